This design comes from an exercise in tuning for small area and a short achievable clock period on the open sky130 flow, not from production work.
RTL that was checked went through simulation tests only; none was proved equivalent to the original.
Order is by start time. A run may have started before the one above it ended, and the first run may already hold edits.
Some runs may be left out. An edit can pass the tests and still lose a function that they never use.
Only the layout flow was run in runs 6, 7, 11 and 12; the RTL was not checked for function there.
Power and IR drop assume default switching activity.

## flow/config.mk

```make
export PLATFORM = sky130hd
export DESIGN_NAME = peak_search_top
export DESIGN_NICKNAME = peak_search_top
export VERILOG_FILES = /design/flow/design.v
export SDC_FILE = /design/flow/constraint.sdc
export NUM_CORES = 4
export LEC_CHECK = 0
export CAP_MARGIN = 20
export CORE_MARGIN = 2
export CORE_UTILIZATION = 40
export SLEW_MARGIN = 20
```

## flow/constraint.sdc

```tcl
create_clock -name core_clock -period 7.5 [get_ports {clk}]
set_input_delay 1.5000 -clock core_clock [delete_from_list [all_inputs] [get_ports {clk}]]
set_output_delay 1.5000 -clock core_clock [all_outputs]
set_load 0.01 [all_outputs]
```

## flow/design.v

```verilog
`default_nettype none
package sample_pkg;
   typedef logic signed [12-1:0] sample_t;
   typedef logic [(12 + 1)-1:0] power_t;
   typedef logic [10-1:0] index_t;
   typedef logic [16-1:0] count_t;
   typedef logic [$clog2(1024):0] frame_len_t;
endpackage
`default_nettype wire
`default_nettype none
package apb_regs_pkg;
   typedef logic [31:0] apb_data_t;
   typedef logic [1:0] ctrl_t;
   typedef enum logic [8-1:0] {
      ADDR_CTRL        = 8'h00,
      ADDR_FRAME_LEN   = 8'h04,
      ADDR_STATUS      = 8'h08,
      ADDR_PEAK_POWER  = 8'h0C,
      ADDR_PEAK_INDEX  = 8'h10,
      ADDR_FRAME_COUNT = 8'h14
   } reg_addr_e;
   localparam int CTRL_ENABLE_BIT = 0;
   localparam int CTRL_IRQ_EN_BIT = 1;
   localparam int STATUS_DONE_BIT = 0;
   localparam int STATUS_BUSY_BIT = 1;
endpackage
`default_nettype wire
`timescale 1ns/1ns
`default_nettype none
module iq_power (
   input  wire                 clk,
   input  wire                 i_rst_n,
   input  wire                 i_valid,
   output logic                o_ready,
   input  wire sample_pkg::sample_t i_i,
   input  wire sample_pkg::sample_t i_q,
   output logic                o_pwr_valid,
   input  wire                 i_pwr_ready,
   output sample_pkg::power_t  o_pwr_power
);
   localparam int SQ_W = 2 * 12;
   logic signed [SQ_W-1:0] i_sq;
   logic signed [SQ_W-1:0] q_sq;
   sample_pkg::power_t                 pwr_d;
   logic                   take;
   assign i_sq = i_i * i_i;
   assign q_sq = i_q * i_q;
   assign pwr_d = (12 + 1)'(i_sq[SQ_W-2:12-1])
                + (12 + 1)'(q_sq[SQ_W-2:12-1]);
   assign o_ready = i_pwr_ready | ~o_pwr_valid;
   assign take    = i_valid & o_ready;
   always_ff @(posedge clk) begin
      if (!i_rst_n) begin
         o_pwr_valid <= 1'b0;
      end else if (take) begin
         o_pwr_valid <= 1'b1;
      end else if (i_pwr_ready) begin
         o_pwr_valid <= 1'b0;
      end
   end
   always_ff @(posedge clk) begin
      if (take) begin
         o_pwr_power <= pwr_d;
      end
   end
endmodule
`default_nettype wire
`timescale 1ns/1ns
`default_nettype none
module frame_arg_max (
   input  wire                     clk,
   input  wire                     i_rst_n,
   input  wire                     i_enable,
   input  wire sample_pkg::frame_len_t i_frame_len,
   input  wire                     i_pwr_valid,
   output logic                    o_pwr_ready,
   input  wire sample_pkg::power_t i_pwr_power,
   output logic                    o_res_valid,
   output sample_pkg::power_t      o_peak_power,
   output sample_pkg::index_t      o_peak_index,
   output sample_pkg::count_t      o_frame_count,
   input  wire                     i_res_busy,
   output logic                    o_busy
);
   typedef enum logic {
      ST_COLLECT,
      ST_HOLD
   } state_e;
   state_e     state_q;
   sample_pkg::index_t     cnt_q;
   sample_pkg::frame_len_t len_q;
   sample_pkg::frame_len_t cur_len;
   sample_pkg::power_t     max_q;
   sample_pkg::index_t     idx_q;
   sample_pkg::power_t     max_d;
   sample_pkg::index_t     idx_d;
   logic       take;
   logic       last;
   assign o_pwr_ready = i_enable && (state_q == ST_COLLECT);
   assign take        = i_pwr_valid && o_pwr_ready;
   assign cur_len = (cnt_q == '0) ? i_frame_len : len_q;
   assign last    = ({1'b0, cnt_q} == cur_len - 1'b1);
   assign o_busy = (cnt_q != '0) || (state_q == ST_HOLD);
   always_comb begin
      max_d = max_q;
      idx_d = idx_q;
      if (cnt_q == '0 || i_pwr_power > max_q) begin
         max_d = i_pwr_power;
         idx_d = cnt_q;
      end
   end
   always_ff @(posedge clk) begin
      if (!i_rst_n) begin
         state_q       <= ST_COLLECT;
         cnt_q         <= '0;
         o_res_valid   <= 1'b0;
         o_frame_count <= '0;
      end else begin
         o_res_valid <= 1'b0;
         case (state_q)
            ST_COLLECT: begin
               if (take) begin
                  if (last) begin
                     cnt_q         <= '0;
                     o_frame_count <= o_frame_count + 1'b1;
                     if (i_res_busy || o_res_valid) begin
                        state_q <= ST_HOLD;
                     end else begin
                        o_res_valid <= 1'b1;
                     end
                  end else begin
                     cnt_q <= cnt_q + 1'b1;
                  end
               end
            end
            ST_HOLD: begin
               if (!i_res_busy) begin
                  state_q     <= ST_COLLECT;
                  o_res_valid <= 1'b1;
               end
            end
            default: state_q <= ST_COLLECT;
         endcase
      end
   end
   always_ff @(posedge clk) begin
      if (take) begin
         max_q <= max_d;
         idx_q <= idx_d;
         if (cnt_q == '0) begin
            len_q <= i_frame_len;
         end
         if (last) begin
            o_peak_power <= max_d;
            o_peak_index <= idx_d;
         end
      end
   end
endmodule
`default_nettype wire
`timescale 1ns/1ns
`default_nettype none
module peak_apb_regs (
   input  wire                      clk,
   input  wire                      i_rst_n,
   input  wire                      i_psel,
   input  wire                      i_penable,
   input  wire                      i_pwrite,
   input  wire logic [8-1:0]  i_paddr,
   input  wire apb_regs_pkg::apb_data_t i_pwdata,
   output apb_regs_pkg::apb_data_t  o_prdata,
   output logic                     o_pready,
   output logic                     o_pslverr,
   output logic                     o_enable,
   output sample_pkg::frame_len_t   o_frame_len,
   input  wire                      i_res_valid,
   input  wire sample_pkg::power_t  i_peak_power,
   input  wire sample_pkg::index_t  i_peak_index,
   input  wire sample_pkg::count_t  i_frame_count,
   input  wire                      i_busy,
   output logic                     o_res_busy,
   output logic                     o_irq
);
   apb_regs_pkg::ctrl_t      ctrl_q;
   sample_pkg::frame_len_t frame_len_q;
   logic       done_q;
   logic       irq_q;
   sample_pkg::power_t     peak_power_q;
   sample_pkg::index_t     peak_index_q;
   sample_pkg::count_t     frame_count_q;
   logic [8-1:0] addr;
   logic       access;
   logic       mapped;
   logic       wr_en;
   apb_regs_pkg::apb_data_t  rdata;
   localparam int FL_W = $clog2(1024) + 1;
   function automatic sample_pkg::frame_len_t clamp_len(input apb_regs_pkg::apb_data_t wdata);
      if (wdata == '0 || wdata > 1024) begin
         clamp_len = 1024;
      end else begin
         clamp_len = wdata[FL_W-1:0];
      end
   endfunction
   assign addr   = i_paddr;
   assign access = i_psel & i_penable;
   assign wr_en  = access & i_pwrite & mapped;
   always_comb begin
      mapped = 1'b1;
      rdata  = '0;
      case (addr)
         apb_regs_pkg::ADDR_CTRL:        rdata = 32'(ctrl_q);
         apb_regs_pkg::ADDR_FRAME_LEN:   rdata = 32'(frame_len_q);
         apb_regs_pkg::ADDR_STATUS: begin
            rdata[apb_regs_pkg::STATUS_DONE_BIT] = done_q;
            rdata[apb_regs_pkg::STATUS_BUSY_BIT] = i_busy;
         end
         apb_regs_pkg::ADDR_PEAK_POWER:  rdata = 32'(peak_power_q);
         apb_regs_pkg::ADDR_PEAK_INDEX:  rdata = 32'(peak_index_q);
         apb_regs_pkg::ADDR_FRAME_COUNT: rdata = 32'(frame_count_q);
         default:          mapped = 1'b0;
      endcase
   end
   assign o_prdata  = rdata;
   assign o_pready  = 1'b1;
   assign o_pslverr = access & ~mapped;
   always_ff @(posedge clk) begin
      if (!i_rst_n) begin
         ctrl_q        <= '0;
         frame_len_q   <= 1024;
         done_q        <= 1'b0;
         irq_q         <= 1'b0;
         frame_count_q <= '0;
      end else begin
         irq_q <= done_q & ctrl_q[apb_regs_pkg::CTRL_IRQ_EN_BIT];
         if (wr_en && addr == apb_regs_pkg::ADDR_CTRL) begin
            ctrl_q <= i_pwdata[1:0];
         end
         if (wr_en && addr == apb_regs_pkg::ADDR_FRAME_LEN) begin
            frame_len_q <= clamp_len(i_pwdata);
         end
         if (i_res_valid) begin
            done_q        <= 1'b1;
            frame_count_q <= i_frame_count;
         end else if (wr_en && addr == apb_regs_pkg::ADDR_STATUS && i_pwdata[apb_regs_pkg::STATUS_DONE_BIT]) begin
            done_q <= 1'b0;
         end
      end
   end
   always_ff @(posedge clk) begin
      if (i_res_valid) begin
         peak_power_q <= i_peak_power;
         peak_index_q <= i_peak_index;
      end
   end
   assign o_enable    = ctrl_q[apb_regs_pkg::CTRL_ENABLE_BIT];
   assign o_frame_len = frame_len_q;
   assign o_res_busy  = done_q;
   assign o_irq       = irq_q;
endmodule
`default_nettype wire
`timescale 1ns/1ns
`default_nettype none
module peak_search_top (
   input  wire                      clk,
   input  wire                      i_rst_n,
   input  wire                      i_s_valid,
   output wire                      o_s_ready,
   input  wire sample_pkg::sample_t i_s_i,
   input  wire sample_pkg::sample_t i_s_q,
   input  wire                      i_psel,
   input  wire                      i_penable,
   input  wire                      i_pwrite,
   input  wire logic [8-1:0]  i_paddr,
   input  wire apb_regs_pkg::apb_data_t i_pwdata,
   output wire apb_regs_pkg::apb_data_t o_prdata,
   output wire                      o_pready,
   output wire                      o_pslverr,
   output wire                      o_irq
);
   logic       enable;
   sample_pkg::frame_len_t frame_len;
   logic       res_valid;
   sample_pkg::power_t     peak_power;
   sample_pkg::index_t     peak_index;
   sample_pkg::count_t     frame_count;
   logic       res_busy;
   logic       busy;
   logic       pwr_valid;
   logic       pwr_ready;
   sample_pkg::power_t     pwr_power;
   iq_power power0 (
      .clk     (clk),
      .i_rst_n (i_rst_n),
      .i_valid (i_s_valid),
      .o_ready (o_s_ready),
      .i_i     (i_s_i),
      .i_q     (i_s_q),
      .o_pwr_valid (pwr_valid),
      .i_pwr_ready (pwr_ready),
      .o_pwr_power (pwr_power)
   );
   frame_arg_max search0 (
      .clk           (clk),
      .i_rst_n       (i_rst_n),
      .i_enable      (enable),
      .i_frame_len   (frame_len),
      .i_pwr_valid   (pwr_valid),
      .o_pwr_ready   (pwr_ready),
      .i_pwr_power   (pwr_power),
      .o_res_valid   (res_valid),
      .o_peak_power  (peak_power),
      .o_peak_index  (peak_index),
      .o_frame_count (frame_count),
      .i_res_busy    (res_busy),
      .o_busy        (busy)
   );
   peak_apb_regs regs0 (
      .clk           (clk),
      .i_rst_n       (i_rst_n),
      .i_psel        (i_psel),
      .i_penable     (i_penable),
      .i_pwrite      (i_pwrite),
      .i_paddr       (i_paddr),
      .i_pwdata      (i_pwdata),
      .o_prdata      (o_prdata),
      .o_pready      (o_pready),
      .o_pslverr     (o_pslverr),
      .o_enable      (enable),
      .o_frame_len   (frame_len),
      .i_res_valid   (res_valid),
      .i_peak_power  (peak_power),
      .i_peak_index  (peak_index),
      .i_frame_count (frame_count),
      .i_busy        (busy),
      .o_res_busy    (res_busy),
      .o_irq         (o_irq)
   );
endmodule
`default_nettype wire
```

## flow/run.sh

```bash
#!/bin/bash
# synth_recipe.tcl (not shown) runs the flow's synth.tcl, then flattens the netlist and writes it again
# the make line also repeats each setting of config.mk as NAME=value (left out here)
make -C /OpenROAD-flow-scripts/flow DESIGN_CONFIG=/design/flow/config.mk WORK_HOME=/design/flow/orfs CLKGATE_MAP_FILE= SYNTH_SCRIPT=/design/flow/synth_recipe.tcl finish
```

==> results of run 1 <==
## kinds of logic (layout without fill, tap and decap cells)
group	Yosys count	in the layout	share of synthesized area (%)
XOR/XNOR	74	74	3.90
flip-flops	153	153	24.0
other	2	17	0.0451
multiplexers	71	71	4.64
AO/OA/AOI/OAI	139	139	5.37
buffers and inverters	431	675	10.3
adder cells (fa/ha/maj)	366	366	38.1
AND/OR/NAND/NOR	449	449	13.6
## per-stage QoR
step	setup slack (ps)	hold slack [ps]	TNS, ps	area [µm²]
floorplan	-19.8	400	-19.8	16700
global placement	-737	401	-4400	19300
detailed placement	-974	405	-6190	19300
CTS	6.97	415	0	20000
global route	-12.9	421	-20.2	20100
finish	308	414	0	20100
## layout make-up
type / instances / area (µm²) / share of cell area (%)
clock buffers: 22 / 505 / 2.51
repair buffers: 285 / 2300 / 11.4
clock inverters: 10 / 97.6 / 0.485
inverters: 358 / 1340 / 6.67
well taps: 532 / 666 / 3.31
flip-flops and latches: 153 / 4000 / 19.9
multi-input cells: 1116 / 11200 / 55.8
## final timing paths
path	cells after the start	endpoint
setup / recovery	28	power0.o_pwr_power[12]
setup reg to reg	14	search0.o_frame_count[12]
hold reg to reg	0	regs0.peak_power_q[7]
hold / removal	0	regs0.peak_power_q[7]
## routing by layer
| layer | global-route usage, % | share of wire, % | up-vias |
|---|---|---|---|
| li1 | - | - | 5786 |
| met1 | 21.9 | 44 | 5983 |
| met2 | 30.4 | 51 | 204 |
| met3 | 2.19 | 3.6 | 23 |
| met4 | 2.84 | 0.93 | 0 |
| met5 | 0 | 0 | - |
## sequential cells by signal, summed over array words and instances, names as in the netlist, 2 cells and up
signal / count
search0.idx_q: 10
search0.cnt_q: 10
search0.o_frame_count: 16
regs0.peak_power_q: 13
power0.o_pwr_power: 13
regs0.frame_len_q: 11
search0.len_q: 11
regs0.peak_index_q: 10
search0.max_q: 13
regs0.ctrl_q: 2
search0.o_peak_power: 13
regs0.frame_count_q: 16
search0.o_peak_index: 10
## Yosys cell counts (all sizes together), types with 3 or more instances
library cell,instances
a21o,6
nor3,19
o31ai,8
or3,8
nor4b,3
or4,10
a31oi,4
a21oi,41
o21a,10
nor4,16
inv,357
xor2,20
o211ai,3
clkbuf,43
and3,14
nand3,21
nand4,14
nor2b,11
or2,5
mux2,29
ha,131
o21bai,4
fa,235
nand2,132
edfxtp,93
xnor2,54
a22oi,12
nor2,112
and2,70
o21ai,32
nand2b,8
dfxtp,60
mux2i,40
buf,30
a211oi,4
## worst register-to-register path, cell delays in order (launching register included)
cell     delay [ps]
dfxtp_1         380
inv_1           130
ha_1            140
nor2b_1         350
nand3_2         370
mux2_2          420
inv_1            60
ha_1            400
nor4b_1         390
xnor2_1         170
a21oi_1          80
nor3_1          530
nand4_4         500
or4_1           650
a21oi_1         150
## what timing repair did
item / CTS / global route
gates resized for setup: 46 / 87
pin swaps: 17 / 30
setup buffers: 3 / 2
gates cloned: 0 / 2
endpoints found under the setup margin: 7 / 6
==> results.ini, run 1 <==
[global_routing]
grt_usage_pct = 16.8
antenna_found_initial = 0
grt.overflow.total = 0
grt_pass1_wl_mm = 60.2
grt_max_degree = 46
grt_pass1_vias = 12600

[worst_setup_path]
end_kind = flip-flop
cp_common_cell = fa_1
timing.rr.start = search0.cnt_q[0]
slowest_stage = fa_1
cp-start-kind = input pin
critPathMaxStageDelay_ps = 540
arrival_ps = 7350
critical_path_required_ps = 7660
crit_path_start = i_s_q[2]
critPathBufInv = 6
crit_fanout = 7
r2r_slack_ps = 2720
path_delay_family = adder cells
path_class = input pin to flip-flop

[clocking]
root_buffer = clkbuf_16
htreeDepth = 4
cts-hold-fix-buffers = 0
cts_sinks = 153
insertion_delay_ps = 430
cts_max_path_buffers = 2
tritoncts = done
clk_pin_slew_ps = 70
numCtsBuffers = 17

[placed_design]
numPortBuffers = 88
place_congestion = 0.851
dpl.cell_count = 2437
dp_hpwl_mm = 28.9

[timing]
slew_headroom_pct = 36.3
fin_crit_sh_pct = 95.9
fin_worst_skew_ps = 13.1
tightest_slew_ps = 953
min_period_ps = 7190
max_freq_ghz = 0.139
drv_slew = 0
hold_viol = 0
setup-violations-final = 0

[synth]
synth_area_mm2 = 0.0166
synth-main-ff-cell = edfxtp_1
yosysTopAreaCellShare_pct = 28.3
synth-edff-count = 93
yosys-top-cells-area = fa_1, edfxtp_1, ha_1, inv_1, dfxtp_1
yosysUniqueCellTypes = 69
ys_seq_area_share_pct = 24.0
yosysWarnings = 3
syn-instance-count = 1685
synth_largest_area_cell = fa_1
ys_seq_elements = 153
syn_area_per_cell_um2 = 9.87
ys_async_sr_fraction_pct = 0

[layout]
finalNonFillerCells = 2476
layout_common_cells = inv_1, fa_1, buf_4
antenna_cells = 0
layout.nets = 2367
nFillCells = 3812
postLayoutCoreUtil_pct = 49.2
final_common_cell = inv_1
areaGrowthSynthToFinish_pct = 21.1
drive_gt1_share_pct = 18.1

[route]
drt_iter0_drc = 537
drc_errors = 0
wl_per_cell_um = 14.2
via_count = 12000
antenna_left = 0
via_per_inst = 4.84
firstDrtPassIters = 5
routed_wl_mm = 35.3

[worst_hold_path]
hp-class = flip-flop to flip-flop
worstHoldStart = search0.o_peak_power[7]

[die]
initial_utilization_pct = 40.6
die_x_um = 208
die_h_um = 208
dieArea_mm2 = 0.0432
ios = 106
num_rows = 74
core-area_mm2 = 0.0409

[job]
maxCapViolations = 0

[status]
status = complete, no violations

Power of run 1 is not shown: default switching activity piles up to over one toggle a cycle in this logic, so the estimate is an artifact.
==> inputs of run 2 (changes only) <==
--- a/flow/design.v
+++ b/flow/design.v
@@ -27,6 +27,344 @@
 `default_nettype wire
 `timescale 1ns/1ns
 `default_nettype none
+module iq_pwr_tree (
+   input  wire [11:0] i_i,
+   input  wire [11:0] i_q,
+   output wire [12:0] o_h1,
+   output wire [12:0] o_h2,
+   output wire        o_ca,
+   output wire        o_cb
+);
+   wire hs1, hc2;
+   assign hs1 = (i_i[2] & i_i[1]) ^ (i_i[0] & i_i[4]);
+   assign hc2 = (i_i[2] & i_i[1]) & (i_i[0] & i_i[4]);
+   wire hs3, hc4;
+   assign hs3 = (i_q[2] & i_q[1]) ^ (i_q[0] & i_q[4]);
+   assign hc4 = (i_q[2] & i_q[1]) & (i_q[0] & i_q[4]);
+   wire fs5, fc6;
+   assign fs5 = (i_i[3] & ~i_i[2]) ^ (i_i[0] & i_i[5]) ^ (i_i[1] & i_i[4]);
+   assign fc6 = ((i_i[3] & ~i_i[2]) & (i_i[0] & i_i[5])) | ((i_i[3] & ~i_i[2]) & (i_i[1] & i_i[4])) | ((i_i[0] & i_i[5]) & (i_i[1] & i_i[4]));
+   wire fs7, fc8;
+   assign fs7 = (i_q[3] & ~i_q[2]) ^ (i_q[0] & i_q[5]) ^ (i_q[1] & i_q[4]);
+   assign fc8 = ((i_q[3] & ~i_q[2]) & (i_q[0] & i_q[5])) | ((i_q[3] & ~i_q[2]) & (i_q[1] & i_q[4])) | ((i_q[0] & i_q[5]) & (i_q[1] & i_q[4]));
+   wire fs9, fc10;
+   assign fs9 = (i_i[3] & i_i[2]) ^ (i_i[0] & i_i[6]) ^ (i_i[1] & i_i[5]);
+   assign fc10 = ((i_i[3] & i_i[2]) & (i_i[0] & i_i[6])) | ((i_i[3] & i_i[2]) & (i_i[1] & i_i[5])) | ((i_i[0] & i_i[6]) & (i_i[1] & i_i[5]));
+   wire hs11, hc12;
+   assign hs11 = (i_i[2] & i_i[4]) ^ fc6;
+   assign hc12 = (i_i[2] & i_i[4]) & fc6;
+   wire fs13, fc14;
+   assign fs13 = (i_q[3] & i_q[2]) ^ (i_q[0] & i_q[6]) ^ (i_q[1] & i_q[5]);
+   assign fc14 = ((i_q[3] & i_q[2]) & (i_q[0] & i_q[6])) | ((i_q[3] & i_q[2]) & (i_q[1] & i_q[5])) | ((i_q[0] & i_q[6]) & (i_q[1] & i_q[5]));
+   wire hs15, hc16;
+   assign hs15 = (i_q[2] & i_q[4]) ^ fc8;
+   assign hc16 = (i_q[2] & i_q[4]) & fc8;
+   wire fs17, fc18;
+   assign fs17 = (i_i[4] & ~i_i[3]) ^ (i_i[0] & i_i[7]) ^ (i_i[1] & i_i[6]);
+   assign fc18 = ((i_i[4] & ~i_i[3]) & (i_i[0] & i_i[7])) | ((i_i[4] & ~i_i[3]) & (i_i[1] & i_i[6])) | ((i_i[0] & i_i[7]) & (i_i[1] & i_i[6]));
+   wire fs19, fc20;
+   assign fs19 = (i_i[2] & i_i[5]) ^ fc10 ^ fs17;
+   assign fc20 = ((i_i[2] & i_i[5]) & fc10) | ((i_i[2] & i_i[5]) & fs17) | (fc10 & fs17);
+   wire fs21, fc22;
+   assign fs21 = (i_q[4] & ~i_q[3]) ^ (i_q[0] & i_q[7]) ^ (i_q[1] & i_q[6]);
+   assign fc22 = ((i_q[4] & ~i_q[3]) & (i_q[0] & i_q[7])) | ((i_q[4] & ~i_q[3]) & (i_q[1] & i_q[6])) | ((i_q[0] & i_q[7]) & (i_q[1] & i_q[6]));
+   wire fs23, fc24;
+   assign fs23 = (i_q[2] & i_q[5]) ^ fc14 ^ fs21;
+   assign fc24 = ((i_q[2] & i_q[5]) & fc14) | ((i_q[2] & i_q[5]) & fs21) | (fc14 & fs21);
+   wire fs25, fc26;
+   assign fs25 = (i_i[4] & i_i[3]) ^ (i_i[0] & i_i[8]) ^ (i_i[1] & i_i[7]);
+   assign fc26 = ((i_i[4] & i_i[3]) & (i_i[0] & i_i[8])) | ((i_i[4] & i_i[3]) & (i_i[1] & i_i[7])) | ((i_i[0] & i_i[8]) & (i_i[1] & i_i[7]));
+   wire fs27, fc28;
+   assign fs27 = (i_i[2] & i_i[6]) ^ (i_i[3] & i_i[5]) ^ fc18;
+   assign fc28 = ((i_i[2] & i_i[6]) & (i_i[3] & i_i[5])) | ((i_i[2] & i_i[6]) & fc18) | ((i_i[3] & i_i[5]) & fc18);
+   wire hs29, hc30;
+   assign hs29 = fs25 ^ fc20;
+   assign hc30 = fs25 & fc20;
+   wire fs31, fc32;
+   assign fs31 = (i_q[4] & i_q[3]) ^ (i_q[0] & i_q[8]) ^ (i_q[1] & i_q[7]);
+   assign fc32 = ((i_q[4] & i_q[3]) & (i_q[0] & i_q[8])) | ((i_q[4] & i_q[3]) & (i_q[1] & i_q[7])) | ((i_q[0] & i_q[8]) & (i_q[1] & i_q[7]));
+   wire fs33, fc34;
+   assign fs33 = (i_q[2] & i_q[6]) ^ (i_q[3] & i_q[5]) ^ fc22;
+   assign fc34 = ((i_q[2] & i_q[6]) & (i_q[3] & i_q[5])) | ((i_q[2] & i_q[6]) & fc22) | ((i_q[3] & i_q[5]) & fc22);
+   wire hs35, hc36;
+   assign hs35 = fs31 ^ fc24;
+   assign hc36 = fs31 & fc24;
+   wire fs37, fc38;
+   assign fs37 = (i_i[5] & ~i_i[4]) ^ (i_i[0] & i_i[9]) ^ (i_i[1] & i_i[8]);
+   assign fc38 = ((i_i[5] & ~i_i[4]) & (i_i[0] & i_i[9])) | ((i_i[5] & ~i_i[4]) & (i_i[1] & i_i[8])) | ((i_i[0] & i_i[9]) & (i_i[1] & i_i[8]));
+   wire fs39, fc40;
+   assign fs39 = (i_i[2] & i_i[7]) ^ (i_i[3] & i_i[6]) ^ fc26;
+   assign fc40 = ((i_i[2] & i_i[7]) & (i_i[3] & i_i[6])) | ((i_i[2] & i_i[7]) & fc26) | ((i_i[3] & i_i[6]) & fc26);
+   wire fs41, fc42;
+   assign fs41 = fs37 ^ fc28 ^ fs39;
+   assign fc42 = (fs37 & fc28) | (fs37 & fs39) | (fc28 & fs39);
+   wire fs43, fc44;
+   assign fs43 = (i_q[5] & ~i_q[4]) ^ (i_q[0] & i_q[9]) ^ (i_q[1] & i_q[8]);
+   assign fc44 = ((i_q[5] & ~i_q[4]) & (i_q[0] & i_q[9])) | ((i_q[5] & ~i_q[4]) & (i_q[1] & i_q[8])) | ((i_q[0] & i_q[9]) & (i_q[1] & i_q[8]));
+   wire fs45, fc46;
+   assign fs45 = (i_q[2] & i_q[7]) ^ (i_q[3] & i_q[6]) ^ fc32;
+   assign fc46 = ((i_q[2] & i_q[7]) & (i_q[3] & i_q[6])) | ((i_q[2] & i_q[7]) & fc32) | ((i_q[3] & i_q[6]) & fc32);
+   wire fs47, fc48;
+   assign fs47 = fs43 ^ fc34 ^ fs45;
+   assign fc48 = (fs43 & fc34) | (fs43 & fs45) | (fc34 & fs45);
+   wire fs49, fc50;
+   assign fs49 = (i_i[5] & i_i[4]) ^ (i_i[0] & i_i[10]) ^ (i_i[1] & i_i[9]);
+   assign fc50 = ((i_i[5] & i_i[4]) & (i_i[0] & i_i[10])) | ((i_i[5] & i_i[4]) & (i_i[1] & i_i[9])) | ((i_i[0] & i_i[10]) & (i_i[1] & i_i[9]));
+   wire fs51, fc52;
+   assign fs51 = (i_i[2] & i_i[8]) ^ (i_i[3] & i_i[7]) ^ (i_i[4] & i_i[6]);
+   assign fc52 = ((i_i[2] & i_i[8]) & (i_i[3] & i_i[7])) | ((i_i[2] & i_i[8]) & (i_i[4] & i_i[6])) | ((i_i[3] & i_i[7]) & (i_i[4] & i_i[6]));
+   wire fs53, fc54;
+   assign fs53 = (i_q[5] & i_q[4]) ^ (i_q[0] & i_q[10]) ^ (i_q[1] & i_q[9]);
+   assign fc54 = ((i_q[5] & i_q[4]) & (i_q[0] & i_q[10])) | ((i_q[5] & i_q[4]) & (i_q[1] & i_q[9])) | ((i_q[0] & i_q[10]) & (i_q[1] & i_q[9]));
+   wire fs55, fc56;
+   assign fs55 = (i_q[2] & i_q[8]) ^ (i_q[3] & i_q[7]) ^ (i_q[4] & i_q[6]);
+   assign fc56 = ((i_q[2] & i_q[8]) & (i_q[3] & i_q[7])) | ((i_q[2] & i_q[8]) & (i_q[4] & i_q[6])) | ((i_q[3] & i_q[7]) & (i_q[4] & i_q[6]));
+   wire fs57, fc58;
+   assign fs57 = fc38 ^ fc44 ^ fs49;
+   assign fc58 = (fc38 & fc44) | (fc38 & fs49) | (fc44 & fs49);
+   wire fs59, fc60;
+   assign fs59 = fs51 ^ fs53 ^ fs55;
+   assign fc60 = (fs51 & fs53) | (fs51 & fs55) | (fs53 & fs55);
+   wire fs61, fc62;
+   assign fs61 = fc40 ^ fc46 ^ fs57;
+   assign fc62 = (fc40 & fc46) | (fc40 & fs57) | (fc46 & fs57);
+   wire fs63, fc64;
+   assign fs63 = fs59 ^ fc42 ^ fc48;
+   assign fc64 = (fs59 & fc42) | (fs59 & fc48) | (fc42 & fc48);
+   wire fs65, fc66;
+   assign fs65 = (i_i[6] & ~i_i[5]) ^ (i_i[1] & i_i[10]) ^ (i_i[2] & i_i[9]);
+   assign fc66 = ((i_i[6] & ~i_i[5]) & (i_i[1] & i_i[10])) | ((i_i[6] & ~i_i[5]) & (i_i[2] & i_i[9])) | ((i_i[1] & i_i[10]) & (i_i[2] & i_i[9]));
+   wire fs67, fc68;
+   assign fs67 = (i_i[3] & i_i[8]) ^ (i_i[4] & i_i[7]) ^ (i_i[11] & i_i[0]);
+   assign fc68 = ((i_i[3] & i_i[8]) & (i_i[4] & i_i[7])) | ((i_i[3] & i_i[8]) & (i_i[11] & i_i[0])) | ((i_i[4] & i_i[7]) & (i_i[11] & i_i[0]));
+   wire fs69, fc70;
+   assign fs69 = (i_q[6] & ~i_q[5]) ^ (i_q[1] & i_q[10]) ^ (i_q[2] & i_q[9]);
+   assign fc70 = ((i_q[6] & ~i_q[5]) & (i_q[1] & i_q[10])) | ((i_q[6] & ~i_q[5]) & (i_q[2] & i_q[9])) | ((i_q[1] & i_q[10]) & (i_q[2] & i_q[9]));
+   wire fs71, fc72;
+   assign fs71 = (i_q[3] & i_q[8]) ^ (i_q[4] & i_q[7]) ^ (i_q[11] & i_q[0]);
+   assign fc72 = ((i_q[3] & i_q[8]) & (i_q[4] & i_q[7])) | ((i_q[3] & i_q[8]) & (i_q[11] & i_q[0])) | ((i_q[4] & i_q[7]) & (i_q[11] & i_q[0]));
+   wire fs73, fc74;
+   assign fs73 = fc50 ^ fc52 ^ fc54;
+   assign fc74 = (fc50 & fc52) | (fc50 & fc54) | (fc52 & fc54);
+   wire fs75, fc76;
+   assign fs75 = fc56 ^ fs65 ^ fs67;
+   assign fc76 = (fc56 & fs65) | (fc56 & fs67) | (fs65 & fs67);
+   wire fs77, fc78;
+   assign fs77 = fs69 ^ fs71 ^ fc58;
+   assign fc78 = (fs69 & fs71) | (fs69 & fc58) | (fs71 & fc58);
+   wire fs79, fc80;
+   assign fs79 = fc60 ^ fs73 ^ fs75;
+   assign fc80 = (fc60 & fs73) | (fc60 & fs75) | (fs73 & fs75);
+   wire fs81, fc82;
+   assign fs81 = fc62 ^ fs77 ^ fs79;
+   assign fc82 = (fc62 & fs77) | (fc62 & fs79) | (fs77 & fs79);
+   wire fs83, fc84;
+   assign fs83 = (i_i[6] & i_i[5]) ^ (i_i[2] & i_i[10]) ^ (i_i[3] & i_i[9]);
+   assign fc84 = ((i_i[6] & i_i[5]) & (i_i[2] & i_i[10])) | ((i_i[6] & i_i[5]) & (i_i[3] & i_i[9])) | ((i_i[2] & i_i[10]) & (i_i[3] & i_i[9]));
+   wire fs85, fc86;
+   assign fs85 = (i_i[4] & i_i[8]) ^ (i_i[5] & i_i[7]) ^ (i_i[11] & ~i_i[0]);
+   assign fc86 = ((i_i[4] & i_i[8]) & (i_i[5] & i_i[7])) | ((i_i[4] & i_i[8]) & (i_i[11] & ~i_i[0])) | ((i_i[5] & i_i[7]) & (i_i[11] & ~i_i[0]));
+   wire fs87, fc88;
+   assign fs87 = (i_i[11] & ~i_i[1]) ^ (i_q[6] & i_q[5]) ^ (i_q[2] & i_q[10]);
+   assign fc88 = ((i_i[11] & ~i_i[1]) & (i_q[6] & i_q[5])) | ((i_i[11] & ~i_i[1]) & (i_q[2] & i_q[10])) | ((i_q[6] & i_q[5]) & (i_q[2] & i_q[10]));
+   wire fs89, fc90;
+   assign fs89 = (i_q[3] & i_q[9]) ^ (i_q[4] & i_q[8]) ^ (i_q[5] & i_q[7]);
+   assign fc90 = ((i_q[3] & i_q[9]) & (i_q[4] & i_q[8])) | ((i_q[3] & i_q[9]) & (i_q[5] & i_q[7])) | ((i_q[4] & i_q[8]) & (i_q[5] & i_q[7]));
+   wire fs91, fc92;
+   assign fs91 = (i_q[11] & ~i_q[0]) ^ (i_q[11] & ~i_q[1]) ^ fc66;
+   assign fc92 = ((i_q[11] & ~i_q[0]) & (i_q[11] & ~i_q[1])) | ((i_q[11] & ~i_q[0]) & fc66) | ((i_q[11] & ~i_q[1]) & fc66);
+   wire fs93, fc94;
+   assign fs93 = fc68 ^ fc70 ^ fc72;
+   assign fc94 = (fc68 & fc70) | (fc68 & fc72) | (fc70 & fc72);
+   wire fs95, fc96;
+   assign fs95 = fs83 ^ fs85 ^ fs87;
+   assign fc96 = (fs83 & fs85) | (fs83 & fs87) | (fs85 & fs87);
+   wire fs97, fc98;
+   assign fs97 = fs89 ^ fc74 ^ fc76;
+   assign fc98 = (fs89 & fc74) | (fs89 & fc76) | (fc74 & fc76);
+   wire fs99, fc100;
+   assign fs99 = fs91 ^ fs93 ^ fs95;
+   assign fc100 = (fs91 & fs93) | (fs91 & fs95) | (fs93 & fs95);
+   wire fs101, fc102;
+   assign fs101 = fc78 ^ fc80 ^ fs97;
+   assign fc102 = (fc78 & fc80) | (fc78 & fs97) | (fc80 & fs97);
+   wire hs103, hc104;
+   assign hs103 = fs99 ^ fc82;
+   assign hc104 = fs99 & fc82;
+   wire fs105, fc106;
+   assign fs105 = (i_i[7] & ~i_i[6]) ^ (i_i[3] & i_i[10]) ^ (i_i[4] & i_i[9]);
+   assign fc106 = ((i_i[7] & ~i_i[6]) & (i_i[3] & i_i[10])) | ((i_i[7] & ~i_i[6]) & (i_i[4] & i_i[9])) | ((i_i[3] & i_i[10]) & (i_i[4] & i_i[9]));
+   wire fs107, fc108;
+   assign fs107 = (i_i[5] & i_i[8]) ^ (i_i[11] & ~i_i[2]) ^ (i_q[7] & ~i_q[6]);
+   assign fc108 = ((i_i[5] & i_i[8]) & (i_i[11] & ~i_i[2])) | ((i_i[5] & i_i[8]) & (i_q[7] & ~i_q[6])) | ((i_i[11] & ~i_i[2]) & (i_q[7] & ~i_q[6]));
+   wire fs109, fc110;
+   assign fs109 = (i_q[3] & i_q[10]) ^ (i_q[4] & i_q[9]) ^ (i_q[5] & i_q[8]);
+   assign fc110 = ((i_q[3] & i_q[10]) & (i_q[4] & i_q[9])) | ((i_q[3] & i_q[10]) & (i_q[5] & i_q[8])) | ((i_q[4] & i_q[9]) & (i_q[5] & i_q[8]));
+   wire fs111, fc112;
+   assign fs111 = (i_q[11] & ~i_q[2]) ^ fc84 ^ fc86;
+   assign fc112 = ((i_q[11] & ~i_q[2]) & fc84) | ((i_q[11] & ~i_q[2]) & fc86) | (fc84 & fc86);
+   wire fs113, fc114;
+   assign fs113 = fc88 ^ fc90 ^ fs105;
+   assign fc114 = (fc88 & fc90) | (fc88 & fs105) | (fc90 & fs105);
+   wire fs115, fc116;
+   assign fs115 = fs107 ^ fs109 ^ fc92;
+   assign fc116 = (fs107 & fs109) | (fs107 & fc92) | (fs109 & fc92);
+   wire fs117, fc118;
+   assign fs117 = fc94 ^ fc96 ^ fs111;
+   assign fc118 = (fc94 & fc96) | (fc94 & fs111) | (fc96 & fs111);
+   wire fs119, fc120;
+   assign fs119 = fs113 ^ fc98 ^ fs115;
+   assign fc120 = (fs113 & fc98) | (fs113 & fs115) | (fc98 & fs115);
+   wire fs121, fc122;
+   assign fs121 = fc100 ^ fs117 ^ fc102;
+   assign fc122 = (fc100 & fs117) | (fc100 & fc102) | (fs117 & fc102);
+   wire hs123, hc124;
+   assign hs123 = fs119 ^ hc104;
+   assign hc124 = fs119 & hc104;
+   wire fs125, fc126;
+   assign fs125 = (i_i[7] & i_i[6]) ^ (i_i[4] & i_i[10]) ^ (i_i[5] & i_i[9]);
+   assign fc126 = ((i_i[7] & i_i[6]) & (i_i[4] & i_i[10])) | ((i_i[7] & i_i[6]) & (i_i[5] & i_i[9])) | ((i_i[4] & i_i[10]) & (i_i[5] & i_i[9]));
+   wire fs127, fc128;
+   assign fs127 = (i_i[6] & i_i[8]) ^ (i_i[11] & ~i_i[3]) ^ (i_q[7] & i_q[6]);
+   assign fc128 = ((i_i[6] & i_i[8]) & (i_i[11] & ~i_i[3])) | ((i_i[6] & i_i[8]) & (i_q[7] & i_q[6])) | ((i_i[11] & ~i_i[3]) & (i_q[7] & i_q[6]));
+   wire fs129, fc130;
+   assign fs129 = (i_q[4] & i_q[10]) ^ (i_q[5] & i_q[9]) ^ (i_q[6] & i_q[8]);
+   assign fc130 = ((i_q[4] & i_q[10]) & (i_q[5] & i_q[9])) | ((i_q[4] & i_q[10]) & (i_q[6] & i_q[8])) | ((i_q[5] & i_q[9]) & (i_q[6] & i_q[8]));
+   wire fs131, fc132;
+   assign fs131 = (i_q[11] & ~i_q[3]) ^ fc106 ^ fc108;
+   assign fc132 = ((i_q[11] & ~i_q[3]) & fc106) | ((i_q[11] & ~i_q[3]) & fc108) | (fc106 & fc108);
+   wire fs133, fc134;
+   assign fs133 = fc110 ^ fs125 ^ fs127;
+   assign fc134 = (fc110 & fs125) | (fc110 & fs127) | (fs125 & fs127);
+   wire fs135, fc136;
+   assign fs135 = fs129 ^ fc112 ^ fc114;
+   assign fc136 = (fs129 & fc112) | (fs129 & fc114) | (fc112 & fc114);
+   wire fs137, fc138;
+   assign fs137 = fs131 ^ fs133 ^ fc116;
+   assign fc138 = (fs131 & fs133) | (fs131 & fc116) | (fs133 & fc116);
+   wire fs139, fc140;
+   assign fs139 = fc118 ^ fs135 ^ fc120;
+   assign fc140 = (fc118 & fs135) | (fc118 & fc120) | (fs135 & fc120);
+   wire fs141, fc142;
+   assign fs141 = fs137 ^ fc122 ^ fs139;
+   assign fc142 = (fs137 & fc122) | (fs137 & fs139) | (fc122 & fs139);
+   wire fs143, fc144;
+   assign fs143 = (i_i[8] & ~i_i[7]) ^ (i_i[5] & i_i[10]) ^ (i_i[6] & i_i[9]);
+   assign fc144 = ((i_i[8] & ~i_i[7]) & (i_i[5] & i_i[10])) | ((i_i[8] & ~i_i[7]) & (i_i[6] & i_i[9])) | ((i_i[5] & i_i[10]) & (i_i[6] & i_i[9]));
+   wire fs145, fc146;
+   assign fs145 = (i_i[11] & ~i_i[4]) ^ (i_q[8] & ~i_q[7]) ^ (i_q[5] & i_q[10]);
+   assign fc146 = ((i_i[11] & ~i_i[4]) & (i_q[8] & ~i_q[7])) | ((i_i[11] & ~i_i[4]) & (i_q[5] & i_q[10])) | ((i_q[8] & ~i_q[7]) & (i_q[5] & i_q[10]));
+   wire fs147, fc148;
+   assign fs147 = (i_q[6] & i_q[9]) ^ (i_q[11] & ~i_q[4]) ^ fc126;
+   assign fc148 = ((i_q[6] & i_q[9]) & (i_q[11] & ~i_q[4])) | ((i_q[6] & i_q[9]) & fc126) | ((i_q[11] & ~i_q[4]) & fc126);
+   wire fs149, fc150;
+   assign fs149 = fc128 ^ fc130 ^ fs143;
+   assign fc150 = (fc128 & fc130) | (fc128 & fs143) | (fc130 & fs143);
+   wire fs151, fc152;
+   assign fs151 = fs145 ^ fc132 ^ fc134;
+   assign fc152 = (fs145 & fc132) | (fs145 & fc134) | (fc132 & fc134);
+   wire fs153, fc154;
+   assign fs153 = fs147 ^ fs149 ^ fc136;
+   assign fc154 = (fs147 & fs149) | (fs147 & fc136) | (fs149 & fc136);
+   wire fs155, fc156;
+   assign fs155 = fs151 ^ fc138 ^ fs153;
+   assign fc156 = (fs151 & fc138) | (fs151 & fs153) | (fc138 & fs153);
+   wire hs157, hc158;
+   assign hs157 = fc140 ^ fs155;
+   assign hc158 = fc140 & fs155;
+   wire fs159, fc160;
+   assign fs159 = (i_i[8] & i_i[7]) ^ (i_i[6] & i_i[10]) ^ (i_i[7] & i_i[9]);
+   assign fc160 = ((i_i[8] & i_i[7]) & (i_i[6] & i_i[10])) | ((i_i[8] & i_i[7]) & (i_i[7] & i_i[9])) | ((i_i[6] & i_i[10]) & (i_i[7] & i_i[9]));
+   wire fs161, fc162;
+   assign fs161 = (i_i[11] & ~i_i[5]) ^ (i_q[8] & i_q[7]) ^ (i_q[6] & i_q[10]);
+   assign fc162 = ((i_i[11] & ~i_i[5]) & (i_q[8] & i_q[7])) | ((i_i[11] & ~i_i[5]) & (i_q[6] & i_q[10])) | ((i_q[8] & i_q[7]) & (i_q[6] & i_q[10]));
+   wire fs163, fc164;
+   assign fs163 = (i_q[7] & i_q[9]) ^ (i_q[11] & ~i_q[5]) ^ fc144;
+   assign fc164 = ((i_q[7] & i_q[9]) & (i_q[11] & ~i_q[5])) | ((i_q[7] & i_q[9]) & fc144) | ((i_q[11] & ~i_q[5]) & fc144);
+   wire fs165, fc166;
+   assign fs165 = fc146 ^ fs159 ^ fs161;
+   assign fc166 = (fc146 & fs159) | (fc146 & fs161) | (fs159 & fs161);
+   wire fs167, fc168;
+   assign fs167 = fc148 ^ fc150 ^ fs163;
+   assign fc168 = (fc148 & fc150) | (fc148 & fs163) | (fc150 & fs163);
+   wire fs169, fc170;
+   assign fs169 = fs165 ^ fc152 ^ fs167;
+   assign fc170 = (fs165 & fc152) | (fs165 & fs167) | (fc152 & fs167);
+   wire fs171, fc172;
+   assign fs171 = fc154 ^ fs169 ^ fc156;
+   assign fc172 = (fc154 & fs169) | (fc154 & fc156) | (fs169 & fc156);
+   wire fs173, fc174;
+   assign fs173 = (i_i[9] & ~i_i[8]) ^ (i_i[7] & i_i[10]) ^ (i_i[11] & ~i_i[6]);
+   assign fc174 = ((i_i[9] & ~i_i[8]) & (i_i[7] & i_i[10])) | ((i_i[9] & ~i_i[8]) & (i_i[11] & ~i_i[6])) | ((i_i[7] & i_i[10]) & (i_i[11] & ~i_i[6]));
+   wire fs175, fc176;
+   assign fs175 = (i_q[9] & ~i_q[8]) ^ (i_q[7] & i_q[10]) ^ (i_q[11] & ~i_q[6]);
+   assign fc176 = ((i_q[9] & ~i_q[8]) & (i_q[7] & i_q[10])) | ((i_q[9] & ~i_q[8]) & (i_q[11] & ~i_q[6])) | ((i_q[7] & i_q[10]) & (i_q[11] & ~i_q[6]));
+   wire fs177, fc178;
+   assign fs177 = fc160 ^ fc162 ^ fs173;
+   assign fc178 = (fc160 & fc162) | (fc160 & fs173) | (fc162 & fs173);
+   wire fs179, fc180;
+   assign fs179 = fs175 ^ fc164 ^ fc166;
+   assign fc180 = (fs175 & fc164) | (fs175 & fc166) | (fc164 & fc166);
+   wire fs181, fc182;
+   assign fs181 = fs177 ^ fc168 ^ fs179;
+   assign fc182 = (fs177 & fc168) | (fs177 & fs179) | (fc168 & fs179);
+   wire hs183, hc184;
+   assign hs183 = fc170 ^ fs181;
+   assign hc184 = fc170 & fs181;
+   wire fs185, fc186;
+   assign fs185 = (i_i[9] & i_i[8]) ^ (i_i[8] & i_i[10]) ^ (i_i[11] & ~i_i[7]);
+   assign fc186 = ((i_i[9] & i_i[8]) & (i_i[8] & i_i[10])) | ((i_i[9] & i_i[8]) & (i_i[11] & ~i_i[7])) | ((i_i[8] & i_i[10]) & (i_i[11] & ~i_i[7]));
+   wire fs187, fc188;
+   assign fs187 = (i_q[9] & i_q[8]) ^ (i_q[8] & i_q[10]) ^ (i_q[11] & ~i_q[7]);
+   assign fc188 = ((i_q[9] & i_q[8]) & (i_q[8] & i_q[10])) | ((i_q[9] & i_q[8]) & (i_q[11] & ~i_q[7])) | ((i_q[8] & i_q[10]) & (i_q[11] & ~i_q[7]));
+   wire fs189, fc190;
+   assign fs189 = fc174 ^ fc176 ^ fs185;
+   assign fc190 = (fc174 & fc176) | (fc174 & fs185) | (fc176 & fs185);
+   wire fs191, fc192;
+   assign fs191 = fs187 ^ fc178 ^ fs189;
+   assign fc192 = (fs187 & fc178) | (fs187 & fs189) | (fc178 & fs189);
+   wire fs193, fc194;
+   assign fs193 = fc180 ^ fs191 ^ fc182;
+   assign fc194 = (fc180 & fs191) | (fc180 & fc182) | (fs191 & fc182);
+   wire fs195, fc196;
+   assign fs195 = (i_i[10] & ~i_i[9]) ^ (i_i[11] & ~i_i[8]) ^ (i_q[10] & ~i_q[9]);
+   assign fc196 = ((i_i[10] & ~i_i[9]) & (i_i[11] & ~i_i[8])) | ((i_i[10] & ~i_i[9]) & (i_q[10] & ~i_q[9])) | ((i_i[11] & ~i_i[8]) & (i_q[10] & ~i_q[9]));
+   wire fs197, fc198;
+   assign fs197 = (i_q[11] & ~i_q[8]) ^ fc186 ^ fc188;
+   assign fc198 = ((i_q[11] & ~i_q[8]) & fc186) | ((i_q[11] & ~i_q[8]) & fc188) | (fc186 & fc188);
+   wire fs199, fc200;
+   assign fs199 = fs195 ^ fc190 ^ fs197;
+   assign fc200 = (fs195 & fc190) | (fs195 & fs197) | (fc190 & fs197);
+   wire hs201, hc202;
+   assign hs201 = fc192 ^ fs199;
+   assign hc202 = fc192 & fs199;
+   wire fs203, fc204;
+   assign fs203 = (i_i[10] & i_i[9]) ^ (i_i[11] & ~i_i[9]) ^ (i_q[10] & i_q[9]);
+   assign fc204 = ((i_i[10] & i_i[9]) & (i_i[11] & ~i_i[9])) | ((i_i[10] & i_i[9]) & (i_q[10] & i_q[9])) | ((i_i[11] & ~i_i[9]) & (i_q[10] & i_q[9]));
+   wire fs205, fc206;
+   assign fs205 = (i_q[11] & ~i_q[9]) ^ fc196 ^ fs203;
+   assign fc206 = ((i_q[11] & ~i_q[9]) & fc196) | ((i_q[11] & ~i_q[9]) & fs203) | (fc196 & fs203);
+   wire fs207, fc208;
+   assign fs207 = fc198 ^ fs205 ^ fc200;
+   assign fc208 = (fc198 & fs205) | (fc198 & fc200) | (fs205 & fc200);
+   wire fs209, fc210;
+   assign fs209 = (i_i[11] & i_i[10]) ^ (i_q[11] & i_q[10]) ^ fc204;
+   assign fc210 = ((i_i[11] & i_i[10]) & (i_q[11] & i_q[10])) | ((i_i[11] & i_i[10]) & fc204) | ((i_q[11] & i_q[10]) & fc204);
+   wire hs211, hc212;
+   assign hs211 = fc206 ^ fs209;
+   assign hc212 = fc206 & fs209;
+   wire fs213, fc214;
+   assign fs213 = (i_i[11] & i_i[10]) ^ (i_q[11] & i_q[10]) ^ fc210;
+   assign fc214 = ((i_i[11] & i_i[10]) & (i_q[11] & i_q[10])) | ((i_i[11] & i_i[10]) & fc210) | ((i_q[11] & i_q[10]) & fc210);
+   wire [11:0] low_A;
+   assign low_A = {1'b0, hc30, fs27, hc12, fs9, hc2, (i_i[1] & i_i[3]), (i_i[2] & ~i_i[1]), (i_i[1] & i_i[0]), (i_i[1] & ~i_i[0]), 1'b0, i_i[0]} + {1'b0, fs41, hs29, fs19, hs11, fs5, hs1, (i_i[0] & i_i[3]), (i_i[0] & i_i[2]), 1'b0, 1'b0, 1'b0};
+   wire [11:0] low_B;
+   assign low_B = {1'b0, hc36, fs33, hc16, fs13, hc4, (i_q[1] & i_q[3]), (i_q[2] & ~i_q[1]), (i_q[1] & i_q[0]), (i_q[1] & ~i_q[0]), 1'b0, i_q[0]} + {1'b0, fs47, hs35, fs23, hs15, fs7, hs3, (i_q[0] & i_q[3]), (i_q[0] & i_q[2]), 1'b0, 1'b0, 1'b0};
+   assign o_h1 = {hc212, fc208, hc202, fc194, hc184, fc172, hc158, fc142, hc124, fs121, fs101, fc64, fs61};
+   assign o_h2 = {fs213, hs211, fs207, hs201, fs193, hs183, fs171, hs157, fs141, hs123, hs103, fs81, fs63};
+   assign o_ca = low_A[11];
+   assign o_cb = low_B[11];
+endmodule
 module iq_power (
    input  wire                 clk,
    input  wire                 i_rst_n,
@@ -38,15 +376,19 @@
    input  wire                 i_pwr_ready,
    output sample_pkg::power_t  o_pwr_power
 );
-   localparam int SQ_W = 2 * 12;
-   logic signed [SQ_W-1:0] i_sq;
-   logic signed [SQ_W-1:0] q_sq;
-   sample_pkg::power_t                 pwr_d;
-   logic                   take;
-   assign i_sq = i_i * i_i;
-   assign q_sq = i_q * i_q;
-   assign pwr_d = (12 + 1)'(i_sq[SQ_W-2:12-1])
-                + (12 + 1)'(q_sq[SQ_W-2:12-1]);
+   logic [12:0] h1, h2;
+   logic        ca, cb;
+   sample_pkg::power_t pwr_d;
+   logic        take;
+   iq_pwr_tree tree0 (
+      .i_i  (i_i),
+      .i_q  (i_q),
+      .o_h1 (h1),
+      .o_h2 (h2),
+      .o_ca (ca),
+      .o_cb (cb)
+   );
+   assign pwr_d = h1 + h2 + {12'd0, ca} + {12'd0, cb};
    assign o_ready = i_pwr_ready | ~o_pwr_valid;
    assign take    = i_valid & o_ready;
    always_ff @(posedge clk) begin
@@ -78,84 +420,67 @@
    output logic                    o_res_valid,
    output sample_pkg::power_t      o_peak_power,
    output sample_pkg::index_t      o_peak_index,
-   output sample_pkg::count_t      o_frame_count,
    input  wire                     i_res_busy,
    output logic                    o_busy
 );
-   typedef enum logic {
-      ST_COLLECT,
-      ST_HOLD
-   } state_e;
-   state_e     state_q;
+   logic                   hold_q;
    sample_pkg::index_t     cnt_q;
-   sample_pkg::frame_len_t len_q;
-   sample_pkg::frame_len_t cur_len;
+   sample_pkg::index_t     cnt_inc;
+   sample_pkg::index_t     len_q;
+   sample_pkg::index_t     cur_len;
    sample_pkg::power_t     max_q;
    sample_pkg::index_t     idx_q;
-   sample_pkg::power_t     max_d;
-   sample_pkg::index_t     idx_d;
-   logic       take;
-   logic       last;
-   assign o_pwr_ready = i_enable && (state_q == ST_COLLECT);
-   assign take        = i_pwr_valid && o_pwr_ready;
-   assign cur_len = (cnt_q == '0) ? i_frame_len : len_q;
-   assign last    = ({1'b0, cnt_q} == cur_len - 1'b1);
-   assign o_busy = (cnt_q != '0) || (state_q == ST_HOLD);
-   always_comb begin
-      max_d = max_q;
-      idx_d = idx_q;
-      if (cnt_q == '0 || i_pwr_power > max_q) begin
-         max_d = i_pwr_power;
-         idx_d = cnt_q;
-      end
-   end
+   logic                   first;
+   logic                   take;
+   logic                   last;
+   logic                   upd;
+   assign o_pwr_ready = i_enable & ~hold_q;
+   assign take        = i_pwr_valid & o_pwr_ready;
+   assign first   = (cnt_q == '0);
+   assign cnt_inc = cnt_q + 1'b1;
+   assign cur_len = first ? i_frame_len[10-1:0] : len_q;
+   assign last    = (cnt_inc == cur_len);
+   assign o_busy = ~first | hold_q;
+   assign upd = first | (i_pwr_power > max_q);
    always_ff @(posedge clk) begin
       if (!i_rst_n) begin
-         state_q       <= ST_COLLECT;
-         cnt_q         <= '0;
-         o_res_valid   <= 1'b0;
-         o_frame_count <= '0;
+         hold_q      <= 1'b0;
+         cnt_q       <= '0;
+         o_res_valid <= 1'b0;
       end else begin
          o_res_valid <= 1'b0;
-         case (state_q)
-            ST_COLLECT: begin
-               if (take) begin
-                  if (last) begin
-                     cnt_q         <= '0;
-                     o_frame_count <= o_frame_count + 1'b1;
-                     if (i_res_busy || o_res_valid) begin
-                        state_q <= ST_HOLD;
-                     end else begin
-                        o_res_valid <= 1'b1;
-                     end
-                  end else begin
-                     cnt_q <= cnt_q + 1'b1;
-                  end
-               end
+         if (hold_q) begin
+            if (!i_res_busy) begin
+               hold_q      <= 1'b0;
+               o_res_valid <= 1'b1;
             end
-            ST_HOLD: begin
-               if (!i_res_busy) begin
-                  state_q     <= ST_COLLECT;
+         end else if (take) begin
+            if (last) begin
+               cnt_q <= '0;
+               if (i_res_busy || o_res_valid) begin
+                  hold_q <= 1'b1;
+               end else begin
                   o_res_valid <= 1'b1;
                end
+            end else begin
+               cnt_q <= cnt_inc;
             end
-            default: state_q <= ST_COLLECT;
-         endcase
+         end
       end
    end
    always_ff @(posedge clk) begin
       if (take) begin
-         max_q <= max_d;
-         idx_q <= idx_d;
-         if (cnt_q == '0) begin
-            len_q <= i_frame_len;
+         if (upd) begin
+            max_q <= i_pwr_power;
+            idx_q <= cnt_q;
          end
-         if (last) begin
-            o_peak_power <= max_d;
-            o_peak_index <= idx_d;
+         if (first) begin
+            len_q <= i_frame_len[10-1:0];
          end
       end
    end
+   assign o_peak_power = max_q;
+   assign o_peak_index = idx_q;
 endmodule
 `default_nettype wire
 `timescale 1ns/1ns
@@ -176,7 +501,6 @@
    input  wire                      i_res_valid,
    input  wire sample_pkg::power_t  i_peak_power,
    input  wire sample_pkg::index_t  i_peak_index,
-   input  wire sample_pkg::count_t  i_frame_count,
    input  wire                      i_busy,
    output logic                     o_res_busy,
    output logic                     o_irq
@@ -188,10 +512,10 @@
    sample_pkg::power_t     peak_power_q;
    sample_pkg::index_t     peak_index_q;
    sample_pkg::count_t     frame_count_q;
-   logic [8-1:0] addr;
    logic       access;
-   logic       mapped;
-   logic       wr_en;
+   logic [5:0] sel_d;
+   logic [5:0] sel_q;
+   logic       wr;
    apb_regs_pkg::apb_data_t  rdata;
    localparam int FL_W = $clog2(1024) + 1;
    function automatic sample_pkg::frame_len_t clamp_len(input apb_regs_pkg::apb_data_t wdata);
@@ -201,28 +525,29 @@
          clamp_len = wdata[FL_W-1:0];
       end
    endfunction
-   assign addr   = i_paddr;
+   assign sel_d[0] = (i_paddr == 8'h00);
+   assign sel_d[1] = (i_paddr == 8'h04);
+   assign sel_d[2] = (i_paddr == 8'h08);
+   assign sel_d[3] = (i_paddr == 8'h0C);
+   assign sel_d[4] = (i_paddr == 8'h10);
+   assign sel_d[5] = (i_paddr == 8'h14);
+   always_ff @(posedge clk) begin
+      sel_q <= sel_d;
+   end
    assign access = i_psel & i_penable;
-   assign wr_en  = access & i_pwrite & mapped;
+   assign wr     = access & i_pwrite;
    always_comb begin
-      mapped = 1'b1;
-      rdata  = '0;
-      case (addr)
-         apb_regs_pkg::ADDR_CTRL:        rdata = 32'(ctrl_q);
-         apb_regs_pkg::ADDR_FRAME_LEN:   rdata = 32'(frame_len_q);
-         apb_regs_pkg::ADDR_STATUS: begin
-            rdata[apb_regs_pkg::STATUS_DONE_BIT] = done_q;
-            rdata[apb_regs_pkg::STATUS_BUSY_BIT] = i_busy;
-         end
-         apb_regs_pkg::ADDR_PEAK_POWER:  rdata = 32'(peak_power_q);
-         apb_regs_pkg::ADDR_PEAK_INDEX:  rdata = 32'(peak_index_q);
-         apb_regs_pkg::ADDR_FRAME_COUNT: rdata = 32'(frame_count_q);
-         default:          mapped = 1'b0;
-      endcase
+      rdata = '0;
+      rdata[1:0]   = rdata[1:0]   | ({2{sel_q[0]}} & ctrl_q);
+      rdata[10:0]  = rdata[10:0]  | ({11{sel_q[1]}} & frame_len_q);
+      rdata[1:0]   = rdata[1:0]   | ({2{sel_q[2]}} & {i_busy, done_q});
+      rdata[12:0]  = rdata[12:0]  | ({13{sel_q[3]}} & peak_power_q);
+      rdata[9:0]   = rdata[9:0]   | ({10{sel_q[4]}} & peak_index_q);
+      rdata[15:0]  = rdata[15:0]  | ({16{sel_q[5]}} & frame_count_q);
    end
    assign o_prdata  = rdata;
    assign o_pready  = 1'b1;
-   assign o_pslverr = access & ~mapped;
+   assign o_pslverr = ~|sel_q;
    always_ff @(posedge clk) begin
       if (!i_rst_n) begin
          ctrl_q        <= '0;
@@ -232,16 +557,16 @@
          frame_count_q <= '0;
       end else begin
          irq_q <= done_q & ctrl_q[apb_regs_pkg::CTRL_IRQ_EN_BIT];
-         if (wr_en && addr == apb_regs_pkg::ADDR_CTRL) begin
+         if (wr && sel_q[0]) begin
             ctrl_q <= i_pwdata[1:0];
          end
-         if (wr_en && addr == apb_regs_pkg::ADDR_FRAME_LEN) begin
+         if (wr && sel_q[1]) begin
             frame_len_q <= clamp_len(i_pwdata);
          end
          if (i_res_valid) begin
             done_q        <= 1'b1;
-            frame_count_q <= i_frame_count;
-         end else if (wr_en && addr == apb_regs_pkg::ADDR_STATUS && i_pwdata[apb_regs_pkg::STATUS_DONE_BIT]) begin
+            frame_count_q <= frame_count_q + 1'b1;
+         end else if (wr && sel_q[2] && i_pwdata[apb_regs_pkg::STATUS_DONE_BIT]) begin
             done_q <= 1'b0;
          end
       end
@@ -282,7 +607,6 @@
    logic       res_valid;
    sample_pkg::power_t     peak_power;
    sample_pkg::index_t     peak_index;
-   sample_pkg::count_t     frame_count;
    logic       res_busy;
    logic       busy;
    logic       pwr_valid;
@@ -310,7 +634,6 @@
       .o_res_valid   (res_valid),
       .o_peak_power  (peak_power),
       .o_peak_index  (peak_index),
-      .o_frame_count (frame_count),
       .i_res_busy    (res_busy),
       .o_busy        (busy)
    );
@@ -330,7 +653,6 @@
       .i_res_valid   (res_valid),
       .i_peak_power  (peak_power),
       .i_peak_index  (peak_index),
-      .i_frame_count (frame_count),
       .i_busy        (busy),
       .o_res_busy    (res_busy),
       .o_irq         (o_irq)
==> run 2 against run 1 <==
  * Critical path type unchanged
  * Sequential share of layout area is 6.6 points higher
  * Global-route usage up 0.59 points
  * Non-clock buffer count fell by 177
  * Still clean
  * Synthesized cell count fell by 41%
  * Largest cell class unchanged
  * First-iteration DRC count decreased by 34%
  * Hold slack better by 10 ps
  * Setup slack better by 500 ps
==> results.ini, run 2 <==
[status]
status = complete, no violations

[synth]
synth_largest_area_cell = edfxtp_1
ys_seq_elements = 119
ys_seq_area_share_pct = 31.4
synthAdderAreaFrac_pct = 27.8
synth_area_mm2 = 0.00978
yosysWarnings = 3
yosys-top-cells-area = edfxtp_1, fa_1, dfxtp_1, ha_1, inv_1
synth-edff-count = 69
synth_most_common_cell = inv_1
syn-instance-count = 986
synth-compound-area-share_pct = 9.20
synth-xor-area-share_pct = 3.40
synthTopCellsByCount = inv_1, fa_1, nand2_1
synth_mux_area_share_pct = 0.896
ys_async_sr_fraction_pct = 0
synth-main-ff-cell = edfxtp_1
yosysTopAreaCellShare_pct = 21.2
yosysUniqueCellTypes = 68
synthSimpleGateAreaFrac_pct = 19.4
synth_comb_area_leader = adder cells
syn_area_per_cell_um2 = 9.92

[die]
num_rows = 57
die_x_um = 160
initial_utilization_pct = 40.4
ios = 106
core-area_mm2 = 0.0242
die_h_um = 160
dieArea_mm2 = 0.0257

[timing]
tns_ps = 0
min_period_ps = 6700
drv_slew = 0
fin_worst_skew_ps = 8.22
tightest_slew_ps = 822
fin_crit_sh_pct = 89.3
slew_headroom_pct = 45.1
setup-violations-final = 0
rsz0062_at_grt = false
max_freq_ghz = 0.149
hold_viol = 0

[layout]
final_common_cell = inv_1
drive_gt1_share_pct = 6.75
areaGrowthSynthToFinish_pct = 18.6
layout.nets = 1298
nFillCells = 2221
layout_common_cells = inv_1, fa_1, nand2_1
regMostFlops = regs0.frame_count_q
finalNonFillerCells = 1405
antenna_cells = 0
largest_register_ffs = 16
fin_area_mm2 = 0.0116

[route]
via_count = 7089
via_per_inst = 5.05
firstDrtPassIters = 5
drt_iter0_drc = 356
drc_errors = 0
route.met2.wl_mm = 10.7
wl_per_cell_um = 15.4
routed_wl_mm = 21.7
maxUsedRoutingLayer = met4
met1_length_mm = 9.69
antenna_left = 0
wl_met3_um = 922

[clocking]
insertion_delay_ps = 400
clk_pin_slew_ps = 50
cts-hold-fix-buffers = 0
root_buffer = clkbuf_16
postCtsResizedCells = 0
cts_max_path_buffers = 2
htreeDepth = 4
numCtsBuffers = 17
cts_setup_buffers = 0
cts_sinks = 119
tritoncts = done

[power]
vdd_drop_max_mv = 0.182
p_sw_share_pct = 33.8
power_frac_seq_pct = 27.4
p_leak_nw = 4.94
combPwrFrac_pct = 45.6
p_int_mw = 2.04
clkPwrFrac_pct = 27.0
cellPowerDensity_mw_per_mm2 = 266
p_sw_mw = 1.04

[placed_design]
place_congestion = 0.827
dp_hpwl_mm = 17.4
dpl.cell_count = 1373
numPortBuffers = 88
post_dp_cell_area_mm2 = 0.0110

[worst_setup_path]
cp-start-kind = input pin
arrival_ps = 6840
critPathMaxStageDelay_ps = 720
path_class = input pin to flip-flop
cp_cell_sequence = clkdlybuf4s50_1 -> nand2_1 -> fa_1 -> fa_1 -> inv_1 -> fa_1 -> ha_1 -> nand2_1 -> nor2_1 -> a211oi_1 -> fa_1 -> inv_1 -> ha_1 -> inv_1 -> fa_1 -> nor2b_1 -> o21ai_0 -> a21boi_0 -> o211ai_1 -> a21oi_1 -> o31ai_1 -> xnor2_1
critPathBufInv = 4
path_delay_family = adder cells
slowest_stage = clkdlybuf4s50_1
cp_common_cell = fa_1
end_kind = flip-flop
critical_path_required_ps = 7650
r2r_slack_ps = 4360
crit_fanout = 13

[global_routing]
grt_max_degree = 43
antenna_found_initial = 0
grt_usage_pct = 17.4
grt_pass1_wl_mm = 36.4
grt_pass1_vias = 7267
grt.overflow.total = 0

[worst_hold_path]
hp-class = flip-flop to flip-flop

[job]
maxCapViolations = 0

run 2: cell count changes after synthesis, sizes merged, moves of 18 or more:
cell,previous run,this run
inv,357,127
mux2,29,6
nor2b,11,35
nand2,132,89
mux2i,40,2
o21ai,32,14
nor2,112,45
fa,235,95
ha,131,65
xnor2,54,24
a22oi,12,30
edfxtp,93,69
run 2: layout make-up:
cell class              count  area, µm²  area share, %
clock buffers              23        458           3.95
clock inverters             9        151           1.31
inverters                 127        477           4.11
multi-input cells         695       6000           51.7
flip-flops and latches    119       3070           26.5
well taps                 324        405           3.50
repair buffers            108       1030           8.89
run 2: per-stage QoR:
step | total power [mW] | hold WS (ps) | util, % | setup WS (ps)
final | 3.08 | 424 | 48.0 | 805
after global routing | 3.35 | 424 | 48.0 | 378
after CTS | 3.13 | 420 | 47.9 | 803
after detailed placement | 2.28 | 407 | 45.4 | 360
after global placement | 2.26 | 408 | 45.4 | 515
after floorplan | 1.97 | 400 | - | 1270
run 2: worst paths after layout:
| kind | start | endpoint | depth (start not counted) |
|---|---|---|---|
| worst min-delay path | search0.idx_q[5] | regs0.peak_index_q[5] | 0 |
| worst max register to register | search0.cnt_q[0] | search0.hold_q | 9 |
| worst min register to register | search0.idx_q[5] | regs0.peak_index_q[5] | 0 |
| worst max-delay path | i_s_q[4] | power0.o_pwr_power[12] | 22 |
run 2: cells by family after synthesis:
kind of cell,count (synthesis)
AO/OA/AOI/OAI,123
other,2
adder cells (fa/ha/maj),160
buffers and inverters,187
flip-flops,119
XOR/XNOR,38
AND/OR/NAND/NOR,349
multiplexers,8
run 2: power by group through the flow:
| stage | sequential [mW] | clock [mW] | combinational (mW) |
|---|---|---|---|
| global route | 0.849 | 0.873 | 1.63 |
| CTS | 0.844 | 0.847 | 1.43 |
| finish | 0.844 | 0.833 | 1.41 |
| floorplan | 0.849 | 0 | 1.12 |
| global placement | 0.856 | 0 | 1.41 |
| detailed placement | 0.858 | 0 | 1.42 |
run 2: routing by layer:
metal | vias up | global-route usage [%]
met5 | - | 0
met4 | 0 | 5.57
met3 | 23 | 2.32
met2 | 182 | 30.7
met1 | 3463 | 22.3
li1 | 3421 | -
==> inputs of run 3 (changes only) <==
--- a/flow/design.v
+++ b/flow/design.v
@@ -374,21 +374,10 @@
    input  wire sample_pkg::sample_t i_q,
    output logic                o_pwr_valid,
    input  wire                 i_pwr_ready,
-   output sample_pkg::power_t  o_pwr_power
+   output sample_pkg::sample_t o_i,
+   output sample_pkg::sample_t o_q
 );
-   logic [12:0] h1, h2;
-   logic        ca, cb;
-   sample_pkg::power_t pwr_d;
-   logic        take;
-   iq_pwr_tree tree0 (
-      .i_i  (i_i),
-      .i_q  (i_q),
-      .o_h1 (h1),
-      .o_h2 (h2),
-      .o_ca (ca),
-      .o_cb (cb)
-   );
-   assign pwr_d = h1 + h2 + {12'd0, ca} + {12'd0, cb};
+   logic take;
    assign o_ready = i_pwr_ready | ~o_pwr_valid;
    assign take    = i_valid & o_ready;
    always_ff @(posedge clk) begin
@@ -402,7 +391,8 @@
    end
    always_ff @(posedge clk) begin
       if (take) begin
-         o_pwr_power <= pwr_d;
+         o_i <= i_i;
+         o_q <= i_q;
       end
    end
 endmodule
@@ -416,7 +406,8 @@
    input  wire sample_pkg::frame_len_t i_frame_len,
    input  wire                     i_pwr_valid,
    output logic                    o_pwr_ready,
-   input  wire sample_pkg::power_t i_pwr_power,
+   input  wire sample_pkg::sample_t i_i,
+   input  wire sample_pkg::sample_t i_q,
    output logic                    o_res_valid,
    output sample_pkg::power_t      o_peak_power,
    output sample_pkg::index_t      o_peak_index,
@@ -428,11 +419,19 @@
    sample_pkg::index_t     cnt_inc;
    sample_pkg::index_t     len_q;
    sample_pkg::index_t     cur_len;
-   sample_pkg::power_t     max_q;
-   sample_pkg::index_t     idx_q;
    logic                   first;
    logic                   take;
    logic                   last;
+   logic                   lag_v_q;
+   logic                   lag_first_q;
+   sample_pkg::index_t     lag_idx_q;
+   logic [12:0]            h1, h2, lag_h1_q, lag_h2_q;
+   logic                   ca, cb, lag_ca_q, lag_cb_q;
+   sample_pkg::power_t     lag_pwr;
+   sample_pkg::power_t     max_q;
+   sample_pkg::index_t     idx_q;
+   sample_pkg::power_t     max_d;
+   sample_pkg::index_t     idx_d;
    logic                   upd;
    assign o_pwr_ready = i_enable & ~hold_q;
    assign take        = i_pwr_valid & o_pwr_ready;
@@ -441,14 +440,15 @@
    assign cur_len = first ? i_frame_len[10-1:0] : len_q;
    assign last    = (cnt_inc == cur_len);
    assign o_busy = ~first | hold_q;
-   assign upd = first | (i_pwr_power > max_q);
    always_ff @(posedge clk) begin
       if (!i_rst_n) begin
          hold_q      <= 1'b0;
          cnt_q       <= '0;
          o_res_valid <= 1'b0;
+         lag_v_q     <= 1'b0;
       end else begin
          o_res_valid <= 1'b0;
+         lag_v_q     <= take;
          if (hold_q) begin
             if (!i_res_busy) begin
                hold_q      <= 1'b0;
@@ -469,18 +469,36 @@
       end
    end
    always_ff @(posedge clk) begin
-      if (take) begin
-         if (upd) begin
-            max_q <= i_pwr_power;
-            idx_q <= cnt_q;
-         end
-         if (first) begin
-            len_q <= i_frame_len[10-1:0];
-         end
+      if (take && first) begin
+         len_q <= i_frame_len[10-1:0];
       end
    end
-   assign o_peak_power = max_q;
-   assign o_peak_index = idx_q;
+   iq_pwr_tree tree0 (
+      .i_i  (i_i),
+      .i_q  (i_q),
+      .o_h1 (h1),
+      .o_h2 (h2),
+      .o_ca (ca),
+      .o_cb (cb)
+   );
+   always_ff @(posedge clk) begin
+      lag_h1_q    <= h1;
+      lag_h2_q    <= h2;
+      lag_ca_q    <= ca;
+      lag_cb_q    <= cb;
+      lag_idx_q   <= cnt_q;
+      lag_first_q <= first;
+   end
+   assign lag_pwr = lag_h1_q + lag_h2_q + {12'd0, lag_ca_q} + {12'd0, lag_cb_q};
+   assign upd   = lag_v_q & (lag_first_q | (lag_pwr > max_q));
+   assign max_d = upd ? lag_pwr : max_q;
+   assign idx_d = upd ? lag_idx_q : idx_q;
+   always_ff @(posedge clk) begin
+      max_q <= max_d;
+      idx_q <= idx_d;
+   end
+   assign o_peak_power = max_d;
+   assign o_peak_index = idx_d;
 endmodule
 `default_nettype wire
 `timescale 1ns/1ns
@@ -611,7 +629,8 @@
    logic       busy;
    logic       pwr_valid;
    logic       pwr_ready;
-   sample_pkg::power_t     pwr_power;
+   sample_pkg::sample_t    pwr_i;
+   sample_pkg::sample_t    pwr_q;
    iq_power power0 (
       .clk     (clk),
       .i_rst_n (i_rst_n),
@@ -621,7 +640,8 @@
       .i_q     (i_s_q),
       .o_pwr_valid (pwr_valid),
       .i_pwr_ready (pwr_ready),
-      .o_pwr_power (pwr_power)
+      .o_i     (pwr_i),
+      .o_q     (pwr_q)
    );
    frame_arg_max search0 (
       .clk           (clk),
@@ -630,7 +650,8 @@
       .i_frame_len   (frame_len),
       .i_pwr_valid   (pwr_valid),
       .o_pwr_ready   (pwr_ready),
-      .i_pwr_power   (pwr_power),
+      .i_i           (pwr_i),
+      .i_q           (pwr_q),
       .o_res_valid   (res_valid),
       .o_peak_power  (peak_power),
       .o_peak_index  (peak_index),
==> run 3 against run 2 <==
  * Routed wire length grew 5.6%
  * Count of clock-buffer cells in the layout shrank 3
  * Highest routed layer unchanged
  * Synthesized area grew 13%
  * Still clean
  * Largest cell class unchanged
  * Critical path type is now flip-flop to flip-flop
==> results.ini, run 3 <==
[layout]
largest_register_ffs = 16
regMostFlops = regs0.frame_count_q
areaGrowthSynthToFinish_pct = 14.5
nFillCells = 2506
drive_gt1_share_pct = 6.56
layout.nets = 1346
layout_common_cells = dfxtp_1, inv_1, and2_1
antenna_cells = 0
finalNonFillerCells = 1469
final_common_cell = dfxtp_1
fin_area_mm2 = 0.0126

[clocking]
numCtsBuffers = 17
cts_sinks = 170
cts-hold-fix-buffers = 0
clk_pin_slew_ps = 70
tritoncts = done
postCtsResizedCells = 0
cts_setup_buffers = 0
cts_max_path_buffers = 2
root_buffer = clkbuf_16
insertion_delay_ps = 440
htreeDepth = 4

[route]
wl_per_cell_um = 15.6
via_count = 7395
firstDrtPassIters = 5
drt_iter0_drc = 495
via_per_inst = 5.03
drc_errors = 0
routed_wl_mm = 22.9
antenna_left = 0

[synth]
ys_seq_elements = 170
synth-edff-count = 57
synth-main-ff-cell = dfxtp_1
ys_seq_area_share_pct = 36.0
yosysUniqueCellTypes = 70
syn_area_per_cell_um2 = 10.4
yosys-top-cells-area = dfxtp_1, fa_1, edfxtp_1, ha_1, and2_1
synth_most_common_cell = dfxtp_1
ys_async_sr_fraction_pct = 0
yosysWarnings = 3
syn-instance-count = 1058
synth_area_mm2 = 0.0110
synthTopCellsByCount = dfxtp_1, inv_1, and2_1
yosysTopAreaCellShare_pct = 20.5
synth_largest_area_cell = dfxtp_1

[timing]
tightest_slew_ps = 875
tns_ps = 0
min_period_ps = 5110
hold_viol = 0
max_freq_ghz = 0.196
rsz0062_at_grt = false
fin_worst_skew_ps = 23.7
fin_crit_sh_pct = 68.1
setup-violations-final = 0
drv_slew = 0
slew_headroom_pct = 41.5

[placed_design]
numPortBuffers = 88
dpl.cell_count = 1437
place_congestion = 0.806
dp_hpwl_mm = 17.5
post_dp_cell_area_mm2 = 0.0121

[status]
status = complete, no violations

[power]
vdd_drop_max_mv = 0.193
p_leak_nw = 5.32
cellPowerDensity_mw_per_mm2 = 252

[global_routing]
antenna_found_initial = 0
grt_pass1_wl_mm = 38.3
grt_pass1_vias = 7435
grt.overflow.total = 0
grt_max_degree = 55
grt_usage_pct = 16.8

[worst_setup_path]
cp-start-kind = flip-flop
arrival_ps = 5270
critPathMaxStageDelay_ps = 550
r2r_slack_ps = 2390
critical_path_required_ps = 7670
slowest_stage = fa_1
crit_fanout = 17
path_class = flip-flop to flip-flop
end_kind = flip-flop
cp_cell_sequence = fa_1 -> ha_1 -> inv_1 -> fa_1 -> nor2b_1 -> o21ai_0 -> a21oi_1 -> o21ai_0 -> a21oi_1 -> nor4b_1 -> a211o_1 -> ha_1 -> a21oi_1 -> nor2b_1 -> o21ai_0 -> nand2_1 -> o21ba_2 -> o21ai_2 -> buf_4 -> mux2_2

[die]
die_x_um = 170
num_rows = 60
dieArea_mm2 = 0.0289
ios = 106
initial_utilization_pct = 40.8
core-area_mm2 = 0.0270
die_h_um = 170

[job]
maxCapViolations = 0

[worst_hold_path]
hp-class = flip-flop to flip-flop

[run 3: changes by cell type after synthesis, moves of 6 or more]
| cell | previous run | this run |
|---|---|---|
| a21oi_1 | 30 | 21 |
| and2_1 | 73 | 101 |
| buf_6 | 0 | 6 |
| dfxtp_1 | 50 | 113 |
| edfxtp_1 | 69 | 57 |
| inv_1 | 127 | 111 |
| mux2_2 | 6 | 23 |
| mux2i_1 | 2 | 9 |
| nand2_1 | 89 | 74 |
| nand3_1 | 24 | 31 |
| nor2_1 | 45 | 20 |
| nor2b_1 | 35 | 53 |
| nor4_1 | 12 | 6 |
[run 3: routing by layer]
layer / wire [µm] / vias to the layer above / global-route usage, % / part of all wire, %
li1: - / 3584 / - / -
met1: 10700 / 3653 / 22.9 / 47
met2: 11100 / 134 / 27.7 / 49
met3: 715 / 24 / 2.63 / 3.1
met4: 352 / 0 / 4.61 / 1.5
met5: 0 / - / 0 / 0
[run 3: area by class of cell]
| cell class | count | area [µm²] | share of cell area, % |
|---|---|---|---|
| Clock inverter | 12 | 128 | 1.01 |
| Clock buffer | 20 | 447 | 3.54 |
| Inverter | 111 | 417 | 3.30 |
| Multi-Input combinational cell | 723 | 6330 | 50.1 |
| Sequential cell | 170 | 3970 | 31.5 |
| Tap cell | 341 | 427 | 3.38 |
| Timing Repair Buffer | 92 | 911 | 7.21 |
[run 3: cell families (layout without fill, tap and decap cells)]
kind of cell    Yosys count  count (layout)  synth area share (%)
other cells               2              17                0.0681
compound gates          114             114                  7.12
buf+inv                 180             235                  7.19
flops                   170             170                  36.0
fa+ha+maj               161             161                  24.8
mux                      32              32                  3.16
simple gates            362             362                  18.7
xor+xnor                 37              37                  2.94
[run 3: metrics by stage]
| step | power (mW) | utilization, % | hold WS, ps | worst slack, ps |
|---|---|---|---|---|
| 6_report | 3.18 | 46.7 | 475 | 2390 |
| 5_1_grt | 3.48 | 46.7 | 493 | 2010 |
| 4_1_cts | 3.24 | 46.7 | 477 | 2400 |
| 3_5_place_dp | 2.36 | 44.6 | 451 | 2430 |
| 3_3_place_gp | 2.34 | 44.6 | 453 | 2470 |
| 2_1_floorplan | 2.04 | - | 330 | 2820 |
[run 3: report_power, final]
group	total [mW]	internal (mW)	switching, mW
combinational	1.24	0.583	0.660
sequential	1.07	1.03	0.0458
clock	0.865	0.477	0.387
total	3.18	2.09	1.09
[run 3: worst paths after layout]
path | end | startpoint | cells past startpoint
max | regs0.peak_power_q[8] | search0.lag_cb_q | 20
min | search0.idx_q[5] | search0.idx_q[5] | 1
max reg2reg | regs0.peak_power_q[8] | search0.lag_cb_q | 20
min reg2reg | search0.idx_q[5] | search0.idx_q[5] | 1
[run 3: worst max-delay path, delay by kind of cell (launching register included)]
family / cells / cell delay (ps)
simple gates: 4 / 360
mux: 1 / 380
buf+inv: 2 / 390
compound gates: 9 / 1990
flops: 1 / 320
fa+ha+maj: 4 / 1430
==> inputs of run 4 (changes only) <==
--- a/flow/config.mk
+++ b/flow/config.mk
@@ -5,6 +5,7 @@
 export SDC_FILE = /design/flow/constraint.sdc
 export NUM_CORES = 4
 export LEC_CHECK = 0
+export ABC_CLOCK_PERIOD_IN_PS = 3000
 export CAP_MARGIN = 20
 export CORE_MARGIN = 2
 export CORE_UTILIZATION = 40
==> run 4 against run 3 <==
  * Maximum frequency stayed put
  * Synthesized cell count stayed put
  * Clock skew stayed put
  * Core utilization stayed put
  * Global-route usage stayed put
  * Final area stayed put
  * Setup slack stayed put
  * First-iteration DRC count stayed put
  * Critical path depth stayed put
  * Critical endpoint unchanged
  * Highest routed layer unchanged
==> results.ini, run 4 <==
[status]
status = complete, no violations

[die]
dieArea_mm2 = 0.0289
num_rows = 60
die_x_um = 170
initial_utilization_pct = 40.8
ios = 106
die_h_um = 170
core-area_mm2 = 0.0270

[synth]
synth_area_mm2 = 0.0110
syn-instance-count = 1058
ys_seq_area_share_pct = 36.0
syn_area_per_cell_um2 = 10.4
synth-edff-count = 57
ys_seq_elements = 170
synth_most_common_cell = dfxtp_1
ys_async_sr_fraction_pct = 0
yosys-top-cells-area = dfxtp_1, fa_1, edfxtp_1, ha_1, and2_1
yosysTopAreaCellShare_pct = 20.5
synth_largest_area_cell = dfxtp_1
yosysUniqueCellTypes = 70
yosysWarnings = 3
synthTopCellsByCount = dfxtp_1, inv_1, and2_1
synth-main-ff-cell = dfxtp_1

[global_routing]
antenna_found_initial = 0
grt_usage_pct = 16.8
grt_pass1_vias = 7435
grt_pass1_wl_mm = 38.3
grt.overflow.total = 0
grt_max_degree = 55

[timing]
tightest_slew_ps = 875
hold_viol = 0
tns_ps = 0
slew_headroom_pct = 41.5
fin_worst_skew_ps = 23.7
min_period_ps = 5110
setup-violations-final = 0
max_freq_ghz = 0.196
fin_crit_sh_pct = 68.1
drv_slew = 0
rsz0062_at_grt = false

[layout]
final_common_cell = dfxtp_1
regMostFlops = regs0.frame_count_q
layout_common_cells = dfxtp_1, inv_1, and2_1
antenna_cells = 0
finalNonFillerCells = 1469
layout.nets = 1346
fin_area_mm2 = 0.0126
drive_gt1_share_pct = 6.56
areaGrowthSynthToFinish_pct = 14.5
largest_register_ffs = 16

[clocking]
cts_sinks = 170
insertion_delay_ps = 440
numCtsBuffers = 17
tritoncts = done
htreeDepth = 4
clk_pin_slew_ps = 70
postCtsResizedCells = 0
cts_max_path_buffers = 2
cts_setup_buffers = 0
root_buffer = clkbuf_16
cts-hold-fix-buffers = 0

[worst_setup_path]
cp_cell_sequence = fa_1 -> ha_1 -> inv_1 -> fa_1 -> nor2b_1 -> o21ai_0 -> a21oi_1 -> o21ai_0 -> a21oi_1 -> nor4b_1 -> a211o_1 -> ha_1 -> a21oi_1 -> nor2b_1 -> o21ai_0 -> nand2_1 -> o21ba_2 -> o21ai_2 -> buf_4 -> mux2_2
arrival_ps = 5270
cp-start-kind = flip-flop
path_class = flip-flop to flip-flop
critical_path_required_ps = 7670
crit_fanout = 17
end_kind = flip-flop
slowest_stage = fa_1
critPathMaxStageDelay_ps = 550

[power]
vdd_drop_max_mv = 0.193
finalPower_mw = 3.18
p_leak_nw = 5.32
cellPowerDensity_mw_per_mm2 = 252

[placed_design]
numPortBuffers = 88
place_congestion = 0.806
post_dp_cell_area_mm2 = 0.0121
dpl.cell_count = 1437
dp_hpwl_mm = 17.5

[route]
firstDrtPassIters = 5
drc_errors = 0
wl_per_cell_um = 15.6
antenna_left = 0
drt_iter0_drc = 495
via_per_inst = 5.03
routed_wl_mm = 22.9
via_count = 7395

[worst_hold_path]
hp-class = flip-flop to flip-flop

[job]
maxCapViolations = 0

[run 4: cells by family (layout without fill, tap and decap cells)]
logic type	after synthesis	in the layout	share of synthesized area, %
xor+xnor	37	37	2.94
other cells	2	17	0.0681
fa+ha+maj	161	161	24.8
compound gates	114	114	7.12
mux	32	32	3.16
flops	170	170	36.0
buf+inv	180	235	7.19
simple gates	362	362	18.7
[run 4: path summary, 6_finish.rpt]
path / slack, ps / depth (start not counted) / startpoint / endpoint
worst max-delay path: 2390 / 20 / search0.lag_cb_q / regs0.peak_power_q[8]
worst min-delay path: 470 / 1 / search0.idx_q[5] / search0.idx_q[5]
worst max register to register: 2390 / 20 / search0.lag_cb_q / regs0.peak_power_q[8]
worst min register to register: 470 / 1 / search0.idx_q[5] / search0.idx_q[5]
[run 4: routing by layer]
layer / track usage [%] / share of wire (%)
met1: 22.9 / 47
met2: 27.7 / 49
met3: 2.63 / 3.1
met4: 4.61 / 1.5
met5: 0 / 0
[run 4: area by class of cell]
class	count	area (µm²)
clock buffer	20	447
clock inverter	12	128
fill	2506	14400
inverter	111	417
multi-input combinational	723	6330
sequential	170	3970
tap	341	427
timing repair buffer	92	911
[run 4: through the flow]
step	hold slack (ps)	util (%)	setup slack (ps)
4_1_cts	477	46.7	2400
2_1_floorplan	330	-	2820
3_5_place_dp	451	44.6	2430
3_3_place_gp	453	44.6	2470
6_report	475	46.7	2390
5_1_grt	493	46.7	2010
[run 4: where the power goes]
| group | switching, mW | leakage (nW) | total (mW) | internal, mW |
|---|---|---|---|---|
| combinational | 0.660 | 3.57 | 1.24 | 0.583 |
| sequential | 0.0458 | 1.48 | 1.07 | 1.03 |
| clock | 0.387 | 0.278 | 0.865 | 0.477 |
| total | 1.09 | 5.32 | 3.18 | 2.09 |
[run 4: critical path, delay by kind of cell, from the launching register on]
kind / cells / cell delay [ps]
compound gates: 9 / 1990
fa+ha+maj: 4 / 1430
buf+inv: 2 / 390
mux: 1 / 380
simple gates: 4 / 360
flops: 1 / 320
==> inputs of run 5 (changes only) <==
--- a/flow/config.mk
+++ b/flow/config.mk
@@ -5,8 +5,8 @@
 export SDC_FILE = /design/flow/constraint.sdc
 export NUM_CORES = 4
 export LEC_CHECK = 0
-export ABC_CLOCK_PERIOD_IN_PS = 3000
 export CAP_MARGIN = 20
 export CORE_MARGIN = 2
 export CORE_UTILIZATION = 40
+export SETUP_SLACK_MARGIN = 3.0
 export SLEW_MARGIN = 20
==> run 5 against run 4 <==
  * Global-route usage is 0.77 points higher
  * Cell count is 1.2% higher
  * Clock power is 2% higher
  * Synthesized cell count stayed put
  * Die area stayed put
  * Sequential cell count stayed put
  * Hold slack worse by 14 ps
  * Clock skew is 13 ps lower
  * Non-clock buffer count is 16 higher
  * Critical path type unchanged
==> results.ini, run 5 <==
[placed_design]
dp_hpwl_mm = 17.8
dpl.cell_count = 1437
place_congestion = 0.807
post_dp_cell_area_mm2 = 0.0121
numPortBuffers = 88
dp_slack_ps = 2360

[power]
cellPowerDensity_mw_per_mm2 = 260
finalPower_mw = 3.37
p_sw_share_pct = 34.9
p_leak_nw = 5.50
clkPwrFrac_pct = 26.1
p_sw_mw = 1.18
combPwrFrac_pct = 42.0
vdd_drop_max_mv = 0.218
p_int_mw = 2.20
power_frac_seq_pct = 31.9

[worst_setup_path]
r2r_slack_ps = 3010
cp-start-kind = flip-flop
worst_r2r_path_depth = 22
crit_fanout = 5
arrival_ps = 4660
critical_path_required_ps = 7680
timing.rr.start = search0.lag_h1_q[0]
end_kind = flip-flop
path_class = flip-flop to flip-flop
crit_path_start = search0.lag_h1_q[0]
reg2reg_to = regs0.peak_index_q[1]

[synth]
ys_seq_area_share_pct = 36.0
synth-main-ff-cell = dfxtp_1
yosysTopAreaCellShare_pct = 20.5
yosys-top-cells-area = dfxtp_1, fa_1, edfxtp_1, ha_1, and2_1
syn_area_per_cell_um2 = 10.4
synth_area_mm2 = 0.0110
syn-instance-count = 1058
ys_async_sr_fraction_pct = 0
yosysWarnings = 3
synth_most_common_cell = dfxtp_1
synthTopCellsByCount = dfxtp_1, inv_1, and2_1
yosysUniqueCellTypes = 70
synth-edff-count = 57
synth_largest_area_cell = dfxtp_1
ys_seq_elements = 170

[route]
via_count = 7469
drc_errors = 0
routed_wl_mm = 24.0
drt_iter0_drc = 439
wl_per_cell_um = 16.1
firstDrtPassIters = 5
antenna_left = 0
via_per_inst = 5.03

[layout]
largest_register_ffs = 16
antenna_cells = 0
fin_area_mm2 = 0.0130
regMostFlops = regs0.frame_count_q
layout_common_cells = dfxtp_1, inv_1, and2_1
areaGrowthSynthToFinish_pct = 17.5
final_common_cell = dfxtp_1
drive_gt1_share_pct = 9.61
postLayoutCoreUtil_pct = 48.0
layout.nets = 1363
finalNonFillerCells = 1486

[clocking]
cts-hold-fix-buffers = 0
clk_pin_slew_ps = 80
tritoncts = done
htreeDepth = 4
cts_max_path_buffers = 2
numCtsBuffers = 17
cts_sinks = 170
insertion_delay_ps = 430
root_buffer = clkbuf_16

[worst_hold_path]
hp-class = flip-flop to flip-flop
worstHoldStart = search0.cnt_q[9]
hold_end = search0.lag_idx_q[9]
min_path_cells = 0

[timing]
hold_viol = 0
slew_headroom_pct = 43.1
rsz0062_at_grt = true
setup-violations-final = 0
tightest_slew_ps = 850
fin_crit_sh_pct = 59.8
setup_slack_ps = 3010
max_freq_ghz = 0.223
tns_ps = 0
fin_worst_skew_ps = 10.9
timing.hold.ws_ps = 460
min_period_ps = 4490
drv_slew = 0

[global_routing]
grt_usage_pct = 17.5
antenna_found_initial = 0
grt_pass1_vias = 7654
grt_pass1_wl_mm = 39.6
grt_max_degree = 55
grt.overflow.total = 0

[status]
status = complete, no violations

[die]
dieArea_mm2 = 0.0289
die_h_um = 170
num_rows = 60
initial_utilization_pct = 40.8
die_x_um = 170
ios = 106
core-area_mm2 = 0.0270

[job]
maxCapViolations = 0

run 5: cell counts after synthesis:
No cell type changed its count.
run 5: power groups by stage:
stage	Clock, mW	Combinational, mW	Sequential, mW
floorplan	0	0.979	1.07
global placement	0	1.25	1.09
detailed placement	0	1.26	1.10
CTS	0.901	1.34	1.08
global route	0.939	1.65	1.08
finish	0.881	1.42	1.08
run 5: final cells by class:
cell class | instances | area [µm²]
Fill cell | 2483 | 14100
Multi-Input combinational cell | 724 | 6520
Sequential cell | 170 | 3980
Timing Repair Buffer | 108 | 1050
Clock buffer | 19 | 453
Tap cell | 341 | 427
Inverter | 111 | 417
Clock inverter | 13 | 129
run 5: worst max-delay path: stages (launching register included):
cell,delay (ps)
dfxtp_2,320
fa_1,540
ha_2,200
inv_2,40
fa_2,360
nor2b_2,130
o21ai_2,80
a21oi_2,180
o21ai_2,80
a21oi_2,200
buf_4,150
buf_4,100
nand4_1,100
nand3_2,150
ha_4,210
nand4_1,130
nor2_2,70
a21oi_1,110
nand2_1,80
o21ba_4,210
o21ai_4,280
buf_4,170
mux2_2,330
run 5: routing by layer:
layer  vias to the layer above  track usage (%)  wire length (µm)
met5                         -                0                 0
met4                         0             4.91               374
met3                        23             3.56               804
met2                       124             29.0             11800
met1                      3702             23.4             11000
li1                       3620                -                 -
run 5: kinds of logic after synthesis:
kind of cell | share of synthesized area, %
multiplexers | 3.16
flip-flops | 36.0
buffers and inverters | 7.19
AO/OA/AOI/OAI | 7.12
AND/OR/NAND/NOR | 18.7
other | 0.0681
adder cells (fa/ha/maj) | 24.8
XOR/XNOR | 2.94
run 5: how the worst max path moves through the flow:
stage	depth (start not counted)	to	slack [ps]
6_report	22	regs0.peak_index_q[1]	3010
5_1_grt	22	regs0.peak_index_q[1]	2780
4_1_cts	20	regs0.peak_index_q[6]	3000
3_5_place_dp	20	regs0.peak_index_q[0]	2360
3_3_place_gp	20	regs0.peak_index_q[9]	2080
2_1_floorplan	20	regs0.peak_power_q[10]	3010
run 5: timing repair:
action / 4_1_cts / 5_1_grt
pin swaps: 8 / 20
resized for setup: 14 / 35
gates cloned: 1 / 0
endpoints found under the setup margin: 46 / 46
setup buffers: 9 / 7
==> inputs of run 6 (changes only) <==
==> flow/design.v (replaced) <==
`default_nettype none
package sample_pkg;
   typedef logic signed [12-1:0] sample_t;
   typedef logic [(12 + 1)-1:0] power_t;
   typedef logic [10-1:0] index_t;
   typedef logic [16-1:0] count_t;
   typedef logic [$clog2(1024):0] frame_len_t;
endpackage
`default_nettype wire
`default_nettype none
package apb_regs_pkg;
   typedef logic [31:0] apb_data_t;
   typedef logic [1:0] ctrl_t;
   typedef enum logic [8-1:0] {
      ADDR_CTRL        = 8'h00,
      ADDR_FRAME_LEN   = 8'h04,
      ADDR_STATUS      = 8'h08,
      ADDR_PEAK_POWER  = 8'h0C,
      ADDR_PEAK_INDEX  = 8'h10,
      ADDR_FRAME_COUNT = 8'h14
   } reg_addr_e;
   localparam int CTRL_ENABLE_BIT = 0;
   localparam int CTRL_IRQ_EN_BIT = 1;
   localparam int STATUS_DONE_BIT = 0;
   localparam int STATUS_BUSY_BIT = 1;
endpackage
`default_nettype wire
`timescale 1ns/1ns
`default_nettype none
module iq_pwr_tree (
   input  wire [10:0] i_xi,
   input  wire        i_si,
   input  wire [10:0] i_xq,
   input  wire        i_sq,
   output wire [12:0] o_r0,
   output wire [12:0] o_r1,
   output wire [12:0] o_r2
);
   wire hs1, hc2;
   assign hs1 = (i_si & i_xi[0]) ^ (i_xi[1] & ~i_xi[0]);
   assign hc2 = (i_si & i_xi[0]) & (i_xi[1] & ~i_xi[0]);
   wire hs3, hc4;
   assign hs3 = (i_sq & i_xq[0]) ^ (i_xq[1] & ~i_xq[0]);
   assign hc4 = (i_sq & i_xq[0]) & (i_xq[1] & ~i_xq[0]);
   wire fs5, fc6;
   assign fs5 = (i_xi[1] & i_xi[0]) ^ (i_si & i_xi[2]) ^ (i_xi[0] & i_xi[2]);
   assign fc6 = ((i_xi[1] & i_xi[0]) & (i_si & i_xi[2])) | ((i_xi[1] & i_xi[0]) & (i_xi[0] & i_xi[2])) | ((i_si & i_xi[2]) & (i_xi[0] & i_xi[2]));
   wire fs7, fc8;
   assign fs7 = (i_xq[1] & i_xq[0]) ^ (i_sq & i_xq[2]) ^ (i_xq[0] & i_xq[2]);
   assign fc8 = ((i_xq[1] & i_xq[0]) & (i_sq & i_xq[2])) | ((i_xq[1] & i_xq[0]) & (i_xq[0] & i_xq[2])) | ((i_sq & i_xq[2]) & (i_xq[0] & i_xq[2]));
   wire fs9, fc10;
   assign fs9 = (i_xi[2] & ~i_xi[1]) ^ (i_si & i_xi[3]) ^ (i_xi[0] & i_xi[3]);
   assign fc10 = ((i_xi[2] & ~i_xi[1]) & (i_si & i_xi[3])) | ((i_xi[2] & ~i_xi[1]) & (i_xi[0] & i_xi[3])) | ((i_si & i_xi[3]) & (i_xi[0] & i_xi[3]));
   wire fs11, fc12;
   assign fs11 = (i_xq[2] & ~i_xq[1]) ^ (i_sq & i_xq[3]) ^ (i_xq[0] & i_xq[3]);
   assign fc12 = ((i_xq[2] & ~i_xq[1]) & (i_sq & i_xq[3])) | ((i_xq[2] & ~i_xq[1]) & (i_xq[0] & i_xq[3])) | ((i_sq & i_xq[3]) & (i_xq[0] & i_xq[3]));
   wire fs13, fc14;
   assign fs13 = (i_xi[2] & i_xi[1]) ^ (i_si & i_xi[4]) ^ (i_xi[0] & i_xi[4]);
   assign fc14 = ((i_xi[2] & i_xi[1]) & (i_si & i_xi[4])) | ((i_xi[2] & i_xi[1]) & (i_xi[0] & i_xi[4])) | ((i_si & i_xi[4]) & (i_xi[0] & i_xi[4]));
   wire hs15, hc16;
   assign hs15 = (i_xi[1] & i_xi[3]) ^ fc10;
   assign hc16 = (i_xi[1] & i_xi[3]) & fc10;
   wire fs17, fc18;
   assign fs17 = (i_xq[2] & i_xq[1]) ^ (i_sq & i_xq[4]) ^ (i_xq[0] & i_xq[4]);
   assign fc18 = ((i_xq[2] & i_xq[1]) & (i_sq & i_xq[4])) | ((i_xq[2] & i_xq[1]) & (i_xq[0] & i_xq[4])) | ((i_sq & i_xq[4]) & (i_xq[0] & i_xq[4]));
   wire hs19, hc20;
   assign hs19 = (i_xq[1] & i_xq[3]) ^ fc12;
   assign hc20 = (i_xq[1] & i_xq[3]) & fc12;
   wire fs21, fc22;
   assign fs21 = (i_xi[3] & ~i_xi[2]) ^ (i_si & i_xi[5]) ^ (i_xi[0] & i_xi[5]);
   assign fc22 = ((i_xi[3] & ~i_xi[2]) & (i_si & i_xi[5])) | ((i_xi[3] & ~i_xi[2]) & (i_xi[0] & i_xi[5])) | ((i_si & i_xi[5]) & (i_xi[0] & i_xi[5]));
   wire fs23, fc24;
   assign fs23 = (i_xi[1] & i_xi[4]) ^ fc14 ^ fs21;
   assign fc24 = ((i_xi[1] & i_xi[4]) & fc14) | ((i_xi[1] & i_xi[4]) & fs21) | (fc14 & fs21);
   wire fs25, fc26;
   assign fs25 = (i_xq[3] & ~i_xq[2]) ^ (i_sq & i_xq[5]) ^ (i_xq[0] & i_xq[5]);
   assign fc26 = ((i_xq[3] & ~i_xq[2]) & (i_sq & i_xq[5])) | ((i_xq[3] & ~i_xq[2]) & (i_xq[0] & i_xq[5])) | ((i_sq & i_xq[5]) & (i_xq[0] & i_xq[5]));
   wire fs27, fc28;
   assign fs27 = (i_xq[1] & i_xq[4]) ^ fc18 ^ fs25;
   assign fc28 = ((i_xq[1] & i_xq[4]) & fc18) | ((i_xq[1] & i_xq[4]) & fs25) | (fc18 & fs25);
   wire fs29, fc30;
   assign fs29 = (i_xi[3] & i_xi[2]) ^ (i_si & i_xi[6]) ^ (i_xi[0] & i_xi[6]);
   assign fc30 = ((i_xi[3] & i_xi[2]) & (i_si & i_xi[6])) | ((i_xi[3] & i_xi[2]) & (i_xi[0] & i_xi[6])) | ((i_si & i_xi[6]) & (i_xi[0] & i_xi[6]));
   wire fs31, fc32;
   assign fs31 = (i_xi[1] & i_xi[5]) ^ (i_xi[2] & i_xi[4]) ^ fc22;
   assign fc32 = ((i_xi[1] & i_xi[5]) & (i_xi[2] & i_xi[4])) | ((i_xi[1] & i_xi[5]) & fc22) | ((i_xi[2] & i_xi[4]) & fc22);
   wire hs33, hc34;
   assign hs33 = fs29 ^ fc24;
   assign hc34 = fs29 & fc24;
   wire fs35, fc36;
   assign fs35 = (i_xq[3] & i_xq[2]) ^ (i_sq & i_xq[6]) ^ (i_xq[0] & i_xq[6]);
   assign fc36 = ((i_xq[3] & i_xq[2]) & (i_sq & i_xq[6])) | ((i_xq[3] & i_xq[2]) & (i_xq[0] & i_xq[6])) | ((i_sq & i_xq[6]) & (i_xq[0] & i_xq[6]));
   wire fs37, fc38;
   assign fs37 = (i_xq[1] & i_xq[5]) ^ (i_xq[2] & i_xq[4]) ^ fc26;
   assign fc38 = ((i_xq[1] & i_xq[5]) & (i_xq[2] & i_xq[4])) | ((i_xq[1] & i_xq[5]) & fc26) | ((i_xq[2] & i_xq[4]) & fc26);
   wire hs39, hc40;
   assign hs39 = fs35 ^ fc28;
   assign hc40 = fs35 & fc28;
   wire fs41, fc42;
   assign fs41 = (i_xi[4] & ~i_xi[3]) ^ (i_si & i_xi[7]) ^ (i_xi[0] & i_xi[7]);
   assign fc42 = ((i_xi[4] & ~i_xi[3]) & (i_si & i_xi[7])) | ((i_xi[4] & ~i_xi[3]) & (i_xi[0] & i_xi[7])) | ((i_si & i_xi[7]) & (i_xi[0] & i_xi[7]));
   wire fs43, fc44;
   assign fs43 = (i_xi[1] & i_xi[6]) ^ (i_xi[2] & i_xi[5]) ^ fc30;
   assign fc44 = ((i_xi[1] & i_xi[6]) & (i_xi[2] & i_xi[5])) | ((i_xi[1] & i_xi[6]) & fc30) | ((i_xi[2] & i_xi[5]) & fc30);
   wire fs45, fc46;
   assign fs45 = fs41 ^ fc32 ^ fs43;
   assign fc46 = (fs41 & fc32) | (fs41 & fs43) | (fc32 & fs43);
   wire fs47, fc48;
   assign fs47 = (i_xq[4] & ~i_xq[3]) ^ (i_sq & i_xq[7]) ^ (i_xq[0] & i_xq[7]);
   assign fc48 = ((i_xq[4] & ~i_xq[3]) & (i_sq & i_xq[7])) | ((i_xq[4] & ~i_xq[3]) & (i_xq[0] & i_xq[7])) | ((i_sq & i_xq[7]) & (i_xq[0] & i_xq[7]));
   wire fs49, fc50;
   assign fs49 = (i_xq[1] & i_xq[6]) ^ (i_xq[2] & i_xq[5]) ^ fc36;
   assign fc50 = ((i_xq[1] & i_xq[6]) & (i_xq[2] & i_xq[5])) | ((i_xq[1] & i_xq[6]) & fc36) | ((i_xq[2] & i_xq[5]) & fc36);
   wire fs51, fc52;
   assign fs51 = fs47 ^ fc38 ^ fs49;
   assign fc52 = (fs47 & fc38) | (fs47 & fs49) | (fc38 & fs49);
   wire fs53, fc54;
   assign fs53 = (i_xi[4] & i_xi[3]) ^ (i_si & i_xi[8]) ^ (i_xi[0] & i_xi[8]);
   assign fc54 = ((i_xi[4] & i_xi[3]) & (i_si & i_xi[8])) | ((i_xi[4] & i_xi[3]) & (i_xi[0] & i_xi[8])) | ((i_si & i_xi[8]) & (i_xi[0] & i_xi[8]));
   wire fs55, fc56;
   assign fs55 = (i_xi[1] & i_xi[7]) ^ (i_xi[2] & i_xi[6]) ^ (i_xi[3] & i_xi[5]);
   assign fc56 = ((i_xi[1] & i_xi[7]) & (i_xi[2] & i_xi[6])) | ((i_xi[1] & i_xi[7]) & (i_xi[3] & i_xi[5])) | ((i_xi[2] & i_xi[6]) & (i_xi[3] & i_xi[5]));
   wire fs57, fc58;
   assign fs57 = fc42 ^ fs53 ^ fs55;
   assign fc58 = (fc42 & fs53) | (fc42 & fs55) | (fs53 & fs55);
   wire hs59, hc60;
   assign hs59 = fc44 ^ fs57;
   assign hc60 = fc44 & fs57;
   wire fs61, fc62;
   assign fs61 = (i_xq[4] & i_xq[3]) ^ (i_sq & i_xq[8]) ^ (i_xq[0] & i_xq[8]);
   assign fc62 = ((i_xq[4] & i_xq[3]) & (i_sq & i_xq[8])) | ((i_xq[4] & i_xq[3]) & (i_xq[0] & i_xq[8])) | ((i_sq & i_xq[8]) & (i_xq[0] & i_xq[8]));
   wire fs63, fc64;
   assign fs63 = (i_xq[1] & i_xq[7]) ^ (i_xq[2] & i_xq[6]) ^ (i_xq[3] & i_xq[5]);
   assign fc64 = ((i_xq[1] & i_xq[7]) & (i_xq[2] & i_xq[6])) | ((i_xq[1] & i_xq[7]) & (i_xq[3] & i_xq[5])) | ((i_xq[2] & i_xq[6]) & (i_xq[3] & i_xq[5]));
   wire fs65, fc66;
   assign fs65 = fc48 ^ fs61 ^ fs63;
   assign fc66 = (fc48 & fs61) | (fc48 & fs63) | (fs61 & fs63);
   wire hs67, hc68;
   assign hs67 = fc50 ^ fs65;
   assign hc68 = fc50 & fs65;
   wire fs69, fc70;
   assign fs69 = (i_xi[5] & ~i_xi[4]) ^ (i_si & i_xi[9]) ^ (i_xi[0] & i_xi[9]);
   assign fc70 = ((i_xi[5] & ~i_xi[4]) & (i_si & i_xi[9])) | ((i_xi[5] & ~i_xi[4]) & (i_xi[0] & i_xi[9])) | ((i_si & i_xi[9]) & (i_xi[0] & i_xi[9]));
   wire fs71, fc72;
   assign fs71 = (i_xi[1] & i_xi[8]) ^ (i_xi[2] & i_xi[7]) ^ (i_xi[3] & i_xi[6]);
   assign fc72 = ((i_xi[1] & i_xi[8]) & (i_xi[2] & i_xi[7])) | ((i_xi[1] & i_xi[8]) & (i_xi[3] & i_xi[6])) | ((i_xi[2] & i_xi[7]) & (i_xi[3] & i_xi[6]));
   wire fs73, fc74;
   assign fs73 = fc54 ^ fc56 ^ fs69;
   assign fc74 = (fc54 & fc56) | (fc54 & fs69) | (fc56 & fs69);
   wire fs75, fc76;
   assign fs75 = fs71 ^ fc58 ^ fs73;
   assign fc76 = (fs71 & fc58) | (fs71 & fs73) | (fc58 & fs73);
   wire fs77, fc78;
   assign fs77 = (i_xq[5] & ~i_xq[4]) ^ (i_sq & i_xq[9]) ^ (i_xq[0] & i_xq[9]);
   assign fc78 = ((i_xq[5] & ~i_xq[4]) & (i_sq & i_xq[9])) | ((i_xq[5] & ~i_xq[4]) & (i_xq[0] & i_xq[9])) | ((i_sq & i_xq[9]) & (i_xq[0] & i_xq[9]));
   wire fs79, fc80;
   assign fs79 = (i_xq[1] & i_xq[8]) ^ (i_xq[2] & i_xq[7]) ^ (i_xq[3] & i_xq[6]);
   assign fc80 = ((i_xq[1] & i_xq[8]) & (i_xq[2] & i_xq[7])) | ((i_xq[1] & i_xq[8]) & (i_xq[3] & i_xq[6])) | ((i_xq[2] & i_xq[7]) & (i_xq[3] & i_xq[6]));
   wire fs81, fc82;
   assign fs81 = fc62 ^ fc64 ^ fs77;
   assign fc82 = (fc62 & fc64) | (fc62 & fs77) | (fc64 & fs77);
   wire fs83, fc84;
   assign fs83 = fs79 ^ fc66 ^ fs81;
   assign fc84 = (fs79 & fc66) | (fs79 & fs81) | (fc66 & fs81);
   wire [11:0] low_A;
   assign low_A = {1'b0, hc60, fc46, hc34, fs31, hc16, fs13, fc6, hc2, (i_si & i_xi[1]), 1'b0, (i_xi[0] ^ i_si)} + {1'b0, fs75, hs59, fs45, hs33, fs23, hs15, fs9, fs5, hs1, 1'b0, 1'b0};
   wire [11:0] low_B;
   assign low_B = {1'b0, hc68, fc52, hc40, fs37, hc20, fs17, fc8, hc4, (i_sq & i_xq[1]), 1'b0, (i_xq[0] ^ i_sq)} + {1'b0, fs83, hs67, fs51, hs39, fs27, hs19, fs11, fs7, hs3, 1'b0, 1'b0};
   wire fs85, fc86;
   assign fs85 = (i_xi[5] & i_xi[4]) ^ (i_si & i_xi[10]) ^ (i_xi[0] & i_xi[10]);
   assign fc86 = ((i_xi[5] & i_xi[4]) & (i_si & i_xi[10])) | ((i_xi[5] & i_xi[4]) & (i_xi[0] & i_xi[10])) | ((i_si & i_xi[10]) & (i_xi[0] & i_xi[10]));
   wire fs87, fc88;
   assign fs87 = (i_xi[1] & i_xi[9]) ^ (i_xi[2] & i_xi[8]) ^ (i_xi[3] & i_xi[7]);
   assign fc88 = ((i_xi[1] & i_xi[9]) & (i_xi[2] & i_xi[8])) | ((i_xi[1] & i_xi[9]) & (i_xi[3] & i_xi[7])) | ((i_xi[2] & i_xi[8]) & (i_xi[3] & i_xi[7]));
   wire fs89, fc90;
   assign fs89 = (i_xi[4] & i_xi[6]) ^ (i_xq[5] & i_xq[4]) ^ (i_sq & i_xq[10]);
   assign fc90 = ((i_xi[4] & i_xi[6]) & (i_xq[5] & i_xq[4])) | ((i_xi[4] & i_xi[6]) & (i_sq & i_xq[10])) | ((i_xq[5] & i_xq[4]) & (i_sq & i_xq[10]));
   wire fs91, fc92;
   assign fs91 = (i_xq[0] & i_xq[10]) ^ (i_xq[1] & i_xq[9]) ^ (i_xq[2] & i_xq[8]);
   assign fc92 = ((i_xq[0] & i_xq[10]) & (i_xq[1] & i_xq[9])) | ((i_xq[0] & i_xq[10]) & (i_xq[2] & i_xq[8])) | ((i_xq[1] & i_xq[9]) & (i_xq[2] & i_xq[8]));
   wire fs93, fc94;
   assign fs93 = (i_xq[3] & i_xq[7]) ^ (i_xq[4] & i_xq[6]) ^ fc70;
   assign fc94 = ((i_xq[3] & i_xq[7]) & (i_xq[4] & i_xq[6])) | ((i_xq[3] & i_xq[7]) & fc70) | ((i_xq[4] & i_xq[6]) & fc70);
   wire fs95, fc96;
   assign fs95 = fc72 ^ fc78 ^ fc80;
   assign fc96 = (fc72 & fc78) | (fc72 & fc80) | (fc78 & fc80);
   wire fs97, fc98;
   assign fs97 = fs85 ^ fs87 ^ fs89;
   assign fc98 = (fs85 & fs87) | (fs85 & fs89) | (fs87 & fs89);
   wire fs99, fc100;
   assign fs99 = fs91 ^ fc74 ^ fc82;
   assign fc100 = (fs91 & fc74) | (fs91 & fc82) | (fc74 & fc82);
   wire fs101, fc102;
   assign fs101 = fs93 ^ fs95 ^ fs97;
   assign fc102 = (fs93 & fs95) | (fs93 & fs97) | (fs95 & fs97);
   wire fs103, fc104;
   assign fs103 = fs99 ^ fc76 ^ fc84;
   assign fc104 = (fs99 & fc76) | (fs99 & fc84) | (fc76 & fc84);
   wire hs105, hc106;
   assign hs105 = fs101 ^ fs103;
   assign hc106 = fs101 & fs103;
   wire fs107, fc108;
   assign fs107 = (i_xi[6] & ~i_xi[5]) ^ (i_xi[1] & i_xi[10]) ^ (i_xi[2] & i_xi[9]);
   assign fc108 = ((i_xi[6] & ~i_xi[5]) & (i_xi[1] & i_xi[10])) | ((i_xi[6] & ~i_xi[5]) & (i_xi[2] & i_xi[9])) | ((i_xi[1] & i_xi[10]) & (i_xi[2] & i_xi[9]));
   wire fs109, fc110;
   assign fs109 = (i_xi[3] & i_xi[8]) ^ (i_xi[4] & i_xi[7]) ^ (i_xq[6] & ~i_xq[5]);
   assign fc110 = ((i_xi[3] & i_xi[8]) & (i_xi[4] & i_xi[7])) | ((i_xi[3] & i_xi[8]) & (i_xq[6] & ~i_xq[5])) | ((i_xi[4] & i_xi[7]) & (i_xq[6] & ~i_xq[5]));
   wire fs111, fc112;
   assign fs111 = (i_xq[1] & i_xq[10]) ^ (i_xq[2] & i_xq[9]) ^ (i_xq[3] & i_xq[8]);
   assign fc112 = ((i_xq[1] & i_xq[10]) & (i_xq[2] & i_xq[9])) | ((i_xq[1] & i_xq[10]) & (i_xq[3] & i_xq[8])) | ((i_xq[2] & i_xq[9]) & (i_xq[3] & i_xq[8]));
   wire fs113, fc114;
   assign fs113 = (i_xq[4] & i_xq[7]) ^ fc86 ^ fc88;
   assign fc114 = ((i_xq[4] & i_xq[7]) & fc86) | ((i_xq[4] & i_xq[7]) & fc88) | (fc86 & fc88);
   wire fs115, fc116;
   assign fs115 = fc90 ^ fc92 ^ fs107;
   assign fc116 = (fc90 & fc92) | (fc90 & fs107) | (fc92 & fs107);
   wire fs117, fc118;
   assign fs117 = fs109 ^ fs111 ^ fc94;
   assign fc118 = (fs109 & fs111) | (fs109 & fc94) | (fs111 & fc94);
   wire fs119, fc120;
   assign fs119 = fc96 ^ fc98 ^ fs113;
   assign fc120 = (fc96 & fc98) | (fc96 & fs113) | (fc98 & fs113);
   wire fs121, fc122;
   assign fs121 = fs115 ^ fc100 ^ fs117;
   assign fc122 = (fs115 & fc100) | (fs115 & fs117) | (fc100 & fs117);
   wire fs123, fc124;
   assign fs123 = fs119 ^ fc102 ^ fc104;
   assign fc124 = (fs119 & fc102) | (fs119 & fc104) | (fc102 & fc104);
   wire fs125, fc126;
   assign fs125 = (i_xi[6] & i_xi[5]) ^ (i_xi[2] & i_xi[10]) ^ (i_xi[3] & i_xi[9]);
   assign fc126 = ((i_xi[6] & i_xi[5]) & (i_xi[2] & i_xi[10])) | ((i_xi[6] & i_xi[5]) & (i_xi[3] & i_xi[9])) | ((i_xi[2] & i_xi[10]) & (i_xi[3] & i_xi[9]));
   wire fs127, fc128;
   assign fs127 = (i_xi[4] & i_xi[8]) ^ (i_xi[5] & i_xi[7]) ^ (i_xq[6] & i_xq[5]);
   assign fc128 = ((i_xi[4] & i_xi[8]) & (i_xi[5] & i_xi[7])) | ((i_xi[4] & i_xi[8]) & (i_xq[6] & i_xq[5])) | ((i_xi[5] & i_xi[7]) & (i_xq[6] & i_xq[5]));
   wire fs129, fc130;
   assign fs129 = (i_xq[2] & i_xq[10]) ^ (i_xq[3] & i_xq[9]) ^ (i_xq[4] & i_xq[8]);
   assign fc130 = ((i_xq[2] & i_xq[10]) & (i_xq[3] & i_xq[9])) | ((i_xq[2] & i_xq[10]) & (i_xq[4] & i_xq[8])) | ((i_xq[3] & i_xq[9]) & (i_xq[4] & i_xq[8]));
   wire fs131, fc132;
   assign fs131 = (i_xq[5] & i_xq[7]) ^ fc108 ^ fc110;
   assign fc132 = ((i_xq[5] & i_xq[7]) & fc108) | ((i_xq[5] & i_xq[7]) & fc110) | (fc108 & fc110);
   wire fs133, fc134;
   assign fs133 = fc112 ^ fs125 ^ fs127;
   assign fc134 = (fc112 & fs125) | (fc112 & fs127) | (fs125 & fs127);
   wire fs135, fc136;
   assign fs135 = fs129 ^ fc114 ^ fc116;
   assign fc136 = (fs129 & fc114) | (fs129 & fc116) | (fc114 & fc116);
   wire fs137, fc138;
   assign fs137 = fs131 ^ fs133 ^ fc118;
   assign fc138 = (fs131 & fs133) | (fs131 & fc118) | (fs133 & fc118);
   wire fs139, fc140;
   assign fs139 = fc120 ^ fs135 ^ fs137;
   assign fc140 = (fc120 & fs135) | (fc120 & fs137) | (fs135 & fs137);
   wire fs141, fc142;
   assign fs141 = (i_xi[7] & ~i_xi[6]) ^ (i_xi[3] & i_xi[10]) ^ (i_xi[4] & i_xi[9]);
   assign fc142 = ((i_xi[7] & ~i_xi[6]) & (i_xi[3] & i_xi[10])) | ((i_xi[7] & ~i_xi[6]) & (i_xi[4] & i_xi[9])) | ((i_xi[3] & i_xi[10]) & (i_xi[4] & i_xi[9]));
   wire fs143, fc144;
   assign fs143 = (i_xi[5] & i_xi[8]) ^ (i_xq[7] & ~i_xq[6]) ^ (i_xq[3] & i_xq[10]);
   assign fc144 = ((i_xi[5] & i_xi[8]) & (i_xq[7] & ~i_xq[6])) | ((i_xi[5] & i_xi[8]) & (i_xq[3] & i_xq[10])) | ((i_xq[7] & ~i_xq[6]) & (i_xq[3] & i_xq[10]));
   wire fs145, fc146;
   assign fs145 = (i_xq[4] & i_xq[9]) ^ (i_xq[5] & i_xq[8]) ^ fc126;
   assign fc146 = ((i_xq[4] & i_xq[9]) & (i_xq[5] & i_xq[8])) | ((i_xq[4] & i_xq[9]) & fc126) | ((i_xq[5] & i_xq[8]) & fc126);
   wire fs147, fc148;
   assign fs147 = fc128 ^ fc130 ^ fs141;
   assign fc148 = (fc128 & fc130) | (fc128 & fs141) | (fc130 & fs141);
   wire fs149, fc150;
   assign fs149 = fs143 ^ fc132 ^ fc134;
   assign fc150 = (fs143 & fc132) | (fs143 & fc134) | (fc132 & fc134);
   wire fs151, fc152;
   assign fs151 = fs145 ^ fs147 ^ fc136;
   assign fc152 = (fs145 & fs147) | (fs145 & fc136) | (fs147 & fc136);
   wire hs153, hc154;
   assign hs153 = fs149 ^ fc138;
   assign hc154 = fs149 & fc138;
   wire fs155, fc156;
   assign fs155 = (i_xi[7] & i_xi[6]) ^ (i_xi[4] & i_xi[10]) ^ (i_xi[5] & i_xi[9]);
   assign fc156 = ((i_xi[7] & i_xi[6]) & (i_xi[4] & i_xi[10])) | ((i_xi[7] & i_xi[6]) & (i_xi[5] & i_xi[9])) | ((i_xi[4] & i_xi[10]) & (i_xi[5] & i_xi[9]));
   wire fs157, fc158;
   assign fs157 = (i_xi[6] & i_xi[8]) ^ (i_xq[7] & i_xq[6]) ^ (i_xq[4] & i_xq[10]);
   assign fc158 = ((i_xi[6] & i_xi[8]) & (i_xq[7] & i_xq[6])) | ((i_xi[6] & i_xi[8]) & (i_xq[4] & i_xq[10])) | ((i_xq[7] & i_xq[6]) & (i_xq[4] & i_xq[10]));
   wire fs159, fc160;
   assign fs159 = (i_xq[5] & i_xq[9]) ^ (i_xq[6] & i_xq[8]) ^ fc142;
   assign fc160 = ((i_xq[5] & i_xq[9]) & (i_xq[6] & i_xq[8])) | ((i_xq[5] & i_xq[9]) & fc142) | ((i_xq[6] & i_xq[8]) & fc142);
   wire fs161, fc162;
   assign fs161 = fc144 ^ fs155 ^ fs157;
   assign fc162 = (fc144 & fs155) | (fc144 & fs157) | (fs155 & fs157);
   wire fs163, fc164;
   assign fs163 = fc146 ^ fc148 ^ fs159;
   assign fc164 = (fc146 & fc148) | (fc146 & fs159) | (fc148 & fs159);
   wire fs165, fc166;
   assign fs165 = fs161 ^ fc150 ^ fs163;
   assign fc166 = (fs161 & fc150) | (fs161 & fs163) | (fc150 & fs163);
   wire fs167, fc168;
   assign fs167 = (i_xi[8] & ~i_xi[7]) ^ (i_xi[5] & i_xi[10]) ^ (i_xi[6] & i_xi[9]);
   assign fc168 = ((i_xi[8] & ~i_xi[7]) & (i_xi[5] & i_xi[10])) | ((i_xi[8] & ~i_xi[7]) & (i_xi[6] & i_xi[9])) | ((i_xi[5] & i_xi[10]) & (i_xi[6] & i_xi[9]));
   wire fs169, fc170;
   assign fs169 = (i_xq[8] & ~i_xq[7]) ^ (i_xq[5] & i_xq[10]) ^ (i_xq[6] & i_xq[9]);
   assign fc170 = ((i_xq[8] & ~i_xq[7]) & (i_xq[5] & i_xq[10])) | ((i_xq[8] & ~i_xq[7]) & (i_xq[6] & i_xq[9])) | ((i_xq[5] & i_xq[10]) & (i_xq[6] & i_xq[9]));
   wire fs171, fc172;
   assign fs171 = fc156 ^ fc158 ^ fs167;
   assign fc172 = (fc156 & fc158) | (fc156 & fs167) | (fc158 & fs167);
   wire fs173, fc174;
   assign fs173 = fs169 ^ fc160 ^ fc162;
   assign fc174 = (fs169 & fc160) | (fs169 & fc162) | (fc160 & fc162);
   wire hs175, hc176;
   assign hs175 = fs171 ^ fc164;
   assign hc176 = fs171 & fc164;
   wire fs177, fc178;
   assign fs177 = (i_xi[8] & i_xi[7]) ^ (i_xi[6] & i_xi[10]) ^ (i_xi[7] & i_xi[9]);
   assign fc178 = ((i_xi[8] & i_xi[7]) & (i_xi[6] & i_xi[10])) | ((i_xi[8] & i_xi[7]) & (i_xi[7] & i_xi[9])) | ((i_xi[6] & i_xi[10]) & (i_xi[7] & i_xi[9]));
   wire fs179, fc180;
   assign fs179 = (i_xq[8] & i_xq[7]) ^ (i_xq[6] & i_xq[10]) ^ (i_xq[7] & i_xq[9]);
   assign fc180 = ((i_xq[8] & i_xq[7]) & (i_xq[6] & i_xq[10])) | ((i_xq[8] & i_xq[7]) & (i_xq[7] & i_xq[9])) | ((i_xq[6] & i_xq[10]) & (i_xq[7] & i_xq[9]));
   wire fs181, fc182;
   assign fs181 = fc168 ^ fc170 ^ fs177;
   assign fc182 = (fc168 & fc170) | (fc168 & fs177) | (fc170 & fs177);
   wire fs183, fc184;
   assign fs183 = fs179 ^ fc172 ^ fs181;
   assign fc184 = (fs179 & fc172) | (fs179 & fs181) | (fc172 & fs181);
   wire fs185, fc186;
   assign fs185 = (i_xi[9] & ~i_xi[8]) ^ (i_xi[7] & i_xi[10]) ^ (i_xq[9] & ~i_xq[8]);
   assign fc186 = ((i_xi[9] & ~i_xi[8]) & (i_xi[7] & i_xi[10])) | ((i_xi[9] & ~i_xi[8]) & (i_xq[9] & ~i_xq[8])) | ((i_xi[7] & i_xi[10]) & (i_xq[9] & ~i_xq[8]));
   wire fs187, fc188;
   assign fs187 = (i_xq[7] & i_xq[10]) ^ fc178 ^ fc180;
   assign fc188 = ((i_xq[7] & i_xq[10]) & fc178) | ((i_xq[7] & i_xq[10]) & fc180) | (fc178 & fc180);
   wire hs189, hc190;
   assign hs189 = fs185 ^ fc182;
   assign hc190 = fs185 & fc182;
   wire fs191, fc192;
   assign fs191 = (i_xi[9] & i_xi[8]) ^ (i_xi[8] & i_xi[10]) ^ (i_xq[9] & i_xq[8]);
   assign fc192 = ((i_xi[9] & i_xi[8]) & (i_xi[8] & i_xi[10])) | ((i_xi[9] & i_xi[8]) & (i_xq[9] & i_xq[8])) | ((i_xi[8] & i_xi[10]) & (i_xq[9] & i_xq[8]));
   wire fs193, fc194;
   assign fs193 = (i_xq[8] & i_xq[10]) ^ fc186 ^ fs191;
   assign fc194 = ((i_xq[8] & i_xq[10]) & fc186) | ((i_xq[8] & i_xq[10]) & fs191) | (fc186 & fs191);
   wire hs195, hc196;
   assign hs195 = (i_xi[10] & ~i_xi[9]) ^ (i_xq[10] & ~i_xq[9]);
   assign hc196 = (i_xi[10] & ~i_xi[9]) & (i_xq[10] & ~i_xq[9]);
   assign o_r0 = {1'b0, 1'b0, (i_xi[10] & i_xi[9]), fc192, fc188, fc184, fc174, fc166, fc152, fc140, fc122, hc106, low_A[11]};
   assign o_r1 = {1'b0, 1'b0, (i_xq[10] & i_xq[9]), fc194, hc190, fs187, hc176, fs173, hc154, fs151, fc124, fs121, low_B[11]};
   assign o_r2 = {1'b0, 1'b0, hc196, hs195, fs193, hs189, fs183, hs175, fs165, hs153, fs139, fs123, hs105};
endmodule
module iq_power (
   input  wire                 clk,
   input  wire                 i_rst_n,
   input  wire                 i_valid,
   output logic                o_ready,
   input  wire sample_pkg::sample_t i_i,
   input  wire sample_pkg::sample_t i_q,
   output logic                o_pwr_valid,
   input  wire                 i_pwr_ready,
   output logic [10:0]         o_xi,
   output logic                o_si,
   output logic [10:0]         o_xq,
   output logic                o_sq
);
   logic take;
   assign o_ready = i_pwr_ready | ~o_pwr_valid;
   assign take    = i_valid & o_ready;
   always_ff @(posedge clk) begin
      if (!i_rst_n) begin
         o_pwr_valid <= 1'b0;
      end else if (take) begin
         o_pwr_valid <= 1'b1;
      end else if (i_pwr_ready) begin
         o_pwr_valid <= 1'b0;
      end
   end
   always_ff @(posedge clk) begin
      if (take) begin
         o_xi <= i_i[10:0] ^ {11{i_i[11]}};
         o_si <= i_i[11];
         o_xq <= i_q[10:0] ^ {11{i_q[11]}};
         o_sq <= i_q[11];
      end
   end
endmodule
`default_nettype wire
`timescale 1ns/1ns
`default_nettype none
module frame_arg_max (
   input  wire                     clk,
   input  wire                     i_rst_n,
   input  wire                     i_enable,
   input  wire sample_pkg::frame_len_t i_frame_len,
   input  wire                     i_pwr_valid,
   output logic                    o_pwr_ready,
   input  wire [10:0]              i_xi,
   input  wire                     i_si,
   input  wire [10:0]              i_xq,
   input  wire                     i_sq,
   output logic                    o_res_valid,
   output sample_pkg::power_t      o_peak_power,
   output sample_pkg::index_t      o_peak_index,
   input  wire                     i_res_busy,
   output logic                    o_busy
);
   logic                   hold_q;
   logic                   hold_d;
   logic                   infr_q;      
   logic                   infr_d;
   logic                   res_d;
   sample_pkg::index_t     cnt_q;
   sample_pkg::index_t     cnt_inc;
   sample_pkg::index_t     len_q;
   sample_pkg::index_t     cur_len;
   logic                   first;
   logic                   take;
   logic                   last;
   logic                   lag_v_q;
   logic                   lag_first_q;
   sample_pkg::index_t     lag_idx_q;
   logic [12:0]            r0, r1, r2;
   logic [12:0]            lag_r0_q, lag_r1_q, lag_r2_q;
   sample_pkg::power_t     lag_pwr;
   logic [14:0]            gt_sum;
   logic                   gt;
   sample_pkg::power_t     max_q;
   sample_pkg::index_t     idx_q;
   sample_pkg::power_t     max_d;
   sample_pkg::index_t     idx_d;
   logic                   upd;
   assign o_pwr_ready = i_enable & ~hold_q;
   assign take        = i_pwr_valid & o_pwr_ready;
   assign first   = ~infr_q;
   assign cnt_inc = cnt_q + 1'b1;
   assign cur_len = first ? i_frame_len[10-1:0] : len_q;
   assign last    = (cnt_inc == cur_len);
   always_comb begin
      hold_d = hold_q;
      infr_d = infr_q;
      res_d  = 1'b0;
      if (hold_q) begin
         if (!i_res_busy) begin
            hold_d = 1'b0;
            res_d  = 1'b1;
         end
      end else if (take) begin
         infr_d = ~last;
         if (last) begin
            if (i_res_busy || o_res_valid) begin
               hold_d = 1'b1;
            end else begin
               res_d  = 1'b1;
            end
         end
      end
   end
   always_ff @(posedge clk) begin
      if (!i_rst_n) begin
         hold_q      <= 1'b0;
         infr_q      <= 1'b0;
         o_busy      <= 1'b0;
         cnt_q       <= '0;
         o_res_valid <= 1'b0;
         lag_v_q     <= 1'b0;
      end else begin
         hold_q      <= hold_d;
         infr_q      <= infr_d;
         o_busy      <= hold_d | infr_d;
         o_res_valid <= res_d;
         lag_v_q     <= take;
         if (take) begin
            cnt_q <= last ? '0 : cnt_inc;
         end
      end
   end
   always_ff @(posedge clk) begin
      if (take && first) begin
         len_q <= i_frame_len[10-1:0];
      end
   end
   iq_pwr_tree tree0 (
      .i_xi (i_xi),
      .i_si (i_si),
      .i_xq (i_xq),
      .i_sq (i_sq),
      .o_r0 (r0),
      .o_r1 (r1),
      .o_r2 (r2)
   );
   always_ff @(posedge clk) begin
      lag_r0_q    <= r0;
      lag_r1_q    <= r1;
      lag_r2_q    <= r2;
      lag_idx_q   <= cnt_q;
      lag_first_q <= first;
   end
   assign lag_pwr = lag_r0_q + lag_r1_q + lag_r2_q;
   assign gt_sum  = {2'b00, lag_r0_q} + {2'b00, lag_r1_q} + {2'b00, lag_r2_q} + {2'b00, ~max_q};
   assign gt      = gt_sum[13];
   assign upd   = lag_v_q & (lag_first_q | gt);
   assign max_d = upd ? lag_pwr : max_q;
   assign idx_d = upd ? lag_idx_q : idx_q;
   always_ff @(posedge clk) begin
      max_q <= max_d;
      idx_q <= idx_d;
   end
   assign o_peak_power = max_d;
   assign o_peak_index = idx_d;
endmodule
`default_nettype wire
`timescale 1ns/1ns
`default_nettype none
module peak_apb_regs (
   input  wire                      clk,
   input  wire                      i_rst_n,
   input  wire                      i_psel,
   input  wire                      i_penable,
   input  wire                      i_pwrite,
   input  wire logic [8-1:0]  i_paddr,
   input  wire apb_regs_pkg::apb_data_t i_pwdata,
   output apb_regs_pkg::apb_data_t  o_prdata,
   output logic                     o_pready,
   output logic                     o_pslverr,
   output logic                     o_enable,
   output sample_pkg::frame_len_t   o_frame_len,
   input  wire                      i_res_valid,
   input  wire sample_pkg::power_t  i_peak_power,
   input  wire sample_pkg::index_t  i_peak_index,
   input  wire                      i_busy,
   output logic                     o_res_busy,
   output logic                     o_irq
);
   apb_regs_pkg::ctrl_t      ctrl_q;
   sample_pkg::frame_len_t frame_len_q;
   logic       done_q;
   logic       irq_q;
   sample_pkg::power_t     peak_power_q;
   sample_pkg::index_t     peak_index_q;
   sample_pkg::count_t     frame_count_q;
   logic       access;
   logic [5:0] sel_d;
   logic [5:0] sel_q;
   logic       unmapped_q;
   logic       wr;
   apb_regs_pkg::apb_data_t  rdata;
   localparam int FL_W = $clog2(1024) + 1;
   function automatic sample_pkg::frame_len_t clamp_len(input apb_regs_pkg::apb_data_t wdata);
      if (wdata == '0 || wdata > 1024) begin
         clamp_len = 1024;
      end else begin
         clamp_len = wdata[FL_W-1:0];
      end
   endfunction
   assign sel_d[0] = (i_paddr == 8'h00);
   assign sel_d[1] = (i_paddr == 8'h04);
   assign sel_d[2] = (i_paddr == 8'h08);
   assign sel_d[3] = (i_paddr == 8'h0C);
   assign sel_d[4] = (i_paddr == 8'h10);
   assign sel_d[5] = (i_paddr == 8'h14);
   always_ff @(posedge clk) begin
      sel_q      <= sel_d;
      unmapped_q <= ~|sel_d;
   end
   assign access = i_psel & i_penable;
   assign wr     = access & i_pwrite;
   always_comb begin
      rdata = '0;
      rdata[1:0]   = rdata[1:0]   | ({2{sel_q[0]}} & ctrl_q);
      rdata[10:0]  = rdata[10:0]  | ({11{sel_q[1]}} & frame_len_q);
      rdata[1:0]   = rdata[1:0]   | ({2{sel_q[2]}} & {i_busy, done_q});
      rdata[12:0]  = rdata[12:0]  | ({13{sel_q[3]}} & peak_power_q);
      rdata[9:0]   = rdata[9:0]   | ({10{sel_q[4]}} & peak_index_q);
      rdata[15:0]  = rdata[15:0]  | ({16{sel_q[5]}} & frame_count_q);
   end
   assign o_prdata  = rdata;
   assign o_pready  = 1'b1;
   assign o_pslverr = unmapped_q;
   always_ff @(posedge clk) begin
      if (!i_rst_n) begin
         ctrl_q        <= '0;
         frame_len_q   <= 1024;
         done_q        <= 1'b0;
         irq_q         <= 1'b0;
         frame_count_q <= '0;
      end else begin
         irq_q <= done_q & ctrl_q[apb_regs_pkg::CTRL_IRQ_EN_BIT];
         if (wr && sel_q[0]) begin
            ctrl_q <= i_pwdata[1:0];
         end
         if (wr && sel_q[1]) begin
            frame_len_q <= clamp_len(i_pwdata);
         end
         if (i_res_valid) begin
            done_q        <= 1'b1;
            frame_count_q <= frame_count_q + 1'b1;
         end else if (wr && sel_q[2] && i_pwdata[apb_regs_pkg::STATUS_DONE_BIT]) begin
            done_q <= 1'b0;
         end
      end
   end
   always_ff @(posedge clk) begin
      if (i_res_valid) begin
         peak_power_q <= i_peak_power;
         peak_index_q <= i_peak_index;
      end
   end
   assign o_enable    = ctrl_q[apb_regs_pkg::CTRL_ENABLE_BIT];
   assign o_frame_len = frame_len_q;
   assign o_res_busy  = done_q;
   assign o_irq       = irq_q;
endmodule
`default_nettype wire
`timescale 1ns/1ns
`default_nettype none
module peak_search_top (
   input  wire                      clk,
   input  wire                      i_rst_n,
   input  wire                      i_s_valid,
   output wire                      o_s_ready,
   input  wire sample_pkg::sample_t i_s_i,
   input  wire sample_pkg::sample_t i_s_q,
   input  wire                      i_psel,
   input  wire                      i_penable,
   input  wire                      i_pwrite,
   input  wire logic [8-1:0]  i_paddr,
   input  wire apb_regs_pkg::apb_data_t i_pwdata,
   output wire apb_regs_pkg::apb_data_t o_prdata,
   output wire                      o_pready,
   output wire                      o_pslverr,
   output wire                      o_irq
);
   logic       enable;
   sample_pkg::frame_len_t frame_len;
   logic       res_valid;
   sample_pkg::power_t     peak_power;
   sample_pkg::index_t     peak_index;
   logic       res_busy;
   logic       busy;
   logic       pwr_valid;
   logic       pwr_ready;
   logic [10:0] pwr_xi;
   logic        pwr_si;
   logic [10:0] pwr_xq;
   logic        pwr_sq;
   iq_power power0 (
      .clk     (clk),
      .i_rst_n (i_rst_n),
      .i_valid (i_s_valid),
      .o_ready (o_s_ready),
      .i_i     (i_s_i),
      .i_q     (i_s_q),
      .o_pwr_valid (pwr_valid),
      .i_pwr_ready (pwr_ready),
      .o_xi    (pwr_xi),
      .o_si    (pwr_si),
      .o_xq    (pwr_xq),
      .o_sq    (pwr_sq)
   );
   frame_arg_max search0 (
      .clk           (clk),
      .i_rst_n       (i_rst_n),
      .i_enable      (enable),
      .i_frame_len   (frame_len),
      .i_pwr_valid   (pwr_valid),
      .o_pwr_ready   (pwr_ready),
      .i_xi          (pwr_xi),
      .i_si          (pwr_si),
      .i_xq          (pwr_xq),
      .i_sq          (pwr_sq),
      .o_res_valid   (res_valid),
      .o_peak_power  (peak_power),
      .o_peak_index  (peak_index),
      .i_res_busy    (res_busy),
      .o_busy        (busy)
   );
   peak_apb_regs regs0 (
      .clk           (clk),
      .i_rst_n       (i_rst_n),
      .i_psel        (i_psel),
      .i_penable     (i_penable),
      .i_pwrite      (i_pwrite),
      .i_paddr       (i_paddr),
      .i_pwdata      (i_pwdata),
      .o_prdata      (o_prdata),
      .o_pready      (o_pready),
      .o_pslverr     (o_pslverr),
      .o_enable      (enable),
      .o_frame_len   (frame_len),
      .i_res_valid   (res_valid),
      .i_peak_power  (peak_power),
      .i_peak_index  (peak_index),
      .i_busy        (busy),
      .o_res_busy    (res_busy),
      .o_irq         (o_irq)
   );
endmodule
`default_nettype wire
--- a/flow/config.mk
+++ b/flow/config.mk
@@ -8,5 +8,5 @@
 export CAP_MARGIN = 20
 export CORE_MARGIN = 2
 export CORE_UTILIZATION = 40
-export SETUP_SLACK_MARGIN = 3.0
+export SETUP_SLACK_MARGIN = 4.5
 export SLEW_MARGIN = 20
==> run 6 against run 5 <==
  * Sequential share of layout area shrank 1.5 points
  * Final area rose by 10%
  * Die area is 3.1% higher
  * Highest routed layer unchanged
==> results.ini, run 6 <==
[layout]
multiInputGateArea_mm2 = 0.00698
register_area_mm2 = 0.00415
reg_top3 = regs0.frame_count_q: 16 flops, regs0.peak_power_q: 13 flops, search0.max_q: 13 flops
fin_area_mm2 = 0.0143
layout_common_cells = dfxtp_1, and2_1, inv_1
regMostFlops = regs0.frame_count_q
drive_gt1_share_pct = 20.7
largest_register_ffs = 16
final_common_cell = dfxtp_1
antenna_cells = 0
nFillCells = 2542
areaGrowthSynthToFinish_pct = 25.3
layout.nets = 1469
postLayoutCoreUtil_pct = 51.1

[job]
maxCapViolations = 0

[route]
via_count = 8115
antenna_left = 0
via_per_inst = 4.98
maxUsedRoutingLayer = met4
drc_errors = 0
met1_length_mm = 11.7
route.met2.wl_mm = 13.1
firstDrtPassIters = 5
routed_wl_mm = 26.2
wl_met3_um = 930
wl_per_cell_um = 16.1
drt_iter0_drc = 519

[die]
dieArea_mm2 = 0.0298
die_x_um = 173
die_h_um = 173
num_rows = 61
core-area_mm2 = 0.0279
ios = 106
initial_utilization_pct = 40.8

[timing]
hold_viol = 0
fin_worst_skew_ps = 18.3
timing.hold.ws_ps = 410
rsz0062_at_grt = true
tns_ps = 0
drv_slew = 0
max_freq_ghz = 0.236
slew_headroom_pct = 44.3
tightest_slew_ps = 815
min_period_ps = 4250
fin_crit_sh_pct = 56.6
setup-violations-final = 0

[worst_setup_path]
end_kind = flip-flop
path_class = flip-flop to flip-flop
arrival_ps = 4430
crit_fanout = 6
critical_path_required_ps = 7680
cp-start-kind = flip-flop

[clocking]
cts-hold-fix-buffers = 0
root_buffer = clkbuf_16
numCtsBuffers = 17
clk_pin_slew_ps = 70
cts_max_path_buffers = 2
cts_sinks = 178
insertion_delay_ps = 440
tritoncts = done
htreeDepth = 4

[synth]
yosysUniqueCellTypes = 62
synthTopCellsByCount = dfxtp_1, and2_1, inv_1
yosysTopAreaCellShare_pct = 21.3
ys_seq_elements = 178
yosysWarnings = 3
ys_seq_area_share_pct = 36.3
synth_largest_area_cell = dfxtp_1
synth-main-ff-cell = dfxtp_1
synth-edff-count = 57
synth_most_common_cell = dfxtp_1
ys_async_sr_fraction_pct = 0
yosys-top-cells-area = dfxtp_1, fa_1, edfxtp_1, ha_1, and2_1
syn-instance-count = 1084
synth_area_mm2 = 0.0114
syn_area_per_cell_um2 = 10.5

[power]
finalPower_mw = 3.73
vdd_drop_max_mv = 0.157
p_leak_nw = 6.14
cellPowerDensity_mw_per_mm2 = 261

[placed_design]
post_dp_cell_area_mm2 = 0.0126
numPortBuffers = 88
place_congestion = 0.834
dp_hpwl_mm = 18.6

[status]
status = complete, no violations

[global_routing]
grt_pass1_wl_mm = 43.0
grt_max_degree = 39
grt_usage_pct = 18.0
grt_pass1_vias = 8238
antenna_found_initial = 0
grt.overflow.total = 0

[worst_hold_path]
hp-class = flip-flop to flip-flop

[run 6: area by class of cell]
class / instances / area share, %
Clock buffer: 17 / 2.98
Clock inverter: 15 / 1.41
Inverter: 101 / 2.66
Multi-Input combinational cell: 759 / 48.9
Sequential cell: 178 / 29.1
Tap cell: 378 / 3.32
Timing Repair Buffer: 181 / 11.6
[run 6: repair_timing]
item,CTS,global route
gates cloned,2,0
setup buffers,68,19
endpoints found under the setup margin,88,78
pin swaps,24,43
resized for setup,92,88
[run 6: kinds of logic after synthesis]
family                   share of synthesized area, %
buffers and inverters                            6.47
AO/OA/AOI/OAI                                    8.72
XOR/XNOR                                         5.04
flip-flops                                       36.3
other                                          0.0660
multiplexers                                     3.38
adder cells (fa/ha/maj)                          24.1
AND/OR/NAND/NOR                                  15.9
[run 6: through the flow]
step                      setup WS, ps  instances
after floorplan                   3260       1101
after global placement            2770       1508
after detailed placement          2690       1508
after CTS                         3090       1610
after global routing              2980       1629
final                             3250       1629
[run 6: metal layers]
layer	GRT usage (%)	vias up
li1	-	3924
met1	22.9	3992
met2	31.7	176
met3	3.21	23
met4	4.38	0
met5	0	-
[run 6: report_power, final]
group,internal (mW),switching (mW)
Combinational,0.795,0.865
Sequential,1.08,0.0620
Clock,0.458,0.466
[run 6: worst paths after layout]
| check | from | to | slack, ps | cells past startpoint |
|---|---|---|---|---|
| worst max-delay path | search0.lag_r0_q[0] | regs0.peak_power_q[7] | 3250 | 17 |
| worst min-delay path | search0.cnt_q[1] | search0.lag_idx_q[1] | 410 | 0 |
| worst max register to register | search0.lag_r0_q[0] | regs0.peak_power_q[7] | 3250 | 17 |
| worst min register to register | search0.cnt_q[1] | search0.lag_idx_q[1] | 410 | 0 |
[run 6: worst max-delay path, stage by stage (launching register included)]
cell       delay (ps)
dfxtp_2           330
ha_4              160
fa_2              330
a21o_1            170
a21oi_2           140
o21bai_1          100
a21oi_2           170
o21bai_2          100
buf_4             150
nand4_1           100
o311ai_2          140
fa_1              460
ha_1              300
a2111oi_1         490
o21ai_2           140
o311ai_4          200
buf_12            200
mux2_4            310
==> inputs of run 7 (changes only) <==
--- a/flow/config.mk
+++ b/flow/config.mk
@@ -8,5 +8,4 @@
 export CAP_MARGIN = 20
 export CORE_MARGIN = 2
 export CORE_UTILIZATION = 40
-export SETUP_SLACK_MARGIN = 4.5
 export SLEW_MARGIN = 20
==> run 7 against run 6 <==
  * Still clean on timing, DRC and antenna
  * Sequential power is essentially flat
  * Count of clock-buffer cells in the layout grew 1
  * Sequential share of layout area up 2.5 points
  * Critical path depth up 1
  * Via count shrank 6.5%
  * Clock skew is 3.0 ps lower
  * Synthesized area unchanged
  * Core utilization is 4.3 points lower
  * Final area decreased by 8.4%
  * Maximum frequency down 18%
  * Non-clock buffer count down 89
  * Largest cell class unchanged
  * Highest routed layer unchanged
==> results.ini, run 7 <==
[status]
status = complete, no violations

[die]
initial_utilization_pct = 40.8
die_h_um = 173
num_rows = 61
dieArea_mm2 = 0.0298
die_x_um = 173
core-area_mm2 = 0.0279
ios = 106

[power]
cellPowerDensity_mw_per_mm2 = 264
vdd_drop_max_mv = 0.184
p_leak_nw = 5.52
finalPower_mw = 3.45

[synth]
yosysWarnings = 3
ys_seq_area_share_pct = 36.3
synth-edff-count = 57
synth_largest_area_cell = dfxtp_1
synth-main-ff-cell = dfxtp_1
synth_area_mm2 = 0.0114
ys_async_sr_fraction_pct = 0
synthTopCellsByCount = dfxtp_1, and2_1, inv_1
yosysTopAreaCellShare_pct = 21.3
yosys-top-cells-area = dfxtp_1, fa_1, edfxtp_1, ha_1, and2_1
syn_area_per_cell_um2 = 10.5
synth_most_common_cell = dfxtp_1
ys_seq_elements = 178
yosysUniqueCellTypes = 62
syn-instance-count = 1084

[worst_setup_path]
worstSetupPathDepth = 18
end_kind = flip-flop
crit_fanout = 23
path_delay_family = compound AO/OA/AOI/OAI gates
path_class = flip-flop to flip-flop
crit_path_start = search0.lag_r1_q[0]
critPathBufInv = 1
arrival_ps = 5360
worst_r2r_path_depth = 18
slowest_stage = fa_1
cp_cell_sequence = ha_1 -> fa_1 -> a21o_1 -> a21oi_1 -> o21bai_1 -> a21oi_1 -> o21bai_1 -> xor2_1 -> fa_1 -> ha_1 -> or3_1 -> a2111oi_0 -> o21ai_0 -> a31oi_1 -> o21ai_0 -> o311ai_4 -> buf_4 -> mux2_2
critical_path_required_ps = 7670
critPathMaxStageDelay_ps = 470
timing.rr.start = search0.lag_r1_q[0]
cp-start-kind = flip-flop

[global_routing]
grt_usage_pct = 16.5
grt_pass1_vias = 7819
grt_pass1_wl_mm = 39.9
antenna_found_initial = 0
grt.overflow.total = 0
grt_max_degree = 33

[layout]
nFillCells = 2639
layout_common_cells = dfxtp_1, inv_1, and2_1
largest_register_ffs = 16
fin_area_mm2 = 0.0131
layout.nets = 1380
final_common_cell = dfxtp_1
finalNonFillerCells = 1540
areaGrowthSynthToFinish_pct = 14.8
drive_gt1_share_pct = 6.20
regMostFlops = regs0.frame_count_q
antenna_cells = 0
reg_top3 = regs0.frame_count_q: 16 flops, regs0.peak_power_q: 13 flops, search0.max_q: 13 flops

[placed_design]
dpl.cell_count = 1508
numPortBuffers = 88
dp_hpwl_mm = 18.0
place_congestion = 0.823
post_dp_cell_area_mm2 = 0.0125

[route]
wl_per_cell_um = 15.2
antenna_left = 0
firstDrtPassIters = 5
drt_iter0_drc = 461
drc_errors = 0
routed_wl_mm = 23.4
via_per_inst = 4.93
via_count = 7587

[timing]
timing.hold.ws_ps = 427
rsz0062_at_grt = false
tns_ps = 0
fin_worst_skew_ps = 15.3
hold_viol = 0
tightest_slew_ps = 815
fin_crit_sh_pct = 69.1
min_period_ps = 5180
setup-violations-final = 0
max_freq_ghz = 0.193
slew_headroom_pct = 45.4
drv_slew = 0

[clocking]
cts_sinks = 178
tritoncts = done
cts_max_path_buffers = 2
numCtsBuffers = 17
cts-hold-fix-buffers = 0
insertion_delay_ps = 440
htreeDepth = 4
cts_setup_buffers = 0
root_buffer = clkbuf_16
clk_pin_slew_ps = 80
postCtsResizedCells = 0

[worst_hold_path]
worstHoldStart = search0.cnt_q[1]
hp-class = flip-flop to flip-flop
min_path_cells = 0

[job]
maxCapViolations = 0

run 7: cell count changes in the layout (fill, tap and decap cells not counted), sizes merged:
cell           previous run  this run
dlygate4sd2               4         0
clkdlybuf4s15             1         0
clkdlybuf4s50            70        88
buf                     104         4
clkinvlp                  2         0
clkbuf                   19        18
inv                     106       111
clkinv                    8         4
run 7: path summary, 6_finish.rpt:
| path | endpoint | slack [ps] |
|---|---|---|
| worst max-delay path | regs0.peak_power_q[9] | 2320 |
| worst min-delay path | search0.lag_idx_q[1] | 430 |
| worst max register to register | regs0.peak_power_q[9] | 2320 |
| worst min register to register | search0.lag_idx_q[1] | 430 |
run 7: metal layers:
layer	track usage (%)	share of wire, %	routed length, µm
met1	21.9	47	11000
met2	28.0	49	11400
met3	2.75	2.7	639
met4	4.63	1.5	357
met5	0	0	0
run 7: where the power goes:
part / switching (mW) / internal (mW)
clock network: 0.432 / 0.449
logic: 0.744 / 0.664
registers: 0.0802 / 1.08
run 7: kinds of logic after synthesis:
family | count (synthesis) | synth area share, %
AO/OA/AOI/OAI | 145 | 8.72
XOR/XNOR | 64 | 5.04
adder cells (fa/ha/maj) | 161 | 24.1
buffers and inverters | 164 | 6.47
flip-flops | 178 | 36.3
multiplexers | 34 | 3.38
other | 2 | 0.0660
AND/OR/NAND/NOR | 336 | 15.9
run 7: metrics by stage:
step                util, %  setup slack [ps]
finish                 46.8              2320
global route           46.8              1830
CTS                    46.8              2250
detailed placement     44.7              2270
global placement       44.7              2340
floorplan                 -              2890
run 7: cell type report:
class / instances / area (µm²) / area share (%)
well taps: 378 / 473 / 3.62
clock inverters: 14 / 155 / 1.19
inverters: 101 / 379 / 2.90
repair buffers: 92 / 911 / 6.97
multi-input cells: 759 / 6590 / 50.4
flip-flops and latches: 178 / 4130 / 31.6
clock buffers: 18 / 429 / 3.28
run 7: worst reg2reg max path, delay by kind of cell, from the launching register on:
kind            cells  cell delay (ps)
compound gates     10             1840
xor+xnor            1              280
fa+ha+maj           4             1360
buf+inv             1              380
flops               1              300
mux                 1              410
simple gates        1              360
==> inputs of run 8 (changes only) <==
--- a/flow/design.v
+++ b/flow/design.v
@@ -411,7 +411,8 @@
    logic [12:0]            r0, r1, r2;
    logic [12:0]            lag_r0_q, lag_r1_q, lag_r2_q;
    sample_pkg::power_t     lag_pwr;
-   logic [14:0]            gt_sum;
+   logic [12:0]            s1, c1, nm;
+   logic [13:0]            s2, c2, gt_sum;
    logic                   gt;
    sample_pkg::power_t     max_q;
    sample_pkg::index_t     idx_q;
@@ -484,9 +485,15 @@
       lag_idx_q   <= cnt_q;
       lag_first_q <= first;
    end
-   assign lag_pwr = lag_r0_q + lag_r1_q + lag_r2_q;
-   assign gt_sum  = {2'b00, lag_r0_q} + {2'b00, lag_r1_q} + {2'b00, lag_r2_q} + {2'b00, ~max_q};
-   assign gt      = gt_sum[13];
+   assign s1 = lag_r0_q ^ lag_r1_q ^ lag_r2_q;
+   assign c1 = {(lag_r0_q[11:0] & lag_r1_q[11:0]) | (lag_r0_q[11:0] & lag_r2_q[11:0]) |
+                (lag_r1_q[11:0] & lag_r2_q[11:0]), 1'b0};
+   assign lag_pwr = s1 + c1;
+   assign nm = ~max_q;
+   assign s2 = {1'b0, s1 ^ c1 ^ nm};
+   assign c2 = {(s1 & c1) | (s1 & nm) | (c1 & nm), 1'b0};
+   assign gt_sum = s2 + c2;
+   assign gt     = gt_sum[13];
    assign upd   = lag_v_q & (lag_first_q | gt);
    assign max_d = upd ? lag_pwr : max_q;
    assign idx_d = upd ? lag_idx_q : idx_q;
==> run 8 against run 7 <==
  * Register-to-register slack improved by 1800 ps
  * Global-route usage is 0.22 points higher
  * Die area fell by 4.9%
  * Cell count shrank 8.3%
  * Power is 7.1% lower
  * Sequential cell count did not move
  * Non-clock buffer count unchanged
  * Core utilization shrank 0.22 points
  * Clock skew fell by 5.0 ps
  * Routed wire length decreased by 5.3%
  * Critical endpoint is now o_prdata[1]
  * Largest cell class unchanged
==> results.ini, run 8 <==
[clocking]
postCtsResizedCells = 0
htreeDepth = 4
cts-hold-fix-buffers = 0
tritoncts = done
cts_max_path_buffers = 2
numCtsBuffers = 17
cts_setup_buffers = 0
cts_sinks = 178
insertion_delay_ps = 430
root_buffer = clkbuf_16
clk_pin_slew_ps = 70

[die]
dieArea_mm2 = 0.0284
ios = 106
initial_utilization_pct = 40.5
die_h_um = 168
num_rows = 60
core-area_mm2 = 0.0267
die_x_um = 168

[placed_design]
post_dp_cell_area_mm2 = 0.0119
place_congestion = 0.809
numPortBuffers = 88
dp_hpwl_mm = 17.0

[job]
maxCapViolations = 0

[worst_setup_path]
end_kind = primary output
arrival_ps = 2140
slowest_stage = dfxtp_1
critical_path_required_ps = 6000
critPathMaxStageDelay_ps = 800
critPathBufInv = 1
cp_cell_sequence = a22oi_1 -> nand3_1 -> clkdlybuf4s50_1
path_delay_family = flip-flops
crit_fanout = 16
cp-start-kind = flip-flop
path_class = flip-flop to primary output

[synth]
yosysUniqueCellTypes = 59
synth_most_common_cell = dfxtp_1
yosysWarnings = 3
synth-edff-count = 57
synth-main-ff-cell = dfxtp_1
yosys-top-cells-area = dfxtp_1, fa_1, edfxtp_1, ha_1, and2_1
ys_seq_elements = 178
syn_area_per_cell_um2 = 10.9
ys_seq_area_share_pct = 38.2
synth_area_mm2 = 0.0108
ys_async_sr_fraction_pct = 0
yosysTopAreaCellShare_pct = 22.4
synthTopCellsByCount = dfxtp_1, fa_1, and2_1
synth_largest_area_cell = dfxtp_1
syn-instance-count = 993

[power]
combPwrFrac_pct = 37.0
p_int_mw = 2.11
clkPwrFrac_pct = 27.3
p_sw_share_pct = 34.2
vdd_drop_max_mv = 0.131
p_sw_mw = 1.10
power_frac_seq_pct = 35.7
finalPower_mw = 3.21
p_leak_nw = 5.20
cellPowerDensity_mw_per_mm2 = 258

[layout]
layout_common_cells = dfxtp_1, fa_1, clkdlybuf4s50_1
multiInputGateArea_mm2 = 0.00612
reg_top3 = regs0.frame_count_q: 16 flops, regs0.peak_power_q: 13 flops, search0.max_q: 13 flops
largest_register_ffs = 16
final_common_cell = dfxtp_1
antenna_cells = 0
drive_gt1_share_pct = 5.79
regMostFlops = regs0.frame_count_q
nFillCells = 2483
areaGrowthSynthToFinish_pct = 15.1
register_area_mm2 = 0.00413
layout.nets = 1286
fin_area_mm2 = 0.0124

[route]
drc_errors = 0
antenna_left = 0
via_per_inst = 4.95
routed_wl_mm = 22.1
wl_per_cell_um = 15.7
firstDrtPassIters = 5
via_count = 6990
drt_iter0_drc = 416

[global_routing]
antenna_found_initial = 0
grt_usage_pct = 16.7
grt_max_degree = 34
grt_pass1_vias = 7378
grt_pass1_wl_mm = 37.8
grt.overflow.total = 0

[timing]
hold_viol = 0
rsz0062_at_grt = false
fin_crit_sh_pct = 48.5
timing.hold.ws_ps = 419
setup-violations-final = 0
tns_ps = 0
drv_slew = 0
max_freq_ghz = 0.275
tightest_slew_ps = 906
fin_worst_skew_ps = 10.3
min_period_ps = 3640
slew_headroom_pct = 39.4

[worst_hold_path]
hp-class = flip-flop to flip-flop

[status]
status = complete, no violations

==> run 8: cell types whose count changed in the layout (fill, tap and decap cells not counted), sizes merged, moves of 8 or more <==
cell | previous run | this run
a21oi | 34 | 20
and2 | 101 | 86
fa | 97 | 107
ha | 64 | 51
inv | 111 | 80
xnor2 | 23 | 15
==> run 8: final timing paths <==
check,depth (start not counted),to,startpoint,slack [ps]
hold reg to reg,0,search0.lag_idx_q[9],search0.cnt_q[9],420
setup / recovery,3,o_prdata[1],regs0.sel_q[5],3860
hold / removal,0,search0.lag_idx_q[9],search0.cnt_q[9],420
setup reg to reg,11,regs0.peak_power_q[0],search0.lag_r2_q[2],4080
==> run 8: layer usage <==
layer / part of all wire (%) / global-route usage (%) / wire length (µm)
met4: 0.79 / 3.37 / 174
met2: 50 / 29.3 / 11100
met3: 4.0 / 3.22 / 883
met1: 45 / 21.7 / 9910
met5: 0 / 0 / 0
==> run 8: per-stage QoR <==
step | utilization (%) | instances | setup WS (ps)
final | 46.6 | 1412 | 3860
after global routing | 46.6 | 1412 | 3730
after floorplan | - | 1010 | 4190
after detailed placement | 44.4 | 1380 | 3890
after CTS | 46.6 | 1412 | 3830
after global placement | 44.4 | 1380 | 3990
==> run 8: logic make-up after synthesis <==
group	after synthesis	share of synthesized area, %
mux	34	3.33
simple gates	315	15.1
xor+xnor	61	4.94
other cells	2	0.0695
buf+inv	138	5.81
compound gates	107	6.85
fa+ha+maj	158	25.7
flops	178	38.2
==> run 8: power by group through the flow <==
stage	Clock, mW	Sequential (mW)	Combinational (mW)
6_report	0.875	1.15	1.19
5_1_grt	0.944	1.16	1.39
4_1_cts	0.895	1.15	1.21
3_5_place_dp	0	1.17	1.20
3_3_place_gp	0	1.17	1.18
2_1_floorplan	0	1.13	0.923
==> run 8: area by class of cell <==
type                            count  share of cell area (%)
Sequential cell                   178                    33.2
Multi-Input combinational cell    694                    49.1
Clock buffer                       19                    3.48
Clock inverter                     13                    1.17
Inverter                           75                    2.26
Timing Repair Buffer               92                    7.32
Tap cell                          341                    3.43
==> run 8: worst reg2reg max path, stage by stage, from the launching register on <==
cell and delay [ps]:
dfxtp_1 320, fa_1 640, fa_1 450, ha_1 290, and4b_1 170, o21a_1 160, o21ai_0 150, a21oi_1 90
a211oi_1 260, o21ai_2 70, buf_4 250, mux2_2 340
==> inputs of run 9 (changes only) <==
--- a/flow/config.mk
+++ b/flow/config.mk
@@ -8,4 +8,5 @@
 export CAP_MARGIN = 20
 export CORE_MARGIN = 2
 export CORE_UTILIZATION = 40
+export SETUP_SLACK_MARGIN = 4.0
 export SLEW_MARGIN = 20
==> run 9 against run 8 <==
  * First-iteration DRC count fell by 1.7%
  * Non-clock buffer count did not move
  * Count of clock-buffer cells in the layout did not move
  * Register-to-register slack improved by 80 ps
  * Sequential share of layout area barely moved
  * Largest power group unchanged
==> results.ini, run 9 <==
[status]
status = complete, no violations

[die]
die_h_um = 168
dieArea_mm2 = 0.0284
num_rows = 60
core-area_mm2 = 0.0267
ios = 106
initial_utilization_pct = 40.5
die_x_um = 168

[global_routing]
grt_pass1_vias = 7378
grt.overflow.total = 0
grt_usage_pct = 16.7
grt_pass1_wl_mm = 37.8
grt_max_degree = 34
antenna_found_initial = 0

[timing]
min_period_ps = 3350
slew_headroom_pct = 39.1
fin_worst_skew_ps = 9.90
hold_viol = 0
max_freq_ghz = 0.299
drv_slew = 0
setup_slack_ps = 4150
rsz0062_at_grt = false
tns_ps = 0
setup-violations-final = 0
tightest_slew_ps = 910
timing.hold.ws_ps = 418
fin_crit_sh_pct = 44.7

[job]
maxCapViolations = 0

[clocking]
numCtsBuffers = 17
htreeDepth = 4
cts_setup_buffers = 0
root_buffer = clkbuf_16
cts_max_path_buffers = 2
cts_sinks = 178
clk_pin_slew_ps = 70
tritoncts = done
cts-hold-fix-buffers = 0
insertion_delay_ps = 430

[layout]
nFillCells = 2480
register_area_mm2 = 0.00414
antenna_cells = 0
regMostFlops = regs0.frame_count_q
fin_area_mm2 = 0.0125
drive_gt1_share_pct = 6.26
layout.nets = 1286
largest_register_ffs = 16
multiInputGateArea_mm2 = 0.00612
reg_top3 = regs0.frame_count_q: 16 flops, regs0.peak_power_q: 13 flops, search0.max_q: 13 flops
areaGrowthSynthToFinish_pct = 15.2
layout_common_cells = dfxtp_1, fa_1, clkdlybuf4s50_1
final_common_cell = dfxtp_1
postLayoutCoreUtil_pct = 46.6
finalNonFillerCells = 1412

[synth]
ys_seq_area_share_pct = 38.2
syn_area_per_cell_um2 = 10.9
yosysTopAreaCellShare_pct = 22.4
yosysWarnings = 3
yosys-top-cells-area = dfxtp_1, fa_1, edfxtp_1, ha_1, and2_1
ys_seq_elements = 178
synth-main-ff-cell = dfxtp_1
ys_async_sr_fraction_pct = 0
synthTopCellsByCount = dfxtp_1, fa_1, and2_1
synth_largest_area_cell = dfxtp_1
synth_most_common_cell = dfxtp_1
yosysUniqueCellTypes = 59
syn-instance-count = 993
synth-edff-count = 57
synth_area_mm2 = 0.0108

[worst_setup_path]
crit_fanout = 16
worst_r2r_path_depth = 11
slowest_stage = clkdlybuf4s50_1
cp-start-kind = flip-flop
critPathMaxStageDelay_ps = 480
arrival_ps = 1850
path_class = flip-flop to primary output
critical_path_required_ps = 6000
r2r_slack_ps = 4160
end_kind = primary output
reg2reg_to = regs0.peak_power_q[0]
cp_cell_sequence = a222oi_1 -> inv_1 -> clkdlybuf4s50_1
timing.rr.start = search0.lag_r2_q[2]

[placed_design]
place_congestion = 0.809
dpl.cell_count = 1380
dp_hpwl_mm = 17.0
post_dp_cell_area_mm2 = 0.0119
dp_slack_ps = 3890
numPortBuffers = 88

[worst_hold_path]
worstHoldStart = search0.cnt_q[9]
min_path_cells = 0
hp-class = flip-flop to flip-flop
hold_end = search0.lag_idx_q[9]

[power]
p_int_mw = 2.11
vdd_drop_max_mv = 0.131
combPwrFrac_pct = 37.0
power_frac_seq_pct = 35.7
cellPowerDensity_mw_per_mm2 = 258
clkPwrFrac_pct = 27.3
p_sw_share_pct = 34.2
finalPower_mw = 3.21
p_sw_mw = 1.10
p_leak_nw = 5.20

[route]
drt_iter0_drc = 409
via_count = 7001
drc_errors = 0
antenna_left = 0
routed_wl_mm = 22.1
via_per_inst = 4.96
firstDrtPassIters = 5
wl_per_cell_um = 15.7

[run 9: layout make-up]
cell class | instances | area share, %
clock buffers | 19 | 3.47
clock inverters | 13 | 1.16
inverters | 75 | 2.26
multi-input cells | 694 | 49.1
flip-flops and latches | 178 | 33.2
well taps | 341 | 3.42
repair buffers | 92 | 7.34
[run 9: logic make-up after synthesis]
family,Yosys count,synth area share (%)
AND/OR/NAND/NOR,315,15.1
flip-flops,178,38.2
adder cells (fa/ha/maj),158,25.7
buffers and inverters,138,5.81
AO/OA/AOI/OAI,107,6.85
XOR/XNOR,61,4.94
multiplexers,34,3.33
other,2,0.0695
[run 9: layer usage]
metal | share of wire (%) | vias up | track usage (%)
met4 | 0.72 | 0 | 3.37
met2 | 50 | 142 | 29.3
met3 | 4.2 | 17 | 3.22
met1 | 45 | 3464 | 21.7
met5 | 0 | - | 0
li1 | - | 3378 | -
[run 9: power by group through the flow]
stage          clock [mW]  sequential (mW)  combinational [mW]
2_1_floorplan           0             1.13               0.923
3_5_place_dp            0             1.17                1.20
6_report            0.877             1.15                1.19
5_1_grt             0.944             1.16                1.39
4_1_cts             0.895             1.15                1.21
3_3_place_gp            0             1.17                1.18
[run 9: critical path, delay by kind of cell, from the launching register on]
family | cells | cell delay (ps)
buffers and inverters | 2 | 560
flip-flops | 1 | 440
AO/OA/AOI/OAI | 1 | 410
[run 9: timing repair]
action                     4_1_cts  5_1_grt
gates resized for setup          3        3
hold endpoints to repair         0        0
setup endpoints to repair       16       18
[run 9: worst max path at each step]
stage,startpoint,endpoint,slack [ps],cells after the start
floorplan,search0.lag_r2_q[2],regs0.peak_power_q[4],4190,11
global placement,i_pwrite,regs0.frame_len_q[7],3990,7
detailed placement,i_pwrite,regs0.frame_len_q[5],3890,7
CTS,search0.lag_r2_q[2],regs0.peak_index_q[5],4030,11
global route,search0.lag_r2_q[1],regs0.peak_power_q[4],4040,11
finish,regs0.sel_q[5],o_prdata[10],4150,3
==> inputs of run 10 (changes only) <==
--- a/flow/config.mk
+++ b/flow/config.mk
@@ -8,5 +8,5 @@
 export CAP_MARGIN = 20
 export CORE_MARGIN = 2
 export CORE_UTILIZATION = 40
-export SETUP_SLACK_MARGIN = 4.0
+export SETUP_SLACK_MARGIN = 4.8
 export SLEW_MARGIN = 20
==> run 10 against run 9 <==
  * Power increased by 7.1%
  * Critical path depth grew 8
  * Clock power up 1%
  * Largest power group unchanged
==> results.ini, run 10 <==
[worst_setup_path]
timing.rr.start = search0.lag_r2_q[2]
crit_path_start = search0.lag_r2_q[2]
crit_fanout = 21
cp-endpoint = regs0.peak_power_q[4]
r2r_slack_ps = 4270
reg2reg_to = regs0.peak_power_q[4]
cp-start-kind = flip-flop
critical_path_required_ps = 7680
end_kind = flip-flop
path_class = flip-flop to flip-flop
arrival_ps = 3410
worst_r2r_path_depth = 11

[layout]
fin_area_mm2 = 0.0139
areaGrowthSynthToFinish_pct = 28.2
nFillCells = 2339
register_area_mm2 = 0.00415
regMostFlops = regs0.frame_count_q
antenna_cells = 0
final_common_cell = dfxtp_1
drive_gt1_share_pct = 25.4
largest_register_ffs = 16
multiInputGateArea_mm2 = 0.00663
layout.nets = 1389
layout_common_cells = dfxtp_1, nand2_1, fa_1
reg_top3 = regs0.frame_count_q: 16 flops, regs0.peak_power_q: 13 flops, search0.max_q: 13 flops

[timing]
setup-violations-final = 0
fin_crit_sh_pct = 43.1
tns_ps = 0
max_freq_ghz = 0.309
fin_worst_skew_ps = 11.2
rsz0062_at_grt = true
tightest_slew_ps = 858
drv_slew = 0
min_period_ps = 3230
slew_headroom_pct = 42.6
hold_viol = 0

[clocking]
root_buffer = clkbuf_16
insertion_delay_ps = 440
numCtsBuffers = 17
htreeDepth = 4
tritoncts = done
cts-hold-fix-buffers = 0
cts_sinks = 178
clk_pin_slew_ps = 70
cts_max_path_buffers = 2

[status]
status = complete, no violations

[synth]
synth_largest_area_cell = dfxtp_1
ys_seq_area_share_pct = 38.2
synthTopCellsByCount = dfxtp_1, fa_1, and2_1
yosysUniqueCellTypes = 59
yosys-top-cells-area = dfxtp_1, fa_1, edfxtp_1, ha_1, and2_1
synth_area_mm2 = 0.0108
syn-instance-count = 993
synth-main-ff-cell = dfxtp_1
yosysTopAreaCellShare_pct = 22.4
synth-edff-count = 57
ys_seq_elements = 178
ys_async_sr_fraction_pct = 0
syn_area_per_cell_um2 = 10.9
yosysWarnings = 3
synth_most_common_cell = dfxtp_1

[die]
core-area_mm2 = 0.0267
ios = 106
die_x_um = 168
num_rows = 60
initial_utilization_pct = 40.5
die_h_um = 168
dieArea_mm2 = 0.0284

[route]
antenna_left = 0
drt_iter0_drc = 340
routed_wl_mm = 24.6
drc_errors = 0
via_per_inst = 4.91
via_count = 7442
firstDrtPassIters = 4
wl_per_cell_um = 16.2

[placed_design]
dp_hpwl_mm = 17.2
post_dp_cell_area_mm2 = 0.0120
numPortBuffers = 88
place_congestion = 0.835

[global_routing]
met1_usage_pct = 22.4
grt_pass1_vias = 7723
grt.busiest_layer = met2
grt.overflow.total = 0
grt_pass1_wl_mm = 40.3
use_met3_pct = 3.13
grt_usage_pct = 18.2
antenna_found_initial = 0
grt_max_degree = 36
use_met2_pct = 31.5

[power]
cellPowerDensity_mw_per_mm2 = 248
p_leak_nw = 5.94
vdd_drop_max_mv = 0.191

[worst_hold_path]
hp-class = flip-flop to flip-flop
worstHoldStart = search0.cnt_q[9]

[job]
maxCapViolations = 0

==> run 10: changes by cell type in the layout (fill, tap and decap cells not counted), moves of 15 or more <==
cell / previous run / this run
clkdlybuf4s50_1: 88 / 62
buf_4: 3 / 69
and2_4: 0 / 15
fa_2: 1 / 26
a22oi_1: 31 / 11
a22oi_2: 0 / 20
and2_1: 86 / 70
fa_1: 106 / 81
buf_6: 1 / 38
==> run 10: repair_timing <==
| item | 4_1_cts | 5_1_grt |
|---|---|---|
| resized for setup | 182 | 57 |
| endpoints found under the hold margin | 0 | 0 |
| gates cloned | 0 | 1 |
| setup buffers | 94 | 10 |
| endpoints found under the setup margin | 140 | 94 |
| pin swaps | 49 | 46 |
==> run 10: per-layer routing <==
metal  wire length, µm  vias up  part of all wire, %
li1                  -     3604                    -
met1             10600     3628                   43
met2             12300      160                   50
met3               855       50                  3.5
met4               865        0                  3.5
met5                 0        -                    0
==> run 10: cells by family after synthesis <==
logic type      after synthesis  synth area share [%]
simple gates                315                  15.1
other cells                   2                0.0695
fa+ha+maj                   158                  25.7
buf+inv                     138                  5.81
mux                          34                  3.33
flops                       178                  38.2
compound gates              107                  6.85
xor+xnor                     61                  4.94
==> run 10: layout make-up <==
type | count | share of cell area [%]
Multi-Input combinational cell | 695 | 47.8
Sequential cell | 178 | 30.0
Timing Repair Buffer | 194 | 12.8
Tap cell | 341 | 3.08
Clock buffer | 17 | 3.07
Inverter | 75 | 2.09
Clock inverter | 15 | 1.13
==> run 10: worst min-delay path by stage <==
stage / endpoint / cells after the start
floorplan: search0.lag_idx_q[2] / 0
global placement: search0.lag_idx_q[9] / 0
detailed placement: search0.lag_idx_q[9] / 0
CTS: search0.lag_idx_q[9] / 0
global route: search0.lag_idx_q[9] / 0
finish: search0.lag_idx_q[9] / 0
==> run 10: power breakdown <==
group,switching (mW),total (mW),internal (mW)
logic,0.736,1.43,0.695
registers,0.0507,1.12,1.07
clock network,0.437,0.887,0.450
==> run 10: through the flow <==
step                      hold slack (ps)  power (mW)  utilization (%)  worst slack [ps]  instances
after floorplan                       326        2.10                -              4370       1010
after global placement                398        2.38             44.8              3140       1378
after detailed placement              390        2.42             44.8              3110       1378
after CTS                             401        3.43             50.7              4170       1504
after global routing                  404        3.72             51.9              4160       1515
final                                 399        3.44             51.9              4270       1515
==> run 10: worst max-delay path: stages, from the launching register on <==
cell,delay [ps]
dfxtp_1,320
fa_1,580
fa_1,420
ha_1,270
and4b_1,170
o21a_1,180
o21ai_2,120
a21oi_2,70
a211oi_2,220
o21ai_2,120
buf_12,190
mux2_4,320
==> inputs of run 11 (changes only) <==
--- a/flow/design.v
+++ b/flow/design.v
@@ -365,7 +365,7 @@
       end
    end
    always_ff @(posedge clk) begin
-      if (take) begin
+      if (o_ready) begin
          o_xi <= i_i[10:0] ^ {11{i_i[11]}};
          o_si <= i_i[11];
          o_xq <= i_q[10:0] ^ {11{i_q[11]}};
@@ -538,16 +538,11 @@
    logic [5:0] sel_d;
    logic [5:0] sel_q;
    logic       unmapped_q;
+   logic       write_q;
+   logic       clamp_q;
    logic       wr;
    apb_regs_pkg::apb_data_t  rdata;
    localparam int FL_W = $clog2(1024) + 1;
-   function automatic sample_pkg::frame_len_t clamp_len(input apb_regs_pkg::apb_data_t wdata);
-      if (wdata == '0 || wdata > 1024) begin
-         clamp_len = 1024;
-      end else begin
-         clamp_len = wdata[FL_W-1:0];
-      end
-   endfunction
    assign sel_d[0] = (i_paddr == 8'h00);
    assign sel_d[1] = (i_paddr == 8'h04);
    assign sel_d[2] = (i_paddr == 8'h08);
@@ -557,9 +552,11 @@
    always_ff @(posedge clk) begin
       sel_q      <= sel_d;
       unmapped_q <= ~|sel_d;
+      write_q    <= i_pwrite;
+      clamp_q    <= (i_pwdata == '0) || (i_pwdata > 1024);
    end
    assign access = i_psel & i_penable;
-   assign wr     = access & i_pwrite;
+   assign wr     = access & write_q;
    always_comb begin
       rdata = '0;
       rdata[1:0]   = rdata[1:0]   | ({2{sel_q[0]}} & ctrl_q);
@@ -585,7 +582,7 @@
             ctrl_q <= i_pwdata[1:0];
          end
          if (wr && sel_q[1]) begin
-            frame_len_q <= clamp_len(i_pwdata);
+            frame_len_q <= clamp_q ? FL_W'(1024) : i_pwdata[FL_W-1:0];
          end
          if (i_res_valid) begin
             done_q        <= 1'b1;
--- a/flow/config.mk
+++ b/flow/config.mk
@@ -8,5 +8,5 @@
 export CAP_MARGIN = 20
 export CORE_MARGIN = 2
 export CORE_UTILIZATION = 40
-export SETUP_SLACK_MARGIN = 4.8
+export SETUP_SLACK_MARGIN = 4.0
 export SLEW_MARGIN = 20
==> run 11 against run 10 <==
  * Count of clock-buffer cells in the layout unchanged
  * Final area shrank 8.2%
  * Synthesized area increased by 1.4%
  * Cell count decreased by 5.5%
  * Sequential power rose by 5%
  * Critical endpoint is now regs0.peak_index_q[2]
  * Highest routed layer unchanged
==> results.ini, run 11 <==
[timing]
slew_headroom_pct = 43.6
max_freq_ghz = 0.290
setup-violations-final = 0
fin_crit_sh_pct = 46.0
min_period_ps = 3450
hold_viol = 0
fin_worst_skew_ps = 14.3
tightest_slew_ps = 843
rsz0062_at_grt = true
drv_slew = 0
tns_ps = 0

[worst_setup_path]
end_kind = flip-flop
path_class = flip-flop to flip-flop
crit_fanout = 12
cp-start-kind = flip-flop
critical_path_required_ps = 7690
arrival_ps = 3640
worst_r2r_path_depth = 11

[clocking]
clk_pin_slew_ps = 80
insertion_delay_ps = 450
tritoncts = done
cts_setup_buffers = 0
cts_max_path_buffers = 2
numCtsBuffers = 17
root_buffer = clkbuf_16
cts_sinks = 180
htreeDepth = 4

[synth]
yosysUniqueCellTypes = 56
yosysTopAreaCellShare_pct = 22.5
synth-main-ff-cell = dfxtp_1
ys_seq_elements = 180
synthTopCellsByCount = dfxtp_1, fa_1, and2_1
yosysWarnings = 3
syn-instance-count = 1011
ys_seq_area_share_pct = 38.1
ys_async_sr_fraction_pct = 0
synth_area_mm2 = 0.0110
synth_most_common_cell = dfxtp_1
yosys-top-cells-area = dfxtp_1, fa_1, edfxtp_1, ha_1, and2_1
synth_largest_area_cell = dfxtp_1
synth-edff-count = 57
syn_area_per_cell_um2 = 10.8

[route]
firstDrtPassIters = 5
via_count = 7092
drc_errors = 0
drt_iter0_drc = 323
routed_wl_mm = 22.1
antenna_left = 0
via_per_inst = 4.95
wl_per_cell_um = 15.5

[die]
initial_utilization_pct = 40.7
num_rows = 60
die_x_um = 170
die_h_um = 170
core-area_mm2 = 0.0270
dieArea_mm2 = 0.0288
ios = 106

[global_routing]
antenna_found_initial = 0
grt_max_degree = 41
grt_pass1_vias = 7325
grt_usage_pct = 16.4
grt.overflow.total = 0
grt_pass1_wl_mm = 37.1

[power]
cellPowerDensity_mw_per_mm2 = 280
vdd_drop_max_mv = 0.212
p_leak_nw = 5.19

[status]
status = complete, no violations

[layout]
antenna_cells = 0
regMostFlops = regs0.frame_count_q
reg_top3 = regs0.frame_count_q: 16 flops, regs0.peak_power_q: 13 flops, search0.max_q: 13 flops
postLayoutCoreUtil_pct = 47.2
final_common_cell = dfxtp_1
layout.nets = 1306
drive_gt1_share_pct = 5.96
largest_register_ffs = 16
layout_common_cells = dfxtp_1, fa_1, and2_1
areaGrowthSynthToFinish_pct = 16.1

[job]
maxCapViolations = 0

[worst_hold_path]
min_path_cells = 0
hp-class = flip-flop to flip-flop

[placed_design]
dp_hpwl_mm = 17.0
numPortBuffers = 88
place_congestion = 0.810

==> run 11: changes by cell type in the layout (fill, tap and decap cells not counted), sizes merged, moves of 7 or more <==
cell / before / now
xor2: 46 / 32
and2: 87 / 98
nor2: 49 / 30
nor3b: 2 / 13
nor2b: 18 / 29
a21oi: 20 / 27
clkdlybuf4s50: 62 / 88
buf: 123 / 4
a22oi: 31 / 22
xnor2: 15 / 32
==> run 11: cells by family after synthesis <==
kind of cell / Yosys count / share of synthesized area, %
other: 2 / 0.0685
XOR/XNOR: 65 / 5.32
AO/OA/AOI/OAI: 100 / 6.14
multiplexers: 34 / 3.29
buffers and inverters: 137 / 5.38
adder cells (fa/ha/maj): 158 / 25.4
flip-flops: 180 / 38.1
AND/OR/NAND/NOR: 335 / 16.4
==> run 11: area by class of cell <==
class / instances / area, µm²
Inverter: 75 / 282
Multi-Input combinational cell: 711 / 6290
Clock buffer: 17 / 425
Clock inverter: 15 / 164
Tap cell: 341 / 427
Timing Repair Buffer: 93 / 961
Sequential cell: 180 / 4180
Fill cell: 2454 / 14200
==> run 11: power breakdown <==
group          internal, mW  leakage, nW  switching, mW
Sequential             1.10         1.57         0.0800
Combinational         0.708         3.34          0.785
Clock                 0.473        0.286          0.423
Total                  2.28         5.19           1.29
==> run 11: worst paths after layout <==
kind	startpoint	to	slack [ps]
hold reg to reg	search0.cnt_q[1]	search0.lag_idx_q[1]	440
setup / recovery	search0.lag_r0_q[2]	regs0.peak_index_q[2]	4050
hold / removal	search0.cnt_q[1]	search0.lag_idx_q[1]	440
setup reg to reg	search0.lag_r0_q[2]	regs0.peak_index_q[2]	4050
==> run 11: critical path: stages (launching register included) <==
cell and delay, ps:
dfxtp_1 320, fa_2 610, fa_1 430, ha_1 300, and4b_1 170, o21a_1 170, o21ai_2 110, a21oi_1 70
o21a_1 190, o311a_4 340, buf_12 160, mux2_1 320
==> run 11: metrics by stage <==
step	hold slack [ps]	cells	power [mW]	setup WS, ps	instance area (µm²)
6_report	441	1432	3.56	4050	12700
5_1_grt	455	1432	3.90	3960	12700
4_1_cts	438	1431	3.60	3990	12700
3_5_place_dp	427	1399	2.70	3940	12100
3_3_place_gp	426	1399	2.67	4010	12100
2_1_floorplan	326	1028	2.31	4010	11000
==> run 11: layer usage <==
layer | global-route usage, % | routed length, µm | vias up
li1 | - | - | 3457
met1 | 21.5 | 10100 | 3445
met2 | 27.4 | 10700 | 163
met3 | 2.82 | 912 | 27
met4 | 5.80 | 459 | 0
met5 | 0 | 0 | -
==> run 11: what timing repair did <==
| action | CTS | global route |
|---|---|---|
| gates cloned | 0 | 1 |
| endpoints found under the setup margin | 21 | 26 |
| gates resized for setup | 4 | 10 |
| hold buffers | 0 | 0 |
| pin swaps | 0 | 2 |
==> inputs of run 12 (changes only) <==
--- a/flow/config.mk
+++ b/flow/config.mk
@@ -8,5 +8,5 @@
 export CAP_MARGIN = 20
 export CORE_MARGIN = 2
 export CORE_UTILIZATION = 40
-export SETUP_SLACK_MARGIN = 4.0
+export SETUP_SLACK_MARGIN = 4.3
 export SLEW_MARGIN = 20
==> run 12 against run 11 <==
  * Clock power down 5.8%
  * First-iteration DRC count up 32%
  * Non-clock buffer count is 36 higher
  * Synthesized cell count did not move
  * Setup slack improved by 77 ps
  * Critical path type unchanged
  * Critical endpoint unchanged
  * Largest power group unchanged
  * Highest routed layer unchanged
==> results.ini, run 12 <==
[status]
status = complete, no violations

[global_routing]
grt_max_degree = 41
grt_usage_pct = 16.2
grt_pass1_wl_mm = 36.5
antenna_found_initial = 0
grt.overflow.total = 0
grt_pass1_vias = 7145

[worst_setup_path]
cp-start-kind = flip-flop
cp_common_cell = o21a_1
critPathMaxStageDelay_ps = 590
critical_path_required_ps = 7690
crit_path_start = search0.lag_r2_q[2]
arrival_ps = 3560
crit_fanout = 23
timing.rr.start = search0.lag_r2_q[2]
end_kind = flip-flop
path_class = flip-flop to flip-flop
cp_cell_sequence = fa_2 -> fa_1 -> ha_1 -> and4b_1 -> o21a_1 -> o21ai_1 -> a21oi_1 -> o21a_1 -> o311a_1 -> buf_12 -> mux2_4
slowest_stage = fa_2

[synth]
synth_area_mm2 = 0.0110
yosysTopAreaCellShare_pct = 22.5
ys_seq_elements = 180
synth_most_common_cell = dfxtp_1
yosys-top-cells-area = dfxtp_1, fa_1, edfxtp_1, ha_1, and2_1
ys_seq_area_share_pct = 38.1
ys_async_sr_fraction_pct = 0
syn_area_per_cell_um2 = 10.8
synth-main-ff-cell = dfxtp_1
synth-compound-area-share_pct = 6.14
synthAdderAreaFrac_pct = 25.4
yosysUniqueCellTypes = 56
synth-edff-count = 57
synthSimpleGateAreaFrac_pct = 16.4
synth_largest_area_cell = dfxtp_1
synth_mux_area_share_pct = 3.29
synthTopCellsByCount = dfxtp_1, fa_1, and2_1
synth_comb_area_leader = adder cells
syn-instance-count = 1011
yosysWarnings = 3
synth-xor-area-share_pct = 5.32

[placed_design]
dp_slack_ps = 3990
numPortBuffers = 88
dp_hpwl_mm = 16.9
place_congestion = 0.807

[die]
dieArea_mm2 = 0.0288
initial_utilization_pct = 40.7
ios = 106
num_rows = 60
die_x_um = 170
core-area_mm2 = 0.0270
die_h_um = 170

[power]
clkPwrFrac_pct = 23.8
vdd_drop_max_mv = 0.202
p_sw_share_pct = 36.2
combPwrFrac_pct = 43.7
p_leak_nw = 5.56
p_sw_mw = 1.29
power_frac_seq_pct = 32.6
finalPower_mw = 3.55
cellPowerDensity_mw_per_mm2 = 273
p_int_mw = 2.27

[route]
firstDrtPassIters = 5
drt_iter0_drc = 427
routed_wl_mm = 22.5
via_count = 7134
via_per_inst = 4.86
antenna_left = 0
drc_errors = 0
wl_per_cell_um = 15.3

[layout]
layout.nets = 1342
nFillCells = 2444
layout_common_cells = dfxtp_1, fa_1, and2_1
reg_top3 = regs0.frame_count_q: 16 flops, regs0.peak_power_q: 13 flops, search0.max_q: 13 flops
regMostFlops = regs0.frame_count_q
register_area_mm2 = 0.00420
multiInputGateArea_mm2 = 0.00631
drive_gt1_share_pct = 10.4
areaGrowthSynthToFinish_pct = 18.7
largest_register_ffs = 16
final_common_cell = dfxtp_1
antenna_cells = 0

[timing]
setup_slack_ps = 4130
tns_ps = 0
tightest_slew_ps = 878
max_freq_ghz = 0.297
timing.hold.ws_ps = 437
min_period_ps = 3370
setup-violations-final = 0
fin_worst_skew_ps = 13.9
drv_slew = 0
hold_viol = 0
fin_crit_sh_pct = 45.0
rsz0062_at_grt = true
slew_headroom_pct = 41.3

[clocking]
cts_max_path_buffers = 2
root_buffer = clkbuf_16
insertion_delay_ps = 440
tritoncts = done
cts_sinks = 180
clk_pin_slew_ps = 70
htreeDepth = 4
numCtsBuffers = 17

[worst_hold_path]
hp-class = flip-flop to flip-flop
worstHoldStart = search0.cnt_q[9]

[job]
maxCapViolations = 0

## run 12: path summary, 6_finish.rpt
check,cells past startpoint,end,slack [ps]
min reg2reg,0,search0.lag_idx_q[9],440
min,0,search0.lag_idx_q[9],440
max reg2reg,11,regs0.peak_index_q[2],4130
max,11,regs0.peak_index_q[2],4130
## run 12: final cells by class
class / instances / area share (%)
Clock buffer: 18 / 3.30
Clock inverter: 14 / 0.923
Inverter: 75 / 2.16
Multi-Input combinational cell: 711 / 48.5
Sequential cell: 180 / 32.3
Tap cell: 341 / 3.28
Timing Repair Buffer: 129 / 9.58
## run 12: repair_timing
action / in CTS / in global routing
pin swaps: 1 / 1
hold buffers: 0 / 0
gates resized for setup: 16 / 31
setup buffers: 5 / 32
setup endpoints to repair: 66 / 68
## run 12: per-stage QoR
stage / cell area (µm²) / instances / util, %
3_5_place_dp: 12100 / 1399 / 44.8
5_1_grt: 13000 / 1468 / 48.3
4_1_cts: 12700 / 1436 / 47.1
3_3_place_gp: 12100 / 1399 / 44.8
6_report: 13000 / 1468 / 48.3
2_1_floorplan: 11100 / 1028 / -
## run 12: critical path, delay by kind of cell (launching register included)
family / cells / cell delay [ps]
mux: 1 / 310
compound gates: 5 / 850
fa+ha+maj: 3 / 1290
buf+inv: 1 / 180
flops: 1 / 320
simple gates: 1 / 180
## run 12: kinds of logic (layout without fill, tap and decap cells)
group                      count (synthesis)  after routing
muxes                                     34             34
adders and majority gates                158            158
buffers and inverters                    137            236
DFF                                      180            180
and+or+nand+nor                          335            335
xor gates and xnor gates                  65             65
AOI/OAI and AO/OA                        100            100
other                                      2             19
## run 12: power groups by stage
| stage | Clock (mW) | Sequential, mW | Combinational (mW) |
|---|---|---|---|
| after CTS | 0.865 | 1.17 | 1.54 |
| after detailed placement | 0 | 1.20 | 1.50 |
| final | 0.843 | 1.16 | 1.55 |
| after global routing | 0.901 | 1.17 | 1.81 |
| after floorplan | 0 | 1.16 | 1.15 |
| after global placement | 0 | 1.20 | 1.48 |
## run 12: per-layer routing
metal	vias to the layer above	track usage, %	wire, µm
met2	128	27.4	10900
li1	3515	-	-
met5	-	0	0
met1	3460	20.9	10400
met4	0	6.50	569
met3	31	2.61	650
==> inputs of run 13 (changes only) <==
--- a/flow/design.v
+++ b/flow/design.v
@@ -365,7 +365,7 @@
       end
    end
    always_ff @(posedge clk) begin
-      if (o_ready) begin
+      if (take) begin
          o_xi <= i_i[10:0] ^ {11{i_i[11]}};
          o_si <= i_i[11];
          o_xq <= i_q[10:0] ^ {11{i_q[11]}};
@@ -538,11 +538,16 @@
    logic [5:0] sel_d;
    logic [5:0] sel_q;
    logic       unmapped_q;
-   logic       write_q;
-   logic       clamp_q;
    logic       wr;
    apb_regs_pkg::apb_data_t  rdata;
    localparam int FL_W = $clog2(1024) + 1;
+   function automatic sample_pkg::frame_len_t clamp_len(input apb_regs_pkg::apb_data_t wdata);
+      if (wdata == '0 || wdata > 1024) begin
+         clamp_len = 1024;
+      end else begin
+         clamp_len = wdata[FL_W-1:0];
+      end
+   endfunction
    assign sel_d[0] = (i_paddr == 8'h00);
    assign sel_d[1] = (i_paddr == 8'h04);
    assign sel_d[2] = (i_paddr == 8'h08);
@@ -552,11 +557,9 @@
    always_ff @(posedge clk) begin
       sel_q      <= sel_d;
       unmapped_q <= ~|sel_d;
-      write_q    <= i_pwrite;
-      clamp_q    <= (i_pwdata == '0) || (i_pwdata > 1024);
    end
    assign access = i_psel & i_penable;
-   assign wr     = access & write_q;
+   assign wr     = access & i_pwrite;
    always_comb begin
       rdata = '0;
       rdata[1:0]   = rdata[1:0]   | ({2{sel_q[0]}} & ctrl_q);
@@ -582,7 +585,7 @@
             ctrl_q <= i_pwdata[1:0];
          end
          if (wr && sel_q[1]) begin
-            frame_len_q <= clamp_q ? FL_W'(1024) : i_pwdata[FL_W-1:0];
+            frame_len_q <= clamp_len(i_pwdata);
          end
          if (i_res_valid) begin
             done_q        <= 1'b1;
==> flow/flow/run.sh (new file) <==
#!/bin/bash
set -euo pipefail
bash standard.sh BUFFER_PORTS_ARGS="-buffer_cell sky130_fd_sc_hd__buf_1" MATCH_CELL_FOOTPRINT=0 finish > standard_flow.log 2>&1
==> flow/standard.sh (new file) <==
#!/bin/bash
# synth_recipe.tcl (not shown) runs the flow's synth.tcl, then flattens the netlist and writes it again
# the make line also repeats each setting of config.mk as NAME=value (left out here)
make -C /OpenROAD-flow-scripts/flow DESIGN_CONFIG=/design/flow/config.mk WORK_HOME=/design/flow/orfs CLKGATE_MAP_FILE= SYNTH_SCRIPT=/design/flow/synth_recipe.tcl "${@:-finish}"
--- a/flow/config.mk
+++ b/flow/config.mk
@@ -8,5 +8,5 @@
 export CAP_MARGIN = 20
 export CORE_MARGIN = 2
 export CORE_UTILIZATION = 40
-export SETUP_SLACK_MARGIN = 4.3
+export SETUP_SLACK_MARGIN = 4.0
 export SLEW_MARGIN = 20
removed: flow/run.sh
==> run 13 against run 12 <==
  * Clock skew grew 0.64 ps
  * Synthesized area decreased by 1.4%
  * Maximum frequency decreased by 0.32%
  * Sequential cell count is 2 lower
  * Final area shrank 8.8%
  * Highest routed layer unchanged
==> results.ini, run 13 <==
[power]
cellPowerDensity_mw_per_mm2 = 266
p_sw_mw = 1.10
p_int_mw = 2.06
p_sw_share_pct = 34.9
vdd_drop_max_mv = 0.167
p_leak_nw = 4.97
combPwrFrac_pct = 36.8
clkPwrFrac_pct = 27.0
power_frac_seq_pct = 36.2

[die]
num_rows = 60
ios = 106
initial_utilization_pct = 40.5
dieArea_mm2 = 0.0284
die_h_um = 168
core-area_mm2 = 0.0267
die_x_um = 168

[worst_setup_path]
critical_path_required_ps = 7680
reg2reg_to = regs0.peak_index_q[9]
path_class = flip-flop to flip-flop
worst_r2r_path_depth = 11
cp-start-kind = flip-flop
critPathBufInv = 1
arrival_ps = 3560
worstSetupPathDepth = 11
r2r_slack_ps = 4120
crit_path_start = search0.lag_r2_q[2]
crit_fanout = 23
slowest_stage = fa_1
timing.rr.start = search0.lag_r2_q[2]
end_kind = flip-flop
critPathMaxStageDelay_ps = 630
cp_common_cell = fa_1
cp-endpoint = regs0.peak_index_q[9]
cp_cell_sequence = fa_1 -> fa_1 -> ha_1 -> and4b_1 -> o21a_1 -> o21ai_0 -> a21oi_1 -> a211oi_1 -> o21ai_2 -> buf_6 -> mux2_2
path_delay_family = adder cells

[synth]
synth-edff-count = 57
synth_area_mm2 = 0.0108
syn-instance-count = 993
yosys-top-cells-area = dfxtp_1, fa_1, edfxtp_1, ha_1, and2_1
ys_async_sr_fraction_pct = 0
yosysWarnings = 3
synthTopCellsByCount = dfxtp_1, fa_1, and2_1
synth-main-ff-cell = dfxtp_1
ys_seq_elements = 178
synth_most_common_cell = dfxtp_1
yosysTopAreaCellShare_pct = 22.4
synth_largest_area_cell = dfxtp_1
syn_area_per_cell_um2 = 10.9
yosysUniqueCellTypes = 59
ys_seq_area_share_pct = 38.2

[route]
routed_wl_mm = 21.9
drc_errors = 0
via_count = 6982
drt_iter0_drc = 397
firstDrtPassIters = 5
antenna_left = 0
via_per_inst = 4.95
wl_per_cell_um = 15.5

[layout]
largest_register_ffs = 16
multiInputGateArea_mm2 = 0.00612
postLayoutCoreUtil_pct = 44.4
layout.nets = 1286
layout_common_cells = dfxtp_1, fa_1, buf_1
final_common_cell = dfxtp_1
reg_top3 = regs0.frame_count_q: 16 flops, regs0.peak_power_q: 13 flops, search0.max_q: 13 flops
nFillCells = 2556
areaGrowthSynthToFinish_pct = 9.80
regMostFlops = regs0.frame_count_q
register_area_mm2 = 0.00413
drive_gt1_share_pct = 5.79
antenna_cells = 0

[timing]
fin_worst_skew_ps = 14.5
fin_crit_sh_pct = 45.1
drv_slew = 0
slew_headroom_pct = 31.9
tns_ps = 0
tightest_slew_ps = 1020
max_freq_ghz = 0.296
hold_viol = 0
setup-violations-final = 0
rsz0062_at_grt = false
min_period_ps = 3380

[clocking]
clk_pin_slew_ps = 80
cts_setup_buffers = 0
tritoncts = done
cts_max_path_buffers = 2
htreeDepth = 4
cts-hold-fix-buffers = 0
root_buffer = clkbuf_16
numCtsBuffers = 17
insertion_delay_ps = 440
cts_sinks = 178

[global_routing]
grt_pass1_wl_mm = 36.9
grt_pass1_vias = 7279
grt_max_degree = 34
grt_usage_pct = 16.4
grt.overflow.total = 0
antenna_found_initial = 0

[placed_design]
numPortBuffers = 88
place_congestion = 0.818
dp_hpwl_mm = 16.7

[status]
status = complete, no violations

[job]
maxCapViolations = 0

[worst_hold_path]
hp-class = flip-flop to flip-flop

## run 13: cells by family (layout without fill, tap and decap cells)
logic type / count (synthesis) / count (layout) / synth area share, %
fa+ha+maj: 158 / 158 / 25.7
buf+inv: 138 / 198 / 5.81
xor+xnor: 61 / 61 / 4.94
flops: 178 / 178 / 38.2
mux: 34 / 34 / 3.33
simple gates: 315 / 315 / 15.1
other cells: 2 / 19 / 0.0695
compound gates: 107 / 107 / 6.85
## run 13: power groups by stage
stage / Clock, mW / Combinational, mW / Sequential [mW]
finish: 0.853 / 1.16 / 1.14
CTS: 0.872 / 1.18 / 1.15
global route: 0.913 / 1.36 / 1.16
floorplan: 0 / 0.923 / 1.13
detailed placement: 0 / 1.17 / 1.17
global placement: 0 / 1.15 / 1.17
## run 13: area by class of cell
| type | instances | share of cell area [%] |
|---|---|---|
| timing repair buffer | 92 | 3.07 |
| multi-input combinational | 694 | 51.5 |
| sequential | 178 | 34.8 |
| clock inverter | 13 | 1.00 |
| inverter | 75 | 2.37 |
| tap | 341 | 3.59 |
| clock buffer | 18 | 3.61 |
## run 13: worst register-to-register path, cell delays in order (launching register included)
cell,delay (ps)
dfxtp_1,320
fa_1,630
fa_1,450
ha_1,290
and4b_1,170
o21a_1,160
o21ai_0,150
a21oi_1,100
a211oi_1,280
o21ai_2,80
buf_6,200
mux2_2,310
## run 13: through the flow
stage	area (µm²)	cells	total power, mW	worst slack, ps	hold WS (ps)
final	11900	1411	3.16	4120	414
after floorplan	10900	1010	2.06	4190	326
after detailed placement	11300	1380	2.34	4040	394
after global routing	11900	1411	3.43	4000	423
after CTS	11900	1411	3.20	4010	417
after global placement	11300	1380	2.32	4080	394
## run 13: timing repair
| action | CTS | global route |
|---|---|---|
| resized for setup | 0 | 1 |
| endpoints found under the setup margin | 0 | 16 |
| endpoints found under the hold margin | 0 | 0 |
## run 13: metal layers
metal | wire length (µm) | track usage, %
met2 | 10700 | 28.1
met5 | 0 | 0
met3 | 776 | 3.06
met1 | 10100 | 21.3
met4 | 357 | 4.57
## run 13: how the worst min path moves through the flow
stage | start | end | slack (ps) | cells past startpoint
2_1_floorplan | search0.cnt_q[2] | search0.lag_idx_q[2] | 330 | 0
3_3_place_gp | search0.cnt_q[9] | search0.lag_idx_q[9] | 390 | 0
3_5_place_dp | search0.cnt_q[9] | search0.lag_idx_q[9] | 390 | 0
4_1_cts | search0.cnt_q[9] | search0.lag_idx_q[9] | 420 | 0
5_1_grt | search0.cnt_q[9] | search0.lag_idx_q[9] | 420 | 0
6_report | search0.cnt_q[9] | search0.lag_idx_q[9] | 410 | 0
==> inputs of run 14 (changes only) <==
==> flow/flow/run.sh (replaced) <==
#!/bin/bash
set -euo pipefail
bash standard.sh BUFFER_PORTS_ARGS="-buffer_cell sky130_fd_sc_hd__buf_1" RECOVER_POWER=100 finish > standard_flow.log 2>&1
==> run 14 against run 13 <==
  * Now fails the layout checks on max-capacitance violations, max-slew violations
  * Sequential share of layout area increased by 0.088 points
  * Combinational power is essentially flat
  * Global-route usage unchanged
  * Via count shrank 0.11%
  * Largest cell class unchanged
==> results.ini, run 14 <==
[synth]
ys_seq_area_share_pct = 38.2
synth_largest_area_cell = dfxtp_1
yosysUniqueCellTypes = 59
synth_most_common_cell = dfxtp_1
yosysTopAreaCellShare_pct = 22.4
yosysWarnings = 3
ys_async_sr_fraction_pct = 0
ys_seq_elements = 178
syn-instance-count = 993
syn_area_per_cell_um2 = 10.9
yosys-top-cells-area = dfxtp_1, fa_1, edfxtp_1, ha_1, and2_1
synth_area_mm2 = 0.0108
synth-main-ff-cell = dfxtp_1
synth-edff-count = 57
synthTopCellsByCount = dfxtp_1, fa_1, and2_1

[clocking]
clk_pin_slew_ps = 80
cts_sinks = 178
cts_max_path_buffers = 2
numCtsBuffers = 17
root_buffer = clkbuf_16
cts-hold-fix-buffers = 0
htreeDepth = 4
cts_setup_buffers = 0
tritoncts = done
insertion_delay_ps = 440

[route]
routed_wl_mm = 21.9
drc_errors = 0
via_per_inst = 4.94
via_count = 6974
antenna_left = 0
firstDrtPassIters = 4
drt_iter0_drc = 390
wl_per_cell_um = 15.5

[worst_setup_path]
path_class = flip-flop to flip-flop
arrival_ps = 4300
timing.rr.start = search0.lag_r2_q[2]
critical_path_required_ps = 7670
cp-start-kind = flip-flop
crit_path_start = search0.lag_r2_q[2]
end_kind = flip-flop
crit_fanout = 23

[die]
core-area_mm2 = 0.0267
die_h_um = 168
ios = 106
initial_utilization_pct = 40.5
die_x_um = 168
dieArea_mm2 = 0.0284
num_rows = 60

[power]
power_frac_seq_pct = 36.3
p_leak_nw = 4.96
p_int_mw = 2.06
clkPwrFrac_pct = 27.0
vdd_drop_max_mv = 0.167
p_sw_mw = 1.10
p_sw_share_pct = 34.9
combPwrFrac_pct = 36.7
cellPowerDensity_mw_per_mm2 = 267

[global_routing]
antenna_found_initial = 0
use_met3_pct = 3.06
grt_pass1_wl_mm = 36.9
grt_max_degree = 34
use_met2_pct = 28.1
grt.busiest_layer = met2
grt_pass1_vias = 7279
grt_usage_pct = 16.4
met1_usage_pct = 21.3
grt.overflow.total = 0

[timing]
max_freq_ghz = 0.242
fin_worst_skew_ps = 14.8
slew_headroom_pct = -13.9
hold_viol = 0
fin_crit_sh_pct = 55.1
rsz0062_at_grt = false
setup_slack_ps = 3370
tns_ps = 0
timing.hold.ws_ps = 413
setup-violations-final = 0
tightest_slew_ps = 1710
min_period_ps = 4130
drv_slew = 65

[placed_design]
dp_slack_ps = 4040
place_congestion = 0.818
dp_hpwl_mm = 16.7
numPortBuffers = 88

[status]
status = complete, but fails checks
so_faults = max-capacitance violations, max-slew violations

[worst_hold_path]
worstHoldStart = search0.cnt_q[9]
hp-class = flip-flop to flip-flop

[layout]
antenna_cells = 0
layout.nets = 1286
areaGrowthSynthToFinish_pct = 9.52
largest_register_ffs = 16
reg_top3 = regs0.frame_count_q: 16 flops, regs0.peak_power_q: 13 flops, search0.max_q: 13 flops
final_common_cell = dfxtp_1
layout_common_cells = dfxtp_1, fa_1, nand2_1, buf_1, and2_1
regMostFlops = regs0.frame_count_q
postLayoutCoreUtil_pct = 44.3
drive_gt1_share_pct = 4.30

[job]
maxCapViolations = 2

## run 14: what timing repair did
action / 4_1_cts / 5_1_grt
gates resized for setup: 0 / 1
setup endpoints to repair: 0 / 16
hold endpoints to repair: 0 / 0
## run 14: kinds of logic (layout without fill, tap and decap cells)
| kind of cell | Yosys count | in the layout | synth area share (%) |
|---|---|---|---|
| flip-flops | 178 | 178 | 38.2 |
| XOR/XNOR | 61 | 61 | 4.94 |
| AND/OR/NAND/NOR | 315 | 315 | 15.1 |
| buffers and inverters | 138 | 198 | 5.81 |
| other | 2 | 19 | 0.0695 |
| adder cells (fa/ha/maj) | 158 | 158 | 25.7 |
| AO/OA/AOI/OAI | 107 | 107 | 6.85 |
| multiplexers | 34 | 34 | 3.33 |
## run 14: worst max-delay path: stages (launching register included)
cell and delay [ps]:
dfxtp_1 320, fa_1 630, fa_1 450, ha_1 280
and4b_1 180, o21a_1 100, o21ai_0 70, a21oi_1 170
a211oi_1 80, o21ai_2 110, clkbuf_1 1040, mux2_2 440
## run 14: final cells by class
type	instances	area [µm²]
Tap cell	341	427
Multi-Input combinational cell	694	6110
Inverter	75	282
Clock inverter	13	119
Clock buffer	18	429
Sequential cell	178	4130
Timing Repair Buffer	92	345
Fill cell	2563	14900
## run 14: worst paths after layout
kind	endpoint	slack, ps	depth (start not counted)
worst min-delay path	search0.lag_idx_q[9]	410	0
worst min register to register	search0.lag_idx_q[9]	410	0
worst max-delay path	regs0.peak_index_q[3]	3370	11
worst max register to register	regs0.peak_index_q[3]	3370	11
## run 14: power groups by stage
| stage | clock [mW] | sequential (mW) | combinational, mW |
|---|---|---|---|
| floorplan | 0 | 1.13 | 0.923 |
| global placement | 0 | 1.17 | 1.15 |
| detailed placement | 0 | 1.17 | 1.17 |
| CTS | 0.872 | 1.15 | 1.18 |
| global route | 0.913 | 1.16 | 1.36 |
| finish | 0.853 | 1.15 | 1.16 |
## run 14: per-layer routing
layer	routed length [µm]	vias to the layer above	part of all wire [%]
li1	-	3380	-
met4	328	0	1.5
met3	704	25	3.2
met1	10100	3446	46
met5	0	-	0
met2	10800	123	49
## run 14: stage by stage
stage / std cells / cell area (µm²) / total power, mW
after floorplan: 1010 / 10900 / 2.06
after global placement: 1380 / 11300 / 2.32
after detailed placement: 1380 / 11300 / 2.34
after CTS: 1411 / 11900 / 3.20
after global routing: 1411 / 11800 / 3.43
final: 1411 / 11800 / 3.16
==> inputs of run 15 (changes only) <==
==> flow/flow/run.sh (replaced) <==
#!/bin/bash
# Standard layout, with plain buffers (not delay cells) on the ports.
set -euo pipefail
bash standard.sh BUFFER_PORTS_ARGS="-buffer_cell sky130_fd_sc_hd__buf_1" finish > standard_flow.log 2>&1
==> run 15 against run 14 <==
  * Now clean on timing, DRC and antenna
  * Sequential cell count did not move
  * Die area unchanged
  * Non-clock buffer count did not move
  * Sequential power barely moved
  * Critical endpoint is now regs0.peak_index_q[9]
==> results.ini, run 15 <==
[power]
p_int_mw = 2.06
p_leak_nw = 4.97
clkPwrFrac_pct = 27.0
vdd_drop_max_mv = 0.167
finalPower_mw = 3.16
cellPowerDensity_mw_per_mm2 = 266
p_sw_mw = 1.10
combPwrFrac_pct = 36.8
p_sw_share_pct = 34.9
power_frac_seq_pct = 36.2

[timing]
tightest_slew_ps = 1020
slew_headroom_pct = 31.9
fin_worst_skew_ps = 14.5
max_freq_ghz = 0.296
rsz0062_at_grt = false
setup-violations-final = 0
fin_crit_sh_pct = 45.1
hold_viol = 0
drv_slew = 0
setup_slack_ps = 4120
min_period_ps = 3380
timing.hold.ws_ps = 414
tns_ps = 0

[worst_setup_path]
path_class = flip-flop to flip-flop
path_delay_family = adder cells
timing.rr.start = search0.lag_r2_q[2]
slowest_stage = fa_1
critPathBufInv = 1
crit_fanout = 23
r2r_slack_ps = 4120
end_kind = flip-flop
arrival_ps = 3560
critical_path_required_ps = 7680
cp_cell_sequence = fa_1 -> fa_1 -> ha_1 -> and4b_1 -> o21a_1 -> o21ai_0 -> a21oi_1 -> a211oi_1 -> o21ai_2 -> buf_6 -> mux2_2
cp_common_cell = fa_1
cp-start-kind = flip-flop
worst_r2r_path_depth = 11
critPathMaxStageDelay_ps = 630
reg2reg_to = regs0.peak_index_q[9]

[die]
dieArea_mm2 = 0.0284
ios = 106
num_rows = 60
initial_utilization_pct = 40.5
core-area_mm2 = 0.0267
die_h_um = 168
die_x_um = 168

[global_routing]
grt_pass1_wl_mm = 36.9
grt.overflow.total = 0
grt_max_degree = 34
grt_usage_pct = 16.4
grt_pass1_vias = 7279
antenna_found_initial = 0

[layout]
layout_common_cells = dfxtp_1, fa_1, buf_1
reg_top3 = regs0.frame_count_q: 16 flops, regs0.peak_power_q: 13 flops, search0.max_q: 13 flops
antenna_cells = 0
layout.nets = 1286
final_common_cell = dfxtp_1
areaGrowthSynthToFinish_pct = 9.80
largest_register_ffs = 16
drive_gt1_share_pct = 5.79
nFillCells = 2556
regMostFlops = regs0.frame_count_q

[synth]
syn-instance-count = 993
ys_seq_elements = 178
yosysUniqueCellTypes = 59
synth_most_common_cell = dfxtp_1
synthTopCellsByCount = dfxtp_1, fa_1, and2_1
synth_largest_area_cell = dfxtp_1
syn_area_per_cell_um2 = 10.9
yosysTopAreaCellShare_pct = 22.4
ys_async_sr_fraction_pct = 0
synth_area_mm2 = 0.0108
yosys-top-cells-area = dfxtp_1, fa_1, edfxtp_1, ha_1, and2_1
yosysWarnings = 3
synth-edff-count = 57
synth-main-ff-cell = dfxtp_1
ys_seq_area_share_pct = 38.2

[clocking]
cts_max_path_buffers = 2
clk_pin_slew_ps = 80
insertion_delay_ps = 440
cts_sinks = 178
htreeDepth = 4
tritoncts = done
cts-hold-fix-buffers = 0
numCtsBuffers = 17
root_buffer = clkbuf_16

[route]
via_count = 6982
antenna_left = 0
firstDrtPassIters = 5
drc_errors = 0
routed_wl_mm = 21.9
wl_per_cell_um = 15.5
drt_iter0_drc = 397
via_per_inst = 4.95

[placed_design]
place_congestion = 0.818
dp_hpwl_mm = 16.7
dp_slack_ps = 4040
numPortBuffers = 88

[worst_hold_path]
worstHoldStart = search0.cnt_q[9]
hp-class = flip-flop to flip-flop
min_path_cells = 0
hold_end = search0.lag_idx_q[9]

[job]
maxCapViolations = 0

[status]
status = complete, no violations

[run 15: routing by layer]
metal / wire length (µm) / part of all wire, % / GRT usage (%)
met4: 357 / 1.6 / 4.57
met1: 10100 / 46 / 21.3
met5: 0 / 0 / 0
met3: 776 / 3.5 / 3.06
met2: 10700 / 49 / 28.1
[run 15: cell families after synthesis]
logic type	after synthesis	synth area share [%]
fa+ha+maj	158	25.7
other cells	2	0.0695
compound gates	107	6.85
simple gates	315	15.1
buf+inv	138	5.81
flops	178	38.2
mux	34	3.33
xor+xnor	61	4.94
[run 15: per-stage QoR]
step / utilization (%) / std cells / area, µm²
final: 44.4 / 1411 / 11900
after global routing: 44.4 / 1411 / 11900
after CTS: 44.4 / 1411 / 11900
after detailed placement: 42.4 / 1380 / 11300
after global placement: 42.4 / 1380 / 11300
after floorplan: - / 1010 / 10900
[run 15: cell type report]
class	count	area, µm²	area share [%]
clock buffers	18	429	3.61
repair buffers	92	364	3.07
clock inverters	13	119	1.00
well taps	341	427	3.59
multi-input cells	694	6120	51.5
inverters	75	282	2.37
flip-flops and latches	178	4130	34.8
[run 15: power by group through the flow]
| stage | Combinational (mW) | Clock [mW] | Sequential, mW |
|---|---|---|---|
| after floorplan | 0.923 | 0 | 1.13 |
| after global placement | 1.15 | 0 | 1.17 |
| after detailed placement | 1.17 | 0 | 1.17 |
| after CTS | 1.18 | 0.872 | 1.15 |
| after global routing | 1.36 | 0.913 | 1.16 |
| final | 1.16 | 0.853 | 1.14 |
[run 15: worst max path at each step]
stage | startpoint | endpoint | slack (ps) | cells past startpoint
global placement | search0.lag_r2_q[2] | regs0.peak_index_q[1] | 4080 | 11
floorplan | search0.lag_r2_q[2] | regs0.peak_power_q[4] | 4190 | 11
finish | search0.lag_r2_q[2] | regs0.peak_index_q[9] | 4120 | 11
detailed placement | search0.lag_r2_q[2] | regs0.peak_index_q[9] | 4040 | 11
global route | search0.lag_r2_q[2] | regs0.peak_index_q[0] | 4000 | 11
CTS | search0.lag_r2_q[2] | regs0.peak_index_q[3] | 4010 | 11
[run 15: worst register-to-register path, stage by stage, from the launching register on]
cell and delay (ps):
dfxtp_1 320, fa_1 630, fa_1 450, ha_1 290
and4b_1 170, o21a_1 160, o21ai_0 150, a21oi_1 100
a211oi_1 280, o21ai_2 80, buf_6 200, mux2_2 310
[run 15: timing repair]
item                                    in CTS  in global routing
gates resized for setup                      0                  1
hold endpoints to repair                     0                  0
endpoints found under the setup margin       0                 16
setup buffers                                0                  0
==> inputs of run 16 (changes only) <==
--- a/flow/config.mk
+++ b/flow/config.mk
@@ -7,6 +7,6 @@
 export LEC_CHECK = 0
 export CAP_MARGIN = 20
 export CORE_MARGIN = 2
-export CORE_UTILIZATION = 40
+export CORE_UTILIZATION = 60
 export SETUP_SLACK_MARGIN = 4.0
 export SLEW_MARGIN = 20
==> run 16 against run 15 <==
  * Still clean on timing, DRC and antenna
  * Hold slack lost 11 ps
  * Global-route usage up 7.1 points
  * Final area decreased by 0.79%
  * First-iteration DRC count shrank 15%
  * Sequential share of layout area is 0.28 points higher
  * Non-clock buffer count down 2
  * Setup slack better by 66 ps
  * Maximum frequency is 2.0% higher
  * Core utilization up 22 points
  * Combinational power hardly changed
  * Sequential power hardly changed
  * Largest cell class unchanged
==> results.ini, run 16 <==
[clocking]
cts_setup_buffers = 0
cts_sinks = 178
htreeDepth = 4
root_buffer = clkbuf_16
clk_pin_slew_ps = 80
insertion_delay_ps = 440
tritoncts = done
cts_max_path_buffers = 2
numCtsBuffers = 17

[timing]
tns_ps = 0
min_period_ps = 3320
max_freq_ghz = 0.301
drv_slew = 0
setup_slack_ps = 4180
timing.hold.ws_ps = 403
hold_viol = 0
tightest_slew_ps = 858
setup-violations-final = 0
fin_worst_skew_ps = 19.1
slew_headroom_pct = 42.6
fin_crit_sh_pct = 44.2
rsz0062_at_grt = false

[synth]
yosys-top-cells-area = dfxtp_1, fa_1, edfxtp_1, ha_1, and2_1
synthTopCellsByCount = dfxtp_1, fa_1, and2_1
syn_area_per_cell_um2 = 10.9
yosysTopAreaCellShare_pct = 22.4
synth_area_mm2 = 0.0108
synth_most_common_cell = dfxtp_1
ys_seq_area_share_pct = 38.2
synth_largest_area_cell = dfxtp_1
yosysUniqueCellTypes = 59
ys_seq_elements = 178
syn-instance-count = 993
synth-edff-count = 57
ys_async_sr_fraction_pct = 0
yosysWarnings = 3
synth-main-ff-cell = dfxtp_1

[worst_setup_path]
crit_fanout = 23
cp-start-kind = flip-flop
r2r_slack_ps = 4180
path_class = flip-flop to flip-flop
cp-endpoint = regs0.peak_power_q[2]
worst_r2r_path_depth = 11
reg2reg_to = regs0.peak_power_q[2]
end_kind = flip-flop
arrival_ps = 3490
crit_path_start = search0.lag_r2_q[2]
critical_path_required_ps = 7670
timing.rr.start = search0.lag_r2_q[2]

[die]
die_h_um = 138
core-area_mm2 = 0.0178
num_rows = 49
die_x_um = 138
initial_utilization_pct = 60.6
dieArea_mm2 = 0.0191
ios = 106

[layout]
reg_top3 = regs0.frame_count_q: 16 flops, regs0.peak_power_q: 13 flops, search0.max_q: 13 flops
layout.nets = 1284
finalNonFillerCells = 1298
nFillCells = 1467
layout_common_cells = dfxtp_1, fa_1, buf_1
largest_register_ffs = 16
final_common_cell = dfxtp_1
drive_gt1_share_pct = 6.08
antenna_cells = 0
regMostFlops = regs0.frame_count_q
areaGrowthSynthToFinish_pct = 8.93

[job]
maxCapViolations = 0

[global_routing]
grt_pass1_vias = 7353
grt.busiest_layer = met2
antenna_found_initial = 0
use_met2_pct = 40.7
grt.overflow.total = 0
grt_pass1_wl_mm = 35.9
grt_usage_pct = 23.4
met1_usage_pct = 29.5
use_met3_pct = 4.19
grt_max_degree = 36

[placed_design]
dpl.cell_count = 1266
dp_hpwl_mm = 15.9
numPortBuffers = 88
dp_slack_ps = 3440
place_congestion = 0.827

[status]
status = complete, no violations

[power]
finalPower_mw = 3.20
cellPowerDensity_mw_per_mm2 = 272
vdd_drop_max_mv = 0.260
p_leak_nw = 4.98

[worst_hold_path]
hp-class = flip-flop to flip-flop

[route]
wl_per_cell_um = 16.2
drt_iter0_drc = 337
via_per_inst = 5.38
drc_errors = 0
via_count = 6977
routed_wl_mm = 21.0
firstDrtPassIters = 5
antenna_left = 0

[run 16: cell types whose count changed in the layout (fill, tap and decap cells not counted), moves of 2 or more]
cell	previous run	this run
inv_8	4	0
buf_4	3	1
clkinv_4	0	2
inv_4	2	0
inv_6	4	6
[run 16: stage by stage]
stage               utilization [%]  cell area, µm²
CTS                            66.0           11800
finish                         66.0           11800
detailed placement             62.6           11200
floorplan                         -           10900
global route                   66.0           11800
global placement               62.6           11200
[run 16: cell families (layout without fill, tap and decap cells)]
kind of cell    count (synthesis)  after routing  synth area share (%)
compound gates                107            107                  6.85
xor+xnor                       61             61                  4.94
fa+ha+maj                     158            158                  25.7
buf+inv                       138            197                  5.81
flops                         178            178                  38.2
mux                            34             34                  3.33
other cells                     2             19                0.0695
simple gates                  315            315                  15.1
[run 16: what timing repair did]
action | CTS | global route
resized for setup | 1 | 4
endpoints found under the setup margin | 2 | 39
hold buffers | 0 | 0
gates cloned | 0 | 0
pin swaps | 0 | 0
[run 16: worst min-delay path by stage]
stage                                       to  cells past startpoint  slack [ps]        startpoint
after global placement    search0.lag_idx_q[9]                      0         410  search0.cnt_q[9]
after floorplan           search0.lag_idx_q[2]                      0         330  search0.cnt_q[2]
after detailed placement  search0.lag_idx_q[9]                      0         410  search0.cnt_q[9]
after CTS                 search0.lag_idx_q[9]                      0         410  search0.cnt_q[9]
final                     search0.lag_idx_q[9]                      0         400  search0.cnt_q[9]
after global routing      search0.lag_idx_q[9]                      0         420  search0.cnt_q[9]
[run 16: per-layer routing]
metal	wire [µm]	vias to the layer above
li1	-	3376
met5	0	-
met2	10500	176
met3	895	30
met4	437	0
met1	9200	3395
[run 16: area by class of cell]
class	instances	area [µm²]	area share (%)
multi-input cells	694	6130	52.0
flip-flops and latches	178	4130	35.1
clock buffers	19	454	3.86
repair buffers	90	349	2.96
well taps	229	287	2.43
inverters	75	283	2.40
clock inverters	13	145	1.23
[run 16: worst max-delay path, stage by stage, from the launching register on]
cell and delay [ps]:
dfxtp_1 320, fa_2 620, fa_1 430, ha_1 280
and4b_1 180, o21a_1 120, o21ai_1 60, a21oi_1 200
a211oi_2 70, o21ai_2 120, buf_6 270, mux2_2 380
[run 16: power breakdown]
group,internal [mW],switching (mW)
sequential,1.08,0.0699
clock,0.490,0.407
combinational,0.549,0.612
total,2.11,1.09
==> inputs of run 17 (changes only) <==
--- a/flow/config.mk
+++ b/flow/config.mk
@@ -8,5 +8,5 @@
 export CAP_MARGIN = 20
 export CORE_MARGIN = 2
 export CORE_UTILIZATION = 60
-export SETUP_SLACK_MARGIN = 4.0
+export SETUP_SLACK_MARGIN = 4.3
 export SLEW_MARGIN = 20
==> run 17 against run 16 <==
  * Combinational power increased by 9%
  * Sequential power barely moved
  * Setup slack improved by 45 ps
  * Critical path depth grew 1
  * Still clean on timing, DRC and antenna
  * Synthesized cell count stayed put
  * First-iteration DRC count is 33% lower
  * Non-clock buffer count increased by 53
  * Cell count grew 4.1%
  * Count of clock-buffer cells in the layout shrank 1
  * Routed wire length is 3.3% higher
==> results.ini, run 17 <==
[status]
status = complete, no violations

[timing]
rsz0062_at_grt = true
hold_viol = 0
max_freq_ghz = 0.306
fin_worst_skew_ps = 13.2
setup-violations-final = 0
min_period_ps = 3270
timing.hold.ws_ps = 418
tns_ps = 0
tightest_slew_ps = 1010
drv_slew = 0
slew_headroom_pct = 32.2
fin_crit_sh_pct = 43.6

[synth]
syn_area_per_cell_um2 = 10.9
yosysTopAreaCellShare_pct = 22.4
syn-instance-count = 993
yosysWarnings = 3
synth-xor-area-share_pct = 4.94
ys_seq_elements = 178
synth-edff-count = 57
ys_seq_area_share_pct = 38.2
synth-main-ff-cell = dfxtp_1
ys_async_sr_fraction_pct = 0
synth_area_mm2 = 0.0108
synth-compound-area-share_pct = 6.85
synthSimpleGateAreaFrac_pct = 15.1
synth_comb_area_leader = adder cells
synthAdderAreaFrac_pct = 25.7
synth_largest_area_cell = dfxtp_1
yosys-top-cells-area = dfxtp_1, fa_1, edfxtp_1, ha_1, and2_1
synthTopCellsByCount = dfxtp_1, fa_1, and2_1
synth_most_common_cell = dfxtp_1
yosysUniqueCellTypes = 59
synth_mux_area_share_pct = 3.33

[die]
core-area_mm2 = 0.0178
num_rows = 49
dieArea_mm2 = 0.0191
ios = 106
initial_utilization_pct = 60.6
die_h_um = 138
die_x_um = 138

[layout]
final_common_cell = dfxtp_1
layout.nets = 1337
reg_top3 = regs0.frame_count_q: 16 flops, regs0.peak_power_q: 13 flops, search0.max_q: 13 flops
nFillCells = 1396
fin_area_mm2 = 0.0122
drive_gt1_share_pct = 11.2
areaGrowthSynthToFinish_pct = 12.9
layout_common_cells = dfxtp_1, fa_1, buf_1
largest_register_ffs = 16
regMostFlops = regs0.frame_count_q
antenna_cells = 0

[route]
wl_per_cell_um = 16.1
drt_iter0_drc = 225
via_count = 7148
drc_errors = 0
firstDrtPassIters = 5
antenna_left = 0
routed_wl_mm = 21.7
via_per_inst = 5.29

[global_routing]
grt_pass1_vias = 7273
grt_max_degree = 36
antenna_found_initial = 0
grt_pass1_wl_mm = 35.9
grt.overflow.total = 0
grt_usage_pct = 23.5

[worst_setup_path]
cp-start-kind = flip-flop
path_class = flip-flop to flip-flop
end_kind = flip-flop
crit_fanout = 11
critical_path_required_ps = 7680
arrival_ps = 3460

[clocking]
htreeDepth = 4
numCtsBuffers = 17
cts-hold-fix-buffers = 0
root_buffer = clkbuf_16
cts_max_path_buffers = 2
insertion_delay_ps = 440
tritoncts = done
clk_pin_slew_ps = 70
cts_sinks = 178

[power]
power_frac_seq_pct = 34.7
p_leak_nw = 5.25
vdd_drop_max_mv = 0.213
p_int_mw = 2.13
p_sw_share_pct = 34.7
combPwrFrac_pct = 38.6
p_sw_mw = 1.13
cellPowerDensity_mw_per_mm2 = 267
clkPwrFrac_pct = 26.7
finalPower_mw = 3.26

[placed_design]
dp_hpwl_mm = 15.8
post_dp_cell_area_mm2 = 0.0112
place_congestion = 0.840
numPortBuffers = 88

[worst_hold_path]
hp-class = flip-flop to flip-flop

[job]
maxCapViolations = 0

run 17: cell counts after synthesis:
Identical to the previous run, type by type.
run 17: path summary, 6_finish.rpt:
check / from / to / slack, ps / depth (start not counted)
max: search0.lag_r0_q[2] / regs0.peak_power_q[10] / 4230 / 12
min: search0.cnt_q[9] / search0.lag_idx_q[9] / 420 / 0
max reg2reg: search0.lag_r0_q[2] / regs0.peak_power_q[10] / 4230 / 12
min reg2reg: search0.cnt_q[9] / search0.lag_idx_q[9] / 420 / 0
run 17: metal layers:
| layer | GRT usage, % | vias up | wire (µm) |
|---|---|---|---|
| met5 | 0 | - | 0 |
| met2 | 41.5 | 123 | 11200 |
| met3 | 4.05 | 30 | 648 |
| met4 | 7.36 | 0 | 429 |
| met1 | 29.6 | 3514 | 9480 |
| li1 | - | 3481 | - |
run 17: per-stage QoR:
step / setup WS [ps] / util, % / instances
after floorplan: 4300 / - / 1010
after global placement: 3420 / 62.6 / 1266
after detailed placement: 3370 / 62.6 / 1266
after CTS: 4210 / 66.7 / 1310
after global routing: 4110 / 68.4 / 1351
final: 4230 / 68.4 / 1351
run 17: worst max-delay path: stages (launching register included):
cell and delay (ps):
dfxtp_2 330, fa_2 590, fa_1 420, ha_1 290
and4b_1 180, o21a_1 180, o21ai_2 120, a21oi_2 80
a211oi_2 170, o21ai_2 90, buf_6 150, buf_16 150
mux2_2 280
run 17: what timing repair did:
item,in CTS,in global routing
pin swaps,1,0
endpoints found under the setup margin,48,58
resized for setup,12,4
setup buffers,11,41
gates cloned,1,0
run 17: power groups by stage:
stage	clock [mW]	combinational, mW	sequential (mW)
floorplan	0	0.933	1.13
global placement	0	1.14	1.17
detailed placement	0	1.15	1.17
CTS	0.887	1.23	1.14
global route	0.930	1.47	1.14
finish	0.870	1.26	1.13
run 17: cell type report:
cell class,count,area [µm²],area share [%]
Clock buffer,18,439,3.60
Clock inverter,14,140,1.15
Inverter,75,284,2.33
Multi-Input combinational cell,694,6140,50.3
Sequential cell,178,4140,33.9
Tap cell,229,287,2.35
Timing Repair Buffer,143,777,6.36
run 17: kinds of logic (layout without fill, tap and decap cells):
group,after synthesis,in the layout
xor gates and xnor gates,61,61
buffers and inverters,138,250
adders and majority gates,158,158
DFF,178,178
muxes,34,34
other,2,19
AOI/OAI and AO/OA,107,107
and+or+nand+nor,315,315
==> inputs of run 18 (changes only) <==
--- a/flow/config.mk
+++ b/flow/config.mk
@@ -8,5 +8,7 @@
 export CAP_MARGIN = 20
 export CORE_MARGIN = 2
 export CORE_UTILIZATION = 60
-export SETUP_SLACK_MARGIN = 4.3
+export CTS_BUF_LIST = sky130_fd_sc_hd__clkbuf_4 sky130_fd_sc_hd__clkbuf_8
+export CTS_CLUSTER_SIZE = 30
+export SETUP_SLACK_MARGIN = 4.0
 export SLEW_MARGIN = 20
==> run 18 against run 17 <==
  * Still clean
  * Clock power fell by 21%
  * Sequential share of layout area up 1.8 points
  * Critical path depth down 1
  * Core utilization down 3.4 points
  * Sequential cell count is the same
  * Clock skew increased by 1.1 ps
  * Power down 8.3%
==> results.ini, run 18 <==
[status]
status = complete, no violations

[route]
wl_per_cell_um = 16.0
antenna_left = 0
firstDrtPassIters = 5
via_per_inst = 5.37
drc_errors = 0
via_count = 6965
drt_iter0_drc = 258
routed_wl_mm = 20.8

[die]
initial_utilization_pct = 60.6
ios = 106
dieArea_mm2 = 0.0191
die_x_um = 138
num_rows = 49
die_h_um = 138
core-area_mm2 = 0.0178

[worst_setup_path]
worst_r2r_path_depth = 11
critPathBufInv = 1
arrival_ps = 3530
critPathMaxStageDelay_ps = 620
critical_path_required_ps = 7710
path_class = flip-flop to flip-flop
end_kind = flip-flop
cp-start-kind = flip-flop
path_delay_family = adder cells
crit_fanout = 23
cp_cell_sequence = fa_2 -> fa_1 -> ha_1 -> and4b_1 -> o21a_1 -> o21ai_1 -> a21oi_1 -> a211oi_2 -> o21ai_2 -> buf_6 -> mux2_2
worstSetupPathDepth = 11
slowest_stage = fa_2

[timing]
setup-violations-final = 0
slew_headroom_pct = 42.6
hold_viol = 0
tns_ps = 0
max_freq_ghz = 0.301
rsz0062_at_grt = false
drv_slew = 0
min_period_ps = 3320
fin_worst_skew_ps = 14.3
tightest_slew_ps = 857
fin_crit_sh_pct = 44.3

[power]
vdd_drop_max_mv = 0.211
cellPowerDensity_mw_per_mm2 = 258
p_leak_nw = 4.90
finalPower_mw = 2.99

[clocking]
numCtsBuffers = 17
htreeDepth = 4
clk_pin_slew_ps = 100
insertion_delay_ps = 470
cts_max_path_buffers = 2
root_buffer = clkbuf_8
cts_sinks = 178
cts-hold-fix-buffers = 0
tritoncts = done

[synth]
synth-edff-count = 57
yosysUniqueCellTypes = 59
yosysTopAreaCellShare_pct = 22.4
synth_largest_area_cell = dfxtp_1
yosysWarnings = 3
synth-main-ff-cell = dfxtp_1
synth_most_common_cell = dfxtp_1
ys_seq_area_share_pct = 38.2
synthTopCellsByCount = dfxtp_1, fa_1, and2_1
synth_area_mm2 = 0.0108
syn_area_per_cell_um2 = 10.9
yosys-top-cells-area = dfxtp_1, fa_1, edfxtp_1, ha_1, and2_1
syn-instance-count = 993
ys_async_sr_fraction_pct = 0
ys_seq_elements = 178

[placed_design]
post_dp_cell_area_mm2 = 0.0112
dpl.cell_count = 1266
dp_hpwl_mm = 15.9
place_congestion = 0.827
numPortBuffers = 88

[layout]
largest_register_ffs = 16
fin_area_mm2 = 0.0116
multiInputGateArea_mm2 = 0.00613
areaGrowthSynthToFinish_pct = 7.24
regMostFlops = regs0.frame_count_q
final_common_cell = dfxtp_1
antenna_cells = 0
layout.nets = 1284
register_area_mm2 = 0.00413
layout_common_cells = dfxtp_1, fa_1, buf_1
finalNonFillerCells = 1298
reg_top3 = regs0.frame_count_q: 16 flops, regs0.peak_power_q: 13 flops, search0.max_q: 13 flops
drive_gt1_share_pct = 6.17
nFillCells = 1492

[global_routing]
antenna_found_initial = 0
grt_usage_pct = 23.1
grt_pass1_wl_mm = 35.4
grt_max_degree = 36
grt_pass1_vias = 7291
grt.overflow.total = 0

[worst_hold_path]
min_path_cells = 0
hp-class = flip-flop to flip-flop

[job]
maxCapViolations = 0

-- run 18: cell counts after synthesis --
No cell type changed its count.
-- run 18: per-layer routing --
| layer | GRT usage [%] | share of wire [%] |
|---|---|---|
| met2 | 39.9 | 49 |
| met1 | 29.3 | 44 |
| met5 | 0 | 0 |
| met3 | 4.64 | 4.4 |
| met4 | 7.89 | 2.3 |
-- run 18: cell families (layout without fill, tap and decap cells) --
kind of cell | count (synthesis) | count (layout) | synth area share [%]
AO/OA/AOI/OAI | 107 | 107 | 6.85
XOR/XNOR | 61 | 61 | 4.94
other | 2 | 19 | 0.0695
AND/OR/NAND/NOR | 315 | 315 | 15.1
buffers and inverters | 138 | 197 | 5.81
adder cells (fa/ha/maj) | 158 | 158 | 25.7
multiplexers | 34 | 34 | 3.33
flip-flops | 178 | 178 | 38.2
-- run 18: final timing paths --
check                           start                     to  slack (ps)
setup / recovery  search0.lag_r2_q[2]  regs0.peak_index_q[4]        4180
setup reg to reg  search0.lag_r2_q[2]  regs0.peak_index_q[4]        4180
hold reg to reg      search0.cnt_q[9]   search0.lag_idx_q[9]         400
hold / removal       search0.cnt_q[9]   search0.lag_idx_q[9]         400
-- run 18: worst reg2reg max path: stages, from the launching register on --
cell and delay [ps]:
dfxtp_1 330, fa_2 620, fa_1 430, ha_1 280, and4b_1 180, o21a_1 120, o21ai_1 60, a21oi_1 210
a211oi_2 70, o21ai_2 120, buf_6 260, mux2_2 390
-- run 18: what timing repair did --
action | CTS | global route
setup endpoints to repair | 2 | 40
gates resized for setup | 1 | 4
setup buffers | 0 | 0
-- run 18: report_power, final --
part / switching, mW / internal [mW] / leakage [nW]
Sequential: 0.0698 / 1.08 / 1.60
Combinational: 0.608 / 0.547 / 3.09
Clock: 0.378 / 0.312 / 0.208
Total: 1.05 / 1.93 / 4.90
-- run 18: area by class of cell --
class / count / area share (%)
clock buffers: 18 / 2.08
clock inverters: 14 / 1.51
inverters: 75 / 2.44
multi-input cells: 694 / 52.8
flip-flops and latches: 178 / 35.6
well taps: 229 / 2.47
repair buffers: 90 / 3.01
-- run 18: metrics by stage --
step / hold WS, ps / setup slack [ps] / utilization (%)
2_1_floorplan: 326 / 4190 / -
3_3_place_gp: 408 / 3430 / 62.6
3_5_place_dp: 408 / 3440 / 62.6
4_1_cts: 405 / 4000 / 64.9
5_1_grt: 417 / 4010 / 65.0
6_report: 403 / 4180 / 65.0
==> inputs of run 19 (changes only) <==
--- a/flow/config.mk
+++ b/flow/config.mk
@@ -7,7 +7,7 @@
 export LEC_CHECK = 0
 export CAP_MARGIN = 20
 export CORE_MARGIN = 2
-export CORE_UTILIZATION = 60
+export CORE_UTILIZATION = 70
 export CTS_BUF_LIST = sky130_fd_sc_hd__clkbuf_4 sky130_fd_sc_hd__clkbuf_8
 export CTS_CLUSTER_SIZE = 30
 export SETUP_SLACK_MARGIN = 4.0
==> run 19 against run 18 <==
  * Hold slack better by 9.5 ps
  * Die area is 14% lower
  * Critical path depth stayed put
  * Final area is 0.41% lower
  * Count of clock-buffer cells in the layout is 1 lower
  * Core utilization is 11 points higher
  * Cell count is 3.2% lower
  * Global-route usage is 3.6 points higher
  * Sequential power hardly changed
  * Maximum frequency hardly changed
  * Routed wire length is 2.8% lower
  * Combinational power hardly changed
  * Largest cell class unchanged
==> results.ini, run 19 <==
[layout]
reg_top3 = regs0.frame_count_q: 16 flops, regs0.peak_power_q: 13 flops, search0.max_q: 13 flops
layout.nets = 1284
nFillCells = 1074
multiInputGateArea_mm2 = 0.00613
register_area_mm2 = 0.00413
areaGrowthSynthToFinish_pct = 6.80
antenna_cells = 0
final_common_cell = dfxtp_1
regMostFlops = regs0.frame_count_q
largest_register_ffs = 16
layout_common_cells = dfxtp_1, fa_1, buf_1
drive_gt1_share_pct = 6.17

[clocking]
insertion_delay_ps = 470
numCtsBuffers = 17
htreeDepth = 4
tritoncts = done
cts_max_path_buffers = 2
root_buffer = clkbuf_8
clk_pin_slew_ps = 100
cts_sinks = 178

[timing]
tns_ps = 0
rsz0062_at_grt = false
tightest_slew_ps = 871
drv_slew = 0
fin_crit_sh_pct = 44.3
slew_headroom_pct = 41.7
max_freq_ghz = 0.301
setup_slack_ps = 4180
min_period_ps = 3320
hold_viol = 0
setup-violations-final = 0
timing.hold.ws_ps = 413
fin_worst_skew_ps = 17.0

[route]
wl_per_cell_um = 16.1
drt_iter0_drc = 339
antenna_left = 0
drc_errors = 0
routed_wl_mm = 20.2
via_per_inst = 5.59
via_count = 7031
firstDrtPassIters = 5

[placed_design]
dp_slack_ps = 3270
place_congestion = 0.847
dp_hpwl_mm = 15.2
numPortBuffers = 88

[synth]
ys_seq_area_share_pct = 38.2
synth_most_common_cell = dfxtp_1
synth_largest_area_cell = dfxtp_1
yosysWarnings = 3
synth_area_mm2 = 0.0108
syn_area_per_cell_um2 = 10.9
synth-main-ff-cell = dfxtp_1
synthTopCellsByCount = dfxtp_1, fa_1, and2_1
synth-edff-count = 57
yosys-top-cells-area = dfxtp_1, fa_1, edfxtp_1, ha_1, and2_1
yosysTopAreaCellShare_pct = 22.4
ys_async_sr_fraction_pct = 0
syn-instance-count = 993
ys_seq_elements = 178
yosysUniqueCellTypes = 59

[power]
vdd_drop_max_mv = 0.164
p_leak_nw = 4.90
cellPowerDensity_mw_per_mm2 = 259

[global_routing]
antenna_found_initial = 0
grt.overflow.total = 0
grt_pass1_wl_mm = 34.3
grt_max_degree = 36
grt_pass1_vias = 7117
grt_usage_pct = 26.7

[die]
dieArea_mm2 = 0.0165
initial_utilization_pct = 71.4
ios = 106
num_rows = 45
die_h_um = 128
core-area_mm2 = 0.0151
die_x_um = 128

[worst_setup_path]
arrival_ps = 3540
path_class = flip-flop to flip-flop
critical_path_required_ps = 7720
crit_fanout = 23
end_kind = flip-flop
cp-start-kind = flip-flop

[status]
status = complete, no violations

[worst_hold_path]
hp-class = flip-flop to flip-flop

[job]
maxCapViolations = 0

## run 19: cell counts after synthesis
No cell type changed its count.
## run 19: cell type report
class	instances	area share, %
multi-input combinational	694	53.1
sequential	178	35.8
timing repair buffer	90	3.06
inverter	75	2.45
tap	188	2.04
clock buffer	17	2.03
clock inverter	15	1.58
## run 19: final timing paths
kind	startpoint	to	slack, ps	depth (start not counted)
worst max-delay path	search0.lag_r2_q[2]	regs0.peak_index_q[0]	4180	11
worst min-delay path	search0.cnt_q[9]	search0.lag_idx_q[9]	410	0
worst max register to register	search0.lag_r2_q[2]	regs0.peak_index_q[0]	4180	11
worst min register to register	search0.cnt_q[9]	search0.lag_idx_q[9]	410	0
## run 19: where the power goes
part / switching, mW / internal, mW
Combinational: 0.620 / 0.550
Sequential: 0.0684 / 1.08
Clock: 0.390 / 0.284
## run 19: timing repair
item                       in CTS  in global routing
setup buffers                   0                  0
pin swaps                       0                  1
hold buffers                    0                  0
setup endpoints to repair      18                 16
resized for setup               4                  2
## run 19: per-stage QoR
step                      std cells  utilization (%)  instance area [µm²]  total power, mW
after floorplan                1010                -                10900             2.06
after CTS                      1257             76.2                11500             3.02
after global routing           1257             76.2                11500             3.26
after global placement         1225             73.4                11100             2.28
final                          1257             76.2                11500             2.99
after detailed placement       1225             73.4                11100             2.32
## run 19: critical path, stage by stage (launching register included)
cell and delay, ps:
dfxtp_1 330, fa_2 620, fa_1 430, ha_1 280, and4b_1 190, o21a_1 110
o21ai_1 70, a21oi_1 210, a211oi_2 60, o21ai_2 150, buf_8 240, mux2_2 370
## run 19: kinds of logic (layout without fill, tap and decap cells)
group	Yosys count	in the layout	share of synthesized area [%]
AOI/OAI and AO/OA	107	107	6.85
xor gates and xnor gates	61	61	4.94
adders and majority gates	158	158	25.7
buffers and inverters	138	197	5.81
DFF	178	178	38.2
muxes	34	34	3.33
other	2	19	0.0695
and+or+nand+nor	315	315	15.1
## run 19: layer usage
| layer | vias to the layer above | share of wire, % | global-route usage, % |
|---|---|---|---|
| met5 | - | 0 | 0 |
| met1 | 3440 | 43 | 34.3 |
| li1 | 3375 | - | - |
| met3 | 31 | 4.5 | 4.92 |
| met2 | 185 | 51 | 46.2 |
| met4 | 0 | 2.0 | 8.60 |
==> inputs of run 20 (changes only) <==
--- a/flow/config.mk
+++ b/flow/config.mk
@@ -7,8 +7,8 @@
 export LEC_CHECK = 0
 export CAP_MARGIN = 20
 export CORE_MARGIN = 2
-export CORE_UTILIZATION = 70
+export CORE_UTILIZATION = 60
 export CTS_BUF_LIST = sky130_fd_sc_hd__clkbuf_4 sky130_fd_sc_hd__clkbuf_8
 export CTS_CLUSTER_SIZE = 30
-export SETUP_SLACK_MARGIN = 4.0
+export SETUP_SLACK_MARGIN = 4.2
 export SLEW_MARGIN = 20
==> run 20 against run 19 <==
  * Hold slack gained 4.3 ps
  * Register-to-register slack gained 60 ps
  * Largest power group unchanged
  * Die area grew 16%
  * Setup slack gained 56 ps
  * Critical path depth is the same
  * Critical endpoint is now regs0.peak_index_q[1]
  * Global-route usage shrank 3.7 points
  * Cell count grew 4.7%
  * Power grew 1.5%
  * Sequential cell count is the same
  * Core utilization shrank 11 points
  * Critical path type unchanged
  * Clock skew grew 3.4 ps
==> results.ini, run 20 <==
[worst_setup_path]
arrival_ps = 3480
cp-start-kind = flip-flop
worst_r2r_path_depth = 11
critical_path_required_ps = 7720
path_class = flip-flop to flip-flop
end_kind = flip-flop
crit_fanout = 23

[power]
finalPower_mw = 3.03
p_sw_mw = 1.10
cellPowerDensity_mw_per_mm2 = 259
clkPwrFrac_pct = 21.9
vdd_drop_max_mv = 0.161
p_int_mw = 1.93
combPwrFrac_pct = 40.6
power_frac_seq_pct = 37.6
p_sw_share_pct = 36.2
p_leak_nw = 4.97

[synth]
synth-edff-count = 57
synthTopCellsByCount = dfxtp_1, fa_1, and2_1
ys_seq_area_share_pct = 38.2
synth-main-ff-cell = dfxtp_1
syn_area_per_cell_um2 = 10.9
yosysTopAreaCellShare_pct = 22.4
yosysUniqueCellTypes = 59
synth_area_mm2 = 0.0108
ys_async_sr_fraction_pct = 0
syn-instance-count = 993
ys_seq_elements = 178
yosys-top-cells-area = dfxtp_1, fa_1, edfxtp_1, ha_1, and2_1
yosysWarnings = 3
synth_most_common_cell = dfxtp_1
synth_largest_area_cell = dfxtp_1

[timing]
rsz0062_at_grt = true
drv_slew = 0
fin_worst_skew_ps = 20.4
tightest_slew_ps = 901
slew_headroom_pct = 39.7
setup-violations-final = 0
max_freq_ghz = 0.306
hold_viol = 0
min_period_ps = 3270
timing.hold.ws_ps = 417
tns_ps = 0
fin_crit_sh_pct = 43.6

[die]
die_x_um = 138
ios = 106
core-area_mm2 = 0.0178
num_rows = 49
initial_utilization_pct = 60.6
dieArea_mm2 = 0.0191
die_h_um = 138

[layout]
antenna_cells = 0
areaGrowthSynthToFinish_pct = 8.47
layout.nets = 1302
layout_common_cells = dfxtp_1, fa_1, buf_1
postLayoutCoreUtil_pct = 65.7
largest_register_ffs = 16
drive_gt1_share_pct = 7.82
reg_top3 = regs0.frame_count_q: 16 flops, regs0.peak_power_q: 13 flops, search0.max_q: 13 flops
regMostFlops = regs0.frame_count_q
finalNonFillerCells = 1316
final_common_cell = dfxtp_1

[status]
status = complete, no violations

[route]
via_count = 7034
drc_errors = 0
antenna_left = 0
firstDrtPassIters = 5
routed_wl_mm = 21.0
wl_per_cell_um = 15.9
via_per_inst = 5.34
drt_iter0_drc = 271

[clocking]
cts_sinks = 178
cts-hold-fix-buffers = 0
insertion_delay_ps = 480
htreeDepth = 4
clk_pin_slew_ps = 100
cts_max_path_buffers = 2
root_buffer = clkbuf_8
numCtsBuffers = 17
tritoncts = done

[global_routing]
grt_pass1_wl_mm = 35.4
grt.overflow.total = 0
antenna_found_initial = 0
grt_usage_pct = 23.0
grt_max_degree = 34
grt_pass1_vias = 7132

[job]
maxCapViolations = 0

[placed_design]
numPortBuffers = 88
place_congestion = 0.832
dp_hpwl_mm = 16.1
dpl.cell_count = 1267

[worst_hold_path]
min_path_cells = 0
hp-class = flip-flop to flip-flop

==> run 20: power groups by stage <==
stage | sequential, mW | combinational (mW) | clock, mW
final | 1.14 | 1.23 | 0.663
after global routing | 1.15 | 1.43 | 0.719
after CTS | 1.15 | 1.22 | 0.681
after detailed placement | 1.17 | 1.17 | 0
after global placement | 1.17 | 1.15 | 0
after floorplan | 1.13 | 0.923 | 0
==> run 20: repair_timing <==
| action | CTS | global route |
|---|---|---|
| resized for setup | 8 | 1 |
| hold endpoints to repair | 0 | 0 |
| pin swaps | 1 | 1 |
| setup endpoints to repair | 41 | 42 |
| setup buffers | 1 | 16 |
==> run 20: critical path, stage by stage, from the launching register on <==
cell and delay, ps:
dfxtp_1 340, fa_2 600, fa_1 430, ha_1 300, and4b_1 180, o21a_1 120, o21ai_2 60, a21oi_1 200
a211oi_2 60, o21ai_2 160, buf_12 210, mux2_2 360
==> run 20: kinds of logic (layout without fill, tap and decap cells) <==
| kind of cell | count (synthesis) | in the layout | synth area share, % |
|---|---|---|---|
| AND/OR/NAND/NOR | 315 | 315 | 15.1 |
| flip-flops | 178 | 178 | 38.2 |
| adder cells (fa/ha/maj) | 158 | 158 | 25.7 |
| buffers and inverters | 138 | 215 | 5.81 |
| AO/OA/AOI/OAI | 107 | 107 | 6.85 |
| XOR/XNOR | 61 | 61 | 4.94 |
| multiplexers | 34 | 34 | 3.33 |
| other | 2 | 19 | 0.0695 |
==> run 20: metrics by stage <==
| step | worst slack, ps | instance area (µm²) |
|---|---|---|
| detailed placement | 3980 | 11200 |
| global placement | 4030 | 11200 |
| finish | 4230 | 11700 |
| CTS | 4210 | 11600 |
| floorplan | 4220 | 10900 |
| global route | 4080 | 11700 |
==> run 20: layer usage <==
metal	vias up	part of all wire, %	GRT usage [%]	wire length (µm)
met2	135	51	39.9	10600
met4	0	1.7	5.96	363
met3	22	3.4	4.12	709
met1	3464	44	30.1	9310
li1	3413	-	-	-
met5	-	0	0	0
==> run 20: path summary, 6_finish.rpt <==
path	startpoint	to	slack, ps
worst max-delay path	search0.lag_r1_q[2]	regs0.peak_index_q[1]	4230
worst max register to register	search0.lag_r1_q[2]	regs0.peak_index_q[1]	4230
worst min register to register	search0.cnt_q[9]	search0.lag_idx_q[9]	420
worst min-delay path	search0.cnt_q[9]	search0.lag_idx_q[9]	420
==> run 20: layout make-up <==
type                            instances  area, µm²
Clock inverter                         15        165
Sequential cell                       178       4140
Multi-Input combinational cell        694       6130
Clock buffer                           17        234
Inverter                               75        282
Timing Repair Buffer                  108        493
Tap cell                              229        287
Fill cell                            1426       6110
==> inputs of run 21 (changes only) <==
--- a/flow/config.mk
+++ b/flow/config.mk
@@ -10,5 +10,5 @@
 export CORE_UTILIZATION = 60
 export CTS_BUF_LIST = sky130_fd_sc_hd__clkbuf_4 sky130_fd_sc_hd__clkbuf_8
 export CTS_CLUSTER_SIZE = 30
-export SETUP_SLACK_MARGIN = 4.2
+export SETUP_SLACK_MARGIN = 3.8
 export SLEW_MARGIN = 20
==> run 21 against run 20 <==
  * Register-to-register slack lost 180 ps
  * Via count shrank 1.2%
  * Cell count shrank 1.4%
  * Hold slack lost 14 ps
  * Count of clock-buffer cells in the layout grew 1
  * Sequential cell count is the same
  * Largest cell class unchanged
  * First-iteration DRC count shrank 3.7%
  * Non-clock buffer count shrank 18
  * Clock skew shrank 7.0 ps
  * Routed wire length shrank 0.88%
  * Combinational power shrank 7%
==> results.ini, run 21 <==
[worst_setup_path]
timing.rr.start = search0.lag_r2_q[2]
path_class = flip-flop to flip-flop
crit_fanout = 23
cp-start-kind = flip-flop
cp_common_cell = fa_1
critical_path_required_ps = 7710
path_delay_family = adder cells
critPathBufInv = 1
worst_r2r_path_depth = 11
r2r_slack_ps = 4060
arrival_ps = 3660
cp_cell_sequence = fa_1 -> fa_1 -> ha_1 -> and4b_1 -> o21a_1 -> o21ai_0 -> a21oi_1 -> a211oi_2 -> o21ai_2 -> buf_4 -> mux2_2
slowest_stage = fa_1
reg2reg_to = regs0.peak_index_q[4]
end_kind = flip-flop
critPathMaxStageDelay_ps = 630

[placed_design]
place_congestion = 0.827
dp_hpwl_mm = 15.9
numPortBuffers = 88

[global_routing]
grt_pass1_vias = 7291
antenna_found_initial = 0
grt_pass1_wl_mm = 35.4
grt.overflow.total = 0
grt_max_degree = 36
grt_usage_pct = 23.1

[route]
antenna_left = 0
wl_per_cell_um = 16.0
firstDrtPassIters = 5
drc_errors = 0
via_count = 6949
drt_iter0_drc = 261
routed_wl_mm = 20.8
via_per_inst = 5.35

[layout]
antenna_cells = 0
largest_register_ffs = 16
layout_common_cells = dfxtp_1, fa_1, buf_1
nFillCells = 1495
final_common_cell = dfxtp_1
areaGrowthSynthToFinish_pct = 7.21
postLayoutCoreUtil_pct = 65.0
layout.nets = 1284
regMostFlops = regs0.frame_count_q
drive_gt1_share_pct = 6.08
reg_top3 = regs0.frame_count_q: 16 flops, regs0.peak_power_q: 13 flops, search0.max_q: 13 flops

[power]
p_int_mw = 1.93
power_frac_seq_pct = 38.4
combPwrFrac_pct = 38.5
cellPowerDensity_mw_per_mm2 = 257
clkPwrFrac_pct = 23.1
p_sw_share_pct = 35.3
p_leak_nw = 4.90
p_sw_mw = 1.05
vdd_drop_max_mv = 0.211

[clocking]
tritoncts = done
cts-hold-fix-buffers = 0
numCtsBuffers = 17
insertion_delay_ps = 470
root_buffer = clkbuf_8
htreeDepth = 4
clk_pin_slew_ps = 100
cts_max_path_buffers = 2
cts_sinks = 178

[synth]
synth_largest_area_cell = dfxtp_1
syn_area_per_cell_um2 = 10.9
syn-instance-count = 993
yosysWarnings = 3
yosysTopAreaCellShare_pct = 22.4
synth-edff-count = 57
ys_seq_area_share_pct = 38.2
yosysUniqueCellTypes = 59
ys_seq_elements = 178
synthTopCellsByCount = dfxtp_1, fa_1, and2_1
ys_async_sr_fraction_pct = 0
synth_area_mm2 = 0.0108
synth_most_common_cell = dfxtp_1
yosys-top-cells-area = dfxtp_1, fa_1, edfxtp_1, ha_1, and2_1
synth-main-ff-cell = dfxtp_1

[die]
ios = 106
die_h_um = 138
dieArea_mm2 = 0.0191
core-area_mm2 = 0.0178
initial_utilization_pct = 60.6
num_rows = 49
die_x_um = 138

[timing]
fin_worst_skew_ps = 13.3
fin_crit_sh_pct = 45.9
drv_slew = 0
max_freq_ghz = 0.290
rsz0062_at_grt = false
slew_headroom_pct = 42.1
min_period_ps = 3440
setup-violations-final = 0
tns_ps = 0
tightest_slew_ps = 866
hold_viol = 0

[worst_hold_path]
hp-class = flip-flop to flip-flop
hold_end = search0.lag_idx_q[9]
worstHoldStart = search0.cnt_q[9]
min_path_cells = 0

[status]
status = complete, no violations

[job]
maxCapViolations = 0

[run 21: changes by cell type in the layout (fill, tap and decap cells not counted), moves of 2 or more]
cell | previous run | this run
fa_1 | 105 | 107
inv_8 | 2 | 0
buf_4 | 19 | 2
fa_2 | 2 | 0
clkinv_1 | 2 | 0
[run 21: power by group through the flow]
stage	registers, mW	clock network, mW	logic (mW)
after detailed placement	1.17	0	1.15
after global routing	1.16	0.744	1.37
after CTS	1.15	0.707	1.16
final	1.14	0.689	1.15
after global placement	1.17	0	1.13
after floorplan	1.13	0	0.923
[run 21: cell families (layout without fill, tap and decap cells)]
kind of cell	count (synthesis)	after routing	synth area share, %
AO/OA/AOI/OAI	107	107	6.85
flip-flops	178	178	38.2
XOR/XNOR	61	61	4.94
adder cells (fa/ha/maj)	158	158	25.7
buffers and inverters	138	197	5.81
multiplexers	34	34	3.33
AND/OR/NAND/NOR	315	315	15.1
other	2	19	0.0695
[run 21: repair_timing]
item | CTS | global route
setup endpoints to repair | 0 | 5
setup buffers | 0 | 0
resized for setup | 0 | 2
[run 21: area by class of cell]
type	count	area, µm²	area share, %
multi-input combinational	694	6120	52.8
sequential	178	4130	35.7
tap	229	287	2.47
timing repair buffer	90	345	2.98
clock buffer	18	241	2.08
clock inverter	14	175	1.51
inverter	75	285	2.46
[run 21: worst max path at each step]
| stage | from | end | slack, ps | cells after the start |
|---|---|---|---|---|
| after floorplan | search0.lag_r2_q[2] | regs0.peak_power_q[4] | 4190 | 11 |
| after global placement | i_rst_n | search0.cnt_q[3] | 3430 | 5 |
| after detailed placement | i_rst_n | search0.cnt_q[4] | 3440 | 5 |
| after CTS | i_rst_n | search0.cnt_q[4] | 3940 | 5 |
| after global routing | search0.lag_r2_q[2] | regs0.peak_index_q[4] | 3840 | 11 |
| final | search0.lag_r2_q[2] | regs0.peak_index_q[4] | 4060 | 11 |
[run 21: per-stage QoR]
stage / area (µm²) / hold slack, ps / power, mW / setup slack (ps) / instances
4_1_cts: 11600 / 405 / 3.01 / 3940 / 1298
5_1_grt: 11600 / 417 / 3.27 / 3840 / 1298
2_1_floorplan: 10900 / 326 / 2.06 / 4190 / 1010
3_5_place_dp: 11200 / 408 / 2.32 / 3440 / 1266
3_3_place_gp: 11200 / 408 / 2.30 / 3430 / 1266
6_report: 11600 / 403 / 2.98 / 4060 / 1298
[run 21: metal layers]
layer / global-route usage [%] / up-vias / wire length (µm)
met5: 0 / - / 0
li1: - / 3376 / -
met3: 4.64 / 31 / 923
met1: 29.3 / 3383 / 9150
met2: 39.9 / 159 / 10300
met4: 7.89 / 0 / 452
==> inputs of run 22 (changes only) <==
==> flow/flow/run.sh (replaced) <==
#!/bin/bash
# Own layout flow: the standard synthesis, then an inverter clean-up of its
# netlist (polopt.py: full adders computed on complemented signals where that
# saves inverters, De Morgan swaps of and/or gates), checked for
# equivalence with Yosys (flip-flops cut, so a purely combinational proof);
# then the standard layout with plain buffers (buf_1) on the ports.
set -euo pipefail
R=orfs/results/sky130hd/peak_search_top/base
bash standard.sh synth > standard_synth.log 2>&1
cp $R/1_2_yosys.v synth_netlist.v
if python3 flow/polopt.py synth_netlist.v polopt_netlist.v > polopt.log 2>&1 \
   && python3 flow/cutff.py synth_netlist.v eq_gold.v >> polopt.log 2>&1 \
   && python3 flow/cutff.py polopt_netlist.v eq_gate.v >> polopt.log 2>&1; then
  LIB=$FLOW_HOME/platforms/sky130hd/lib/sky130_fd_sc_hd__tt_025C_1v80.lib
  cat > eq.ys <<EOS
read_liberty -ignore_miss_func $LIB
read_verilog eq_gold.v
rename $FLOW_TOP gold
read_verilog eq_gate.v
rename $FLOW_TOP gate
flatten
miter -equiv -flatten -make_assert -ignore_gold_x gold gate m
hierarchy -top m
sat -verify -prove-asserts m
EOS
  if yosys -s eq.ys > equiv.log 2>&1; then
    echo "netlist clean-up proven equivalent, used" >> polopt.log
    cp polopt_netlist.v $R/1_2_yosys.v
    touch $R/1_2_yosys.v
    rm -f $R/1_synth.odb $R/1_synth.sdc
  else
    echo "equivalence not proven, standard netlist kept" >> polopt.log
  fi
fi
bash standard.sh BUFFER_PORTS_ARGS="-buffer_cell sky130_fd_sc_hd__buf_1" finish > standard_flow.log 2>&1
==> flow/flow/cutff.py (new file) <==
#!/usr/bin/env python3
# Turns a gate netlist combinational: each flip-flop's Q becomes an input and
# its D (and DE) an output, named after the instance. Usage: cutff.py in.v out.v
import re, sys
text = open(sys.argv[1]).read()
m = re.search(r"^(.*?)module (\w+)\((.*?)\);\n(.*?)\nendmodule", text, re.S)
pre, name, portlist, body = m.groups()
newports, decls = [], []
def repl(cm):
    t, inst, pins = cm.group(1), cm.group(2), cm.group(3)
    if not re.search(r"df|edf|dl", t):
        return cm.group(0)
    pd = dict((p, n.strip()) for p, n in re.findall(r"\.(\w+)\(([^()]*)\)", pins))
    key = re.sub(r"[^A-Za-z0-9_]", "_", inst)
    out = []
    for p, n in pd.items():
        if p in ("CLK", "CLK_N"):
            continue
        nn = n + " " if n.startswith("\\") else n
        if p in ("Q", "Q_N"):
            port = f"ffq_{p}_{key}"
            newports.append(port); decls.append(f"  input {port};")
            out.append(f"  assign {nn} = {port};")
        else:
            port = f"ffd_{p}_{key}"
            newports.append(port); decls.append(f"  output {port};")
            out.append(f"  assign {port} = {nn};")
    return "\n".join(out) + "\n"
body = re.sub(r"\s*(sky130_fd_sc_hd__\w+)\s+(\S+)\s*\((.*?)\);\n", repl, body + "\n", flags=re.S)
open(sys.argv[2], "w").write(pre + f"module {name}({portlist}, {', '.join(newports)});\n" + "\n".join(decls) + "\n" + body + "\nendmodule\n")
==> flow/flow/polopt.py (new file) <==
#!/usr/bin/env python3
"""Inverter clean-up on a Yosys gate netlist (sky130hd).

Each full adder, and each 2/3-input AND/OR-type and XOR-type gate, may work
on complemented inputs (I) and/or give a complemented output (O):
  - a full adder is self-dual, fa(~a,~b,~c) = ~fa(a,b,c): I = O
  - and/nand/or/nor: De Morgan, the cell type follows (I, O)
  - xor/xnor: complementing both inputs changes nothing; O picks xor/xnor
Inverters (not on ports) are dissolved and put back only where a pin needs
the complement of what its net carries; a simulated-annealing search picks
I and O to minimise the area of inverters and gates. Every flip-flop, port and
other cell sees exactly the values it saw before. Usage: polopt.py in.v out.v
"""
import re, sys, random

P = "sky130_fd_sc_hd__"
AREA = {"inv_1": 3.7536, "and2_1": 6.256, "nand2_1": 3.7536, "or2_1": 6.256, "nor2_1": 3.7536,
        "and3_1": 6.256, "nand3_1": 5.0048, "or3_1": 6.256, "nor3_1": 5.0048,
        "xor2_1": 8.7584, "xnor2_1": 8.7584}
# logical function -> cell for (I, O)
FAM = {
    "and":  {(0, 0): "and", (0, 1): "nand", (1, 0): "nor", (1, 1): "or"},
    "or":   {(0, 0): "or", (0, 1): "nor", (1, 0): "nand", (1, 1): "and"},
    "nand": {(0, 0): "nand", (0, 1): "and", (1, 0): "or", (1, 1): "nor"},
    "nor":  {(0, 0): "nor", (0, 1): "or", (1, 0): "and", (1, 1): "nand"},
    "xor":  {(0, 0): "xor", (0, 1): "xnor", (1, 0): "xor", (1, 1): "xnor"},
    "xnor": {(0, 0): "xnor", (0, 1): "xor", (1, 0): "xnor", (1, 1): "xor"},
}
OUTPINS = {"X", "Y", "Q", "Q_N", "SUM", "COUT", "HI", "LO"}

def parse(text):
    m = re.search(r"^(.*?\);\n)(.*?)(\nendmodule.*)$", text, re.S)
    head, body, tail = m.group(1), m.group(2), m.group(3)
    decls, cells = [], []
    for stmt in re.split(r"(?<=;)\n", body):
        s = stmt.strip()
        if not s:
            continue
        cm = re.match(r"(sky130_fd_sc_hd__\w+)\s+(\S+)\s*\((.*)\);?$", s, re.S)
        if cm:
            pins = [(p, n.strip()) for p, n in re.findall(r"\.(\w+)\(([^()]*)\)", cm.group(3))]
            cells.append([cm.group(1)[len(P):], cm.group(2), pins])
        else:
            decls.append(stmt)
    return head, decls, cells, tail

def esc(n):
    return n + " " if n.startswith("\\") else n

def family(t):
    m = re.match(r"(and|nand|or|nor|xor|xnor)([23])_1$", t)
    if m and (m.group(1) + m.group(2) + "_1") in AREA:
        return m.group(1), m.group(2)
    return None

def main():
    text = open(sys.argv[1]).read()
    head, decls, cells, tail = parse(text)
    assert not any(d.strip().startswith("assign") for d in decls), "assign statements not handled"
    ports = set()
    for d in [head] + decls:
        for m in re.finditer(r"^\s*(input|output)\s+(?:\[(\d+):(\d+)\]\s+)?(\S+);", d, re.M):
            if m.group(2):
                for i in range(int(m.group(3)), int(m.group(2)) + 1):
                    ports.add(f"{m.group(4)}[{i}]")
            else:
                ports.add(m.group(4))
    driver = {}
    for idx, (t, n, pins) in enumerate(cells):
        for p, net in pins:
            if p in OUTPINS:
                driver[net] = (idx, p)
    dissolve = set(i for i, c in enumerate(cells)
                   if re.match(r"(clk)?inv_\d+$", c[0]) and dict(c[2])["Y"] not in ports)
    def base(net):
        par = 0
        while net in driver and driver[net][0] in dissolve:
            net = dict(cells[driver[net][0]][2])["A"]
            par ^= 1
        return net, par
    # variables: kind 'fa' (I=O=v), 'gate' (I, O independent)
    kind = {}
    for i, c in enumerate(cells):
        if re.match(r"fa_\d+$", c[0]):
            kind[i] = "fa"
        elif family(c[0]):
            kind[i] = "gate"
    # cells that drive a port keep their output polarity
    for net in ports:
        d = driver.get(net)
        if d and d[0] in kind:
            if kind[d[0]] == "fa":
                del kind[d[0]]
            else:
                kind[d[0]] = "gate_in"
    I = {i: 0 for i in kind}
    O = {i: 0 for i in kind}
    pinlist = []
    for idx, (t, n, pins) in enumerate(cells):
        if idx in dissolve:
            continue
        for p, net in pins:
            if p in OUTPINS:
                continue
            b, q = base(net)
            pinlist.append((idx, p, b, q))
    # output ports fed straight from a dissolvable inverter cannot happen (kept)
    def gI(i): return I.get(i, 0)
    def gO_base(b):
        d = driver.get(b)
        return O.get(d[0], 0) if d else 0
    def pin_need(k):
        idx, p, b, q = pinlist[k]
        return q ^ gI(idx) ^ gO_base(b)
    pins_of_base, in_pins, outs_of = {}, {}, {}
    for k, (idx, p, b, q) in enumerate(pinlist):
        pins_of_base.setdefault(b, []).append(k)
        if idx in kind:
            in_pins.setdefault(idx, []).append(k)
    for b in pins_of_base:
        d = driver.get(b)
        if d and d[0] in kind:
            outs_of.setdefault(d[0], []).append(b)
    for b in list(ports):
        pass
    def celltype(i):
        t = cells[i][0]
        if kind.get(i) not in ("gate", "gate_in"):
            return t
        f, n = family(t)
        return FAM[f][(I[i], O[i])] + n + "_1"
    def gate_area(i):
        return AREA[celltype(i)]
    needcnt = {b: sum(pin_need(k) for k in ks) for b, ks in pins_of_base.items()}
    ninv = sum(1 for v in needcnt.values() if v > 0)
    garea = sum(gate_area(i) for i in kind if kind[i] in ("gate", "gate_in"))
    def total():
        return ninv * AREA["inv_1"] + garea
    def toggle(i, which):
        nonlocal ninv, garea
        if kind[i] in ("gate", "gate_in"):
            garea -= gate_area(i)
        if kind[i] == "fa":
            I[i] ^= 1; O[i] ^= 1
        elif which == 0:
            I[i] ^= 1
        else:
            O[i] ^= 1
        if kind[i] in ("gate", "gate_in"):
            garea += gate_area(i)
        touched = set()
        if kind[i] == "fa" or which == 1:
            touched.update(outs_of.get(i, []))
        if kind[i] == "fa" or which == 0:
            touched.update(pinlist[k][2] for k in in_pins.get(i, []))
        for b in touched:
            old = needcnt[b] > 0
            needcnt[b] = sum(pin_need(k) for k in pins_of_base[b])
            ninv += (needcnt[b] > 0) - old
    start = total()
    moves = [(i, 0) for i in kind] + [(i, 1) for i in kind if kind[i] == "gate"]
    rnd = random.Random(int(sys.argv[3]) if len(sys.argv) > 3 else 1)
    cur = start; best = cur; bestI, bestO = dict(I), dict(O)
    steps = 60000
    for st in range(steps):
        T = max(0.05, 3.0 * (1 - st / steps))
        i, w = rnd.choice(moves)
        toggle(i, w)
        c = total()
        if c <= cur or rnd.random() < pow(2.718281828, -(c - cur) / T):
            cur = c
            if c < best - 1e-9:
                best = c; bestI, bestO = dict(I), dict(O)
        else:
            toggle(i, w)
    I.update(bestI); O.update(bestO)
    needcnt = {b: sum(pin_need(k) for k in ks) for b, ks in pins_of_base.items()}
    need = [b for b, v in needcnt.items() if v > 0]
    sys.stderr.write(f"inverters+flexible gates: {start:.1f} -> {best:.1f} um2; inverters {len(dissolve)} -> {len(need)}\n")
    # write out
    newinv = {}
    for b in need:
        k = len(newinv) + 1
        newinv[b] = (f"_polinv_{k}_", f"_polnet_{k}_")
    newpins = {}
    for k, (idx, p, b, q) in enumerate(pinlist):
        newpins.setdefault(idx, {})[p] = newinv[b][1] if pin_need(k) else b
    lines = list(decls)
    for b, (iname, onet) in newinv.items():
        lines.append(f"  wire {onet};")
    for idx, (t, n, pins) in enumerate(cells):
        if idx in dissolve:
            continue
        np_ = [(p, newpins.get(idx, {}).get(p, net)) for p, net in pins]
        ct = celltype(idx)
        if ct != t:
            outpin = "X" if re.match(r"(and|or|xor)\d", ct) else "Y"
            np_ = [(outpin if p in ("X", "Y") else p, net) for p, net in np_]
        pin_s = ",\n".join(f"    .{p}({esc(net)})" for p, net in np_)
        lines.append(f"  {P}{ct} {n} (\n{pin_s}\n  );")
    for b, (iname, onet) in newinv.items():
        lines.append(f"  {P}inv_1 {iname} (\n    .A({esc(b)}),\n    .Y({onet})\n  );")
    open(sys.argv[2], "w").write(head + "\n".join(lines) + tail)

main()
--- a/flow/config.mk
+++ b/flow/config.mk
@@ -10,5 +10,5 @@
 export CORE_UTILIZATION = 60
 export CTS_BUF_LIST = sky130_fd_sc_hd__clkbuf_4 sky130_fd_sc_hd__clkbuf_8
 export CTS_CLUSTER_SIZE = 30
-export SETUP_SLACK_MARGIN = 3.8
+export SETUP_SLACK_MARGIN = 4.0
 export SLEW_MARGIN = 20
==> run 22 against run 21 <==
  * Clock power down 3.2%
  * Global-route usage up 2.1 points
  * Final area down 2.2%
  * Non-clock buffer count up 1
  * Register-to-register slack better by 120 ps
  * Cell count down 2.2%
  * Synthesized cell count down 2.5%
  * Synthesized area down 2.3%
  * Sequential power about the same
  * Critical path type unchanged
==> results.ini, run 22 <==
[status]
status = complete, no violations

[die]
die_h_um = 137
core-area_mm2 = 0.0172
dieArea_mm2 = 0.0187
ios = 106
initial_utilization_pct = 61.3
num_rows = 48
die_x_um = 137

[timing]
rsz0062_at_grt = false
setup-violations-final = 0
tightest_slew_ps = 797
max_freq_ghz = 0.301
drv_slew = 0
fin_crit_sh_pct = 44.3
hold_viol = 0
min_period_ps = 3320
fin_worst_skew_ps = 14.4
tns_ps = 0
slew_headroom_pct = 46.7

[layout]
fin_area_mm2 = 0.0113
final_common_cell = nor2_1
layout_common_cells = nor2_1, dfxtp_1, fa_1
areaGrowthSynthToFinish_pct = 7.27
nFillCells = 1423
reg_top3 = regs0.frame_count_q: 16 flops, regs0.peak_power_q: 13 flops, search0.max_q: 13 flops
layout.nets = 1260
antenna_cells = 0
postLayoutCoreUtil_pct = 65.7
largest_register_ffs = 16
multiInputGateArea_mm2 = 0.00597
regMostFlops = regs0.frame_count_q
register_area_mm2 = 0.00414
drive_gt1_share_pct = 6.41

[route]
via_per_inst = 5.41
routed_wl_mm = 21.5
wl_per_cell_um = 17.0
antenna_left = 0
drc_errors = 0
via_count = 6875
firstDrtPassIters = 5
drt_iter0_drc = 324

[worst_setup_path]
arrival_ps = 3660
end_kind = flip-flop
critPathMaxStageDelay_ps = 520
worst_r2r_path_depth = 7
cp_cell_sequence = inv_1 -> nor2_1 -> fa_1 -> fa_1 -> fa_1 -> fa_1 -> fa_1
cp_common_cell = fa_1
path_class = flip-flop to flip-flop
crit_fanout = 8
critical_path_required_ps = 7840
worstSetupPathDepth = 7
critPathBufInv = 1
slowest_stage = edfxtp_1
cp-start-kind = flip-flop
path_delay_family = adder cells

[power]
vdd_drop_max_mv = 0.179
finalPower_mw = 2.97
p_leak_nw = 4.81
cellPowerDensity_mw_per_mm2 = 262

[placed_design]
place_congestion = 0.968
post_dp_cell_area_mm2 = 0.0109
dp_hpwl_mm = 17.1
numPortBuffers = 88

[job]
maxCapViolations = 0

[global_routing]
grt.busiest_layer = met2
use_met2_pct = 45.9
use_met3_pct = 4.44
grt_pass1_wl_mm = 35.6
grt_pass1_vias = 7155
grt_usage_pct = 25.2
grt_max_degree = 32
met1_usage_pct = 30.4
antenna_found_initial = 0
grt.overflow.total = 0

[clocking]
htreeDepth = 4
cts_max_path_buffers = 2
cts_sinks = 178
tritoncts = done
root_buffer = clkbuf_8
cts-hold-fix-buffers = 0
clk_pin_slew_ps = 90
insertion_delay_ps = 460
numCtsBuffers = 17

[synth]
syn_area_per_cell_um2 = 10.9
synth_area_mm2 = 0.0106
yosysWarnings = 3
syn-instance-count = 968

[worst_hold_path]
hp-class = flip-flop to flip-flop
min_path_cells = 0

==> run 22: worst reg2reg max path: stages (launching register included) <==
cell	delay [ps]
edfxtp_1	520
inv_1	260
nor2_1	120
fa_1	460
fa_1	470
fa_1	490
fa_1	450
fa_1	430
==> run 22: timing repair <==
action,4_1_cts,5_1_grt
pin swaps,1,0
setup buffers,0,0
setup endpoints to repair,1,40
resized for setup,1,4
==> run 22: per-layer routing <==
layer	routed length, µm	part of all wire [%]
met5	0	0
met2	11200	52
met1	9080	42
met3	803	3.7
met4	414	1.9
==> run 22: metrics by stage <==
stage               setup slack (ps)  std cells  hold slack (ps)
floorplan                       4190        985              326
global placement                4050       1238              408
detailed placement              4000       1238              407
CTS                             4000       1270              420
global route                    4050       1270              429
finish                          4180       1270              417
==> run 22: worst paths after layout <==
check | to | slack (ps) | from
setup / recovery | search0.lag_r2_q[1] | 4180 | power0.o_xq[7]
hold / removal | search0.lag_idx_q[9] | 420 | search0.cnt_q[9]
setup reg to reg | search0.lag_r2_q[1] | 4180 | power0.o_xq[7]
hold reg to reg | search0.lag_idx_q[9] | 420 | search0.cnt_q[9]
==> run 22: power by group <==
group,internal (mW),switching (mW),leakage (nW)
Sequential,1.07,0.0481,1.60
Combinational,0.549,0.629,3.01
Clock,0.309,0.358,0.204
Total,1.93,1.04,4.81
==> run 22: layout make-up <==
| cell class | instances | share of cell area [%] |
|---|---|---|
| timing repair buffer | 91 | 3.15 |
| clock buffer | 19 | 2.20 |
| sequential | 178 | 36.5 |
| clock inverter | 13 | 1.32 |
| multi-input combinational | 694 | 52.7 |
| tap | 225 | 2.48 |
| inverter | 50 | 1.66 |
==> inputs of run 23 (changes only) <==
--- a/flow/config.mk
+++ b/flow/config.mk
@@ -10,5 +10,5 @@
 export CORE_UTILIZATION = 60
 export CTS_BUF_LIST = sky130_fd_sc_hd__clkbuf_4 sky130_fd_sc_hd__clkbuf_8
 export CTS_CLUSTER_SIZE = 30
-export SETUP_SLACK_MARGIN = 4.0
+export SETUP_SLACK_MARGIN = 4.2
 export SLEW_MARGIN = 20
==> run 23 against run 22 <==
  * Cell count up 0.55%
  * Non-clock buffer count up 7
  * Die area unchanged
  * Setup slack better by 110 ps
  * Register-to-register slack better by 130 ps
  * Final area up 0.74%
  * Clock power down 4.2%
  * Critical endpoint is now o_prdata[0]
  * Largest cell class unchanged
  * Highest routed layer unchanged
==> results.ini, run 23 <==
[status]
status = complete, no violations

[die]
die_h_um = 137
ios = 106
initial_utilization_pct = 61.3
dieArea_mm2 = 0.0187
die_x_um = 137
num_rows = 48
core-area_mm2 = 0.0172

[global_routing]
grt_pass1_wl_mm = 34.8
grt_pass1_vias = 6963
antenna_found_initial = 0
grt_max_degree = 36
grt.overflow.total = 0
grt_usage_pct = 24.5

[layout]
fin_area_mm2 = 0.0114
largest_register_ffs = 16
final_common_cell = nor2_1
areaGrowthSynthToFinish_pct = 8.07
regMostFlops = regs0.frame_count_q
reg_top3 = regs0.frame_count_q: 16 flops, regs0.peak_power_q: 13 flops, search0.max_q: 13 flops
finalNonFillerCells = 1277
layout.nets = 1267
antenna_cells = 0
layout_common_cells = nor2_1, dfxtp_1, fa_1
drive_gt1_share_pct = 9.03

[synth]
synth_area_mm2 = 0.0106
syn-instance-count = 968
syn_area_per_cell_um2 = 10.9
yosysWarnings = 3

[power]
cellPowerDensity_mw_per_mm2 = 261
vdd_drop_max_mv = 0.162
p_leak_nw = 4.81

[worst_setup_path]
r2r_slack_ps = 4310
slowest_stage = dfxtp_1
cp-start-kind = flip-flop
cp_cell_sequence = a22oi_1 -> nand3_1 -> buf_1
critPathMaxStageDelay_ps = 690
path_delay_family = flip-flops
arrival_ps = 1710
path_class = flip-flop to primary output
worst_r2r_path_depth = 11
timing.rr.start = search0.lag_r0_q[2]
reg2reg_to = regs0.peak_index_q[0]
crit_fanout = 13
critPathBufInv = 1
end_kind = primary output
critical_path_required_ps = 6000

[route]
wl_per_cell_um = 16.7
firstDrtPassIters = 5
drt_iter0_drc = 305
antenna_left = 0
via_per_inst = 5.38
routed_wl_mm = 21.3
via_count = 6868
drc_errors = 0

[worst_hold_path]
hold_end = search0.lag_idx_q[1]
hp-class = flip-flop to flip-flop
worstHoldStart = search0.cnt_q[1]
min_path_cells = 0

[clocking]
htreeDepth = 4
insertion_delay_ps = 470
cts_sinks = 178
numCtsBuffers = 17
clk_pin_slew_ps = 100
tritoncts = done
cts_max_path_buffers = 2
root_buffer = clkbuf_8
cts-hold-fix-buffers = 0

[placed_design]
numPortBuffers = 88
dpl.cell_count = 1237
post_dp_cell_area_mm2 = 0.0109
place_congestion = 0.893
dp_hpwl_mm = 16.7

[timing]
tightest_slew_ps = 843
slew_headroom_pct = 43.6
drv_slew = 0
rsz0062_at_grt = true
timing.hold.ws_ps = 418
hold_viol = 0
max_freq_ghz = 0.312
tns_ps = 0
fin_worst_skew_ps = 14.4
fin_crit_sh_pct = 42.8
setup-violations-final = 0
min_period_ps = 3210

[job]
maxCapViolations = 0

[run 23: changes by cell type in the layout (fill, tap and decap cells not counted), moves of 3 or more]
cell	change
buf_4	+7
clkinvlp_4	+3
inv_1	-18
inv_2	+10
inv_4	+6
inv_8	+3
[run 23: worst max path at each step]
| stage | startpoint | endpoint | slack (ps) | cells after the start |
|---|---|---|---|---|
| after CTS | power0.o_xi[2] | search0.lag_r2_q[1] | 4200 | 7 |
| after global routing | search0.lag_r0_q[2] | regs0.peak_power_q[10] | 4130 | 11 |
| after global placement | i_rst_n | search0.cnt_q[3] | 3860 | 5 |
| after floorplan | search0.lag_r2_q[2] | regs0.peak_power_q[1] | 4220 | 11 |
| final | regs0.sel_q[1] | o_prdata[0] | 4290 | 3 |
| after detailed placement | search0.lag_r2_q[2] | regs0.peak_index_q[7] | 4020 | 11 |
[run 23: final cells by class]
type / instances / area (µm²)
multi-input combinational: 694 / 5980
fill: 1404 / 5820
sequential: 178 / 4140
timing repair buffer: 98 / 418
tap: 225 / 282
clock buffer: 18 / 248
inverter: 50 / 213
clock inverter: 14 / 139
[run 23: timing repair]
action                     CTS  global route
setup endpoints to repair   42            40
gates resized for setup     13            18
pin swaps                    1             2
cloned                       0             0
setup buffers                1             7
[run 23: routing by layer]
layer,global-route usage [%],wire length [µm],share of wire (%)
met1,30.4,9020,42
met2,43.1,10900,51
met3,4.19,831,3.9
met4,8.68,581,2.7
met5,0,0,0
[run 23: worst reg2reg max path: cells and delay by family, from the launching register on]
kind,cells,cell delay [ps]
adders and majority gates,3,1300
muxes,1,370
AOI/OAI and AO/OA,5,560
and+or+nand+nor,1,170
DFF,1,330
buffers and inverters,1,210
[run 23: power breakdown]
part | switching [mW] | internal [mW] | leakage (nW)
Sequential | 0.0525 | 1.07 | 1.60
Clock | 0.383 | 0.256 | 0.202
Combinational | 0.645 | 0.571 | 3.01
Total | 1.08 | 1.90 | 4.81
[run 23: per-stage QoR]
step	worst slack, ps	power [mW]	utilization [%]
2_1_floorplan	4220	2.04	-
3_3_place_gp	3860	2.32	63.3
3_5_place_dp	4020	2.33	63.3
4_1_cts	4200	3.01	65.8
5_1_grt	4130	3.26	66.2
6_report	4290	2.98	66.2
==> inputs of run 24 (changes only) <==
--- a/flow/design.v
+++ b/flow/design.v
@@ -365,7 +365,7 @@
       end
    end
    always_ff @(posedge clk) begin
-      if (take) begin
+      if (o_ready) begin
          o_xi <= i_i[10:0] ^ {11{i_i[11]}};
          o_si <= i_i[11];
          o_xq <= i_q[10:0] ^ {11{i_q[11]}};
==> flow/flow/run.sh (replaced) <==
#!/bin/bash
# Own layout flow: the standard synthesis; its combinational logic re-mapped
# by ABC for delay (resyn.sh: flip-flops and their names untouched), checked
# for equivalence with Yosys (flip-flops cut, so a purely combinational
# proof) and used only if proven; then the standard layout with plain
# buffers (buf_1) on the ports.
set -euo pipefail
R=orfs/results/sky130hd/peak_search_top/base
LIB=$FLOW_HOME/platforms/sky130hd/lib/sky130_fd_sc_hd__tt_025C_1v80.lib
bash standard.sh synth > standard_synth.log 2>&1
cp $R/1_2_yosys.v synth_netlist.v
if bash flow/resyn.sh synth_netlist.v resyn_netlist.v $LIB \
   && python3 flow/cutff.py synth_netlist.v eq_gold.v > cutff.log 2>&1 \
   && python3 flow/cutff.py resyn_netlist.v eq_gate.v >> cutff.log 2>&1; then
  cat > eq.ys <<EOS
read_liberty -ignore_miss_func $LIB
read_verilog eq_gold.v
rename $FLOW_TOP gold
read_verilog eq_gate.v
rename $FLOW_TOP gate
flatten
miter -equiv -flatten -make_assert -ignore_gold_x gold gate m
hierarchy -top m
sat -verify -prove-asserts m
EOS
  if yosys -s eq.ys > equiv.log 2>&1; then
    echo "re-mapped netlist proven equivalent, used" > resyn_used.log
    cp resyn_netlist.v $R/1_2_yosys.v
    touch $R/1_2_yosys.v
    rm -f $R/1_synth.odb $R/1_synth.sdc
  else
    echo "equivalence not proven, standard netlist kept" > resyn_used.log
  fi
fi
bash standard.sh BUFFER_PORTS_ARGS="-buffer_cell sky130_fd_sc_hd__buf_1" finish > standard_flow.log 2>&1
==> flow/flow/resyn.sh (new file) <==
#!/bin/bash
# resyn.sh IN.v OUT.v LIB : re-maps the combinational logic of a gate netlist
# with ABC (delay-driven mapping, then gate sizing); the flip-flops and tie
# cells stay as they are, with their instance names.
set -euo pipefail
IN=$1; OUT=$2; LIB=$3; D=${RESYN_D:-1500}
DU="-dont_use *probe* -dont_use *lpflow* -dont_use *clkdly* -dont_use *dlygate* -dont_use *dlymetal* -dont_use *ebuf* -dont_use *einv* -dont_use *dlclkp* -dont_use *conb*"
cat > resyn.ys <<EOS
read_liberty -ignore_miss_func $LIB
read_verilog $IN
hierarchy -top $FLOW_TOP
blackbox sky130_fd_sc_hd__dfxtp_1 sky130_fd_sc_hd__edfxtp_1 sky130_fd_sc_hd__conb_1
flatten
opt_clean -purge
abc -liberty $LIB $DU -script "+strash; dch -f; map -D $D; topo; upsize -D $D; dnsize -D $D; stime"
opt_clean -purge
splitnets
opt_clean -purge
insbuf -buf sky130_fd_sc_hd__buf_1 A X
stat -liberty $LIB
write_verilog -noattr -noexpr -nohex -nodec $OUT
EOS
yosys -s resyn.ys > resyn.log 2>&1
--- a/flow/config.mk
+++ b/flow/config.mk
@@ -10,5 +10,5 @@
 export CORE_UTILIZATION = 60
 export CTS_BUF_LIST = sky130_fd_sc_hd__clkbuf_4 sky130_fd_sc_hd__clkbuf_8
 export CTS_CLUSTER_SIZE = 30
-export SETUP_SLACK_MARGIN = 4.2
+export SETUP_SLACK_MARGIN = 4.0
 export SLEW_MARGIN = 20
removed: flow/flow/polopt.py
==> run 24 against run 23 <==
  * Still clean
  * Clock power is 2% higher
  * Maximum frequency is 0.84% lower
  * Clock skew is 6.3 ps higher
  * Routed wire length is 22% higher
  * Setup slack worse by 27 ps
  * Cell count is 49% higher
  * Core utilization is 0.73 points higher
  * Die area is 3.5% higher
  * Final area is 5.0% higher
  * Critical path type unchanged
  * Highest routed layer unchanged
==> results.ini, run 24 <==
[route]
antenna_left = 0
drt_iter0_drc = 591
wl_per_cell_um = 13.7
drc_errors = 0
via_count = 10200
firstDrtPassIters = 5
routed_wl_mm = 26.1
via_per_inst = 5.37

[placed_design]
dp_hpwl_mm = 20.5
place_congestion = 0.944
dpl.cell_count = 1871
numPortBuffers = 88
post_dp_cell_area_mm2 = 0.0116

[layout]
final_common_cell = nand2_1
reg_top3 = regs0.frame_count_q: 16 flops, regs0.peak_power_q: 13 flops, search0.max_q: 13 flops
areaGrowthSynthToFinish_pct = 9.57
finalNonFillerCells = 1903
nFillCells = 1603
layout_common_cells = nand2_1, nor2_1, clkinv_1
fin_area_mm2 = 0.0120
drive_gt1_share_pct = 6.39
postLayoutCoreUtil_pct = 67.0
largest_register_ffs = 16
regMostFlops = regs0.frame_count_q
layout.nets = 1731
antenna_cells = 0

[clocking]
root_buffer = clkbuf_8
cts_sinks = 178
insertion_delay_ps = 480
cts-hold-fix-buffers = 0
cts_setup_buffers = 0
clk_pin_slew_ps = 110
cts_max_path_buffers = 2
tritoncts = done
postCtsResizedCells = 0
htreeDepth = 4
numCtsBuffers = 17

[power]
vdd_drop_max_mv = 0.167
finalPower_mw = 3.28
cellPowerDensity_mw_per_mm2 = 274
p_leak_nw = 4.83

[timing]
fin_crit_sh_pct = 43.1
fin_worst_skew_ps = 20.7
setup-violations-final = 0
tightest_slew_ps = 924
min_period_ps = 3240
max_freq_ghz = 0.309
tns_ps = 0
hold_viol = 0
rsz0062_at_grt = false
drv_slew = 0
slew_headroom_pct = 38.1

[global_routing]
grt_pass1_vias = 9294
grt_max_degree = 40
grt.overflow.total = 0
grt_usage_pct = 27.1
antenna_found_initial = 0
grt_pass1_wl_mm = 43.0

[synth]
syn_area_per_cell_um2 = 7.06
yosysWarnings = 3
syn-instance-count = 1549
synth_area_mm2 = 0.0109

[die]
ios = 106
die_x_um = 139
num_rows = 49
initial_utilization_pct = 61.1
die_h_um = 139
dieArea_mm2 = 0.0193
core-area_mm2 = 0.0179

[job]
maxCapViolations = 0

[worst_setup_path]
timing.rr.start = search0.infr_q
worst_r2r_path_depth = 11
end_kind = primary output
crit_fanout = 12
cp-start-kind = flip-flop
r2r_slack_ps = 4370
path_class = flip-flop to primary output
reg2reg_to = search0.o_res_valid
critical_path_required_ps = 6000
arrival_ps = 1740

[worst_hold_path]
min_path_cells = 0
hp-class = flip-flop to flip-flop
worstHoldStart = search0.cnt_q[2]
hold_end = search0.lag_idx_q[2]

[status]
status = complete, no violations

==> run 24: layout make-up <==
class / instances / area (µm²) / area share, %
sequential: 178 / 4130 / 34.5
tap: 229 / 287 / 2.39
timing repair buffer: 91 / 353 / 2.94
multi-input combinational: 1187 / 6120 / 51.0
clock buffer: 17 / 234 / 1.95
inverter: 186 / 698 / 5.82
clock inverter: 15 / 163 / 1.36
==> run 24: how the worst max path moves through the flow <==
stage                          from                   to  depth (start not counted)
floorplan           regs0.ctrl_q[0]            o_s_ready                          2
global placement            i_rst_n       search0.o_busy                          7
detailed placement          i_rst_n       search0.o_busy                          7
CTS                  regs0.sel_q[5]         o_prdata[11]                          3
global route         search0.infr_q  search0.o_res_valid                          9
finish               regs0.sel_q[5]         o_prdata[11]                          3
==> run 24: per-stage QoR <==
stage | hold WS (ps) | setup slack (ps)
after floorplan | 338 | 4320
after global placement | 365 | 4030
after detailed placement | 364 | 4000
after CTS | 384 | 4230
after global routing | 393 | 4070
final | 375 | 4260
==> run 24: worst max-delay path, stage by stage, from the launching register on <==
cell and delay [ps]:
dfxtp_1 640, clkinv_1 240, o21ai_0 200, buf_1 170
==> run 24: power by group <==
group	switching (mW)	total [mW]	internal [mW]
logic	0.916	1.47	0.552
clock network	0.397	0.649	0.253
registers	0.0697	1.17	1.10
==> run 24: routing by layer <==
| metal | GRT usage [%] | share of wire [%] |
|---|---|---|
| met1 | 32.8 | 43 |
| met2 | 48.8 | 49 |
| met3 | 4.39 | 5.9 |
| met4 | 10.1 | 2.8 |
| met5 | 0 | 0 |
==> inputs of run 25 (changes only) <==
--- a/flow/config.mk
+++ b/flow/config.mk
@@ -10,5 +10,5 @@
 export CORE_UTILIZATION = 60
 export CTS_BUF_LIST = sky130_fd_sc_hd__clkbuf_4 sky130_fd_sc_hd__clkbuf_8
 export CTS_CLUSTER_SIZE = 30
-export SETUP_SLACK_MARGIN = 4.0
+export SETUP_SLACK_MARGIN = 4.5
 export SLEW_MARGIN = 20
==> run 25 against run 24 <==
  * Register-to-register slack better by 310 ps
  * Setup slack better by 290 ps
  * First-iteration DRC count is 2.7% lower
  * Clock power about the same
  * Count of clock-buffer cells in the layout stayed put
  * Non-clock buffer count is 24 higher
  * Synthesized cell count unchanged
  * Clock skew up 1.7 ps
  * Largest cell class unchanged
  * Final area up 3.2%
==> results.ini, run 25 <==
[timing]
slew_headroom_pct = 48.6
tightest_slew_ps = 768
rsz0062_at_grt = true
min_period_ps = 2940
fin_crit_sh_pct = 39.2
fin_worst_skew_ps = 22.4
drv_slew = 0
setup-violations-final = 0
max_freq_ghz = 0.340
timing.hold.ws_ps = 398
tns_ps = 0
hold_viol = 0

[clocking]
cts_sinks = 178
htreeDepth = 4
root_buffer = clkbuf_8
numCtsBuffers = 17
clk_pin_slew_ps = 110
insertion_delay_ps = 490
tritoncts = done
cts_max_path_buffers = 2
cts-hold-fix-buffers = 0

[layout]
layout_common_cells = nand2_1, nor2_1, clkinv_1
multiInputGateArea_mm2 = 0.00624
nFillCells = 1563
reg_top3 = regs0.frame_count_q: 16 flops, regs0.peak_power_q: 13 flops, search0.max_q: 13 flops
final_common_cell = nand2_1
antenna_cells = 0
regMostFlops = regs0.frame_count_q
register_area_mm2 = 0.00415
layout.nets = 1758
largest_register_ffs = 16
drive_gt1_share_pct = 9.52
areaGrowthSynthToFinish_pct = 13.1

[worst_setup_path]
path_class = flip-flop to primary output
crit_fanout = 12
end_kind = primary output
critical_path_required_ps = 6000
arrival_ps = 1440
cp-start-kind = flip-flop

[die]
die_h_um = 139
num_rows = 49
dieArea_mm2 = 0.0193
initial_utilization_pct = 61.1
die_x_um = 139
ios = 106
core-area_mm2 = 0.0179

[global_routing]
grt_pass1_vias = 9429
antenna_found_initial = 0
grt_pass1_wl_mm = 44.1
grt_max_degree = 28
grt.overflow.total = 0
grt_usage_pct = 28.0

[power]
vdd_drop_max_mv = 0.179
combPwrFrac_pct = 47.0
clkPwrFrac_pct = 19.0
finalPower_mw = 3.42
p_int_mw = 1.96
p_sw_share_pct = 42.7
cellPowerDensity_mw_per_mm2 = 276
p_leak_nw = 4.98
p_sw_mw = 1.46
power_frac_seq_pct = 34.1

[synth]
yosysWarnings = 3
syn_area_per_cell_um2 = 7.06
syn-instance-count = 1549
synth_area_mm2 = 0.0109

[worst_hold_path]
hp-class = flip-flop to flip-flop

[placed_design]
place_congestion = 0.963
numPortBuffers = 88
dp_hpwl_mm = 20.5

[route]
routed_wl_mm = 27.4
via_per_inst = 5.40
via_count = 10400
firstDrtPassIters = 5
drc_errors = 0
drt_iter0_drc = 575
antenna_left = 0
wl_per_cell_um = 14.2

[status]
status = complete, no violations

[job]
maxCapViolations = 0

[run 25: stage by stage]
| step | setup WS, ps | utilization (%) | area [µm²] | std cells |
|---|---|---|---|---|
| 6_report | 4560 | 69.1 | 12400 | 1930 |
| 5_1_grt | 4390 | 69.1 | 12400 | 1930 |
| 4_1_cts | 4500 | 67.4 | 12100 | 1906 |
| 3_5_place_dp | 4010 | 64.7 | 11600 | 1871 |
| 3_3_place_gp | 4070 | 64.7 | 11600 | 1871 |
| 2_1_floorplan | 4760 | - | 11000 | 1567 |
[run 25: layer usage]
layer	track usage [%]	share of wire, %	vias to the layer above
li1	-	-	5390
met1	34.1	42	4637
met2	49.6	50	323
met3	3.90	5.0	64
met4	12.3	3.7	0
met5	0	0	-
[run 25: power groups by stage]
| stage | combinational (mW) | sequential, mW | clock [mW] |
|---|---|---|---|
| CTS | 1.48 | 1.17 | 0.649 |
| global route | 1.83 | 1.18 | 0.689 |
| floorplan | 1.21 | 1.17 | 0 |
| finish | 1.61 | 1.16 | 0.648 |
| detailed placement | 1.45 | 1.19 | 0 |
| global placement | 1.43 | 1.19 | 0 |
[run 25: worst paths after layout]
path,endpoint,depth (start not counted),startpoint,slack (ps)
setup / recovery,o_prdata[5],3,regs0.sel_q[1],4560
setup reg to reg,search0.lag_r2_q[2],10,power0.o_xi[7],4680
hold reg to reg,search0.lag_idx_q[2],0,search0.cnt_q[2],400
hold / removal,search0.lag_idx_q[2],0,search0.cnt_q[2],400
[run 25: what timing repair did]
action | 4_1_cts | 5_1_grt
cloned | 2 | 2
setup buffers | 1 | 22
resized for setup | 12 | 33
pin swaps | 2 | 3
setup endpoints to repair | 21 | 60
[run 25: area by class of cell]
class	count	share of cell area [%]
Multi-Input combinational cell	1190	50.5
Sequential cell	178	33.5
Inverter	186	5.95
Timing Repair Buffer	115	4.72
Tap cell	229	2.32
Clock buffer	17	1.89
Clock inverter	15	1.14
[run 25: worst max-delay path: stages, from the launching register on]
cell	delay [ps]
dfxtp_4	410
a22oi_1	270
nand2_1	120
buf_1	140
==> inputs of run 26 (changes only) <==
--- a/flow/design.v
+++ b/flow/design.v
@@ -365,7 +365,7 @@
       end
    end
    always_ff @(posedge clk) begin
-      if (o_ready) begin
+      if (take) begin
          o_xi <= i_i[10:0] ^ {11{i_i[11]}};
          o_si <= i_i[11];
          o_xq <= i_q[10:0] ^ {11{i_q[11]}};
==> flow/flow/run.sh (replaced) <==
#!/bin/bash
# Own layout flow: the standard synthesis, then an inverter clean-up of its
# netlist (polopt.py: full adders computed on complemented signals where that
# saves inverters, De Morgan swaps of and/or gates), checked for
# equivalence with Yosys (flip-flops cut, so a purely combinational proof);
# then the standard layout with plain buffers (buf_1) on the ports.
set -euo pipefail
R=orfs/results/sky130hd/peak_search_top/base
bash standard.sh synth > standard_synth.log 2>&1
cp $R/1_2_yosys.v synth_netlist.v
if python3 flow/polopt.py synth_netlist.v polopt_netlist.v > polopt.log 2>&1 \
   && python3 flow/cutff.py synth_netlist.v eq_gold.v >> polopt.log 2>&1 \
   && python3 flow/cutff.py polopt_netlist.v eq_gate.v >> polopt.log 2>&1; then
  LIB=$FLOW_HOME/platforms/sky130hd/lib/sky130_fd_sc_hd__tt_025C_1v80.lib
  cat > eq.ys <<EOS
read_liberty -ignore_miss_func $LIB
read_verilog eq_gold.v
rename $FLOW_TOP gold
read_verilog eq_gate.v
rename $FLOW_TOP gate
flatten
miter -equiv -flatten -make_assert -ignore_gold_x gold gate m
hierarchy -top m
sat -verify -prove-asserts m
EOS
  if yosys -s eq.ys > equiv.log 2>&1; then
    echo "netlist clean-up proven equivalent, used" >> polopt.log
    cp polopt_netlist.v $R/1_2_yosys.v
    touch $R/1_2_yosys.v
    rm -f $R/1_synth.odb $R/1_synth.sdc
  else
    echo "equivalence not proven, standard netlist kept" >> polopt.log
  fi
fi
bash standard.sh BUFFER_PORTS_ARGS="-buffer_cell sky130_fd_sc_hd__buf_1" finish > standard_flow.log 2>&1
==> flow/flow/polopt.py: back to that of run 22 <==
--- a/flow/config.mk
+++ b/flow/config.mk
@@ -10,5 +10,5 @@
 export CORE_UTILIZATION = 60
 export CTS_BUF_LIST = sky130_fd_sc_hd__clkbuf_4 sky130_fd_sc_hd__clkbuf_8
 export CTS_CLUSTER_SIZE = 30
-export SETUP_SLACK_MARGIN = 4.5
+export SETUP_SLACK_MARGIN = 4.4
 export SLEW_MARGIN = 20
removed: flow/flow/resyn.sh
==> run 26 against run 25 <==
  * Sequential cell count stayed put
  * Cell count is 33% lower
  * Routed wire length is 19% lower
  * Maximum frequency is 8.9% lower
  * Synthesized cell count is 38% lower
  * Register-to-register slack worse by 410 ps
  * Global-route usage is 2.5 points lower
  * Via count is 33% lower
  * Core utilization is 1.3 points lower
  * Count of clock-buffer cells in the layout is 4 higher
  * Power is 9.7% lower
  * Die area is 3.3% lower
  * Critical path type is now flip-flop to flip-flop
  * Critical endpoint is now regs0.peak_index_q[1]
  * Largest cell class unchanged
  * Highest routed layer unchanged
==> results.ini, run 26 <==
[power]
clkPwrFrac_pct = 23.2
p_leak_nw = 4.95
cellPowerDensity_mw_per_mm2 = 264
power_frac_seq_pct = 36.5
combPwrFrac_pct = 40.3
p_int_mw = 2.02
p_sw_mw = 1.07
p_sw_share_pct = 34.6
vdd_drop_max_mv = 0.179

[timing]
rsz0062_at_grt = true
timing.hold.ws_ps = 413
drv_slew = 0
max_freq_ghz = 0.310
fin_worst_skew_ps = 20.1
tns_ps = 0
fin_crit_sh_pct = 43.1
setup-violations-final = 0
hold_viol = 0
min_period_ps = 3230
tightest_slew_ps = 832
slew_headroom_pct = 44.6

[layout]
layout_common_cells = nor2_1, dfxtp_1, fa_1
drive_gt1_share_pct = 11.7
postLayoutCoreUtil_pct = 67.8
antenna_cells = 0
multiInputGateArea_mm2 = 0.00605
reg_top3 = regs0.frame_count_q: 16 flops, regs0.peak_power_q: 13 flops, search0.max_q: 13 flops
final_common_cell = nor2_1
areaGrowthSynthToFinish_pct = 10.6
nFillCells = 1376
layout.nets = 1286
largest_register_ffs = 16
register_area_mm2 = 0.00414
regMostFlops = regs0.frame_count_q

[worst_setup_path]
arrival_ps = 3450
cp-start-kind = flip-flop
path_class = flip-flop to flip-flop
critical_path_required_ps = 7720
slowest_stage = fa_1
critPathMaxStageDelay_ps = 570
cp_cell_sequence = fa_1 -> fa_1 -> ha_1 -> and4b_1 -> o21a_1 -> o21ai_2 -> a21oi_1 -> a211oi_2 -> o21ai_2 -> buf_12 -> mux2_2
crit_fanout = 23
end_kind = flip-flop

[die]
initial_utilization_pct = 61.3
ios = 106
dieArea_mm2 = 0.0187
die_h_um = 137
core-area_mm2 = 0.0172
die_x_um = 137
num_rows = 48

[route]
antenna_left = 0
wl_per_cell_um = 17.2
via_per_inst = 5.38
routed_wl_mm = 22.2
firstDrtPassIters = 5
drc_errors = 0
drt_iter0_drc = 322
via_count = 6975

[clocking]
root_buffer = clkbuf_8
cts_sinks = 178
cts-hold-fix-buffers = 0
htreeDepth = 4
cts_max_path_buffers = 2
numCtsBuffers = 17
clk_pin_slew_ps = 100
tritoncts = done
insertion_delay_ps = 470

[synth]
synth_area_mm2 = 0.0106
yosysWarnings = 3
syn-instance-count = 968
syn_area_per_cell_um2 = 10.9

[placed_design]
numPortBuffers = 88
place_congestion = 0.897
dp_hpwl_mm = 17.3

[global_routing]
grt_pass1_vias = 7010
grt_max_degree = 31
grt.overflow.total = 0
antenna_found_initial = 0
grt_pass1_wl_mm = 35.6
grt_usage_pct = 25.5

[status]
status = complete, no violations

[job]
maxCapViolations = 0

[worst_hold_path]
hp-class = flip-flop to flip-flop

run 26: cell types whose count changed in the layout (fill, tap and decap cells not counted), moves of 37 or more:
cell / delta
nand2_1: -341
nand3_1: -37
o21ai_0: -67
nor2_1: -66
clkinv_1: -155
fa_1: +103
xor2_1: -50
ha_1: +51
run 26: area by class of cell:
| type | instances | share of cell area (%) |
|---|---|---|
| multi-input cells | 694 | 51.8 |
| flip-flops and latches | 178 | 35.4 |
| repair buffers | 116 | 4.73 |
| well taps | 225 | 2.41 |
| clock buffers | 21 | 2.31 |
| inverters | 50 | 1.92 |
| clock inverters | 11 | 1.39 |
| repair inverters | 1 | 0.0428 |
run 26: power by group through the flow:
| stage | Clock [mW] | Combinational [mW] | Sequential, mW |
|---|---|---|---|
| after floorplan | 0 | 0.934 | 1.13 |
| after global placement | 0 | 1.18 | 1.14 |
| after detailed placement | 0 | 1.20 | 1.15 |
| after CTS | 0.734 | 1.23 | 1.13 |
| after global routing | 0.771 | 1.44 | 1.14 |
| final | 0.717 | 1.24 | 1.13 |
run 26: what timing repair did:
| item | in CTS | in global routing |
|---|---|---|
| setup endpoints to repair | 68 | 56 |
| resized for setup | 32 | 18 |
| cloned | 1 | 0 |
| pin swaps | 2 | 6 |
| setup buffers | 11 | 15 |
run 26: layer usage:
layer | GRT usage [%] | wire length (µm) | vias up
li1 | - | - | 3387
met1 | 29.9 | 8910 | 3378
met2 | 45.1 | 11500 | 169
met3 | 5.33 | 1040 | 41
met4 | 11.2 | 817 | 0
met5 | 0 | 0 | -
run 26: path summary, 6_finish.rpt:
check                            from                    end  slack [ps]  depth (start not counted)
setup / recovery  search0.lag_r2_q[2]  regs0.peak_index_q[1]        4270                         11
hold / removal       search0.cnt_q[9]   search0.lag_idx_q[9]         410                          0
setup reg to reg  search0.lag_r2_q[2]  regs0.peak_index_q[1]        4270                         11
hold reg to reg      search0.cnt_q[9]   search0.lag_idx_q[9]         410                          0
run 26: worst max-delay path, delay by kind of cell, from the launching register on:
family | cells | cell delay [ps]
fa+ha+maj | 3 | 1260
compound gates | 5 | 600
mux | 1 | 360
flops | 1 | 330
buf+inv | 1 | 220
simple gates | 1 | 180
run 26: stage by stage:
step | power (mW) | instances | setup slack [ps] | instance area [µm²]
after floorplan | 2.07 | 985 | 4370 | 10700
after global placement | 2.32 | 1237 | 3920 | 11000
after detailed placement | 2.35 | 1237 | 3830 | 11000
after global routing | 3.35 | 1296 | 4090 | 11700
final | 3.09 | 1296 | 4270 | 11700
after CTS | 3.09 | 1281 | 4160 | 11500
==> inputs of run 27 (changes only) <==
--- a/flow/design.v
+++ b/flow/design.v
@@ -365,7 +365,7 @@
       end
    end
    always_ff @(posedge clk) begin
-      if (take) begin
+      if (o_ready) begin
          o_xi <= i_i[10:0] ^ {11{i_i[11]}};
          o_si <= i_i[11];
          o_xq <= i_q[10:0] ^ {11{i_q[11]}};
==> flow/flow/run.sh (replaced) <==
#!/bin/bash
# Own layout flow: the standard synthesis; its combinational logic re-mapped
# by ABC for delay (resyn.sh: flip-flops and their names untouched), checked
# for equivalence with Yosys (flip-flops cut, so a purely combinational
# proof) and used only if proven; then the standard layout with plain
# buffers (buf_1) on the ports.
set -euo pipefail
R=orfs/results/sky130hd/peak_search_top/base
LIB=$FLOW_HOME/platforms/sky130hd/lib/sky130_fd_sc_hd__tt_025C_1v80.lib
bash standard.sh synth > standard_synth.log 2>&1
cp $R/1_2_yosys.v synth_netlist.v
if bash flow/resyn.sh synth_netlist.v resyn_netlist.v $LIB \
   && python3 flow/cutff.py synth_netlist.v eq_gold.v > cutff.log 2>&1 \
   && python3 flow/cutff.py resyn_netlist.v eq_gate.v >> cutff.log 2>&1; then
  cat > eq.ys <<EOS
read_liberty -ignore_miss_func $LIB
read_verilog eq_gold.v
rename $FLOW_TOP gold
read_verilog eq_gate.v
rename $FLOW_TOP gate
flatten
miter -equiv -flatten -make_assert -ignore_gold_x gold gate m
hierarchy -top m
sat -verify -prove-asserts m
EOS
  if yosys -s eq.ys > equiv.log 2>&1; then
    echo "re-mapped netlist proven equivalent, used" > resyn_used.log
    cp resyn_netlist.v $R/1_2_yosys.v
    touch $R/1_2_yosys.v
    rm -f $R/1_synth.odb $R/1_synth.sdc
  else
    echo "equivalence not proven, standard netlist kept" > resyn_used.log
  fi
fi
bash standard.sh BUFFER_PORTS_ARGS="-buffer_cell sky130_fd_sc_hd__buf_1" finish > standard_flow.log 2>&1
==> flow/flow/resyn.sh (new file) <==
#!/bin/bash
# resyn.sh IN.v OUT.v LIB : re-maps the combinational logic of a gate netlist
# with ABC (delay-driven mapping, then gate sizing); the flip-flops and tie
# cells stay as they are, with their instance names.
set -euo pipefail
IN=$1; OUT=$2; LIB=$3; D=${RESYN_D:-1500}
DU="-dont_use *probe* -dont_use *lpflow* -dont_use *clkdly* -dont_use *dlygate* -dont_use *dlymetal* -dont_use *ebuf* -dont_use *einv* -dont_use *dlclkp* -dont_use *conb*"
cat > resyn.ys <<EOS
read_liberty -ignore_miss_func $LIB
read_verilog $IN
hierarchy -top $FLOW_TOP
blackbox sky130_fd_sc_hd__dfxtp_1 sky130_fd_sc_hd__edfxtp_1 sky130_fd_sc_hd__conb_1
flatten
opt_clean -purge
abc -liberty $LIB $DU -script "+strash; &get -n; &st; &dch; &nf -D $D; &put; topo; upsize -D $D; dnsize -D $D; stime"
opt_clean -purge
splitnets
opt_clean -purge
insbuf -buf sky130_fd_sc_hd__buf_1 A X
stat -liberty $LIB
write_verilog -noattr -noexpr -nohex -nodec $OUT
EOS
yosys -s resyn.ys > resyn.log 2>&1
--- a/flow/config.mk
+++ b/flow/config.mk
@@ -10,5 +10,5 @@
 export CORE_UTILIZATION = 60
 export CTS_BUF_LIST = sky130_fd_sc_hd__clkbuf_4 sky130_fd_sc_hd__clkbuf_8
 export CTS_CLUSTER_SIZE = 30
-export SETUP_SLACK_MARGIN = 4.4
+export SETUP_SLACK_MARGIN = 4.5
 export SLEW_MARGIN = 20
removed: flow/flow/polopt.py
==> run 27 against run 26 <==
  * Hold slack improved by 13 ps
  * Clock skew fell by 0.65 ps
  * Synthesized area rose by 1.8%
  * Maximum frequency grew 7.0%
  * Sequential share of layout area fell by 1.4 points
  * Register-to-register slack improved by 340 ps
  * Final area up 4.3%
  * Combinational power rose by 46%
  * Global-route usage about the same
  * Core utilization up 2.2 points
  * Setup slack better by 210 ps
  * Power up 20%
  * Critical path type is now flip-flop to primary output
  * Largest cell class unchanged
==> results.ini, run 27 <==
[route]
drt_iter0_drc = 538
wl_per_cell_um = 15.8
antenna_left = 0
via_per_inst = 5.80
routed_wl_mm = 24.4
firstDrtPassIters = 8
via_count = 8945
drc_errors = 0

[power]
p_sw_share_pct = 38.1
p_sw_mw = 1.41
clkPwrFrac_pct = 19.1
cellPowerDensity_mw_per_mm2 = 304
finalPower_mw = 3.70
p_int_mw = 2.29
power_frac_seq_pct = 32.0
vdd_drop_max_mv = 0.200
p_leak_nw = 4.63
combPwrFrac_pct = 48.8

[placed_design]
dpl.cell_count = 1482
place_congestion = 0.908
post_dp_cell_area_mm2 = 0.0114
dp_hpwl_mm = 17.7
numPortBuffers = 88
dp_slack_ps = 3980

[die]
initial_utilization_pct = 61.7
die_h_um = 138
die_x_um = 138
ios = 106
num_rows = 48
dieArea_mm2 = 0.0190
core-area_mm2 = 0.0174

[synth]
synth_area_mm2 = 0.0108
syn-instance-count = 1164
syn_area_per_cell_um2 = 9.24
yosysWarnings = 3

[timing]
max_freq_ghz = 0.331
timing.hold.ws_ps = 426
setup-violations-final = 0
min_period_ps = 3020
tightest_slew_ps = 993
fin_worst_skew_ps = 19.4
rsz0062_at_grt = true
tns_ps = 0
hold_viol = 0
setup_slack_ps = 4480
drv_slew = 0
slew_headroom_pct = 33.5
fin_crit_sh_pct = 40.3

[worst_hold_path]
hp-class = flip-flop to flip-flop

[clocking]
tritoncts = done
cts_sinks = 178
clk_pin_slew_ps = 100
cts-hold-fix-buffers = 0
htreeDepth = 4
cts_max_path_buffers = 2
numCtsBuffers = 17
insertion_delay_ps = 460
root_buffer = clkbuf_8

[layout]
fin_area_mm2 = 0.0122
final_common_cell = nand2_1
nFillCells = 1420
layout.nets = 1375
layout_common_cells = nand2_1, dfxtp_1, xnor2_1
drive_gt1_share_pct = 7.97
finalNonFillerCells = 1543
postLayoutCoreUtil_pct = 69.9
regMostFlops = regs0.frame_count_q
multiInputGateArea_mm2 = 0.00662
antenna_cells = 0
areaGrowthSynthToFinish_pct = 13.3
largest_register_ffs = 16
register_area_mm2 = 0.00415
reg_top3 = regs0.frame_count_q: 16 flops, regs0.peak_power_q: 13 flops, search0.max_q: 13 flops

[worst_setup_path]
end_kind = primary output
cp-start-kind = flip-flop
critPathMaxStageDelay_ps = 430
slowest_stage = a222oi_1
path_class = flip-flop to primary output
cp_cell_sequence = a222oi_1 -> nand2_1 -> buf_1
critical_path_required_ps = 6000
arrival_ps = 1520
crit_fanout = 9

[global_routing]
grt_pass1_wl_mm = 37.8
antenna_found_initial = 0
grt_max_degree = 42
grt.overflow.total = 0
grt_pass1_vias = 7885
grt_usage_pct = 25.5

[job]
maxCapViolations = 0

[status]
status = complete, no violations

-- run 27: area by class of cell --
cell class                      instances  area share (%)
Clock buffer                           20            2.11
Clock inverter                         12            1.42
Inverter                               23           0.709
Multi-Input combinational cell        966            54.3
Sequential cell                       178            34.1
Tap cell                              225            2.31
Timing Repair Buffer                  119            5.04
-- run 27: worst max-delay path, delay by kind of cell (launching register included) --
kind	cells	cell delay [ps]
AO/OA/AOI/OAI	1	430
flip-flops	1	400
AND/OR/NAND/NOR	1	90
buffers and inverters	1	130
-- run 27: worst paths after layout --
kind	to	startpoint	slack (ps)	cells past startpoint
max	o_prdata[4]	regs0.sel_q[1]	4480	3
min	search0.lag_idx_q[4]	search0.cnt_q[4]	430	0
max reg2reg	regs0.peak_power_q[3]	search0.lag_r1_q[1]	4610	9
min reg2reg	search0.lag_idx_q[4]	search0.cnt_q[4]	430	0
-- run 27: repair_timing --
action                                  CTS  global route
setup buffers                             9            18
resized for setup                        19            21
endpoints found under the setup margin   76            54
pin swaps                                 6            16
gates cloned                              2             0
-- run 27: power by group through the flow --
stage                     registers, mW  logic [mW]  clock network (mW)
after global routing               1.20        1.99               0.755
after CTS                          1.19        1.72               0.717
after global placement             1.21        1.66                   0
final                              1.19        1.81               0.709
after detailed placement           1.21        1.69                   0
after floorplan                    1.18        1.44                   0
-- run 27: metal layers --
| layer | wire length, µm | global-route usage [%] |
|---|---|---|
| met1 | 10500 | 31.7 |
| met2 | 11900 | 44.2 |
| met3 | 1220 | 4.57 |
| met4 | 735 | 9.30 |
| met5 | 0 | 0 |
==> inputs of run 28 (changes only) <==
--- a/flow/flow/run.sh
+++ b/flow/flow/run.sh
@@ -9,7 +9,7 @@
 LIB=$FLOW_HOME/platforms/sky130hd/lib/sky130_fd_sc_hd__tt_025C_1v80.lib
 bash standard.sh synth > standard_synth.log 2>&1
 cp $R/1_2_yosys.v synth_netlist.v
-if bash flow/resyn.sh synth_netlist.v resyn_netlist.v $LIB \
+if RESYN_D=1800 bash flow/resyn.sh synth_netlist.v resyn_netlist.v $LIB \
    && python3 flow/cutff.py synth_netlist.v eq_gold.v > cutff.log 2>&1 \
    && python3 flow/cutff.py resyn_netlist.v eq_gate.v >> cutff.log 2>&1; then
   cat > eq.ys <<EOS
--- a/flow/flow/resyn.sh
+++ b/flow/flow/resyn.sh
@@ -12,7 +12,7 @@
 blackbox sky130_fd_sc_hd__dfxtp_1 sky130_fd_sc_hd__edfxtp_1 sky130_fd_sc_hd__conb_1
 flatten
 opt_clean -purge
-abc -liberty $LIB $DU -script "+strash; &get -n; &st; &dch; &nf -D $D; &put; topo; upsize -D $D; dnsize -D $D; stime"
+abc -liberty $LIB $DU -script "+strash; dch -f; map -D $D; topo; upsize -D $D; dnsize -D $D; stime"
 opt_clean -purge
 splitnets
 opt_clean -purge
--- a/flow/config.mk
+++ b/flow/config.mk
@@ -10,5 +10,5 @@
 export CORE_UTILIZATION = 60
 export CTS_BUF_LIST = sky130_fd_sc_hd__clkbuf_4 sky130_fd_sc_hd__clkbuf_8
 export CTS_CLUSTER_SIZE = 30
-export SETUP_SLACK_MARGIN = 4.5
+export SETUP_SLACK_MARGIN = 4.8
 export SLEW_MARGIN = 20
==> run 28 against run 27 <==
  * Clock power fell by 5.8%
  * Hold slack got worse by 36 ps
  * Die area rose by 0.66%
  * Global-route usage rose by 2.0 points
  * Final area rose by 9.7%
  * Register-to-register slack improved by 160 ps
  * Critical path type unchanged
  * Critical endpoint is now o_prdata[8]
==> results.ini, run 28 <==
[worst_setup_path]
r2r_slack_ps = 4770
reg2reg_to = regs0.peak_power_q[3]
arrival_ps = 1400
worst_r2r_path_depth = 15
crit_path_start = regs0.sel_q[1]
timing.rr.start = search0.lag_r1_q[9]
cp-start-kind = flip-flop
critical_path_required_ps = 6000
path_class = flip-flop to primary output
crit_fanout = 12
end_kind = primary output

[layout]
reg_top3 = regs0.frame_count_q: 16 flops, regs0.peak_power_q: 13 flops, search0.max_q: 13 flops
fin_area_mm2 = 0.0134
largest_register_ffs = 16
drive_gt1_share_pct = 19.0
final_common_cell = nand2_1
regMostFlops = regs0.frame_count_q
antenna_cells = 0
layout.nets = 1807
areaGrowthSynthToFinish_pct = 23.4
layout_common_cells = nand2_1, nor2_1, clkinv_1

[clocking]
tritoncts = done
cts-hold-fix-buffers = 0
htreeDepth = 4
numCtsBuffers = 17
clk_pin_slew_ps = 100
root_buffer = clkbuf_8
cts_sinks = 178
insertion_delay_ps = 480
cts_max_path_buffers = 2

[synth]
syn_area_per_cell_um2 = 7.00
syn-instance-count = 1546
yosysWarnings = 3
synth_area_mm2 = 0.0108

[timing]
min_period_ps = 2900
fin_crit_sh_pct = 38.7
drv_slew = 0
fin_worst_skew_ps = 20.0
tns_ps = 0
max_freq_ghz = 0.345
setup-violations-final = 0
hold_viol = 0
rsz0062_at_grt = true
slew_headroom_pct = 41.2
tightest_slew_ps = 878

[die]
die_x_um = 138
die_h_um = 138
core-area_mm2 = 0.0178
initial_utilization_pct = 60.7
num_rows = 49
ios = 106
dieArea_mm2 = 0.0191

[power]
cellPowerDensity_mw_per_mm2 = 280
vdd_drop_max_mv = 0.168
p_leak_nw = 5.29

[placed_design]
numPortBuffers = 88
post_dp_cell_area_mm2 = 0.0115
dp_hpwl_mm = 19.5
place_congestion = 0.920

[global_routing]
grt_max_degree = 28
antenna_found_initial = 0
grt.overflow.total = 0
grt_pass1_vias = 9462
grt_usage_pct = 27.4
grt_pass1_wl_mm = 43.2

[route]
antenna_left = 0
drt_iter0_drc = 618
drc_errors = 0
routed_wl_mm = 27.8
wl_per_cell_um = 14.1
firstDrtPassIters = 5
via_per_inst = 5.34
via_count = 10600

[worst_hold_path]
hp-class = flip-flop to flip-flop
hold_end = search0.lag_idx_q[1]
min_path_cells = 0
worstHoldStart = search0.cnt_q[1]

[job]
maxCapViolations = 0

[status]
status = complete, no violations

[run 28: timing repair]
item,4_1_cts,5_1_grt
setup buffers,10,61
gates resized for setup,50,190
setup endpoints to repair,81,85
pin swaps,6,31
cloned,2,6
[run 28: worst max-delay path by stage]
| stage | end | slack (ps) | depth (start not counted) |
|---|---|---|---|
| floorplan | o_s_ready | 4810 | 2 |
| CTS | o_prdata[8] | 4600 | 3 |
| global placement | search0.o_busy | 4090 | 7 |
| finish | o_prdata[8] | 4600 | 3 |
| detailed placement | search0.o_busy | 4060 | 7 |
| global route | o_prdata[8] | 4520 | 3 |
[run 28: critical path, stage by stage, from the launching register on]
cell	delay [ps]
dfxtp_4	420
a22oi_1	250
nand2_1	100
buf_1	140
[run 28: area by class of cell]
cell class	count	area [µm²]
repair buffers	164	1040
clock inverters	15	171
repair inverters	3	21.3
flip-flops and latches	178	4160
well taps	229	287
multi-input cells	1167	6590
fillers	1396	4480
clock buffers	17	234
inverters	206	860
[run 28: per-stage QoR]
step	cells	utilization [%]	setup WS [ps]	hold slack, ps	power [mW]
2_1_floorplan	1564	-	4810	338	2.45
4_1_cts	1912	68.2	4600	388	3.42
5_1_grt	1979	74.9	4520	397	4.02
6_report	1979	74.9	4600	390	3.74
3_5_place_dp	1868	64.3	4060	361	2.72
3_3_place_gp	1868	64.3	4090	372	2.68
[run 28: per-layer routing]
| metal | wire length [µm] | part of all wire [%] | global-route usage, % |
|---|---|---|---|
| met1 | 11100 | 40 | 32.2 |
| met2 | 14000 | 50 | 49.6 |
| met3 | 1360 | 4.9 | 4.81 |
| met4 | 1310 | 4.7 | 11.0 |
| met5 | 0 | 0 | 0 |
[run 28: where the power goes]
part / internal (mW) / switching (mW)
sequential: 1.10 / 0.0747
combinational: 0.756 / 1.15
clock: 0.279 / 0.389
==> inputs of run 29 (changes only) <==
--- a/flow/config.mk
+++ b/flow/config.mk
@@ -10,5 +10,5 @@
 export CORE_UTILIZATION = 60
 export CTS_BUF_LIST = sky130_fd_sc_hd__clkbuf_4 sky130_fd_sc_hd__clkbuf_8
 export CTS_CLUSTER_SIZE = 30
-export SETUP_SLACK_MARGIN = 4.8
+export SETUP_SLACK_MARGIN = 4.5
 export SLEW_MARGIN = 20
==> run 29 against run 28 <==
  * First-iteration DRC count grew 3.6%
  * Synthesized cell count is the same
  * Hold slack lost 17 ps
  * Sequential power is essentially flat
  * Sequential share of layout area grew 2.9 points
  * Clock skew grew 3.7 ps
  * Largest cell class unchanged
  * Final area shrank 9.0%
  * Register-to-register slack lost 60 ps
  * Via count shrank 4.4%
  * Global-route usage shrank 0.57 points
==> results.ini, run 29 <==
[status]
status = complete, no violations

[worst_setup_path]
cp_cell_sequence = a22oi_1 -> nand3_1 -> buf_1
arrival_ps = 1460
worst_r2r_path_depth = 13
r2r_slack_ps = 4710
crit_fanout = 12
path_class = flip-flop to primary output
slowest_stage = dfxtp_2
critPathMaxStageDelay_ps = 530
end_kind = primary output
reg2reg_to = search0.lag_r2_q[2]
timing.rr.start = power0.o_xi[10]
critical_path_required_ps = 6000
cp-start-kind = flip-flop

[clocking]
cts_sinks = 178
tritoncts = done
numCtsBuffers = 17
insertion_delay_ps = 490
cts_max_path_buffers = 2
clk_pin_slew_ps = 110
cts-hold-fix-buffers = 0
htreeDepth = 4
root_buffer = clkbuf_8

[die]
die_h_um = 138
ios = 106
die_x_um = 138
core-area_mm2 = 0.0178
dieArea_mm2 = 0.0191
initial_utilization_pct = 60.7
num_rows = 49

[layout]
multiInputGateArea_mm2 = 0.00600
reg_top3 = regs0.frame_count_q: 16 flops, regs0.peak_power_q: 13 flops, search0.max_q: 13 flops
layout.nets = 1749
antenna_cells = 0
drive_gt1_share_pct = 8.10
largest_register_ffs = 16
register_area_mm2 = 0.00415
nFillCells = 1586
layout_common_cells = nand2_1, nor2_1, clkinv_1
finalNonFillerCells = 1921
regMostFlops = regs0.frame_count_q
areaGrowthSynthToFinish_pct = 12.4
final_common_cell = nand2_1

[synth]
syn-instance-count = 1546
syn_area_per_cell_um2 = 7.00
yosysWarnings = 3
synth_area_mm2 = 0.0108

[global_routing]
grt_max_degree = 36
grt_usage_pct = 26.8
grt_pass1_vias = 9257
grt_pass1_wl_mm = 42.6
grt.overflow.total = 0
antenna_found_initial = 0

[placed_design]
dp_hpwl_mm = 19.4
numPortBuffers = 88
place_congestion = 0.929
dpl.cell_count = 1868

[power]
finalPower_mw = 3.37
vdd_drop_max_mv = 0.177
cellPowerDensity_mw_per_mm2 = 277
p_leak_nw = 4.77

[timing]
slew_headroom_pct = 45.1
drv_slew = 0
tns_ps = 0
timing.hold.ws_ps = 373
tightest_slew_ps = 820
max_freq_ghz = 0.338
min_period_ps = 2960
hold_viol = 0
rsz0062_at_grt = true
setup-violations-final = 0
fin_crit_sh_pct = 39.4
fin_worst_skew_ps = 23.7

[worst_hold_path]
worstHoldStart = search0.cnt_q[2]
min_path_cells = 0
hp-class = flip-flop to flip-flop
hold_end = search0.lag_idx_q[2]

[route]
drt_iter0_drc = 640
drc_errors = 0
via_per_inst = 5.26
antenna_left = 0
wl_per_cell_um = 13.3
routed_wl_mm = 25.6
via_count = 10100
firstDrtPassIters = 5

[job]
maxCapViolations = 0

-- run 29: layout make-up --
type / count / share of cell area [%]
clock inverter: 14 / 1.03
sequential: 178 / 34.1
multi-input combinational: 1165 / 49.3
clock buffer: 18 / 1.98
tap: 229 / 2.36
inverter: 206 / 6.72
timing repair buffer: 111 / 4.56
-- run 29: worst max-delay path by stage --
stage                     start  cells past startpoint  slack (ps)                   end
6_report         regs0.sel_q[1]                      3        4540           o_prdata[0]
5_1_grt        search0.cnt_q[0]                     16        4480   search0.o_res_valid
4_1_cts          regs0.sel_q[5]                      3        4490          o_prdata[11]
3_5_place_dp            i_rst_n                      7        4100        search0.o_busy
3_3_place_gp            i_rst_n                      7        4110        search0.o_busy
2_1_floorplan       i_pwdata[2]                      7        4760  regs0.frame_len_q[0]
-- run 29: timing repair --
item                                    in CTS  in global routing
pin swaps                                    1                  2
setup buffers                                1                 18
gates resized for setup                      9                 28
gates cloned                                 1                  1
endpoints found under the setup margin      16                 72
-- run 29: worst max-delay path, delay by kind of cell (launching register included) --
| family | cells | cell delay (ps) |
|---|---|---|
| buffers and inverters | 1 | 160 |
| AO/OA/AOI/OAI | 1 | 140 |
| AND/OR/NAND/NOR | 1 | 120 |
| flip-flops | 1 | 530 |
-- run 29: metrics by stage --
stage	util, %	area (µm²)	setup WS [ps]
floorplan	-	10900	4760
global placement	64.3	11500	4110
detailed placement	64.3	11500	4100
CTS	66.8	11900	4490
global route	68.2	12200	4480
finish	68.2	12200	4540
-- run 29: per-layer routing --
metal  vias to the layer above  track usage [%]  wire, µm
met2                       270             48.7     13000
met3                        42             4.92      1160
met5                         -                0         0
li1                       5263                -         -
met4                         0             9.18       612
met1                      4527             31.9     10900
-- run 29: report_power, final --
part,leakage [nW],internal [mW],switching [mW]
Sequential,1.52,1.10,0.0656
Clock,0.186,0.244,0.379
Combinational,3.07,0.616,0.974
==> inputs of run 30 (changes only) <==
--- a/flow/design.v
+++ b/flow/design.v
@@ -33,8 +33,7 @@
    input  wire [10:0] i_xq,
    input  wire        i_sq,
    output wire [12:0] o_r0,
-   output wire [12:0] o_r1,
-   output wire [12:0] o_r2
+   output wire [12:0] o_r1
 );
    wire hs1, hc2;
    assign hs1 = (i_si & i_xi[0]) ^ (i_xi[1] & ~i_xi[0]);
@@ -196,9 +195,9 @@
    wire fs103, fc104;
    assign fs103 = fs99 ^ fc76 ^ fc84;
    assign fc104 = (fs99 & fc76) | (fs99 & fc84) | (fc76 & fc84);
-   wire hs105, hc106;
-   assign hs105 = fs101 ^ fs103;
-   assign hc106 = fs101 & fs103;
+   wire fs105, fc106;
+   assign fs105 = fs101 ^ fs103 ^ low_A[11];
+   assign fc106 = (fs101 & fs103) | (fs101 & low_A[11]) | (fs103 & low_A[11]);
    wire fs107, fc108;
    assign fs107 = (i_xi[6] & ~i_xi[5]) ^ (i_xi[1] & i_xi[10]) ^ (i_xi[2] & i_xi[9]);
    assign fc108 = ((i_xi[6] & ~i_xi[5]) & (i_xi[1] & i_xi[10])) | ((i_xi[6] & ~i_xi[5]) & (i_xi[2] & i_xi[9])) | ((i_xi[1] & i_xi[10]) & (i_xi[2] & i_xi[9]));
@@ -226,117 +225,146 @@
    wire fs123, fc124;
    assign fs123 = fs119 ^ fc102 ^ fc104;
    assign fc124 = (fs119 & fc102) | (fs119 & fc104) | (fc102 & fc104);
-   wire fs125, fc126;
-   assign fs125 = (i_xi[6] & i_xi[5]) ^ (i_xi[2] & i_xi[10]) ^ (i_xi[3] & i_xi[9]);
-   assign fc126 = ((i_xi[6] & i_xi[5]) & (i_xi[2] & i_xi[10])) | ((i_xi[6] & i_xi[5]) & (i_xi[3] & i_xi[9])) | ((i_xi[2] & i_xi[10]) & (i_xi[3] & i_xi[9]));
+   wire hs125, hc126;
+   assign hs125 = fs121 ^ fs123;
+   assign hc126 = fs121 & fs123;
    wire fs127, fc128;
-   assign fs127 = (i_xi[4] & i_xi[8]) ^ (i_xi[5] & i_xi[7]) ^ (i_xq[6] & i_xq[5]);
-   assign fc128 = ((i_xi[4] & i_xi[8]) & (i_xi[5] & i_xi[7])) | ((i_xi[4] & i_xi[8]) & (i_xq[6] & i_xq[5])) | ((i_xi[5] & i_xi[7]) & (i_xq[6] & i_xq[5]));
+   assign fs127 = (i_xi[6] & i_xi[5]) ^ (i_xi[2] & i_xi[10]) ^ (i_xi[3] & i_xi[9]);
+   assign fc128 = ((i_xi[6] & i_xi[5]) & (i_xi[2] & i_xi[10])) | ((i_xi[6] & i_xi[5]) & (i_xi[3] & i_xi[9])) | ((i_xi[2] & i_xi[10]) & (i_xi[3] & i_xi[9]));
    wire fs129, fc130;
-   assign fs129 = (i_xq[2] & i_xq[10]) ^ (i_xq[3] & i_xq[9]) ^ (i_xq[4] & i_xq[8]);
-   assign fc130 = ((i_xq[2] & i_xq[10]) & (i_xq[3] & i_xq[9])) | ((i_xq[2] & i_xq[10]) & (i_xq[4] & i_xq[8])) | ((i_xq[3] & i_xq[9]) & (i_xq[4] & i_xq[8]));
+   assign fs129 = (i_xi[4] & i_xi[8]) ^ (i_xi[5] & i_xi[7]) ^ (i_xq[6] & i_xq[5]);
+   assign fc130 = ((i_xi[4] & i_xi[8]) & (i_xi[5] & i_xi[7])) | ((i_xi[4] & i_xi[8]) & (i_xq[6] & i_xq[5])) | ((i_xi[5] & i_xi[7]) & (i_xq[6] & i_xq[5]));
    wire fs131, fc132;
-   assign fs131 = (i_xq[5] & i_xq[7]) ^ fc108 ^ fc110;
-   assign fc132 = ((i_xq[5] & i_xq[7]) & fc108) | ((i_xq[5] & i_xq[7]) & fc110) | (fc108 & fc110);
+   assign fs131 = (i_xq[2] & i_xq[10]) ^ (i_xq[3] & i_xq[9]) ^ (i_xq[4] & i_xq[8]);
+   assign fc132 = ((i_xq[2] & i_xq[10]) & (i_xq[3] & i_xq[9])) | ((i_xq[2] & i_xq[10]) & (i_xq[4] & i_xq[8])) | ((i_xq[3] & i_xq[9]) & (i_xq[4] & i_xq[8]));
    wire fs133, fc134;
-   assign fs133 = fc112 ^ fs125 ^ fs127;
-   assign fc134 = (fc112 & fs125) | (fc112 & fs127) | (fs125 & fs127);
+   assign fs133 = (i_xq[5] & i_xq[7]) ^ fc108 ^ fc110;
+   assign fc134 = ((i_xq[5] & i_xq[7]) & fc108) | ((i_xq[5] & i_xq[7]) & fc110) | (fc108 & fc110);
    wire fs135, fc136;
-   assign fs135 = fs129 ^ fc114 ^ fc116;
-   assign fc136 = (fs129 & fc114) | (fs129 & fc116) | (fc114 & fc116);
+   assign fs135 = fc112 ^ fs127 ^ fs129;
+   assign fc136 = (fc112 & fs127) | (fc112 & fs129) | (fs127 & fs129);
    wire fs137, fc138;
-   assign fs137 = fs131 ^ fs133 ^ fc118;
-   assign fc138 = (fs131 & fs133) | (fs131 & fc118) | (fs133 & fc118);
+   assign fs137 = fs131 ^ fc114 ^ fc116;
+   assign fc138 = (fs131 & fc114) | (fs131 & fc116) | (fc114 & fc116);
    wire fs139, fc140;
-   assign fs139 = fc120 ^ fs135 ^ fs137;
-   assign fc140 = (fc120 & fs135) | (fc120 & fs137) | (fs135 & fs137);
+   assign fs139 = fs133 ^ fs135 ^ fc118;
+   assign fc140 = (fs133 & fs135) | (fs133 & fc118) | (fs135 & fc118);
    wire fs141, fc142;
-   assign fs141 = (i_xi[7] & ~i_xi[6]) ^ (i_xi[3] & i_xi[10]) ^ (i_xi[4] & i_xi[9]);
-   assign fc142 = ((i_xi[7] & ~i_xi[6]) & (i_xi[3] & i_xi[10])) | ((i_xi[7] & ~i_xi[6]) & (i_xi[4] & i_xi[9])) | ((i_xi[3] & i_xi[10]) & (i_xi[4] & i_xi[9]));
+   assign fs141 = fc120 ^ fs137 ^ fs139;
+   assign fc142 = (fc120 & fs137) | (fc120 & fs139) | (fs137 & fs139);
    wire fs143, fc144;
-   assign fs143 = (i_xi[5] & i_xi[8]) ^ (i_xq[7] & ~i_xq[6]) ^ (i_xq[3] & i_xq[10]);
-   assign fc144 = ((i_xi[5] & i_xi[8]) & (i_xq[7] & ~i_xq[6])) | ((i_xi[5] & i_xi[8]) & (i_xq[3] & i_xq[10])) | ((i_xq[7] & ~i_xq[6]) & (i_xq[3] & i_xq[10]));
+   assign fs143 = fc122 ^ fc124 ^ fs141;
+   assign fc144 = (fc122 & fc124) | (fc122 & fs141) | (fc124 & fs141);
    wire fs145, fc146;
-   assign fs145 = (i_xq[4] & i_xq[9]) ^ (i_xq[5] & i_xq[8]) ^ fc126;
-   assign fc146 = ((i_xq[4] & i_xq[9]) & (i_xq[5] & i_xq[8])) | ((i_xq[4] & i_xq[9]) & fc126) | ((i_xq[5] & i_xq[8]) & fc126);
+   assign fs145 = (i_xi[7] & ~i_xi[6]) ^ (i_xi[3] & i_xi[10]) ^ (i_xi[4] & i_xi[9]);
+   assign fc146 = ((i_xi[7] & ~i_xi[6]) & (i_xi[3] & i_xi[10])) | ((i_xi[7] & ~i_xi[6]) & (i_xi[4] & i_xi[9])) | ((i_xi[3] & i_xi[10]) & (i_xi[4] & i_xi[9]));
    wire fs147, fc148;
-   assign fs147 = fc128 ^ fc130 ^ fs141;
-   assign fc148 = (fc128 & fc130) | (fc128 & fs141) | (fc130 & fs141);
+   assign fs147 = (i_xi[5] & i_xi[8]) ^ (i_xq[7] & ~i_xq[6]) ^ (i_xq[3] & i_xq[10]);
+   assign fc148 = ((i_xi[5] & i_xi[8]) & (i_xq[7] & ~i_xq[6])) | ((i_xi[5] & i_xi[8]) & (i_xq[3] & i_xq[10])) | ((i_xq[7] & ~i_xq[6]) & (i_xq[3] & i_xq[10]));
    wire fs149, fc150;
-   assign fs149 = fs143 ^ fc132 ^ fc134;
-   assign fc150 = (fs143 & fc132) | (fs143 & fc134) | (fc132 & fc134);
+   assign fs149 = (i_xq[4] & i_xq[9]) ^ (i_xq[5] & i_xq[8]) ^ fc128;
+   assign fc150 = ((i_xq[4] & i_xq[9]) & (i_xq[5] & i_xq[8])) | ((i_xq[4] & i_xq[9]) & fc128) | ((i_xq[5] & i_xq[8]) & fc128);
    wire fs151, fc152;
-   assign fs151 = fs145 ^ fs147 ^ fc136;
-   assign fc152 = (fs145 & fs147) | (fs145 & fc136) | (fs147 & fc136);
-   wire hs153, hc154;
-   assign hs153 = fs149 ^ fc138;
-   assign hc154 = fs149 & fc138;
+   assign fs151 = fc130 ^ fc132 ^ fs145;
+   assign fc152 = (fc130 & fc132) | (fc130 & fs145) | (fc132 & fs145);
+   wire fs153, fc154;
+   assign fs153 = fs147 ^ fc134 ^ fc136;
+   assign fc154 = (fs147 & fc134) | (fs147 & fc136) | (fc134 & fc136);
    wire fs155, fc156;
-   assign fs155 = (i_xi[7] & i_xi[6]) ^ (i_xi[4] & i_xi[10]) ^ (i_xi[5] & i_xi[9]);
-   assign fc156 = ((i_xi[7] & i_xi[6]) & (i_xi[4] & i_xi[10])) | ((i_xi[7] & i_xi[6]) & (i_xi[5] & i_xi[9])) | ((i_xi[4] & i_xi[10]) & (i_xi[5] & i_xi[9]));
+   assign fs155 = fs149 ^ fs151 ^ fc138;
+   assign fc156 = (fs149 & fs151) | (fs149 & fc138) | (fs151 & fc138);
    wire fs157, fc158;
-   assign fs157 = (i_xi[6] & i_xi[8]) ^ (i_xq[7] & i_xq[6]) ^ (i_xq[4] & i_xq[10]);
-   assign fc158 = ((i_xi[6] & i_xi[8]) & (i_xq[7] & i_xq[6])) | ((i_xi[6] & i_xi[8]) & (i_xq[4] & i_xq[10])) | ((i_xq[7] & i_xq[6]) & (i_xq[4] & i_xq[10]));
-   wire fs159, fc160;
-   assign fs159 = (i_xq[5] & i_xq[9]) ^ (i_xq[6] & i_xq[8]) ^ fc142;
-   assign fc160 = ((i_xq[5] & i_xq[9]) & (i_xq[6] & i_xq[8])) | ((i_xq[5] & i_xq[9]) & fc142) | ((i_xq[6] & i_xq[8]) & fc142);
+   assign fs157 = fs153 ^ fc140 ^ fs155;
+   assign fc158 = (fs153 & fc140) | (fs153 & fs155) | (fc140 & fs155);
+   wire hs159, hc160;
+   assign hs159 = fc142 ^ fs157;
+   assign hc160 = fc142 & fs157;
    wire fs161, fc162;
-   assign fs161 = fc144 ^ fs155 ^ fs157;
-   assign fc162 = (fc144 & fs155) | (fc144 & fs157) | (fs155 & fs157);
+   assign fs161 = (i_xi[7] & i_xi[6]) ^ (i_xi[4] & i_xi[10]) ^ (i_xi[5] & i_xi[9]);
+   assign fc162 = ((i_xi[7] & i_xi[6]) & (i_xi[4] & i_xi[10])) | ((i_xi[7] & i_xi[6]) & (i_xi[5] & i_xi[9])) | ((i_xi[4] & i_xi[10]) & (i_xi[5] & i_xi[9]));
    wire fs163, fc164;
-   assign fs163 = fc146 ^ fc148 ^ fs159;
-   assign fc164 = (fc146 & fc148) | (fc146 & fs159) | (fc148 & fs159);
+   assign fs163 = (i_xi[6] & i_xi[8]) ^ (i_xq[7] & i_xq[6]) ^ (i_xq[4] & i_xq[10]);
+   assign fc164 = ((i_xi[6] & i_xi[8]) & (i_xq[7] & i_xq[6])) | ((i_xi[6] & i_xi[8]) & (i_xq[4] & i_xq[10])) | ((i_xq[7] & i_xq[6]) & (i_xq[4] & i_xq[10]));
    wire fs165, fc166;
-   assign fs165 = fs161 ^ fc150 ^ fs163;
-   assign fc166 = (fs161 & fc150) | (fs161 & fs163) | (fc150 & fs163);
+   assign fs165 = (i_xq[5] & i_xq[9]) ^ (i_xq[6] & i_xq[8]) ^ fc146;
+   assign fc166 = ((i_xq[5] & i_xq[9]) & (i_xq[6] & i_xq[8])) | ((i_xq[5] & i_xq[9]) & fc146) | ((i_xq[6] & i_xq[8]) & fc146);
    wire fs167, fc168;
-   assign fs167 = (i_xi[8] & ~i_xi[7]) ^ (i_xi[5] & i_xi[10]) ^ (i_xi[6] & i_xi[9]);
-   assign fc168 = ((i_xi[8] & ~i_xi[7]) & (i_xi[5] & i_xi[10])) | ((i_xi[8] & ~i_xi[7]) & (i_xi[6] & i_xi[9])) | ((i_xi[5] & i_xi[10]) & (i_xi[6] & i_xi[9]));
+   assign fs167 = fc148 ^ fs161 ^ fs163;
+   assign fc168 = (fc148 & fs161) | (fc148 & fs163) | (fs161 & fs163);
    wire fs169, fc170;
-   assign fs169 = (i_xq[8] & ~i_xq[7]) ^ (i_xq[5] & i_xq[10]) ^ (i_xq[6] & i_xq[9]);
-   assign fc170 = ((i_xq[8] & ~i_xq[7]) & (i_xq[5] & i_xq[10])) | ((i_xq[8] & ~i_xq[7]) & (i_xq[6] & i_xq[9])) | ((i_xq[5] & i_xq[10]) & (i_xq[6] & i_xq[9]));
+   assign fs169 = fc150 ^ fc152 ^ fs165;
+   assign fc170 = (fc150 & fc152) | (fc150 & fs165) | (fc152 & fs165);
    wire fs171, fc172;
-   assign fs171 = fc156 ^ fc158 ^ fs167;
-   assign fc172 = (fc156 & fc158) | (fc156 & fs167) | (fc158 & fs167);
+   assign fs171 = fs167 ^ fc154 ^ fs169;
+   assign fc172 = (fs167 & fc154) | (fs167 & fs169) | (fc154 & fs169);
    wire fs173, fc174;
-   assign fs173 = fs169 ^ fc160 ^ fc162;
-   assign fc174 = (fs169 & fc160) | (fs169 & fc162) | (fc160 & fc162);
-   wire hs175, hc176;
-   assign hs175 = fs171 ^ fc164;
-   assign hc176 = fs171 & fc164;
+   assign fs173 = fc156 ^ fs171 ^ fc158;
+   assign fc174 = (fc156 & fs171) | (fc156 & fc158) | (fs171 & fc158);
+   wire fs175, fc176;
+   assign fs175 = (i_xi[8] & ~i_xi[7]) ^ (i_xi[5] & i_xi[10]) ^ (i_xi[6] & i_xi[9]);
+   assign fc176 = ((i_xi[8] & ~i_xi[7]) & (i_xi[5] & i_xi[10])) | ((i_xi[8] & ~i_xi[7]) & (i_xi[6] & i_xi[9])) | ((i_xi[5] & i_xi[10]) & (i_xi[6] & i_xi[9]));
    wire fs177, fc178;
-   assign fs177 = (i_xi[8] & i_xi[7]) ^ (i_xi[6] & i_xi[10]) ^ (i_xi[7] & i_xi[9]);
-   assign fc178 = ((i_xi[8] & i_xi[7]) & (i_xi[6] & i_xi[10])) | ((i_xi[8] & i_xi[7]) & (i_xi[7] & i_xi[9])) | ((i_xi[6] & i_xi[10]) & (i_xi[7] & i_xi[9]));
+   assign fs177 = (i_xq[8] & ~i_xq[7]) ^ (i_xq[5] & i_xq[10]) ^ (i_xq[6] & i_xq[9]);
+   assign fc178 = ((i_xq[8] & ~i_xq[7]) & (i_xq[5] & i_xq[10])) | ((i_xq[8] & ~i_xq[7]) & (i_xq[6] & i_xq[9])) | ((i_xq[5] & i_xq[10]) & (i_xq[6] & i_xq[9]));
    wire fs179, fc180;
-   assign fs179 = (i_xq[8] & i_xq[7]) ^ (i_xq[6] & i_xq[10]) ^ (i_xq[7] & i_xq[9]);
-   assign fc180 = ((i_xq[8] & i_xq[7]) & (i_xq[6] & i_xq[10])) | ((i_xq[8] & i_xq[7]) & (i_xq[7] & i_xq[9])) | ((i_xq[6] & i_xq[10]) & (i_xq[7] & i_xq[9]));
+   assign fs179 = fc162 ^ fc164 ^ fs175;
+   assign fc180 = (fc162 & fc164) | (fc162 & fs175) | (fc164 & fs175);
    wire fs181, fc182;
-   assign fs181 = fc168 ^ fc170 ^ fs177;
-   assign fc182 = (fc168 & fc170) | (fc168 & fs177) | (fc170 & fs177);
+   assign fs181 = fs177 ^ fc166 ^ fc168;
+   assign fc182 = (fs177 & fc166) | (fs177 & fc168) | (fc166 & fc168);
    wire fs183, fc184;
-   assign fs183 = fs179 ^ fc172 ^ fs181;
-   assign fc184 = (fs179 & fc172) | (fs179 & fs181) | (fc172 & fs181);
-   wire fs185, fc186;
-   assign fs185 = (i_xi[9] & ~i_xi[8]) ^ (i_xi[7] & i_xi[10]) ^ (i_xq[9] & ~i_xq[8]);
-   assign fc186 = ((i_xi[9] & ~i_xi[8]) & (i_xi[7] & i_xi[10])) | ((i_xi[9] & ~i_xi[8]) & (i_xq[9] & ~i_xq[8])) | ((i_xi[7] & i_xi[10]) & (i_xq[9] & ~i_xq[8]));
+   assign fs183 = fs179 ^ fc170 ^ fs181;
+   assign fc184 = (fs179 & fc170) | (fs179 & fs181) | (fc170 & fs181);
+   wire hs185, hc186;
+   assign hs185 = fc172 ^ fs183;
+   assign hc186 = fc172 & fs183;
    wire fs187, fc188;
-   assign fs187 = (i_xq[7] & i_xq[10]) ^ fc178 ^ fc180;
-   assign fc188 = ((i_xq[7] & i_xq[10]) & fc178) | ((i_xq[7] & i_xq[10]) & fc180) | (fc178 & fc180);
-   wire hs189, hc190;
-   assign hs189 = fs185 ^ fc182;
-   assign hc190 = fs185 & fc182;
+   assign fs187 = (i_xi[8] & i_xi[7]) ^ (i_xi[6] & i_xi[10]) ^ (i_xi[7] & i_xi[9]);
+   assign fc188 = ((i_xi[8] & i_xi[7]) & (i_xi[6] & i_xi[10])) | ((i_xi[8] & i_xi[7]) & (i_xi[7] & i_xi[9])) | ((i_xi[6] & i_xi[10]) & (i_xi[7] & i_xi[9]));
+   wire fs189, fc190;
+   assign fs189 = (i_xq[8] & i_xq[7]) ^ (i_xq[6] & i_xq[10]) ^ (i_xq[7] & i_xq[9]);
+   assign fc190 = ((i_xq[8] & i_xq[7]) & (i_xq[6] & i_xq[10])) | ((i_xq[8] & i_xq[7]) & (i_xq[7] & i_xq[9])) | ((i_xq[6] & i_xq[10]) & (i_xq[7] & i_xq[9]));
    wire fs191, fc192;
-   assign fs191 = (i_xi[9] & i_xi[8]) ^ (i_xi[8] & i_xi[10]) ^ (i_xq[9] & i_xq[8]);
-   assign fc192 = ((i_xi[9] & i_xi[8]) & (i_xi[8] & i_xi[10])) | ((i_xi[9] & i_xi[8]) & (i_xq[9] & i_xq[8])) | ((i_xi[8] & i_xi[10]) & (i_xq[9] & i_xq[8]));
+   assign fs191 = fc176 ^ fc178 ^ fs187;
+   assign fc192 = (fc176 & fc178) | (fc176 & fs187) | (fc178 & fs187);
    wire fs193, fc194;
-   assign fs193 = (i_xq[8] & i_xq[10]) ^ fc186 ^ fs191;
-   assign fc194 = ((i_xq[8] & i_xq[10]) & fc186) | ((i_xq[8] & i_xq[10]) & fs191) | (fc186 & fs191);
-   wire hs195, hc196;
-   assign hs195 = (i_xi[10] & ~i_xi[9]) ^ (i_xq[10] & ~i_xq[9]);
-   assign hc196 = (i_xi[10] & ~i_xi[9]) & (i_xq[10] & ~i_xq[9]);
-   assign o_r0 = {1'b0, 1'b0, (i_xi[10] & i_xi[9]), fc192, fc188, fc184, fc174, fc166, fc152, fc140, fc122, hc106, low_A[11]};
-   assign o_r1 = {1'b0, 1'b0, (i_xq[10] & i_xq[9]), fc194, hc190, fs187, hc176, fs173, hc154, fs151, fc124, fs121, low_B[11]};
-   assign o_r2 = {1'b0, 1'b0, hc196, hs195, fs193, hs189, fs183, hs175, fs165, hs153, fs139, fs123, hs105};
+   assign fs193 = fs189 ^ fc180 ^ fs191;
+   assign fc194 = (fs189 & fc180) | (fs189 & fs191) | (fc180 & fs191);
+   wire fs195, fc196;
+   assign fs195 = fc182 ^ fs193 ^ fc184;
+   assign fc196 = (fc182 & fs193) | (fc182 & fc184) | (fs193 & fc184);
+   wire fs197, fc198;
+   assign fs197 = (i_xi[9] & ~i_xi[8]) ^ (i_xi[7] & i_xi[10]) ^ (i_xq[9] & ~i_xq[8]);
+   assign fc198 = ((i_xi[9] & ~i_xi[8]) & (i_xi[7] & i_xi[10])) | ((i_xi[9] & ~i_xi[8]) & (i_xq[9] & ~i_xq[8])) | ((i_xi[7] & i_xi[10]) & (i_xq[9] & ~i_xq[8]));
+   wire fs199, fc200;
+   assign fs199 = (i_xq[7] & i_xq[10]) ^ fc188 ^ fc190;
+   assign fc200 = ((i_xq[7] & i_xq[10]) & fc188) | ((i_xq[7] & i_xq[10]) & fc190) | (fc188 & fc190);
+   wire fs201, fc202;
+   assign fs201 = fs197 ^ fc192 ^ fs199;
+   assign fc202 = (fs197 & fc192) | (fs197 & fs199) | (fc192 & fs199);
+   wire hs203, hc204;
+   assign hs203 = fs201 ^ fc194;
+   assign hc204 = fs201 & fc194;
+   wire fs205, fc206;
+   assign fs205 = (i_xi[9] & i_xi[8]) ^ (i_xi[8] & i_xi[10]) ^ (i_xq[9] & i_xq[8]);
+   assign fc206 = ((i_xi[9] & i_xi[8]) & (i_xi[8] & i_xi[10])) | ((i_xi[9] & i_xi[8]) & (i_xq[9] & i_xq[8])) | ((i_xi[8] & i_xi[10]) & (i_xq[9] & i_xq[8]));
+   wire fs207, fc208;
+   assign fs207 = (i_xq[8] & i_xq[10]) ^ fc198 ^ fs205;
+   assign fc208 = ((i_xq[8] & i_xq[10]) & fc198) | ((i_xq[8] & i_xq[10]) & fs205) | (fc198 & fs205);
+   wire fs209, fc210;
+   assign fs209 = fc200 ^ fs207 ^ fc202;
+   assign fc210 = (fc200 & fs207) | (fc200 & fc202) | (fs207 & fc202);
+   wire fs211, fc212;
+   assign fs211 = (i_xi[10] & ~i_xi[9]) ^ (i_xq[10] & ~i_xq[9]) ^ fc206;
+   assign fc212 = ((i_xi[10] & ~i_xi[9]) & (i_xq[10] & ~i_xq[9])) | ((i_xi[10] & ~i_xi[9]) & fc206) | ((i_xq[10] & ~i_xq[9]) & fc206);
+   wire hs213, hc214;
+   assign hs213 = fc208 ^ fs211;
+   assign hc214 = fc208 & fs211;
+   wire fs215, fc216;
+   assign fs215 = (i_xi[10] & i_xi[9]) ^ (i_xq[10] & i_xq[9]) ^ fc212;
+   assign fc216 = ((i_xi[10] & i_xi[9]) & (i_xq[10] & i_xq[9])) | ((i_xi[10] & i_xi[9]) & fc212) | ((i_xq[10] & i_xq[9]) & fc212);
+   assign o_r0 = {1'b0, fc216, hc214, fc210, hc204, fc196, hc186, fc174, hc160, fc144, hc126, fc106, low_B[11]};
+   assign o_r1 = {1'b0, 1'b0, fs215, hs213, fs209, hs203, fs195, hs185, fs173, hs159, fs143, hs125, fs105};
 endmodule
 module iq_power (
    input  wire                 clk,
@@ -408,8 +436,8 @@
    logic                   lag_v_q;
    logic                   lag_first_q;
    sample_pkg::index_t     lag_idx_q;
-   logic [12:0]            r0, r1, r2;
-   logic [12:0]            lag_r0_q, lag_r1_q, lag_r2_q;
+   logic [12:0]            r0, r1;
+   logic [12:0]            lag_r0_q, lag_r1_q;
    sample_pkg::power_t     lag_pwr;
    logic [12:0]            s1, c1, nm;
    logic [13:0]            s2, c2, gt_sum;
@@ -475,19 +503,16 @@
       .i_xq (i_xq),
       .i_sq (i_sq),
       .o_r0 (r0),
-      .o_r1 (r1),
-      .o_r2 (r2)
+      .o_r1 (r1)
    );
    always_ff @(posedge clk) begin
       lag_r0_q    <= r0;
       lag_r1_q    <= r1;
-      lag_r2_q    <= r2;
       lag_idx_q   <= cnt_q;
       lag_first_q <= first;
    end
-   assign s1 = lag_r0_q ^ lag_r1_q ^ lag_r2_q;
-   assign c1 = {(lag_r0_q[11:0] & lag_r1_q[11:0]) | (lag_r0_q[11:0] & lag_r2_q[11:0]) |
-                (lag_r1_q[11:0] & lag_r2_q[11:0]), 1'b0};
+   assign s1 = lag_r0_q;
+   assign c1 = lag_r1_q;
    assign lag_pwr = s1 + c1;
    assign nm = ~max_q;
    assign s2 = {1'b0, s1 ^ c1 ^ nm};
@@ -538,16 +563,11 @@
    logic [5:0] sel_d;
    logic [5:0] sel_q;
    logic       unmapped_q;
+   logic       write_q;
+   logic       clamp_q;
    logic       wr;
    apb_regs_pkg::apb_data_t  rdata;
    localparam int FL_W = $clog2(1024) + 1;
-   function automatic sample_pkg::frame_len_t clamp_len(input apb_regs_pkg::apb_data_t wdata);
-      if (wdata == '0 || wdata > 1024) begin
-         clamp_len = 1024;
-      end else begin
-         clamp_len = wdata[FL_W-1:0];
-      end
-   endfunction
    assign sel_d[0] = (i_paddr == 8'h00);
    assign sel_d[1] = (i_paddr == 8'h04);
    assign sel_d[2] = (i_paddr == 8'h08);
@@ -557,9 +577,11 @@
    always_ff @(posedge clk) begin
       sel_q      <= sel_d;
       unmapped_q <= ~|sel_d;
+      write_q    <= i_pwrite;
+      clamp_q    <= (i_pwdata == '0) || (i_pwdata > 1024);
    end
    assign access = i_psel & i_penable;
-   assign wr     = access & i_pwrite;
+   assign wr     = access & write_q;
    always_comb begin
       rdata = '0;
       rdata[1:0]   = rdata[1:0]   | ({2{sel_q[0]}} & ctrl_q);
@@ -585,7 +607,7 @@
             ctrl_q <= i_pwdata[1:0];
          end
          if (wr && sel_q[1]) begin
-            frame_len_q <= clamp_len(i_pwdata);
+            frame_len_q <= clamp_q ? FL_W'(1024) : i_pwdata[FL_W-1:0];
          end
          if (i_res_valid) begin
             done_q        <= 1'b1;
==> flow/flow/run.sh (replaced) <==
#!/bin/bash
# Own layout flow: the standard synthesis; its combinational logic re-mapped
# by ABC for delay (resyn.sh: flip-flops and their names untouched); the
# re-mapped netlist is used only if ABC proves it equivalent to the standard
# one (flip-flops cut into inputs and outputs, a combinational miter); then
# the standard layout with plain buffers (buf_1) on the ports.
set -euo pipefail
R=orfs/results/sky130hd/peak_search_top/base
LIB=$FLOW_HOME/platforms/sky130hd/lib/sky130_fd_sc_hd__tt_025C_1v80.lib
bash standard.sh synth > standard_synth.log 2>&1
cp $R/1_2_yosys.v synth_netlist.v
echo "standard netlist kept" > resyn_used.log
if RESYN_D=${RESYN_D:-1800} bash flow/resyn.sh synth_netlist.v resyn_netlist.v $LIB \
   && python3 flow/cutff.py synth_netlist.v eq_gold.v > cutff.log 2>&1 \
   && python3 flow/cutff.py resyn_netlist.v eq_gate.v >> cutff.log 2>&1; then
  cat > miter.ys <<EOS
read_liberty -ignore_miss_func $LIB
read_verilog eq_gold.v
rename $FLOW_TOP gold
read_verilog eq_gate.v
rename $FLOW_TOP gate
flatten
miter -equiv -flatten gold gate m
hierarchy -top m
opt_clean
techmap
opt -fast
aigmap
write_aiger -zinit miter.aig
EOS
  if yosys -s miter.ys > miter.log 2>&1 \
     && yosys-abc -c "read miter.aig; strash; print_stats; iprove" > cec.log 2>&1 \
     && grep -q "^UNSATISFIABLE" cec.log; then
    echo "re-mapped netlist proven equivalent, used" > resyn_used.log
    cp resyn_netlist.v $R/1_2_yosys.v
    touch $R/1_2_yosys.v
    rm -f $R/1_synth.odb $R/1_synth.sdc
  fi
fi
bash standard.sh BUFFER_PORTS_ARGS="-buffer_cell sky130_fd_sc_hd__buf_1" finish > standard_flow.log 2>&1
--- a/flow/flow/resyn.sh
+++ b/flow/flow/resyn.sh
@@ -12,7 +12,7 @@
 blackbox sky130_fd_sc_hd__dfxtp_1 sky130_fd_sc_hd__edfxtp_1 sky130_fd_sc_hd__conb_1
 flatten
 opt_clean -purge
-abc -liberty $LIB $DU -script "+strash; dch -f; map -D $D; topo; upsize -D $D; dnsize -D $D; stime"
+abc -liberty $LIB $DU -script "+strash; &get -n; &st; &dch; &nf -D $D; &put; topo; upsize -D $D; dnsize -D $D; stime"
 opt_clean -purge
 splitnets
 opt_clean -purge
==> run 30 against run 29 <==
  * Setup slack lost 430 ps
  * Synthesized cell count fell by 29%
  * Sequential share of layout area down 3.9 points
  * Non-clock buffer count is 69 higher
  * Count of clock-buffer cells in the layout is the same
  * Hold slack better by 41 ps
  * Global-route usage fell by 1.2 points
  * Register-to-register slack lost 600 ps
  * Routed wire length decreased by 5.1%
  * Combinational power about the same
  * Sequential power is 6% lower
  * First-iteration DRC count down 48%
==> results.ini, run 30 <==
[layout]
largest_register_ffs = 16
fin_area_mm2 = 0.0132
antenna_cells = 0
drive_gt1_share_pct = 21.3
areaGrowthSynthToFinish_pct = 18.0
final_common_cell = inv_1
regMostFlops = regs0.frame_count_q
layout_common_cells = inv_1, dfxtp_1, nand2_1
nFillCells = 1390
reg_top3 = regs0.frame_count_q: 16 flops, regs0.peak_power_q: 13 flops, search0.max_q: 13 flops
layout.nets = 1482
finalNonFillerCells = 1501

[synth]
synth_most_common_cell = inv_1
yosysTopAreaCellShare_pct = 20.2
synth-edff-count = 57
syn_area_per_cell_um2 = 10.2
yosysUniqueCellTypes = 64
synth_area_mm2 = 0.0112
ys_seq_area_share_pct = 35.4
ys_seq_elements = 170
synth-main-ff-cell = dfxtp_1
synth_largest_area_cell = dfxtp_1
syn-instance-count = 1105
yosys-top-cells-area = dfxtp_1, fa_1, edfxtp_1, ha_1, and2_1
ys_async_sr_fraction_pct = 0
synthTopCellsByCount = inv_1, dfxtp_1, fa_1
yosysWarnings = 3

[global_routing]
grt.overflow.total = 0
grt_pass1_vias = 8020
grt_pass1_wl_mm = 39.6
grt_usage_pct = 25.6
antenna_found_initial = 0
grt_max_degree = 53

[worst_setup_path]
r2r_slack_ps = 4110
reg2reg_to = search0.lag_r1_q[2]
critPathMaxStageDelay_ps = 550
slowest_stage = fa_1
worst_r2r_path_depth = 9
timing.rr.start = power0.o_xi[4]
crit_fanout = 3
end_kind = flip-flop
arrival_ps = 3750
cp_common_cell = fa_1
critical_path_required_ps = 7860
path_class = flip-flop to flip-flop
cp_cell_sequence = buf_6 -> and2_4 -> fa_1 -> inv_2 -> fa_1 -> inv_2 -> fa_1 -> fa_1 -> fa_1
cp-start-kind = flip-flop

[placed_design]
place_congestion = 0.903
post_dp_cell_area_mm2 = 0.0116
dpl.cell_count = 1381
numPortBuffers = 88
dp_hpwl_mm = 17.2

[power]
clkPwrFrac_pct = 19.5
cellPowerDensity_mw_per_mm2 = 252
vdd_drop_max_mv = 0.198
power_frac_seq_pct = 32.8
p_leak_nw = 5.74
p_int_mw = 2.06
combPwrFrac_pct = 47.8
p_sw_share_pct = 38.3
p_sw_mw = 1.28

[timing]
slew_headroom_pct = 39.8
tightest_slew_ps = 899
timing.hold.ws_ps = 414
fin_crit_sh_pct = 45.2
min_period_ps = 3390
hold_viol = 0
fin_worst_skew_ps = 22.2
max_freq_ghz = 0.295
drv_slew = 0
tns_ps = 0
setup-violations-final = 0
rsz0062_at_grt = true

[worst_hold_path]
worstHoldStart = search0.cnt_q[1]
hp-class = flip-flop to flip-flop
min_path_cells = 0
hold_end = search0.lag_idx_q[1]

[clocking]
clk_pin_slew_ps = 100
root_buffer = clkbuf_8
tritoncts = done
htreeDepth = 4
cts_max_path_buffers = 2
insertion_delay_ps = 480
cts_sinks = 170
numCtsBuffers = 17

[route]
via_count = 7839
antenna_left = 0
routed_wl_mm = 24.3
wl_per_cell_um = 16.2
drc_errors = 0
drt_iter0_drc = 332
via_per_inst = 5.22
firstDrtPassIters = 4

[die]
num_rows = 50
initial_utilization_pct = 60.6
die_h_um = 141
dieArea_mm2 = 0.0198
core-area_mm2 = 0.0185
ios = 106
die_x_um = 141

[job]
maxCapViolations = 0

[status]
status = complete, no violations

run 30: worst max path at each step:
stage | start | end | slack [ps] | cells after the start
after floorplan | power0.o_xi[2] | search0.lag_r1_q[2] | 4210 | 9
after global placement | power0.o_xi[4] | search0.lag_r1_q[2] | 4040 | 12
final | power0.o_xi[4] | search0.lag_r1_q[2] | 4110 | 9
after detailed placement | power0.o_xi[4] | search0.lag_r1_q[2] | 4000 | 12
after CTS | power0.o_xi[5] | search0.lag_r1_q[2] | 4140 | 9
after global routing | power0.o_xi[4] | search0.lag_r1_q[0] | 4030 | 11
run 30: final cells by class:
cell class,count,area [µm²],share of cell area (%)
inverter,154,578,4.37
multi-input combinational,731,6770,51.1
clock inverter,14,150,1.13
timing repair buffer,180,1210,9.12
clock buffer,18,248,1.87
tap,234,293,2.21
sequential,170,4000,30.2
run 30: metal layers:
layer / routed length [µm] / track usage (%)
met4: 901 / 10.2
met5: 0 / 0
met3: 713 / 4.48
met2: 12200 / 44.5
met1: 10400 / 32.0
run 30: repair_timing:
item / in CTS / in global routing
pin swaps: 30 / 34
gates cloned: 3 / 1
hold buffers: 0 / 0
resized for setup: 63 / 97
endpoints found under the setup margin: 73 / 60
setup buffers: 64 / 20
run 30: logic make-up after synthesis:
group,Yosys count,share of synthesized area [%]
adder cells (fa/ha/maj),158,24.7
flip-flops,170,35.4
multiplexers,33,3.16
AND/OR/NAND/NOR,340,16.4
other,2,0.0669
buffers and inverters,221,8.27
AO/OA/AOI/OAI,120,7.14
XOR/XNOR,61,4.88
run 30: critical path, delay by kind of cell, from the launching register on:
family / cells / cell delay (ps)
flip-flops: 1 / 460
AND/OR/NAND/NOR: 1 / 160
buffers and inverters: 3 / 230
adder cells (fa/ha/maj): 5 / 2430
run 30: power groups by stage:
stage               combinational, mW  clock, mW  sequential [mW]
floorplan                        1.05          0             1.09
global placement                 1.26          0             1.13
detailed placement               1.31          0             1.13
CTS                              1.44      0.664             1.09
global route                     1.87      0.707             1.10
finish                           1.59      0.649             1.09
run 30: through the flow:
stage	power, mW	util, %	setup slack [ps]
after global routing	3.68	71.5	4030
final	3.34	71.5	4110
after detailed placement	2.45	62.8	4000
after floorplan	2.14	-	4210
after global placement	2.39	62.8	4040
after CTS	3.20	69.0	4140
==> inputs of run 31 (changes only) <==
--- a/flow/flow/cutff.py
+++ b/flow/flow/cutff.py
@@ -8,7 +8,7 @@
 newports, decls = [], []
 def repl(cm):
     t, inst, pins = cm.group(1), cm.group(2), cm.group(3)
-    if not re.search(r"df|edf|dl", t):
+    if not re.search(r"__(dfxtp|edfxtp|dfrtp|dfstp|dfxbp|dfrbp|dfsbp|dfbbp|dfbbn|dfrtn|edfxbp)_", t):
         return cm.group(0)
     pd = dict((p, n.strip()) for p, n in re.findall(r"\.(\w+)\(([^()]*)\)", pins))
     key = re.sub(r"[^A-Za-z0-9_]", "_", inst)
==> run 31 against run 30 <==
  * Still clean
  * Maximum frequency grew 11%
  * Critical path depth down 6
  * Power up 1.3%
  * Count of clock-buffer cells in the layout stayed put
  * Final area decreased by 7.8%
  * Critical path type is now flip-flop to primary output
==> results.ini, run 31 <==
[layout]
register_area_mm2 = 0.00400
antenna_cells = 0
finalNonFillerCells = 1527
layout_common_cells = nand2_1, dfxtp_1, xnor2_1
drive_gt1_share_pct = 13.8
fin_area_mm2 = 0.0122
final_common_cell = nand2_1
nFillCells = 1266
largest_register_ffs = 16
reg_top3 = regs0.frame_count_q: 16 flops, regs0.peak_power_q: 13 flops, search0.max_q: 13 flops
multiInputGateArea_mm2 = 0.00648
areaGrowthSynthToFinish_pct = 18.9
layout.nets = 1364
regMostFlops = regs0.frame_count_q
postLayoutCoreUtil_pct = 73.3

[worst_setup_path]
arrival_ps = 1550
timing.rr.start = search0.lag_r0_q[6]
cp-start-kind = flip-flop
crit_fanout = 11
end_kind = primary output
reg2reg_to = regs0.peak_index_q[2]
worst_r2r_path_depth = 10
crit_path_start = regs0.sel_q[5]
critical_path_required_ps = 6000
path_class = flip-flop to primary output
r2r_slack_ps = 4500

[die]
core-area_mm2 = 0.0166
dieArea_mm2 = 0.0182
die_x_um = 135
initial_utilization_pct = 61.7
num_rows = 47
die_h_um = 135
ios = 106

[clocking]
tritoncts = done
cts_max_path_buffers = 2
root_buffer = clkbuf_8
htreeDepth = 4
cts_sinks = 170
numCtsBuffers = 17
clk_pin_slew_ps = 90
cts-hold-fix-buffers = 0
insertion_delay_ps = 460

[power]
p_leak_nw = 4.68
cellPowerDensity_mw_per_mm2 = 277
vdd_drop_max_mv = 0.154
finalPower_mw = 3.38

[global_routing]
antenna_found_initial = 0
grt_pass1_wl_mm = 39.0
grt.overflow.total = 0
grt_usage_pct = 27.2
grt_max_degree = 47
grt_pass1_vias = 7953

[route]
routed_wl_mm = 25.8
via_count = 8921
wl_per_cell_um = 16.9
drc_errors = 0
via_per_inst = 5.84
antenna_left = 0
drt_iter0_drc = 584
firstDrtPassIters = 8

[worst_hold_path]
min_path_cells = 0
hp-class = flip-flop to flip-flop
worstHoldStart = search0.cnt_q[1]
hold_end = search0.lag_idx_q[1]

[placed_design]
numPortBuffers = 88
post_dp_cell_area_mm2 = 0.0109
dp_slack_ps = 4340
place_congestion = 0.891
dp_hpwl_mm = 17.5
dpl.cell_count = 1416

[synth]
syn-instance-count = 1102
synth_area_mm2 = 0.0103
yosysWarnings = 3
syn_area_per_cell_um2 = 9.31

[timing]
setup-violations-final = 0
fin_crit_sh_pct = 40.6
hold_viol = 0
tns_ps = 0
rsz0062_at_grt = true
max_freq_ghz = 0.328
timing.hold.ws_ps = 423
min_period_ps = 3050
fin_worst_skew_ps = 18.7
tightest_slew_ps = 874
drv_slew = 0
slew_headroom_pct = 41.5
setup_slack_ps = 4450

[status]
status = complete, no violations

[job]
maxCapViolations = 0

==> run 31: worst max-delay path: stages (launching register included) <==
cell and delay (ps):
dfxtp_4 400, a222oi_1 440, nand2_1 110, buf_1 150
==> run 31: cell type report <==
cell class	count	share of cell area (%)
Clock buffer	18	1.98
Clock inverter	14	1.34
Inverter	20	0.615
Multi-Input combinational cell	917	53.1
Sequential cell	170	32.8
Tap cell	220	2.26
Timing Repair Buffer	168	7.94
==> run 31: timing repair <==
action / CTS / global route
endpoints found under the setup margin: 24 / 69
pin swaps: 4 / 15
resized for setup: 11 / 66
gates cloned: 0 / 3
setup buffers: 37 / 39
==> run 31: worst max path at each step <==
stage                                to  slack [ps]  cells after the start
finish                      o_prdata[1]        4450                      3
global route        search0.lag_r1_q[4]        4380                     10
CTS                         o_prdata[9]        4420                      3
detailed placement  search0.lag_r1_q[4]        4340                      9
global placement    search0.lag_r0_q[1]        4420                      7
floorplan           search0.lag_r0_q[1]        4620                      7
==> run 31: per-layer routing <==
layer  part of all wire (%)  GRT usage, %  vias to the layer above
met3                    6.5          5.07                       52
met4                    2.9          9.94                        0
li1                       -             -                     4334
met5                      0             0                        -
met1                     41          33.1                     4163
met2                     50          48.0                      372
==> run 31: report_power, final <==
part / internal [mW] / total, mW / switching, mW
Sequential: 1.03 / 1.11 / 0.0796
Combinational: 0.773 / 1.60 / 0.829
Clock: 0.309 / 0.663 / 0.355
==> inputs of run 32 (changes only) <==
--- a/flow/flow/run.sh
+++ b/flow/flow/run.sh
@@ -1,6 +1,7 @@
 #!/bin/bash
 # Own layout flow: the standard synthesis; its combinational logic re-mapped
-# by ABC for delay (resyn.sh: flip-flops and their names untouched); the
+# by ABC for delay (resyn.sh: flip-flops and their names untouched) and its
+# inverters cleaned up (polopt.py); the
 # re-mapped netlist is used only if ABC proves it equivalent to the standard
 # one (flip-flops cut into inputs and outputs, a combinational miter); then
 # the standard layout with plain buffers (buf_1) on the ports.
@@ -10,7 +11,8 @@
 bash standard.sh synth > standard_synth.log 2>&1
 cp $R/1_2_yosys.v synth_netlist.v
 echo "standard netlist kept" > resyn_used.log
-if RESYN_D=${RESYN_D:-1800} bash flow/resyn.sh synth_netlist.v resyn_netlist.v $LIB \
+if RESYN_D=${RESYN_D:-1800} bash flow/resyn.sh synth_netlist.v resyn0_netlist.v $LIB \
+   && python3 flow/polopt.py resyn0_netlist.v resyn_netlist.v > polopt.log 2>&1 \
    && python3 flow/cutff.py synth_netlist.v eq_gold.v > cutff.log 2>&1 \
    && python3 flow/cutff.py resyn_netlist.v eq_gate.v >> cutff.log 2>&1; then
   cat > miter.ys <<EOS
==> flow/flow/polopt.py: back to that of run 22 <==
--- a/flow/flow/resyn.sh
+++ b/flow/flow/resyn.sh
@@ -12,7 +12,7 @@
 blackbox sky130_fd_sc_hd__dfxtp_1 sky130_fd_sc_hd__edfxtp_1 sky130_fd_sc_hd__conb_1
 flatten
 opt_clean -purge
-abc -liberty $LIB $DU -script "+strash; &get -n; &st; &dch; &nf -D $D; &put; topo; upsize -D $D; dnsize -D $D; stime"
+abc -liberty $LIB $DU -script "+strash; dch -f; map -D $D; topo; upsize -D $D; dnsize -D $D; stime"
 opt_clean -purge
 splitnets
 opt_clean -purge
==> run 32 against run 31 <==
  * Critical path depth did not move
  * Critical path type unchanged
  * Sequential cell count is the same
  * Still clean
  * Setup slack improved by 81 ps
==> results.ini, run 32 <==
[die]
core-area_mm2 = 0.0171
die_h_um = 136
num_rows = 48
die_x_um = 136
dieArea_mm2 = 0.0184
ios = 106
initial_utilization_pct = 60.7

[route]
firstDrtPassIters = 5
antenna_left = 0
wl_per_cell_um = 15.3
via_per_inst = 5.50
drt_iter0_drc = 831
via_count = 10000
drc_errors = 0
routed_wl_mm = 28.0

[placed_design]
place_congestion = 0.962
numPortBuffers = 88
dpl.cell_count = 1723
dp_hpwl_mm = 20.0
post_dp_cell_area_mm2 = 0.0110

[worst_setup_path]
path_class = flip-flop to primary output
cp-start-kind = flip-flop
slowest_stage = dfxtp_4
crit_fanout = 16
critPathMaxStageDelay_ps = 430
critical_path_required_ps = 6000
r2r_slack_ps = 4550
arrival_ps = 1470
end_kind = primary output
cp_cell_sequence = a22oi_1 -> nand2_1 -> buf_1
worst_r2r_path_depth = 12

[layout]
layout_common_cells = nand2_1, nor2_1, dfxtp_1
antenna_cells = 0
fin_area_mm2 = 0.0123
drive_gt1_share_pct = 12.3
final_common_cell = nand2_1
reg_top3 = regs0.frame_count_q: 16 flops, regs0.peak_power_q: 13 flops, search0.max_q: 13 flops
nFillCells = 1388
largest_register_ffs = 16
regMostFlops = regs0.frame_count_q
postLayoutCoreUtil_pct = 72.1
areaGrowthSynthToFinish_pct = 18.9
finalNonFillerCells = 1825
layout.nets = 1657

[clocking]
cts_sinks = 170
cts-hold-fix-buffers = 0
root_buffer = clkbuf_8
htreeDepth = 4
clk_pin_slew_ps = 100
insertion_delay_ps = 470
tritoncts = done
numCtsBuffers = 17
cts_max_path_buffers = 2

[global_routing]
grt_pass1_vias = 9049
grt_pass1_wl_mm = 43.3
grt_max_degree = 27
antenna_found_initial = 1
grt_usage_pct = 29.8
grt.overflow.total = 0

[timing]
drv_slew = 0
max_freq_ghz = 0.337
min_period_ps = 2970
fin_crit_sh_pct = 39.5
slew_headroom_pct = 31.0
setup-violations-final = 0
timing.hold.ws_ps = 387
fin_worst_skew_ps = 20.7
tightest_slew_ps = 1030
rsz0062_at_grt = true
hold_viol = 0
tns_ps = 0

[synth]
syn_area_per_cell_um2 = 7.37
synth_area_mm2 = 0.0104
syn-instance-count = 1408
yosysWarnings = 3

[status]
status = complete, no violations

[worst_hold_path]
min_path_cells = 0
hp-class = flip-flop to flip-flop

[power]
p_leak_nw = 5.25
cellPowerDensity_mw_per_mm2 = 262
vdd_drop_max_mv = 0.150

[job]
maxCapViolations = 0

## run 32: changes by cell type in the layout (fill, tap and decap cells not counted), sizes merged, moves of 19 or more
cell	delta
o21ai	+26
a22oi	+19
xnor2	-54
maj3	-47
nand3	+23
nor2	+100
mux2	-24
clkinv	-23
nand2	+216
inv	+100
nor2b	-26
or2	+26
## run 32: worst paths after layout
check,end,start
setup reg to reg,search0.lag_r1_q[2],power0.o_xi[4]
setup / recovery,o_prdata[5],regs0.sel_q[5]
hold / removal,search0.lag_idx_q[5],search0.cnt_q[5]
hold reg to reg,search0.lag_idx_q[5],search0.cnt_q[5]
## run 32: power by group
group          internal [mW]  switching (mW)  total [mW]
registers               1.04          0.0546        1.09
logic                  0.601           0.845        1.45
clock network          0.315           0.383       0.698
## run 32: timing repair
item                       CTS  global route
pin swaps                    2            12
setup buffers               22            45
cloned                       1             2
gates resized for setup     23            66
setup endpoints to repair   54            49
## run 32: area by class of cell
| class | count | area, µm² | share of cell area (%) |
|---|---|---|---|
| Clock buffer | 17 | 234 | 1.90 |
| Clock inverter | 15 | 201 | 1.63 |
| Inverter | 108 | 443 | 3.59 |
| Multi-Input combinational cell | 1132 | 6280 | 50.9 |
| Sequential cell | 170 | 3990 | 32.4 |
| Tap cell | 225 | 282 | 2.28 |
| Timing Repair Buffer | 157 | 907 | 7.35 |
| Timing Repair inverter | 1 | 5.00 | 0.0406 |
## run 32: per-layer routing
metal,vias to the layer above,track usage (%),share of wire [%]
met4,0,14.3,4.3
met2,392,53.4,50
met5,-,0,0
met3,94,4.86,6.3
met1,4488,34.5,40
li1,5068,-,-
## run 32: per-stage QoR
stage                     power, mW  setup WS, ps
after global routing           3.46          4300
after global placement         2.37          3800
after CTS                      3.13          4410
after detailed placement       2.40          3710
final                          3.24          4530
after floorplan                2.16          4510
## run 32: worst max-delay path, delay by kind of cell (launching register included)
family,cells,cell delay (ps)
AO/OA/AOI/OAI,1,340
flip-flops,1,430
buffers and inverters,1,130
AND/OR/NAND/NOR,1,90
==> inputs of run 33 (changes only) <==
--- a/flow/flow/run.sh
+++ b/flow/flow/run.sh
@@ -1,7 +1,6 @@
 #!/bin/bash
 # Own layout flow: the standard synthesis; its combinational logic re-mapped
-# by ABC for delay (resyn.sh: flip-flops and their names untouched) and its
-# inverters cleaned up (polopt.py); the
+# by ABC for delay (resyn.sh: flip-flops and their names untouched); the
 # re-mapped netlist is used only if ABC proves it equivalent to the standard
 # one (flip-flops cut into inputs and outputs, a combinational miter); then
 # the standard layout with plain buffers (buf_1) on the ports.
@@ -11,8 +10,7 @@
 bash standard.sh synth > standard_synth.log 2>&1
 cp $R/1_2_yosys.v synth_netlist.v
 echo "standard netlist kept" > resyn_used.log
-if RESYN_D=${RESYN_D:-1800} bash flow/resyn.sh synth_netlist.v resyn0_netlist.v $LIB \
-   && python3 flow/polopt.py resyn0_netlist.v resyn_netlist.v > polopt.log 2>&1 \
+if RESYN_D=${RESYN_D:-1800} bash flow/resyn.sh synth_netlist.v resyn_netlist.v $LIB \
    && python3 flow/cutff.py synth_netlist.v eq_gold.v > cutff.log 2>&1 \
    && python3 flow/cutff.py resyn_netlist.v eq_gate.v >> cutff.log 2>&1; then
   cat > miter.ys <<EOS
--- a/flow/config.mk
+++ b/flow/config.mk
@@ -7,7 +7,7 @@
 export LEC_CHECK = 0
 export CAP_MARGIN = 20
 export CORE_MARGIN = 2
-export CORE_UTILIZATION = 60
+export CORE_UTILIZATION = 70
 export CTS_BUF_LIST = sky130_fd_sc_hd__clkbuf_4 sky130_fd_sc_hd__clkbuf_8
 export CTS_CLUSTER_SIZE = 30
 export SETUP_SLACK_MARGIN = 4.5
removed: flow/flow/polopt.py
==> run 33 against run 32 <==
  * Core utilization is 10 points higher
  * Clock power shrank 6.9%
  * Final area fell by 2.6%
  * Critical path depth did not move
  * Sequential power hardly changed
  * Via count rose by 5.6%
  * Clock skew down 2.6 ps
  * Power decreased by 2.7%
  * Synthesized area grew 0.96%
  * Largest power group unchanged
==> results.ini, run 33 <==
[route]
routed_wl_mm = 28.1
drt_iter0_drc = 836
wl_per_cell_um = 15.4
antenna_left = 0
via_count = 10600
drc_errors = 0
firstDrtPassIters = 7
via_per_inst = 5.82

[layout]
areaGrowthSynthToFinish_pct = 14.7
regMostFlops = regs0.frame_count_q
drive_gt1_share_pct = 10.3
finalNonFillerCells = 1823
layout_common_cells = nand2_1, nor2_1, clkinv_1
reg_top3 = regs0.frame_count_q: 16 flops, regs0.peak_power_q: 13 flops, search0.max_q: 13 flops
nFillCells = 1023
antenna_cells = 0
layout.nets = 1696
largest_register_ffs = 16
final_common_cell = nand2_1

[power]
p_leak_nw = 4.92
p_int_mw = 1.86
p_sw_mw = 1.29
power_frac_seq_pct = 35.0
p_sw_share_pct = 40.8
vdd_drop_max_mv = 0.155
cellPowerDensity_mw_per_mm2 = 262
combPwrFrac_pct = 44.3
clkPwrFrac_pct = 20.6
finalPower_mw = 3.15

[worst_setup_path]
slowest_stage = dfxtp_4
end_kind = primary output
cp_cell_sequence = clkinv_1 -> o21ai_2 -> buf_1
arrival_ps = 1490
critical_path_required_ps = 6000
cp-start-kind = flip-flop
crit_fanout = 12
critPathMaxStageDelay_ps = 450
path_class = flip-flop to primary output

[global_routing]
grt_max_degree = 36
grt_usage_pct = 33.9
grt_pass1_vias = 9529
grt_pass1_wl_mm = 43.7
antenna_found_initial = 0
grt.overflow.total = 0

[job]
maxCapViolations = 0

[placed_design]
dp_hpwl_mm = 19.9
dpl.cell_count = 1745
place_congestion = 0.993
numPortBuffers = 88
dp_slack_ps = 3460

[clocking]
clk_pin_slew_ps = 100
tritoncts = done
cts_max_path_buffers = 2
htreeDepth = 4
cts_sinks = 170
insertion_delay_ps = 480
cts-hold-fix-buffers = 0
root_buffer = clkbuf_8
numCtsBuffers = 17

[timing]
rsz0062_at_grt = true
min_period_ps = 2990
tightest_slew_ps = 917
fin_crit_sh_pct = 39.8
setup_slack_ps = 4510
drv_slew = 0
tns_ps = 0
slew_headroom_pct = 38.6
setup-violations-final = 0
max_freq_ghz = 0.335
hold_viol = 0
fin_worst_skew_ps = 18.1

[worst_hold_path]
hp-class = flip-flop to flip-flop

[status]
status = complete, no violations

[die]
core-area_mm2 = 0.0146
initial_utilization_pct = 71.9
die_h_um = 126
die_x_um = 126
dieArea_mm2 = 0.0160
ios = 106
num_rows = 44

[synth]
syn_area_per_cell_um2 = 7.13
yosysWarnings = 3
syn-instance-count = 1470
synth_area_mm2 = 0.0105

run 33: changes by cell type in the layout (fill, tap and decap cells not counted), moves of 18 or more:
cell | previous run | this run
and2_1 | 30 | 5
buf_4 | 65 | 43
clkinv_1 | 0 | 139
inv_1 | 96 | 0
inv_2 | 2 | 21
nand2_1 | 362 | 407
or2_1 | 22 | 4
run 33: what timing repair did:
action | 4_1_cts | 5_1_grt
pin swaps | 2 | 5
gates resized for setup | 23 | 38
gates cloned | 1 | 1
endpoints found under the setup margin | 40 | 37
setup buffers | 8 | 36
run 33: worst paths after layout:
kind,slack [ps],startpoint,depth (start not counted),to
worst min register to register,390,search0.cnt_q[2],0,search0.lag_idx_q[2]
worst max register to register,4650,search0.lag_r0_q[0],15,regs0.peak_power_q[11]
worst max-delay path,4510,regs0.sel_q[5],3,o_prdata[11]
worst min-delay path,390,search0.cnt_q[2],0,search0.lag_idx_q[2]
run 33: power groups by stage:
stage	combinational, mW	clock [mW]	sequential, mW
3_5_place_dp	1.30	0	1.13
6_report	1.40	0.650	1.10
4_1_cts	1.32	0.648	1.11
3_3_place_gp	1.26	0	1.13
5_1_grt	1.56	0.688	1.11
2_1_floorplan	1.07	0	1.11
run 33: final cells by class:
cell class	instances	area (µm²)	area share, %
multi-input combinational	1132	5990	49.8
sequential	170	3990	33.1
timing repair buffer	135	754	6.27
inverter	170	669	5.57
clock buffer	17	234	1.95
tap	184	230	1.91
clock inverter	15	161	1.34
run 33: metal layers:
| layer | GRT usage [%] | vias to the layer above | wire (µm) |
|---|---|---|---|
| met5 | 0 | - | 0 |
| met4 | 17.5 | 0 | 1560 |
| met3 | 6.62 | 144 | 1960 |
| met2 | 60.5 | 497 | 14000 |
| met1 | 38.4 | 4817 | 10600 |
| li1 | - | 5149 | - |
run 33: stage by stage:
stage | hold slack, ps | util, % | cell area (µm²)
after floorplan | 355 | - | 10600
after global placement | 374 | 75.9 | 11100
after detailed placement | 372 | 75.9 | 11100
after CTS | 393 | 79.6 | 11600
after global routing | 405 | 82.4 | 12000
final | 395 | 82.4 | 12000
run 33: worst max-delay path: cells and delay by family (launching register included):
| kind | cells | cell delay (ps) |
|---|---|---|
| flops | 1 | 450 |
| buf+inv | 2 | 360 |
| compound gates | 1 | 200 |
==> inputs of run 34 (changes only) <==
--- a/flow/config.mk
+++ b/flow/config.mk
@@ -7,7 +7,7 @@
 export LEC_CHECK = 0
 export CAP_MARGIN = 20
 export CORE_MARGIN = 2
-export CORE_UTILIZATION = 70
+export CORE_UTILIZATION = 60
 export CTS_BUF_LIST = sky130_fd_sc_hd__clkbuf_4 sky130_fd_sc_hd__clkbuf_8
 export CTS_CLUSTER_SIZE = 30
 export SETUP_SLACK_MARGIN = 4.5
==> run 34 against run 33 <==
  * Count of clock-buffer cells in the layout rose by 1
  * Maximum frequency is 0.90% higher
  * First-iteration DRC count shrank 25%
  * Sequential share of layout area decreased by 0.16 points
  * Setup slack improved by 27 ps
  * Non-clock buffer count rose by 2
  * Largest cell class unchanged
==> results.ini, run 34 <==
[layout]
final_common_cell = nand2_1
fin_area_mm2 = 0.0121
reg_top3 = regs0.frame_count_q: 16 flops, regs0.peak_power_q: 13 flops, search0.max_q: 13 flops
areaGrowthSynthToFinish_pct = 15.2
drive_gt1_share_pct = 9.57
largest_register_ffs = 16
layout_common_cells = nand2_1, nor2_1, clkinv_1
regMostFlops = regs0.frame_count_q
layout.nets = 1698
nFillCells = 1506
antenna_cells = 0

[timing]
drv_slew = 0
tns_ps = 0
slew_headroom_pct = 41.3
min_period_ps = 2960
rsz0062_at_grt = true
hold_viol = 0
max_freq_ghz = 0.338
timing.hold.ws_ps = 369
fin_crit_sh_pct = 39.5
setup_slack_ps = 4540
tightest_slew_ps = 878
fin_worst_skew_ps = 17.8
setup-violations-final = 0

[job]
maxCapViolations = 0

[synth]
yosysWarnings = 3
syn_area_per_cell_um2 = 7.13
synth_area_mm2 = 0.0105
syn-instance-count = 1470

[placed_design]
post_dp_cell_area_mm2 = 0.0111
dp_hpwl_mm = 20.5
dp_slack_ps = 4400
place_congestion = 0.965
numPortBuffers = 88

[die]
dieArea_mm2 = 0.0185
initial_utilization_pct = 61.0
ios = 106
core-area_mm2 = 0.0172
die_x_um = 136
num_rows = 48
die_h_um = 136

[clocking]
clk_pin_slew_ps = 100
insertion_delay_ps = 480
tritoncts = done
cts-hold-fix-buffers = 0
htreeDepth = 4
cts_sinks = 170
cts_max_path_buffers = 2
numCtsBuffers = 17
root_buffer = clkbuf_8

[worst_setup_path]
crit_fanout = 13
cp-start-kind = flip-flop
timing.rr.start = power0.o_xq[7]
arrival_ps = 1460
worst_r2r_path_depth = 12
r2r_slack_ps = 4600
end_kind = primary output
reg2reg_to = search0.lag_r1_q[2]
path_class = flip-flop to primary output
critical_path_required_ps = 6000

[route]
firstDrtPassIters = 7
via_count = 10300
routed_wl_mm = 27.9
wl_per_cell_um = 15.0
drt_iter0_drc = 623
drc_errors = 0
antenna_left = 0
via_per_inst = 5.51

[power]
p_leak_nw = 4.94
vdd_drop_max_mv = 0.147
cellPowerDensity_mw_per_mm2 = 268

[global_routing]
grt.overflow.total = 0
use_met2_pct = 54.3
grt_max_degree = 36
grt_usage_pct = 29.8
grt_pass1_wl_mm = 43.3
met1_usage_pct = 33.9
grt_pass1_vias = 9205
antenna_found_initial = 0
use_met3_pct = 5.37
grt.busiest_layer = met2

[worst_hold_path]
hp-class = flip-flop to flip-flop
min_path_cells = 0
hold_end = search0.lag_idx_q[4]
worstHoldStart = search0.cnt_q[4]

[status]
status = complete, no violations

==> run 34: worst max-delay path by stage <==
stage	startpoint	end	slack [ps]	depth (start not counted)
2_1_floorplan	search0.o_res_valid	regs0.frame_count_q[15]	4640	18
3_3_place_gp	i_psel	regs0.frame_len_q[10]	4420	6
3_5_place_dp	i_psel	regs0.frame_len_q[10]	4400	6
4_1_cts	regs0.sel_q[5]	o_prdata[11]	4470	3
5_1_grt	regs0.sel_q[5]	o_prdata[11]	4460	3
6_report	regs0.sel_q[5]	o_prdata[5]	4540	3
==> run 34: stage by stage <==
step | util [%] | total power [mW] | instances
2_1_floorplan | - | 2.18 | 1487
3_3_place_gp | 64.8 | 2.42 | 1788
3_5_place_dp | 64.8 | 2.45 | 1788
4_1_cts | 68.1 | 3.19 | 1825
5_1_grt | 70.3 | 3.47 | 1866
6_report | 70.3 | 3.24 | 1866
==> run 34: metal layers <==
metal	up-vias	wire, µm
li1	5162	-
met1	4640	11000
met2	374	14000
met3	97	1650
met4	0	1330
met5	-	0
==> run 34: where the power goes <==
part / total [mW] / switching, mW / internal [mW]
Sequential: 1.10 / 0.0642 / 1.04
Clock: 0.737 / 0.384 / 0.353
Combinational: 1.40 / 0.849 / 0.552
Total: 3.24 / 1.30 / 1.94
==> run 34: final cells by class <==
cell class	count	area [µm²]	share of cell area (%)
tap	225	282	2.33
inverter	170	667	5.52
timing repair buffer	137	737	6.10
clock buffer	18	248	2.05
clock inverter	14	204	1.69
sequential	170	3980	33.0
multi-input combinational	1132	5960	49.3
==> run 34: what timing repair did <==
item	in CTS	in global routing
setup buffers	4	40
pin swaps	3	4
hold endpoints to repair	0	0
endpoints found under the setup margin	23	32
cloned	1	1
gates resized for setup	18	25
==> run 34: worst max-delay path, cell delays in order, from the launching register on <==
cell     delay [ps]
dfxtp_4         420
a22oi_1         330
nand2_1         100
buf_1           140
==> inputs of run 35 (changes only) <==
--- a/flow/flow/run.sh
+++ b/flow/flow/run.sh
@@ -10,7 +10,7 @@
 bash standard.sh synth > standard_synth.log 2>&1
 cp $R/1_2_yosys.v synth_netlist.v
 echo "standard netlist kept" > resyn_used.log
-if RESYN_D=${RESYN_D:-1800} bash flow/resyn.sh synth_netlist.v resyn_netlist.v $LIB \
+if RESYN_D=${RESYN_D:-2000} bash flow/resyn.sh synth_netlist.v resyn_netlist.v $LIB \
    && python3 flow/cutff.py synth_netlist.v eq_gold.v > cutff.log 2>&1 \
    && python3 flow/cutff.py resyn_netlist.v eq_gate.v >> cutff.log 2>&1; then
   cat > miter.ys <<EOS
==> run 35 against run 34 <==
  * Still clean on timing, DRC and antenna
  * Sequential cell count is the same
  * Combinational power hardly changed
  * Clock power fell by 11%
  * Global-route usage fell by 1.7 points
  * Core utilization increased by 1.5 points
  * Setup slack got worse by 27 ps
  * Clock skew shrank 1.8 ps
  * Hold slack improved by 16 ps
  * Sequential share of layout area is 0.63 points lower
  * Cell count is 1.6% higher
  * Power is 2.7% lower
  * Critical path type is now flip-flop to flip-flop
==> results.ini, run 35 <==
[clocking]
cts-hold-fix-buffers = 0
numCtsBuffers = 17
insertion_delay_ps = 470
htreeDepth = 4
cts_max_path_buffers = 2
root_buffer = clkbuf_8
cts_sinks = 170
tritoncts = done
clk_pin_slew_ps = 110

[timing]
max_freq_ghz = 0.335
drv_slew = 0
slew_headroom_pct = 39.9
min_period_ps = 2990
tightest_slew_ps = 899
hold_viol = 0
setup-violations-final = 0
rsz0062_at_grt = true
fin_crit_sh_pct = 39.8
tns_ps = 0
fin_worst_skew_ps = 16.0

[layout]
largest_register_ffs = 16
layout.nets = 1728
layout_common_cells = nand2_1, nor2_1, clkinv_1
fin_area_mm2 = 0.0123
antenna_cells = 0
areaGrowthSynthToFinish_pct = 18.1
drive_gt1_share_pct = 12.2
regMostFlops = regs0.frame_count_q
reg_top3 = regs0.frame_count_q: 16 flops, regs0.peak_power_q: 13 flops, search0.max_q: 13 flops
final_common_cell = nand2_1

[worst_setup_path]
crit_path_start = power0.o_xq[7]
arrival_ps = 3350
cp-start-kind = flip-flop
timing.rr.start = power0.o_xq[7]
cp_cell_sequence = buf_4 -> nand2_1 -> nor2_1 -> o21ai_0 -> clkinv_1 -> or2_2 -> nand2_1 -> xnor2_1 -> nand2_1 -> a22o_1 -> nand2_1 -> xor2_2 -> xnor2_1 -> xor2_1
critPathMaxStageDelay_ps = 450
cp_common_cell = nand2_1
path_class = flip-flop to flip-flop
path_delay_family = simple AND/OR/NAND/NOR gates
critical_path_required_ps = 7860
end_kind = flip-flop
critPathBufInv = 2
worst_r2r_path_depth = 14
worstSetupPathDepth = 14
crit_fanout = 5
slowest_stage = edfxtp_1

[die]
ios = 106
dieArea_mm2 = 0.0185
initial_utilization_pct = 60.8
die_h_um = 136
core-area_mm2 = 0.0172
num_rows = 48
die_x_um = 136

[job]
maxCapViolations = 0

[global_routing]
grt_usage_pct = 28.1
grt_max_degree = 28
grt_pass1_vias = 8601
grt_pass1_wl_mm = 40.7
grt.overflow.total = 0
antenna_found_initial = 0

[route]
firstDrtPassIters = 7
antenna_left = 0
via_per_inst = 5.27
routed_wl_mm = 26.2
via_count = 9997
drc_errors = 0
wl_per_cell_um = 13.8
drt_iter0_drc = 565

[worst_hold_path]
worstHoldStart = search0.cnt_q[0]
hp-class = flip-flop to flip-flop
min_path_cells = 0

[synth]
syn_area_per_cell_um2 = 7.03
synth_area_mm2 = 0.0104
syn-instance-count = 1485
yosysWarnings = 3

[status]
status = complete, no violations

[power]
cellPowerDensity_mw_per_mm2 = 256
p_leak_nw = 4.98
vdd_drop_max_mv = 0.152

[placed_design]
place_congestion = 0.910
numPortBuffers = 88
dp_hpwl_mm = 19.3
post_dp_cell_area_mm2 = 0.0111

==> run 35: timing repair <==
| action | CTS | global route |
|---|---|---|
| gates resized for setup | 28 | 72 |
| endpoints found under the hold margin | 0 | 0 |
| pin swaps | 3 | 9 |
| setup buffers | 7 | 52 |
| setup endpoints to repair | 41 | 51 |
| cloned | 2 | 0 |
==> run 35: cell type report <==
type	count	area [µm²]
clock buffer	17	234
clock inverter	15	180
fill	1400	4840
inverter	201	811
multi-input combinational	1117	5970
sequential	170	3990
tap	225	282
timing repair buffer	151	865
==> run 35: through the flow <==
step	setup slack [ps]	std cells	total power, mW	util, %	hold slack, ps
floorplan	4780	1503	2.15	-	355
global placement	4030	1803	2.36	64.6	378
detailed placement	4040	1803	2.38	64.6	376
CTS	4430	1844	3.05	68.0	390
global route	4360	1896	3.38	71.8	394
finish	4510	1896	3.16	71.8	385
==> run 35: power breakdown <==
part / total, mW / switching (mW) / internal [mW]
combinational: 1.41 / 0.845 / 0.564
clock: 0.654 / 0.400 / 0.255
sequential: 1.09 / 0.0532 / 1.04
total: 3.16 / 1.30 / 1.86
==> run 35: final timing paths <==
kind,endpoint,slack [ps]
worst min register to register,search0.lag_idx_q[0],380
worst max register to register,search0.lag_r1_q[0],4510
worst max-delay path,search0.lag_r1_q[0],4510
worst min-delay path,search0.lag_idx_q[0],380
==> run 35: per-layer routing <==
metal / up-vias / track usage, % / share of wire [%]
li1: 5166 / - / -
met1: 4423 / 32.9 / 41
met2: 347 / 51.8 / 50
met3: 61 / 4.10 / 5.4
met4: 0 / 10.5 / 3.5
met5: - / 0 / 0
==> inputs of run 36 (changes only) <==
--- a/flow/flow/run.sh
+++ b/flow/flow/run.sh
@@ -10,7 +10,7 @@
 bash standard.sh synth > standard_synth.log 2>&1
 cp $R/1_2_yosys.v synth_netlist.v
 echo "standard netlist kept" > resyn_used.log
-if RESYN_D=${RESYN_D:-2000} bash flow/resyn.sh synth_netlist.v resyn_netlist.v $LIB \
+if RESYN_D=${RESYN_D:-1800} bash flow/resyn.sh synth_netlist.v resyn_netlist.v $LIB \
    && python3 flow/cutff.py synth_netlist.v eq_gold.v > cutff.log 2>&1 \
    && python3 flow/cutff.py resyn_netlist.v eq_gate.v >> cutff.log 2>&1; then
   cat > miter.ys <<EOS
--- a/flow/config.mk
+++ b/flow/config.mk
@@ -10,5 +10,5 @@
 export CORE_UTILIZATION = 60
 export CTS_BUF_LIST = sky130_fd_sc_hd__clkbuf_4 sky130_fd_sc_hd__clkbuf_8
 export CTS_CLUSTER_SIZE = 30
-export SETUP_SLACK_MARGIN = 4.5
+export SETUP_SLACK_MARGIN = 4.65
 export SLEW_MARGIN = 20
==> run 36 against run 35 <==
  * Critical path depth decreased by 10
  * Clock skew increased by 3.0 ps
  * Die area increased by 0.38%
  * Still clean
  * Global-route usage increased by 2.5 points
  * Setup slack improved by 54 ps
  * Critical endpoint is now o_prdata[7]
  * Sequential share of layout area decreased by 0.27 points
  * Final area increased by 1.2%
  * Highest routed layer unchanged
==> results.ini, run 36 <==
[timing]
tightest_slew_ps = 904
drv_slew = 0
rsz0062_at_grt = true
min_period_ps = 2930
setup-violations-final = 0
fin_worst_skew_ps = 19.0
hold_viol = 0
max_freq_ghz = 0.341
tns_ps = 0
slew_headroom_pct = 39.5
fin_crit_sh_pct = 39.1

[route]
via_count = 10400
wl_per_cell_um = 15.1
antenna_left = 0
drt_iter0_drc = 637
routed_wl_mm = 28.4
firstDrtPassIters = 9
via_per_inst = 5.53
drc_errors = 0

[synth]
syn-instance-count = 1470
synth_area_mm2 = 0.0105
syn_area_per_cell_um2 = 7.13
yosysWarnings = 3

[global_routing]
grt_pass1_vias = 9426
grt_max_degree = 36
antenna_found_initial = 0
grt_pass1_wl_mm = 44.3
grt.overflow.total = 0
grt_usage_pct = 30.7

[die]
core-area_mm2 = 0.0172
die_x_um = 136
num_rows = 48
initial_utilization_pct = 61.0
ios = 106
dieArea_mm2 = 0.0185
die_h_um = 136

[layout]
largest_register_ffs = 16
areaGrowthSynthToFinish_pct = 19.0
layout.nets = 1714
final_common_cell = nand2_1
reg_top3 = regs0.frame_count_q: 16 flops, regs0.peak_power_q: 13 flops, search0.max_q: 13 flops
nFillCells = 1392
antenna_cells = 0
layout_common_cells = nand2_1, nor2_1, clkinv_1
drive_gt1_share_pct = 14.3
regMostFlops = regs0.frame_count_q

[worst_hold_path]
hp-class = flip-flop to flip-flop

[clocking]
tritoncts = done
root_buffer = clkbuf_8
cts-hold-fix-buffers = 0
numCtsBuffers = 17
htreeDepth = 4
cts_max_path_buffers = 2
cts_sinks = 170
clk_pin_slew_ps = 100
insertion_delay_ps = 480

[worst_setup_path]
critPathMaxStageDelay_ps = 380
slowest_stage = dfxtp_4
arrival_ps = 1430
cp-start-kind = flip-flop
path_class = flip-flop to primary output
cp_cell_sequence = buf_8 -> a22oi_2 -> nand2_1 -> clkbuf_2
crit_fanout = 6
end_kind = primary output
critical_path_required_ps = 6000

[job]
maxCapViolations = 0

[power]
vdd_drop_max_mv = 0.139
cellPowerDensity_mw_per_mm2 = 255
finalPower_mw = 3.18
p_leak_nw = 5.10

[placed_design]
dp_hpwl_mm = 20.1
place_congestion = 0.961
numPortBuffers = 88

[status]
status = complete, no violations

## run 36: metal layers
layer	global-route usage (%)	routed length, µm	vias up
met1	34.6	10900	4692
met3	5.26	1840	103
met4	14.5	1400	0
met5	0	0	-
li1	-	-	5188
met2	55.9	14200	430
## run 36: worst max-delay path: cells and delay by family (launching register included)
kind / cells / cell delay, ps
buf+inv: 2 / 280
simple gates: 1 / 80
flops: 1 / 380
compound gates: 1 / 230
## run 36: final timing paths
check / from / to / slack, ps / cells after the start
hold reg to reg: search0.cnt_q[1] / search0.lag_idx_q[1] / 390 / 0
setup reg to reg: power0.o_xi[6] / search0.lag_r1_q[2] / 4670 / 12
hold / removal: search0.cnt_q[1] / search0.lag_idx_q[1] / 390 / 0
setup / recovery: regs0.sel_q[5] / o_prdata[7] / 4570 / 4
## run 36: layout make-up
type | instances | area, µm² | area share (%)
multi-input cells | 1132 | 6220 | 49.9
inverters | 170 | 679 | 5.44
repair buffers | 153 | 903 | 7.24
flip-flops and latches | 170 | 4000 | 32.1
clock inverters | 15 | 153 | 1.22
clock buffers | 17 | 234 | 1.88
well taps | 225 | 282 | 2.26
## run 36: timing repair
item	4_1_cts	5_1_grt
setup buffers	19	44
gates resized for setup	50	92
pin swaps	7	19
endpoints found under the setup margin	69	81
cloned	1	1
## run 36: where the power goes
group / switching (mW) / internal, mW / total [mW] / leakage (nW)
Sequential: 0.0596 / 1.04 / 1.10 / 1.46
Clock: 0.389 / 0.248 / 0.637 / 0.197
Combinational: 0.864 / 0.581 / 1.44 / 3.45
Total: 1.31 / 1.87 / 3.18 / 5.10
## run 36: metrics by stage
step                      setup slack, ps  std cells  area [µm²]  hold slack [ps]  utilization (%)
after floorplan                      4810       1487       10600              355                -
after global placement               3390       1785       11100              371             64.7
after detailed placement             3340       1785       11100              375             64.7
after CTS                            4550       1837       11800              388             68.9
after global routing                 4510       1882       12500              398             72.6
final                                4570       1882       12500              387             72.6
==> inputs of run 37 (changes only) <==
--- a/flow/config.mk
+++ b/flow/config.mk
@@ -10,5 +10,5 @@
 export CORE_UTILIZATION = 60
 export CTS_BUF_LIST = sky130_fd_sc_hd__clkbuf_4 sky130_fd_sc_hd__clkbuf_8
 export CTS_CLUSTER_SIZE = 30
-export SETUP_SLACK_MARGIN = 4.65
+export SETUP_SLACK_MARGIN = 4.35
 export SLEW_MARGIN = 20
==> run 37 against run 36 <==
  * Die area stayed put
  * Combinational power is 7% lower
  * First-iteration DRC count is 7.8% higher
  * Critical path type unchanged
  * Largest cell class unchanged
==> results.ini, run 37 <==
[worst_setup_path]
worst_r2r_path_depth = 12
arrival_ps = 1550
r2r_slack_ps = 4490
path_class = flip-flop to primary output
cp-endpoint = o_prdata[0]
reg2reg_to = search0.lag_r1_q[2]
crit_fanout = 10
crit_path_start = regs0.sel_q[4]
timing.rr.start = power0.o_xq[6]
end_kind = primary output
cp-start-kind = flip-flop
critical_path_required_ps = 6000

[layout]
multiInputGateArea_mm2 = 0.00589
nFillCells = 1552
final_common_cell = nand2_1
drive_gt1_share_pct = 6.36
layout_common_cells = nand2_1, nor2_1, clkinv_1
layout.nets = 1661
regMostFlops = regs0.frame_count_q
antenna_cells = 0
areaGrowthSynthToFinish_pct = 11.5
register_area_mm2 = 0.00398
largest_register_ffs = 16
reg_top3 = regs0.frame_count_q: 16 flops, regs0.peak_power_q: 13 flops, search0.max_q: 13 flops

[power]
vdd_drop_max_mv = 0.147
p_leak_nw = 4.73
cellPowerDensity_mw_per_mm2 = 273

[synth]
syn_area_per_cell_um2 = 7.13
yosysWarnings = 3
syn-instance-count = 1470
synth_area_mm2 = 0.0105

[placed_design]
dp_hpwl_mm = 20.5
place_congestion = 0.965
numPortBuffers = 88

[timing]
rsz0062_at_grt = true
fin_crit_sh_pct = 40.6
max_freq_ghz = 0.328
setup-violations-final = 0
tightest_slew_ps = 871
timing.hold.ws_ps = 373
tns_ps = 0
drv_slew = 0
fin_worst_skew_ps = 17.8
slew_headroom_pct = 41.7
hold_viol = 0
min_period_ps = 3050

[die]
die_x_um = 136
die_h_um = 136
num_rows = 48
ios = 106
dieArea_mm2 = 0.0185
initial_utilization_pct = 61.0
core-area_mm2 = 0.0172

[global_routing]
grt_pass1_vias = 9132
grt_usage_pct = 29.2
grt.overflow.total = 0
grt_pass1_wl_mm = 42.6
antenna_found_initial = 0
grt_max_degree = 36

[route]
wl_per_cell_um = 14.5
drt_iter0_drc = 687
via_count = 10000
routed_wl_mm = 26.5
antenna_left = 0
drc_errors = 0
firstDrtPassIters = 7
via_per_inst = 5.49

[clocking]
tritoncts = done
cts_sinks = 170
insertion_delay_ps = 480
clk_pin_slew_ps = 100
root_buffer = clkbuf_8
cts-hold-fix-buffers = 0
cts_max_path_buffers = 2
numCtsBuffers = 17
htreeDepth = 4

[job]
maxCapViolations = 0

[worst_hold_path]
hp-class = flip-flop to flip-flop

[status]
status = complete, no violations

==> run 37: per-stage QoR <==
step / power (mW) / area (µm²) / setup WS [ps] / std cells / util (%)
floorplan: 2.18 / 10600 / 4640 / 1487 / -
detailed placement: 2.45 / 11100 / 4400 / 1788 / 64.8
global route: 3.42 / 11700 / 4310 / 1829 / 68.1
finish: 3.19 / 11700 / 4450 / 1829 / 68.1
global placement: 2.42 / 11100 / 4420 / 1788 / 64.8
CTS: 3.18 / 11600 / 4350 / 1820 / 67.5
==> run 37: repair_timing <==
item / CTS / global route
gates resized for setup: 4 / 13
endpoints found under the hold margin: 0 / 0
pin swaps: 0 / 1
setup buffers: 0 / 9
setup endpoints to repair: 10 / 22
==> run 37: report_power, final <==
part	internal (mW)	switching (mW)	leakage [nW]	total, mW
Clock	0.353	0.382	0.220	0.735
Sequential	1.04	0.0702	1.45	1.11
Combinational	0.520	0.823	3.05	1.34
Total	1.91	1.28	4.73	3.19
==> run 37: layer usage <==
metal | up-vias | track usage [%] | part of all wire [%]
met4 | 0 | 12.9 | 4.3
met5 | - | 0 | 0
met2 | 339 | 53.6 | 50
li1 | 5084 | - | -
met1 | 4533 | 32.8 | 40
met3 | 81 | 5.29 | 5.1
==> run 37: worst min path at each step <==
stage	from	end	cells after the start
final	search0.cnt_q[4]	search0.lag_idx_q[4]	0
after global routing	search0.cnt_q[4]	search0.lag_idx_q[4]	0
after CTS	search0.cnt_q[4]	search0.lag_idx_q[4]	0
after detailed placement	search0.cnt_q[4]	search0.lag_idx_q[4]	0
after global placement	search0.cnt_q[4]	search0.lag_idx_q[4]	0
after floorplan	search0.cnt_q[1]	search0.lag_idx_q[1]	0
==> run 37: worst max-delay path, stage by stage, from the launching register on <==
cell and delay, ps:
dfxtp_1 620, a22oi_1 200, nand3_1 110, buf_1 150
==> run 37: area by class of cell <==
type | instances | area share, %
timing repair buffer | 101 | 3.77
clock inverter | 14 | 1.74
clock buffer | 18 | 2.12
sequential | 170 | 34.1
multi-input combinational | 1131 | 50.4
inverter | 170 | 5.54
tap | 225 | 2.41
==> inputs of run 38 (changes only) <==
--- a/flow/flow/run.sh
+++ b/flow/flow/run.sh
@@ -37,4 +37,4 @@
     rm -f $R/1_synth.odb $R/1_synth.sdc
   fi
 fi
-bash standard.sh BUFFER_PORTS_ARGS="-buffer_cell sky130_fd_sc_hd__buf_1" finish > standard_flow.log 2>&1
+bash standard.sh BUFFER_PORTS_ARGS="-buffer_cell sky130_fd_sc_hd__buf_1" MATCH_CELL_FOOTPRINT=0 finish > standard_flow.log 2>&1
--- a/flow/config.mk
+++ b/flow/config.mk
@@ -10,5 +10,5 @@
 export CORE_UTILIZATION = 60
 export CTS_BUF_LIST = sky130_fd_sc_hd__clkbuf_4 sky130_fd_sc_hd__clkbuf_8
 export CTS_CLUSTER_SIZE = 30
-export SETUP_SLACK_MARGIN = 4.35
+export SETUP_SLACK_MARGIN = 4.5
 export SLEW_MARGIN = 20
==> run 38 against run 37 <==
  * Still clean
  * Combinational power increased by 4%
  * Count of clock-buffer cells in the layout unchanged
  * Final area increased by 2.8%
  * Hold slack got worse by 5.4 ps
  * Routed wire length increased by 4.6%
  * Power increased by 1.4%
  * Critical path type unchanged
  * Critical endpoint is now o_prdata[5]
  * Highest routed layer is now met5
==> results.ini, run 38 <==
[worst_setup_path]
arrival_ps = 1450
r2r_slack_ps = 4600
path_class = flip-flop to primary output
crit_fanout = 13
cp_cell_sequence = a22oi_1 -> nand2_1 -> buf_1
critical_path_required_ps = 6000
critPathMaxStageDelay_ps = 420
end_kind = primary output
path_delay_family = flip-flops
critPathBufInv = 1
slowest_stage = dfxtp_4
cp-start-kind = flip-flop

[layout]
layout.nets = 1691
multiInputGateArea_mm2 = 0.00596
regMostFlops = regs0.frame_count_q
postLayoutCoreUtil_pct = 70.0
drive_gt1_share_pct = 9.12
antenna_cells = 0
areaGrowthSynthToFinish_pct = 14.6
final_common_cell = nand2_1
register_area_mm2 = 0.00398
nFillCells = 1512
layout_common_cells = nand2_1, nor2_1, clkinv_1
reg_top3 = regs0.frame_count_q: 16 flops, regs0.peak_power_q: 13 flops, search0.max_q: 13 flops
largest_register_ffs = 16

[placed_design]
dp_slack_ps = 4400
place_congestion = 0.965
dp_hpwl_mm = 20.5
numPortBuffers = 88

[timing]
tns_ps = 0
slew_headroom_pct = 41.7
fin_crit_sh_pct = 39.4
min_period_ps = 2950
setup_slack_ps = 4550
setup-violations-final = 0
drv_slew = 0
rsz0062_at_grt = true
max_freq_ghz = 0.339
tightest_slew_ps = 871
fin_worst_skew_ps = 14.4
hold_viol = 0

[global_routing]
antenna_found_initial = 1
grt_pass1_wl_mm = 43.4
grt.overflow.total = 0
grt_max_degree = 36
grt_pass1_vias = 9202
grt_usage_pct = 29.9

[die]
num_rows = 48
initial_utilization_pct = 61.0
dieArea_mm2 = 0.0185
ios = 106
die_h_um = 136
die_x_um = 136
core-area_mm2 = 0.0172

[route]
via_count = 10200
drc_errors = 0
routed_wl_mm = 27.7
antenna_left = 0
via_per_inst = 5.51
firstDrtPassIters = 6
wl_per_cell_um = 14.9
drt_iter0_drc = 631

[clocking]
insertion_delay_ps = 470
clk_pin_slew_ps = 100
tritoncts = done
cts_sinks = 170
htreeDepth = 4
numCtsBuffers = 17
cts_max_path_buffers = 2
root_buffer = clkbuf_8

[power]
p_leak_nw = 4.90
cellPowerDensity_mw_per_mm2 = 269
vdd_drop_max_mv = 0.146

[status]
status = complete, no violations

[synth]
syn_area_per_cell_um2 = 7.13
yosysWarnings = 3
syn-instance-count = 1470
synth_area_mm2 = 0.0105

[worst_hold_path]
hp-class = flip-flop to flip-flop

[job]
maxCapViolations = 0

-- run 38: final cells by class --
type	count	share of cell area, %
Clock buffer	18	2.06
Clock inverter	14	1.70
Inverter	170	5.54
Multi-Input combinational cell	1132	49.6
Sequential cell	170	33.1
Tap cell	225	2.34
Timing Repair Buffer	130	5.62
-- run 38: what timing repair did --
item                                    in CTS  in global routing
hold buffers                                 0                  0
endpoints found under the setup margin      23                 32
gates resized for setup                     18                 24
cloned                                       1                  1
endpoints found under the hold margin        0                  0
pin swaps                                    3                  4
setup buffers                                4                 33
-- run 38: worst paths after layout --
path                    start              endpoint  depth (start not counted)
max            regs0.sel_q[5]           o_prdata[5]                          3
min          search0.cnt_q[4]  search0.lag_idx_q[4]                          0
max reg2reg    power0.o_xq[7]   search0.lag_r1_q[2]                         12
min reg2reg  search0.cnt_q[4]  search0.lag_idx_q[4]                          0
-- run 38: metrics by stage --
stage / total power [mW] / hold WS [ps] / cell area (µm²) / instances
after floorplan: 2.18 / 355 / 10600 / 1487
after global placement: 2.42 / 363 / 11100 / 1788
after detailed placement: 2.45 / 362 / 11100 / 1788
after CTS: 3.19 / 366 / 11700 / 1825
after global routing: 3.46 / 371 / 12000 / 1859
final: 3.23 / 368 / 12000 / 1859
-- run 38: layer usage --
| metal | vias up | track usage (%) | part of all wire (%) |
|---|---|---|---|
| met5 | - | 0 | 0.043 |
| met4 | 2 | 13.4 | 4.8 |
| met3 | 101 | 5.37 | 6.2 |
| met2 | 385 | 54.4 | 50 |
| met1 | 4606 | 33.9 | 39 |
| li1 | 5149 | - | - |
-- run 38: power by group --
part	switching (mW)	internal [mW]	total, mW	leakage (nW)
Sequential	0.0641	1.04	1.10	1.46
Clock	0.381	0.353	0.734	0.220
Combinational	0.847	0.547	1.39	3.22
==> inputs of run 39 (changes only) <==
--- a/flow/config.mk
+++ b/flow/config.mk
@@ -8,7 +8,7 @@
 export CAP_MARGIN = 20
 export CORE_MARGIN = 2
 export CORE_UTILIZATION = 60
-export CTS_BUF_LIST = sky130_fd_sc_hd__clkbuf_4 sky130_fd_sc_hd__clkbuf_8
-export CTS_CLUSTER_SIZE = 30
+export CTS_BUF_LIST = sky130_fd_sc_hd__clkbuf_8
+export CTS_CLUSTER_SIZE = 40
 export SETUP_SLACK_MARGIN = 4.5
 export SLEW_MARGIN = 20
==> run 39 against run 38 <==
  * Still clean
  * Count of clock-buffer cells in the layout is the same
  * Via count did not move
  * Setup slack stayed put
  * Final area is the same
  * First-iteration DRC count is the same
  * Clock power about the same
  * Routed wire length unchanged
  * Maximum frequency unchanged
  * Non-clock buffer count unchanged
==> results.ini, run 39 <==
[synth]
synth_area_mm2 = 0.0105
syn_area_per_cell_um2 = 7.13
yosysWarnings = 3
syn-instance-count = 1470

[route]
wl_met3_mm = 1.71
drt_iter0_drc = 631
routed_wl_mm = 27.7
firstDrtPassIters = 6
via_count = 10200
maxUsedRoutingLayer = met5
antenna_left = 0
via_per_inst = 5.51
drc_errors = 0
route.met2.wl_mm = 13.9
met1_length_mm = 10.8
wl_per_cell_um = 14.9

[placed_design]
dp_slack_ps = 4400
numPortBuffers = 88
place_congestion = 0.965
dp_hpwl_mm = 20.5
post_dp_cell_area_mm2 = 0.0111

[die]
ios = 106
initial_utilization_pct = 61.0
die_x_um = 136
die_h_um = 136
dieArea_mm2 = 0.0185
num_rows = 48
core-area_mm2 = 0.0172

[worst_setup_path]
reg2reg_to = search0.lag_r1_q[2]
end_kind = primary output
arrival_ps = 1450
crit_fanout = 13
worst_r2r_path_depth = 12
path_class = flip-flop to primary output
r2r_slack_ps = 4600
cp-start-kind = flip-flop
timing.rr.start = power0.o_xq[7]
critical_path_required_ps = 6000

[worst_hold_path]
hp-class = flip-flop to flip-flop
hold_end = search0.lag_idx_q[4]
worstHoldStart = search0.cnt_q[4]
min_path_cells = 0

[clocking]
clk_pin_slew_ps = 100
cts-hold-fix-buffers = 0
tritoncts = done
numCtsBuffers = 17
root_buffer = clkbuf_8
cts_max_path_buffers = 2
htreeDepth = 4
insertion_delay_ps = 470
cts_sinks = 170

[layout]
largest_register_ffs = 16
reg_top3 = regs0.frame_count_q: 16 flops, regs0.peak_power_q: 13 flops, search0.max_q: 13 flops
final_common_cell = nand2_1
layout.nets = 1691
areaGrowthSynthToFinish_pct = 14.6
antenna_cells = 0
fin_area_mm2 = 0.0120
drive_gt1_share_pct = 9.12
layout_common_cells = nand2_1, nor2_1, clkinv_1
nFillCells = 1512
regMostFlops = regs0.frame_count_q

[timing]
rsz0062_at_grt = true
min_period_ps = 2950
timing.hold.ws_ps = 368
fin_crit_sh_pct = 39.4
hold_viol = 0
tightest_slew_ps = 871
drv_slew = 0
fin_worst_skew_ps = 14.4
setup-violations-final = 0
tns_ps = 0
max_freq_ghz = 0.339
slew_headroom_pct = 41.7
setup_slack_ps = 4550

[power]
p_leak_nw = 4.90
combPwrFrac_pct = 43.1
finalPower_mw = 3.23
vdd_drop_max_mv = 0.146
clkPwrFrac_pct = 22.7
p_sw_mw = 1.29
p_int_mw = 1.94
p_sw_share_pct = 40.0
power_frac_seq_pct = 34.2
cellPowerDensity_mw_per_mm2 = 269

[global_routing]
grt.overflow.total = 0
grt_pass1_vias = 9202
grt_max_degree = 36
grt_pass1_wl_mm = 43.4
grt_usage_pct = 29.9
antenna_found_initial = 1

[job]
maxCapViolations = 0

[status]
status = complete, no violations

run 39: cell counts in the layout (fill, tap and decap cells not counted):
Identical to the previous run, type by type.
run 39: layout make-up:
type | instances | area, µm² | area share [%]
multi-input cells | 1132 | 5960 | 49.6
flip-flops and latches | 170 | 3980 | 33.1
repair buffers | 130 | 676 | 5.62
inverters | 170 | 666 | 5.54
well taps | 225 | 282 | 2.34
clock buffers | 18 | 248 | 2.06
clock inverters | 14 | 204 | 1.70
run 39: power by group through the flow:
stage,clock network [mW],registers (mW),logic [mW]
final,0.734,1.10,1.39
after global routing,0.780,1.12,1.56
after CTS,0.739,1.11,1.34
after detailed placement,0,1.13,1.31
after global placement,0,1.13,1.29
after floorplan,0,1.11,1.07
run 39: worst max-delay path, stage by stage (launching register included):
cell	delay [ps]
dfxtp_4	420
a22oi_1	330
nand2_1	100
buf_1	140
run 39: timing repair:
item,4_1_cts,5_1_grt
gates cloned,1,1
setup buffers,4,33
setup endpoints to repair,23,32
pin swaps,3,4
resized for setup,18,24
run 39: per-layer routing:
metal | up-vias | track usage, %
met4 | 2 | 13.4
li1 | 5149 | -
met3 | 101 | 5.37
met5 | - | 0
met1 | 4606 | 33.9
met2 | 385 | 54.4
run 39: worst max path at each step:
stage,from,to,slack (ps)
final,regs0.sel_q[5],o_prdata[5],4550
after global routing,regs0.sel_q[5],o_prdata[11],4460
after CTS,regs0.sel_q[5],o_prdata[11],4470
after detailed placement,i_psel,regs0.frame_len_q[10],4400
after global placement,i_psel,regs0.frame_len_q[10],4420
after floorplan,search0.o_res_valid,regs0.frame_count_q[15],4640
run 39: per-stage QoR:
stage | util, % | std cells
4_1_cts | 68.0 | 1825
2_1_floorplan | - | 1487
5_1_grt | 70.0 | 1859
3_5_place_dp | 64.8 | 1788
6_report | 70.0 | 1859
3_3_place_gp | 64.8 | 1788

==> what the ideal ports hide <==
The results above use ideal ports. As a check the final layouts listed here were re-extracted and re-timed, cells and wires unchanged.
Step 1 (the two cells are an assumption about what drives the block):
set clk [get_ports {clk}]
set_driving_cell -lib_cell sky130_fd_sc_hd__clkbuf_16 $clk
set_driving_cell -lib_cell sky130_fd_sc_hd__buf_2 [delete_from_list [all_inputs] $clk]
Step 2 moves the port delays by t, midway between the first and last clock arrival at a register: inputs arrive t later, outputs are due t later. That takes back most of the time a late clock gives input paths.
a / b / c = no drivers / after step 1 / after step 2; a / b = the first two.
run | shift t [ns] | setup slack, ns | worst slew at a driven data input, ns
run 1 | 0.466 | 0.308 / 0.333 / -0.133 | 0.05
run 2 | 0.439 | 0.805 / 0.823 / 0.384 | 0.05
run 3 | 0.472 | 2.392 / 2.392 / 2.392 | 0.04
run 4 | 0.472 | 2.392 / 2.392 / 2.392 | 0.04
run 5 | 0.479 | 3.014 / 3.014 / 3.014 | 0.04
run 6 | 0.476 | 3.254 / 3.254 / 3.254 | 0.04
run 7 | 0.477 | 2.317 / 2.317 / 2.317 | 0.04
run 8 | 0.470 | 3.861 / 3.818 / 3.894 | 0.05
run 9 | 0.469 | 4.151 / 4.108 / 3.902 | 0.05
run 10 | 0.478 | 4.266 / 4.266 / 4.266 | 0.05
run 11 | 0.485 | 4.050 / 4.050 / 4.050 | 0.04
run 12 | 0.479 | 4.127 / 4.127 / 4.127 | 0.04
run 13 | 0.478 | 4.117 / 4.117 / 4.117 | 0.04
run 14 | 0.478 | 3.370 / 3.370 / 3.370 | 0.04
run 15 | 0.478 | 4.117 / 4.117 / 4.117 | 0.04
run 16 | 0.475 | 4.183 / 4.183 / 3.859 | 0.04
run 17 | 0.474 | 4.227 / 4.227 / 4.143 | 0.05
run 18 | 0.504 | 4.180 / 4.180 / 3.894 | 0.04
run 19 | 0.502 | 4.177 / 4.174 / 3.829 | 0.05
run 20 | 0.506 | 4.233 / 4.233 / 4.233 | 0.04
run 21 | 0.502 | 4.055 / 4.055 / 3.666 | 0.04
run 22 | 0.493 | 4.179 / 4.156 / 4.179 | 0.03
run 23 | 0.504 | 4.292 / 4.251 / 4.183 | 0.03
run 24 | 0.506 | 4.265 / 4.225 / 3.935 | 0.03
run 25 | 0.523 | 4.558 / 4.517 / 4.238 | 0.03
run 26 | 0.502 | 4.270 / 4.270 / 4.062 | 0.04
run 27 | 0.491 | 4.481 / 4.441 / 4.288 | 0.05
run 28 | 0.516 | 4.599 / 4.555 / 4.462 | 0.04
run 29 | 0.519 | 4.543 / 4.501 / 4.268 | 0.04
run 30 | 0.506 | 4.109 / 4.109 / 4.109 | 0.04
run 31 | 0.493 | 4.454 / 4.412 / 4.330 | 0.03
run 32 | 0.497 | 4.535 / 4.494 / 4.163 | 0.04
run 33 | 0.509 | 4.514 / 4.474 / 4.232 | 0.04
run 34 | 0.508 | 4.541 / 4.503 / 4.384 | 0.03
run 35 | 0.508 | 4.514 / 4.493 / 4.315 | 0.04
run 36 | 0.510 | 4.568 / 4.528 / 4.269 | 0.04
run 37 | 0.505 | 4.451 / 4.412 / 4.372 | 0.03
run 38 | 0.503 | 4.548 / 4.511 / 4.370 | 0.03
run 39 | 0.503 | 4.548 / 4.511 / 4.370 | 0.03
With both steps, setup timing fails in run 1, where it was met with ideal ports. For run 1, which loses most, drivers alone change the setup slack by +0.025 ns; drivers and shift together by -0.441 ns.
